Context: an optimization exercise on an open-source flow, tuned for small area, a short achievable clock period and few clock cycles per item. The choices shown serve that exercise and are no tape-out recipe.
At most, simulation tests tie the RTL to the original design; equivalence was not proved.
The runs stand in the order in which they began. Some may have run side by side, so a run need not build on the results above it, and the first need not be the original design.
Some runs may be left out. An edit can pass the tests and still lose a function that they never use.
Function not checked in runs 2 to 7, 10 to 14, 17 to 21, 23, 24, 28 and 34: the RTL went through the layout flow alone.

File: flow/run.sh
#!/bin/bash
# synth_recipe.tcl (not shown) runs the flow's synth.tcl, then flattens the netlist and writes it again
# the make line also repeats each setting of config.mk as NAME=value (left out here)
make -C /OpenROAD-flow-scripts/flow DESIGN_CONFIG=/design/flow/config.mk WORK_HOME=/design/flow/orfs CLKGATE_MAP_FILE= SYNTH_SCRIPT=/design/flow/synth_recipe.tcl finish
File: flow/config.mk
export PLATFORM = sky130hd
export DESIGN_NAME = decimal_palindrome_check_unit
export DESIGN_NICKNAME = decimal_palindrome_check_unit
export VERILOG_FILES = /design/flow/design.v
export SDC_FILE = /design/flow/constraint.sdc
export NUM_CORES = 4
export LEC_CHECK = 0
export CAP_MARGIN = 20
export CORE_MARGIN = 2
export CORE_UTILIZATION = 40
export SLEW_MARGIN = 20
File: flow/constraint.sdc
create_clock -name core_clock -period 6.5 [get_ports {clk}]
set_input_delay 1.3000 -clock core_clock [delete_from_list [all_inputs] [get_ports {clk}]]
set_output_delay 1.3000 -clock core_clock [all_outputs]
set_load 0.01 [all_outputs]
File: flow/design.v
`default_nettype none
package dpc_pkg;
	localparam int DEF_VALUE_BITS = 32;
	localparam int DIGIT_BITS     = 4;
	localparam int DD_STEP_BITS   = 8;
	localparam logic [DIGIT_BITS-1:0] DD_THRESH = 4'd5;
	localparam logic [DIGIT_BITS-1:0] DD_ADJ    = 4'd3;
	function automatic int num_digits(input int bits);
		num_digits = ((bits - 1) * 30103) / 100000 + 1;
	endfunction
	function automatic logic [DIGIT_BITS-1:0] dd_adjust(input logic [DIGIT_BITS-1:0] d);
		logic [DIGIT_BITS-1:0] r;
		r = d;
		if (d >= DD_THRESH) begin
			r = d + DD_ADJ;
		end
		dd_adjust = r;
	endfunction
endpackage
`default_nettype wire
`default_nettype none
module dpc_dd_stage
#(
	parameter int VALUE_BITS = dpc_pkg::DEF_VALUE_BITS,
	parameter int NUM_DIGITS = dpc_pkg::num_digits(dpc_pkg::DEF_VALUE_BITS),
	parameter int STEPS      = dpc_pkg::DD_STEP_BITS
) (
	input  wire logic                               clk,
	input  wire logic                               arst_n,
	input  wire logic                               in_valid,
	output logic                                    in_ready,
	input  wire logic [VALUE_BITS-1:0]              in_bin,
	input  wire logic [NUM_DIGITS*dpc_pkg::DIGIT_BITS-1:0]   in_bcd,
	input  wire logic [VALUE_BITS-1:0]              in_value,
	input  wire logic                               in_last,
	output logic                                    out_valid,
	input  wire logic                               out_ready,
	output logic [VALUE_BITS-1:0]                   out_bin,
	output logic [NUM_DIGITS*dpc_pkg::DIGIT_BITS-1:0]        out_bcd,
	output logic [VALUE_BITS-1:0]                   out_value,
	output logic                                    out_last
);
	localparam int BCD_BITS = NUM_DIGITS * dpc_pkg::DIGIT_BITS;
	logic                  valid_s1;
	logic [VALUE_BITS-1:0] bin_s1;
	logic [BCD_BITS-1:0]   bcd_s1;
	logic [VALUE_BITS-1:0] value_s1;
	logic                  last_s1;
	logic [VALUE_BITS-1:0] bin_nx;
	logic [BCD_BITS-1:0]   bcd_nx;
	always_comb begin
		bin_nx = in_bin;
		bcd_nx = in_bcd;
		for (int s = 0; s < STEPS; s++) begin
			for (int d = 0; d < NUM_DIGITS; d++) begin
				bcd_nx[d*dpc_pkg::DIGIT_BITS +: dpc_pkg::DIGIT_BITS] = dpc_pkg::dd_adjust(bcd_nx[d*dpc_pkg::DIGIT_BITS +: dpc_pkg::DIGIT_BITS]);
			end
			bcd_nx = {bcd_nx[BCD_BITS-2:0], bin_nx[VALUE_BITS-1]};
			bin_nx = {bin_nx[VALUE_BITS-2:0], 1'b0};
		end
	end
	assign in_ready = !valid_s1 || out_ready;
	always_ff @(posedge clk or negedge arst_n) begin
		if (!arst_n) begin
			valid_s1 <= 1'b0;
		end else if (in_ready) begin
			valid_s1 <= in_valid;
		end
	end
	always_ff @(posedge clk) begin
		if (in_valid && in_ready) begin
			bin_s1   <= bin_nx;
			bcd_s1   <= bcd_nx;
			value_s1 <= in_value;
			last_s1  <= in_last;
		end
	end
	assign out_valid = valid_s1;
	assign out_bin   = bin_s1;
	assign out_bcd   = bcd_s1;
	assign out_value = value_s1;
	assign out_last  = last_s1;
endmodule
`default_nettype wire
`default_nettype none
module dpc_sym_check
#(
	parameter int VALUE_BITS = dpc_pkg::DEF_VALUE_BITS,
	parameter int NUM_DIGITS = dpc_pkg::num_digits(dpc_pkg::DEF_VALUE_BITS)
) (
	input  wire logic                             clk,
	input  wire logic                             arst_n,
	input  wire logic                             in_valid,
	output logic                                  in_ready,
	input  wire logic [NUM_DIGITS*dpc_pkg::DIGIT_BITS-1:0] in_bcd,
	input  wire logic [VALUE_BITS-1:0]            in_value,
	input  wire logic                             in_last,
	output logic                                  out_valid,
	input  wire logic                             out_ready,
	output logic [VALUE_BITS-1:0]                 out_value,
	output logic                                  out_pal,
	output logic                                  out_last
);
	localparam int LEN_BITS = $clog2(NUM_DIGITS + 1);
	localparam int LEN_CNT  = 2 ** LEN_BITS;
	logic                  valid_s1;
	logic [LEN_BITS-1:0]   len_s1;
	logic [LEN_CNT-1:0]    eq_s1;
	logic [VALUE_BITS-1:0] value_s1;
	logic                  last_s1;
	logic                  ready_s1;
	logic                  valid_s2;
	logic                  pal_s2;
	logic [VALUE_BITS-1:0] value_s2;
	logic                  last_s2;
	logic [LEN_BITS-1:0]   len_nx;
	logic [LEN_CNT-1:0]    eq_nx;
	always_comb begin
		len_nx = '0;
		for (int i = 0; i < NUM_DIGITS; i++) begin
			if (in_bcd[i*dpc_pkg::DIGIT_BITS +: dpc_pkg::DIGIT_BITS] != '0) begin
				len_nx = LEN_BITS'(i + 1);
			end
		end
	end
	always_comb begin
		eq_nx = '0;
		for (int l = 0; l <= NUM_DIGITS; l++) begin
			eq_nx[l] = 1'b1;
			for (int i = 0; i < l / 2; i++) begin
				if (in_bcd[i*dpc_pkg::DIGIT_BITS +: dpc_pkg::DIGIT_BITS] != in_bcd[(l-1-i)*dpc_pkg::DIGIT_BITS +: dpc_pkg::DIGIT_BITS]) begin
					eq_nx[l] = 1'b0;
				end
			end
		end
	end
	assign ready_s1 = !valid_s2 || out_ready;
	assign in_ready = !valid_s1 || ready_s1;
	always_ff @(posedge clk or negedge arst_n) begin
		if (!arst_n) begin
			valid_s1 <= 1'b0;
			valid_s2 <= 1'b0;
		end else begin
			if (in_ready) begin
				valid_s1 <= in_valid;
			end
			if (ready_s1) begin
				valid_s2 <= valid_s1;
			end
		end
	end
	always_ff @(posedge clk) begin
		if (in_valid && in_ready) begin
			len_s1   <= len_nx;
			eq_s1    <= eq_nx;
			value_s1 <= in_value;
			last_s1  <= in_last;
		end
		if (valid_s1 && ready_s1) begin
			pal_s2   <= eq_s1[len_s1];
			value_s2 <= value_s1;
			last_s2  <= last_s1;
		end
	end
	assign out_valid = valid_s2;
	assign out_value = value_s2;
	assign out_pal   = pal_s2;
	assign out_last  = last_s2;
endmodule
`default_nettype wire
`default_nettype none
module decimal_palindrome_check_unit
#(
	parameter int VALUE_BITS = dpc_pkg::DEF_VALUE_BITS
) (
	input  wire logic                         clk,
	input  wire logic                         arst_n,
	input  wire logic                         in_valid,
	output logic                              in_ready,
	input  wire logic signed [VALUE_BITS-1:0] in_value,
	input  wire logic                         in_is_last,
	output logic                              out_valid,
	input  wire logic                         out_ready,
	output logic signed [VALUE_BITS-1:0]      out_value_echo,
	output logic                              out_is_palindrome,
	output logic                              out_last_out
);
	localparam int NUM_DIGITS = dpc_pkg::num_digits(VALUE_BITS);
	localparam int BCD_BITS   = NUM_DIGITS * dpc_pkg::DIGIT_BITS;
	localparam int N_DD       = (VALUE_BITS + dpc_pkg::DD_STEP_BITS - 1) / dpc_pkg::DD_STEP_BITS;
	logic [N_DD:0]         dd_valid;
	logic [N_DD:0]         dd_ready;
	logic [VALUE_BITS-1:0] dd_bin   [N_DD+1];
	logic [BCD_BITS-1:0]   dd_bcd   [N_DD+1];
	logic [VALUE_BITS-1:0] dd_value [N_DD+1];
	logic [N_DD:0]         dd_last;
	logic                  valid_s1;
	logic [VALUE_BITS-1:0] mag_s1;
	logic [VALUE_BITS-1:0] value_s1;
	logic                  last_s1;
	logic [VALUE_BITS-1:0] mag_nx;
	logic [VALUE_BITS-1:0] sym_value;
	always_comb begin
		mag_nx = in_value;
		if (in_value[VALUE_BITS-1]) begin
			mag_nx = ~in_value + VALUE_BITS'(1);
		end
	end
	assign in_ready = !valid_s1 || dd_ready[0];
	always_ff @(posedge clk or negedge arst_n) begin
		if (!arst_n) begin
			valid_s1 <= 1'b0;
		end else if (in_ready) begin
			valid_s1 <= in_valid;
		end
	end
	always_ff @(posedge clk) begin
		if (in_valid && in_ready) begin
			mag_s1   <= mag_nx;
			value_s1 <= in_value;
			last_s1  <= in_is_last;
		end
	end
	assign dd_valid[0] = valid_s1;
	assign dd_bin[0]   = mag_s1;
	assign dd_bcd[0]   = '0;
	assign dd_value[0] = value_s1;
	assign dd_last[0]  = last_s1;
	for (genvar k = 0; k < N_DD; k++) begin : g_dd
		localparam int LEFT  = VALUE_BITS - k * dpc_pkg::DD_STEP_BITS;
		localparam int STEPS = (LEFT < dpc_pkg::DD_STEP_BITS) ? LEFT : dpc_pkg::DD_STEP_BITS;
		dpc_dd_stage #(
			.VALUE_BITS (VALUE_BITS),
			.NUM_DIGITS (NUM_DIGITS),
			.STEPS      (STEPS)
		) u_dd (
			.clk       (clk),
			.arst_n    (arst_n),
			.in_valid  (dd_valid[k]),
			.in_ready  (dd_ready[k]),
			.in_bin    (dd_bin[k]),
			.in_bcd    (dd_bcd[k]),
			.in_value  (dd_value[k]),
			.in_last   (dd_last[k]),
			.out_valid (dd_valid[k+1]),
			.out_ready (dd_ready[k+1]),
			.out_bin   (dd_bin[k+1]),
			.out_bcd   (dd_bcd[k+1]),
			.out_value (dd_value[k+1]),
			.out_last  (dd_last[k+1])
		);
	end
	dpc_sym_check #(
		.VALUE_BITS (VALUE_BITS),
		.NUM_DIGITS (NUM_DIGITS)
	) u_sym (
		.clk       (clk),
		.arst_n    (arst_n),
		.in_valid  (dd_valid[N_DD]),
		.in_ready  (dd_ready[N_DD]),
		.in_bcd    (dd_bcd[N_DD]),
		.in_value  (dd_value[N_DD]),
		.in_last   (dd_last[N_DD]),
		.out_valid (out_valid),
		.out_ready (out_ready),
		.out_value (sym_value),
		.out_pal   (out_is_palindrome),
		.out_last  (out_last_out)
	);
	assign out_value_echo = sym_value;
endmodule
`default_nettype wire
==> flow_summary.json, run 1 <==
{
  "hold_buffers": 0,
  "dieArea_sq_mm": 0.0890,
  "endpoint_kind": "flip-flop",
  "r2r_start": "g_dd[1].u_dd.bcd_s1[5]",
  "via_per_inst": 5.57,
  "final_layout_size_suffix_gt1_frac": 0.186,
  "cts-root-buf": "clkbuf_16",
  "slew_headroom": 0.322,
  "fin_cells": 5032,
  "grt_pass1_wl_um": 122000,
  "hold_slack_ns": 0.401,
  "grt_usage": 0.157,
  "synthesis.nets": 3839,
  "worst-path-max-fanout": 5,
  "clkSinkCount": 429,
  "synth_area_leader_cell": "edfxtp_1",
  "fillCellCount": 7952,
  "hp-class": "reg -> reg",
  "use_met2": 0.267,
  "grt_start_max_net_pins": 70,
  "place_congestion": 0.825,
  "worstPathRequired_ns": 6.83,
  "finalSetupTns_ns": 0,
  "critPathLaunch": "g_dd[1].u_dd.bcd_s1[5]",
  "post_drt_wl_per_cell_um": 14.6,
  "numPortBuffers": 72,
  "dp_slack_ns": -0.0456,
  "antenna_found_initial": 1,
  "ys_ff_latch": 429,
  "mostFrequentLayoutCells": "edfxtp_1 (422), nand2_1 (267), nor2_1 (216), a21oi_1 (210), o21ai_0 (194)",
  "clock_latency_ns": 0.62,
  "fin_crit_ns": 6.25,
  "wl_um": 73700,
  "fin_ws_ns": 0.249,
  "final_nets": 4030,
  "drc_errors": 0,
  "synth_area_sq_mm": 0.0346,
  "clk_pin_slew_ns": 0.06,
  "finalHoldViolations": 0,
  "initial_core_util": 0.405,
  "cts_tree": "built",
  "synth-seq-area-share": 0.371,
  "hpwl_um": 52000,
  "synth_top_area_frac": 0.366,
  "status": "timing/DRC/antenna clean",
  "crit_type": "reg -> reg",
  "ys.flop_type": "edfxtp_1",
  "setup-violations-final": 0,
  "first_global_vias": 25500,
  "n_antenna_cell": 0,
  "die_y_um": 298,
  "cts_buffers": 48,
  "grt-ovfl-total": 0,
  "io_pins": 73,
  "min_from": "g_dd[0].u_dd.bin_s1[23]",
  "cp-start-kind": "flip-flop",
  "maxSlewViolCount": 0,
  "final_common_cell": "edfxtp_1",
  "synth_cells": 3658,
  "grtUsageMet1": 0.212,
  "synth_cell_types": 139,
  "crit_arrival_ns": 6.58,
  "period_share": 0.962,
  "ant_nets": 0,
  "synth_edf_count": 422,
  "use_met3": 0.0248,
  "cp_slowest_stage_delay_ns": 0.53,
  "dr_total_vias": 28000,
  "fin_worst_skew_ns": 0.0361,
  "syn_avg_cell_area_sq_um": 9.47,
  "netlist_top_cells_area": "edfxtp_1 (37%), ha_1 (5.2%), xnor2_1 (4.4%), a21oi_1 (3.3%), o21ai_0 (3.1%)",
  "slowest_stage": "or4_1",
  "dr.pass1.iters": 7,
  "area_delta_synth_final_pct": 16.4,
  "cts_buffer_depth": 3,
  "fp.dieW_um": 298,
  "postSynth.asyncResetShare": 0.0163,
  "dp.cells": 4880,
  "max_clock_freq_mhz": 160,
  "grt-busiest-layer": "met2",
  "drt_iter0_drc": 1759,
  "yosysWarningCount": 9,
  "maxCapViolations": 0,
  "htreeDepth": 2,
  "coreArea_sq_mm": 0.0855,
  "worst_pin_slew_ns": 1.02,
  "rows": 107
}
==> area by class of cell <==
type,count,area [sq um],share of cell area
Inverter,218,818,0.0203
Multi-Input combinational cell,2891,21500,0.533
Clock buffer,54,1220,0.0303
Tap cell,1144,1430,0.0355
Timing Repair Buffer,261,2140,0.0531
Sequential cell,429,12800,0.319
Clock inverter,35,370,0.00919
==> cell usage after synthesis, drive strengths merged, types with 63 or more instances <==
master  number
a211oi      63
a21oi      242
clkbuf      77
edfxtp     422
ha         144
inv        216
mux2i       93
nand2      272
nand2b      73
nand3      105
nor2       227
nor3        90
o211ai      65
o21ai      279
xnor2      193
==> kinds of logic after synthesis <==
logic type	after synthesis	synth area share
compound gates	1251	0.259
xor+xnor	248	0.0695
fa+ha+maj	148	0.0532
mux	146	0.0471
simple gates	1098	0.162
buf+inv	338	0.0382
flops	429	0.371
==> flip-flops by register name (all words and copies together) (netlist names), 4 cells and up <==
name,cells
u_sym.len_s1,4
g_dd.u_dd.value_s1,127
mag_s1,32
u_sym.eq_s1,9
g_dd.u_dd.bin_s1,45
u_sym.value_s2,32
value_s1,31
g_dd.u_dd.last_s1,4
g_dd.u_dd.bcd_s1,102
g_dd.u_dd.valid_s1,4
u_sym.value_s1,32
==> per-stage QoR <==
stage / area (sq um) / utilization
6_report: 40300 / 0.471
5_1_grt: 40300 / 0.471
4_1_cts: 38900 / 0.455
3_5_place_dp: 37300 / 0.436
3_3_place_gp: 37300 / 0.436
2_1_floorplan: 34600 / -
==> routing by layer <==
metal	up-vias	wire [um]
li1	14300	-
met1	13200	34900
met2	408	34700
met3	91	2880
met4	0	1140
met5	-	0
==> timing repair <==
action                     CTS  global route
setup endpoints to repair    6            75
setup buffers                2            61
gates resized for setup      3           230
pin swaps                    2            46
cloned                       0             0
==> path summary, 6_finish.rpt <==
check / slack, ns / cells after the start / to
min in group asynchronous: 0.95 / 1 / u_sym.valid_s2
max in group asynchronous: 5.30 / 1 / u_sym.valid_s1
worst min register to register: 0.40 / 0 / g_dd[1].u_dd.bin_s1[31]
worst max register to register: 0.25 / 29 / g_dd[2].u_dd.bcd_s1[15]
worst max-delay path: 0.25 / 29 / g_dd[2].u_dd.bcd_s1[15]
worst min-delay path: 0.40 / 0 / g_dd[1].u_dd.bin_s1[31]
==> critical path: cells and delay by family, from the launching register on <==
family          cells  cell delay, ns
mux                 1            0.31
buf+inv             5            0.34
compound gates     11            2.28
xor+xnor            1            0.08
flops               1            0.39
simple gates        6            1.65
fa+ha+maj           5            0.94
Testbench counts, summed over its fixed seeds: cycles 12,056, items 12,000.
Power of run 1 is not shown: default switching activity piles up to over one toggle a cycle in this logic, so the estimate is an artifact.
==> run 2: changes to the inputs <==
==> flow/design.v (replaced) <==
`default_nettype none
package dpc_pkg;
	localparam int DEF_VALUE_BITS = 32;
	function automatic logic [39:0] bcd_mask(input int s);
		case (s)
			0: bcd_mask = 40'h0000000000;
			1: bcd_mask = 40'h0000000001;
			2: bcd_mask = 40'h0000000003;
			3: bcd_mask = 40'h0000000007;
			4: bcd_mask = 40'h000000001f;
			5: bcd_mask = 40'h000000003f;
			6: bcd_mask = 40'h000000007f;
			7: bcd_mask = 40'h00000001ff;
			8: bcd_mask = 40'h00000003ff;
			9: bcd_mask = 40'h00000007ff;
			10: bcd_mask = 40'h0000001fff;
			11: bcd_mask = 40'h0000003fff;
			12: bcd_mask = 40'h0000007fff;
			13: bcd_mask = 40'h000000ffff;
			14: bcd_mask = 40'h000001ffff;
			15: bcd_mask = 40'h000003ffff;
			16: bcd_mask = 40'h000007ffff;
			17: bcd_mask = 40'h00001fffff;
			18: bcd_mask = 40'h00003fffff;
			19: bcd_mask = 40'h00007fffff;
			20: bcd_mask = 40'h0001ffffff;
			21: bcd_mask = 40'h0003ffffff;
			22: bcd_mask = 40'h0007ffffff;
			23: bcd_mask = 40'h000fffffff;
			24: bcd_mask = 40'h001fffffff;
			25: bcd_mask = 40'h003fffffff;
			26: bcd_mask = 40'h007fffffff;
			27: bcd_mask = 40'h01ffffffff;
			28: bcd_mask = 40'h03ffffffff;
			29: bcd_mask = 40'h07ffffffff;
			30: bcd_mask = 40'h1fffffffff;
			31: bcd_mask = 40'h3fffffffff;
			default: bcd_mask = 40'hffffffffff;
		endcase
	endfunction
	function automatic logic [3:0] dd_adjust(input logic [3:0] d);
		dd_adjust[3] = d[3] | (d[2] & d[1]) | (d[2] & d[0]);
		dd_adjust[2] = (d[2] & !d[1] & !d[0]) | (d[3] & d[0]);
		dd_adjust[1] = (d[1] & (!d[2] | d[0])) | (d[3] & !d[0]);
		dd_adjust[0] = (!d[3] & !d[2] & d[0]) | (d[2] & d[1] & !d[0]) | (d[3] & !d[0]);
	endfunction
endpackage
`default_nettype wire
`default_nettype none
module dpc_dd_stage
#(
	parameter int S0 = 0,
	parameter int NB = 8
) (
	input  wire logic [39:0]   in_bcd,
	input  wire logic [NB-1:0] in_bits,
	output logic      [39:0]   out_bcd
);
	logic [39:0] b;
	always_comb begin
		b = in_bcd & dpc_pkg::bcd_mask(S0);
		for (int s = 0; s < NB; s++) begin
			for (int k = 0; k < 10; k++) begin
				b[k*4 +: 4] = dpc_pkg::dd_adjust(b[k*4 +: 4]);
			end
			b = {b[38:0], in_bits[NB-1-s]} & dpc_pkg::bcd_mask(S0 + s + 1);
		end
		out_bcd = b;
	end
endmodule
`default_nettype wire
`default_nettype none
module dpc_sym_check (
	input  wire logic [39:0] in_bcd,
	output logic             out_pal
);
	logic [9:0]  nz;
	logic [10:0] eq;
	always_comb begin
		for (int i = 0; i < 10; i++) begin
			nz[i] = in_bcd[i*4 +: 4] != 4'd0;
		end
		for (int l = 0; l <= 10; l++) begin
			eq[l] = 1'b1;
			for (int i = 0; i < l / 2; i++) begin
				if (in_bcd[i*4 +: 4] != in_bcd[(l-1-i)*4 +: 4]) begin
					eq[l] = 1'b0;
				end
			end
		end
		out_pal = (nz >> 1) == 10'd0;
		for (int l = 2; l <= 10; l++) begin
			if (l == 10) begin
				out_pal = out_pal | (nz[9] & eq[10]);
			end else begin
				out_pal = out_pal | (nz[l-1] & ((nz >> l) == 10'd0) & eq[l]);
			end
		end
	end
endmodule
`default_nettype wire
`default_nettype none
module decimal_palindrome_check_unit
#(
	parameter int VALUE_BITS = dpc_pkg::DEF_VALUE_BITS
) (
	input  wire logic                         clk,
	input  wire logic                         arst_n,
	input  wire logic                         in_valid,
	output logic                              in_ready,
	input  wire logic signed [VALUE_BITS-1:0] in_value,
	input  wire logic                         in_is_last,
	output logic                              out_valid,
	input  wire logic                         out_ready,
	output logic signed [VALUE_BITS-1:0]      out_value_echo,
	output logic                              out_is_palindrome,
	output logic                              out_last_out
);
	logic adv;
	logic        valid_q1;
	logic        last_q1;
	logic        sgn_q1;
	logic [30:0] x_q1;
	logic [39:0] bcd_q1;
	logic [30:0] x_nx1;
	logic [39:0] bcd_nx1;
	logic        valid_q2;
	logic        last_q2;
	logic        sgn_q2;
	logic [30:0] x_q2;
	logic [39:0] bcd_q2;
	logic [30:0] x_nx2;
	logic [39:0] bcd_nx2;
	logic [30:0] mag_in;
	logic [39:0] bcd_fin;
	logic [30:0] echo_lo;
	logic        pal;
	assign adv      = !valid_q2 || out_ready;
	assign in_ready = adv;
	assign mag_in = in_value[31] ? 31'(~in_value + 32'd1) : in_value[30:0];
	dpc_dd_stage #(.S0(0), .NB(11)) u_dd0 (
		.in_bcd  (40'd0),
		.in_bits (mag_in[30:20]),
		.out_bcd (bcd_nx1)
	);
	assign x_nx1 = {in_value[30:20], mag_in[19:0]};
	dpc_dd_stage #(.S0(11), .NB(15)) u_dd1 (
		.in_bcd  (bcd_q1),
		.in_bits (x_q1[19:5]),
		.out_bcd (bcd_nx2)
	);
	always_comb begin
		x_nx2 = x_q1;
		for (int i = 5; i <= 19; i++) begin
			x_nx2[i] = x_q1[i] ^ (sgn_q1 && (x_q1 & ((31'(1) << i) - 31'(1))) != 31'(0));
		end
	end
	dpc_dd_stage #(.S0(26), .NB(5)) u_dd2 (
		.in_bcd  (bcd_q2),
		.in_bits (x_q2[4:0]),
		.out_bcd (bcd_fin)
	);
	always_comb begin
		echo_lo = x_q2;
		for (int i = 1; i <= 4; i++) begin
			echo_lo[i] = x_q2[i] ^ (sgn_q2 && (x_q2 & ((31'(1) << i) - 31'(1))) != 31'(0));
		end
	end
	always_ff @(posedge clk or negedge arst_n) begin
		if (!arst_n) begin
			valid_q1 <= 1'b0;
			valid_q2 <= 1'b0;
		end else if (adv) begin
			valid_q1 <= in_valid;
			valid_q2 <= valid_q1;
		end
	end
	always_ff @(posedge clk) begin
		if (adv) begin
			last_q1 <= in_is_last;
			sgn_q1  <= in_value[31];
			x_q1    <= x_nx1;
			bcd_q1  <= bcd_nx1;
			last_q2 <= last_q1;
			sgn_q2  <= sgn_q1;
			x_q2    <= x_nx2;
			bcd_q2  <= bcd_nx2;
		end
	end
	dpc_sym_check u_sym (
		.in_bcd  (bcd_fin),
		.out_pal (pal)
	);
	assign out_valid         = valid_q2;
	assign out_last_out      = last_q2;
	assign out_value_echo    = {sgn_q2, echo_lo};
	assign out_is_palindrome = pal && !(sgn_q2 && bcd_fin == 40'd0);
endmodule
`default_nettype wire
--- a/flow/config.mk
+++ b/flow/config.mk
@@ -5,6 +5,7 @@
 export SDC_FILE = /design/flow/constraint.sdc
 export NUM_CORES = 4
 export LEC_CHECK = 0
+export ABC_AREA = 1
 export CAP_MARGIN = 20
 export CORE_MARGIN = 2
 export CORE_UTILIZATION = 40
==> run 2 against run 1 <==
  * Still clean on timing, DRC and antenna
  * Fmax up 0.95%
  * Global-route usage up 5.6 points
  * Clock skew down 0.027 ns
  * Critical path type is now reg -> out
  * Critical endpoint is now out_is_palindrome
==> flow_summary.json, run 2 <==
{
  "yosysWarningCount": 5,
  "fin_ws_ns": 0.308,
  "fp.dieW_um": 205,
  "ys.flop_type": "edfxtp_1",
  "worst-path-max-fanout": 5,
  "cts_buffers": 17,
  "postSynth.asyncResetShare": 0.0177,
  "antenna_found_initial": 0,
  "netlist_top_cells_area": "nand2_1 (21%), edfxtp_1 (21%), nand3_1 (12%), inv_1 (9.6%), nor2_1 (6.3%)",
  "rsz0062_at_grt": "true",
  "hpwl_um": 36200,
  "place_congestion": 0.939,
  "period_share": 0.953,
  "ant_nets": 0,
  "ys_ff_latch": 113,
  "maxSlewViolCount": 0,
  "htreeDepth": 4,
  "numPortBuffers": 72,
  "first_global_vias": 16600,
  "cp-start-kind": "flip-flop",
  "area_delta_synth_final_pct": 17.6,
  "placed_area_sq_mm": 0.0177,
  "clkSinkCount": 113,
  "crit_arrival_ns": 4.89,
  "fin_worst_skew_ns": 0.00865,
  "coreArea_sq_mm": 0.0398,
  "finalHoldViolations": 0,
  "slew_headroom": 0.394,
  "synthesis.nets": 2876,
  "synth_area_sq_mm": 0.0161,
  "final_layout_size_suffix_gt1_frac": 0.154,
  "synth_top_area_frac": 0.211,
  "io_pins": 73,
  "hp-class": "reg -> reg",
  "final_common_cell": "nand2_1",
  "cts-root-buf": "clkbuf_16",
  "status": "timing/DRC/antenna clean",
  "top_regs": "bcd_q2: 31 flops, x_q1: 31 flops, x_q2: 31 flops",
  "synth_cell_types": 49,
  "synth_edf_count": 111,
  "finalSetupTns_ns": 0,
  "grt_start_max_net_pins": 71,
  "dp.cells": 3460,
  "final_area_sq_mm": 0.0190,
  "drt_iter0_drc": 846,
  "synth-seq-area-share": 0.210,
  "dp_slack_ns": -0.213,
  "dieArea_sq_mm": 0.0420,
  "synth_area_leader_cell": "nand2_1",
  "cts_tree": "built",
  "worstPathRequired_ns": 5.20,
  "synth_most_common_cell": "nand2_1",
  "initial_core_util": 0.405,
  "cts_buffer_depth": 2,
  "die_y_um": 205,
  "crit_type": "reg -> out",
  "fin_crit_ns": 6.19,
  "wl_um": 44900,
  "dr_total_vias": 18000,
  "via_per_inst": 5.12,
  "final_nets": 3013,
  "post_drt_wl_per_cell_um": 12.8,
  "grt_pass1_wl_um": 73700,
  "fin_cells": 3513,
  "synth_cells": 2838,
  "drc_errors": 0,
  "grt_usage": 0.213,
  "maxCapViolations": 0,
  "max_clock_freq_mhz": 161,
  "endpoint_kind": "output pin",
  "clk_pin_slew_ns": 0.06,
  "synth_common_cells": "nand2_1 (907), inv_1 (413), nand3_1 (373)",
  "hold-path-cell-count": 0,
  "clock_latency_ns": 0.44,
  "worst_pin_slew_ns": 0.910,
  "dr.pass1.iters": 5,
  "setup-violations-final": 0,
  "grt-ovfl-total": 0,
  "ff2ff_path_depth": 44,
  "mostFrequentLayoutCells": "nand2_1 (901), inv_1 (407), nand3_1 (366), nor2_1 (257), edfxtp_1 (111)",
  "rows": 73,
  "n_antenna_cell": 0,
  "syn_avg_cell_area_sq_um": 5.69
}
[run 2: cell count changes after synthesis, sizes merged, moves of 143 or more]
cell and change:
edfxtp -311, inv +230, xnor2 -177, a21oi -145, nand2 +742, nand3 +292
ha -143, o21ai -153
[run 2: repair_timing]
action | CTS | global route
pin swaps | 0 | 23
endpoints found under the setup margin | 1 | 13
hold buffers | 0 | 0
gates resized for setup | 9 | 122
setup buffers | 0 | 21
hold endpoints to repair | 0 | 0
[run 2: cell type report]
type | count | area, sq um
Fill cell | 4168 | 20800
Clock buffer | 18 | 429
Timing Repair Buffer | 129 | 1150
Tap cell | 525 | 657
Clock inverter | 14 | 141
Multi-Input combinational cell | 2262 | 11500
Inverter | 452 | 1700
Sequential cell | 113 | 3380
[run 2: cells by family (layout without fill, tap and decap cells)]
kind of cell | count (synthesis) | after routing | synth area share
buffers and inverters | 463 | 613 | 0.108
and+or+nand+nor | 1855 | 1855 | 0.520
AOI/OAI and AO/OA | 318 | 318 | 0.114
adders and majority gates | 1 | 1 | 0.000775
DFF | 113 | 113 | 0.210
xor gates and xnor gates | 88 | 88 | 0.0477
[run 2: path summary, 6_finish.rpt]
check | end | start | slack [ns]
max | out_is_palindrome | bcd_q2[7] | 0.31
min | x_q2[23] | x_q1[23] | 0.42
max reg2reg | bcd_q2[23] | bcd_q1[10] | 1.30
min reg2reg | x_q2[23] | x_q1[23] | 0.42
max in group asynchronous | valid_q1 | arst_n | 5.36
min in group asynchronous | valid_q2 | arst_n | 1.02
[run 2: per-stage QoR]
step,util,hold slack [ns]
CTS,0.461,0.419
global placement,0.446,0.404
detailed placement,0.446,0.405
floorplan,-,0.400
finish,0.477,0.417
global route,0.477,0.427
[run 2: metal layers]
layer,global-route usage,routed length (um)
met3,0.0247,1270
met1,0.248,19900
met5,0,0
met4,0.0719,1050
met2,0.400,22600
[run 2: critical path: stages, from the launching register on]
cell	delay, ns
edfxtp_1	0.47
nor2_2	0.16
nor2_1	0.07
o22ai_2	0.15
inv_1	0.08
nor2_2	0.16
inv_1	0.10
a21oi_4	0.19
inv_1	0.10
nor2_4	0.12
nor3b_1	0.07
nor2_1	0.20
nand2_1	0.12
o211ai_1	0.29
o21ai_0	0.18
nand2_2	0.12
buf_4	0.14
buf_4	0.17
xor2_1	0.16
nand4_1	0.11
nor4_1	0.28
nand4_1	0.14
nand2_1	0.09
nor2_1	0.05
nand4_1	0.06
o21ai_0	0.08
inv_1	0.06
clkdlybuf4s50_1	0.52
Power of run 2 is left out for the same reason.
==> run 3: changes to the inputs <==
--- a/flow/design.v
+++ b/flow/design.v
@@ -131,48 +131,68 @@
 	logic [39:0] bcd_q2;
 	logic [30:0] x_nx2;
 	logic [39:0] bcd_nx2;
+	logic        valid_q3;
+	logic        last_q3;
+	logic        sgn_q3;
+	logic [30:0] x_q3;
+	logic [39:0] bcd_q3;
+	logic [30:0] x_nx3;
+	logic [39:0] bcd_nx3;
 	logic [30:0] mag_in;
 	logic [39:0] bcd_fin;
 	logic [30:0] echo_lo;
 	logic        pal;
-	assign adv      = !valid_q2 || out_ready;
+	assign adv      = !valid_q3 || out_ready;
 	assign in_ready = adv;
 	assign mag_in = in_value[31] ? 31'(~in_value + 32'd1) : in_value[30:0];
-	dpc_dd_stage #(.S0(0), .NB(11)) u_dd0 (
+	dpc_dd_stage #(.S0(0), .NB(7)) u_dd0 (
 		.in_bcd  (40'd0),
-		.in_bits (mag_in[30:20]),
+		.in_bits (mag_in[30:24]),
 		.out_bcd (bcd_nx1)
 	);
-	assign x_nx1 = {in_value[30:20], mag_in[19:0]};
-	dpc_dd_stage #(.S0(11), .NB(15)) u_dd1 (
+	assign x_nx1 = {in_value[30:24], mag_in[23:0]};
+	dpc_dd_stage #(.S0(7), .NB(11)) u_dd1 (
 		.in_bcd  (bcd_q1),
-		.in_bits (x_q1[19:5]),
+		.in_bits (x_q1[23:13]),
 		.out_bcd (bcd_nx2)
 	);
 	always_comb begin
 		x_nx2 = x_q1;
-		for (int i = 5; i <= 19; i++) begin
+		for (int i = 13; i <= 23; i++) begin
 			x_nx2[i] = x_q1[i] ^ (sgn_q1 && (x_q1 & ((31'(1) << i) - 31'(1))) != 31'(0));
 		end
 	end
-	dpc_dd_stage #(.S0(26), .NB(5)) u_dd2 (
+	dpc_dd_stage #(.S0(18), .NB(12)) u_dd2 (
 		.in_bcd  (bcd_q2),
-		.in_bits (x_q2[4:0]),
+		.in_bits (x_q2[12:1]),
+		.out_bcd (bcd_nx3)
+	);
+	always_comb begin
+		x_nx3 = x_q2;
+		for (int i = 1; i <= 12; i++) begin
+			x_nx3[i] = x_q2[i] ^ (sgn_q2 && (x_q2 & ((31'(1) << i) - 31'(1))) != 31'(0));
+		end
+	end
+	dpc_dd_stage #(.S0(30), .NB(1)) u_dd3 (
+		.in_bcd  (bcd_q3),
+		.in_bits (x_q3[0:0]),
 		.out_bcd (bcd_fin)
 	);
 	always_comb begin
-		echo_lo = x_q2;
-		for (int i = 1; i <= 4; i++) begin
-			echo_lo[i] = x_q2[i] ^ (sgn_q2 && (x_q2 & ((31'(1) << i) - 31'(1))) != 31'(0));
+		echo_lo = x_q3;
+		for (int i = 1; i <= 0; i++) begin
+			echo_lo[i] = x_q3[i] ^ (sgn_q3 && (x_q3 & ((31'(1) << i) - 31'(1))) != 31'(0));
 		end
 	end
 	always_ff @(posedge clk or negedge arst_n) begin
 		if (!arst_n) begin
 			valid_q1 <= 1'b0;
 			valid_q2 <= 1'b0;
+			valid_q3 <= 1'b0;
 		end else if (adv) begin
 			valid_q1 <= in_valid;
 			valid_q2 <= valid_q1;
+			valid_q3 <= valid_q2;
 		end
 	end
 	always_ff @(posedge clk) begin
@@ -185,15 +205,19 @@
 			sgn_q2  <= sgn_q1;
 			x_q2    <= x_nx2;
 			bcd_q2  <= bcd_nx2;
+			last_q3 <= last_q2;
+			sgn_q3  <= sgn_q2;
+			x_q3    <= x_nx3;
+			bcd_q3  <= bcd_nx3;
 		end
 	end
 	dpc_sym_check u_sym (
 		.in_bcd  (bcd_fin),
 		.out_pal (pal)
 	);
-	assign out_valid         = valid_q2;
-	assign out_last_out      = last_q2;
-	assign out_value_echo    = {sgn_q2, echo_lo};
-	assign out_is_palindrome = pal && !(sgn_q2 && bcd_fin == 40'd0);
+	assign out_valid         = valid_q3;
+	assign out_last_out      = last_q3;
+	assign out_value_echo    = {sgn_q3, echo_lo};
+	assign out_is_palindrome = pal && !(sgn_q3 && bcd_fin == 40'd0);
 endmodule
 `default_nettype wire
==> run 3 against run 2 <==
  * Sequential share of layout area up 7.2 points
  * Critical path depth down 14
  * Via count rose by 4.2%
  * First-iteration DRC count up 46%
  * Fmax increased by 12%
  * Wire length down 0.11%
  * Die area is 13% higher
  * Final cell count rose by 5.6%
  * Critical endpoint unchanged
  * Highest routed layer unchanged
==> flow_summary.json, run 3 <==
{
  "dr.pass1.iters": 6,
  "cts-root-buf": "clkbuf_16",
  "hp-class": "reg -> reg",
  "fp.dieW_um": 218,
  "synth_most_common_cell": "nand2_1",
  "clk_pin_slew_ns": 0.07,
  "cts_setup_buffers": 0,
  "dieArea_sq_mm": 0.0473,
  "cp_top_family": "compound AO/OA/AOI/OAI gates",
  "max_clock_freq_mhz": 182,
  "wl_um": 44800,
  "synth_area_leader_cell": "edfxtp_1",
  "fillCellCount": 4552,
  "synthAdderAreaFrac": 0.000686,
  "fin_crit_ns": 5.51,
  "yosysWarningCount": 6,
  "io_pins": 73,
  "post-route-util": 0.451,
  "dr_total_vias": 18700,
  "hold_slack_ns": 0.418,
  "setup-violations-final": 0,
  "dp.cells": 3676,
  "endpoint_kind": "output pin",
  "status": "timing/DRC/antenna clean",
  "synth_cells": 2998,
  "via_per_inst": 5.05,
  "rows": 78,
  "synth_comb_area_leader": "simple AND/OR/NAND/NOR gates",
  "worst-path-max-fanout": 9,
  "antenna_found_initial": 0,
  "cp_slowest_stage_delay_ns": 0.67,
  "final_layout_size_suffix_gt1_frac": 0.0949,
  "cts_resized": 0,
  "maxSlewViolCount": 0,
  "slew_headroom": 0.326,
  "die_y_um": 218,
  "synth-seq-area-share": 0.279,
  "worst-path-buf-inv": 3,
  "slowest_stage": "a21oi_1",
  "post_drt_wl_per_cell_um": 12.1,
  "grt-ovfl-total": 0,
  "largest_reg_flops": 37,
  "synth_common_cells": "nand2_1 (1,000), nand3_1 (472), inv_1 (355)",
  "timing.critical_path.mode_cell": "nand4_1",
  "hpwl_um": 35500,
  "synth-simple-area-share": 0.502,
  "synth_edf_count": 167,
  "syn_avg_cell_area_sq_um": 6.08,
  "cts_buffers": 17,
  "first_global_vias": 17500,
  "cp-start-kind": "flip-flop",
  "grt_start_max_net_pins": 81,
  "synth.mux.area_fraction": 0.000618,
  "maxCapViolations": 0,
  "drc_errors": 0,
  "netlist_top_cells_area": "edfxtp_1 (28%), nand2_1 (21%), nand3_1 (13%), inv_1 (7.3%), nor2_1 (6.2%)",
  "initial_core_util": 0.404,
  "finalSetupTns_ns": 0,
  "clock_latency_ns": 0.49,
  "numPortBuffers": 72,
  "ys_ff_latch": 170,
  "synth_top_area_frac": 0.275,
  "worst_pin_slew_ns": 1.01,
  "final_nets": 3133,
  "fin_cells": 3708,
  "worstPathRequired_ns": 5.20,
  "ant_nets": 0,
  "crit_type": "reg -> out",
  "crit_chain": "inv_1, nand2_1, a21oi_1, clkinv_1, a22oi_1, o2111ai_1, nor4_1, nand4_1, o32a_1, nand4_1, a211oi_1, a31oi_1, clkdlybuf4s50_1",
  "period_share": 0.847,
  "finalHoldViolations": 0,
  "postSynth.asyncResetShare": 0.0176,
  "largest_register": "bcd_q3",
  "area_delta_synth_final_pct": 11.7,
  "cts_tree": "built",
  "synth_cell_types": 45,
  "final_common_cell": "nand2_1",
  "synthesis.nets": 3036,
  "cts_buffer_depth": 2,
  "rsz0062_at_grt": "false",
  "crit_arrival_ns": 4.21,
  "coreArea_sq_mm": 0.0452,
  "n_antenna_cell": 0,
  "place_congestion": 0.844,
  "synth_compound_area_frac": 0.0870,
  "ys.flop_type": "edfxtp_1",
  "drt_iter0_drc": 1236,
  "grt_pass1_wl_um": 77700,
  "synth_area_sq_mm": 0.0182,
  "clkSinkCount": 170,
  "hold_buffers": 0,
  "mostFrequentLayoutCells": "nand2_1 (999), nand3_1 (472), inv_1 (355), nor2_1 (303), edfxtp_1 (167)",
  "grt_usage": 0.196,
  "fin_worst_skew_ns": 0.0218,
  "synthXorXnorAreaFrac": 0.0495,
  "htreeDepth": 4
}
-- run 3: cell count changes after synthesis, moves of 17 or more --
cell	change
o21ai_1	+17
nor2_1	+32
inv_1	-58
nand2_1	+93
nand3_1	+99
edfxtp_1	+56
a21oi_1	-21
-- run 3: worst register-to-register path: cells and delay by family (launching register included) --
kind	cells	cell delay, ns
DFF	1	0.47
and+or+nand+nor	26	2.96
buffers and inverters	3	0.23
AOI/OAI and AO/OA	3	0.43
-- run 3: stage by stage --
stage / setup slack [ns] / area (sq um)
finish: 0.992 / 20400
global route: 0.645 / 20400
global placement: 1.10 / 19800
floorplan: 0.230 / 18200
CTS: 0.974 / 20400
detailed placement: 1.00 / 19800
-- run 3: layer usage --
layer / vias to the layer above / GRT usage / part of all wire
met5: - / 0 / 0
met4: 0 / 0.0648 / 0.020
met3: 52 / 0.0379 / 0.042
met2: 305 / 0.337 / 0.47
met1: 8353 / 0.245 / 0.47
li1: 10000 / - / -
-- run 3: logic make-up after synthesis --
group / Yosys count
flip-flops: 170
XOR/XNOR: 103
AO/OA/AOI/OAI: 278
adder cells (fa/ha/maj): 1
multiplexers: 1
AND/OR/NAND/NOR: 2052
buffers and inverters: 393
-- run 3: final timing paths --
check | slack, ns | depth (start not counted) | to | startpoint
max in group asynchronous | 5.37 | 1 | valid_q1 | arst_n
min | 0.42 | 0 | x_q3[24] | x_q2[24]
min reg2reg | 0.42 | 0 | x_q3[24] | x_q2[24]
max | 0.99 | 13 | out_is_palindrome | bcd_q3[0]
min in group asynchronous | 0.99 | 1 | valid_q3 | arst_n
max reg2reg | 2.17 | 32 | bcd_q3[32] | bcd_q2[12]
-- run 3: cell type report --
cell class,count,area [sq um],share of cell area
Tap cell,600,751,0.0369
Clock buffer,19,433,0.0213
Timing Repair Buffer,87,833,0.0409
Clock inverter,13,150,0.00737
Multi-Input combinational cell,2435,11700,0.573
Inverter,384,1440,0.0708
Sequential cell,170,5090,0.250
Power of run 3 is left out for the same reason.
==> run 4: changes to the inputs <==
==> flow/design.v: back to that of run 2 <==
--- a/flow/config.mk
+++ b/flow/config.mk
@@ -9,4 +9,5 @@
 export CAP_MARGIN = 20
 export CORE_MARGIN = 2
 export CORE_UTILIZATION = 40
+export SETUP_SLACK_MARGIN = 2.2
 export SLEW_MARGIN = 20
==> run 4 against run 3 <==
  * Flip-flop and latch count decreased by 57
  * Sequential share of layout area decreased by 13 points
  * Register-to-register slack got worse by 1.5 ns
  * Clock skew decreased by 0.0080 ns
  * Area after synthesis decreased by 11%
  * Still clean on timing, DRC and antenna
  * Fmax decreased by 5.6%
  * Cell area increased by 34%
  * First-iteration DRC count increased by 21%
  * Wire length increased by 40%
  * Global-route usage increased by 3.9 points
  * Utilization increased by 23 points
  * Synthesized cell count decreased by 5.3%
==> flow_summary.json, run 4 <==
{
  "status": "timing/DRC/antenna clean",
  "numPortBuffers": 72,
  "synth.mux.area_fraction": 0,
  "die_y_um": 205,
  "clock_latency_ns": 0.45,
  "clk_pin_slew_ns": 0.07,
  "period_share": 0.897,
  "maxSlewViolCount": 0,
  "synth-simple-area-share": 0.520,
  "synth_top_area_frac": 0.211,
  "hp-class": "reg -> reg",
  "cts_buffer_depth": 2,
  "wl_um": 62600,
  "dr_total_vias": 20900,
  "via_per_inst": 5.56,
  "crit_type": "reg -> reg",
  "yosysWarningCount": 5,
  "final_layout_size_suffix_gt1_frac": 0.504,
  "synth-seq-area-share": 0.210,
  "cp-start-kind": "flip-flop",
  "ff2ff_path_depth": 40,
  "worst_pin_slew_ns": 0.800,
  "cp_slowest_stage_delay_ns": 0.43,
  "seq_area_sq_mm": 0.00338,
  "synth_area_leader_cell": "nand2_1",
  "synth_edf_count": 111,
  "io_pins": 73,
  "synth_cell_types": 49,
  "grt_pass1_wl_um": 83400,
  "dieArea_sq_mm": 0.0420,
  "dr.pass1.iters": 5,
  "synth_cells": 2838,
  "hold-path-cell-count": 0,
  "place_congestion": 0.922,
  "finalHoldViolations": 0,
  "slew_headroom": 0.467,
  "grt_usage": 0.235,
  "fin_crit_ns": 5.83,
  "maxCapViolations": 0,
  "fin_worst_skew_ns": 0.0138,
  "synth_area_sq_mm": 0.0161,
  "endpoint_kind": "flip-flop",
  "worst-path-max-fanout": 6,
  "first_global_vias": 18600,
  "synthAdderAreaFrac": 0.000775,
  "antenna_found_initial": 0,
  "synth_common_cells": "nand2_1 (907), inv_1 (413), nand3_1 (373)",
  "synthXorXnorAreaFrac": 0.0477,
  "timing.rr.end": "bcd_q2[15]",
  "initial_core_util": 0.405,
  "n_antenna_cell": 0,
  "slowest_stage": "edfxtp_1",
  "netlist_top_cells_area": "nand2_1 (21%), edfxtp_1 (21%), nand3_1 (12%), inv_1 (9.6%), nor2_1 (6.3%)",
  "rsz0062_at_grt": "true",
  "cts_buffers": 17,
  "r2r_start": "bcd_q1[0]",
  "cts_tree": "built",
  "htreeDepth": 4,
  "setup-violations-final": 0,
  "top_regs": "bcd_q2: 31 flops, x_q1: 31 flops, x_q2: 31 flops",
  "fp.dieW_um": 205,
  "clkSinkCount": 113,
  "ant_nets": 0,
  "postSynth.asyncResetShare": 0.0177,
  "coreArea_sq_mm": 0.0398,
  "final_nets": 3261,
  "ys.flop_type": "edfxtp_1",
  "worstPathRequired_ns": 6.70,
  "final_common_cell": "nand2_1",
  "drt_iter0_drc": 1498,
  "grt-ovfl-total": 0,
  "rows": 73,
  "rrSetupSlack_ns": 0.67,
  "hpwl_um": 33300,
  "synth_compound_area_frac": 0.114,
  "finalSetupTns_ns": 0,
  "area_delta_synth_final_pct": 68.5,
  "mostFrequentLayoutCells": "nand2_1 (509), inv_1 (310), nand2_2 (279), buf_4 (235), nand2_4 (202)",
  "syn_avg_cell_area_sq_um": 5.69,
  "cts-root-buf": "clkbuf_16",
  "hold_end": "last_q2",
  "synthesis.nets": 2876,
  "max_clock_freq_mhz": 171,
  "crit_arrival_ns": 6.03,
  "synth_comb_area_leader": "simple AND/OR/NAND/NOR gates",
  "ys_ff_latch": 113,
  "multiInputGateArea_sq_mm": 0.0175,
  "post_drt_wl_per_cell_um": 16.7,
  "synth_most_common_cell": "nand2_1",
  "drc_errors": 0,
  "min_from": "last_q1",
  "fillCellCount": 2977,
  "grt_start_max_net_pins": 62
}
[run 4: cell count changes after synthesis, moves of 8 or more]
cell      delta
o21ai_1     -17
nand3_1     -99
o22ai_1     +11
xnor2_1     -11
edfxtp_1    -56
nor2_1      -32
inv_2        +9
nand2_1     -93
a21oi_1     +21
a31oi_1      +8
inv_1       +58
[run 4: layout make-up]
type / count / share of cell area
timing repair buffer: 377 / 0.122
clock inverter: 15 / 0.00579
clock buffer: 17 / 0.0156
tap: 525 / 0.0241
multi-input combinational: 2262 / 0.643
sequential: 113 / 0.124
inverter: 452 / 0.0657
[run 4: worst max-delay path by stage]
stage                      startpoint                end  slack (ns)  cells past startpoint
final                       bcd_q1[0]         bcd_q2[15]        0.67                     40
after global routing        bcd_q1[0]         bcd_q2[17]        0.44                     40
after CTS                   bcd_q2[4]  out_is_palindrome        0.96                     26
after detailed placement  in_value[0]          bcd_q1[3]        0.12                     43
after global placement    in_value[0]          bcd_q1[5]        0.34                     39
after floorplan           in_value[0]          bcd_q1[3]        1.47                     42
[run 4: stage by stage]
step | hold slack, ns | setup WS, ns | area [sq um] | cells | util
2_1_floorplan | 0.400 | 1.47 | 16900 | 2838 | -
3_3_place_gp | 0.401 | 0.343 | 18300 | 3439 | 0.459
3_5_place_dp | 0.405 | 0.116 | 18300 | 3439 | 0.459
4_1_cts | 0.420 | 0.960 | 23300 | 3619 | 0.586
5_1_grt | 0.433 | 0.437 | 27200 | 3761 | 0.683
6_report | 0.419 | 0.666 | 27200 | 3761 | 0.683
[run 4: worst max-delay path: cells and delay by family (launching register included)]
kind / cells / cell delay (ns)
buffers and inverters: 8 / 1.00
DFF: 1 / 0.43
AOI/OAI and AO/OA: 2 / 0.35
and+or+nand+nor: 30 / 3.77
[run 4: timing repair]
action                                  4_1_cts  5_1_grt
endpoints found under the setup margin       45       44
pin swaps                                   305      388
setup buffers                               148      142
resized for setup                           883      670
hold buffers                                  0        0
[run 4: kinds of logic (layout without fill, tap and decap cells)]
logic type,count (synthesis),count (layout)
flip-flops,113,113
buffers and inverters,463,861
XOR/XNOR,88,88
AO/OA/AOI/OAI,318,318
adder cells (fa/ha/maj),1,1
AND/OR/NAND/NOR,1855,1855
[run 4: layer usage]
layer | track usage | vias to the layer above | part of all wire
met2 | 0.441 | 761 | 0.53
met4 | 0.0694 | 0 | 0.047
met5 | 0 | - | 0
met3 | 0.0355 | 291 | 0.049
met1 | 0.273 | 9843 | 0.38
li1 | - | 10000 | -
Power of run 4 is left out for the same reason.
==> run 5: changes to the inputs <==
==> flow/design.v: back to that of run 3 <==
--- a/flow/config.mk
+++ b/flow/config.mk
@@ -9,5 +9,5 @@
 export CAP_MARGIN = 20
 export CORE_MARGIN = 2
 export CORE_UTILIZATION = 40
-export SETUP_SLACK_MARGIN = 2.2
+export SETUP_SLACK_MARGIN = 3.0
 export SLEW_MARGIN = 20
==> run 5 against run 4 <==
  * First-iteration DRC count increased by 49%
  * Still clean
  * Die area rose by 13%
  * Clock-buffer cell count stayed put
  * Via count grew 19%
  * Fmax grew 17%
  * Area after synthesis up 13%
  * Synthesized cell count up 5.6%
  * Clock skew grew 0.0086 ns
  * Register-to-register slack improved by 0.84 ns
  * Global-route usage is 1.9 points higher
  * Critical path type unchanged
==> flow_summary.json, run 5 <==
{
  "setup-violations-final": 0,
  "hold_slack_ns": 0.422,
  "ff2ff_path_depth": 33,
  "crit_arrival_ns": 5.25,
  "synth_top_area_frac": 0.275,
  "cp_top_family": "simple AND/OR/NAND/NOR gates",
  "crit_type": "reg -> reg",
  "finalSetupTns_ns": 0,
  "grt_start_max_net_pins": 59,
  "r2r_start": "bcd_q2[14]",
  "numPortBuffers": 72,
  "hold_end": "x_q3[19]",
  "mostFrequentLayoutCells": "nand2_1 (415), nand2_2 (336), nand2_4 (315), buf_4 (287), inv_1 (212)",
  "ys.flop_type": "edfxtp_1",
  "fp.dieW_um": 218,
  "clk_pin_slew_ns": 0.10,
  "fin_crit_ns": 5.00,
  "dieArea_sq_mm": 0.0473,
  "dp.cells": 3668,
  "cts_tree": "built",
  "grt-ovfl-total": 0,
  "cp-start-kind": "flip-flop",
  "coreArea_sq_mm": 0.0452,
  "wl_um": 85300,
  "worst_pin_slew_ns": 0.823,
  "period_share": 0.769,
  "synth_common_cells": "nand2_1 (1,000), nand3_1 (472), inv_1 (355)",
  "cts_buffer_depth": 2,
  "htreeDepth": 4,
  "maxCapViolations": 0,
  "fin_worst_skew_ns": 0.0224,
  "synth-seq-area-share": 0.279,
  "slew_headroom": 0.451,
  "via_per_inst": 6.01,
  "die_y_um": 218,
  "synthesis.nets": 3036,
  "netlist_top_cells_area": "edfxtp_1 (28%), nand2_1 (21%), nand3_1 (13%), inv_1 (7.3%), nor2_1 (6.2%)",
  "dr.pass1.iters": 8,
  "endpoint_kind": "flip-flop",
  "max_clock_freq_mhz": 200,
  "hp-class": "reg -> reg",
  "synth_most_common_cell": "nand2_1",
  "rsz0062_at_grt": "true",
  "maxSlewViolCount": 0,
  "synth_area_leader_cell": "edfxtp_1",
  "post_drt_wl_per_cell_um": 20.6,
  "timing.critical_path.mode_cell": "nand2_4",
  "status": "timing/DRC/antenna clean",
  "area_delta_synth_final_pct": 81.5,
  "first_global_vias": 21600,
  "min_from": "x_q2[19]",
  "postSynth.asyncResetShare": 0.0176,
  "fillCellCount": 2675,
  "grt_pass1_wl_um": 100000,
  "placed_area_sq_mm": 0.0204,
  "ys_ff_latch": 170,
  "dr_total_vias": 24800,
  "largest_reg_flops": 37,
  "fin_cells": 4129,
  "place_congestion": 0.908,
  "synth_edf_count": 167,
  "worst-path-buf-inv": 4,
  "drt_iter0_drc": 2225,
  "synth_area_sq_mm": 0.0182,
  "clkSinkCount": 170,
  "initial_core_util": 0.404,
  "largest_register": "bcd_q3",
  "cp_slowest_stage_delay_ns": 0.47,
  "final_nets": 3553,
  "hpwl_um": 36100,
  "syn_avg_cell_area_sq_um": 6.08,
  "antenna_found_initial": 1,
  "drc_errors": 0,
  "grt_usage": 0.254,
  "worstPathRequired_ns": 6.75,
  "final_area_sq_mm": 0.0331,
  "final_layout_size_suffix_gt1_frac": 0.589,
  "rrSetupSlack_ns": 1.50,
  "rows": 78,
  "timing.rr.end": "bcd_q3[21]",
  "worst-path-max-fanout": 6,
  "clock_latency_ns": 0.52,
  "io_pins": 73,
  "slowest_stage": "edfxtp_1",
  "hold-path-cell-count": 0,
  "final_common_cell": "nand2_1",
  "synth_cell_types": 45,
  "finalHoldViolations": 0,
  "yosysWarningCount": 6,
  "ant_nets": 0,
  "cts-root-buf": "clkbuf_16",
  "synth_cells": 2998,
  "cts_buffers": 17
}
-- run 5: cell types whose count changed after synthesis, moves of 8 or more --
cell,change
a21oi_1,-21
a31oi_1,-8
edfxtp_1,+56
inv_1,-58
inv_2,-9
nand2_1,+93
nand3_1,+99
nor2_1,+32
o21ai_1,+17
o22ai_1,-11
xnor2_1,+11
-- run 5: layout make-up --
cell class                 count  area [sq um]  share of cell area
timing repair buffer         504          4630               0.140
antenna                        1          2.50           0.0000756
clock buffer                  17           425              0.0129
sequential                   170          5090               0.154
inverter                     384          1570              0.0474
multi-input combinational   2438         20400               0.617
clock inverter                15           193             0.00582
tap                          600           751              0.0227
-- run 5: cell families (layout without fill, tap and decap cells) --
| logic type | Yosys count | in the layout | share of synthesized area |
|---|---|---|---|
| and+or+nand+nor | 2052 | 2055 | 0.502 |
| DFF | 170 | 170 | 0.279 |
| AOI/OAI and AO/OA | 278 | 278 | 0.0870 |
| muxes | 1 | 1 | 0.000618 |
| buffers and inverters | 393 | 920 | 0.0813 |
| other | 0 | 1 | 0 |
| adders and majority gates | 1 | 1 | 0.000686 |
| xor gates and xnor gates | 103 | 103 | 0.0495 |
-- run 5: routing by layer --
layer / share of wire / wire (um) / global-route usage / vias to the layer above
met4: 0.069 / 5900 / 0.0831 / 2
met5: 0.00015 / 13 / 0 / -
met1: 0.35 / 30000 / 0.286 / 11800
met3: 0.072 / 6160 / 0.0384 / 558
met2: 0.51 / 43200 / 0.485 / 1520
li1: - / - / - / 11000
-- run 5: metrics by stage --
stage / worst slack, ns / utilization
2_1_floorplan: 2.45 / -
3_3_place_gp: 1.45 / 0.452
3_5_place_dp: 1.31 / 0.452
4_1_cts: 2.22 / 0.624
5_1_grt: 1.38 / 0.732
6_report: 1.50 / 0.732
-- run 5: timing repair --
action                                  in CTS  in global routing
resized for setup                         1351                844
pin swaps                                  464                455
endpoints found under the setup margin      67                 69
gates cloned                                 3                  0
hold buffers                                 0                  0
setup buffers                              279                146
-- run 5: how the worst max path moves through the flow --
stage | from | to | slack [ns] | cells after the start
after floorplan | in_value[2] | bcd_q1[1] | 2.45 | 23
after global placement | in_value[2] | bcd_q1[3] | 1.45 | 24
after detailed placement | in_value[2] | bcd_q1[1] | 1.31 | 24
after CTS | bcd_q3[22] | out_is_palindrome | 2.22 | 12
after global routing | bcd_q2[2] | bcd_q3[22] | 1.38 | 33
final | bcd_q2[14] | bcd_q3[21] | 1.50 | 33
Power of run 5 is left out for the same reason.
==> run 6: changes to the inputs <==
--- a/flow/design.v
+++ b/flow/design.v
@@ -44,6 +44,20 @@
 		dd_adjust[1] = (d[1] & (!d[2] | d[0])) | (d[3] & !d[0]);
 		dd_adjust[0] = (!d[3] & !d[2] & d[0]) | (d[2] & d[1] & !d[0]) | (d[3] & !d[0]);
 	endfunction
+	function automatic logic [39:0] bcd_inc(input logic [39:0] b, input logic c);
+		logic       t;
+		logic [3:0] d;
+		t = c;
+		for (int k = 0; k < 10; k++) begin
+			d = b[k*4 +: 4];
+			if (t) begin
+				bcd_inc[k*4 +: 4] = (d[3] & d[0]) ? 4'd0 : d + 4'd1;
+			end else begin
+				bcd_inc[k*4 +: 4] = d;
+			end
+			t = t & d[3] & d[0];
+		end
+	endfunction
 endpackage
 `default_nettype wire
 `default_nettype none
@@ -116,108 +130,103 @@
 	output logic                              out_is_palindrome,
 	output logic                              out_last_out
 );
-	logic adv;
+	logic        adv;
 	logic        valid_q1;
 	logic        last_q1;
-	logic        sgn_q1;
-	logic [30:0] x_q1;
+	logic [31:0] value_q1;
 	logic [39:0] bcd_q1;
-	logic [30:0] x_nx1;
 	logic [39:0] bcd_nx1;
 	logic        valid_q2;
 	logic        last_q2;
-	logic        sgn_q2;
-	logic [30:0] x_q2;
+	logic [31:0] value_q2;
 	logic [39:0] bcd_q2;
-	logic [30:0] x_nx2;
 	logic [39:0] bcd_nx2;
 	logic        valid_q3;
 	logic        last_q3;
-	logic        sgn_q3;
-	logic [30:0] x_q3;
+	logic [31:0] value_q3;
 	logic [39:0] bcd_q3;
-	logic [30:0] x_nx3;
 	logic [39:0] bcd_nx3;
-	logic [30:0] mag_in;
+	logic        valid_q4;
+	logic        last_q4;
+	logic [31:0] value_q4;
+	logic [39:0] bcd_q4;
+	logic [39:0] bcd_nx4;
+	logic        valid_q5;
+	logic        last_q5;
+	logic [31:0] value_q5;
+	logic        pal_q5;
 	logic [39:0] bcd_fin;
-	logic [30:0] echo_lo;
-	logic        pal;
-	assign adv      = !valid_q3 || out_ready;
+	logic [39:0] bcd_mag;
+	logic        pal_nx;
+	assign adv      = !valid_q5 || out_ready;
 	assign in_ready = adv;
-	assign mag_in = in_value[31] ? 31'(~in_value + 32'd1) : in_value[30:0];
-	dpc_dd_stage #(.S0(0), .NB(7)) u_dd0 (
+	dpc_dd_stage #(.S0(0), .NB(8)) u_dd0 (
 		.in_bcd  (40'd0),
-		.in_bits (mag_in[30:24]),
+		.in_bits (in_value[30:23] ^ {8{in_value[31]}}),
 		.out_bcd (bcd_nx1)
 	);
-	assign x_nx1 = {in_value[30:24], mag_in[23:0]};
-	dpc_dd_stage #(.S0(7), .NB(11)) u_dd1 (
+	dpc_dd_stage #(.S0(8), .NB(7)) u_dd1 (
 		.in_bcd  (bcd_q1),
-		.in_bits (x_q1[23:13]),
+		.in_bits (value_q1[22:16] ^ {7{value_q1[31]}}),
 		.out_bcd (bcd_nx2)
 	);
-	always_comb begin
-		x_nx2 = x_q1;
-		for (int i = 13; i <= 23; i++) begin
-			x_nx2[i] = x_q1[i] ^ (sgn_q1 && (x_q1 & ((31'(1) << i) - 31'(1))) != 31'(0));
-		end
-	end
-	dpc_dd_stage #(.S0(18), .NB(12)) u_dd2 (
+	dpc_dd_stage #(.S0(15), .NB(8)) u_dd2 (
 		.in_bcd  (bcd_q2),
-		.in_bits (x_q2[12:1]),
+		.in_bits (value_q2[15:8] ^ {8{value_q2[31]}}),
 		.out_bcd (bcd_nx3)
 	);
-	always_comb begin
-		x_nx3 = x_q2;
-		for (int i = 1; i <= 12; i++) begin
-			x_nx3[i] = x_q2[i] ^ (sgn_q2 && (x_q2 & ((31'(1) << i) - 31'(1))) != 31'(0));
-		end
-	end
-	dpc_dd_stage #(.S0(30), .NB(1)) u_dd3 (
+	dpc_dd_stage #(.S0(23), .NB(7)) u_dd3 (
 		.in_bcd  (bcd_q3),
-		.in_bits (x_q3[0:0]),
+		.in_bits (value_q3[7:1] ^ {7{value_q3[31]}}),
+		.out_bcd (bcd_nx4)
+	);
+	dpc_dd_stage #(.S0(30), .NB(1)) u_dd4 (
+		.in_bcd  (bcd_q4),
+		.in_bits (value_q4[0:0] ^ {1{value_q4[31]}}),
 		.out_bcd (bcd_fin)
 	);
-	always_comb begin
-		echo_lo = x_q3;
-		for (int i = 1; i <= 0; i++) begin
-			echo_lo[i] = x_q3[i] ^ (sgn_q3 && (x_q3 & ((31'(1) << i) - 31'(1))) != 31'(0));
-		end
-	end
+	assign bcd_mag = dpc_pkg::bcd_inc(bcd_fin, value_q4[31]);
+	dpc_sym_check u_sym (
+		.in_bcd  (bcd_mag),
+		.out_pal (pal_nx)
+	);
 	always_ff @(posedge clk or negedge arst_n) begin
 		if (!arst_n) begin
 			valid_q1 <= 1'b0;
 			valid_q2 <= 1'b0;
 			valid_q3 <= 1'b0;
+			valid_q4 <= 1'b0;
+			valid_q5 <= 1'b0;
 		end else if (adv) begin
 			valid_q1 <= in_valid;
 			valid_q2 <= valid_q1;
 			valid_q3 <= valid_q2;
+			valid_q4 <= valid_q3;
+			valid_q5 <= valid_q4;
 		end
 	end
 	always_ff @(posedge clk) begin
 		if (adv) begin
-			last_q1 <= in_is_last;
-			sgn_q1  <= in_value[31];
-			x_q1    <= x_nx1;
-			bcd_q1  <= bcd_nx1;
-			last_q2 <= last_q1;
-			sgn_q2  <= sgn_q1;
-			x_q2    <= x_nx2;
-			bcd_q2  <= bcd_nx2;
-			last_q3 <= last_q2;
-			sgn_q3  <= sgn_q2;
-			x_q3    <= x_nx3;
-			bcd_q3  <= bcd_nx3;
-		end
-	end
-	dpc_sym_check u_sym (
-		.in_bcd  (bcd_fin),
-		.out_pal (pal)
-	);
-	assign out_valid         = valid_q3;
-	assign out_last_out      = last_q3;
-	assign out_value_echo    = {sgn_q3, echo_lo};
-	assign out_is_palindrome = pal && !(sgn_q3 && bcd_fin == 40'd0);
+			last_q1  <= in_is_last;
+			value_q1 <= in_value;
+			bcd_q1   <= bcd_nx1;
+			last_q2  <= last_q1;
+			value_q2 <= value_q1;
+			bcd_q2   <= bcd_nx2;
+			last_q3  <= last_q2;
+			value_q3 <= value_q2;
+			bcd_q3   <= bcd_nx3;
+			last_q4  <= last_q3;
+			value_q4 <= value_q3;
+			bcd_q4   <= bcd_nx4;
+			last_q5  <= last_q4;
+			value_q5 <= value_q4;
+			pal_q5   <= pal_nx;
+		end
+	end
+	assign out_valid         = valid_q5;
+	assign out_last_out      = last_q5;
+	assign out_value_echo    = value_q5;
+	assign out_is_palindrome = pal_q5;
 endmodule
 `default_nettype wire
--- a/flow/config.mk
+++ b/flow/config.mk
@@ -9,5 +9,4 @@
 export CAP_MARGIN = 20
 export CORE_MARGIN = 2
 export CORE_UTILIZATION = 40
-export SETUP_SLACK_MARGIN = 3.0
 export SLEW_MARGIN = 20
==> run 6 against run 5 <==
  * Highest routed layer is now met4
  * Synthesized cell count increased by 2.1%
  * Largest cell class unchanged
  * Critical endpoint is now in_ready
  * Area after synthesis increased by 14%
  * Still clean
  * Wire length decreased by 46%
  * Final cell count decreased by 6.3%
  * Critical path type is now in -> out
  * Utilization decreased by 27 points
  * Worst hold slack got worse by 0.0090 ns
  * First-iteration DRC count decreased by 62%
==> flow_summary.json, run 6 <==
{
  "postSynth.asyncResetShare": 0.0189,
  "synth_common_cells": "nand2_1 (1,175), nand3_1 (436), inv_1 (357)",
  "die_y_um": 232,
  "maxCapViolations": 0,
  "synthAdderAreaFrac": 0.00599,
  "synth_edf_count": 259,
  "hpwl_um": 36000,
  "htreeDepth": 1,
  "hold_buffers": 0,
  "grt_start_max_net_pins": 91,
  "grt-ovfl-total": 0,
  "timing.rr.end": "pal_q5",
  "final_layout_size_suffix_gt1_frac": 0.0966,
  "clkSinkCount": 264,
  "status": "timing/DRC/antenna clean",
  "largest_reg_flops": 37,
  "fillCellCount": 5132,
  "synth_area_leader_cell": "edfxtp_1",
  "post-route-util": 0.457,
  "hold-path-cell-count": 0,
  "via_per_inst": 4.94,
  "wl_um": 46100,
  "worst_pin_slew_ns": 0.832,
  "clock_latency_ns": 0.59,
  "post_drt_wl_per_cell_um": 11.9,
  "synth_most_common_cell": "nand2_1",
  "netlist_top_cells_area": "edfxtp_1 (37%), nand2_1 (21%), nand3_1 (10%), inv_1 (6.4%), nor2_1 (4.3%)",
  "rows": 83,
  "fin_worst_skew_ns": 0.0150,
  "final_common_cell": "nand2_1",
  "hold_end": "value_q2[12]",
  "r2r_start": "bcd_q4[4]",
  "rrSetupSlack_ns": 3.02,
  "min_from": "value_q1[12]",
  "initial_core_util": 0.405,
  "synth_top_area_frac": 0.373,
  "final_nets": 3210,
  "finalSetupTns_ns": 0,
  "drt_iter0_drc": 855,
  "synth-seq-area-share": 0.379,
  "clk_pin_slew_ns": 0.06,
  "place_congestion": 0.900,
  "mostFrequentLayoutCells": "nand2_1 (1,174), nand3_1 (436), inv_1 (357), edfxtp_1 (259), nor2_1 (238)",
  "crit_type": "in -> out",
  "cts_resized": 0,
  "cts-root-buf": "clkbuf_16",
  "synth.mux.area_fraction": 0.00162,
  "fin_ws_ns": 2.24,
  "ant_nets": 0,
  "n_antenna_cell": 0,
  "yosysWarningCount": 7,
  "syn_avg_cell_area_sq_um": 6.82,
  "coreArea_sq_mm": 0.0515,
  "cts_buffers": 30,
  "dr_total_vias": 19100,
  "crit_arrival_ns": 2.96,
  "synth_area_sq_mm": 0.0209,
  "synthesis.nets": 3107,
  "cts_setup_buffers": 0,
  "worst-path-max-fanout": 74,
  "numPortBuffers": 72,
  "cp-start-kind": "input port",
  "first_global_vias": 18200,
  "finalHoldViolations": 0,
  "synth-simple-area-share": 0.447,
  "cts_tree": "built",
  "worstPathRequired_ns": 5.20,
  "dp_slack_ns": 2.05,
  "grt_usage": 0.172,
  "largest_register": "bcd_q4",
  "fin_crit_ns": 4.26,
  "endpoint_kind": "output pin",
  "dr.pass1.iters": 5,
  "synth_comb_area_leader": "simple AND/OR/NAND/NOR gates",
  "synth_compound_area_frac": 0.0652,
  "maxSlewViolCount": 0,
  "ys_ff_latch": 264,
  "dieArea_sq_mm": 0.0540,
  "slew_headroom": 0.441,
  "period_share": 0.655,
  "synth_cell_types": 53,
  "rsz0062_at_grt": "false",
  "fp.dieW_um": 232,
  "synthXorXnorAreaFrac": 0.0258,
  "io_pins": 73,
  "seq_area_sq_mm": 0.00790,
  "cts_buffer_depth": 3,
  "drc_errors": 0,
  "hp-class": "reg -> reg",
  "ff2ff_path_depth": 21,
  "synth_cells": 3060,
  "ys.flop_type": "edfxtp_1",
  "max_clock_freq_mhz": 235,
  "grt_pass1_wl_um": 79300,
  "antenna_found_initial": 0,
  "area_delta_synth_final_pct": 12.9,
  "multiInputGateArea_sq_mm": 0.0114,
  "critPathLaunch": "out_ready",
  "setup-violations-final": 0
}
[run 6: critical path, stage by stage]
cell,delay (ns)
clkdlybuf4s50_1,0.45
inv_1,0.08
nand2_8,0.40
clkdlybuf4s50_1,0.66
[run 6: logic make-up (layout without fill, tap and decap cells)]
kind of cell | after synthesis | in the layout
muxes | 3 | 3
AOI/OAI and AO/OA | 228 | 228
buffers and inverters | 415 | 542
DFF | 264 | 264
adders and majority gates | 10 | 10
and+or+nand+nor | 2082 | 2082
xor gates and xnor gates | 58 | 58
[run 6: per-stage QoR]
| step | hold slack, ns | cells | area [sq um] |
|---|---|---|---|
| after floorplan | 0.400 | 3060 | 20900 |
| after global placement | 0.400 | 3810 | 22500 |
| after detailed placement | 0.405 | 3810 | 22500 |
| after CTS | 0.415 | 3866 | 23500 |
| after global routing | 0.413 | 3867 | 23600 |
| final | 0.413 | 3867 | 23600 |
[run 6: cell type report]
cell class | count | share of cell area
Multi-Input combinational cell | 2381 | 0.484
Clock inverter | 19 | 0.0122
Clock buffer | 37 | 0.0338
Inverter | 407 | 0.0649
Tap cell | 680 | 0.0361
Timing Repair Buffer | 79 | 0.0337
Sequential cell | 264 | 0.335
[run 6: worst max path at each step]
stage                end  slack (ns)  cells after the start
2_1_floorplan   in_ready        0.72                      2
3_3_place_gp   bcd_q1[1]        2.19                     14
3_5_place_dp   bcd_q1[1]        2.05                     14
4_1_cts         in_ready        2.21                      4
5_1_grt         in_ready        2.14                      4
6_report        in_ready        2.24                      4
[run 6: per-layer routing]
layer | routed length, um | GRT usage | up-vias
met5 | 0 | 0 | -
li1 | - | - | 10200
met3 | 852 | 0.0168 | 70
met4 | 1170 | 0.0486 | 0
met1 | 19500 | 0.189 | 8637
met2 | 24600 | 0.344 | 180
Power of run 6 is left out for the same reason.
==> run 7: changes to the inputs <==
--- a/flow/design.v
+++ b/flow/design.v
@@ -149,43 +149,33 @@
 	logic        valid_q4;
 	logic        last_q4;
 	logic [31:0] value_q4;
-	logic [39:0] bcd_q4;
-	logic [39:0] bcd_nx4;
-	logic        valid_q5;
-	logic        last_q5;
-	logic [31:0] value_q5;
-	logic        pal_q5;
+	logic        pal_q4;
 	logic [39:0] bcd_fin;
 	logic [39:0] bcd_mag;
 	logic        pal_nx;
-	assign adv      = !valid_q5 || out_ready;
+	assign adv      = !valid_q4 || out_ready;
 	assign in_ready = adv;
-	dpc_dd_stage #(.S0(0), .NB(8)) u_dd0 (
+	dpc_dd_stage #(.S0(0), .NB(10)) u_dd0 (
 		.in_bcd  (40'd0),
-		.in_bits (in_value[30:23] ^ {8{in_value[31]}}),
+		.in_bits (in_value[30:21] ^ {10{in_value[31]}}),
 		.out_bcd (bcd_nx1)
 	);
-	dpc_dd_stage #(.S0(8), .NB(7)) u_dd1 (
+	dpc_dd_stage #(.S0(10), .NB(9)) u_dd1 (
 		.in_bcd  (bcd_q1),
-		.in_bits (value_q1[22:16] ^ {7{value_q1[31]}}),
+		.in_bits (value_q1[20:12] ^ {9{value_q1[31]}}),
 		.out_bcd (bcd_nx2)
 	);
-	dpc_dd_stage #(.S0(15), .NB(8)) u_dd2 (
+	dpc_dd_stage #(.S0(19), .NB(9)) u_dd2 (
 		.in_bcd  (bcd_q2),
-		.in_bits (value_q2[15:8] ^ {8{value_q2[31]}}),
+		.in_bits (value_q2[11:3] ^ {9{value_q2[31]}}),
 		.out_bcd (bcd_nx3)
 	);
-	dpc_dd_stage #(.S0(23), .NB(7)) u_dd3 (
+	dpc_dd_stage #(.S0(28), .NB(3)) u_dd3 (
 		.in_bcd  (bcd_q3),
-		.in_bits (value_q3[7:1] ^ {7{value_q3[31]}}),
-		.out_bcd (bcd_nx4)
-	);
-	dpc_dd_stage #(.S0(30), .NB(1)) u_dd4 (
-		.in_bcd  (bcd_q4),
-		.in_bits (value_q4[0:0] ^ {1{value_q4[31]}}),
+		.in_bits (value_q3[2:0] ^ {3{value_q3[31]}}),
 		.out_bcd (bcd_fin)
 	);
-	assign bcd_mag = dpc_pkg::bcd_inc(bcd_fin, value_q4[31]);
+	assign bcd_mag = dpc_pkg::bcd_inc(bcd_fin, value_q3[31]);
 	dpc_sym_check u_sym (
 		.in_bcd  (bcd_mag),
 		.out_pal (pal_nx)
@@ -196,13 +186,11 @@
 			valid_q2 <= 1'b0;
 			valid_q3 <= 1'b0;
 			valid_q4 <= 1'b0;
-			valid_q5 <= 1'b0;
 		end else if (adv) begin
 			valid_q1 <= in_valid;
 			valid_q2 <= valid_q1;
 			valid_q3 <= valid_q2;
 			valid_q4 <= valid_q3;
-			valid_q5 <= valid_q4;
 		end
 	end
 	always_ff @(posedge clk) begin
@@ -218,15 +206,12 @@
 			bcd_q3   <= bcd_nx3;
 			last_q4  <= last_q3;
 			value_q4 <= value_q3;
-			bcd_q4   <= bcd_nx4;
-			last_q5  <= last_q4;
-			value_q5 <= value_q4;
-			pal_q5   <= pal_nx;
-		end
-	end
-	assign out_valid         = valid_q5;
-	assign out_last_out      = last_q5;
-	assign out_value_echo    = value_q5;
-	assign out_is_palindrome = pal_q5;
+			pal_q4   <= pal_nx;
+		end
+	end
+	assign out_valid         = valid_q4;
+	assign out_last_out      = last_q4;
+	assign out_value_echo    = value_q4;
+	assign out_is_palindrome = pal_q4;
 endmodule
 `default_nettype wire
==> run 7 against run 6 <==
  * Non-clock buffer count decreased by 2
  * Largest cell class unchanged
  * Clock skew fell by 0.0023 ns
  * Final cell count decreased by 7.1%
  * Utilization rose by 0.13 points
  * Wire length fell by 8.0%
  * Clock-buffer cell count is 11 lower
==> flow_summary.json, run 7 <==
{
  "status": "timing/DRC/antenna clean",
  "rows": 78,
  "crit_chain": "clkdlybuf4s50_1, xnor2_1, inv_1, a21oi_1, nand2_1, nor2_1, a21oi_1, inv_1, nand2_1, nand2_1, inv_1, o21ai_0, nand2_1, inv_1, nor2_1, nor3_1, inv_1, or2_0, a31oi_1, nand2_1, a31oi_1",
  "synth_common_cells": "nand2_1 (1,079), nand3_1 (433), inv_1 (336)",
  "largest_register": "bcd_q3",
  "cts_tree": "built",
  "synth_edf_count": 203,
  "maxSlewViolCount": 0,
  "synth_cell_types": 58,
  "die_y_um": 219,
  "ys_ff_latch": 207,
  "post_drt_wl_per_cell_um": 11.8,
  "numPortBuffers": 72,
  "seq_area_sq_mm": 0.00620,
  "ys.flop_type": "edfxtp_1",
  "dieArea_sq_mm": 0.0482,
  "netlist_top_cells_area": "edfxtp_1 (33%), nand2_1 (22%), nand3_1 (12%), inv_1 (6.8%), nor2_1 (4.5%)",
  "dr_total_vias": 17800,
  "final_layout_size_suffix_gt1_frac": 0.0976,
  "worst_pin_slew_ns": 0.852,
  "slowest_stage": "clkdlybuf4s50_1",
  "fillCellCount": 4534,
  "finalHoldViolations": 0,
  "postSynth.asyncResetShare": 0.0193,
  "synth-seq-area-share": 0.334,
  "via_per_inst": 4.95,
  "crit_type": "in -> reg",
  "fin_worst_skew_ns": 0.0127,
  "maxCapViolations": 0,
  "largest_reg_flops": 34,
  "cts_setup_buffers": 0,
  "clk_pin_slew_ns": 0.06,
  "synthesis.nets": 2923,
  "ant_nets": 0,
  "final_common_cell": "nand2_1",
  "yosysWarningCount": 6,
  "hpwl_um": 33600,
  "finalSetupTns_ns": 0,
  "grt-ovfl-total": 0,
  "max_clock_freq_mhz": 226,
  "endpoint_kind": "flip-flop",
  "htreeDepth": 1,
  "clock_latency_ns": 0.54,
  "first_global_vias": 17000,
  "setup-violations-final": 0,
  "antenna_found_initial": 0,
  "period_share": 0.680,
  "synth_top_area_frac": 0.328,
  "fin_crit_ns": 4.42,
  "cts_buffers": 25,
  "grt_start_max_net_pins": 69,
  "hp-class": "reg -> reg",
  "worstPathRequired_ns": 6.89,
  "wl_um": 42400,
  "crit_arrival_ns": 4.81,
  "drc_errors": 0,
  "cp-start-kind": "input port",
  "place_congestion": 0.909,
  "grt_pass1_wl_um": 73700,
  "cts_resized": 0,
  "io_pins": 73,
  "syn_avg_cell_area_sq_um": 6.46,
  "initial_core_util": 0.407,
  "slew_headroom": 0.432,
  "mostFrequentLayoutCells": "nand2_1 (1,078), nand3_1 (433), inv_1 (336), nor2_1 (222), edfxtp_1 (203)",
  "drt_iter0_drc": 827,
  "synth_most_common_cell": "nand2_1",
  "synth_cells": 2876,
  "fp.dieW_um": 219,
  "final_nets": 3020,
  "hold_buffers": 0,
  "rsz0062_at_grt": "false",
  "cp_slowest_stage_delay_ns": 0.74,
  "multiInputGateArea_sq_mm": 0.0108,
  "synth_area_sq_mm": 0.0186,
  "synth_area_leader_cell": "edfxtp_1",
  "cts_buffer_depth": 3,
  "grt_usage": 0.180,
  "cts-root-buf": "clkbuf_16",
  "worst-path-max-fanout": 11,
  "clkSinkCount": 207,
  "coreArea_sq_mm": 0.0456,
  "n_antenna_cell": 0,
  "area_delta_synth_final_pct": 12.6,
  "dr.pass1.iters": 5
}
## run 7: worst paths after layout
| path | start | end | slack [ns] | cells after the start |
|---|---|---|---|---|
| setup reg to reg | value_q3[31] | pal_q4 | 2.35 | 25 |
| hold reg to reg | value_q1[27] | value_q2[27] | 0.41 | 0 |
| max in group asynchronous | arst_n | valid_q3 | 5.38 | 1 |
| min in group asynchronous | arst_n | valid_q4 | 0.96 | 1 |
| setup / recovery | in_value[31] | bcd_q1[5] | 2.08 | 21 |
| hold / removal | value_q1[27] | value_q2[27] | 0.41 | 0 |
## run 7: cell type report
class / instances / area share
Clock buffer: 26 / 0.0301
Clock inverter: 20 / 0.0113
Inverter: 417 / 0.0749
Multi-Input combinational cell: 2245 / 0.515
Sequential cell: 207 / 0.296
Tap cell: 600 / 0.0359
Timing Repair Buffer: 77 / 0.0363
## run 7: per-layer routing
metal | part of all wire | GRT usage | vias to the layer above | wire length [um]
met5 | 0 | 0 | - | 0
met4 | 0.019 | 0.0399 | 0 | 801
met3 | 0.023 | 0.0189 | 51 | 994
met2 | 0.52 | 0.359 | 158 | 22200
met1 | 0.43 | 0.203 | 7989 | 18400
li1 | - | - | 9581 | -
## run 7: metrics by stage
stage               hold slack (ns)  setup WS [ns]  cell area [sq um]  utilization  cells
floorplan                     0.400           1.38              18600            -   2876
global placement              0.400           1.63              20000        0.440   3546
detailed placement            0.405           1.52              20000        0.440   3546
CTS                           0.415           2.07              20900        0.459   3592
global route                  0.417           1.59              20900        0.459   3592
finish                        0.413           2.08              20900        0.459   3592
## run 7: logic make-up (layout without fill, tap and decap cells)
kind of cell	Yosys count	count (layout)	synth area share
and+or+nand+nor	1931	1931	0.462
DFF	207	207	0.334
buffers and inverters	424	540	0.0871
xor gates and xnor gates	57	57	0.0287
muxes	2	2	0.00121
adders and majority gates	10	10	0.00674
AOI/OAI and AO/OA	245	245	0.0808
## run 7: worst max-delay path, delay by kind of cell
kind	cells	cell delay [ns]
compound gates	5	0.81
simple gates	9	1.09
buf+inv	6	1.24
xor+xnor	1	0.36
Power of run 7 is left out for the same reason.
==> run 8: changes to the inputs <==
--- a/flow/design.v
+++ b/flow/design.v
@@ -44,20 +44,6 @@
 		dd_adjust[1] = (d[1] & (!d[2] | d[0])) | (d[3] & !d[0]);
 		dd_adjust[0] = (!d[3] & !d[2] & d[0]) | (d[2] & d[1] & !d[0]) | (d[3] & !d[0]);
 	endfunction
-	function automatic logic [39:0] bcd_inc(input logic [39:0] b, input logic c);
-		logic       t;
-		logic [3:0] d;
-		t = c;
-		for (int k = 0; k < 10; k++) begin
-			d = b[k*4 +: 4];
-			if (t) begin
-				bcd_inc[k*4 +: 4] = (d[3] & d[0]) ? 4'd0 : d + 4'd1;
-			end else begin
-				bcd_inc[k*4 +: 4] = d;
-			end
-			t = t & d[3] & d[0];
-		end
-	endfunction
 endpackage
 `default_nettype wire
 `default_nettype none
@@ -89,27 +75,29 @@
 	output logic             out_pal
 );
 	logic [9:0]  nz;
+	logic [9:0]  hi_zero;
+	logic [4:0]  peq [11];
 	logic [10:0] eq;
+	logic [9:0]  term;
 	always_comb begin
 		for (int i = 0; i < 10; i++) begin
-			nz[i] = in_bcd[i*4 +: 4] != 4'd0;
+			nz[i] = |in_bcd[i*4 +: 4];
+		end
+		for (int l = 0; l < 10; l++) begin
+			hi_zero[l] = ((nz >> (l + 1)) == 10'd0);
 		end
 		for (int l = 0; l <= 10; l++) begin
-			eq[l] = 1'b1;
+			peq[l] = 5'h1f;
 			for (int i = 0; i < l / 2; i++) begin
-				if (in_bcd[i*4 +: 4] != in_bcd[(l-1-i)*4 +: 4]) begin
-					eq[l] = 1'b0;
-				end
+				peq[l][i] = (in_bcd[i*4 +: 4] == in_bcd[(l-1-i)*4 +: 4]);
 			end
-		end
-		out_pal = (nz >> 1) == 10'd0;
+			eq[l] = &peq[l];
+		end
+		term[0] = hi_zero[0];
 		for (int l = 2; l <= 10; l++) begin
-			if (l == 10) begin
-				out_pal = out_pal | (nz[9] & eq[10]);
-			end else begin
-				out_pal = out_pal | (nz[l-1] & ((nz >> l) == 10'd0) & eq[l]);
-			end
-		end
+			term[l-1] = nz[l-1] & hi_zero[l-1] & eq[l];
+		end
+		out_pal = |term;
 	end
 endmodule
 `default_nettype wire
@@ -149,69 +137,100 @@
 	logic        valid_q4;
 	logic        last_q4;
 	logic [31:0] value_q4;
-	logic        pal_q4;
+	logic [39:0] bcd_q4;
+	logic [39:0] bcd_nx4;
+	logic        valid_q5;
+	logic        last_q5;
+	logic [31:0] value_q5;
+	logic        pal_q5;
 	logic [39:0] bcd_fin;
 	logic [39:0] bcd_mag;
+	logic        pal;
 	logic        pal_nx;
-	assign adv      = !valid_q4 || out_ready;
+	logic        neg_end9;
+	logic [3:0]  d0;
+	logic [3:0]  d0_inc;
+	assign adv      = !valid_q5 || out_ready;
 	assign in_ready = adv;
-	dpc_dd_stage #(.S0(0), .NB(10)) u_dd0 (
+	dpc_dd_stage #(.S0(0), .NB(6)) u_dd0 (
 		.in_bcd  (40'd0),
-		.in_bits (in_value[30:21] ^ {10{in_value[31]}}),
+		.in_bits (in_value[30:25] ^ {6{in_value[31]}}),
 		.out_bcd (bcd_nx1)
 	);
-	dpc_dd_stage #(.S0(10), .NB(9)) u_dd1 (
+	dpc_dd_stage #(.S0(6), .NB(8)) u_dd1 (
 		.in_bcd  (bcd_q1),
-		.in_bits (value_q1[20:12] ^ {9{value_q1[31]}}),
+		.in_bits (value_q1[24:17] ^ {8{value_q1[31]}}),
 		.out_bcd (bcd_nx2)
 	);
-	dpc_dd_stage #(.S0(19), .NB(9)) u_dd2 (
+	dpc_dd_stage #(.S0(14), .NB(8)) u_dd2 (
 		.in_bcd  (bcd_q2),
-		.in_bits (value_q2[11:3] ^ {9{value_q2[31]}}),
+		.in_bits (value_q2[16:9] ^ {8{value_q2[31]}}),
 		.out_bcd (bcd_nx3)
 	);
-	dpc_dd_stage #(.S0(28), .NB(3)) u_dd3 (
+	dpc_dd_stage #(.S0(22), .NB(8)) u_dd3 (
 		.in_bcd  (bcd_q3),
-		.in_bits (value_q3[2:0] ^ {3{value_q3[31]}}),
+		.in_bits (value_q3[8:1] ^ {8{value_q3[31]}}),
+		.out_bcd (bcd_nx4)
+	);
+	dpc_dd_stage #(.S0(30), .NB(1)) u_dd4 (
+		.in_bcd  (bcd_q4),
+		.in_bits (value_q4[0:0] ^ {1{value_q4[31]}}),
 		.out_bcd (bcd_fin)
 	);
-	assign bcd_mag = dpc_pkg::bcd_inc(bcd_fin, value_q3[31]);
+	assign d0     = bcd_fin[3:0];
+	assign d0_inc = {d0[3] | (d0[2] & d0[1] & d0[0]), d0[2] ^ (d0[1] & d0[0]), d0[1] ^ d0[0], !d0[0]};
+	assign bcd_mag = {bcd_fin[39:4], value_q4[31] ? d0_inc : d0};
+	assign neg_end9 = value_q4[31] && bcd_fin[3] && bcd_fin[0];
 	dpc_sym_check u_sym (
 		.in_bcd  (bcd_mag),
-		.out_pal (pal_nx)
-	);
+		.out_pal (pal)
+	);
+	assign pal_nx = pal && !neg_end9;
 	always_ff @(posedge clk or negedge arst_n) begin
 		if (!arst_n) begin
 			valid_q1 <= 1'b0;
 			valid_q2 <= 1'b0;
 			valid_q3 <= 1'b0;
 			valid_q4 <= 1'b0;
+			valid_q5 <= 1'b0;
 		end else if (adv) begin
 			valid_q1 <= in_valid;
 			valid_q2 <= valid_q1;
 			valid_q3 <= valid_q2;
 			valid_q4 <= valid_q3;
+			valid_q5 <= valid_q4;
 		end
 	end
 	always_ff @(posedge clk) begin
-		if (adv) begin
+		if (adv && in_valid) begin
 			last_q1  <= in_is_last;
 			value_q1 <= in_value;
 			bcd_q1   <= bcd_nx1;
+		end
+		if (adv && valid_q1) begin
 			last_q2  <= last_q1;
 			value_q2 <= value_q1;
 			bcd_q2   <= bcd_nx2;
+		end
+		if (adv && valid_q2) begin
 			last_q3  <= last_q2;
 			value_q3 <= value_q2;
 			bcd_q3   <= bcd_nx3;
+		end
+		if (adv && valid_q3) begin
 			last_q4  <= last_q3;
 			value_q4 <= value_q3;
-			pal_q4   <= pal_nx;
-		end
-	end
-	assign out_valid         = valid_q4;
-	assign out_last_out      = last_q4;
-	assign out_value_echo    = value_q4;
-	assign out_is_palindrome = pal_q4;
+			bcd_q4   <= bcd_nx4;
+		end
+		if (adv && valid_q4) begin
+			last_q5  <= last_q4;
+			value_q5 <= value_q4;
+			pal_q5   <= pal_nx;
+		end
+	end
+	assign out_valid         = valid_q5;
+	assign out_last_out      = last_q5;
+	assign out_value_echo    = value_q5;
+	assign out_is_palindrome = pal_q5;
 endmodule
 `default_nettype wire
==> run 8 against run 7 <==
  * Still clean
  * Flip-flop and latch count increased by 52
  * Fmax decreased by 0.30%
  * Clock-buffer cell count rose by 8
  * Final cell count grew 4.1%
  * Die area grew 11%
  * Utilization down 0.48 points
  * Via count up 3.4%
  * First-iteration DRC count is 10% lower
  * Area after synthesis is 11% higher
  * Worst setup slack got worse by 0.013 ns
  * Register-to-register slack improved by 0.82 ns
==> flow_summary.json, run 8 <==
{
  "status": "timing/DRC/antenna clean",
  "use_met2": 0.316,
  "maxCapViolations": 0,
  "antenna_found_initial": 0,
  "synth_area_sq_mm": 0.0206,
  "hold_buffers": 0,
  "dr_total_vias": 18400,
  "synth_edf_count": 254,
  "seq_area_sq_mm": 0.00775,
  "grt_start_max_net_pins": 62,
  "post_drt_wl_per_cell_um": 11.2,
  "cp-start-kind": "input port",
  "rows": 83,
  "synth_cells": 2931,
  "grt-ovfl-total": 0,
  "timing.critical_path.mode_cell": "clkdlybuf4s50_1",
  "die_y_um": 231,
  "clock_latency_ns": 0.57,
  "cts_buffers": 29,
  "ys_ff_latch": 259,
  "cts_buffer_depth": 3,
  "worst-path-max-fanout": 7,
  "fillCellCount": 5025,
  "worstPathRequired_ns": 5.20,
  "cp_slowest_stage_delay_ns": 0.61,
  "hpwl_um": 32800,
  "numPortBuffers": 72,
  "postSynth.asyncResetShare": 0.0193,
  "use_met3": 0.0166,
  "largest_reg_flops": 37,
  "crit_type": "in -> out",
  "final_nets": 3075,
  "finalHoldViolations": 0,
  "cts_resized": 0,
  "synth_common_cells": "nand2_1 (951), nand3_1 (449), inv_1 (271)",
  "slew_headroom": 0.288,
  "htreeDepth": 1,
  "synth_top_area_frac": 0.370,
  "crit_arrival_ns": 3.13,
  "largest_register": "bcd_q4",
  "n_antenna_cell": 0,
  "grt-busiest-layer": "met2",
  "slowest_stage": "nor2_1",
  "first_global_vias": 17400,
  "crit_chain": "clkdlybuf4s50_1, nor2_1, inv_1, clkdlybuf4s50_1",
  "drc_errors": 0,
  "fp.dieW_um": 231,
  "io_pins": 73,
  "clk_pin_slew_ns": 0.06,
  "fin_crit_ns": 4.43,
  "max_clock_freq_mhz": 226,
  "maxSlewViolCount": 0,
  "period_share": 0.682,
  "ys.flop_type": "edfxtp_1",
  "place_congestion": 0.842,
  "grt_usage": 0.159,
  "worst-path-buf-inv": 3,
  "fin_worst_skew_ns": 0.0141,
  "dieArea_sq_mm": 0.0533,
  "area_delta_synth_final_pct": 12.7,
  "hp-class": "reg -> reg",
  "synth_area_leader_cell": "edfxtp_1",
  "mostFrequentLayoutCells": "nand2_1 (951), nand3_1 (449), inv_1 (271), edfxtp_1 (254), nor2_1 (236)",
  "final_common_cell": "nand2_1",
  "setup-violations-final": 0,
  "endpoint_kind": "output pin",
  "grt_pass1_wl_um": 74000,
  "syn_avg_cell_area_sq_um": 7.02,
  "synth_most_common_cell": "nand2_1",
  "via_per_inst": 4.92,
  "synthesis.nets": 2969,
  "finalSetupTns_ns": 0,
  "dr.pass1.iters": 5,
  "cts_tree": "built",
  "synth_cell_types": 47,
  "ant_nets": 0,
  "netlist_top_cells_area": "edfxtp_1 (37%), nand2_1 (17%), nand3_1 (11%), inv_1 (4.9%), nor2_1 (4.4%)",
  "multiInputGateArea_sq_mm": 0.0116,
  "cts_setup_buffers": 0,
  "final_layout_size_suffix_gt1_frac": 0.140,
  "grtUsageMet1": 0.179,
  "cp_top_family": "buffers and inverters",
  "synth-seq-area-share": 0.377,
  "worst_pin_slew_ns": 1.06,
  "wl_um": 41900,
  "cts-root-buf": "clkbuf_16",
  "drt_iter0_drc": 744,
  "yosysWarningCount": 8,
  "initial_core_util": 0.403,
  "coreArea_sq_mm": 0.0511,
  "rsz0062_at_grt": "false",
  "clkSinkCount": 259
}
run 8: logic make-up (layout without fill, tap and decap cells):
group	after synthesis	count (layout)	synth area share
AOI/OAI and AO/OA	223	223	0.0602
xor gates and xnor gates	110	110	0.0479
and+or+nand+nor	1998	1998	0.452
DFF	259	259	0.377
adders and majority gates	1	1	0.000608
buffers and inverters	340	467	0.0631
run 8: metrics by stage:
step / util / area (sq um) / std cells / setup slack, ns / hold WS [ns]
after floorplan: - / 20600 / 2931 / 1.68 / 0.400
after global placement: 0.435 / 22200 / 3685 / 2.10 / 0.401
after detailed placement: 0.435 / 22200 / 3685 / 2.07 / 0.405
after CTS: 0.453 / 23200 / 3737 / 2.07 / 0.415
after global routing: 0.454 / 23200 / 3738 / 1.99 / 0.420
final: 0.454 / 23200 / 3738 / 2.07 / 0.415
run 8: final timing paths:
path,from,to,slack [ns],depth (start not counted)
hold / removal,value_q3[21],value_q4[21],0.42,0
min in group asynchronous,arst_n,valid_q5,0.96,1
setup / recovery,out_ready,in_ready,2.07,4
max in group asynchronous,arst_n,valid_q3,5.35,1
hold reg to reg,value_q3[21],value_q4[21],0.42,0
setup reg to reg,value_q1[31],bcd_q2[12],3.17,16
run 8: final cells by class:
class / instances / area share
Clock inverter: 18 / 0.00874
Tap cell: 680 / 0.0367
Inverter: 334 / 0.0540
Clock buffer: 34 / 0.0325
Timing Repair Buffer: 81 / 0.0348
Sequential cell: 259 / 0.334
Multi-Input combinational cell: 2332 / 0.499
run 8: routing by layer:
metal | routed length [um] | share of wire
met5 | 0 | 0
met4 | 865 | 0.021
met3 | 1020 | 0.024
met2 | 22100 | 0.53
met1 | 17900 | 0.43
Testbench counts for the RTL of run 8, summed over its fixed seeds: cycles 12,040, items 12,000.
Power of run 8 is left out for the same reason.
==> run 9: changes to the inputs <==
--- a/flow/config.mk
+++ b/flow/config.mk
@@ -9,4 +9,5 @@
 export CAP_MARGIN = 20
 export CORE_MARGIN = 2
 export CORE_UTILIZATION = 40
+export SETUP_SLACK_MARGIN = 3.0
 export SLEW_MARGIN = 20
==> run 9 against run 8 <==
  * Final cell count up 0.29%
  * Still clean on timing, DRC and antenna
  * Via count about the same
  * Critical path depth unchanged
==> flow_summary.json, run 9 <==
{
  "grt_pass1_wl_um": 74800,
  "crit_arrival_ns": 2.09,
  "numPortBuffers": 72,
  "worstPathRequired_ns": 5.20,
  "hold_end": "value_q5[16]",
  "rrSetupSlack_ns": 3.29,
  "rsz0062_at_grt": "true",
  "grt-ovfl-total": 0,
  "largest_reg_flops": 37,
  "drc_errors": 0,
  "synth_cell_types": 47,
  "final_area_sq_mm": 0.0233,
  "critPathLaunch": "out_ready",
  "final_layout_size_suffix_gt1_frac": 0.146,
  "clkSinkCount": 259,
  "dp_slack_ns": 2.11,
  "dieArea_sq_mm": 0.0533,
  "netlist_top_cells_area": "edfxtp_1 (37%), nand2_1 (17%), nand3_1 (11%), inv_1 (4.9%), nor2_1 (4.4%)",
  "antenna_found_initial": 0,
  "slew_headroom": 0.238,
  "largest_register": "bcd_q4",
  "die_y_um": 231,
  "fin_worst_skew_ns": 0.0242,
  "worst_pin_slew_ns": 1.14,
  "syn_avg_cell_area_sq_um": 7.02,
  "post-route-util": 0.456,
  "cts_tree": "built",
  "hpwl_um": 33000,
  "ant_nets": 0,
  "worst-path-max-fanout": 7,
  "timing.rr.end": "bcd_q2[10]",
  "seq_area_sq_mm": 0.00775,
  "yosysWarningCount": 8,
  "synth_most_common_cell": "nand2_1",
  "first_global_vias": 17700,
  "synth_cells": 2931,
  "hold-path-cell-count": 0,
  "synth_area_sq_mm": 0.0206,
  "placed_area_sq_mm": 0.0222,
  "status": "timing/DRC/antenna clean",
  "via_per_inst": 4.90,
  "synth_edf_count": 254,
  "dr_total_vias": 18400,
  "clk_pin_slew_ns": 0.06,
  "fin_crit_ns": 3.39,
  "endpoint_kind": "output pin",
  "maxSlewViolCount": 0,
  "drt_iter0_drc": 749,
  "dr.pass1.iters": 5,
  "ys.flop_type": "edfxtp_1",
  "htreeDepth": 1,
  "synth_common_cells": "nand2_1 (951), nand3_1 (449), inv_1 (271)",
  "hp-class": "reg -> reg",
  "final_nets": 3085,
  "min_from": "value_q4[16]",
  "fin_ws_ns": 3.11,
  "wl_um": 42300,
  "coreArea_sq_mm": 0.0511,
  "setup-violations-final": 0,
  "final_common_cell": "nand2_1",
  "io_pins": 73,
  "cts_buffer_depth": 3,
  "multiInputGateArea_sq_mm": 0.0116,
  "post_drt_wl_per_cell_um": 11.3,
  "synth-seq-area-share": 0.377,
  "synth_area_leader_cell": "edfxtp_1",
  "grt_start_max_net_pins": 72,
  "n_antenna_cell": 0,
  "maxCapViolations": 0,
  "place_congestion": 0.859,
  "fillCellCount": 5064,
  "fp.dieW_um": 231,
  "area_delta_synth_final_pct": 13.3,
  "mostFrequentLayoutCells": "nand2_1 (951), nand3_1 (448), inv_1 (270), edfxtp_1 (254), nor2_1 (232)",
  "period_share": 0.521,
  "clock_latency_ns": 0.57,
  "finalSetupTns_ns": 0,
  "r2r_start": "bcd_q1[0]",
  "max_clock_freq_mhz": 295,
  "rows": 83,
  "synth_top_area_frac": 0.370,
  "ff2ff_path_depth": 20,
  "grt_usage": 0.161,
  "ys_ff_latch": 259,
  "cp-start-kind": "input port",
  "postSynth.asyncResetShare": 0.0193,
  "cts-root-buf": "clkbuf_16",
  "synthesis.nets": 2969,
  "initial_core_util": 0.403,
  "crit_type": "in -> out",
  "finalHoldViolations": 0,
  "cts_buffers": 28,
  "hold_buffers": 0
}
run 9: worst max path at each step:
stage | to | slack [ns] | cells past startpoint
2_1_floorplan | bcd_q4[0] | 2.85 | 2
3_3_place_gp | in_ready | 2.11 | 4
3_5_place_dp | in_ready | 2.11 | 4
4_1_cts | in_ready | 3.01 | 4
5_1_grt | bcd_q2[12] | 2.94 | 24
6_report | in_ready | 3.11 | 4
run 9: worst max-delay path, cell delays in order:
cell	delay, ns
clkdlybuf4s50_1	0.50
nor2_4	0.05
inv_2	0.09
clkbuf_2	0.14
run 9: repair_timing:
item | in CTS | in global routing
pin swaps | 1 | 0
hold endpoints to repair | 0 | 0
resized for setup | 5 | 8
setup endpoints to repair | 1 | 51
setup buffers | 1 | 10
run 9: area by class of cell:
cell class | instances | share of cell area
Tap cell | 680 | 0.0365
Multi-Input combinational cell | 2332 | 0.497
Sequential cell | 259 | 0.332
Inverter | 334 | 0.0538
Clock buffer | 31 | 0.0305
Timing Repair Buffer | 92 | 0.0380
Clock inverter | 21 | 0.0114
run 9: logic make-up (layout without fill, tap and decap cells):
family                     after synthesis  count (layout)  synth area share
and+or+nand+nor                       1998            1998             0.452
buffers and inverters                  340             478            0.0631
DFF                                    259             259             0.377
AOI/OAI and AO/OA                      223             223            0.0602
xor gates and xnor gates               110             110            0.0479
adders and majority gates                1               1          0.000608
run 9: per-layer routing:
| metal | up-vias | share of wire | track usage |
|---|---|---|---|
| li1 | 9894 | - | - |
| met1 | 8238 | 0.43 | 0.178 |
| met2 | 184 | 0.52 | 0.321 |
| met3 | 60 | 0.023 | 0.0172 |
| met4 | 0 | 0.021 | 0.0413 |
| met5 | - | 0 | 0 |
run 9: metrics by stage:
step           hold slack [ns]  cells
2_1_floorplan            0.400   2931
3_3_place_gp             0.400   3685
3_5_place_dp             0.405   3685
4_1_cts                  0.417   3738
5_1_grt                  0.414   3749
6_report                 0.412   3749
Power of run 9 is left out for the same reason.
==> run 10: changes to the inputs <==
--- a/flow/design.v
+++ b/flow/design.v
@@ -39,10 +39,13 @@
 		endcase
 	endfunction
 	function automatic logic [3:0] dd_adjust(input logic [3:0] d);
-		dd_adjust[3] = d[3] | (d[2] & d[1]) | (d[2] & d[0]);
-		dd_adjust[2] = (d[2] & !d[1] & !d[0]) | (d[3] & d[0]);
-		dd_adjust[1] = (d[1] & (!d[2] | d[0])) | (d[3] & !d[0]);
-		dd_adjust[0] = (!d[3] & !d[2] & d[0]) | (d[2] & d[1] & !d[0]) | (d[3] & !d[0]);
+		if (d[3]) begin
+			dd_adjust = d[0] ? 4'd12 : 4'd11;
+		end else if (d[2:0] >= 3'd5) begin
+			dd_adjust = d + 4'd3;
+		end else begin
+			dd_adjust = d;
+		end
 	endfunction
 endpackage
 `default_nettype wire
==> run 10 against run 9 <==
  * Critical path depth rose by 48
  * Final cell count up 35%
  * Fmax is 40% lower
  * Utilization is 16 points higher
  * Highest routed layer unchanged
  * Worst hold slack better by 0.0011 ns
  * First-iteration DRC count increased by 44%
  * Flip-flop and latch count stayed put
  * Clock skew increased by 0.0018 ns
  * Global-route usage rose by 3.2 points
  * Worst setup slack got worse by 2.3 ns
  * Clock-buffer cell count up 8
==> flow_summary.json, run 10 <==
{
  "finalHoldViolations": 0,
  "mostFrequentLayoutCells": "nand2_1 (594), buf_4 (544), inv_1 (404), nand2_2 (338), edfxtp_1 (254)",
  "synth-seq-area-share": 0.310,
  "io_pins": 73,
  "clkSinkCount": 259,
  "synth_area_sq_mm": 0.0250,
  "crit_type": "reg -> reg",
  "cp-start-kind": "flip-flop",
  "ys.flop_type": "edfxtp_1",
  "clock_latency_ns": 0.57,
  "r2r_start": "bcd_q1[0]",
  "synthesis.nets": 3738,
  "maxSlewViolCount": 0,
  "synth_area_leader_cell": "edfxtp_1",
  "grt_start_max_net_pins": 64,
  "worst-path-buf-inv": 10,
  "fp.dieW_um": 254,
  "status": "timing/DRC/antenna clean",
  "via_per_inst": 4.93,
  "max_clock_freq_mhz": 176,
  "clk_pin_slew_ns": 0.06,
  "slowest_stage": "edfxtp_1",
  "synth_common_cells": "nand2_1 (931), inv_1 (549), nand3_1 (342)",
  "synth_cell_types": 68,
  "rows": 91,
  "cts_buffer_depth": 3,
  "initial_core_util": 0.405,
  "drt_iter0_drc": 1075,
  "wl_um": 66800,
  "endpoint_kind": "flip-flop",
  "numPortBuffers": 72,
  "yosysWarningCount": 8,
  "syn_avg_cell_area_sq_um": 7.22,
  "fillCellCount": 5052,
  "area_delta_synth_final_pct": 51.3,
  "rsz0062_at_grt": "true",
  "place_congestion": 0.885,
  "grt_usage": 0.193,
  "largest_reg_flops": 37,
  "grt-ovfl-total": 0,
  "worst-path-max-fanout": 6,
  "crit_arrival_ns": 5.99,
  "final_common_cell": "nand2_1",
  "timing.critical_path.mode_cell": "nand2_2",
  "synth_most_common_cell": "nand2_1",
  "synth_cells": 3465,
  "finalSetupTns_ns": 0,
  "fin_worst_skew_ns": 0.0260,
  "cts_buffers": 35,
  "grt_pass1_wl_um": 106000,
  "first_global_vias": 23900,
  "slew_headroom": 0.361,
  "n_antenna_cell": 0,
  "rrSetupSlack_ns": 0.83,
  "cts-root-buf": "clkbuf_16",
  "setup-violations-final": 0,
  "critPathLaunch": "bcd_q1[0]",
  "worstPathRequired_ns": 6.83,
  "drc_errors": 0,
  "worst_pin_slew_ns": 0.959,
  "cp_top_family": "simple AND/OR/NAND/NOR gates",
  "synth_top_area_frac": 0.305,
  "dr_total_vias": 25000,
  "dr.pass1.iters": 6,
  "synth_edf_count": 254,
  "netlist_top_cells_area": "edfxtp_1 (31%), nand2_1 (14%), ha_1 (12%), inv_1 (8.2%), nand3_1 (6.8%)",
  "maxCapViolations": 0,
  "final_layout_size_suffix_gt1_frac": 0.454,
  "hpwl_um": 38700,
  "dieArea_sq_mm": 0.0645,
  "die_y_um": 254,
  "antenna_found_initial": 0,
  "largest_register": "bcd_q4",
  "coreArea_sq_mm": 0.0617,
  "htreeDepth": 2,
  "ant_nets": 0,
  "postSynth.asyncResetShare": 0.0193,
  "fin_crit_ns": 5.67,
  "ys_ff_latch": 259,
  "post_drt_wl_per_cell_um": 13.2,
  "period_share": 0.872,
  "cp_slowest_stage_delay_ns": 0.49,
  "multiInputGateArea_sq_mm": 0.0195,
  "final_nets": 4475,
  "hp-class": "reg -> reg",
  "hold_buffers": 0,
  "seq_area_sq_mm": 0.00775,
  "cts_tree": "built",
  "min_from": "value_q4[3]"
}
==> run 10: cell types whose count changed in the layout (fill, tap and decap cells not counted), moves of 97 or more <==
cell and change:
inv_1 +134, nand2_1 -357, buf_4 +525, inv_2 +151, ha_1 +123, nand2_2 +198, nand2_4 +97, nand3_1 -260
==> run 10: metrics by stage <==
step	setup slack [ns]	cell area, sq um	hold WS (ns)	util	cells
2_1_floorplan	1.18	26500	0.400	-	3465
3_3_place_gp	0.806	28300	0.401	0.459	4374
3_5_place_dp	0.650	28300	0.405	0.459	4374
4_1_cts	1.13	35100	0.410	0.569	4929
5_1_grt	0.454	37800	0.417	0.613	5066
6_report	0.834	37800	0.413	0.613	5066
==> run 10: cell families after synthesis <==
group | Yosys count | synth area share
compound gates | 452 | 0.120
buf+inv | 653 | 0.0985
simple gates | 1783 | 0.323
xor+xnor | 82 | 0.0299
flops | 259 | 0.310
fa+ha+maj | 236 | 0.118
==> run 10: layer usage <==
layer  global-route usage  part of all wire  vias up
met5                    0                 0        -
met4               0.0615             0.029        0
met3               0.0226             0.029      140
met2                0.358              0.51      347
met1                0.231              0.43    11600
li1                     -                 -    12900
==> run 10: final timing paths <==
path / depth (start not counted) / to
hold / removal: 0 / value_q5[3]
setup / recovery: 52 / bcd_q2[2]
min in group asynchronous: 1 / valid_q4
max in group asynchronous: 1 / valid_q2
setup reg to reg: 52 / bcd_q2[2]
hold reg to reg: 0 / value_q5[3]
==> run 10: cell type report <==
type,instances,area share
Multi-Input combinational cell,2553,0.516
Sequential cell,259,0.205
Timing Repair Buffer,710,0.155
Inverter,643,0.0655
Tap cell,837,0.0277
Clock buffer,39,0.0235
Clock inverter,25,0.00771
==> run 10: timing repair <==
action	CTS	global route
gates resized for setup	508	418
setup buffers	491	137
endpoints found under the setup margin	84	82
pin swaps	397	350
Power of run 10 is left out for the same reason.
==> run 11: changes to the inputs <==
--- a/flow/design.v
+++ b/flow/design.v
@@ -39,13 +39,10 @@
 		endcase
 	endfunction
 	function automatic logic [3:0] dd_adjust(input logic [3:0] d);
-		if (d[3]) begin
-			dd_adjust = d[0] ? 4'd12 : 4'd11;
-		end else if (d[2:0] >= 3'd5) begin
-			dd_adjust = d + 4'd3;
-		end else begin
-			dd_adjust = d;
-		end
+		dd_adjust[3] = d[3] | (d[2] & (d[1] | d[0]));
+		dd_adjust[2] = d[3] ? d[0] : (d[2] & !d[1] & !d[0]);
+		dd_adjust[1] = d[3] ? !d[0] : (d[2] ? (d[1] & d[0]) : d[1]);
+		dd_adjust[0] = d[3] ? !d[0] : (d[2] ? (d[1] & !d[0]) : d[0]);
 	endfunction
 endpackage
 `default_nettype wire
@@ -153,31 +150,35 @@
 	logic        neg_end9;
 	logic [3:0]  d0;
 	logic [3:0]  d0_inc;
-	assign adv      = !valid_q5 || out_ready;
-	assign in_ready = adv;
-	dpc_dd_stage #(.S0(0), .NB(6)) u_dd0 (
+	logic        valid_sk;
+	logic        last_sk;
+	logic        pal_sk;
+	logic [31:0] value_sk;
+	assign adv      = !valid_sk;
+	assign in_ready = !valid_sk;
+	dpc_dd_stage #(.S0(0), .NB(5)) u_dd0 (
 		.in_bcd  (40'd0),
-		.in_bits (in_value[30:25] ^ {6{in_value[31]}}),
+		.in_bits (in_value[30:26] ^ {5{in_value[31]}}),
 		.out_bcd (bcd_nx1)
 	);
-	dpc_dd_stage #(.S0(6), .NB(8)) u_dd1 (
+	dpc_dd_stage #(.S0(5), .NB(7)) u_dd1 (
 		.in_bcd  (bcd_q1),
-		.in_bits (value_q1[24:17] ^ {8{value_q1[31]}}),
+		.in_bits (value_q1[25:19] ^ {7{value_q1[31]}}),
 		.out_bcd (bcd_nx2)
 	);
-	dpc_dd_stage #(.S0(14), .NB(8)) u_dd2 (
+	dpc_dd_stage #(.S0(12), .NB(7)) u_dd2 (
 		.in_bcd  (bcd_q2),
-		.in_bits (value_q2[16:9] ^ {8{value_q2[31]}}),
+		.in_bits (value_q2[18:12] ^ {7{value_q2[31]}}),
 		.out_bcd (bcd_nx3)
 	);
-	dpc_dd_stage #(.S0(22), .NB(8)) u_dd3 (
+	dpc_dd_stage #(.S0(19), .NB(7)) u_dd3 (
 		.in_bcd  (bcd_q3),
-		.in_bits (value_q3[8:1] ^ {8{value_q3[31]}}),
+		.in_bits (value_q3[11:5] ^ {7{value_q3[31]}}),
 		.out_bcd (bcd_nx4)
 	);
-	dpc_dd_stage #(.S0(30), .NB(1)) u_dd4 (
+	dpc_dd_stage #(.S0(26), .NB(5)) u_dd4 (
 		.in_bcd  (bcd_q4),
-		.in_bits (value_q4[0:0] ^ {1{value_q4[31]}}),
+		.in_bits (value_q4[4:0] ^ {5{value_q4[31]}}),
 		.out_bcd (bcd_fin)
 	);
 	assign d0     = bcd_fin[3:0];
@@ -196,12 +197,16 @@
 			valid_q3 <= 1'b0;
 			valid_q4 <= 1'b0;
 			valid_q5 <= 1'b0;
-		end else if (adv) begin
-			valid_q1 <= in_valid;
-			valid_q2 <= valid_q1;
-			valid_q3 <= valid_q2;
-			valid_q4 <= valid_q3;
-			valid_q5 <= valid_q4;
+			valid_sk <= 1'b0;
+		end else begin
+			if (adv) begin
+				valid_q1 <= in_valid;
+				valid_q2 <= valid_q1;
+				valid_q3 <= valid_q2;
+				valid_q4 <= valid_q3;
+				valid_q5 <= valid_q4;
+			end
+			valid_sk <= (valid_sk || valid_q5) && !out_ready;
 		end
 	end
 	always_ff @(posedge clk) begin
@@ -231,9 +236,16 @@
 			pal_q5   <= pal_nx;
 		end
 	end
-	assign out_valid         = valid_q5;
-	assign out_last_out      = last_q5;
-	assign out_value_echo    = value_q5;
-	assign out_is_palindrome = pal_q5;
+	always_ff @(posedge clk) begin
+		if (!valid_sk && valid_q5) begin
+			last_sk  <= last_q5;
+			value_sk <= value_q5;
+			pal_sk   <= pal_q5;
+		end
+	end
+	assign out_valid         = valid_sk || valid_q5;
+	assign out_last_out      = valid_sk ? last_sk  : last_q5;
+	assign out_value_echo    = valid_sk ? value_sk : value_q5;
+	assign out_is_palindrome = valid_sk ? pal_sk   : pal_q5;
 endmodule
 `default_nettype wire
--- a/flow/config.mk
+++ b/flow/config.mk
@@ -9,5 +9,5 @@
 export CAP_MARGIN = 20
 export CORE_MARGIN = 2
 export CORE_UTILIZATION = 40
-export SETUP_SLACK_MARGIN = 3.0
+export SETUP_SLACK_MARGIN = 3.5
 export SLEW_MARGIN = 20
==> run 11 against run 10 <==
  * Via count down 17%
  * Synthesized cell count down 13%
  * Clock skew up 0.0037 ns
  * Largest cell class unchanged
==> flow_summary.json, run 11 <==
{
  "synth_edf_count": 275,
  "htreeDepth": 2,
  "coreArea_sq_mm": 0.0511,
  "final_common_cell": "nand2_1",
  "mostFrequentLayoutCells": "nand2_1 (874), edfxtp_1 (275), inv_1 (254), nand2_2 (229), nor2_1 (205)",
  "slew_headroom": 0.440,
  "synth_area_leader_cell": "edfxtp_1",
  "r2r_start": "bcd_q4[8]",
  "n_antenna_cell": 0,
  "cts-root-buf": "clkbuf_16",
  "ys.flop_type": "edfxtp_1",
  "dp_slack_ns": 2.88,
  "synth_common_cells": "nand2_1 (1,155), inv_1 (355), nor2_1 (345)",
  "synth_cells": 3027,
  "fp.dieW_um": 231,
  "crit_type": "reg -> reg",
  "syn_avg_cell_area_sq_um": 6.81,
  "synth-seq-area-share": 0.408,
  "use_met2": 0.375,
  "final_nets": 3414,
  "grt-ovfl-total": 0,
  "grt_usage": 0.196,
  "rrSetupSlack_ns": 3.11,
  "grtUsageMet1": 0.225,
  "cts_buffers": 34,
  "fillCellCount": 4359,
  "ys_ff_latch": 281,
  "seq_area_sq_mm": 0.00841,
  "io_pins": 73,
  "synth_cell_types": 58,
  "dr_total_vias": 20700,
  "multiInputGateArea_sq_mm": 0.0145,
  "endpoint_kind": "flip-flop",
  "finalSetupTns_ns": 0,
  "post-route-util": 0.576,
  "postSynth.asyncResetShare": 0.0214,
  "hold_buffers": 0,
  "cp-start-kind": "flip-flop",
  "fin_worst_skew_ns": 0.0297,
  "rows": 83,
  "use_met3": 0.0238,
  "cts_tree": "built",
  "synth_most_common_cell": "nand2_1",
  "crit_arrival_ns": 3.70,
  "hold_slack_ns": 0.406,
  "die_y_um": 231,
  "hpwl_um": 38300,
  "period_share": 0.521,
  "hp-class": "reg -> reg",
  "final_layout_size_suffix_gt1_frac": 0.403,
  "synth_top_area_frac": 0.401,
  "via_per_inst": 5.08,
  "max_clock_freq_mhz": 295,
  "rsz0062_at_grt": "true",
  "worst_pin_slew_ns": 0.831,
  "worstPathRequired_ns": 6.81,
  "status": "timing/DRC/antenna clean",
  "ant_nets": 0,
  "setup-violations-final": 0,
  "antenna_found_initial": 0,
  "drt_iter0_drc": 1031,
  "ff2ff_path_depth": 26,
  "grt_start_max_net_pins": 54,
  "initial_core_util": 0.403,
  "yosysWarningCount": 8,
  "maxSlewViolCount": 0,
  "worst-path-max-fanout": 6,
  "cts_buffer_depth": 3,
  "drc_errors": 0,
  "netlist_top_cells_area": "edfxtp_1 (40%), nand2_1 (21%), inv_1 (6.5%), nor2_1 (6.3%), nand3_1 (4.9%)",
  "clk_pin_slew_ns": 0.07,
  "maxCapViolations": 0,
  "synthesis.nets": 3065,
  "critPathLaunch": "bcd_q4[8]",
  "clock_latency_ns": 0.55,
  "dieArea_sq_mm": 0.0534,
  "fin_ws_ns": 3.11,
  "post_drt_wl_per_cell_um": 14.9,
  "first_global_vias": 19000,
  "finalHoldViolations": 0,
  "clkSinkCount": 281,
  "critPathCapture": "pal_q5",
  "synth_area_sq_mm": 0.0206,
  "grt_pass1_wl_um": 86700,
  "fin_crit_ns": 3.39,
  "place_congestion": 0.870,
  "dr.pass1.iters": 5,
  "numPortBuffers": 72,
  "timing.rr.end": "pal_q5",
  "wl_um": 60900,
  "grt-busiest-layer": "met2",
  "area_delta_synth_final_pct": 42.7
}
## run 11: cell count changes after synthesis, moves of 35 or more
cell and delta:
ha_1 -235, nand2_1 +224, nand3b_1 -35, a21oi_1 -37
inv_1 -194, nor2_1 +136, nand2_2 -63, nand3_1 -142
## run 11: worst min-delay path by stage
stage / startpoint / to / slack [ns] / depth (start not counted)
after floorplan: last_q1 / last_q2 / 0.40 / 0
after global placement: value_q2[8] / value_q3[8] / 0.40 / 0
after detailed placement: value_q1[16] / value_q2[16] / 0.40 / 0
after CTS: value_q4[11] / value_q5[11] / 0.41 / 0
after global routing: value_q4[17] / value_q5[17] / 0.41 / 0
final: value_q4[11] / value_q5[11] / 0.41 / 0
## run 11: critical path: stages, from the launching register on
cell	delay, ns
edfxtp_1	0.47
buf_4	0.17
o21ai_1	0.14
nand2_2	0.10
nand2_1	0.08
nand2_1	0.10
nor2_2	0.19
nand2_1	0.12
o21ai_4	0.19
nand2_2	0.13
a21oi_4	0.22
inv_2	0.10
nand2_2	0.13
nor2_2	0.07
nor2_4	0.19
buf_4	0.15
nand2_1	0.04
nand2_1	0.06
nor2_1	0.04
nand2_1	0.05
nor2_1	0.05
nand4_1	0.10
nand2_1	0.06
inv_1	0.05
nand3_1	0.07
nand2_1	0.06
inv_1	0.03
## run 11: layout make-up
type	count	area share
clock buffer	40	0.0297
inverter	459	0.0612
timing repair buffer	327	0.0964
clock inverter	21	0.00540
tap	680	0.0289
sequential	281	0.286
multi-input combinational	2272	0.492
timing repair inverter	1	0.000298
## run 11: kinds of logic (layout without fill, tap and decap cells)
group | Yosys count | after routing | synth area share
AO/OA/AOI/OAI | 368 | 368 | 0.110
XOR/XNOR | 51 | 51 | 0.0228
buffers and inverters | 474 | 848 | 0.0872
AND/OR/NAND/NOR | 1852 | 1852 | 0.372
adder cells (fa/ha/maj) | 1 | 1 | 0.000607
flip-flops | 281 | 281 | 0.408
## run 11: what timing repair did
item | 4_1_cts | 5_1_grt
endpoints found under the setup margin | 97 | 98
resized for setup | 346 | 981
cloned | 4 | 1
pin swaps | 115 | 361
setup buffers | 93 | 150
## run 11: metrics by stage
stage          instances  area (sq um)
2_1_floorplan       3027         20700
3_3_place_gp        3772         22300
3_5_place_dp        3772         22300
4_1_cts             3930         25100
5_1_grt             4081         29400
6_report            4081         29400
## run 11: routing by layer
metal / up-vias / wire length (um)
li1: 10400 / -
met5: - / 0
met3: 141 / 1650
met4: 0 / 1750
met2: 376 / 33100
met1: 9802 / 24400
Power of run 11 is left out for the same reason.
==> run 12: changes to the inputs <==
--- a/flow/design.v
+++ b/flow/design.v
@@ -150,35 +150,31 @@
 	logic        neg_end9;
 	logic [3:0]  d0;
 	logic [3:0]  d0_inc;
-	logic        valid_sk;
-	logic        last_sk;
-	logic        pal_sk;
-	logic [31:0] value_sk;
-	assign adv      = !valid_sk;
-	assign in_ready = !valid_sk;
-	dpc_dd_stage #(.S0(0), .NB(5)) u_dd0 (
+	assign adv      = !valid_q5 || out_ready;
+	assign in_ready = adv;
+	dpc_dd_stage #(.S0(0), .NB(6)) u_dd0 (
 		.in_bcd  (40'd0),
-		.in_bits (in_value[30:26] ^ {5{in_value[31]}}),
+		.in_bits (in_value[30:25] ^ {6{in_value[31]}}),
 		.out_bcd (bcd_nx1)
 	);
-	dpc_dd_stage #(.S0(5), .NB(7)) u_dd1 (
+	dpc_dd_stage #(.S0(6), .NB(8)) u_dd1 (
 		.in_bcd  (bcd_q1),
-		.in_bits (value_q1[25:19] ^ {7{value_q1[31]}}),
+		.in_bits (value_q1[24:17] ^ {8{value_q1[31]}}),
 		.out_bcd (bcd_nx2)
 	);
-	dpc_dd_stage #(.S0(12), .NB(7)) u_dd2 (
+	dpc_dd_stage #(.S0(14), .NB(8)) u_dd2 (
 		.in_bcd  (bcd_q2),
-		.in_bits (value_q2[18:12] ^ {7{value_q2[31]}}),
+		.in_bits (value_q2[16:9] ^ {8{value_q2[31]}}),
 		.out_bcd (bcd_nx3)
 	);
-	dpc_dd_stage #(.S0(19), .NB(7)) u_dd3 (
+	dpc_dd_stage #(.S0(22), .NB(8)) u_dd3 (
 		.in_bcd  (bcd_q3),
-		.in_bits (value_q3[11:5] ^ {7{value_q3[31]}}),
+		.in_bits (value_q3[8:1] ^ {8{value_q3[31]}}),
 		.out_bcd (bcd_nx4)
 	);
-	dpc_dd_stage #(.S0(26), .NB(5)) u_dd4 (
+	dpc_dd_stage #(.S0(30), .NB(1)) u_dd4 (
 		.in_bcd  (bcd_q4),
-		.in_bits (value_q4[4:0] ^ {5{value_q4[31]}}),
+		.in_bits (value_q4[0:0] ^ {1{value_q4[31]}}),
 		.out_bcd (bcd_fin)
 	);
 	assign d0     = bcd_fin[3:0];
@@ -197,7 +193,6 @@
 			valid_q3 <= 1'b0;
 			valid_q4 <= 1'b0;
 			valid_q5 <= 1'b0;
-			valid_sk <= 1'b0;
 		end else begin
 			if (adv) begin
 				valid_q1 <= in_valid;
@@ -206,7 +201,6 @@
 				valid_q4 <= valid_q3;
 				valid_q5 <= valid_q4;
 			end
-			valid_sk <= (valid_sk || valid_q5) && !out_ready;
 		end
 	end
 	always_ff @(posedge clk) begin
@@ -236,16 +230,9 @@
 			pal_q5   <= pal_nx;
 		end
 	end
-	always_ff @(posedge clk) begin
-		if (!valid_sk && valid_q5) begin
-			last_sk  <= last_q5;
-			value_sk <= value_q5;
-			pal_sk   <= pal_q5;
-		end
-	end
-	assign out_valid         = valid_sk || valid_q5;
-	assign out_last_out      = valid_sk ? last_sk  : last_q5;
-	assign out_value_echo    = valid_sk ? value_sk : value_q5;
-	assign out_is_palindrome = valid_sk ? pal_sk   : pal_q5;
+	assign out_valid         = valid_q5;
+	assign out_last_out      = last_q5;
+	assign out_value_echo    = value_q5;
+	assign out_is_palindrome = pal_q5;
 endmodule
 `default_nettype wire
--- a/flow/config.mk
+++ b/flow/config.mk
@@ -8,6 +8,6 @@
 export ABC_AREA = 1
 export CAP_MARGIN = 20
 export CORE_MARGIN = 2
-export CORE_UTILIZATION = 40
-export SETUP_SLACK_MARGIN = 3.5
+export CORE_UTILIZATION = 60
+export SETUP_SLACK_MARGIN = 3.0
 export SLEW_MARGIN = 20
==> run 12 against run 11 <==
  * Cell area fell by 25%
  * Via count fell by 16%
  * Register-to-register slack improved by 0.06 ns
  * Critical path type is now in -> out
  * Critical endpoint is now in_ready
==> flow_summary.json, run 12 <==
{
  "status": "timing/DRC/antenna clean",
  "yosysWarningCount": 8,
  "cts_buffer_depth": 3,
  "multiInputGateArea_sq_mm": 0.0102,
  "htreeDepth": 1,
  "finalSetupTns_ns": 0,
  "setup-violations-final": 0,
  "fillCellCount": 2562,
  "fin_crit_ns": 3.43,
  "area_delta_synth_final_pct": 15.8,
  "initial_core_util": 0.607,
  "rows": 65,
  "cts_buffers": 28,
  "cp_slowest_stage_delay_ns": 0.53,
  "first_global_vias": 16100,
  "syn_avg_cell_area_sq_um": 6.96,
  "cts_tree": "built",
  "synth_area_leader_cell": "edfxtp_1",
  "worst_pin_slew_ns": 1.15,
  "dr_total_vias": 17500,
  "synth_most_common_cell": "nand2_1",
  "finalHoldViolations": 0,
  "coreArea_sq_mm": 0.0315,
  "wl_um": 42000,
  "place_congestion": 0.916,
  "largest_register": "bcd_q4",
  "antenna_found_initial": 0,
  "worst-path-max-fanout": 7,
  "hpwl_um": 30900,
  "synthesis.nets": 2781,
  "n_antenna_cell": 0,
  "max_clock_freq_mhz": 292,
  "seq_area_sq_mm": 0.00775,
  "ys_ff_latch": 259,
  "numPortBuffers": 72,
  "largest_reg_flops": 37,
  "ant_nets": 0,
  "die_y_um": 182,
  "post_drt_wl_per_cell_um": 12.7,
  "worst-path-buf-inv": 3,
  "synth_cells": 2743,
  "netlist_top_cells_area": "edfxtp_1 (40%), nand2_1 (18%), inv_1 (7.3%), nor2_1 (5.7%), nand3_1 (5.5%)",
  "hp-class": "reg -> reg",
  "grt_usage": 0.245,
  "crit_chain": "clkdlybuf4s50_1, nor2_4, inv_2, clkbuf_2",
  "synth_edf_count": 254,
  "postSynth.asyncResetShare": 0.0193,
  "grt_start_max_net_pins": 72,
  "final_nets": 2908,
  "via_per_inst": 5.31,
  "mostFrequentLayoutCells": "nand2_1 (880), inv_1 (364), nor2_1 (255), edfxtp_1 (254), nand3_1 (196)",
  "synth-seq-area-share": 0.406,
  "clk_pin_slew_ns": 0.06,
  "fin_worst_skew_ns": 0.0490,
  "synth_area_sq_mm": 0.0191,
  "dr.pass1.iters": 5,
  "crit_type": "in -> out",
  "maxCapViolations": 0,
  "rsz0062_at_grt": "true",
  "slew_headroom": 0.230,
  "synth_common_cells": "nand2_1 (937), inv_1 (371), nor2_1 (290)",
  "dieArea_sq_mm": 0.0333,
  "clock_latency_ns": 0.58,
  "fp.dieW_um": 182,
  "drc_errors": 0,
  "hold_buffers": 0,
  "grt-ovfl-total": 0,
  "drt_iter0_drc": 956,
  "period_share": 0.528,
  "worstPathRequired_ns": 5.20,
  "crit_arrival_ns": 2.13,
  "io_pins": 73,
  "synth_top_area_frac": 0.400,
  "final_layout_size_suffix_gt1_frac": 0.155,
  "clkSinkCount": 259,
  "synth_cell_types": 57,
  "ys.flop_type": "edfxtp_1",
  "maxSlewViolCount": 0,
  "cp-start-kind": "input port",
  "cp_top_family": "buffers and inverters",
  "cts-root-buf": "clkbuf_16",
  "endpoint_kind": "output pin",
  "slowest_stage": "clkdlybuf4s50_1",
  "final_common_cell": "nand2_1",
  "grt_pass1_wl_um": 68900
}
## run 12: final cells by class
cell class	count	area share
Clock buffer	38	0.0357
Clock inverter	14	0.00759
Inverter	448	0.0762
Multi-Input combinational cell	2028	0.463
Sequential cell	259	0.351
Tap cell	402	0.0228
Timing Repair Buffer	105	0.0436
## run 12: repair_timing
item,CTS,global route
resized for setup,5,176
setup endpoints to repair,1,76
setup buffers,1,24
pin swaps,1,40
## run 12: path summary, 6_finish.rpt
path,start,endpoint,slack (ns),cells past startpoint
setup / recovery,out_ready,in_ready,3.07,4
hold / removal,value_q3[15],value_q4[15],0.39,0
setup reg to reg,bcd_q2[3],bcd_q3[17],3.17,23
hold reg to reg,value_q3[15],value_q4[15],0.39,0
max in group asynchronous,arst_n,valid_q1,5.37,1
min in group asynchronous,arst_n,valid_q5,0.94,1
## run 12: cell families (layout without fill, tap and decap cells)
group | after synthesis | in the layout | synth area share
AOI/OAI and AO/OA | 358 | 358 | 0.115
adders and majority gates | 1 | 1 | 0.000655
DFF | 259 | 259 | 0.406
xor gates and xnor gates | 82 | 82 | 0.0394
and+or+nand+nor | 1587 | 1587 | 0.348
buffers and inverters | 456 | 605 | 0.0904
## run 12: through the flow
step / hold slack (ns) / std cells / cell area, sq um / util / setup slack (ns)
2_1_floorplan: 0.400 / 2743 / 19100 / - / 2.85
3_3_place_gp: 0.401 / 3217 / 20400 / 0.647 / 2.13
3_5_place_dp: 0.405 / 3217 / 20400 / 0.647 / 2.10
4_1_cts: 0.384 / 3270 / 21300 / 0.678 / 3.00
5_1_grt: 0.406 / 3294 / 22100 / 0.702 / 2.89
6_report: 0.386 / 3294 / 22100 / 0.702 / 3.07
## run 12: layer usage
layer / global-route usage / share of wire / routed length (um)
met5: 0 / 0 / 0
met4: 0.0887 / 0.032 / 1360
met3: 0.0255 / 0.030 / 1270
met2: 0.475 / 0.52 / 22000
met1: 0.275 / 0.41 / 17300
Power of run 12 is left out for the same reason.
==> run 13: changes to the inputs <==
--- a/flow/config.mk
+++ b/flow/config.mk
@@ -5,9 +5,9 @@
 export SDC_FILE = /design/flow/constraint.sdc
 export NUM_CORES = 4
 export LEC_CHECK = 0
-export ABC_AREA = 1
+export ABC_AREA = 0
 export CAP_MARGIN = 20
 export CORE_MARGIN = 2
-export CORE_UTILIZATION = 60
+export CORE_UTILIZATION = 40
 export SETUP_SLACK_MARGIN = 3.0
 export SLEW_MARGIN = 20
==> run 13 against run 12 <==
  * Register-to-register slack got worse by 1.2 ns
  * Largest cell class unchanged
  * Global-route usage decreased by 2.5 points
  * Synthesized cell count increased by 24%
  * Final cell count increased by 45%
  * Still clean on timing, DRC and antenna
  * Critical endpoint is now bcd_q4[28]
  * Cell area increased by 72%
  * Wire length increased by 100%
  * Flip-flop and latch count unchanged
==> flow_summary.json, run 13 <==
{
  "max_clock_freq_mhz": 220,
  "maxSlewViolCount": 0,
  "finalHoldViolations": 0,
  "dr.pass1.iters": 6,
  "crit_type": "reg -> reg",
  "largest_reg_flops": 37,
  "synth_comb_area_leader": "compound AO/OA/AOI/OAI gates",
  "io_pins": 73,
  "grt-ovfl-total": 0,
  "synth-simple-area-share": 0.246,
  "synthAdderAreaFrac": 0.00412,
  "slew_headroom": 0.285,
  "seq_area_sq_mm": 0.00775,
  "timing.critical_path.mode_cell": "buf_4",
  "cts-root-buf": "clkbuf_16",
  "cp-start-kind": "flip-flop",
  "synth.mux.area_fraction": 0.0290,
  "hold_slack_ns": 0.413,
  "grt_pass1_wl_um": 135000,
  "multiInputGateArea_sq_mm": 0.0221,
  "largest_register": "bcd_q4",
  "ff2ff_path_depth": 16,
  "synth_area_sq_mm": 0.0273,
  "synthXorXnorAreaFrac": 0.0592,
  "final_nets": 3933,
  "period_share": 0.699,
  "syn_avg_cell_area_sq_um": 8.00,
  "antenna_found_initial": 0,
  "rows": 95,
  "postSynth.asyncResetShare": 0.0193,
  "final_area_sq_mm": 0.0380,
  "clk_pin_slew_ns": 0.07,
  "hold-path-cell-count": 0,
  "endpoint_kind": "flip-flop",
  "final_common_cell": "buf_4",
  "via_per_inst": 6.20,
  "synth_cells": 3413,
  "cts_tree": "built",
  "first_global_vias": 27400,
  "cts_buffers": 28,
  "drt_iter0_drc": 2437,
  "fin_crit_ns": 4.55,
  "grt_start_max_net_pins": 46,
  "post_drt_wl_per_cell_um": 17.7,
  "hpwl_um": 49900,
  "crit_chain": "buf_4, buf_6, nor2_2, a32oi_1, and2_1, or3_4, a32oi_4, o211ai_1, buf_4, a211o_4, a211o_1, xor2_2, a22oi_2, or3_1, a32o_1, a311o_1",
  "finalSetupTns_ns": 0,
  "cp_top_family": "compound AO/OA/AOI/OAI gates",
  "ys_ff_latch": 259,
  "fp.dieW_um": 265,
  "worst-path-buf-inv": 3,
  "area_delta_synth_final_pct": 39.2,
  "netlist_top_cells_area": "edfxtp_1 (28%), nor2_1 (4.7%), a21oi_1 (4.5%), nand2_1 (4.2%), o21ai_0 (3.9%)",
  "final_layout_size_suffix_gt1_frac": 0.345,
  "worst-path-max-fanout": 5,
  "clkSinkCount": 259,
  "htreeDepth": 1,
  "worst_pin_slew_ns": 1.07,
  "mostFrequentLayoutCells": "buf_4 (507), nor2_1 (281), nand2_1 (269), edfxtp_1 (254), a21oi_1 (188)",
  "synth_top_area_frac": 0.279,
  "dr_total_vias": 29700,
  "yosysWarningCount": 8,
  "initial_core_util": 0.405,
  "hold_buffers": 0,
  "cts_buffer_depth": 3,
  "clock_latency_ns": 0.59,
  "synthesis.nets": 3451,
  "coreArea_sq_mm": 0.0674,
  "cp.depth": 16,
  "placed_area_sq_mm": 0.0294,
  "cp_slowest_stage_delay_ns": 0.48,
  "maxCapViolations": 0,
  "ant_nets": 0,
  "synth_area_leader_cell": "edfxtp_1",
  "fillCellCount": 5736,
  "dieArea_sq_mm": 0.0704,
  "numPortBuffers": 72,
  "die_y_um": 265,
  "wl_um": 84900,
  "grt_usage": 0.220,
  "hp-class": "reg -> reg",
  "synth-seq-area-share": 0.284,
  "place_congestion": 0.883,
  "synth_most_common_cell": "nor2_1",
  "ys.flop_type": "edfxtp_1",
  "n_antenna_cell": 0,
  "synth_cell_types": 139,
  "setup-violations-final": 0,
  "worstPathRequired_ns": 6.82,
  "fin_worst_skew_ns": 0.0223,
  "synth_compound_area_frac": 0.328,
  "synth_common_cells": "nor2_1 (340), nand2_1 (302), edfxtp_1 (254)",
  "rsz0062_at_grt": "true",
  "synth_edf_count": 254,
  "crit_arrival_ns": 4.87,
  "status": "timing/DRC/antenna clean",
  "drc_errors": 0,
  "slowest_stage": "edfxtp_1"
}
==> run 13: cell types whose count changed after synthesis, moves of 67 or more <==
cell      previous run  this run
nand2_1            937       302
inv_1              371        57
o21ai_0             60       212
a21oi_1            100       243
clkbuf_1             4       146
nor3_1              11       131
nand2b_1             0        87
inv_2               75         2
xnor2_1             39       108
nand3_1            209       142
==> run 13: area by class of cell <==
cell class	instances	area share
clock inverters	19	0.00444
repair buffers	689	0.155
inverters	65	0.00721
clock buffers	32	0.0188
multi-input cells	2852	0.582
flip-flops and latches	259	0.204
well taps	873	0.0287
==> run 13: path summary, 6_finish.rpt <==
| check | slack [ns] | start | endpoint |
|---|---|---|---|
| max in group asynchronous | 5.37 | arst_n | valid_q4 |
| min in group asynchronous | 0.94 | arst_n | valid_q1 |
| min reg2reg | 0.41 | value_q2[30] | value_q3[30] |
| max | 1.95 | bcd_q3[8] | bcd_q4[28] |
| max reg2reg | 1.95 | bcd_q3[8] | bcd_q4[28] |
| min | 0.41 | value_q2[30] | value_q3[30] |
==> run 13: what timing repair did <==
action	CTS	global route
gates resized for setup	479	263
gates cloned	10	5
setup endpoints to repair	80	80
setup buffers	438	119
pin swaps	207	166
==> run 13: cell families (layout without fill, tap and decap cells) <==
logic type                 after synthesis  after routing
adders and majority gates               11             11
DFF                                    259            259
AOI/OAI and AO/OA                     1238           1243
xor gates and xnor gates               177            178
buffers and inverters                  311            805
and+or+nand+nor                       1343           1346
muxes                                   74             74
==> run 13: stage by stage <==
stage	setup WS, ns	instances	util
final	1.95	4789	0.564
after global routing	1.77	4789	0.564
after CTS	2.04	4665	0.532
after detailed placement	1.06	4166	0.436
after global placement	1.15	4166	0.436
after floorplan	2.29	3413	-
==> run 13: per-layer routing <==
metal | vias up | GRT usage | share of wire
li1 | 14200 | - | -
met1 | 14100 | 0.283 | 0.42
met2 | 1180 | 0.397 | 0.51
met3 | 207 | 0.0193 | 0.053
met4 | 0 | 0.0542 | 0.025
met5 | - | 0 | 0
Power of run 13 is left out for the same reason.
==> run 14: changes to the inputs <==
--- a/flow/config.mk
+++ b/flow/config.mk
@@ -5,9 +5,9 @@
 export SDC_FILE = /design/flow/constraint.sdc
 export NUM_CORES = 4
 export LEC_CHECK = 0
-export ABC_AREA = 0
+export ABC_AREA = 1
 export CAP_MARGIN = 20
 export CORE_MARGIN = 2
 export CORE_UTILIZATION = 40
-export SETUP_SLACK_MARGIN = 3.0
+export SETUP_SLACK_MARGIN = 3.3
 export SLEW_MARGIN = 20
==> run 14 against run 13 <==
  * Wire length decreased by 48%
  * Synthesized cell count decreased by 20%
  * Area after synthesis decreased by 30%
  * Worst setup slack improved by 1.3 ns
  * Utilization decreased by 2.6 points
  * Critical path type unchanged
  * Largest cell class unchanged
==> flow_summary.json, run 14 <==
{
  "status": "timing/DRC/antenna clean",
  "clkSinkCount": 259,
  "finalSetupTns_ns": 0,
  "ant_nets": 0,
  "io_pins": 73,
  "synth_common_cells": "nand2_1 (937), inv_1 (371), nor2_1 (290)",
  "wl_um": 44500,
  "synth_cell_types": 57,
  "maxSlewViolCount": 0,
  "worst_pin_slew_ns": 0.969,
  "cp-start-kind": "flip-flop",
  "fp.dieW_um": 222,
  "fin_worst_skew_ns": 0.0187,
  "area_delta_synth_final_pct": 33.7,
  "drt_iter0_drc": 607,
  "coreArea_sq_mm": 0.0474,
  "worst-path-max-fanout": 5,
  "via_per_inst": 4.98,
  "synthesis.nets": 2781,
  "die_y_um": 222,
  "dr.pass1.iters": 5,
  "crit_type": "reg -> reg",
  "clk_pin_slew_ns": 0.07,
  "setup-violations-final": 0,
  "largest_reg_flops": 37,
  "dieArea_sq_mm": 0.0495,
  "period_share": 0.502,
  "dr_total_vias": 17800,
  "cts-root-buf": "clkbuf_16",
  "grt-ovfl-total": 0,
  "final_nets": 2983,
  "cts_buffer_depth": 3,
  "fin_cells": 3579,
  "clock_latency_ns": 0.56,
  "hpwl_um": 30800,
  "drc_errors": 0,
  "dp_slack_ns": 2.10,
  "synth_edf_count": 254,
  "grt_start_max_net_pins": 72,
  "synth_cells": 2743,
  "worstPathRequired_ns": 6.81,
  "max_clock_freq_mhz": 307,
  "hold_buffers": 0,
  "syn_avg_cell_area_sq_um": 6.96,
  "final_layout_size_suffix_gt1_frac": 0.341,
  "postSynth.asyncResetShare": 0.0193,
  "first_global_vias": 15900,
  "numPortBuffers": 72,
  "antenna_found_initial": 0,
  "htreeDepth": 1,
  "grt_pass1_wl_um": 68800,
  "cts_tree": "built",
  "dp.cells": 3430,
  "crit_arrival_ns": 3.57,
  "rows": 80,
  "ys.flop_type": "edfxtp_1",
  "slew_headroom": 0.351,
  "cts_buffers": 28,
  "fin_ws_ns": 3.24,
  "synth_most_common_cell": "nand2_1",
  "finalHoldViolations": 0,
  "n_antenna_cell": 0,
  "grt_usage": 0.161,
  "initial_core_util": 0.402,
  "yosysWarningCount": 8,
  "synth_area_sq_mm": 0.0191,
  "synth_area_leader_cell": "edfxtp_1",
  "hp-class": "reg -> reg",
  "fin_crit_ns": 3.26,
  "largest_register": "bcd_q4",
  "rsz0062_at_grt": "true",
  "synth_top_area_frac": 0.400,
  "netlist_top_cells_area": "edfxtp_1 (40%), nand2_1 (18%), inv_1 (7.3%), nor2_1 (5.7%), nand3_1 (5.5%)",
  "maxCapViolations": 0,
  "mostFrequentLayoutCells": "nand2_1 (636), inv_1 (329), nand2_2 (268), edfxtp_1 (254), nor2_1 (170)",
  "endpoint_kind": "flip-flop",
  "synth-seq-area-share": 0.406,
  "ys_ff_latch": 259,
  "final_common_cell": "nand2_1",
  "post_drt_wl_per_cell_um": 12.4,
  "place_congestion": 0.854
}
==> run 14: cells by family after synthesis <==
group                    count (synthesis)  share of synthesized area
adder cells (fa/ha/maj)                  1                   0.000655
XOR/XNOR                                82                     0.0394
AO/OA/AOI/OAI                          358                      0.115
flip-flops                             259                      0.406
buffers and inverters                  456                     0.0904
AND/OR/NAND/NOR                       1587                      0.348
==> run 14: through the flow <==
step | util | area [sq um] | hold WS [ns]
floorplan | - | 19100 | 0.400
global placement | 0.435 | 20600 | 0.401
detailed placement | 0.435 | 20600 | 0.405
CTS | 0.458 | 21700 | 0.417
global route | 0.538 | 25500 | 0.421
finish | 0.538 | 25500 | 0.415
==> run 14: final timing paths <==
kind	from	to	slack [ns]	depth (start not counted)
worst max-delay path	bcd_q3[11]	bcd_q4[20]	3.24	22
worst min-delay path	value_q2[8]	value_q3[8]	0.42	0
worst max register to register	bcd_q3[11]	bcd_q4[20]	3.24	22
worst min register to register	value_q2[8]	value_q3[8]	0.42	0
max in group asynchronous	arst_n	valid_q3	5.36	1
min in group asynchronous	arst_n	valid_q5	0.95	1
==> run 14: critical path, cell delays in order (launching register included) <==
cell      delay (ns)
edfxtp_1        0.48
nor2_2          0.19
nand2_1         0.08
nand2_2         0.14
inv_2           0.08
nand2_4         0.10
buf_4           0.12
nand3_4         0.09
o21ai_0         0.21
nand2_1         0.15
nand3_4         0.13
nor2_4          0.05
buf_4           0.13
nand3_1         0.08
nand2_2         0.07
inv_2           0.10
o211ai_1        0.22
nor2_1          0.20
nand2_1         0.08
nand3_2         0.10
inv_2           0.05
o21ai_2         0.10
nand2_1         0.05
==> run 14: layout make-up <==
cell class,instances,area (sq um)
Fill cell,4362,21900
Multi-Input combinational cell,2028,12700
Sequential cell,259,7750
Inverter,448,1700
Timing Repair Buffer,180,1640
Tap cell,615,769
Clock buffer,33,719
Clock inverter,16,287
==> run 14: routing by layer <==
metal  global-route usage  part of all wire  wire length [um]
met3               0.0188             0.024              1070
met5                    0                 0                 0
met2                0.317              0.55             24700
met4               0.0414             0.021               952
met1                0.182              0.40             17800
==> run 14: what timing repair did <==
item / in CTS / in global routing
pin swaps: 4 / 252
cloned: 0 / 0
setup endpoints to repair: 46 / 82
gates resized for setup: 14 / 875
setup buffers: 7 / 91
Power of run 14 is left out for the same reason.
==> run 15: changes to the inputs <==
--- a/flow/design.v
+++ b/flow/design.v
@@ -193,14 +193,12 @@
 			valid_q3 <= 1'b0;
 			valid_q4 <= 1'b0;
 			valid_q5 <= 1'b0;
-		end else begin
-			if (adv) begin
-				valid_q1 <= in_valid;
-				valid_q2 <= valid_q1;
-				valid_q3 <= valid_q2;
-				valid_q4 <= valid_q3;
-				valid_q5 <= valid_q4;
-			end
+		end else if (adv) begin
+			valid_q1 <= in_valid;
+			valid_q2 <= valid_q1;
+			valid_q3 <= valid_q2;
+			valid_q4 <= valid_q3;
+			valid_q5 <= valid_q4;
 		end
 	end
 	always_ff @(posedge clk) begin
--- a/flow/config.mk
+++ b/flow/config.mk
@@ -9,5 +9,5 @@
 export CAP_MARGIN = 20
 export CORE_MARGIN = 2
 export CORE_UTILIZATION = 40
-export SETUP_SLACK_MARGIN = 3.3
+export SETUP_SLACK_MARGIN = 3.0
 export SLEW_MARGIN = 20
==> run 15 against run 14 <==
  * Critical endpoint is now in_ready
  * Register-to-register slack hardly changed
  * Die area is the same
  * Critical path type is now in -> out
  * Via count decreased by 4.3%
  * Synthesized cell count stayed put
  * Flip-flop and latch count stayed put
  * First-iteration DRC count up 21%
  * Cell area decreased by 12%
  * Sequential share of layout area up 4.2 points
  * Global-route usage hardly changed
  * Fmax decreased by 3.7%
  * Wire length fell by 8.2%
==> flow_summary.json, run 15 <==
{
  "synth_area_sq_mm": 0.0191,
  "ff2ff_path_depth": 24,
  "setup-violations-final": 0,
  "finalSetupTns_ns": 0,
  "rsz0062_at_grt": "true",
  "hpwl_um": 31000,
  "synth_edf_count": 254,
  "yosysWarningCount": 8,
  "clk_pin_slew_ns": 0.06,
  "cts_buffers": 28,
  "wl_um": 40900,
  "cp-start-kind": "input port",
  "fin_worst_skew_ns": 0.0180,
  "fin_crit_ns": 3.39,
  "via_per_inst": 4.87,
  "maxSlewViolCount": 0,
  "place_congestion": 0.836,
  "hp-class": "reg -> reg",
  "post-route-util": 0.473,
  "htreeDepth": 1,
  "dieArea_sq_mm": 0.0495,
  "grt-ovfl-total": 0,
  "finalHoldViolations": 0,
  "crit_arrival_ns": 2.09,
  "drc_errors": 0,
  "synth_top_area_frac": 0.400,
  "cp_top_family": "buffers and inverters",
  "ant_nets": 0,
  "initial_core_util": 0.402,
  "hold_end": "value_q4[16]",
  "r2r_start": "bcd_q3[3]",
  "numPortBuffers": 72,
  "status": "timing/DRC/antenna clean",
  "syn_avg_cell_area_sq_um": 6.96,
  "drt_iter0_drc": 734,
  "clkSinkCount": 259,
  "dr.pass1.iters": 5,
  "hold-path-cell-count": 0,
  "rrSetupSlack_ns": 3.23,
  "n_antenna_cell": 0,
  "cts_tree": "built",
  "maxCapViolations": 0,
  "slowest_stage": "clkdlybuf4s50_1",
  "final_layout_size_suffix_gt1_frac": 0.147,
  "worst_pin_slew_ns": 1.13,
  "endpoint_kind": "output pin",
  "cts_buffer_depth": 3,
  "io_pins": 73,
  "cts-root-buf": "clkbuf_16",
  "final_nets": 2906,
  "synth_area_leader_cell": "edfxtp_1",
  "timing.rr.end": "bcd_q4[7]",
  "synthesis.nets": 2781,
  "grt_pass1_wl_um": 68700,
  "synth_cell_types": 57,
  "min_from": "value_q3[16]",
  "cp_slowest_stage_delay_ns": 0.50,
  "worst-path-max-fanout": 7,
  "synth_most_common_cell": "nand2_1",
  "dr_total_vias": 17100,
  "largest_register": "bcd_q4",
  "max_clock_freq_mhz": 295,
  "worstPathRequired_ns": 5.20,
  "synth-seq-area-share": 0.406,
  "mostFrequentLayoutCells": "nand2_1 (901), inv_1 (368), nor2_1 (254), edfxtp_1 (254), nand3_1 (197)",
  "postSynth.asyncResetShare": 0.0193,
  "first_global_vias": 16000,
  "area_delta_synth_final_pct": 17.6,
  "antenna_found_initial": 0,
  "largest_reg_flops": 37,
  "fillCellCount": 4656,
  "netlist_top_cells_area": "edfxtp_1 (40%), nand2_1 (18%), inv_1 (7.3%), nor2_1 (5.7%), nand3_1 (5.5%)",
  "coreArea_sq_mm": 0.0474,
  "die_y_um": 222,
  "grt_usage": 0.161,
  "post_drt_wl_per_cell_um": 11.7,
  "clock_latency_ns": 0.57,
  "synth_cells": 2743,
  "ys_ff_latch": 259,
  "crit_chain": "clkdlybuf4s50_1, nor2_4, inv_2, clkbuf_2",
  "worst-path-buf-inv": 3,
  "synth_common_cells": "nand2_1 (937), inv_1 (371), nor2_1 (290)",
  "final_common_cell": "nand2_1",
  "slew_headroom": 0.245,
  "grt_start_max_net_pins": 72,
  "crit_type": "in -> out",
  "ys.flop_type": "edfxtp_1",
  "period_share": 0.521,
  "fp.dieW_um": 222,
  "rows": 80
}
==> run 15: worst max path at each step <==
| stage | from | endpoint | slack (ns) | depth (start not counted) |
|---|---|---|---|---|
| CTS | out_ready | in_ready | 3.01 | 4 |
| detailed placement | out_ready | in_ready | 2.08 | 4 |
| floorplan | out_ready | bcd_q4[0] | 2.85 | 2 |
| finish | out_ready | in_ready | 3.11 | 4 |
| global route | bcd_q3[3] | bcd_q4[7] | 2.87 | 24 |
| global placement | out_ready | in_ready | 2.12 | 4 |
==> run 15: logic make-up after synthesis <==
| logic type | after synthesis | synth area share |
|---|---|---|
| fa+ha+maj | 1 | 0.000655 |
| buf+inv | 456 | 0.0904 |
| compound gates | 358 | 0.115 |
| flops | 259 | 0.406 |
| simple gates | 1587 | 0.348 |
| xor+xnor | 82 | 0.0394 |
==> run 15: routing by layer <==
metal  vias up  GRT usage  share of wire
met5         -          0              0
met4         0     0.0470          0.028
met3        73     0.0177          0.024
met2       156      0.314           0.52
met1      7707      0.182           0.42
li1       9140          -              -
==> run 15: final cells by class <==
| type | count | area, sq um | area share |
|---|---|---|---|
| Tap cell | 615 | 769 | 0.0343 |
| Clock inverter | 24 | 340 | 0.0152 |
| Multi-Input combinational cell | 2028 | 10200 | 0.456 |
| Timing Repair Buffer | 103 | 968 | 0.0431 |
| Sequential cell | 259 | 7750 | 0.345 |
| Inverter | 448 | 1680 | 0.0749 |
| Clock buffer | 28 | 701 | 0.0312 |
==> run 15: through the flow <==
step	worst slack [ns]	cell area, sq um	hold slack [ns]	std cells
after floorplan	2.85	19100	0.400	2743
after global placement	2.12	20600	0.400	3429
after detailed placement	2.08	20600	0.405	3429
after CTS	3.01	21700	0.411	3482
after global routing	2.87	22500	0.419	3505
final	3.11	22500	0.411	3505
==> run 15: repair_timing <==
action | 4_1_cts | 5_1_grt
gates cloned | 0 | 0
gates resized for setup | 5 | 161
hold buffers | 0 | 0
setup endpoints to repair | 1 | 74
pin swaps | 1 | 33
setup buffers | 1 | 22
Testbench counts for the RTL of run 15, summed over its fixed seeds: cycles 12,040, items 12,000.
Power of run 15 is left out for the same reason.
==> run 16: changes to the inputs <==
==> flow/flow/run.sh (new file) <==
#!/bin/bash
# The standard layout, with the port buffers made as sky130_fd_sc_hd__buf_1 cells (the flow's
# timing repair resizes them where needed) instead of the slow delay-buffer cell that
# buffer_ports picks by default. Every port still gets its buffer.
set -euo pipefail
export BUFFER_PORTS_ARGS="-buffer_cell sky130_fd_sc_hd__buf_1"
bash standard.sh > standard_flow.log 2>&1
==> flow/standard.sh (new file) <==
#!/bin/bash
# synth_recipe.tcl (not shown) runs the flow's synth.tcl, then flattens the netlist and writes it again
# the make line also repeats each setting of config.mk as NAME=value (left out here)
make -C /OpenROAD-flow-scripts/flow DESIGN_CONFIG=/design/flow/config.mk WORK_HOME=/design/flow/orfs CLKGATE_MAP_FILE= SYNTH_SCRIPT=/design/flow/synth_recipe.tcl "${@:-finish}"
removed: flow/run.sh
==> run 16 against run 15 <==
  * Area after synthesis unchanged
  * Critical path type unchanged
  * Worst hold slack better by 0.0045 ns
  * Largest cell class unchanged
  * Wire length down 1.2%
  * Non-clock buffer count down 3
  * Clock skew about the same
  * Sequential share of layout area up 1.2 points
  * Die area unchanged
  * Worst setup slack better by 0.090 ns
  * Register-to-register slack better by 0.02 ns
  * Fmax up 2.7%
  * Clock-buffer cell count up 3
  * First-iteration DRC count down 5.2%
==> flow_summary.json, run 16 <==
{
  "cts_buffers": 27,
  "htreeDepth": 1,
  "timing.critical_path.mode_cell": "buf_1",
  "ys_ff_latch": 259,
  "ff2ff_path_depth": 20,
  "synth_cell_types": 57,
  "maxSlewViolCount": 0,
  "dr_total_vias": 17000,
  "crit_type": "in -> out",
  "endpoint_kind": "output pin",
  "initial_core_util": 0.402,
  "clock_latency_ns": 0.56,
  "hp-class": "reg -> reg",
  "synth_area_sq_mm": 0.0191,
  "crit_arrival_ns": 2.00,
  "clkSinkCount": 259,
  "finalHoldViolations": 0,
  "synth_cells": 2743,
  "syn_avg_cell_area_sq_um": 6.96,
  "final_nets": 2902,
  "drt_iter0_drc": 696,
  "grt_pass1_wl_um": 68700,
  "grt_usage": 0.160,
  "cts_buffer_depth": 3,
  "synthesis.nets": 2781,
  "cts-root-buf": "clkbuf_16",
  "clk_pin_slew_ns": 0.07,
  "synth_area_leader_cell": "edfxtp_1",
  "synth-seq-area-share": 0.406,
  "period_share": 0.507,
  "worstPathRequired_ns": 5.20,
  "worst_pin_slew_ns": 1.03,
  "drc_errors": 0,
  "setup-violations-final": 0,
  "io_pins": 73,
  "synth_edf_count": 254,
  "fin_crit_ns": 3.30,
  "cp_slowest_stage_delay_ns": 0.26,
  "ant_nets": 0,
  "multiInputGateArea_sq_mm": 0.0102,
  "post_drt_wl_per_cell_um": 11.5,
  "max_clock_freq_mhz": 303,
  "finalSetupTns_ns": 0,
  "fp.dieW_um": 222,
  "hold-path-cell-count": 0,
  "via_per_inst": 4.86,
  "die_y_um": 222,
  "fin_worst_skew_ns": 0.0181,
  "largest_reg_flops": 37,
  "cts_tree": "built",
  "mostFrequentLayoutCells": "nand2_1 (894), inv_1 (368), nor2_1 (259), edfxtp_1 (254), nand3_1 (198)",
  "crit_chain": "buf_1, nor2_4, inv_1, buf_1",
  "fillCellCount": 4729,
  "wl_um": 40400,
  "rows": 80,
  "slew_headroom": 0.307,
  "first_global_vias": 16100,
  "final_layout_size_suffix_gt1_frac": 0.142,
  "synth_most_common_cell": "nand2_1",
  "rsz0062_at_grt": "true",
  "final_common_cell": "nand2_1",
  "netlist_top_cells_area": "edfxtp_1 (40%), nand2_1 (18%), inv_1 (7.3%), nor2_1 (5.7%), nand3_1 (5.5%)",
  "cp-start-kind": "input port",
  "numPortBuffers": 72,
  "dr.pass1.iters": 5,
  "grt_start_max_net_pins": 72,
  "antenna_found_initial": 0,
  "ys.flop_type": "edfxtp_1",
  "seq_area_sq_mm": 0.00775,
  "coreArea_sq_mm": 0.0474,
  "largest_register": "bcd_q4",
  "area_delta_synth_final_pct": 13.7,
  "yosysWarningCount": 8,
  "n_antenna_cell": 0,
  "synth_common_cells": "nand2_1 (937), inv_1 (371), nor2_1 (290)",
  "postSynth.asyncResetShare": 0.0193,
  "worst-path-max-fanout": 7,
  "maxCapViolations": 0,
  "synth_top_area_frac": 0.400,
  "hold_buffers": 0,
  "place_congestion": 0.866,
  "slowest_stage": "nor2_4",
  "status": "timing/DRC/antenna clean",
  "grt-ovfl-total": 0,
  "dieArea_sq_mm": 0.0495,
  "hpwl_um": 30700
}
-- run 16: cell counts after synthesis --
No cell type changed its count.
-- run 16: layer usage --
layer,routed length [um],up-vias,global-route usage
met3,1020,65,0.0190
met4,1090,0,0.0476
li1,-,9132,-
met2,20900,180,0.311
met5,0,-,0
met1,17400,7647,0.182
-- run 16: layout make-up --
class                           instances  area share
Tap cell                              615      0.0354
Sequential cell                       259       0.357
Multi-Input combinational cell       2028       0.469
Inverter                              448      0.0775
Clock inverter                         19     0.00657
Timing Repair Buffer                  100      0.0231
Clock buffer                           31      0.0318
-- run 16: kinds of logic (layout without fill, tap and decap cells) --
family                     count (synthesis)  count (layout)  synth area share
and+or+nand+nor                         1587            1587             0.348
buffers and inverters                    456             598            0.0904
AOI/OAI and AO/OA                        358             358             0.115
DFF                                      259             259             0.406
xor gates and xnor gates                  82              82            0.0394
adders and majority gates                  1               1          0.000655
-- run 16: critical path: cells and delay by family --
kind	cells	cell delay [ns]
buf+inv	3	0.43
simple gates	1	0.26
-- run 16: stage by stage --
step | area (sq um) | hold WS (ns) | util | cells | worst slack [ns]
3_3_place_gp | 20200 | 0.401 | 0.425 | 3429 | 2.82
4_1_cts | 21000 | 0.416 | 0.443 | 3479 | 3.04
6_report | 21700 | 0.416 | 0.458 | 3500 | 3.20
3_5_place_dp | 20200 | 0.405 | 0.425 | 3429 | 2.80
5_1_grt | 21700 | 0.421 | 0.458 | 3500 | 2.95
2_1_floorplan | 19100 | 0.400 | - | 2743 | 2.85
-- run 16: what timing repair did --
item                       CTS  global route
setup endpoints to repair    1            73
setup buffers                0            20
resized for setup            1           149
pin swaps                    0            37
-- run 16: final timing paths --
path / start / to / slack [ns]
hold reg to reg: value_q1[1] / value_q2[1] / 0.42
setup / recovery: out_ready / in_ready / 3.20
max in group asynchronous: arst_n / valid_q3 / 5.71
setup reg to reg: bcd_q2[3] / bcd_q3[22] / 3.25
hold / removal: value_q1[1] / value_q2[1] / 0.42
min in group asynchronous: arst_n / valid_q5 / 0.58
Power of run 16 is left out for the same reason.
==> run 17: changes to the inputs <==
--- a/flow/design.v
+++ b/flow/design.v
@@ -152,14 +152,14 @@
 	logic [3:0]  d0_inc;
 	assign adv      = !valid_q5 || out_ready;
 	assign in_ready = adv;
-	dpc_dd_stage #(.S0(0), .NB(6)) u_dd0 (
+	dpc_dd_stage #(.S0(0), .NB(7)) u_dd0 (
 		.in_bcd  (40'd0),
-		.in_bits (in_value[30:25] ^ {6{in_value[31]}}),
+		.in_bits (in_value[30:24] ^ {7{in_value[31]}}),
 		.out_bcd (bcd_nx1)
 	);
-	dpc_dd_stage #(.S0(6), .NB(8)) u_dd1 (
+	dpc_dd_stage #(.S0(7), .NB(7)) u_dd1 (
 		.in_bcd  (bcd_q1),
-		.in_bits (value_q1[24:17] ^ {8{value_q1[31]}}),
+		.in_bits (value_q1[23:17] ^ {7{value_q1[31]}}),
 		.out_bcd (bcd_nx2)
 	);
 	dpc_dd_stage #(.S0(14), .NB(8)) u_dd2 (
@@ -193,12 +193,14 @@
 			valid_q3 <= 1'b0;
 			valid_q4 <= 1'b0;
 			valid_q5 <= 1'b0;
-		end else if (adv) begin
-			valid_q1 <= in_valid;
-			valid_q2 <= valid_q1;
-			valid_q3 <= valid_q2;
-			valid_q4 <= valid_q3;
-			valid_q5 <= valid_q4;
+		end else begin
+			if (adv) begin
+				valid_q1 <= in_valid;
+				valid_q2 <= valid_q1;
+				valid_q3 <= valid_q2;
+				valid_q4 <= valid_q3;
+				valid_q5 <= valid_q4;
+			end
 		end
 	end
 	always_ff @(posedge clk) begin
--- a/flow/config.mk
+++ b/flow/config.mk
@@ -9,5 +9,5 @@
 export CAP_MARGIN = 20
 export CORE_MARGIN = 2
 export CORE_UTILIZATION = 40
-export SETUP_SLACK_MARGIN = 3.0
+export SETUP_SLACK_MARGIN = 3.2
 export SLEW_MARGIN = 20
==> run 17 against run 16 <==
  * Fmax is 2.5% higher
  * Global-route usage is 0.090 points higher
  * Critical path depth is 20 higher
  * Clock skew is 0.0049 ns higher
  * Clock-buffer cell count is 7 higher
  * Wire length is 6.7% higher
  * Non-clock buffer count is 78 higher
  * Register-to-register slack better by 0.04 ns
  * Utilization is 5.8 points higher
  * Via count is 3.6% higher
==> flow_summary.json, run 17 <==
{
  "post-route-util": 0.515,
  "via_per_inst": 4.99,
  "dr.pass1.iters": 5,
  "ant_nets": 0,
  "fp.dieW_um": 222,
  "synth_common_cells": "nand2_1 (878), inv_1 (371), nor2_1 (278)",
  "first_global_vias": 16100,
  "synth_cells": 2702,
  "hold_buffers": 0,
  "ys_ff_latch": 261,
  "hold-path-cell-count": 0,
  "cts-root-buf": "clkbuf_16",
  "dp_slack_ns": 2.75,
  "min_from": "value_q3[18]",
  "worst_pin_slew_ns": 0.983,
  "grt-ovfl-total": 0,
  "multiInputGateArea_sq_mm": 0.0118,
  "status": "timing/DRC/antenna clean",
  "numPortBuffers": 72,
  "endpoint_kind": "flip-flop",
  "mostFrequentLayoutCells": "nand2_1 (646), inv_1 (325), edfxtp_1 (256), nand2_2 (243), nor2_1 (179)",
  "clk_pin_slew_ns": 0.06,
  "fillCellCount": 4448,
  "synth_cell_types": 58,
  "synth_most_common_cell": "nand2_1",
  "drc_errors": 0,
  "rows": 79,
  "synth_top_area_frac": 0.404,
  "r2r_start": "bcd_q3[3]",
  "cts_buffers": 29,
  "yosysWarningCount": 8,
  "fin_ws_ns": 3.29,
  "cts_buffer_depth": 3,
  "hold_end": "value_q4[18]",
  "seq_area_sq_mm": 0.00781,
  "finalHoldViolations": 0,
  "slew_headroom": 0.345,
  "hpwl_um": 30800,
  "ys.flop_type": "edfxtp_1",
  "cp-start-kind": "flip-flop",
  "synth_area_sq_mm": 0.0190,
  "coreArea_sq_mm": 0.0468,
  "netlist_top_cells_area": "edfxtp_1 (40%), nand2_1 (17%), inv_1 (7.3%), nand3_1 (6.0%), nor2_1 (5.5%)",
  "cts_tree": "built",
  "crit_arrival_ns": 3.52,
  "area_delta_synth_final_pct": 26.5,
  "largest_register": "bcd_q4",
  "synthesis.nets": 2740,
  "ff2ff_path_depth": 24,
  "wl_um": 43100,
  "final_layout_size_suffix_gt1_frac": 0.301,
  "crit_type": "reg -> reg",
  "final_common_cell": "nand2_1",
  "htreeDepth": 1,
  "fin_worst_skew_ns": 0.0230,
  "period_share": 0.495,
  "clkSinkCount": 261,
  "worst-path-max-fanout": 5,
  "syn_avg_cell_area_sq_um": 7.05,
  "timing.rr.end": "bcd_q4[2]",
  "fin_crit_ns": 3.21,
  "clock_latency_ns": 0.58,
  "place_congestion": 0.870,
  "dieArea_sq_mm": 0.0494,
  "largest_reg_flops": 37,
  "final_area_sq_mm": 0.0241,
  "grt_usage": 0.161,
  "drt_iter0_drc": 671,
  "rrSetupSlack_ns": 3.29,
  "hp-class": "reg -> reg",
  "io_pins": 73,
  "maxSlewViolCount": 0,
  "dr_total_vias": 17600,
  "post_drt_wl_per_cell_um": 12.2,
  "grt_start_max_net_pins": 72,
  "n_antenna_cell": 0,
  "rsz0062_at_grt": "true",
  "synth_area_leader_cell": "edfxtp_1",
  "synth_edf_count": 256,
  "max_clock_freq_mhz": 311,
  "final_nets": 2941,
  "die_y_um": 222,
  "maxCapViolations": 0,
  "antenna_found_initial": 0,
  "worstPathRequired_ns": 6.81,
  "finalSetupTns_ns": 0,
  "postSynth.asyncResetShare": 0.0192,
  "placed_area_sq_mm": 0.0201,
  "setup-violations-final": 0,
  "grt_pass1_wl_um": 69000,
  "synth-seq-area-share": 0.410,
  "initial_core_util": 0.407
}
-- run 17: changes by cell type after synthesis, moves of 5 or more --
cell,change
o21ai_0,+24
o2111ai_1,-5
o21ai_1,-13
nand2_2,+6
nor2_2,-5
nor3_1,+7
o22ai_1,-10
o21bai_1,+7
inv_2,-18
a21boi_1,+5
nand2_1,-59
xor2_1,+7
nor2_1,-12
nand3_1,+18
-- run 17: metrics by stage --
stage / hold slack (ns) / std cells
4_1_cts: 0.408 / 3443
6_report: 0.409 / 3533
5_1_grt: 0.415 / 3533
3_3_place_gp: 0.401 / 3384
3_5_place_dp: 0.405 / 3384
2_1_floorplan: 0.400 / 2702
-- run 17: critical path, cell delays in order, from the launching register on --
cell and delay, ns:
edfxtp_1 0.40, buf_6 0.16, nand2_1 0.10, inv_1 0.06, nor2_2 0.15, o21ai_4 0.10, nor2_4 0.15, o21ai_4 0.10
nand2_2 0.13, inv_4 0.06, a21oi_4 0.23, nor2_4 0.06, a21oi_2 0.18, nor2_2 0.07, inv_2 0.09, nand2_2 0.08
nand2_2 0.08, o21ai_2 0.07, buf_4 0.13, nand2_1 0.08, nand2_1 0.07, nor2_2 0.16, inv_2 0.06, nor2_2 0.10
o21ai_1 0.09
-- run 17: layout make-up --
| type | instances | share of cell area |
|---|---|---|
| Tap cell | 607 | 0.0315 |
| Clock buffer | 38 | 0.0324 |
| Multi-Input combinational cell | 2002 | 0.492 |
| Clock inverter | 16 | 0.00618 |
| Sequential cell | 261 | 0.324 |
| Inverter | 431 | 0.0676 |
| Timing Repair Buffer | 178 | 0.0462 |
-- run 17: what timing repair did --
| action | in CTS | in global routing |
|---|---|---|
| setup buffers | 5 | 89 |
| pin swaps | 0 | 209 |
| endpoints found under the setup margin | 21 | 82 |
| resized for setup | 2 | 692 |
-- run 17: worst max path at each step --
stage,startpoint,to,slack [ns],cells past startpoint
floorplan,out_ready,last_q5,3.20,2
global placement,in_value[31],bcd_q1[5],2.79,15
detailed placement,in_value[31],bcd_q1[5],2.75,15
CTS,out_ready,in_ready,3.20,4
global route,bcd_q3[3],bcd_q4[2],3.00,24
finish,bcd_q3[3],bcd_q4[2],3.29,24
-- run 17: cell families after synthesis --
family | after synthesis | share of synthesized area
buffers and inverters | 439 | 0.0873
AO/OA/AOI/OAI | 366 | 0.115
adder cells (fa/ha/maj) | 1 | 0.000657
XOR/XNOR | 93 | 0.0443
flip-flops | 261 | 0.410
AND/OR/NAND/NOR | 1542 | 0.342
-- run 17: per-layer routing --
metal  vias up  track usage  share of wire
met5         -            0              0
met4         0       0.0453          0.026
met3        76       0.0190          0.025
met2       181        0.314           0.54
met1      8174        0.184           0.41
li1       9209            -              -
Power of run 17 is left out for the same reason.
==> run 18: changes to the inputs <==
--- a/flow/config.mk
+++ b/flow/config.mk
@@ -9,5 +9,5 @@
 export CAP_MARGIN = 20
 export CORE_MARGIN = 2
 export CORE_UTILIZATION = 40
-export SETUP_SLACK_MARGIN = 3.2
+export SETUP_SLACK_MARGIN = 3.0
 export SLEW_MARGIN = 20
==> run 18 against run 17 <==
  * Sequential share of layout area rose by 3.5 points
  * Final cell count down 2.1%
  * Worst hold slack gained 0.0033 ns
  * Clock skew is 0.0029 ns lower
  * Area after synthesis did not move
  * Register-to-register slack got worse by 0.02 ns
  * Still clean on timing, DRC and antenna
  * Non-clock buffer count down 72
  * Largest cell class unchanged
  * Flip-flop and latch count is the same
  * Wire length down 7.6%
  * Utilization fell by 5.0 points
  * Cell area fell by 9.7%
==> flow_summary.json, run 18 <==
{
  "grt_pass1_wl_um": 67700,
  "mostFrequentLayoutCells": "nand2_1 (843), inv_1 (367), edfxtp_1 (256), nor2_1 (243), nand3_1 (221)",
  "cts_buffers": 29,
  "cp_slowest_stage_delay_ns": 0.26,
  "place_congestion": 0.879,
  "postSynth.asyncResetShare": 0.0192,
  "rrSetupSlack_ns": 3.27,
  "synth_cells": 2702,
  "synth_most_common_cell": "nand2_1",
  "antenna_found_initial": 0,
  "rows": 79,
  "seq_area_sq_mm": 0.00781,
  "finalHoldViolations": 0,
  "largest_reg_flops": 37,
  "multiInputGateArea_sq_mm": 0.0101,
  "dr.pass1.iters": 7,
  "worstPathRequired_ns": 5.20,
  "slew_headroom": 0.288,
  "first_global_vias": 15800,
  "grt_start_max_net_pins": 72,
  "crit_arrival_ns": 2.01,
  "synth-seq-area-share": 0.410,
  "hold_slack_ns": 0.413,
  "status": "timing/DRC/antenna clean",
  "wl_um": 39800,
  "fillCellCount": 4557,
  "numPortBuffers": 72,
  "cts-root-buf": "clkbuf_16",
  "crit_chain": "buf_1, nor2_4, inv_1, buf_1",
  "crit_type": "in -> out",
  "grt_usage": 0.159,
  "fin_crit_ns": 3.31,
  "io_pins": 73,
  "largest_register": "bcd_q4",
  "hp-class": "reg -> reg",
  "cts_buffer_depth": 3,
  "die_y_um": 222,
  "yosysWarningCount": 8,
  "cp_top_family": "buffers and inverters",
  "dr_total_vias": 17000,
  "maxSlewViolCount": 0,
  "hold_end": "value_q4[16]",
  "synth_cell_types": 58,
  "grt-ovfl-total": 0,
  "synth_area_leader_cell": "edfxtp_1",
  "syn_avg_cell_area_sq_um": 7.05,
  "timing.rr.end": "bcd_q3[21]",
  "worst-path-buf-inv": 3,
  "ys_ff_latch": 261,
  "dieArea_sq_mm": 0.0494,
  "drt_iter0_drc": 864,
  "clk_pin_slew_ns": 0.06,
  "area_delta_synth_final_pct": 14.3,
  "synth_top_area_frac": 0.404,
  "worst-path-max-fanout": 7,
  "ff2ff_path_depth": 21,
  "n_antenna_cell": 0,
  "hold-path-cell-count": 0,
  "period_share": 0.508,
  "max_clock_freq_mhz": 303,
  "timing.critical_path.mode_cell": "buf_1",
  "synth_area_sq_mm": 0.0190,
  "rsz0062_at_grt": "true",
  "worst_pin_slew_ns": 1.07,
  "drc_errors": 0,
  "slowest_stage": "nor2_4",
  "fin_worst_skew_ns": 0.0202,
  "ant_nets": 0,
  "post_drt_wl_per_cell_um": 11.5,
  "clkSinkCount": 261,
  "final_common_cell": "nand2_1",
  "cts_tree": "built",
  "min_from": "value_q3[16]",
  "finalSetupTns_ns": 0,
  "netlist_top_cells_area": "edfxtp_1 (40%), nand2_1 (17%), inv_1 (7.3%), nand3_1 (6.0%), nor2_1 (5.5%)",
  "final_nets": 2869,
  "synthesis.nets": 2740,
  "synth_edf_count": 256,
  "ys.flop_type": "edfxtp_1",
  "final_layout_size_suffix_gt1_frac": 0.135,
  "maxCapViolations": 0,
  "endpoint_kind": "output pin",
  "clock_latency_ns": 0.57,
  "setup-violations-final": 0,
  "hpwl_um": 30500,
  "fp.dieW_um": 222,
  "initial_core_util": 0.407,
  "via_per_inst": 4.91,
  "synth_common_cells": "nand2_1 (878), inv_1 (371), nor2_1 (278)",
  "coreArea_sq_mm": 0.0468,
  "cp-start-kind": "input port",
  "htreeDepth": 1,
  "r2r_start": "bcd_q2[11]"
}
[run 18: changes by cell type in the layout (fill, tap and decap cells not counted), moves of 31 or more]
cell	previous run	this run
nand2_2	243	67
nor2_1	179	243
nand3_1	165	221
nand3_2	58	13
inv_2	99	60
nand2_1	646	843
buf_4	98	32
nor2_4	62	24
inv_1	325	367
a21oi_1	61	92
[run 18: metal layers]
| layer | routed length [um] | global-route usage | up-vias |
|---|---|---|---|
| met5 | 0 | 0 | - |
| met4 | 980 | 0.0453 | 0 |
| met3 | 877 | 0.0184 | 60 |
| met2 | 20800 | 0.309 | 175 |
| met1 | 17100 | 0.180 | 7693 |
| li1 | - | - | 9071 |
[run 18: worst max path at each step]
stage	from	endpoint	cells after the start
after floorplan	out_ready	bcd_q4[0]	2
after global placement	in_value[31]	bcd_q1[5]	15
after detailed placement	in_value[31]	bcd_q1[5]	15
after CTS	out_ready	in_ready	4
after global routing	bcd_q3[3]	bcd_q4[9]	24
final	out_ready	in_ready	4
[run 18: cell families (layout without fill, tap and decap cells)]
kind of cell,count (synthesis),in the layout,synth area share
AOI/OAI and AO/OA,366,366,0.115
xor gates and xnor gates,93,93,0.0443
buffers and inverters,439,590,0.0873
DFF,261,261,0.410
and+or+nand+nor,1542,1542,0.342
adders and majority gates,1,1,0.000657
[run 18: layout make-up]
type | instances | share of cell area
flip-flops and latches | 261 | 0.359
clock inverters | 23 | 0.0114
well taps | 607 | 0.0349
clock buffers | 30 | 0.0335
inverters | 431 | 0.0744
multi-input cells | 2002 | 0.462
repair buffers | 106 | 0.0246
[run 18: repair_timing]
item | 4_1_cts | 5_1_grt
pin swaps | 0 | 22
setup buffers | 0 | 21
setup endpoints to repair | 1 | 74
gates resized for setup | 1 | 145
hold buffers | 0 | 0
[run 18: metrics by stage]
| step | instances | util | cell area [sq um] | setup WS, ns |
|---|---|---|---|---|
| 5_1_grt | 3460 | 0.466 | 21800 | 2.93 |
| 3_5_place_dp | 3385 | 0.431 | 20200 | 2.74 |
| 4_1_cts | 3438 | 0.452 | 21100 | 3.03 |
| 2_1_floorplan | 2702 | - | 19100 | 2.85 |
| 6_report | 3460 | 0.466 | 21800 | 3.19 |
| 3_3_place_gp | 3385 | 0.431 | 20200 | 2.81 |
Power of run 18 is left out for the same reason.
==> run 19: changes to the inputs <==
--- a/flow/design.v
+++ b/flow/design.v
@@ -70,32 +70,41 @@
 endmodule
 `default_nettype wire
 `default_nettype none
-module dpc_sym_check (
+module dpc_sym_pairs (
 	input  wire logic [39:0] in_bcd,
-	output logic             out_pal
-);
-	logic [9:0]  nz;
-	logic [9:0]  hi_zero;
-	logic [4:0]  peq [11];
-	logic [10:0] eq;
-	logic [9:0]  term;
+	output logic      [10:2] out_eq,
+	output logic      [9:1]  out_nz
+);
+	logic [4:0] peq [11];
 	always_comb begin
-		for (int i = 0; i < 10; i++) begin
-			nz[i] = |in_bcd[i*4 +: 4];
-		end
-		for (int l = 0; l < 10; l++) begin
-			hi_zero[l] = ((nz >> (l + 1)) == 10'd0);
-		end
-		for (int l = 0; l <= 10; l++) begin
+		for (int i = 1; i < 10; i++) begin
+			out_nz[i] = |in_bcd[i*4 +: 4];
+		end
+		for (int l = 2; l <= 10; l++) begin
 			peq[l] = 5'h1f;
 			for (int i = 0; i < l / 2; i++) begin
 				peq[l][i] = (in_bcd[i*4 +: 4] == in_bcd[(l-1-i)*4 +: 4]);
 			end
-			eq[l] = &peq[l];
+			out_eq[l] = &peq[l];
+		end
+	end
+endmodule
+module dpc_sym_check (
+	input  wire logic [10:2] in_eq,
+	input  wire logic [9:1]  in_nz,
+	output logic             out_pal
+);
+	logic [9:0] nz;
+	logic [9:0] hi_zero;
+	logic [9:0] term;
+	always_comb begin
+		nz = {in_nz, 1'b0};
+		for (int l = 0; l < 10; l++) begin
+			hi_zero[l] = ((nz >> (l + 1)) == 10'd0);
 		end
 		term[0] = hi_zero[0];
 		for (int l = 2; l <= 10; l++) begin
-			term[l-1] = nz[l-1] & hi_zero[l-1] & eq[l];
+			term[l-1] = nz[l-1] & hi_zero[l-1] & in_eq[l];
 		end
 		out_pal = |term;
 	end
@@ -142,11 +151,14 @@
 	logic        valid_q5;
 	logic        last_q5;
 	logic [31:0] value_q5;
-	logic        pal_q5;
+	logic [10:2] eq_q5;
+	logic [9:1]  nz_q5;
+	logic        neg9_q5;
 	logic [39:0] bcd_fin;
 	logic [39:0] bcd_mag;
 	logic        pal;
-	logic        pal_nx;
+	logic [10:2] eq_nx;
+	logic [9:1]  nz_nx;
 	logic        neg_end9;
 	logic [3:0]  d0;
 	logic [3:0]  d0_inc;
@@ -157,35 +169,35 @@
 		.in_bits (in_value[30:24] ^ {7{in_value[31]}}),
 		.out_bcd (bcd_nx1)
 	);
-	dpc_dd_stage #(.S0(7), .NB(7)) u_dd1 (
+	dpc_dd_stage #(.S0(7), .NB(6)) u_dd1 (
 		.in_bcd  (bcd_q1),
-		.in_bits (value_q1[23:17] ^ {7{value_q1[31]}}),
+		.in_bits (value_q1[23:18] ^ {6{value_q1[31]}}),
 		.out_bcd (bcd_nx2)
 	);
-	dpc_dd_stage #(.S0(14), .NB(8)) u_dd2 (
+	dpc_dd_stage #(.S0(13), .NB(7)) u_dd2 (
 		.in_bcd  (bcd_q2),
-		.in_bits (value_q2[16:9] ^ {8{value_q2[31]}}),
+		.in_bits (value_q2[17:11] ^ {7{value_q2[31]}}),
 		.out_bcd (bcd_nx3)
 	);
-	dpc_dd_stage #(.S0(22), .NB(8)) u_dd3 (
+	dpc_dd_stage #(.S0(20), .NB(7)) u_dd3 (
 		.in_bcd  (bcd_q3),
-		.in_bits (value_q3[8:1] ^ {8{value_q3[31]}}),
+		.in_bits (value_q3[10:4] ^ {7{value_q3[31]}}),
 		.out_bcd (bcd_nx4)
 	);
-	dpc_dd_stage #(.S0(30), .NB(1)) u_dd4 (
+	dpc_dd_stage #(.S0(27), .NB(4)) u_dd4 (
 		.in_bcd  (bcd_q4),
-		.in_bits (value_q4[0:0] ^ {1{value_q4[31]}}),
+		.in_bits (value_q4[3:0] ^ {4{value_q4[31]}}),
 		.out_bcd (bcd_fin)
 	);
 	assign d0     = bcd_fin[3:0];
 	assign d0_inc = {d0[3] | (d0[2] & d0[1] & d0[0]), d0[2] ^ (d0[1] & d0[0]), d0[1] ^ d0[0], !d0[0]};
 	assign bcd_mag = {bcd_fin[39:4], value_q4[31] ? d0_inc : d0};
 	assign neg_end9 = value_q4[31] && bcd_fin[3] && bcd_fin[0];
-	dpc_sym_check u_sym (
+	dpc_sym_pairs u_pairs (
 		.in_bcd  (bcd_mag),
-		.out_pal (pal)
-	);
-	assign pal_nx = pal && !neg_end9;
+		.out_eq  (eq_nx),
+		.out_nz  (nz_nx)
+	);
 	always_ff @(posedge clk or negedge arst_n) begin
 		if (!arst_n) begin
 			valid_q1 <= 1'b0;
@@ -227,12 +239,19 @@
 		if (adv && valid_q4) begin
 			last_q5  <= last_q4;
 			value_q5 <= value_q4;
-			pal_q5   <= pal_nx;
+			eq_q5    <= eq_nx;
+			nz_q5    <= nz_nx;
+			neg9_q5  <= neg_end9;
 		end
 	end
 	assign out_valid         = valid_q5;
 	assign out_last_out      = last_q5;
 	assign out_value_echo    = value_q5;
-	assign out_is_palindrome = pal_q5;
-endmodule
-`default_nettype wire
+	dpc_sym_check u_sym (
+		.in_eq   (eq_q5),
+		.in_nz   (nz_q5),
+		.out_pal (pal)
+	);
+	assign out_is_palindrome = pal && !neg9_q5;
+endmodule
+`default_nettype wire
==> run 19 against run 18 <==
  * Register-to-register slack improved by 0.15 ns
  * Flip-flop and latch count up 11
  * Synthesized cell count up 1.1%
  * Utilization decreased by 1.8 points
  * Area after synthesis is 3.2% higher
  * Critical path type unchanged
  * Highest routed layer unchanged
==> flow_summary.json, run 19 <==
{
  "multiInputGateArea_sq_mm": 0.00987,
  "via_per_inst": 4.78,
  "synthesis.nets": 2771,
  "drc_errors": 0,
  "initial_core_util": 0.403,
  "area_delta_synth_final_pct": 11.0,
  "hold_buffers": 0,
  "post-route-util": 0.448,
  "antenna_found_initial": 0,
  "clock_latency_ns": 0.60,
  "numPortBuffers": 72,
  "dr_total_vias": 16800,
  "largest_register": "bcd_q4",
  "synth_top_area_frac": 0.408,
  "status": "timing/DRC/antenna clean",
  "synth_edf_count": 267,
  "place_congestion": 0.902,
  "drt_iter0_drc": 632,
  "cts_buffers": 31,
  "slew_headroom": 0.484,
  "period_share": 0.508,
  "dieArea_sq_mm": 0.0509,
  "cp-start-kind": "input port",
  "n_antenna_cell": 0,
  "synth_cell_types": 51,
  "grt_pass1_wl_um": 69200,
  "first_global_vias": 16100,
  "clk_pin_slew_ns": 0.06,
  "largest_reg_flops": 33,
  "mostFrequentLayoutCells": "nand2_1 (928), inv_1 (369), edfxtp_1 (267), nor2_1 (252), nand3_1 (181)",
  "grt-ovfl-total": 0,
  "worst_pin_slew_ns": 0.774,
  "endpoint_kind": "output pin",
  "cts_tree": "built",
  "hpwl_um": 31300,
  "clkSinkCount": 272,
  "synth_common_cells": "nand2_1 (928), inv_1 (370), edfxtp_1 (267)",
  "netlist_top_cells_area": "edfxtp_1 (41%), nand2_1 (18%), inv_1 (7.1%), nor2_1 (4.9%), nand3_1 (4.6%)",
  "ant_nets": 0,
  "synth-seq-area-share": 0.414,
  "final_layout_size_suffix_gt1_frac": 0.120,
  "cts-root-buf": "clkbuf_16",
  "final_nets": 2877,
  "maxCapViolations": 0,
  "crit_type": "in -> out",
  "synth_cells": 2733,
  "grt_start_max_net_pins": 60,
  "htreeDepth": 1,
  "hp-class": "reg -> reg",
  "ys_ff_latch": 272,
  "syn_avg_cell_area_sq_um": 7.19,
  "die_y_um": 226,
  "synth_most_common_cell": "nand2_1",
  "seq_area_sq_mm": 0.00814,
  "fillCellCount": 4873,
  "setup-violations-final": 0,
  "dr.pass1.iters": 5,
  "io_pins": 73,
  "final_common_cell": "nand2_1",
  "cts_buffer_depth": 3,
  "yosysWarningCount": 9,
  "coreArea_sq_mm": 0.0487,
  "rsz0062_at_grt": "true",
  "fin_worst_skew_ns": 0.0294,
  "finalHoldViolations": 0,
  "post_drt_wl_per_cell_um": 11.3,
  "maxSlewViolCount": 0,
  "grt_usage": 0.161,
  "rows": 81,
  "worst-path-max-fanout": 7,
  "worstPathRequired_ns": 5.20,
  "crit_arrival_ns": 2.00,
  "fp.dieW_um": 226,
  "synth_area_leader_cell": "edfxtp_1",
  "finalSetupTns_ns": 0,
  "postSynth.asyncResetShare": 0.0184,
  "wl_um": 39900,
  "fin_crit_ns": 3.30,
  "synth_area_sq_mm": 0.0197,
  "max_clock_freq_mhz": 303,
  "ys.flop_type": "edfxtp_1"
}
-- run 19: cell count changes in the layout (fill, tap and decap cells not counted), moves of 11 or more --
cell and delta:
edfxtp_1 +11, o21ai_1 +19, buf_4 -25, nor2_2 -21
nand3_1 -40, nand2_1 +85, inv_2 +14
-- run 19: worst max-delay path, stage by stage --
cell    delay (ns)
buf_1         0.10
nor2_4        0.26
inv_1         0.18
buf_1         0.16
-- run 19: kinds of logic after synthesis --
family	after synthesis	share of synthesized area
simple gates	1569	0.345
fa+ha+maj	1	0.000636
flops	272	0.414
buf+inv	451	0.0870
compound gates	359	0.113
xor+xnor	81	0.0395
-- run 19: final timing paths --
kind / from / to / slack (ns) / cells past startpoint
max: out_ready / in_ready / 3.20 / 4
min: value_q2[8] / value_q3[8] / 0.41 / 0
max reg2reg: bcd_q4[0] / eq_q5[7] / 3.42 / 19
min reg2reg: value_q2[8] / value_q3[8] / 0.41 / 0
max in group asynchronous: arst_n / valid_q4 / 5.74 / 1
min in group asynchronous: arst_n / valid_q5 / 0.55 / 1
-- run 19: cell type report --
type | count | area share
Sequential cell | 272 | 0.373
Timing Repair Buffer | 79 | 0.0149
Clock inverter | 23 | 0.00963
Tap cell | 664 | 0.0381
Clock buffer | 31 | 0.0356
Multi-Input combinational cell | 2010 | 0.452
Inverter | 445 | 0.0765
-- run 19: stage by stage --
step                worst slack [ns]  cells  cell area [sq um]  hold slack (ns)
finish                          3.20   3524              21800            0.411
global route                    2.98   3524              21800            0.418
CTS                             3.04   3522              21800            0.412
detailed placement              2.65   3468              20800            0.405
global placement                2.70   3468              20800            0.401
floorplan                       2.95   2733              19700            0.400
-- run 19: repair_timing --
item                       4_1_cts  5_1_grt
resized for setup                1        6
setup endpoints to repair        1       10
setup buffers                    0        2
pin swaps                        0        2
-- run 19: per-layer routing --
| metal | GRT usage | share of wire | up-vias |
|---|---|---|---|
| met5 | 0 | 0 | - |
| met4 | 0.0517 | 0.027 | 0 |
| met3 | 0.0219 | 0.028 | 69 |
| met2 | 0.316 | 0.52 | 186 |
| met1 | 0.176 | 0.42 | 7581 |
| li1 | - | - | 9013 |
Power of run 19 is left out for the same reason.
==> run 20: changes to the inputs <==
--- a/flow/design.v
+++ b/flow/design.v
@@ -169,24 +169,24 @@
 		.in_bits (in_value[30:24] ^ {7{in_value[31]}}),
 		.out_bcd (bcd_nx1)
 	);
-	dpc_dd_stage #(.S0(7), .NB(6)) u_dd1 (
+	dpc_dd_stage #(.S0(7), .NB(7)) u_dd1 (
 		.in_bcd  (bcd_q1),
-		.in_bits (value_q1[23:18] ^ {6{value_q1[31]}}),
+		.in_bits (value_q1[23:17] ^ {7{value_q1[31]}}),
 		.out_bcd (bcd_nx2)
 	);
-	dpc_dd_stage #(.S0(13), .NB(7)) u_dd2 (
+	dpc_dd_stage #(.S0(14), .NB(7)) u_dd2 (
 		.in_bcd  (bcd_q2),
-		.in_bits (value_q2[17:11] ^ {7{value_q2[31]}}),
+		.in_bits (value_q2[16:10] ^ {7{value_q2[31]}}),
 		.out_bcd (bcd_nx3)
 	);
-	dpc_dd_stage #(.S0(20), .NB(7)) u_dd3 (
+	dpc_dd_stage #(.S0(21), .NB(8)) u_dd3 (
 		.in_bcd  (bcd_q3),
-		.in_bits (value_q3[10:4] ^ {7{value_q3[31]}}),
+		.in_bits (value_q3[9:2] ^ {8{value_q3[31]}}),
 		.out_bcd (bcd_nx4)
 	);
-	dpc_dd_stage #(.S0(27), .NB(4)) u_dd4 (
+	dpc_dd_stage #(.S0(29), .NB(2)) u_dd4 (
 		.in_bcd  (bcd_q4),
-		.in_bits (value_q4[3:0] ^ {4{value_q4[31]}}),
+		.in_bits (value_q4[1:0] ^ {2{value_q4[31]}}),
 		.out_bcd (bcd_fin)
 	);
 	assign d0     = bcd_fin[3:0];
--- a/flow/config.mk
+++ b/flow/config.mk
@@ -9,5 +9,5 @@
 export CAP_MARGIN = 20
 export CORE_MARGIN = 2
 export CORE_UTILIZATION = 40
-export SETUP_SLACK_MARGIN = 3.0
+export SETUP_SLACK_MARGIN = 3.3
 export SLEW_MARGIN = 20
==> run 20 against run 19 <==
  * Still clean on timing, DRC and antenna
  * Flip-flop and latch count is 4 higher
  * Register-to-register slack lost 0.13 ns
  * Worst setup slack improved by 0.056 ns
  * Final cell count shrank 2.3%
  * Highest routed layer unchanged
==> flow_summary.json, run 20 <==
{
  "status": "timing/DRC/antenna clean",
  "rsz0062_at_grt": "true",
  "grt_start_max_net_pins": 70,
  "syn_avg_cell_area_sq_um": 7.22,
  "crit_arrival_ns": 1.95,
  "synth_area_leader_cell": "edfxtp_1",
  "synth_cells": 2621,
  "first_global_vias": 15400,
  "grt_usage": 0.156,
  "crit_chain": "a21oi_2, a211oi_1, o31ai_1, o21ai_1, a21oi_1, o21bai_1, inv_1, buf_2",
  "postSynth.asyncResetShare": 0.0181,
  "mostFrequentLayoutCells": "nand2_1 (615), inv_1 (355), edfxtp_1 (271), nand2_2 (208), nor2_1 (154)",
  "largest_reg_flops": 35,
  "cp-start-kind": "flip-flop",
  "maxCapViolations": 0,
  "endpoint_kind": "output pin",
  "final_common_cell": "nand2_1",
  "hold_buffers": 0,
  "worst-path-buf-inv": 2,
  "drt_iter0_drc": 768,
  "synth_most_common_cell": "nand2_1",
  "numPortBuffers": 72,
  "crit_type": "reg -> out",
  "place_congestion": 0.904,
  "fin_crit_ns": 3.25,
  "grt_pass1_wl_um": 66300,
  "maxSlewViolCount": 0,
  "ys.flop_type": "edfxtp_1",
  "slew_headroom": 0.354,
  "cts-root-buf": "clkbuf_16",
  "yosysWarningCount": 9,
  "clkSinkCount": 276,
  "dieArea_sq_mm": 0.0490,
  "hpwl_um": 29700,
  "synth_area_sq_mm": 0.0189,
  "final_nets": 2851,
  "cts_buffer_depth": 3,
  "dr_total_vias": 17100,
  "final_layout_size_suffix_gt1_frac": 0.286,
  "grt-ovfl-total": 0,
  "initial_core_util": 0.405,
  "htreeDepth": 1,
  "hp-class": "reg -> reg",
  "fp.dieW_um": 221,
  "period_share": 0.499,
  "antenna_found_initial": 0,
  "coreArea_sq_mm": 0.0467,
  "largest_register": "bcd_q4",
  "synth_edf_count": 271,
  "synth_cell_types": 62,
  "clock_latency_ns": 0.59,
  "ys_ff_latch": 276,
  "fin_worst_skew_ns": 0.0115,
  "max_clock_freq_mhz": 308,
  "cts_buffers": 30,
  "wl_um": 42300,
  "via_per_inst": 4.97,
  "synth-seq-area-share": 0.437,
  "n_antenna_cell": 0,
  "finalSetupTns_ns": 0,
  "io_pins": 73,
  "synth_top_area_frac": 0.430,
  "post_drt_wl_per_cell_um": 12.3,
  "ant_nets": 0,
  "rows": 79,
  "cp_slowest_stage_delay_ns": 0.40,
  "clk_pin_slew_ns": 0.07,
  "area_delta_synth_final_pct": 27.2,
  "worst-path-max-fanout": 2,
  "cts_tree": "built",
  "dr.pass1.iters": 18,
  "netlist_top_cells_area": "edfxtp_1 (43%), nand2_1 (17%), inv_1 (8.2%), nor2_1 (5.1%), nand3_1 (5.1%)",
  "synth_common_cells": "nand2_1 (848), inv_1 (413), edfxtp_1 (271)",
  "cp_top_family": "compound AO/OA/AOI/OAI gates",
  "die_y_um": 221,
  "worstPathRequired_ns": 5.20,
  "slowest_stage": "edfxtp_1",
  "finalHoldViolations": 0,
  "worst_pin_slew_ns": 0.970,
  "synthesis.nets": 2659,
  "drc_errors": 0,
  "setup-violations-final": 0
}
==> run 20: cell count changes in the layout (fill, tap and decap cells not counted), moves of 17 or more <==
cell,previous run,this run
nor2_2,31,75
nor2_1,252,154
nand3_2,14,52
nand2_2,63,208
nor2_4,23,44
a21oi_2,18,39
nand3_1,181,135
o21ai_1,81,41
nand2_1,928,615
buf_4,7,92
a21oi_1,99,50
nand2_4,3,43
o21ai_0,71,88
==> run 20: metrics by stage <==
step | utilization | setup WS, ns | area (sq um) | instances | hold WS (ns)
floorplan | - | 2.89 | 19000 | 2621 | 0.400
global placement | 0.429 | 2.75 | 20000 | 3299 | 0.400
detailed placement | 0.429 | 2.73 | 20000 | 3299 | 0.405
CTS | 0.452 | 3.17 | 21100 | 3358 | 0.415
global route | 0.515 | 2.98 | 24000 | 3443 | 0.415
finish | 0.515 | 3.25 | 24000 | 3443 | 0.412
==> run 20: path summary, 6_finish.rpt <==
path | startpoint | end | slack (ns) | cells past startpoint
min in group asynchronous | arst_n | valid_q5 | 0.56 | 1
max | nz_q5[2] | out_is_palindrome | 3.25 | 8
max in group asynchronous | arst_n | valid_q3 | 5.72 | 1
min reg2reg | value_q3[18] | value_q4[18] | 0.41 | 0
min | value_q3[18] | value_q4[18] | 0.41 | 0
max reg2reg | bcd_q3[7] | bcd_q4[9] | 3.29 | 21
==> run 20: area by class of cell <==
type | instances | area (sq um)
repair buffers | 169 | 1040
clock buffers | 34 | 766
multi-input cells | 1891 | 11300
clock inverters | 21 | 241
fillers | 4387 | 22600
inverters | 445 | 1690
well taps | 607 | 759
flip-flops and latches | 276 | 8260
==> run 20: logic make-up (layout without fill, tap and decap cells) <==
kind of cell,count (synthesis),in the layout,synth area share
DFF,276,276,0.437
xor gates and xnor gates,80,80,0.0374
muxes,1,1,0.000529
and+or+nand+nor,1421,1421,0.312
adders and majority gates,1,1,0.000661
AOI/OAI and AO/OA,388,388,0.121
buffers and inverters,454,669,0.0912
==> run 20: what timing repair did <==
item	in CTS	in global routing
gates resized for setup	20	736
endpoints found under the hold margin	0	0
pin swaps	1	222
setup endpoints to repair	50	87
setup buffers	4	85
==> run 20: metal layers <==
| layer | vias to the layer above | share of wire | track usage |
|---|---|---|---|
| met1 | 7888 | 0.40 | 0.175 |
| met2 | 183 | 0.55 | 0.306 |
| met4 | 0 | 0.022 | 0.0427 |
| li1 | 8983 | - | - |
| met5 | - | 0 | 0 |
| met3 | 57 | 0.025 | 0.0201 |
Power of run 20 is left out for the same reason.
==> run 21: changes to the inputs <==
--- a/flow/config.mk
+++ b/flow/config.mk
@@ -9,5 +9,5 @@
 export CAP_MARGIN = 20
 export CORE_MARGIN = 2
 export CORE_UTILIZATION = 40
-export SETUP_SLACK_MARGIN = 3.3
+export SETUP_SLACK_MARGIN = 3.45
 export SLEW_MARGIN = 20
==> run 21 against run 20 <==
  * Utilization rose by 3.2 points
  * Area after synthesis stayed put
  * Worst setup slack better by 0.012 ns
  * Fmax is 0.38% higher
==> flow_summary.json, run 21 <==
{
  "status": "timing/DRC/antenna clean",
  "die_y_um": 221,
  "period_share": 0.497,
  "synth_most_common_cell": "nand2_1",
  "syn_avg_cell_area_sq_um": 7.22,
  "wl_um": 45400,
  "yosysWarningCount": 9,
  "largest_reg_flops": 35,
  "synth_top_area_frac": 0.430,
  "coreArea_sq_mm": 0.0467,
  "synth_common_cells": "nand2_1 (848), inv_1 (413), edfxtp_1 (271)",
  "worst_pin_slew_ns": 0.925,
  "clk_pin_slew_ns": 0.06,
  "fillCellCount": 4160,
  "fin_crit_ns": 3.23,
  "final_nets": 2906,
  "htreeDepth": 1,
  "cp-start-kind": "flip-flop",
  "synth_cell_types": 62,
  "mostFrequentLayoutCells": "nand2_1 (552), inv_1 (313), edfxtp_1 (271), nand2_2 (254), nor2_1 (136)",
  "synthesis.nets": 2659,
  "netlist_top_cells_area": "edfxtp_1 (43%), nand2_1 (17%), inv_1 (8.2%), nor2_1 (5.1%), nand3_1 (5.1%)",
  "crit_arrival_ns": 3.55,
  "synth-seq-area-share": 0.437,
  "ant_nets": 0,
  "synth_area_leader_cell": "edfxtp_1",
  "post_drt_wl_per_cell_um": 13.0,
  "finalSetupTns_ns": 0,
  "fp.dieW_um": 221,
  "final_layout_size_suffix_gt1_frac": 0.361,
  "via_per_inst": 5.04,
  "worstPathRequired_ns": 6.82,
  "max_clock_freq_mhz": 309,
  "place_congestion": 0.855,
  "slew_headroom": 0.383,
  "drt_iter0_drc": 737,
  "hpwl_um": 30100,
  "endpoint_kind": "flip-flop",
  "fin_ws_ns": 3.27,
  "dp.cells": 3298,
  "final_common_cell": "nand2_1",
  "clock_latency_ns": 0.57,
  "grt-ovfl-total": 0,
  "setup-violations-final": 0,
  "area_delta_synth_final_pct": 35.2,
  "synth_area_sq_mm": 0.0189,
  "cts_buffers": 30,
  "maxCapViolations": 0,
  "drc_errors": 0,
  "io_pins": 73,
  "first_global_vias": 16100,
  "largest_register": "bcd_q4",
  "cts_buffer_depth": 3,
  "grt_pass1_wl_um": 69800,
  "worst-path-max-fanout": 5,
  "finalHoldViolations": 0,
  "postSynth.asyncResetShare": 0.0181,
  "crit_type": "reg -> reg",
  "initial_core_util": 0.405,
  "rows": 79,
  "dieArea_sq_mm": 0.0490,
  "rsz0062_at_grt": "true",
  "synth_cells": 2621,
  "synth_edf_count": 271,
  "numPortBuffers": 72,
  "antenna_found_initial": 0,
  "ys.flop_type": "edfxtp_1",
  "cts-root-buf": "clkbuf_16",
  "maxSlewViolCount": 0,
  "grt_usage": 0.164,
  "grt_start_max_net_pins": 70,
  "cts_tree": "built",
  "hold_buffers": 0,
  "dr_total_vias": 17600,
  "dp_slack_ns": 2.80,
  "dr.pass1.iters": 16,
  "fin_worst_skew_ns": 0.0216,
  "fin_cells": 3498,
  "ys_ff_latch": 276,
  "hp-class": "reg -> reg",
  "n_antenna_cell": 0,
  "clkSinkCount": 276
}
## run 21: final timing paths
kind | slack (ns) | from | end | cells after the start
worst min register to register | 0.42 | value_q4[29] | value_q5[29] | 0
min in group asynchronous | 0.56 | arst_n | valid_q5 | 1
worst max register to register | 3.27 | bcd_q3[15] | bcd_q4[21] | 25
worst max-delay path | 3.27 | bcd_q3[15] | bcd_q4[21] | 25
max in group asynchronous | 5.74 | arst_n | valid_q3 | 1
worst min-delay path | 0.42 | value_q4[29] | value_q5[29] | 0
## run 21: layout make-up
| cell class | instances | area [sq um] | area share |
|---|---|---|---|
| clock buffer | 36 | 773 | 0.0303 |
| clock inverter | 19 | 256 | 0.0100 |
| inverter | 445 | 1700 | 0.0667 |
| multi-input combinational | 1891 | 12200 | 0.479 |
| sequential | 276 | 8260 | 0.323 |
| tap | 607 | 759 | 0.0297 |
| timing repair buffer | 224 | 1570 | 0.0614 |
## run 21: timing repair
action,in CTS,in global routing
gates resized for setup,251,824
setup endpoints to repair,82,86
setup buffers,44,101
pin swaps,107,263
## run 21: critical path: stages (launching register included)
cell,delay (ns)
edfxtp_1,0.47
buf_4,0.18
nand2_2,0.06
inv_2,0.05
nor2_4,0.16
nand2_4,0.08
nand2_2,0.06
nand2_2,0.06
nor2_4,0.12
nand4_1,0.24
nand2_4,0.17
inv_4,0.04
nand2_4,0.07
nor2_4,0.04
nor2_4,0.13
nand3_2,0.12
nand2_4,0.12
nand4_1,0.18
nand2_4,0.17
o21ai_2,0.08
nand2_2,0.10
inv_4,0.05
nand2_2,0.08
nand2_1,0.05
nand2_1,0.05
nand2_1,0.04
## run 21: cells by family (layout without fill, tap and decap cells)
group,after synthesis,count (layout),synth area share
adders and majority gates,1,1,0.000661
AOI/OAI and AO/OA,388,388,0.121
and+or+nand+nor,1421,1421,0.312
xor gates and xnor gates,80,80,0.0374
DFF,276,276,0.437
buffers and inverters,454,724,0.0912
muxes,1,1,0.000529
## run 21: per-stage QoR
step	hold WS, ns	area, sq um	utilization
after detailed placement	0.405	20000	0.429
after floorplan	0.400	19000	-
after CTS	0.418	22100	0.475
final	0.416	25600	0.548
after global routing	0.419	25600	0.548
after global placement	0.401	20000	0.429
## run 21: layer usage
metal	part of all wire	up-vias	track usage
met2	0.57	155	0.329
met4	0.019	0	0.0421
met1	0.39	8340	0.181
met5	0	-	0
li1	-	9082	-
met3	0.021	57	0.0195
Power of run 21 is left out for the same reason.
==> run 22: changes to the inputs <==
--- a/flow/design.v
+++ b/flow/design.v
@@ -179,14 +179,14 @@
 		.in_bits (value_q2[16:10] ^ {7{value_q2[31]}}),
 		.out_bcd (bcd_nx3)
 	);
-	dpc_dd_stage #(.S0(21), .NB(8)) u_dd3 (
+	dpc_dd_stage #(.S0(21), .NB(7)) u_dd3 (
 		.in_bcd  (bcd_q3),
-		.in_bits (value_q3[9:2] ^ {8{value_q3[31]}}),
+		.in_bits (value_q3[9:3] ^ {7{value_q3[31]}}),
 		.out_bcd (bcd_nx4)
 	);
-	dpc_dd_stage #(.S0(29), .NB(2)) u_dd4 (
+	dpc_dd_stage #(.S0(28), .NB(3)) u_dd4 (
 		.in_bcd  (bcd_q4),
-		.in_bits (value_q4[1:0] ^ {2{value_q4[31]}}),
+		.in_bits (value_q4[2:0] ^ {3{value_q4[31]}}),
 		.out_bcd (bcd_fin)
 	);
 	assign d0     = bcd_fin[3:0];
--- a/flow/config.mk
+++ b/flow/config.mk
@@ -9,5 +9,5 @@
 export CAP_MARGIN = 20
 export CORE_MARGIN = 2
 export CORE_UTILIZATION = 40
-export SETUP_SLACK_MARGIN = 3.45
+export SETUP_SLACK_MARGIN = 3.0
 export SLEW_MARGIN = 20
==> run 22 against run 21 <==
  * Highest routed layer unchanged
  * Still clean
  * Die area rose by 3.8%
  * Sequential share of layout area rose by 5.5 points
  * Utilization fell by 10 points
==> flow_summary.json, run 22 <==
{
  "clkSinkCount": 275,
  "fin_ws_ns": 3.21,
  "largest_reg_flops": 34,
  "final_layout_size_suffix_gt1_frac": 0.118,
  "grt-ovfl-total": 0,
  "yosysWarningCount": 9,
  "synth_edf_count": 270,
  "clock_latency_ns": 0.57,
  "synthesis.nets": 2735,
  "max_clock_freq_mhz": 304,
  "cts_tree": "built",
  "grt_usage": 0.161,
  "synth_top_area_frac": 0.413,
  "crit_chain": "buf_1, nor2_4, inv_1, buf_1",
  "worstPathRequired_ns": 5.20,
  "io_pins": 73,
  "via_per_inst": 4.85,
  "antenna_found_initial": 0,
  "fillCellCount": 4720,
  "hold_buffers": 0,
  "fin_worst_skew_ns": 0.0110,
  "dp_slack_ns": 2.66,
  "fin_crit_ns": 3.29,
  "use_met3": 0.0194,
  "worst-path-buf-inv": 3,
  "use_met2": 0.322,
  "critPathLaunch": "out_ready",
  "n_antenna_cell": 0,
  "mostFrequentLayoutCells": "nand2_1 (878), inv_1 (368), edfxtp_1 (270), nor2_1 (224), nand3_1 (196)",
  "cts_buffers": 31,
  "numPortBuffers": 72,
  "ys_ff_latch": 275,
  "timing.critical_path.mode_cell": "buf_1",
  "synth_most_common_cell": "nand2_1",
  "cp-start-kind": "input port",
  "postSynth.asyncResetShare": 0.0182,
  "period_share": 0.507,
  "area_delta_synth_final_pct": 10.9,
  "wl_um": 39600,
  "synth_area_sq_mm": 0.0196,
  "synth-seq-area-share": 0.419,
  "netlist_top_cells_area": "edfxtp_1 (41%), nand2_1 (17%), inv_1 (7.0%), nand3_1 (5.0%), nor2_1 (4.4%)",
  "slew_headroom": 0.402,
  "ant_nets": 0,
  "final_common_cell": "nand2_1",
  "post_drt_wl_per_cell_um": 11.5,
  "hpwl_um": 31000,
  "first_global_vias": 16300,
  "ys.flop_type": "edfxtp_1",
  "maxSlewViolCount": 0,
  "status": "timing/DRC/antenna clean",
  "cp_top_family": "buffers and inverters",
  "drc_errors": 0,
  "r2r_start": "bcd_q4[3]",
  "worst-path-max-fanout": 7,
  "synth_area_leader_cell": "edfxtp_1",
  "rsz0062_at_grt": "true",
  "grt_pass1_wl_um": 69900,
  "maxCapViolations": 0,
  "grtUsageMet1": 0.179,
  "crit_arrival_ns": 1.99,
  "hp-class": "reg -> reg",
  "dr.pass1.iters": 5,
  "cp_slowest_stage_delay_ns": 0.27,
  "slowest_stage": "nor2_4",
  "synth_common_cells": "nand2_1 (878), inv_1 (368), edfxtp_1 (270)",
  "largest_register": "bcd_q4",
  "initial_core_util": 0.404,
  "coreArea_sq_mm": 0.0486,
  "finalHoldViolations": 0,
  "dieArea_sq_mm": 0.0509,
  "setup-violations-final": 0,
  "syn_avg_cell_area_sq_um": 7.28,
  "fp.dieW_um": 226,
  "cts-root-buf": "clkbuf_16",
  "grt_start_max_net_pins": 69,
  "crit_type": "in -> out",
  "drt_iter0_drc": 677,
  "finalSetupTns_ns": 0,
  "min_from": "value_q4[20]",
  "grt-busiest-layer": "met2",
  "dr_total_vias": 16700,
  "clk_pin_slew_ns": 0.06,
  "die_y_um": 226,
  "rows": 81,
  "synth_cells": 2697,
  "endpoint_kind": "output pin",
  "final_nets": 2838,
  "htreeDepth": 1,
  "worst_pin_slew_ns": 0.897,
  "cts_buffer_depth": 3,
  "place_congestion": 0.858,
  "synth_cell_types": 64
}
-- run 22: cell families after synthesis --
kind of cell / share of synthesized area
and+or+nand+nor: 0.321
muxes: 0.000510
adders and majority gates: 0.000637
DFF: 0.419
AOI/OAI and AO/OA: 0.121
xor gates and xnor gates: 0.0451
buffers and inverters: 0.0920
-- run 22: worst paths after layout --
kind / end / slack, ns / cells past startpoint
max in group asynchronous: valid_q3 / 5.72 / 1
hold reg to reg: value_q5[20] / 0.41 / 0
setup reg to reg: eq_q5[3] / 3.29 / 12
hold / removal: value_q5[20] / 0.41 / 0
min in group asynchronous: valid_q1 / 0.57 / 1
setup / recovery: in_ready / 3.21 / 4
-- run 22: routing by layer --
layer / share of wire / wire (um)
met4: 0.022 / 889
met2: 0.52 / 20800
met1: 0.43 / 17100
met3: 0.022 / 853
met5: 0 / 0
-- run 22: cell type report --
| class | count | area (sq um) | share of cell area |
|---|---|---|---|
| Multi-Input combinational cell | 1947 | 9650 | 0.443 |
| Timing Repair Buffer | 78 | 317 | 0.0145 |
| Sequential cell | 275 | 8230 | 0.378 |
| Clock buffer | 36 | 795 | 0.0365 |
| Clock inverter | 22 | 245 | 0.0113 |
| Inverter | 467 | 1750 | 0.0805 |
| Tap cell | 622 | 778 | 0.0357 |
-- run 22: stage by stage --
stage	util	instance area, sq um	instances	hold WS [ns]
2_1_floorplan	-	19600	2697	0.400
3_3_place_gp	0.426	20700	3389	0.401
3_5_place_dp	0.426	20700	3389	0.405
4_1_cts	0.447	21700	3447	0.417
5_1_grt	0.448	21800	3447	0.422
6_report	0.448	21800	3447	0.412
-- run 22: timing repair --
action / CTS / global route
gates resized for setup: 1 / 5
setup buffers: 0 / 0
endpoints found under the setup margin: 1 / 6
Testbench counts for the RTL of run 22, summed over its fixed seeds: cycles 12,040, items 12,000.
Power of run 22 is left out for the same reason.
==> run 23: changes to the inputs <==
--- a/flow/design.v
+++ b/flow/design.v
@@ -72,42 +72,38 @@
 `default_nettype none
 module dpc_sym_pairs (
 	input  wire logic [39:0] in_bcd,
-	output logic      [10:2] out_eq,
-	output logic      [9:1]  out_nz
-);
-	logic [4:0] peq [11];
+	input  wire logic        in_not,
+	output logic      [9:0]  out_term
+);
+	logic [9:0]  nz;
+	logic [9:0]  hi_zero;
+	logic [4:0]  peq [11];
+	logic [10:0] eq;
 	always_comb begin
-		for (int i = 1; i < 10; i++) begin
-			out_nz[i] = |in_bcd[i*4 +: 4];
-		end
-		for (int l = 2; l <= 10; l++) begin
+		for (int i = 0; i < 10; i++) begin
+			nz[i] = |in_bcd[i*4 +: 4];
+		end
+		for (int l = 0; l < 10; l++) begin
+			hi_zero[l] = ((nz >> (l + 1)) == 10'd0);
+		end
+		for (int l = 0; l <= 10; l++) begin
 			peq[l] = 5'h1f;
 			for (int i = 0; i < l / 2; i++) begin
 				peq[l][i] = (in_bcd[i*4 +: 4] == in_bcd[(l-1-i)*4 +: 4]);
 			end
-			out_eq[l] = &peq[l];
+			eq[l] = &peq[l];
+		end
+		out_term[0] = hi_zero[0] & !in_not;
+		for (int l = 2; l <= 10; l++) begin
+			out_term[l-1] = nz[l-1] & hi_zero[l-1] & eq[l] & !in_not;
 		end
 	end
 endmodule
 module dpc_sym_check (
-	input  wire logic [10:2] in_eq,
-	input  wire logic [9:1]  in_nz,
-	output logic             out_pal
-);
-	logic [9:0] nz;
-	logic [9:0] hi_zero;
-	logic [9:0] term;
-	always_comb begin
-		nz = {in_nz, 1'b0};
-		for (int l = 0; l < 10; l++) begin
-			hi_zero[l] = ((nz >> (l + 1)) == 10'd0);
-		end
-		term[0] = hi_zero[0];
-		for (int l = 2; l <= 10; l++) begin
-			term[l-1] = nz[l-1] & hi_zero[l-1] & in_eq[l];
-		end
-		out_pal = |term;
-	end
+	input  wire logic [9:0] in_term,
+	output logic            out_pal
+);
+	assign out_pal = |in_term;
 endmodule
 `default_nettype wire
 `default_nettype none
@@ -151,42 +147,38 @@
 	logic        valid_q5;
 	logic        last_q5;
 	logic [31:0] value_q5;
-	logic [10:2] eq_q5;
-	logic [9:1]  nz_q5;
-	logic        neg9_q5;
+	logic [9:0]  term_q5;
 	logic [39:0] bcd_fin;
 	logic [39:0] bcd_mag;
-	logic        pal;
-	logic [10:2] eq_nx;
-	logic [9:1]  nz_nx;
+	logic [9:0]  term_nx;
 	logic        neg_end9;
 	logic [3:0]  d0;
 	logic [3:0]  d0_inc;
 	assign adv      = !valid_q5 || out_ready;
 	assign in_ready = adv;
-	dpc_dd_stage #(.S0(0), .NB(7)) u_dd0 (
+	dpc_dd_stage #(.S0(0), .NB(8)) u_dd0 (
 		.in_bcd  (40'd0),
-		.in_bits (in_value[30:24] ^ {7{in_value[31]}}),
+		.in_bits (in_value[30:23] ^ {8{in_value[31]}}),
 		.out_bcd (bcd_nx1)
 	);
-	dpc_dd_stage #(.S0(7), .NB(7)) u_dd1 (
+	dpc_dd_stage #(.S0(8), .NB(7)) u_dd1 (
 		.in_bcd  (bcd_q1),
-		.in_bits (value_q1[23:17] ^ {7{value_q1[31]}}),
+		.in_bits (value_q1[22:16] ^ {7{value_q1[31]}}),
 		.out_bcd (bcd_nx2)
 	);
-	dpc_dd_stage #(.S0(14), .NB(7)) u_dd2 (
+	dpc_dd_stage #(.S0(15), .NB(7)) u_dd2 (
 		.in_bcd  (bcd_q2),
-		.in_bits (value_q2[16:10] ^ {7{value_q2[31]}}),
+		.in_bits (value_q2[15:9] ^ {7{value_q2[31]}}),
 		.out_bcd (bcd_nx3)
 	);
-	dpc_dd_stage #(.S0(21), .NB(7)) u_dd3 (
+	dpc_dd_stage #(.S0(22), .NB(7)) u_dd3 (
 		.in_bcd  (bcd_q3),
-		.in_bits (value_q3[9:3] ^ {7{value_q3[31]}}),
+		.in_bits (value_q3[8:2] ^ {7{value_q3[31]}}),
 		.out_bcd (bcd_nx4)
 	);
-	dpc_dd_stage #(.S0(28), .NB(3)) u_dd4 (
+	dpc_dd_stage #(.S0(29), .NB(2)) u_dd4 (
 		.in_bcd  (bcd_q4),
-		.in_bits (value_q4[2:0] ^ {3{value_q4[31]}}),
+		.in_bits (value_q4[1:0] ^ {2{value_q4[31]}}),
 		.out_bcd (bcd_fin)
 	);
 	assign d0     = bcd_fin[3:0];
@@ -194,9 +186,9 @@
 	assign bcd_mag = {bcd_fin[39:4], value_q4[31] ? d0_inc : d0};
 	assign neg_end9 = value_q4[31] && bcd_fin[3] && bcd_fin[0];
 	dpc_sym_pairs u_pairs (
-		.in_bcd  (bcd_mag),
-		.out_eq  (eq_nx),
-		.out_nz  (nz_nx)
+		.in_bcd   (bcd_mag),
+		.in_not   (neg_end9),
+		.out_term (term_nx)
 	);
 	always_ff @(posedge clk or negedge arst_n) begin
 		if (!arst_n) begin
@@ -239,19 +231,15 @@
 		if (adv && valid_q4) begin
 			last_q5  <= last_q4;
 			value_q5 <= value_q4;
-			eq_q5    <= eq_nx;
-			nz_q5    <= nz_nx;
-			neg9_q5  <= neg_end9;
+			term_q5  <= term_nx;
 		end
 	end
 	assign out_valid         = valid_q5;
 	assign out_last_out      = last_q5;
 	assign out_value_echo    = value_q5;
 	dpc_sym_check u_sym (
-		.in_eq   (eq_q5),
-		.in_nz   (nz_q5),
-		.out_pal (pal)
-	);
-	assign out_is_palindrome = pal && !neg9_q5;
-endmodule
-`default_nettype wire
+		.in_term (term_q5),
+		.out_pal (out_is_palindrome)
+	);
+endmodule
+`default_nettype wire
==> run 23 against run 22 <==
  * Synthesized cell count barely moved
  * Worst hold slack gained 0.0048 ns
  * Cell area up 0.32%
  * Worst setup slack worse by 0.0012 ns
  * Largest cell class unchanged
  * Still clean on timing, DRC and antenna
  * Non-clock buffer count unchanged
  * Clock-buffer cell count down 4
  * Clock skew up 0.0050 ns
  * Area after synthesis up 0.55%
==> flow_summary.json, run 23 <==
{
  "grt-busiest-layer": "met2",
  "drt_iter0_drc": 698,
  "fillCellCount": 4854,
  "dr_total_vias": 16900,
  "endpoint_kind": "output pin",
  "final_common_cell": "nand2_1",
  "worst-path-max-fanout": 7,
  "antenna_found_initial": 0,
  "use_met3": 0.0180,
  "grt-ovfl-total": 0,
  "synth_comb_area_leader": "simple AND/OR/NAND/NOR gates",
  "mostFrequentLayoutCells": "nand2_1 (819), inv_1 (367), nor2_1 (268), edfxtp_1 (265), nand3_1 (182)",
  "grt_pass1_wl_um": 69600,
  "cts_buffers": 30,
  "worstPathRequired_ns": 5.20,
  "ys.flop_type": "edfxtp_1",
  "synth_area_leader_cell": "edfxtp_1",
  "fin_worst_skew_ns": 0.0161,
  "timing.critical_path.mode_cell": "buf_1",
  "synth_compound_area_frac": 0.134,
  "worst_pin_slew_ns": 0.986,
  "place_congestion": 0.877,
  "slew_headroom": 0.342,
  "fp.dieW_um": 226,
  "finalHoldViolations": 0,
  "synthXorXnorAreaFrac": 0.0340,
  "cp_slowest_stage_delay_ns": 0.27,
  "crit_chain": "buf_1, nor2_4, inv_1, buf_1",
  "dieArea_sq_mm": 0.0512,
  "dp.cells": 3432,
  "htreeDepth": 1,
  "largest_register": "bcd_q4",
  "synthAdderAreaFrac": 0.000634,
  "grt_usage": 0.160,
  "hold_slack_ns": 0.417,
  "setup-violations-final": 0,
  "maxSlewViolCount": 0,
  "finalSetupTns_ns": 0,
  "io_pins": 73,
  "clock_latency_ns": 0.58,
  "slowest_stage": "nor2_4",
  "netlist_top_cells_area": "edfxtp_1 (40%), nand2_1 (16%), inv_1 (7.0%), nor2_1 (5.2%), nand3_1 (4.6%)",
  "synthesis.nets": 2737,
  "cts_setup_buffers": 0,
  "synth-seq-area-share": 0.409,
  "synth-simple-area-share": 0.335,
  "coreArea_sq_mm": 0.0488,
  "dr.pass1.iters": 5,
  "synth_cell_types": 61,
  "grtUsageMet1": 0.180,
  "seq_area_sq_mm": 0.00808,
  "rsz0062_at_grt": "true",
  "synth.mux.area_fraction": 0,
  "fin_crit_ns": 3.30,
  "synth_area_sq_mm": 0.0197,
  "numPortBuffers": 72,
  "fin_cells": 3488,
  "crit_arrival_ns": 2.00,
  "period_share": 0.507,
  "cp-start-kind": "input port",
  "ant_nets": 0,
  "ys_ff_latch": 270,
  "synth_most_common_cell": "nand2_1",
  "hp-class": "reg -> reg",
  "syn_avg_cell_area_sq_um": 7.31,
  "initial_core_util": 0.404,
  "max_clock_freq_mhz": 303,
  "post_drt_wl_per_cell_um": 11.5,
  "die_y_um": 226,
  "grt_start_max_net_pins": 70,
  "synth_common_cells": "nand2_1 (819), inv_1 (368), nor2_1 (273)",
  "via_per_inst": 4.84,
  "use_met2": 0.311,
  "cts-root-buf": "clkbuf_16",
  "area_delta_synth_final_pct": 10.6,
  "synth_top_area_frac": 0.403,
  "cts_buffer_depth": 3,
  "synth_cells": 2699,
  "post-route-util": 0.447,
  "crit_type": "in -> out",
  "cts_tree": "built",
  "hpwl_um": 31600,
  "largest_reg_flops": 35,
  "drc_errors": 0,
  "final_layout_size_suffix_gt1_frac": 0.135,
  "yosysWarningCount": 8,
  "first_global_vias": 16000,
  "wl_um": 40200,
  "maxCapViolations": 0,
  "rows": 81,
  "clkSinkCount": 270,
  "clk_pin_slew_ns": 0.06,
  "postSynth.asyncResetShare": 0.0185,
  "n_antenna_cell": 0,
  "status": "timing/DRC/antenna clean",
  "final_nets": 2838,
  "multiInputGateArea_sq_mm": 0.00999,
  "synth_edf_count": 265
}
run 23: cell types whose count changed after synthesis, sizes merged, moves of 8 or more:
cell | previous run | this run
xnor2 | 47 | 39
inv | 463 | 441
nand3 | 209 | 196
o22ai | 21 | 32
nand2 | 921 | 906
xor2 | 49 | 33
nor2 | 274 | 320
a21oi | 115 | 124
run 23: final timing paths:
path	from	end	slack, ns	depth (start not counted)
min in group asynchronous	arst_n	valid_q1	0.57	1
setup / recovery	out_ready	in_ready	3.20	4
setup reg to reg	bcd_q4[7]	term_q5[8]	3.35	11
hold reg to reg	value_q4[28]	value_q5[28]	0.42	0
max in group asynchronous	arst_n	valid_q5	5.72	1
hold / removal	value_q4[28]	value_q5[28]	0.42	0
run 23: per-layer routing:
layer,part of all wire,vias up,routed length (um)
met5,0,-,0
met4,0.030,0,1220
met3,0.024,73,945
met2,0.52,162,20800
met1,0.43,7620,17200
li1,-,9013,-
run 23: critical path, delay by kind of cell:
family,cells,cell delay (ns)
buf+inv,3,0.43
simple gates,1,0.27
run 23: per-stage QoR:
stage	area (sq um)	setup WS, ns
floorplan	19800	2.89
global placement	20900	2.55
detailed placement	20900	2.44
CTS	21800	3.04
global route	21800	2.96
finish	21800	3.20
run 23: cell type report:
class	count	area share
Inverter	444	0.0764
Clock inverter	24	0.00894
Multi-Input combinational cell	1976	0.457
Tap cell	664	0.0380
Sequential cell	270	0.370
Timing Repair Buffer	78	0.0145
Clock buffer	32	0.0347
run 23: logic make-up after synthesis:
logic type	Yosys count
buf+inv	453
compound gates	404
flops	270
simple gates	1499
xor+xnor	72
fa+ha+maj	1
run 23: timing repair:
action | 4_1_cts | 5_1_grt
setup endpoints to repair | 1 | 9
pin swaps | 0 | 1
gates resized for setup | 1 | 5
hold buffers | 0 | 0
gates cloned | 0 | 0
Power of run 23 is left out for the same reason.
==> run 24: changes to the inputs <==
--- a/flow/config.mk
+++ b/flow/config.mk
@@ -9,5 +9,6 @@
 export CAP_MARGIN = 20
 export CORE_MARGIN = 2
 export CORE_UTILIZATION = 40
+export CTS_BUF_LIST = sky130_fd_sc_hd__clkbuf_4 sky130_fd_sc_hd__clkbuf_8
 export SETUP_SLACK_MARGIN = 3.0
 export SLEW_MARGIN = 20
==> run 24 against run 23 <==
  * Still clean
  * Via count rose by 0.60%
  * Critical path depth did not move
  * Global-route usage rose by 0.19 points
  * First-iteration DRC count up 2.0%
  * Register-to-register slack better by 0.06 ns
  * Wire length is 0.76% higher
  * Final cell count is 0.92% higher
  * Worst setup slack better by 0.00069 ns
  * Critical path type unchanged
==> flow_summary.json, run 24 <==
{
  "synth_most_common_cell": "nand2_1",
  "crit_type": "in -> out",
  "cts_buffers": 48,
  "coreArea_sq_mm": 0.0488,
  "rows": 81,
  "place_congestion": 0.877,
  "synth_area_leader_cell": "edfxtp_1",
  "antenna_found_initial": 1,
  "max_clock_freq_mhz": 304,
  "use_met3": 0.0232,
  "ff2ff_path_depth": 11,
  "cp_slowest_stage_delay_ns": 0.27,
  "slowest_stage": "nor2_4",
  "largest_register": "bcd_q4",
  "worst_pin_slew_ns": 1.00,
  "cts_tree": "built",
  "grt-busiest-layer": "met2",
  "ant_nets": 0,
  "final_common_cell": "nand2_1",
  "endpoint_kind": "output pin",
  "numPortBuffers": 72,
  "die_y_um": 226,
  "cts-root-buf": "clkbuf_8",
  "fp.dieW_um": 226,
  "area_delta_synth_final_pct": 11.2,
  "slew_headroom": 0.330,
  "maxSlewViolCount": 0,
  "critPathCapture": "in_ready",
  "fin_crit_ns": 3.29,
  "timing.rr.end": "term_q5[8]",
  "postSynth.asyncResetShare": 0.0185,
  "crit_chain": "buf_1, nor2_4, inv_1, buf_1",
  "finalHoldViolations": 0,
  "fin_worst_skew_ns": 0.0291,
  "drt_iter0_drc": 712,
  "clock_latency_ns": 0.62,
  "dieArea_sq_mm": 0.0512,
  "via_per_inst": 4.82,
  "cp-start-kind": "input port",
  "worstPathRequired_ns": 5.20,
  "rrSetupSlack_ns": 3.41,
  "ys_ff_latch": 270,
  "wl_um": 40500,
  "use_met2": 0.311,
  "setup-violations-final": 0,
  "hp-class": "reg -> reg",
  "largest_reg_flops": 35,
  "synth_cell_types": 61,
  "clk_pin_slew_ns": 0.06,
  "mostFrequentLayoutCells": "nand2_1 (819), inv_1 (367), nor2_1 (268), edfxtp_1 (265), nand3_1 (182)",
  "maxCapViolations": 0,
  "grtUsageMet1": 0.178,
  "synthesis.nets": 2737,
  "synth_common_cells": "nand2_1 (819), inv_1 (368), nor2_1 (273)",
  "final_nets": 2856,
  "ys.flop_type": "edfxtp_1",
  "htreeDepth": 2,
  "period_share": 0.507,
  "seq_area_sq_mm": 0.00808,
  "netlist_top_cells_area": "edfxtp_1 (40%), nand2_1 (16%), inv_1 (7.0%), nor2_1 (5.2%), nand3_1 (4.6%)",
  "cts_buffer_depth": 3,
  "multiInputGateArea_sq_mm": 0.00999,
  "initial_core_util": 0.404,
  "grt_start_max_net_pins": 70,
  "drc_errors": 0,
  "worst-path-max-fanout": 7,
  "post_drt_wl_per_cell_um": 11.5,
  "status": "timing/DRC/antenna clean",
  "r2r_start": "bcd_q4[7]",
  "synth_cells": 2699,
  "crit_arrival_ns": 1.99,
  "synth_top_area_frac": 0.403,
  "timing.critical_path.mode_cell": "buf_1",
  "clkSinkCount": 270,
  "synth-seq-area-share": 0.409,
  "fillCellCount": 4854,
  "synth_edf_count": 265,
  "syn_avg_cell_area_sq_um": 7.31,
  "rsz0062_at_grt": "true",
  "yosysWarningCount": 8,
  "final_layout_size_suffix_gt1_frac": 0.143,
  "finalSetupTns_ns": 0,
  "synth_area_sq_mm": 0.0197,
  "grt_pass1_wl_um": 69800,
  "io_pins": 73,
  "grt-ovfl-total": 0,
  "first_global_vias": 16200,
  "grt_usage": 0.162,
  "hpwl_um": 31600,
  "dr.pass1.iters": 5,
  "dr_total_vias": 17000,
  "critPathLaunch": "out_ready"
}
==> run 24: kinds of logic (layout without fill, tap and decap cells) <==
kind of cell    count (synthesis)  after routing  synth area share
compound gates                404            404             0.134
xor+xnor                       72             72            0.0340
fa+ha+maj                       1              1          0.000634
buf+inv                       453            609            0.0873
flops                         270            270             0.409
other cells                     0              1                 0
simple gates                 1499           1499             0.335
==> run 24: timing repair <==
action,in CTS,in global routing
hold buffers,0,0
endpoints found under the hold margin,0,0
setup buffers,0,0
setup endpoints to repair,1,8
pin swaps,0,0
gates resized for setup,1,5
==> run 24: cell type report <==
type                    count  area share
flip-flops and latches    270       0.368
diodes                      1    0.000114
clock inverters            27      0.0145
repair buffers             78      0.0144
multi-input cells        1976       0.455
clock buffers              60      0.0342
inverters                 444      0.0760
well taps                 664      0.0378
==> run 24: through the flow <==
stage	instances	worst slack (ns)	util	hold WS (ns)	instance area [sq um]
floorplan	2699	2.89	-	0.400	19800
global placement	3432	2.55	0.427	0.401	20900
detailed placement	3432	2.44	0.427	0.405	20900
CTS	3519	3.04	0.449	0.415	21900
global route	3520	2.97	0.450	0.419	22000
finish	3520	3.21	0.450	0.413	22000
==> run 24: critical path, delay by kind of cell <==
family	cells	cell delay, ns
AND/OR/NAND/NOR	1	0.27
buffers and inverters	3	0.43
==> run 24: how the worst min path moves through the flow <==
| stage | from | end | slack [ns] | depth (start not counted) |
|---|---|---|---|---|
| final | value_q1[25] | value_q2[25] | 0.41 | 0 |
| after global routing | last_q1 | last_q2 | 0.42 | 0 |
| after CTS | last_q1 | last_q2 | 0.42 | 0 |
| after detailed placement | value_q1[25] | value_q2[25] | 0.40 | 0 |
| after global placement | value_q1[9] | value_q2[9] | 0.40 | 0 |
| after floorplan | last_q1 | last_q2 | 0.40 | 0 |
==> run 24: per-layer routing <==
layer,wire length (um),share of wire
met1,17200,0.42
met2,21100,0.52
met3,1020,0.025
met4,1190,0.029
met5,0,0
Power of run 24 is left out for the same reason.
==> run 25: changes to the inputs <==
==> flow/design.v: back to that of run 22 <==
--- a/flow/config.mk
+++ b/flow/config.mk
@@ -9,6 +9,6 @@
 export CAP_MARGIN = 20
 export CORE_MARGIN = 2
 export CORE_UTILIZATION = 40
-export CTS_BUF_LIST = sky130_fd_sc_hd__clkbuf_4 sky130_fd_sc_hd__clkbuf_8
+export GPL_TIMING_DRIVEN = 0
 export SETUP_SLACK_MARGIN = 3.0
 export SLEW_MARGIN = 20
==> run 25 against run 24 <==
  * Clock-buffer cell count fell by 24
  * Still clean
  * Die area fell by 0.54%
  * Worst setup slack got worse by 0.022 ns
  * Highest routed layer unchanged
  * Critical path depth did not move
  * Final cell count fell by 1.8%
  * Cell area barely moved
  * Register-to-register slack got worse by 0.19 ns
  * First-iteration DRC count rose by 15%
  * Area after synthesis fell by 0.55%
  * Worst hold slack got worse by 0.0017 ns
  * Wire length rose by 1.2%
  * Utilization rose by 0.18 points
==> flow_summary.json, run 25 <==
{
  "crit_chain": "buf_1, nor2_4, inv_1, buf_1",
  "fp.dieW_um": 226,
  "grt_pass1_wl_um": 70200,
  "synthAdderAreaFrac": 0.000637,
  "min_from": "value_q1[1]",
  "finalHoldViolations": 0,
  "hold_end": "value_q2[1]",
  "dr_total_vias": 16900,
  "numPortBuffers": 72,
  "crit_type": "in -> out",
  "grt-ovfl-total": 0,
  "synth_cells": 2697,
  "initial_core_util": 0.404,
  "dr.pass1.iters": 5,
  "hp-class": "reg -> reg",
  "ff2ff_path_depth": 16,
  "r2r_start": "value_q4[31]",
  "area_delta_synth_final_pct": 11.8,
  "final_nets": 2849,
  "finalSetupTns_ns": 0,
  "setup-violations-final": 0,
  "drc_errors": 0,
  "worst-path-max-fanout": 7,
  "synth.mux.area_fraction": 0.000510,
  "max_clock_freq_mhz": 302,
  "antenna_found_initial": 0,
  "seq_area_sq_mm": 0.00823,
  "multiInputGateArea_sq_mm": 0.00963,
  "fin_crit_ns": 3.32,
  "cp_top_family": "buffers and inverters",
  "hold_buffers": 0,
  "place_congestion": 0.873,
  "cts_setup_buffers": 0,
  "clk_pin_slew_ns": 0.06,
  "final_common_cell": "nand2_1",
  "wl_um": 41000,
  "clkSinkCount": 275,
  "synth_area_sq_mm": 0.0196,
  "grt_start_max_net_pins": 32,
  "dieArea_sq_mm": 0.0509,
  "largest_reg_flops": 34,
  "ys_ff_latch": 275,
  "coreArea_sq_mm": 0.0486,
  "synth_top_area_frac": 0.413,
  "cts_buffers": 31,
  "fillCellCount": 4705,
  "largest_register": "bcd_q4",
  "htreeDepth": 1,
  "worstPathRequired_ns": 5.20,
  "synth_common_cells": "nand2_1 (878), inv_1 (368), edfxtp_1 (270)",
  "post_drt_wl_per_cell_um": 11.9,
  "cp_slowest_stage_delay_ns": 0.27,
  "final_layout_size_suffix_gt1_frac": 0.120,
  "synth-seq-area-share": 0.419,
  "cts_resized": 1,
  "first_global_vias": 16000,
  "rows": 81,
  "cts_tree": "built",
  "synthXorXnorAreaFrac": 0.0451,
  "slowest_stage": "nor2_4",
  "hpwl_um": 32000,
  "status": "timing/DRC/antenna clean",
  "crit_arrival_ns": 2.02,
  "synth-simple-area-share": 0.321,
  "cts_buffer_depth": 3,
  "mostFrequentLayoutCells": "nand2_1 (878), inv_1 (367), edfxtp_1 (270), nor2_1 (225), nand3_1 (196)",
  "n_antenna_cell": 0,
  "ys.flop_type": "edfxtp_1",
  "synth_comb_area_leader": "simple AND/OR/NAND/NOR gates",
  "synth_cell_types": 64,
  "postSynth.asyncResetShare": 0.0182,
  "synth_area_leader_cell": "edfxtp_1",
  "synth_most_common_cell": "nand2_1",
  "clock_latency_ns": 0.57,
  "ant_nets": 0,
  "endpoint_kind": "output pin",
  "slew_headroom": 0.472,
  "grt_usage": 0.163,
  "period_share": 0.510,
  "yosysWarningCount": 9,
  "worst-path-buf-inv": 3,
  "fin_worst_skew_ns": 0.0109,
  "synth_compound_area_frac": 0.121,
  "netlist_top_cells_area": "edfxtp_1 (41%), nand2_1 (17%), inv_1 (7.0%), nand3_1 (5.0%), nor2_1 (4.4%)",
  "via_per_inst": 4.88,
  "synthesis.nets": 2735,
  "synth_edf_count": 270,
  "maxCapViolations": 0,
  "io_pins": 73,
  "timing.critical_path.mode_cell": "buf_1",
  "syn_avg_cell_area_sq_um": 7.28,
  "drt_iter0_drc": 817,
  "timing.rr.end": "eq_q5[6]",
  "die_y_um": 226,
  "cp-start-kind": "input port",
  "rrSetupSlack_ns": 3.22,
  "maxSlewViolCount": 0,
  "hold-path-cell-count": 0,
  "rsz0062_at_grt": "true",
  "cts-root-buf": "clkbuf_16",
  "worst_pin_slew_ns": 0.787
}
==> run 25: cell types whose count changed after synthesis, moves of 7 or more <==
cell      change
nand2_1      +59
nand2_4       -8
inv_2        +23
o21ai_1      +28
xnor2_1       +9
nand2_2      -36
a221oi_1      -7
nor2_1       -43
o21ai_0      -19
o21ai_2      -13
xor2_1       +16
nand3_1      +14
o22ai_1      -12
==> run 25: kinds of logic after synthesis <==
family          Yosys count
compound gates          374
xor+xnor                 96
fa+ha+maj                 1
buf+inv                 475
flops                   275
mux                       1
simple gates           1475
==> run 25: worst max-delay path by stage <==
| stage | from | endpoint | slack [ns] | cells after the start |
|---|---|---|---|---|
| 4_1_cts | out_ready | in_ready | 3.03 | 4 |
| 5_1_grt | bcd_q4[3] | eq_q5[6] | 2.94 | 16 |
| 6_report | out_ready | in_ready | 3.18 | 4 |
| 3_5_place_dp | in_value[31] | bcd_q1[5] | 2.66 | 16 |
| 3_3_place_gp | out_ready | bcd_q4[32] | 1.82 | 3 |
| 2_1_floorplan | out_ready | bcd_q4[0] | 2.92 | 2 |
==> run 25: area by class of cell <==
cell class,instances,area share
Clock buffer,36,0.0362
Sequential cell,275,0.375
Buffer,8,0.00239
Clock inverter,19,0.0105
Timing Repair Buffer,81,0.0219
Tap cell,622,0.0354
Multi-Input combinational cell,1947,0.439
Inverter,467,0.0798
==> run 25: worst register-to-register path: stages, from the launching register on <==
cell      delay, ns
edfxtp_1       0.49
xor2_1         0.28
inv_1          0.10
nor2_1         0.11
inv_1          0.04
o21ai_1        0.13
nor2_1         0.13
o21ai_1        0.15
inv_1          0.09
ha_1           0.27
inv_1          0.04
o21ai_2        0.33
buf_2          0.35
o21ai_0        0.13
nor4_1         0.25
nand2_1        0.09
nor2_1         0.13
==> run 25: metal layers <==
layer	wire [um]	share of wire	GRT usage
met5	0	0	0
met4	742	0.018	0.0385
met3	1010	0.025	0.0198
met2	21600	0.53	0.322
met1	17600	0.43	0.184
==> run 25: metrics by stage <==
step | setup WS, ns | instance area, sq um | utilization | instances | hold WS [ns]
2_1_floorplan | 2.92 | 19600 | - | 2697 | 0.400
3_3_place_gp | 1.82 | 20700 | 0.425 | 3391 | 0.401
3_5_place_dp | 2.66 | 20900 | 0.430 | 3400 | 0.405
4_1_cts | 3.03 | 22000 | 0.451 | 3455 | 0.413
5_1_grt | 2.94 | 22000 | 0.451 | 3455 | 0.423
6_report | 3.18 | 22000 | 0.451 | 3455 | 0.411
Testbench counts for the RTL of run 25, summed over its fixed seeds: cycles 12,040, items 12,000.
Power of run 25 is left out for the same reason.
==> run 26: changes to the inputs <==
--- a/flow/config.mk
+++ b/flow/config.mk
@@ -6,9 +6,8 @@
 export NUM_CORES = 4
 export LEC_CHECK = 0
 export ABC_AREA = 1
-export CAP_MARGIN = 20
+export CAP_MARGIN = 10
 export CORE_MARGIN = 2
 export CORE_UTILIZATION = 40
-export GPL_TIMING_DRIVEN = 0
 export SETUP_SLACK_MARGIN = 3.0
-export SLEW_MARGIN = 20
+export SLEW_MARGIN = 10
==> run 26 against run 25 <==
  * Sequential share of layout area is 0.32 points higher
  * Worst setup slack gained 0.023 ns
  * Register-to-register slack gained 0.07 ns
==> flow_summary.json, run 26 <==
{
  "synth_top_area_frac": 0.413,
  "drc_errors": 0,
  "final_common_cell": "nand2_1",
  "clk_pin_slew_ns": 0.06,
  "worst_pin_slew_ns": 0.897,
  "antenna_found_initial": 0,
  "hp-class": "reg -> reg",
  "synth-simple-area-share": 0.321,
  "dr.pass1.iters": 5,
  "period_share": 0.507,
  "hold_buffers": 0,
  "synth_compound_area_frac": 0.121,
  "dr_total_vias": 16700,
  "initial_core_util": 0.404,
  "synth_common_cells": "nand2_1 (878), inv_1 (368), edfxtp_1 (270)",
  "fp.dieW_um": 226,
  "syn_avg_cell_area_sq_um": 7.28,
  "mostFrequentLayoutCells": "nand2_1 (878), inv_1 (368), edfxtp_1 (270), nor2_1 (224), nand3_1 (196)",
  "coreArea_sq_mm": 0.0486,
  "status": "timing/DRC/antenna clean",
  "grt_start_max_net_pins": 69,
  "ant_nets": 0,
  "rrSetupSlack_ns": 3.29,
  "maxSlewViolCount": 0,
  "hpwl_um": 31000,
  "largest_reg_flops": 34,
  "drt_iter0_drc": 677,
  "post_drt_wl_per_cell_um": 11.5,
  "dieArea_sq_mm": 0.0509,
  "multiInputGateArea_sq_mm": 0.00965,
  "cts_tree": "built",
  "die_y_um": 226,
  "synth_area_leader_cell": "edfxtp_1",
  "setup-violations-final": 0,
  "final_nets": 2838,
  "rsz0062_at_grt": "true",
  "timing.critical_path.mode_cell": "buf_1",
  "worst-path-max-fanout": 7,
  "max_clock_freq_mhz": 304,
  "fillCellCount": 4720,
  "cp-start-kind": "input port",
  "ys.flop_type": "edfxtp_1",
  "crit_arrival_ns": 1.99,
  "endpoint_kind": "output pin",
  "htreeDepth": 1,
  "first_global_vias": 16300,
  "wl_um": 39600,
  "via_per_inst": 4.85,
  "crit_chain": "buf_1, nor2_4, inv_1, buf_1",
  "clkSinkCount": 275,
  "final_layout_size_suffix_gt1_frac": 0.118,
  "worstPathRequired_ns": 5.20,
  "rows": 81,
  "maxCapViolations": 0,
  "fin_ws_ns": 3.21,
  "synthesis.nets": 2735,
  "cp_slowest_stage_delay_ns": 0.27,
  "cts_buffers": 31,
  "ys_ff_latch": 275,
  "crit_type": "in -> out",
  "finalSetupTns_ns": 0,
  "synth_comb_area_leader": "simple AND/OR/NAND/NOR gates",
  "slowest_stage": "nor2_4",
  "hold_slack_ns": 0.412,
  "netlist_top_cells_area": "edfxtp_1 (41%), nand2_1 (17%), inv_1 (7.0%), nand3_1 (5.0%), nor2_1 (4.4%)",
  "synthXorXnorAreaFrac": 0.0451,
  "grt-ovfl-total": 0,
  "area_delta_synth_final_pct": 10.9,
  "grt_pass1_wl_um": 69900,
  "largest_register": "bcd_q4",
  "synth_most_common_cell": "nand2_1",
  "clock_latency_ns": 0.57,
  "synth_cells": 2697,
  "synth-seq-area-share": 0.419,
  "worst-path-buf-inv": 3,
  "postSynth.asyncResetShare": 0.0182,
  "finalHoldViolations": 0,
  "cp_top_family": "buffers and inverters",
  "dp_slack_ns": 2.66,
  "fin_worst_skew_ns": 0.0110,
  "yosysWarningCount": 9,
  "n_antenna_cell": 0,
  "cts-root-buf": "clkbuf_16",
  "slew_headroom": 0.402,
  "numPortBuffers": 72,
  "io_pins": 73,
  "synth_cell_types": 64,
  "synthAdderAreaFrac": 0.000637,
  "synth_area_sq_mm": 0.0196,
  "grt_usage": 0.161,
  "synth.mux.area_fraction": 0.000510,
  "synth_edf_count": 270,
  "seq_area_sq_mm": 0.00823,
  "place_congestion": 0.858,
  "cts_buffer_depth": 3,
  "fin_crit_ns": 3.29
}
[run 26: cell counts after synthesis]
Identical to the previous run, type by type.
[run 26: final cells by class]
cell class                      instances  area share
Multi-Input combinational cell       1947       0.443
Sequential cell                       275       0.378
Inverter                              467      0.0805
Clock buffer                           36      0.0365
Tap cell                              622      0.0357
Timing Repair Buffer                   78      0.0145
Clock inverter                         22      0.0113
[run 26: repair_timing]
item	4_1_cts	5_1_grt
cloned	0	0
endpoints found under the setup margin	1	6
setup buffers	0	0
gates resized for setup	1	5
[run 26: final timing paths]
check                        startpoint            to  cells past startpoint
max in group asynchronous        arst_n      valid_q3                      1
setup / recovery              out_ready      in_ready                      4
setup reg to reg              bcd_q4[3]      eq_q5[3]                     12
hold reg to reg            value_q4[20]  value_q5[20]                      0
hold / removal             value_q4[20]  value_q5[20]                      0
min in group asynchronous        arst_n      valid_q1                      1
[run 26: layer usage]
metal,up-vias,GRT usage,part of all wire
li1,8968,-,-
met1,7575,0.179,0.43
met2,110,0.322,0.52
met3,55,0.0194,0.022
met4,0,0.0382,0.022
met5,-,0,0
[run 26: metrics by stage]
| stage | area, sq um | std cells | util |
|---|---|---|---|
| detailed placement | 20700 | 3389 | 0.426 |
| global placement | 20700 | 3389 | 0.426 |
| floorplan | 19600 | 2697 | - |
| finish | 21800 | 3447 | 0.448 |
| global route | 21800 | 3447 | 0.448 |
| CTS | 21700 | 3447 | 0.447 |
[run 26: worst register-to-register path, cell delays in order, from the launching register on]
cell and delay, ns:
edfxtp_1 0.45, nand2_1 0.11, a21boi_0 0.36, o21ai_0 0.24, o21ai_0 0.21, nand2_1 0.06, o21ai_1 0.07, inv_1 0.08
ha_1 0.28, inv_1 0.06, o21ai_4 0.42, o21ai_0 0.18, a2111oi_1 0.44
[run 26: logic make-up after synthesis]
group | Yosys count
AO/OA/AOI/OAI | 374
XOR/XNOR | 96
adder cells (fa/ha/maj) | 1
buffers and inverters | 475
flip-flops | 275
multiplexers | 1
AND/OR/NAND/NOR | 1475
Power of run 26 is left out for the same reason.
==> run 27: changes to the inputs <==
--- a/flow/config.mk
+++ b/flow/config.mk
@@ -6,8 +6,8 @@
 export NUM_CORES = 4
 export LEC_CHECK = 0
 export ABC_AREA = 1
-export CAP_MARGIN = 10
+export CAP_MARGIN = 20
 export CORE_MARGIN = 2
 export CORE_UTILIZATION = 40
-export SETUP_SLACK_MARGIN = 3.0
-export SLEW_MARGIN = 10
+export SETUP_SLACK_MARGIN = 3.35
+export SLEW_MARGIN = 20
==> run 27 against run 26 <==
  * Register-to-register slack gained 0.20 ns
  * Utilization is 1.1 points higher
  * Still clean on timing, DRC and antenna
  * First-iteration DRC count is 9.7% higher
  * Worst hold slack hardly changed
  * Synthesized cell count is the same
==> flow_summary.json, run 27 <==
{
  "period_share": 0.477,
  "synth_cell_types": 64,
  "synth_common_cells": "nand2_1 (878), inv_1 (368), edfxtp_1 (270)",
  "worstPathRequired_ns": 5.20,
  "final_common_cell": "nand2_1",
  "grt_pass1_wl_um": 69700,
  "cts_buffers": 34,
  "synth_edf_count": 270,
  "rsz0062_at_grt": "true",
  "initial_core_util": 0.404,
  "cp-start-kind": "flip-flop",
  "rows": 81,
  "mostFrequentLayoutCells": "nand2_1 (858), inv_1 (364), edfxtp_1 (270), nor2_1 (210), nand3_1 (194)",
  "antenna_found_initial": 0,
  "slew_headroom": 0.394,
  "dp.cells": 3388,
  "crit_type": "reg -> out",
  "synth_area_leader_cell": "edfxtp_1",
  "clock_latency_ns": 0.53,
  "grt_start_max_net_pins": 69,
  "wl_um": 40900,
  "io_pins": 73,
  "coreArea_sq_mm": 0.0486,
  "dieArea_sq_mm": 0.0509,
  "grt_usage": 0.163,
  "maxCapViolations": 0,
  "first_global_vias": 16100,
  "hold_buffers": 0,
  "worst-path-max-fanout": 2,
  "drt_iter0_drc": 743,
  "fin_cells": 3475,
  "fillCellCount": 4809,
  "final_nets": 2868,
  "clk_pin_slew_ns": 0.06,
  "max_clock_freq_mhz": 322,
  "hold_end": "value_q4[29]",
  "setup-violations-final": 0,
  "final_layout_size_suffix_gt1_frac": 0.151,
  "endpoint_kind": "output pin",
  "timing.rr.end": "eq_q5[10]",
  "n_antenna_cell": 0,
  "die_y_um": 226,
  "ys_ff_latch": 275,
  "synth_cells": 2697,
  "min_from": "value_q3[29]",
  "syn_avg_cell_area_sq_um": 7.28,
  "drc_errors": 0,
  "post_drt_wl_per_cell_um": 11.8,
  "crit_arrival_ns": 1.80,
  "r2r_start": "bcd_q4[27]",
  "status": "timing/DRC/antenna clean",
  "synth_area_sq_mm": 0.0196,
  "ys.flop_type": "edfxtp_1",
  "largest_reg_flops": 34,
  "cts-root-buf": "clkbuf_16",
  "ff2ff_path_depth": 13,
  "htreeDepth": 2,
  "netlist_top_cells_area": "edfxtp_1 (41%), nand2_1 (17%), inv_1 (7.0%), nand3_1 (5.0%), nor2_1 (4.4%)",
  "numPortBuffers": 72,
  "ant_nets": 0,
  "synth_top_area_frac": 0.413,
  "via_per_inst": 4.84,
  "hold-path-cell-count": 0,
  "area_delta_synth_final_pct": 13.7,
  "fin_crit_ns": 3.10,
  "rrSetupSlack_ns": 3.49,
  "postSynth.asyncResetShare": 0.0182,
  "synthesis.nets": 2735,
  "dr.pass1.iters": 7,
  "maxSlewViolCount": 0,
  "synth-seq-area-share": 0.419,
  "cts_buffer_depth": 3,
  "grt-ovfl-total": 0,
  "clkSinkCount": 275,
  "place_congestion": 0.862,
  "finalSetupTns_ns": 0,
  "cts_tree": "built",
  "worst_pin_slew_ns": 0.909,
  "fp.dieW_um": 226,
  "largest_register": "bcd_q4",
  "synth_most_common_cell": "nand2_1",
  "fin_worst_skew_ns": 0.0117,
  "finalHoldViolations": 0,
  "hpwl_um": 31000,
  "yosysWarningCount": 9,
  "dr_total_vias": 16800,
  "hp-class": "reg -> reg"
}
-- run 27: logic make-up (layout without fill, tap and decap cells) --
logic type	after synthesis	count (layout)	share of synthesized area
AND/OR/NAND/NOR	1475	1475	0.321
buffers and inverters	475	631	0.0920
AO/OA/AOI/OAI	374	374	0.121
flip-flops	275	275	0.419
XOR/XNOR	96	96	0.0451
adder cells (fa/ha/maj)	1	1	0.000637
multiplexers	1	1	0.000510
-- run 27: repair_timing --
item	4_1_cts	5_1_grt
setup buffers	0	28
endpoints found under the setup margin	8	81
pin swaps	0	10
resized for setup	5	97
-- run 27: critical path, stage by stage, from the launching register on --
cell and delay, ns:
edfxtp_1 0.38, a21oi_1 0.13, a211oi_1 0.06, o31ai_1 0.20, o21ai_1 0.14, a21oi_1 0.14, o21bai_1 0.07, inv_1 0.05
clkbuf_2 0.12
-- run 27: routing by layer --
metal,up-vias,global-route usage,wire [um]
met5,-,0,0
met4,0,0.0468,828
met3,50,0.0224,928
met2,137,0.320,21500
met1,7593,0.181,17600
li1,9026,-,-
-- run 27: area by class of cell --
cell class / instances / area [sq um] / area share
well taps: 622 / 778 / 0.0349
flip-flops and latches: 275 / 8230 / 0.369
repair buffers: 105 / 533 / 0.0239
clock inverters: 15 / 108 / 0.00482
multi-input cells: 1947 / 10000 / 0.448
inverters: 467 / 1750 / 0.0785
clock buffers: 44 / 910 / 0.0408
-- run 27: worst max path at each step --
| stage | slack (ns) | cells past startpoint | endpoint | startpoint |
|---|---|---|---|---|
| after floorplan | 3.23 | 2 | in_ready | out_ready |
| after global placement | 2.83 | 4 | in_ready | out_ready |
| after detailed placement | 2.78 | 4 | in_ready | out_ready |
| after CTS | 3.20 | 4 | in_ready | out_ready |
| after global routing | 3.17 | 16 | eq_q5[10] | bcd_q4[11] |
| final | 3.40 | 8 | out_is_palindrome | nz_q5[2] |
-- run 27: through the flow --
stage / instance area (sq um) / utilization / hold slack (ns) / setup WS (ns)
after floorplan: 19700 / - / 0.400 / 3.23
after global placement: 20700 / 0.426 / 0.400 / 2.83
after detailed placement: 20700 / 0.426 / 0.405 / 2.78
after CTS: 21800 / 0.447 / 0.415 / 3.20
after global routing: 22300 / 0.459 / 0.419 / 3.17
final: 22300 / 0.459 / 0.412 / 3.40
Power of run 27 is left out for the same reason.
==> run 28: changes to the inputs <==
--- a/flow/design.v
+++ b/flow/design.v
@@ -174,19 +174,19 @@
 		.in_bits (value_q1[23:17] ^ {7{value_q1[31]}}),
 		.out_bcd (bcd_nx2)
 	);
-	dpc_dd_stage #(.S0(14), .NB(7)) u_dd2 (
+	dpc_dd_stage #(.S0(14), .NB(8)) u_dd2 (
 		.in_bcd  (bcd_q2),
-		.in_bits (value_q2[16:10] ^ {7{value_q2[31]}}),
+		.in_bits (value_q2[16:9] ^ {8{value_q2[31]}}),
 		.out_bcd (bcd_nx3)
 	);
-	dpc_dd_stage #(.S0(21), .NB(7)) u_dd3 (
+	dpc_dd_stage #(.S0(22), .NB(7)) u_dd3 (
 		.in_bcd  (bcd_q3),
-		.in_bits (value_q3[9:3] ^ {7{value_q3[31]}}),
+		.in_bits (value_q3[8:2] ^ {7{value_q3[31]}}),
 		.out_bcd (bcd_nx4)
 	);
-	dpc_dd_stage #(.S0(28), .NB(3)) u_dd4 (
+	dpc_dd_stage #(.S0(29), .NB(2)) u_dd4 (
 		.in_bcd  (bcd_q4),
-		.in_bits (value_q4[2:0] ^ {3{value_q4[31]}}),
+		.in_bits (value_q4[1:0] ^ {2{value_q4[31]}}),
 		.out_bcd (bcd_fin)
 	);
 	assign d0     = bcd_fin[3:0];
--- a/flow/config.mk
+++ b/flow/config.mk
@@ -9,5 +9,5 @@
 export CAP_MARGIN = 20
 export CORE_MARGIN = 2
 export CORE_UTILIZATION = 40
-export SETUP_SLACK_MARGIN = 3.35
+export SETUP_SLACK_MARGIN = 3.55
 export SLEW_MARGIN = 20
==> run 28 against run 27 <==
  * Die area fell by 3.5%
  * First-iteration DRC count rose by 14%
  * Clock skew rose by 0.014 ns
  * Still clean on timing, DRC and antenna
  * Critical endpoint is now bcd_q3[13]
  * Synthesized cell count fell by 3.8%
  * Clock-buffer cell count fell by 4
  * Cell area rose by 24%
  * Wire length rose by 26%
==> flow_summary.json, run 28 <==
{
  "rrSetupSlack_ns": 3.17,
  "maxCapViolations": 0,
  "numPortBuffers": 72,
  "synth_most_common_cell": "nand2_1",
  "period_share": 0.513,
  "cts-root-buf": "clkbuf_16",
  "dp_slack_ns": 2.88,
  "rsz0062_at_grt": "true",
  "area_delta_synth_final_pct": 46.5,
  "cts_tree": "built",
  "final_common_cell": "nand2_1",
  "largest_register": "bcd_q4",
  "final_layout_size_suffix_gt1_frac": 0.456,
  "rows": 79,
  "cp-start-kind": "flip-flop",
  "synth_area_leader_cell": "edfxtp_1",
  "ant_nets": 0,
  "drc_errors": 0,
  "timing.rr.end": "bcd_q3[13]",
  "cts_buffers": 34,
  "grt_start_max_net_pins": 62,
  "min_from": "value_q3[10]",
  "hp-class": "reg -> reg",
  "hpwl_um": 29500,
  "io_pins": 73,
  "mostFrequentLayoutCells": "nand2_1 (451), inv_1 (285), nand2_2 (281), edfxtp_1 (272), buf_4 (203)",
  "slew_headroom": 0.417,
  "antenna_found_initial": 0,
  "ys_ff_latch": 277,
  "synth_cells": 2595,
  "place_congestion": 0.946,
  "grt-ovfl-total": 0,
  "clk_pin_slew_ns": 0.06,
  "top_layer": "met4",
  "ff2ff_path_depth": 24,
  "status": "timing/DRC/antenna clean",
  "synth_common_cells": "nand2_1 (833), inv_1 (388), edfxtp_1 (272)",
  "post-route-util": 0.594,
  "fp.dieW_um": 222,
  "fin_crit_ns": 3.33,
  "wl_met3_um": 1270,
  "endpoint_kind": "flip-flop",
  "worst-path-max-fanout": 4,
  "die_y_um": 222,
  "worstPathRequired_ns": 6.79,
  "synth_cell_types": 57,
  "met2_wirelength_um": 29500,
  "initial_core_util": 0.406,
  "yosysWarningCount": 9,
  "syn_avg_cell_area_sq_um": 7.29,
  "dr_total_vias": 18400,
  "worst_pin_slew_ns": 0.874,
  "fin_worst_skew_ns": 0.0260,
  "clkSinkCount": 277,
  "crit_arrival_ns": 3.62,
  "n_antenna_cell": 0,
  "max_clock_freq_mhz": 300,
  "hold_buffers": 0,
  "synth_top_area_frac": 0.432,
  "synth_area_sq_mm": 0.0189,
  "finalSetupTns_ns": 0,
  "wl_met1_um": 19000,
  "synth_edf_count": 272,
  "r2r_start": "bcd_q2[3]",
  "grt_usage": 0.171,
  "setup-violations-final": 0,
  "first_global_vias": 16800,
  "htreeDepth": 2,
  "synth-seq-area-share": 0.438,
  "grt_pass1_wl_um": 72200,
  "clock_latency_ns": 0.55,
  "crit_type": "reg -> reg",
  "netlist_top_cells_area": "edfxtp_1 (43%), nand2_1 (17%), inv_1 (7.7%), nor2_1 (5.0%), nand3_1 (4.3%)",
  "maxSlewViolCount": 0,
  "post_drt_wl_per_cell_um": 14.4,
  "fillCellCount": 3732,
  "synthesis.nets": 2633,
  "dr.pass1.iters": 17,
  "largest_reg_flops": 35,
  "drt_iter0_drc": 846,
  "coreArea_sq_mm": 0.0467,
  "final_nets": 2973,
  "ys.flop_type": "edfxtp_1",
  "fin_ws_ns": 3.17,
  "dieArea_sq_mm": 0.0491,
  "postSynth.asyncResetShare": 0.0181,
  "finalHoldViolations": 0,
  "wl_um": 51400,
  "cts_buffer_depth": 3,
  "hold_end": "value_q4[10]",
  "hold-path-cell-count": 0,
  "via_per_inst": 5.16
}
## run 28: layout make-up
type	instances	area, sq um	area share
multi-input cells	1862	13600	0.489
clock inverters	18	240	0.00866
clock buffers	40	895	0.0323
inverters	450	1750	0.0630
well taps	607	759	0.0274
flip-flops and latches	277	8290	0.299
repair buffers	310	2230	0.0803
## run 28: cell families (layout without fill, tap and decap cells)
logic type               Yosys count  in the layout  share of synthesized area
AND/OR/NAND/NOR                 1370           1370                      0.299
XOR/XNOR                          84             84                     0.0397
multiplexers                       1              1                   0.000529
adder cells (fa/ha/maj)            1              1                   0.000661
flip-flops                       277            277                      0.438
buffers and inverters            456            818                     0.0914
AO/OA/AOI/OAI                    406            406                      0.130
## run 28: how the worst max path moves through the flow
stage,startpoint,endpoint,slack [ns],depth (start not counted)
6_report,bcd_q2[3],bcd_q3[13],3.17,24
5_1_grt,bcd_q2[3],bcd_q3[12],2.94,25
4_1_cts,nz_q5[2],out_is_palindrome,3.30,7
3_5_place_dp,in_value[31],bcd_q1[1],2.88,15
3_3_place_gp,in_value[31],bcd_q1[1],2.91,15
2_1_floorplan,in_value[31],bcd_q1[1],3.44,15
## run 28: repair_timing
| item | in CTS | in global routing |
|---|---|---|
| setup endpoints to repair | 86 | 119 |
| gates resized for setup | 445 | 903 |
| setup buffers | 108 | 123 |
| pin swaps | 212 | 385 |
## run 28: worst max-delay path, stage by stage (launching register included)
cell      delay, ns
edfxtp_1       0.44
nor2_4         0.19
nand2_1        0.12
nand2_2        0.14
inv_2          0.07
nand2_2        0.11
nand2_4        0.07
nor2_4         0.17
nand2_4        0.12
a21oi_4        0.21
nand2_4        0.09
o21ai_4        0.23
buf_6          0.14
a21oi_4        0.04
buf_6          0.12
a21oi_2        0.13
nand2_2        0.10
nand2_2        0.11
nand2_2        0.08
nand2_2        0.08
nand2_2        0.07
nand2_1        0.07
nand2_1        0.06
nand2_1        0.05
nand2_1        0.04
## run 28: per-stage QoR
| stage | cells | hold WS, ns | cell area, sq um |
|---|---|---|---|
| after floorplan | 2595 | 0.400 | 19000 |
| after global placement | 3275 | 0.401 | 20000 |
| after detailed placement | 3275 | 0.405 | 20000 |
| after CTS | 3441 | 0.417 | 23500 |
| after global routing | 3564 | 0.407 | 27700 |
| final | 3564 | 0.415 | 27700 |
## run 28: layer usage
layer  vias to the layer above  GRT usage
met2                       331      0.348
met1                      8752      0.178
met5                         -          0
met3                       133     0.0227
met4                         0     0.0608
li1                       9178          -
Power of run 28 is left out for the same reason.
==> run 29: changes to the inputs <==
--- a/flow/design.v
+++ b/flow/design.v
@@ -174,19 +174,19 @@
 		.in_bits (value_q1[23:17] ^ {7{value_q1[31]}}),
 		.out_bcd (bcd_nx2)
 	);
-	dpc_dd_stage #(.S0(14), .NB(8)) u_dd2 (
+	dpc_dd_stage #(.S0(14), .NB(7)) u_dd2 (
 		.in_bcd  (bcd_q2),
-		.in_bits (value_q2[16:9] ^ {8{value_q2[31]}}),
+		.in_bits (value_q2[16:10] ^ {7{value_q2[31]}}),
 		.out_bcd (bcd_nx3)
 	);
-	dpc_dd_stage #(.S0(22), .NB(7)) u_dd3 (
+	dpc_dd_stage #(.S0(21), .NB(7)) u_dd3 (
 		.in_bcd  (bcd_q3),
-		.in_bits (value_q3[8:2] ^ {7{value_q3[31]}}),
+		.in_bits (value_q3[9:3] ^ {7{value_q3[31]}}),
 		.out_bcd (bcd_nx4)
 	);
-	dpc_dd_stage #(.S0(29), .NB(2)) u_dd4 (
+	dpc_dd_stage #(.S0(28), .NB(3)) u_dd4 (
 		.in_bcd  (bcd_q4),
-		.in_bits (value_q4[1:0] ^ {2{value_q4[31]}}),
+		.in_bits (value_q4[2:0] ^ {3{value_q4[31]}}),
 		.out_bcd (bcd_fin)
 	);
 	assign d0     = bcd_fin[3:0];
--- a/flow/config.mk
+++ b/flow/config.mk
@@ -9,5 +9,5 @@
 export CAP_MARGIN = 20
 export CORE_MARGIN = 2
 export CORE_UTILIZATION = 40
-export SETUP_SLACK_MARGIN = 3.55
+export SETUP_SLACK_MARGIN = 3.6
 export SLEW_MARGIN = 20
==> run 29 against run 28 <==
  * Worst setup slack gained 0.073 ns
  * Highest routed layer unchanged
  * Sequential share of layout area shrank 0.15 points
  * Cell area shrank 0.24%
  * Largest cell class unchanged
==> flow_summary.json, run 29 <==
{
  "status": "timing/DRC/antenna clean",
  "n_antenna_cell": 0,
  "drc_errors": 0,
  "coreArea_sq_mm": 0.0486,
  "grt_usage": 0.163,
  "dr.pass1.iters": 7,
  "yosysWarningCount": 9,
  "clock_latency_ns": 0.54,
  "cp-start-kind": "flip-flop",
  "clk_pin_slew_ns": 0.05,
  "rsz0062_at_grt": "true",
  "cts_buffers": 34,
  "fin_worst_skew_ns": 0.0167,
  "synth-seq-area-share": 0.419,
  "die_y_um": 226,
  "grt_start_max_net_pins": 61,
  "area_delta_synth_final_pct": 40.9,
  "synth_edf_count": 270,
  "final_common_cell": "nand2_1",
  "crit_type": "reg -> out",
  "finalSetupTns_ns": 0,
  "post_drt_wl_per_cell_um": 13.3,
  "hp-class": "reg -> reg",
  "slew_headroom": 0.463,
  "grt-ovfl-total": 0,
  "io_pins": 73,
  "r2r_start": "bcd_q1[2]",
  "worstPathRequired_ns": 5.20,
  "finalHoldViolations": 0,
  "synth_area_sq_mm": 0.0196,
  "grt_pass1_wl_um": 69700,
  "postSynth.asyncResetShare": 0.0182,
  "synth_top_area_frac": 0.413,
  "synth_common_cells": "nand2_1 (878), inv_1 (368), edfxtp_1 (270)",
  "met2_wirelength_um": 27200,
  "maxSlewViolCount": 0,
  "fillCellCount": 4177,
  "wl_um": 48300,
  "dr_total_vias": 18300,
  "largest_reg_flops": 34,
  "wl_met3_um": 1210,
  "mostFrequentLayoutCells": "nand2_1 (514), nand2_2 (301), inv_1 (300), edfxtp_1 (270), buf_4 (162)",
  "final_nets": 3038,
  "fin_ws_ns": 3.24,
  "syn_avg_cell_area_sq_um": 7.28,
  "ant_nets": 0,
  "ys.flop_type": "edfxtp_1",
  "initial_core_util": 0.404,
  "synth_cells": 2697,
  "worst-path-max-fanout": 1,
  "via_per_inst": 5.03,
  "setup-violations-final": 0,
  "cts_tree": "built",
  "synth_cell_types": 64,
  "worst_pin_slew_ns": 0.806,
  "netlist_top_cells_area": "edfxtp_1 (41%), nand2_1 (17%), inv_1 (7.0%), nand3_1 (5.0%), nor2_1 (4.4%)",
  "endpoint_kind": "output pin",
  "fp.dieW_um": 226,
  "ff2ff_path_depth": 19,
  "top_layer": "met4",
  "first_global_vias": 16100,
  "numPortBuffers": 72,
  "hold_slack_ns": 0.411,
  "cts-root-buf": "clkbuf_16",
  "maxCapViolations": 0,
  "ys_ff_latch": 275,
  "place_congestion": 0.879,
  "fin_crit_ns": 3.26,
  "dp_slack_ns": 2.84,
  "largest_register": "bcd_q4",
  "critPathLaunch": "nz_q5[1]",
  "clkSinkCount": 275,
  "period_share": 0.502,
  "hpwl_um": 31200,
  "drt_iter0_drc": 677,
  "htreeDepth": 2,
  "synth_most_common_cell": "nand2_1",
  "synth_area_leader_cell": "edfxtp_1",
  "timing.rr.end": "bcd_q2[6]",
  "rows": 81,
  "wl_met1_um": 18700,
  "critPathCapture": "out_is_palindrome",
  "crit_arrival_ns": 1.96,
  "cts_buffer_depth": 3,
  "antenna_found_initial": 0,
  "dieArea_sq_mm": 0.0509,
  "synthesis.nets": 2735,
  "max_clock_freq_mhz": 307,
  "rrSetupSlack_ns": 3.52,
  "final_layout_size_suffix_gt1_frac": 0.440
}
run 29: cell count changes in the layout (fill, tap and decap cells not counted), moves of 15 or more:
cell and delta:
nand2_1 +63, nor2_1 -19, nand3_1 +27, nand2_2 +20, inv_1 +15, buf_4 -41, nor2_2 +23
run 29: worst min path at each step:
stage	startpoint	depth (start not counted)	end
detailed placement	value_q1[26]	0	value_q2[26]
global route	value_q3[16]	0	value_q4[16]
CTS	value_q3[17]	0	value_q4[17]
floorplan	last_q1	0	last_q2
global placement	value_q4[4]	0	value_q5[4]
finish	value_q3[17]	0	value_q4[17]
run 29: cell type report:
class / count / area [sq um] / share of cell area
clock buffer: 44 / 910 / 0.0329
clock inverter: 16 / 203 / 0.00733
inverter: 467 / 1820 / 0.0657
multi-input combinational: 1947 / 13700 / 0.494
sequential: 275 / 8230 / 0.298
tap: 622 / 778 / 0.0281
timing repair buffer: 275 / 2060 / 0.0745
run 29: per-stage QoR:
stage | util | instances | cell area (sq um)
4_1_cts | 0.454 | 3461 | 22100
5_1_grt | 0.569 | 3646 | 27700
3_3_place_gp | 0.426 | 3388 | 20700
6_report | 0.569 | 3646 | 27700
3_5_place_dp | 0.426 | 3388 | 20700
2_1_floorplan | - | 2697 | 19700
run 29: worst max-delay path, cell delays in order, from the launching register on:
cell and delay (ns):
edfxtp_1 0.37, a21oi_2 0.14, a211oi_1 0.05, o31ai_1 0.28, o21ai_1 0.17, a21oi_1 0.18
o21bai_1 0.07, inv_1 0.07, buf_6 0.10
run 29: kinds of logic (layout without fill, tap and decap cells):
| logic type | after synthesis | after routing | share of synthesized area |
|---|---|---|---|
| buf+inv | 475 | 802 | 0.0920 |
| mux | 1 | 1 | 0.000510 |
| fa+ha+maj | 1 | 1 | 0.000637 |
| compound gates | 374 | 374 | 0.121 |
| xor+xnor | 96 | 96 | 0.0451 |
| simple gates | 1475 | 1475 | 0.321 |
| flops | 275 | 275 | 0.419 |
run 29: routing by layer:
metal  track usage  up-vias
li1              -     9374
met4        0.0470        0
met5             0        -
met1         0.182     8652
met3        0.0213       88
met2         0.320      227
run 29: repair_timing:
action | CTS | global route
pin swaps | 2 | 469
endpoints found under the setup margin | 42 | 118
setup buffers | 13 | 184
gates resized for setup | 32 | 1143
hold buffers | 0 | 0
gates cloned | 0 | 1
Testbench counts for the RTL of run 29, summed over its fixed seeds: cycles 12,040, items 12,000.
Power of run 29 is left out for the same reason.
==> run 30: changes to the inputs <==
--- a/flow/config.mk
+++ b/flow/config.mk
@@ -9,5 +9,5 @@
 export CAP_MARGIN = 20
 export CORE_MARGIN = 2
 export CORE_UTILIZATION = 40
-export SETUP_SLACK_MARGIN = 3.6
+export SETUP_SLACK_MARGIN = 3.47
 export SLEW_MARGIN = 20
==> run 30 against run 29 <==
  * Wire length is 11% lower
  * Clock skew is 0.0045 ns lower
  * Non-clock buffer count is 113 lower
  * Worst hold slack better by 0.0016 ns
  * Highest routed layer unchanged
  * Critical path type unchanged
  * Still clean on timing, DRC and antenna
==> flow_summary.json, run 30 <==
{
  "crit_arrival_ns": 1.87,
  "synth_top_area_frac": 0.413,
  "rsz0062_at_grt": "true",
  "fp.dieW_um": 226,
  "coreArea_sq_mm": 0.0486,
  "ys.flop_type": "edfxtp_1",
  "clock_latency_ns": 0.58,
  "maxSlewViolCount": 0,
  "largest_register": "bcd_q4",
  "io_pins": 73,
  "dr.pass1.iters": 4,
  "grt_pass1_wl_um": 69400,
  "grt-ovfl-total": 0,
  "syn_avg_cell_area_sq_um": 7.28,
  "fin_worst_skew_ns": 0.0122,
  "antenna_found_initial": 0,
  "initial_core_util": 0.404,
  "ys_ff_latch": 275,
  "synth_area_leader_cell": "edfxtp_1",
  "status": "timing/DRC/antenna clean",
  "synth_area_sq_mm": 0.0196,
  "synth_comb_area_leader": "simple AND/OR/NAND/NOR gates",
  "setup-violations-final": 0,
  "synth.mux.area_fraction": 0.000510,
  "first_global_vias": 16000,
  "post_drt_wl_per_cell_um": 12.2,
  "hold-path-cell-count": 0,
  "max_clock_freq_mhz": 316,
  "ff2ff_path_depth": 19,
  "synth_common_cells": "nand2_1 (878), inv_1 (368), edfxtp_1 (270)",
  "die_y_um": 226,
  "largest_reg_flops": 34,
  "hpwl_um": 31000,
  "dr_total_vias": 17300,
  "cts_buffers": 31,
  "finalSetupTns_ns": 0,
  "synthXorXnorAreaFrac": 0.0451,
  "synth_compound_area_frac": 0.121,
  "worst-path-max-fanout": 1,
  "area_delta_synth_final_pct": 22.6,
  "min_from": "value_q4[28]",
  "timing.rr.end": "bcd_q2[6]",
  "cts_buffer_depth": 3,
  "yosysWarningCount": 9,
  "slew_headroom": 0.484,
  "r2r_start": "bcd_q1[0]",
  "drt_iter0_drc": 668,
  "grt_start_max_net_pins": 61,
  "worst_pin_slew_ns": 0.773,
  "worstPathRequired_ns": 5.20,
  "top_layer": "met4",
  "final_nets": 2922,
  "cp-start-kind": "flip-flop",
  "numPortBuffers": 72,
  "mostFrequentLayoutCells": "nand2_1 (721), inv_1 (347), edfxtp_1 (270), nand2_2 (179), nand3_1 (169)",
  "synth_cell_types": 64,
  "dieArea_sq_mm": 0.0509,
  "met2_wirelength_um": 23100,
  "final_layout_size_suffix_gt1_frac": 0.265,
  "postSynth.asyncResetShare": 0.0182,
  "place_congestion": 0.876,
  "rrSetupSlack_ns": 3.55,
  "synth-simple-area-share": 0.321,
  "synthesis.nets": 2735,
  "ant_nets": 0,
  "clk_pin_slew_ns": 0.06,
  "wl_met3_um": 1080,
  "synth_most_common_cell": "nand2_1",
  "synth-seq-area-share": 0.419,
  "maxCapViolations": 0,
  "rows": 81,
  "finalHoldViolations": 0,
  "final_common_cell": "nand2_1",
  "grt_usage": 0.160,
  "htreeDepth": 1,
  "fillCellCount": 4621,
  "cts-root-buf": "clkbuf_16",
  "period_share": 0.487,
  "crit_type": "reg -> out",
  "cts_tree": "built",
  "fin_crit_ns": 3.17,
  "wl_met1_um": 17800,
  "n_antenna_cell": 0,
  "hold_end": "value_q5[28]",
  "wl_um": 42900,
  "synth_cells": 2697,
  "endpoint_kind": "output pin",
  "netlist_top_cells_area": "edfxtp_1 (41%), nand2_1 (17%), inv_1 (7.0%), nand3_1 (5.0%), nor2_1 (4.4%)",
  "synth_edf_count": 270,
  "drc_errors": 0,
  "hp-class": "reg -> reg",
  "via_per_inst": 4.91,
  "hold_buffers": 0,
  "synthAdderAreaFrac": 0.000637,
  "clkSinkCount": 275
}
[run 30: cell families after synthesis]
logic type / after synthesis
AO/OA/AOI/OAI: 374
XOR/XNOR: 96
adder cells (fa/ha/maj): 1
buffers and inverters: 475
flip-flops: 275
multiplexers: 1
AND/OR/NAND/NOR: 1475
[run 30: worst max-delay path by stage]
stage / slack (ns) / startpoint / end / cells past startpoint
global route: 3.16 / nz_q5[1] / out_is_palindrome / 8
finish: 3.33 / nz_q5[1] / out_is_palindrome / 8
CTS: 3.26 / nz_q5[1] / out_is_palindrome / 8
detailed placement: 2.76 / out_ready / in_ready / 4
global placement: 2.84 / out_ready / in_ready / 4
floorplan: 3.23 / out_ready / in_ready / 2
[run 30: area by class of cell]
cell class	instances	area [sq um]	share of cell area
clock buffers	36	795	0.0330
clock inverters	21	224	0.00930
inverters	467	1770	0.0734
multi-input cells	1947	11300	0.468
flip-flops and latches	275	8230	0.342
well taps	622	778	0.0323
repair buffers	162	1010	0.0420
[run 30: metal layers]
layer,vias up,track usage
met4,0,0.0404
li1,9138,-
met1,7943,0.180
met2,172,0.317
met5,-,0
met3,62,0.0201
[run 30: what timing repair did]
item / in CTS / in global routing
setup buffers: 4 / 81
setup endpoints to repair: 12 / 83
pin swaps: 2 / 140
resized for setup: 17 / 451
[run 30: stage by stage]
step / setup slack (ns) / instance area (sq um) / hold WS (ns) / instances / util
global route: 3.16 / 24100 / 0.423 / 3530 / 0.495
detailed placement: 2.76 / 20700 / 0.405 / 3388 / 0.426
finish: 3.33 / 24100 / 0.413 / 3530 / 0.495
floorplan: 3.23 / 19700 / 0.400 / 2697 / -
global placement: 2.84 / 20700 / 0.401 / 3388 / 0.426
CTS: 3.26 / 21800 / 0.416 / 3449 / 0.449
[run 30: critical path, cell delays in order, from the launching register on]
cell and delay [ns]:
edfxtp_1 0.39, a21oi_2 0.16, a211oi_2 0.05, o31ai_1 0.18, o21ai_1 0.13, a21oi_1 0.14, o21bai_1 0.07, inv_1 0.05
buf_2 0.11
Power of run 30 is left out for the same reason.
==> run 31: changes to the inputs <==
--- a/flow/config.mk
+++ b/flow/config.mk
@@ -9,5 +9,5 @@
 export CAP_MARGIN = 20
 export CORE_MARGIN = 2
 export CORE_UTILIZATION = 40
-export SETUP_SLACK_MARGIN = 3.47
+export SETUP_SLACK_MARGIN = 3.42
 export SLEW_MARGIN = 20
==> run 31 against run 30 <==
  * Flip-flop and latch count unchanged
  * Cell area shrank 3.5%
  * Critical path type unchanged
  * Worst hold slack worse by 0.0029 ns
  * First-iteration DRC count increased by 4.8%
  * Worst setup slack got worse by 0.049 ns
==> flow_summary.json, run 31 <==
{
  "grt_pass1_wl_um": 69800,
  "ant_nets": 0,
  "ff2ff_path_depth": 16,
  "status": "timing/DRC/antenna clean",
  "synth-seq-area-share": 0.419,
  "largest_register": "bcd_q4",
  "clkSinkCount": 275,
  "grt_start_max_net_pins": 61,
  "area_delta_synth_final_pct": 18.3,
  "fin_ws_ns": 3.29,
  "r2r_start": "bcd_q3[15]",
  "setup-violations-final": 0,
  "rrSetupSlack_ns": 3.62,
  "antenna_found_initial": 0,
  "crit_type": "reg -> out",
  "critPathCapture": "out_is_palindrome",
  "drc_errors": 0,
  "largest_reg_flops": 34,
  "yosysWarningCount": 9,
  "die_y_um": 226,
  "finalHoldViolations": 0,
  "max_clock_freq_mhz": 311,
  "dp_slack_ns": 2.77,
  "coreArea_sq_mm": 0.0486,
  "fp.dieW_um": 226,
  "synth_cell_types": 64,
  "crit_arrival_ns": 1.91,
  "fin_worst_skew_ns": 0.0153,
  "final_common_cell": "nand2_1",
  "synth_most_common_cell": "nand2_1",
  "clk_pin_slew_ns": 0.07,
  "dieArea_sq_mm": 0.0509,
  "drt_iter0_drc": 700,
  "synth_common_cells": "nand2_1 (878), inv_1 (368), edfxtp_1 (270)",
  "cp-start-kind": "flip-flop",
  "maxCapViolations": 0,
  "maxSlewViolCount": 0,
  "cp_slowest_stage_delay_ns": 0.42,
  "ys_ff_latch": 275,
  "period_share": 0.495,
  "n_antenna_cell": 0,
  "place_congestion": 0.866,
  "worst_pin_slew_ns": 0.778,
  "endpoint_kind": "output pin",
  "mostFrequentLayoutCells": "nand2_1 (810), inv_1 (355), edfxtp_1 (270), nor2_1 (182), nand3_1 (180)",
  "cts_tree": "built",
  "cts-root-buf": "clkbuf_16",
  "min_from": "value_q2[17]",
  "via_per_inst": 4.90,
  "synthesis.nets": 2735,
  "post_drt_wl_per_cell_um": 12.0,
  "synth_cells": 2697,
  "initial_core_util": 0.404,
  "cts_buffers": 31,
  "netlist_top_cells_area": "edfxtp_1 (41%), nand2_1 (17%), inv_1 (7.0%), nand3_1 (5.0%), nor2_1 (4.4%)",
  "wl_um": 42100,
  "hpwl_um": 31300,
  "critPathLaunch": "nz_q5[2]",
  "ys.flop_type": "edfxtp_1",
  "postSynth.asyncResetShare": 0.0182,
  "synth_top_area_frac": 0.413,
  "clock_latency_ns": 0.58,
  "grt-ovfl-total": 0,
  "worst-path-max-fanout": 2,
  "rsz0062_at_grt": "true",
  "cts_buffer_depth": 3,
  "synth_area_leader_cell": "edfxtp_1",
  "slew_headroom": 0.481,
  "synth_area_sq_mm": 0.0196,
  "htreeDepth": 1,
  "crit_chain": "a21oi_2, a211oi_2, o31ai_1, o21ai_1, a21oi_1, o21bai_1, inv_1, buf_2",
  "final_nets": 2893,
  "finalSetupTns_ns": 0,
  "dr_total_vias": 17200,
  "first_global_vias": 16200,
  "slowest_stage": "edfxtp_1",
  "hp-class": "reg -> reg",
  "fin_crit_ns": 3.21,
  "rows": 81,
  "synth_edf_count": 270,
  "numPortBuffers": 72,
  "final_layout_size_suffix_gt1_frac": 0.206,
  "dr.pass1.iters": 5,
  "syn_avg_cell_area_sq_um": 7.28,
  "fillCellCount": 4702,
  "grt_usage": 0.161,
  "worstPathRequired_ns": 5.20,
  "io_pins": 73,
  "timing.rr.end": "bcd_q4[27]"
}
run 31: worst min-delay path by stage:
stage	endpoint	slack, ns	depth (start not counted)
2_1_floorplan	last_q2	0.40	0
3_3_place_gp	last_q2	0.40	0
3_5_place_dp	value_q2[24]	0.40	0
4_1_cts	value_q3[1]	0.41	0
5_1_grt	value_q3[1]	0.42	0
6_report	value_q3[17]	0.41	0
run 31: worst max-delay path, delay by kind of cell, from the launching register on:
kind,cells,cell delay [ns]
flops,1,0.42
compound gates,6,0.75
buf+inv,2,0.16
run 31: logic make-up (layout without fill, tap and decap cells):
kind of cell | count (synthesis) | count (layout) | share of synthesized area
buf+inv | 475 | 656 | 0.0920
compound gates | 374 | 374 | 0.121
simple gates | 1475 | 1476 | 0.321
mux | 1 | 1 | 0.000510
xor+xnor | 96 | 96 | 0.0451
flops | 275 | 275 | 0.419
fa+ha+maj | 1 | 1 | 0.000637
run 31: final cells by class:
cell class / count / area (sq um) / area share
clock inverters: 22 / 282 / 0.0121
flip-flops and latches: 275 / 8230 / 0.354
multi-input cells: 1948 / 10600 / 0.458
well taps: 622 / 778 / 0.0335
repair buffers: 132 / 751 / 0.0323
clock buffers: 35 / 791 / 0.0340
inverters: 467 / 1760 / 0.0757
run 31: layer usage:
layer	part of all wire	track usage	wire, um
met5	0	0	0
met4	0.021	0.0361	867
met3	0.023	0.0192	986
met2	0.54	0.324	22600
met1	0.42	0.178	17600
run 31: metrics by stage:
| step | utilization | hold WS (ns) | instance area (sq um) | cells |
|---|---|---|---|---|
| 6_report | 0.477 | 0.410 | 23200 | 3501 |
| 5_1_grt | 0.477 | 0.417 | 23200 | 3501 |
| 4_1_cts | 0.449 | 0.413 | 21800 | 3446 |
| 3_5_place_dp | 0.426 | 0.405 | 20700 | 3389 |
| 3_3_place_gp | 0.426 | 0.401 | 20700 | 3389 |
| 2_1_floorplan | - | 0.400 | 19700 | 2697 |
run 31: timing repair:
action | in CTS | in global routing
gates resized for setup | 7 | 270
endpoints found under the hold margin | 0 | 0
setup endpoints to repair | 8 | 88
pin swaps | 1 | 66
cloned | 0 | 1
hold buffers | 0 | 0
setup buffers | 0 | 54
Power of run 31 is left out for the same reason.
==> run 32: changes to the inputs <==
--- a/flow/config.mk
+++ b/flow/config.mk
@@ -9,5 +9,5 @@
 export CAP_MARGIN = 20
 export CORE_MARGIN = 2
 export CORE_UTILIZATION = 40
-export SETUP_SLACK_MARGIN = 3.42
+export SETUP_SLACK_MARGIN = 3.38
 export SLEW_MARGIN = 20
==> run 32 against run 31 <==
  * Clock-buffer cell count increased by 1
  * Sequential share of layout area increased by 1.1 points
  * Synthesized cell count unchanged
  * Final cell count decreased by 0.77%
  * Still clean on timing, DRC and antenna
  * Via count decreased by 1.5%
  * Non-clock buffer count decreased by 24
  * Utilization decreased by 1.4 points
  * Critical path depth unchanged
  * Fmax increased by 0.83%
  * Area after synthesis unchanged
==> flow_summary.json, run 32 <==
{
  "cp_slowest_stage_delay_ns": 0.39,
  "place_congestion": 0.877,
  "finalHoldViolations": 0,
  "cp-start-kind": "flip-flop",
  "largest_reg_flops": 34,
  "setup-violations-final": 0,
  "period_share": 0.491,
  "post_drt_wl_per_cell_um": 11.7,
  "cp_top_family": "compound AO/OA/AOI/OAI gates",
  "slew_headroom": 0.405,
  "cp.depth": 8,
  "cts_tree": "built",
  "status": "timing/DRC/antenna clean",
  "drc_errors": 0,
  "postSynth.asyncResetShare": 0.0182,
  "synth_top_area_frac": 0.413,
  "final_nets": 2868,
  "slowest_stage": "edfxtp_1",
  "clock_latency_ns": 0.59,
  "worst-path-max-fanout": 1,
  "hold_slack_ns": 0.411,
  "hp-class": "reg -> reg",
  "grt_start_max_net_pins": 69,
  "hold-path-cell-count": 0,
  "n_antenna_cell": 0,
  "area_delta_synth_final_pct": 14.8,
  "cts_buffer_depth": 3,
  "first_global_vias": 16100,
  "ff2ff_path_depth": 14,
  "crit_type": "reg -> out",
  "fp.dieW_um": 226,
  "grt_usage": 0.160,
  "htreeDepth": 1,
  "synth_area_leader_cell": "edfxtp_1",
  "endpoint_kind": "output pin",
  "yosysWarningCount": 9,
  "synthesis.nets": 2735,
  "mostFrequentLayoutCells": "nand2_1 (842), inv_1 (362), edfxtp_1 (270), nor2_1 (196), nand3_1 (191)",
  "worst_pin_slew_ns": 0.893,
  "worst-path-buf-inv": 2,
  "antenna_found_initial": 0,
  "cts-root-buf": "clkbuf_16",
  "final_layout_size_suffix_gt1_frac": 0.167,
  "max_clock_freq_mhz": 314,
  "cts_buffers": 31,
  "synth_cells": 2697,
  "coreArea_sq_mm": 0.0486,
  "fin_worst_skew_ns": 0.0123,
  "crit_arrival_ns": 1.89,
  "rsz0062_at_grt": "true",
  "netlist_top_cells_area": "edfxtp_1 (41%), nand2_1 (17%), inv_1 (7.0%), nand3_1 (5.0%), nor2_1 (4.4%)",
  "drt_iter0_drc": 702,
  "io_pins": 73,
  "maxCapViolations": 0,
  "rows": 81,
  "grt-ovfl-total": 0,
  "dr_total_vias": 16900,
  "initial_core_util": 0.404,
  "grt_pass1_wl_um": 69000,
  "ys_ff_latch": 275,
  "dieArea_sq_mm": 0.0509,
  "synth_cell_types": 64,
  "numPortBuffers": 72,
  "final_common_cell": "nand2_1",
  "synth_most_common_cell": "nand2_1",
  "clk_pin_slew_ns": 0.06,
  "synth_area_sq_mm": 0.0196,
  "largest_register": "bcd_q4",
  "finalSetupTns_ns": 0,
  "hpwl_um": 30900,
  "fin_crit_ns": 3.19,
  "dr.pass1.iters": 5,
  "synth-seq-area-share": 0.419,
  "syn_avg_cell_area_sq_um": 7.28,
  "synth_edf_count": 270,
  "via_per_inst": 4.87,
  "wl_um": 40800,
  "die_y_um": 226,
  "crit_chain": "a21oi_2, a211oi_1, o31ai_1, o21ai_1, a21oi_1, o21bai_1, inv_1, buf_2",
  "clkSinkCount": 275,
  "maxSlewViolCount": 0,
  "ys.flop_type": "edfxtp_1",
  "worstPathRequired_ns": 5.20,
  "ant_nets": 0,
  "synth_common_cells": "nand2_1 (878), inv_1 (368), edfxtp_1 (270)"
}
==> run 32: cell counts after synthesis <==
No cell type changed its count.
==> run 32: cell families after synthesis <==
family / count (synthesis) / synth area share
buffers and inverters: 475 / 0.0920
AND/OR/NAND/NOR: 1475 / 0.321
AO/OA/AOI/OAI: 374 / 0.121
adder cells (fa/ha/maj): 1 / 0.000637
XOR/XNOR: 96 / 0.0451
multiplexers: 1 / 0.000510
flip-flops: 275 / 0.419
==> run 32: worst paths after layout <==
path | to | slack [ns] | start
min reg2reg | value_q5[18] | 0.41 | value_q4[18]
max reg2reg | eq_q5[10] | 3.54 | bcd_q4[11]
min in group asynchronous | valid_q4 | 0.56 | arst_n
max in group asynchronous | valid_q1 | 5.73 | arst_n
max | out_is_palindrome | 3.31 | nz_q5[1]
min | value_q5[18] | 0.41 | value_q4[18]
==> run 32: per-stage QoR <==
step,setup slack [ns],instances,instance area [sq um],util
after floorplan,3.23,2697,19700,-
after global placement,2.84,3389,20700,0.426
after detailed placement,2.78,3389,20700,0.426
after CTS,3.20,3444,21800,0.447
after global routing,3.16,3474,22500,0.464
final,3.31,3474,22500,0.464
==> run 32: layout make-up <==
class                      count  area, sq um
tap                          622          778
clock inverter                19          215
multi-input combinational   1947        10200
timing repair buffer         108          568
inverter                     467         1750
fill                        4766        26100
sequential                   275         8230
clock buffer                  36          795
==> run 32: layer usage <==
layer	wire, um	global-route usage
met1	17300	0.179
met5	0	0
met3	1010	0.0186
met4	1020	0.0408
met2	21500	0.316
==> run 32: timing repair <==
| item | CTS | global route |
|---|---|---|
| setup buffers | 0 | 30 |
| hold buffers | 0 | 0 |
| pin swaps | 0 | 33 |
| resized for setup | 5 | 150 |
| cloned | 0 | 0 |
| setup endpoints to repair | 9 | 81 |
Power of run 32 is left out for the same reason.
==> run 33: changes to the inputs <==
--- a/flow/config.mk
+++ b/flow/config.mk
@@ -9,5 +9,5 @@
 export CAP_MARGIN = 20
 export CORE_MARGIN = 2
 export CORE_UTILIZATION = 40
-export SETUP_SLACK_MARGIN = 3.38
+export SETUP_SLACK_MARGIN = 3.3
 export SLEW_MARGIN = 20
==> run 33 against run 32 <==
  * Critical endpoint unchanged
  * Via count is essentially flat
  * Synthesized cell count is the same
  * Sequential share of layout area grew 0.71 points
  * Flip-flop and latch count is the same
  * Final cell count shrank 0.29%
  * Area after synthesis is the same
  * Global-route usage grew 0.13 points
  * Clock-buffer cell count shrank 4
  * Register-to-register slack lost 0.05 ns
==> flow_summary.json, run 33 <==
{
  "cts_buffers": 31,
  "worst-path-max-fanout": 2,
  "coreArea_sq_mm": 0.0486,
  "synth-seq-area-share": 0.419,
  "yosysWarningCount": 9,
  "synth_cell_types": 64,
  "grt_usage": 0.161,
  "drt_iter0_drc": 684,
  "clk_pin_slew_ns": 0.06,
  "finalHoldViolations": 0,
  "crit_arrival_ns": 1.91,
  "synth_most_common_cell": "nand2_1",
  "cp-start-kind": "flip-flop",
  "worstPathRequired_ns": 5.20,
  "die_y_um": 226,
  "fp.dieW_um": 226,
  "fin_crit_ns": 3.21,
  "fin_ws_ns": 3.29,
  "postSynth.asyncResetShare": 0.0182,
  "synthesis.nets": 2735,
  "clkSinkCount": 275,
  "synth_top_area_frac": 0.413,
  "io_pins": 73,
  "hpwl_um": 31200,
  "synth_area_leader_cell": "edfxtp_1",
  "cts_tree": "built",
  "finalSetupTns_ns": 0,
  "htreeDepth": 1,
  "via_per_inst": 4.88,
  "use_met3": 0.0184,
  "post-route-util": 0.455,
  "first_global_vias": 16200,
  "initial_core_util": 0.404,
  "syn_avg_cell_area_sq_um": 7.28,
  "final_common_cell": "nand2_1",
  "largest_register": "bcd_q4",
  "final_layout_size_suffix_gt1_frac": 0.139,
  "synth_edf_count": 270,
  "grt-ovfl-total": 0,
  "fin_cells": 3464,
  "ys_ff_latch": 275,
  "cts_buffer_depth": 3,
  "crit_type": "reg -> out",
  "grtUsageMet1": 0.180,
  "place_congestion": 0.862,
  "endpoint_kind": "output pin",
  "period_share": 0.493,
  "hold_buffers": 0,
  "wl_um": 40700,
  "dr_total_vias": 16900,
  "n_antenna_cell": 0,
  "rows": 81,
  "dieArea_sq_mm": 0.0509,
  "ys.flop_type": "edfxtp_1",
  "slew_headroom": 0.475,
  "hp-class": "reg -> reg",
  "setup-violations-final": 0,
  "maxCapViolations": 0,
  "synth_area_sq_mm": 0.0196,
  "status": "timing/DRC/antenna clean",
  "numPortBuffers": 72,
  "rsz0062_at_grt": "true",
  "grt-busiest-layer": "met2",
  "synth_common_cells": "nand2_1 (878), inv_1 (368), edfxtp_1 (270)",
  "grt_pass1_wl_um": 69600,
  "maxSlewViolCount": 0,
  "use_met2": 0.319,
  "drc_errors": 0,
  "cts-root-buf": "clkbuf_16",
  "grt_start_max_net_pins": 61,
  "area_delta_synth_final_pct": 12.6,
  "antenna_found_initial": 0,
  "largest_reg_flops": 34,
  "fin_worst_skew_ns": 0.00901,
  "rrSetupSlack_ns": 3.49,
  "clock_latency_ns": 0.59,
  "synth_cells": 2697,
  "dp_slack_ns": 2.76,
  "dp.cells": 3388,
  "post_drt_wl_per_cell_um": 11.7,
  "max_clock_freq_mhz": 312,
  "worst_pin_slew_ns": 0.788,
  "ant_nets": 0,
  "mostFrequentLayoutCells": "nand2_1 (872), inv_1 (365), edfxtp_1 (270), nor2_1 (215), nand3_1 (193)",
  "final_nets": 2856,
  "netlist_top_cells_area": "edfxtp_1 (41%), nand2_1 (17%), inv_1 (7.0%), nand3_1 (5.0%), nor2_1 (4.4%)",
  "dr.pass1.iters": 5
}
run 33: cell count changes in the layout (fill, tap and decap cells not counted), sizes merged:
cell	before	now
clkinvlp	7	4
inv	466	468
nor2	274	275
clkbuf	36	33
clkinv	10	17
buf	108	94
run 33: what timing repair did:
action	in CTS	in global routing
setup endpoints to repair	5	57
pin swaps	1	10
setup buffers	0	18
gates cloned	0	1
gates resized for setup	7	59
run 33: final timing paths:
kind,startpoint,to,cells past startpoint
setup / recovery,nz_q5[2],out_is_palindrome,8
hold / removal,value_q1[26],value_q2[26],0
setup reg to reg,bcd_q4[11],eq_q5[10],13
hold reg to reg,value_q1[26],value_q2[26],0
max in group asynchronous,arst_n,valid_q5,1
min in group asynchronous,arst_n,valid_q4,1
run 33: kinds of logic after synthesis:
kind of cell               Yosys count  synth area share
and+or+nand+nor                   1475             0.321
buffers and inverters              475            0.0920
AOI/OAI and AO/OA                  374             0.121
DFF                                275             0.419
xor gates and xnor gates            96            0.0451
muxes                                1          0.000510
adders and majority gates            1          0.000637
run 33: metrics by stage:
step	area, sq um	hold WS [ns]
detailed placement	20700	0.405
floorplan	19600	0.400
global route	22100	0.420
CTS	21800	0.416
finish	22100	0.414
global placement	20700	0.401
run 33: routing by layer:
layer  wire (um)  vias up
met5           0        -
met4         921        0
met3         940       55
met2       21500      159
met1       17300     7698
li1            -     9004
run 33: cell type report:
cell class / instances / area, sq um
sequential: 275 / 8230
multi-input combinational: 1948 / 9870
tap: 622 / 778
timing repair buffer: 95 / 458
fill: 4745 / 26500
inverter: 467 / 1750
clock buffer: 32 / 779
clock inverter: 25 / 244
run 33: worst max-delay path: stages, from the launching register on:
cell and delay, ns:
edfxtp_1 0.41, a21oi_2 0.14, a211oi_2 0.05, o31ai_1 0.20, o21ai_1 0.14, a21oi_1 0.15
o21bai_1 0.07, inv_1 0.05, buf_2 0.12
Power of run 33 is left out for the same reason.
==> run 34: changes to the inputs <==
--- a/flow/design.v
+++ b/flow/design.v
@@ -72,42 +72,38 @@
 `default_nettype none
 module dpc_sym_pairs (
 	input  wire logic [39:0] in_bcd,
-	output logic      [10:2] out_eq,
-	output logic      [9:1]  out_nz
-);
-	logic [4:0] peq [11];
+	input  wire logic        in_not,
+	output logic      [9:0]  out_term
+);
+	logic [9:0]  nz;
+	logic [9:0]  hi_zero;
+	logic [4:0]  peq [11];
+	logic [10:0] eq;
 	always_comb begin
-		for (int i = 1; i < 10; i++) begin
-			out_nz[i] = |in_bcd[i*4 +: 4];
-		end
-		for (int l = 2; l <= 10; l++) begin
+		for (int i = 0; i < 10; i++) begin
+			nz[i] = |in_bcd[i*4 +: 4];
+		end
+		for (int l = 0; l < 10; l++) begin
+			hi_zero[l] = ((nz >> (l + 1)) == 10'd0);
+		end
+		for (int l = 0; l <= 10; l++) begin
 			peq[l] = 5'h1f;
 			for (int i = 0; i < l / 2; i++) begin
 				peq[l][i] = (in_bcd[i*4 +: 4] == in_bcd[(l-1-i)*4 +: 4]);
 			end
-			out_eq[l] = &peq[l];
+			eq[l] = &peq[l];
+		end
+		out_term[0] = hi_zero[0] & !in_not;
+		for (int l = 2; l <= 10; l++) begin
+			out_term[l-1] = nz[l-1] & hi_zero[l-1] & eq[l] & !in_not;
 		end
 	end
 endmodule
 module dpc_sym_check (
-	input  wire logic [10:2] in_eq,
-	input  wire logic [9:1]  in_nz,
-	output logic             out_pal
-);
-	logic [9:0] nz;
-	logic [9:0] hi_zero;
-	logic [9:0] term;
-	always_comb begin
-		nz = {in_nz, 1'b0};
-		for (int l = 0; l < 10; l++) begin
-			hi_zero[l] = ((nz >> (l + 1)) == 10'd0);
-		end
-		term[0] = hi_zero[0];
-		for (int l = 2; l <= 10; l++) begin
-			term[l-1] = nz[l-1] & hi_zero[l-1] & in_eq[l];
-		end
-		out_pal = |term;
-	end
+	input  wire logic [9:0] in_term,
+	output logic            out_pal
+);
+	assign out_pal = |in_term;
 endmodule
 `default_nettype wire
 `default_nettype none
@@ -151,14 +147,10 @@
 	logic        valid_q5;
 	logic        last_q5;
 	logic [31:0] value_q5;
-	logic [10:2] eq_q5;
-	logic [9:1]  nz_q5;
-	logic        neg9_q5;
+	logic [9:0]  term_q5;
 	logic [39:0] bcd_fin;
 	logic [39:0] bcd_mag;
-	logic        pal;
-	logic [10:2] eq_nx;
-	logic [9:1]  nz_nx;
+	logic [9:0]  term_nx;
 	logic        neg_end9;
 	logic [3:0]  d0;
 	logic [3:0]  d0_inc;
@@ -179,14 +171,14 @@
 		.in_bits (value_q2[16:10] ^ {7{value_q2[31]}}),
 		.out_bcd (bcd_nx3)
 	);
-	dpc_dd_stage #(.S0(21), .NB(7)) u_dd3 (
+	dpc_dd_stage #(.S0(21), .NB(8)) u_dd3 (
 		.in_bcd  (bcd_q3),
-		.in_bits (value_q3[9:3] ^ {7{value_q3[31]}}),
+		.in_bits (value_q3[9:2] ^ {8{value_q3[31]}}),
 		.out_bcd (bcd_nx4)
 	);
-	dpc_dd_stage #(.S0(28), .NB(3)) u_dd4 (
+	dpc_dd_stage #(.S0(29), .NB(2)) u_dd4 (
 		.in_bcd  (bcd_q4),
-		.in_bits (value_q4[2:0] ^ {3{value_q4[31]}}),
+		.in_bits (value_q4[1:0] ^ {2{value_q4[31]}}),
 		.out_bcd (bcd_fin)
 	);
 	assign d0     = bcd_fin[3:0];
@@ -194,9 +186,9 @@
 	assign bcd_mag = {bcd_fin[39:4], value_q4[31] ? d0_inc : d0};
 	assign neg_end9 = value_q4[31] && bcd_fin[3] && bcd_fin[0];
 	dpc_sym_pairs u_pairs (
-		.in_bcd  (bcd_mag),
-		.out_eq  (eq_nx),
-		.out_nz  (nz_nx)
+		.in_bcd   (bcd_mag),
+		.in_not   (neg_end9),
+		.out_term (term_nx)
 	);
 	always_ff @(posedge clk or negedge arst_n) begin
 		if (!arst_n) begin
@@ -239,19 +231,15 @@
 		if (adv && valid_q4) begin
 			last_q5  <= last_q4;
 			value_q5 <= value_q4;
-			eq_q5    <= eq_nx;
-			nz_q5    <= nz_nx;
-			neg9_q5  <= neg_end9;
+			term_q5  <= term_nx;
 		end
 	end
 	assign out_valid         = valid_q5;
 	assign out_last_out      = last_q5;
 	assign out_value_echo    = value_q5;
 	dpc_sym_check u_sym (
-		.in_eq   (eq_q5),
-		.in_nz   (nz_q5),
-		.out_pal (pal)
-	);
-	assign out_is_palindrome = pal && !neg9_q5;
-endmodule
-`default_nettype wire
+		.in_term (term_q5),
+		.out_pal (out_is_palindrome)
+	);
+endmodule
+`default_nettype wire
--- a/flow/config.mk
+++ b/flow/config.mk
@@ -9,5 +9,5 @@
 export CAP_MARGIN = 20
 export CORE_MARGIN = 2
 export CORE_UTILIZATION = 40
-export SETUP_SLACK_MARGIN = 3.3
+export SETUP_SLACK_MARGIN = 3.35
 export SLEW_MARGIN = 20
==> run 34 against run 33 <==
  * Still clean
  * Wire length increased by 14%
  * Register-to-register slack got worse by 0.19 ns
  * Flip-flop and latch count decreased by 8
  * Clock-buffer cell count increased by 2
  * Die area decreased by 3.4%
  * Critical endpoint is now bcd_q4[21]
  * Largest cell class unchanged
  * Highest routed layer unchanged
==> flow_summary.json, run 34 <==
{
  "grt_pass1_wl_um": 68800,
  "r2r_start": "bcd_q3[19]",
  "synth_common_cells": "nand2_1 (778), inv_1 (431), nor2_1 (284)",
  "syn_avg_cell_area_sq_um": 7.19,
  "fin_crit_ns": 3.20,
  "ys.flop_type": "edfxtp_1",
  "hold_buffers": 0,
  "area_delta_synth_final_pct": 34.0,
  "yosysWarningCount": 8,
  "ant_nets": 0,
  "timing.rr.end": "bcd_q4[21]",
  "setup-violations-final": 0,
  "drc_errors": 0,
  "postSynth.asyncResetShare": 0.0187,
  "min_from": "value_q3[12]",
  "rows": 79,
  "grt_start_max_net_pins": 70,
  "worst_pin_slew_ns": 0.924,
  "grt-ovfl-total": 0,
  "io_pins": 73,
  "hold_end": "value_q4[12]",
  "via_per_inst": 5.05,
  "dr.pass1.iters": 16,
  "maxCapViolations": 0,
  "synth-seq-area-share": 0.422,
  "synth_area_leader_cell": "edfxtp_1",
  "worst-path-max-fanout": 4,
  "worstPathRequired_ns": 6.95,
  "crit_type": "reg -> reg",
  "clkSinkCount": 267,
  "dr_total_vias": 17700,
  "hp-class": "reg -> reg",
  "netlist_top_cells_area": "edfxtp_1 (42%), nand2_1 (15%), inv_1 (8.5%), nor2_1 (5.6%), nand3_1 (5.0%)",
  "cts_buffer_depth": 3,
  "synth_edf_count": 262,
  "initial_core_util": 0.406,
  "synth_area_sq_mm": 0.0189,
  "maxSlewViolCount": 0,
  "mostFrequentLayoutCells": "nand2_1 (515), inv_1 (341), edfxtp_1 (262), nand2_2 (233), nor2_1 (166)",
  "ys_ff_latch": 267,
  "synth_cells": 2634,
  "clk_pin_slew_ns": 0.06,
  "post_drt_wl_per_cell_um": 13.2,
  "fin_worst_skew_ns": 0.0260,
  "final_common_cell": "nand2_1",
  "drt_iter0_drc": 723,
  "wl_um": 46400,
  "place_congestion": 0.915,
  "dp.cells": 3315,
  "coreArea_sq_mm": 0.0467,
  "rrSetupSlack_ns": 3.30,
  "ff2ff_path_depth": 22,
  "slew_headroom": 0.384,
  "crit_arrival_ns": 3.64,
  "fin_cells": 3510,
  "cp-start-kind": "flip-flop",
  "endpoint_kind": "flip-flop",
  "largest_reg_flops": 35,
  "finalHoldViolations": 0,
  "finalSetupTns_ns": 0,
  "status": "timing/DRC/antenna clean",
  "dieArea_sq_mm": 0.0491,
  "max_clock_freq_mhz": 313,
  "die_y_um": 222,
  "grt_usage": 0.162,
  "synthesis.nets": 2672,
  "n_antenna_cell": 0,
  "period_share": 0.492,
  "numPortBuffers": 72,
  "rsz0062_at_grt": "true",
  "largest_register": "bcd_q4",
  "synth_cell_types": 58,
  "cts-root-buf": "clkbuf_16",
  "cts_tree": "built",
  "first_global_vias": 15700,
  "hpwl_um": 31300,
  "final_nets": 2921,
  "synth_top_area_frac": 0.415,
  "clock_latency_ns": 0.58,
  "antenna_found_initial": 0,
  "cts_buffers": 30,
  "hold-path-cell-count": 0,
  "synth_most_common_cell": "nand2_1",
  "final_layout_size_suffix_gt1_frac": 0.357,
  "fp.dieW_um": 222,
  "htreeDepth": 1
}
[run 34: layout make-up]
| type | count | area [sq um] |
|---|---|---|
| repair buffers | 225 | 1490 |
| clock buffers | 34 | 766 |
| inverters | 465 | 1780 |
| multi-input cells | 1894 | 12300 |
| clock inverters | 18 | 288 |
| flip-flops and latches | 267 | 7990 |
| fillers | 4213 | 21300 |
| well taps | 607 | 759 |
[run 34: worst max-delay path by stage]
stage | startpoint | endpoint | slack, ns
detailed placement | out_ready | in_ready | 2.78
finish | bcd_q3[19] | bcd_q4[21] | 3.30
CTS | out_ready | in_ready | 3.20
global placement | out_ready | in_ready | 2.83
global route | bcd_q3[15] | bcd_q4[23] | 3.04
floorplan | out_ready | bcd_q4[0] | 2.89
[run 34: critical path, cell delays in order, from the launching register on]
cell      delay, ns
edfxtp_1       0.44
nor2_2         0.18
buf_4          0.14
nor2_4         0.03
nand2_2        0.09
inv_2          0.06
a21oi_4        0.19
buf_6          0.15
nand2_4        0.07
o21ai_4        0.22
nand2_2        0.12
buf_6          0.13
nand3_2        0.08
inv_1          0.04
nand2_1        0.06
nand2_2        0.07
nand2_2        0.14
nand2_4        0.09
nor2_4         0.16
nand2_2        0.07
o21a_1         0.23
or2_1          0.24
nand2_1        0.07
[run 34: cell families (layout without fill, tap and decap cells)]
group / after synthesis / count (layout) / share of synthesized area
fa+ha+maj: 1 / 1 / 0.000660
compound gates: 400 / 400 / 0.130
simple gates: 1416 / 1416 / 0.316
xor+xnor: 77 / 77 / 0.0370
buf+inv: 473 / 742 / 0.0946
flops: 267 / 267 / 0.422
[run 34: metal layers]
metal / global-route usage / part of all wire
met1: 0.186 / 0.40
met2: 0.313 / 0.56
met3: 0.0196 / 0.022
met4: 0.0458 / 0.022
met5: 0 / 0
[run 34: what timing repair did]
item,in CTS,in global routing
pin swaps,8,290
gates cloned,0,0
setup buffers,5,138
gates resized for setup,28,930
setup endpoints to repair,58,90
[run 34: stage by stage]
| step | area, sq um | setup WS [ns] | utilization | hold WS [ns] |
|---|---|---|---|---|
| after floorplan | 19000 | 2.89 | - | 0.400 |
| after detailed placement | 20100 | 2.78 | 0.430 | 0.405 |
| after CTS | 21300 | 3.20 | 0.456 | 0.405 |
| after global placement | 20100 | 2.83 | 0.430 | 0.401 |
| final | 25400 | 3.30 | 0.544 | 0.405 |
| after global routing | 25400 | 3.04 | 0.544 | 0.416 |
Power of run 34 is left out for the same reason.
==> run 35: changes to the inputs <==
--- a/flow/design.v
+++ b/flow/design.v
@@ -171,14 +171,14 @@
 		.in_bits (value_q2[16:10] ^ {7{value_q2[31]}}),
 		.out_bcd (bcd_nx3)
 	);
-	dpc_dd_stage #(.S0(21), .NB(8)) u_dd3 (
+	dpc_dd_stage #(.S0(21), .NB(7)) u_dd3 (
 		.in_bcd  (bcd_q3),
-		.in_bits (value_q3[9:2] ^ {8{value_q3[31]}}),
+		.in_bits (value_q3[9:3] ^ {7{value_q3[31]}}),
 		.out_bcd (bcd_nx4)
 	);
-	dpc_dd_stage #(.S0(29), .NB(2)) u_dd4 (
+	dpc_dd_stage #(.S0(28), .NB(3)) u_dd4 (
 		.in_bcd  (bcd_q4),
-		.in_bits (value_q4[1:0] ^ {2{value_q4[31]}}),
+		.in_bits (value_q4[2:0] ^ {3{value_q4[31]}}),
 		.out_bcd (bcd_fin)
 	);
 	assign d0     = bcd_fin[3:0];
==> run 35 against run 34 <==
  * Cell area is 11% lower
  * Via count is 2.4% lower
  * Global-route usage is 0.073 points higher
  * Worst setup slack better by 0.17 ns
  * Flip-flop and latch count is 1 lower
  * Fmax is 5.7% higher
  * Non-clock buffer count is 87 lower
  * Clock-buffer cell count is 1 higher
  * Area after synthesis is 1.2% higher
  * Clock skew is 0.0081 ns lower
  * Critical endpoint is now in_ready
  * First-iteration DRC count is 11% higher
  * Sequential share of layout area is 3.7 points higher
==> flow_summary.json, run 35 <==
{
  "grtUsageMet1": 0.181,
  "synth_edf_count": 261,
  "netlist_top_cells_area": "edfxtp_1 (41%), nand2_1 (18%), inv_1 (9.0%), nor2_1 (5.8%), nand3_1 (5.6%)",
  "multiInputGateArea_sq_mm": 0.0103,
  "fp.dieW_um": 223,
  "initial_core_util": 0.403,
  "status": "timing/DRC/antenna clean",
  "grt_start_max_net_pins": 69,
  "cts_buffers": 30,
  "finalSetupTns_ns": 0,
  "cts-root-buf": "clkbuf_16",
  "synth-seq-area-share": 0.415,
  "cts_buffer_depth": 3,
  "drt_iter0_drc": 805,
  "rows": 80,
  "synth_area_sq_mm": 0.0192,
  "coreArea_sq_mm": 0.0475,
  "drc_errors": 0,
  "syn_avg_cell_area_sq_um": 6.95,
  "mostFrequentLayoutCells": "nand2_1 (857), inv_1 (437), edfxtp_1 (261), nor2_1 (236), nand3_1 (200)",
  "worst-path-max-fanout": 7,
  "ant_nets": 0,
  "endpoint_kind": "output pin",
  "finalHoldViolations": 0,
  "htreeDepth": 1,
  "fin_ws_ns": 3.47,
  "largest_register": "bcd_q4",
  "synth_cells": 2760,
  "use_met2": 0.319,
  "cts_tree": "built",
  "fin_crit_ns": 3.03,
  "setup-violations-final": 0,
  "final_layout_size_suffix_gt1_frac": 0.157,
  "largest_reg_flops": 34,
  "crit_type": "in -> out",
  "clkSinkCount": 266,
  "hp-class": "reg -> reg",
  "max_clock_freq_mhz": 330,
  "die_y_um": 223,
  "final_nets": 2959,
  "yosysWarningCount": 8,
  "period_share": 0.466,
  "seq_area_sq_mm": 0.00796,
  "fin_cells": 3558,
  "post-route-util": 0.476,
  "slew_headroom": 0.416,
  "dieArea_sq_mm": 0.0497,
  "synth_cell_types": 52,
  "dp.cells": 3445,
  "dr.pass1.iters": 4,
  "synth_common_cells": "nand2_1 (930), inv_1 (460), nor2_1 (298)",
  "grt_usage": 0.163,
  "final_common_cell": "nand2_1",
  "fin_worst_skew_ns": 0.0179,
  "worst_pin_slew_ns": 0.875,
  "ys_ff_latch": 266,
  "area_delta_synth_final_pct": 17.9,
  "worstPathRequired_ns": 5.20,
  "clk_pin_slew_ns": 0.06,
  "synth_area_leader_cell": "edfxtp_1",
  "synth_top_area_frac": 0.409,
  "crit_arrival_ns": 1.73,
  "fillCellCount": 4665,
  "numPortBuffers": 72,
  "post_drt_wl_per_cell_um": 11.8,
  "synth_most_common_cell": "nand2_1",
  "hpwl_um": 32000,
  "grt-busiest-layer": "met2",
  "postSynth.asyncResetShare": 0.0188,
  "maxCapViolations": 0,
  "n_antenna_cell": 0,
  "cp-start-kind": "input port",
  "via_per_inst": 4.86,
  "synthesis.nets": 2798,
  "io_pins": 73,
  "maxSlewViolCount": 0,
  "first_global_vias": 15900,
  "wl_um": 42000,
  "use_met3": 0.0202,
  "grt_pass1_wl_um": 68900,
  "place_congestion": 0.876,
  "rsz0062_at_grt": "true",
  "clock_latency_ns": 0.59,
  "ys.flop_type": "edfxtp_1",
  "dr_total_vias": 17300,
  "dp_slack_ns": 2.79,
  "grt-ovfl-total": 0,
  "antenna_found_initial": 0
}
run 35: changes by cell type in the layout (fill, tap and decap cells not counted), sizes merged, moves of 12 or more:
cell and change:
a21oi +28, buf -87, inv +17, nand2 +115, nand3 +20, nor2 +12, o21ai -23
run 35: layout make-up:
type,count,share of cell area
multi-input combinational,2004,0.454
inverter,481,0.0802
clock inverter,19,0.0101
tap,615,0.0340
clock buffer,35,0.0345
timing repair buffer,138,0.0345
sequential,266,0.352
run 35: repair_timing:
action,in CTS,in global routing
hold endpoints to repair,0,0
pin swaps,1,67
hold buffers,0,0
setup buffers,1,57
gates cloned,0,1
endpoints found under the setup margin,12,89
resized for setup,9,282
run 35: stage by stage:
| step | hold WS (ns) | area [sq um] |
|---|---|---|
| after detailed placement | 0.405 | 20300 |
| final | 0.414 | 22600 |
| after global placement | 0.401 | 20300 |
| after global routing | 0.419 | 22600 |
| after CTS | 0.415 | 21300 |
| after floorplan | 0.400 | 19200 |
run 35: critical path: stages:
cell    delay [ns]
buf_1         0.12
nor2_4        0.05
inv_2         0.09
buf_1         0.17
run 35: worst paths after layout:
| path | end | from | slack (ns) | cells after the start |
|---|---|---|---|---|
| setup / recovery | in_ready | out_ready | 3.47 | 4 |
| hold / removal | value_q5[13] | value_q4[13] | 0.41 | 0 |
| setup reg to reg | term_q5[4] | bcd_q4[15] | 3.52 | 13 |
| hold reg to reg | value_q5[13] | value_q4[13] | 0.41 | 0 |
| max in group asynchronous | valid_q1 | arst_n | 5.70 | 1 |
| min in group asynchronous | valid_q5 | arst_n | 0.57 | 1 |
run 35: cell families (layout without fill, tap and decap cells):
| group | after synthesis | after routing | share of synthesized area |
|---|---|---|---|
| fa+ha+maj | 1 | 1 | 0.000652 |
| simple gates | 1541 | 1541 | 0.329 |
| buf+inv | 490 | 673 | 0.0970 |
| xor+xnor | 82 | 82 | 0.0392 |
| flops | 266 | 266 | 0.415 |
| compound gates | 380 | 380 | 0.118 |
run 35: layer usage:
metal | up-vias | wire, um
li1 | 9227 | -
met1 | 7823 | 17500
met2 | 167 | 22100
met3 | 77 | 1050
met4 | 0 | 1260
met5 | - | 0
Testbench counts for the RTL of run 35, summed over its fixed seeds: cycles 12,040, items 12,000.
Power of run 35 is left out for the same reason.

[re-timing with driven ports]
The flow's constraints put no driver on any port. The routed layouts listed below were extracted and timed again, unchanged, in two steps.
Step 1: set_driving_cell puts a clkbuf_16 on clk and a buf_2 on each other input, an assumption about the parent block.
Step 2 also shifts input and output timing later by t, the mid clock arrival at the registers, as if the neighbouring blocks saw the same clock.
Three values: ideal ports, drivers, drivers and shift; two values: the first two.
| run | t, ns | slack for setup (ns) | latest minus earliest clock arrival (ns) | worst register clock-pin slew, ns |
|---|---|---|---|---|
| run 1 | 0.659 | 0.249 / 0.249 / 0.249 | 0.041 / 0.041 | 0.07 / 0.07 |
| run 2 | 0.484 | 0.308 / 0.255 / 0.175 | 0.009 / 0.009 | 0.06 / 0.06 |
| run 3 | 0.542 | 0.992 / 0.935 / 0.976 | 0.025 / 0.025 | 0.08 / 0.08 |
| run 4 | 0.499 | 0.666 / 0.666 / 0.620 | 0.014 / 0.014 | 0.07 / 0.07 |
| run 5 | 0.571 | 1.503 / 1.503 / 1.503 | 0.028 / 0.028 | 0.10 / 0.10 |
| run 6 | 0.635 | 2.243 / 2.217 / 1.995 | 0.016 / 0.016 | 0.07 / 0.07 |
| run 7 | 0.594 | 2.083 / 2.116 / 1.522 | 0.014 / 0.014 | 0.07 / 0.07 |
| run 8 | 0.623 | 2.069 / 2.049 / 2.049 | 0.014 / 0.015 | 0.06 / 0.06 |
| run 9 | 0.615 | 3.113 / 3.084 / 3.024 | 0.027 / 0.027 | 0.07 / 0.07 |
| run 10 | 0.617 | 0.834 / 0.834 / 0.834 | 0.026 / 0.027 | 0.07 / 0.07 |
| run 11 | 0.590 | 3.113 / 3.113 / 3.113 | 0.031 / 0.030 | 0.07 / 0.07 |
| run 12 | 0.611 | 3.070 / 3.047 / 2.792 | 0.052 / 0.053 | 0.07 / 0.07 |
| run 13 | 0.641 | 1.955 / 1.955 / 1.955 | 0.022 / 0.022 | 0.07 / 0.07 |
| run 14 | 0.607 | 3.239 / 3.239 / 3.182 | 0.019 / 0.019 | 0.07 / 0.07 |
| run 15 | 0.612 | 3.115 / 3.091 / 2.845 | 0.022 / 0.022 | 0.07 / 0.07 |
| run 16 | 0.601 | 3.204 / 3.183 / 3.110 | 0.021 / 0.020 | 0.07 / 0.07 |
| run 17 | 0.625 | 3.285 / 3.285 / 3.005 | 0.025 / 0.025 | 0.07 / 0.07 |
| run 18 | 0.616 | 3.195 / 3.175 / 2.845 | 0.022 / 0.022 | 0.06 / 0.06 |
| run 19 | 0.635 | 3.198 / 3.174 / 2.817 | 0.030 / 0.030 | 0.06 / 0.06 |
| run 20 | 0.635 | 3.255 / 3.201 / 3.005 | 0.013 / 0.013 | 0.07 / 0.07 |
| run 21 | 0.619 | 3.267 / 3.230 / 3.144 | 0.026 / 0.026 | 0.07 / 0.07 |
| run 22 | 0.622 | 3.206 / 3.172 / 2.859 | 0.012 / 0.012 | 0.06 / 0.06 |
| run 23 | 0.629 | 3.205 / 3.185 / 2.691 | 0.016 / 0.017 | 0.07 / 0.07 |
| run 24 | 0.654 | 3.206 / 3.186 / 2.686 | 0.029 / 0.030 | 0.06 / 0.06 |
| run 25 | 0.620 | 3.184 / 3.160 / 2.787 | 0.011 / 0.012 | 0.06 / 0.06 |
| run 26 | 0.622 | 3.206 / 3.172 / 2.859 | 0.012 / 0.012 | 0.06 / 0.06 |
| run 27 | 0.578 | 3.398 / 3.346 / 3.077 | 0.014 / 0.014 | 0.06 / 0.06 |
| run 28 | 0.596 | 3.166 / 3.166 / 3.134 | 0.029 / 0.030 | 0.07 / 0.07 |
| run 29 | 0.590 | 3.239 / 3.181 / 3.239 | 0.020 / 0.020 | 0.06 / 0.06 |
| run 30 | 0.625 | 3.334 / 3.282 / 3.120 | 0.016 / 0.015 | 0.07 / 0.07 |
| run 31 | 0.623 | 3.285 / 3.231 / 3.056 | 0.017 / 0.017 | 0.07 / 0.07 |
| run 32 | 0.631 | 3.311 / 3.260 / 3.038 | 0.012 / 0.013 | 0.06 / 0.06 |
| run 33 | 0.635 | 3.294 / 3.240 / 2.913 | 0.010 / 0.009 | 0.06 / 0.06 |
| run 34 | 0.619 | 3.301 / 3.301 / 3.038 | 0.029 / 0.028 | 0.07 / 0.07 |
| run 35 | 0.630 | 3.474 / 3.449 / 2.941 | 0.019 / 0.020 | 0.07 / 0.07 |
After both steps setup and hold are still met in every run listed. For run 7, which loses most, drivers alone change the setup slack by +0.033 ns; drivers and shift together by -0.561 ns.
